From an optimization exercise on the open Yosys and OpenROAD flow, aimed at small area and a short achievable clock period; shortcuts taken in it are not production practice.
At most, simulation tests tie the RTL to the original design; equivalence was not proved.
The runs stand in the order in which they began. Some may have run side by side, so a run need not build on the results above it, and the first need not be the original design.
Some runs may be left out. An edit can pass the tests and still lose a function that they never use.
No functional check of the RTL was part of runs 2 to 6, 8 to 10, 12 and 14 to 17.

--- flow/design.v ---
module fpmul_queue_wrapper #(
  parameter int DW    = 32,
  parameter int DEPTH = 4,
  parameter int CNT_W = $clog2(DEPTH) + 1
) (
  input  logic          Clk,
  input  logic          Rst_n,
  input  logic [2:0]    A,
  input  logic          WE,
  input  logic          RE,
  input  logic [DW-1:0] InData,
  output logic [DW-1:0] OutData,
  output logic          irq,
  output logic          done_sig
);
  localparam int PW = $clog2(DEPTH);
  localparam logic [CNT_W-1:0] FULL = CNT_W'(DEPTH);
  localparam logic [8:0] E_ZERO   = 9'd0;
  localparam logic [8:0] E_ZERO_D = 9'd1;
  localparam logic [8:0] E_NAN_D  = 9'd509;
  localparam logic [8:0] E_INF    = 9'd510;
  localparam logic [8:0] E_NAN    = 9'd511;
  logic wr_opa, wr_opb, wr_ctrl, rd_pop, flush, err_clr;
  logic cmd_full, cmd_empty, res_empty, res_full, cmd_push, cmd_pop, res_push, res_pop;
  logic [DW-1:0]    opa_q, opb_q;
  logic             irq_en_q, ovf_q, unf_q;
  logic [PW-1:0]    cmd_rd_q, res_rd_q;
  logic [CNT_W-1:0] cmd_cnt_q, res_cnt_q;
  logic [2:0]       ph_q;
  logic             drop_q;
  assign wr_opa    = WE && (A == 3'd0);
  assign wr_opb    = WE && (A == 3'd1);
  assign wr_ctrl   = WE && (A == 3'd5);
  assign rd_pop    = RE && (A == 3'd2);
  assign flush     = wr_ctrl && InData[1];
  assign err_clr   = wr_ctrl && InData[0];
  assign cmd_full  = (cmd_cnt_q == FULL);
  assign cmd_empty = (cmd_cnt_q == '0);
  assign res_empty = (res_cnt_q == '0);
  assign res_full  = (res_cnt_q == FULL);
  assign cmd_push  = wr_opb && !cmd_full;
  assign res_pop   = rd_pop && !res_empty && !flush;
  assign cmd_pop   = (ph_q == 3'd1) && !flush;
  assign res_push  = (ph_q == 3'd7) && !flush;
  assign irq       = irq_en_q && !res_empty;
  assign done_sig  = res_push;
  logic [7:0]  ea, eb;
  logic [22:0] fa, fb;
  logic        a_z, b_z, a_m, b_m, a_fz, b_fz, nan_r, inf_r, zero_r, dnf;
  logic [8:0]  esum_in;
  logic [55:0] cmd_in;
  assign ea   = opa_q[30:23];
  assign eb   = InData[30:23];
  assign fa   = opa_q[22:0];
  assign fb   = InData[22:0];
  assign a_z  = (ea == 8'h00);
  assign b_z  = (eb == 8'h00);
  assign a_m  = (ea == 8'hFF);
  assign b_m  = (eb == 8'hFF);
  assign a_fz = (fa == '0);
  assign b_fz = (fb == '0);
  assign nan_r  = (a_m && !a_fz) || (b_m && !b_fz) || (a_m && b_z) || (b_m && a_z);
  assign inf_r  = a_m || b_m;
  assign zero_r = a_z || b_z;
  assign dnf    = (a_z && !a_fz) || (b_z && !b_fz);
  always_comb begin
    if (nan_r)       esum_in = dnf ? E_NAN_D : E_NAN;
    else if (inf_r)  esum_in = E_INF;
    else if (zero_r) esum_in = dnf ? E_ZERO_D : E_ZERO;
    else             esum_in = 9'(ea) + 9'(eb);
  end
  assign cmd_in = {opa_q[31] ^ InData[31], esum_in, fa, fb};
  logic [55:0] cmd_mem_q [DEPTH];
  logic [31:0] res_mem_q [DEPTH];
  logic [55:0] cmd_head;
  logic [31:0] res_head, res_in;
  logic [PW-1:0] cmd_wr, res_wr;
  assign cmd_wr   = cmd_rd_q + PW'(cmd_cnt_q);
  assign res_wr   = res_rd_q + PW'(res_cnt_q);
  assign cmd_head = cmd_mem_q[cmd_rd_q];
  assign res_head = res_mem_q[res_rd_q];
  always_ff @(posedge Clk) begin
    if (cmd_push) cmd_mem_q[cmd_wr] <= cmd_in;
    if (res_push) res_mem_q[res_wr] <= res_in;
  end
  logic        sign_q;
  logic [8:0]  esum_q;
  logic [22:0] am_q, bm_q;
  logic [25:0] r_q;
  logic        s_q;
  logic [23:0] r_in;
  logic [27:0] sum;
  logic        ph0, ph1;
  assign ph0  = (ph_q == 3'd0);
  assign ph1  = (ph_q == 3'd1);
  assign r_in = ph1 ? 24'd0 : r_q[25:2];
  assign sum  = 28'(r_in) + 28'({1'b1, am_q}) * 28'(bm_q[3:0]);
  always_ff @(posedge Clk) begin
    if (ph0) begin
      sign_q <= cmd_head[55];
      esum_q <= cmd_head[54:46];
      am_q   <= cmd_head[45:23];
      bm_q   <= cmd_head[22:0];
    end else begin
      bm_q   <= {4'hF, bm_q[22:4]};
    end
    r_q <= sum[27:2];
    s_q <= (!ph1 && (s_q || (|r_q[1:0]))) || (|sum[1:0]);
  end
  logic        norm, g, st, rnd, cy;
  logic [22:0] frac_t, frac_r;
  logic [9:0]  e_r;
  logic        spec, s_nan, s_inf, s_dnf;
  always_comb begin
    norm   = r_q[25];
    frac_t = norm ? r_q[24:2] : r_q[23:1];
    g      = norm ? r_q[1] : r_q[0];
    st     = s_q || (norm && r_q[0]);
    rnd    = g && (st || frac_t[0]);
    {cy, frac_r} = {1'b0, frac_t} + 24'(rnd);
    e_r    = 10'(esum_q) + 10'(norm) + 10'(cy) - 10'd127;
    spec   = (esum_q == E_ZERO) || (esum_q == E_ZERO_D) || (esum_q == E_NAN_D) ||
             (esum_q == E_INF) || (esum_q == E_NAN);
    s_nan  = (esum_q == E_NAN) || (esum_q == E_NAN_D);
    s_inf  = (esum_q == E_INF);
    s_dnf  = (esum_q == E_ZERO_D) || (esum_q == E_NAN_D);
    if (spec) begin
      if (s_nan)      res_in = {1'b0, 8'hFF, 1'b1, 21'b0, s_dnf};
      else if (s_inf) res_in = {sign_q, 8'hFF, 23'b0};
      else            res_in = {sign_q, 8'h00, 22'b0, s_dnf};
    end else if (!e_r[9] && (e_r[8] || (e_r[7:0] == 8'hFF))) begin
      res_in = {sign_q, 8'hFF, 21'b0, 1'b1, 1'b0};           
    end else if (e_r[9] || (e_r[7:0] == 8'h00)) begin
      res_in = {sign_q, 8'h00, 21'b0, 1'b1, 1'b0};           
    end else begin
      res_in = {sign_q, e_r[7:0], frac_r};
    end
  end
  logic go;
  assign go = !cmd_empty && !res_full && !flush;
  always_ff @(posedge Clk or negedge Rst_n) begin
    if (!Rst_n) begin
      ph_q      <= 3'd0;
      drop_q    <= 1'b0;
      opa_q     <= '0;
      opb_q     <= '0;
      irq_en_q  <= 1'b0;
      ovf_q     <= 1'b0;
      unf_q     <= 1'b0;
      cmd_rd_q  <= '0;
      cmd_cnt_q <= '0;
      res_rd_q  <= '0;
      res_cnt_q <= '0;
    end else begin
      case (ph_q)
        3'd0:    ph_q <= go ? 3'd1 : 3'd0;
        3'd6:    ph_q <= (drop_q || flush) ? 3'd0 : 3'd7;
        3'd7:    ph_q <= 3'd0;
        default: ph_q <= ph_q + 3'd1;
      endcase
      drop_q <= !ph0 && (drop_q || flush);
      if (wr_opa) opa_q <= InData;
      if (wr_opb) opb_q <= InData;
      if (wr_ctrl) irq_en_q <= InData[2];
      ovf_q <= err_clr ? 1'b0 : (ovf_q | (wr_opb && cmd_full));
      unf_q <= err_clr ? 1'b0 : (unf_q | (rd_pop && res_empty));
      if (flush) begin
        cmd_rd_q  <= '0;
        cmd_cnt_q <= '0;
        res_rd_q  <= '0;
        res_cnt_q <= '0;
      end else begin
        cmd_rd_q  <= cmd_rd_q + PW'(cmd_pop);
        cmd_cnt_q <= cmd_cnt_q + CNT_W'(cmd_push) - CNT_W'(cmd_pop);
        res_rd_q  <= res_rd_q + PW'(res_pop);
        res_cnt_q <= res_cnt_q + CNT_W'(res_push) - CNT_W'(res_pop);
      end
    end
  end
  logic [31:0] rp;
  logic        r_ff, r_00, r_sp, busy;
  assign rp   = res_head;
  assign r_ff = (rp[30:23] == 8'hFF);
  assign r_00 = (rp[30:23] == 8'h00);
  assign r_sp = r_ff || r_00;
  assign busy = !ph0 || !cmd_empty;
  always_comb begin
    OutData = '0;
    case (A)
      3'd0: OutData = opa_q;
      3'd1: OutData = opb_q;
      3'd2: if (!res_empty) OutData = {rp[31:2], rp[1:0] & {2{!r_sp}}};
      3'd3: if (!res_empty) OutData = {26'b0, r_ff && rp[1], r_00 && rp[1], r_ff && rp[22],
                                       r_ff && !rp[22], r_sp && rp[0], r_00};
      3'd4: OutData = DW'({8'b0, 8'(cmd_cnt_q), 8'(res_cnt_q), 3'b0,
                           irq_en_q, busy, cmd_full, ovf_q, unf_q});
      3'd5: OutData = DW'({irq_en_q, 2'b0});
      default: OutData = '0;
    endcase
  end
endmodule
--- flow/constraint.sdc ---
create_clock -name core_clock -period 12.0 [get_ports {Clk}]
set_input_delay 2.4000 -clock core_clock [delete_from_list [all_inputs] [get_ports {Clk}]]
set_output_delay 2.4000 -clock core_clock [all_outputs]
set_load 0.01 [all_outputs]
--- flow/config.mk ---
export PLATFORM = sky130hd
export DESIGN_NAME = fpmul_queue_wrapper
export DESIGN_NICKNAME = fpmul_queue_wrapper
export VERILOG_FILES = /design/flow/design.v
export SDC_FILE = /design/flow/constraint.sdc
export NUM_CORES = 4
export LEC_CHECK = 0
export CAP_MARGIN = 20
export CORE_MARGIN = 2
export CORE_UTILIZATION = 40
export SLEW_MARGIN = 20
--- flow/run.sh ---
#!/bin/bash
# synth_recipe.tcl (not shown) runs the flow's synth.tcl, then flattens the netlist and writes it again
# the make line also repeats each setting of config.mk as NAME=value (left out here)
make -C /OpenROAD-flow-scripts/flow DESIGN_CONFIG=/design/flow/config.mk WORK_HOME=/design/flow/orfs CLKGATE_MAP_FILE= SYNTH_SCRIPT=/design/flow/synth_recipe.tcl finish
==> metrics.md, run 1 <==
| Metric | Value |
|---|---|
| Outcome | `no timing/DRC/antenna violations` |
| Die W | `254.0 microns` |
| Async set-reset flop share out of synthesis | `0.1570` |
| WL met2 | `29320 microns` |
| CTS tree | `done` |
| Clk root buf | `clkbuf_16` |
| Netlist cell types | `70` |
| Fin Setup TNS | `0 ns` |
| CP endpoint kind | `output port` |
| DP Wirelength | `41490 microns` |
| PortBufs | `72` |
| CTS H-tree depth | `2` |
| Critical Path Fanout Max | `22` |
| Synthesized flop and latch total | `516` |
| Top sig layer | `met4` |
| Area delta synth->final | `14.01%` |
| Antenna violations before repair | `0` |
| Clk buf depth | `3` |
| Commonest non-fill, non-tap cell in the layout | `edfxtp_1` |
| Syn Std Cell Area | `25010 sq um` |
| WL met1 | `26830 microns` |
| R2r setup slk | `6.04 ns` |
| Via-to-Cell Ratio | `5.418` |
| Syn Area/Cell | `14.23 sq um` |
| RSZ-0062 raised after global routing | `false` |
| WL final | `60390 microns` |
| Via count | `14700` |
| Cells after Synth | `1757` |
| Most frequent cells in the layout | `edfxtp_1, inv_1, and2_1` |
| Worst Path Required | `9.60 ns` |
| R2r endpoint | `res_mem_q[0][4]` |
| Starting Density | `0.4052` |
| Hold Crit Start | `bm_q[13]` |
| Worst Skew | `0.01835 ns` |
| 1st-iter DRT viols | `1333` |
| # diodes | `0` |
| TritonCTS Buffers | `53` |
| GRT Overall Usage | `0.1931` |
| Setup violators final | `0` |
| Gr ovfl total | `0` |
| FF-to-FF path depth | `16` |
| F_max | `0.1358 GHz` |
| Arr. time, crit path | `4.96 ns` |
| Drt drc | `0` |
| Main synth FF type | `edfxtp_1` |
| Routed Antenna Nets | `0` |
| Largest net degree at the start of global routing | `60` |
| Net Count, Synth | `1930` |
| Die area | `64540 sq um` |
| Clk pin slew, worst setup/hold paths | `0.06 ns` |
| Startpoint Class | `input port` |
| Pins Over Slew Limit | `0` |
| Reg-to-reg critical path startpoint | `r_q[25]` |
| Post-Layout Cell Count | `2713` |
| Worst hold path type | `flop to flop` |
| Yosys warns | `1` |
| Hold Fails Final Rpt | `0` |
| Vias in the first global route | `15426` |
| Post-CTS setup buffer count | `0` |
| Final nets | `2006` |
| Worst Hold End | `bm_q[9]` |
| Share of cells above drive strength 1 | `0.1599` |
| Placed insts | `2613` |
| Cts repair resizes | `0` |
| Chip Height | `254.0 microns` |
| Ports | `73` |
| First-pass GRT wire length | `93490 microns` |
| CTS Sinks | `516` |
| Routed length on met3 | `2785 microns` |
| Slew of the pin with the lowest slew margin | `0.9815 ns` |
| # rows | `91` |
| Part of the Yosys area used for sequential elements | `0.5834` |
| Core area | `61710 sq um` |
| Wirelength per Cell | `22.26 microns` |
| Detailed Routing Iterations Pass 1 | `6` |
| Placer congestion estimate | `0.8777` |
| Slew HR | `0.3417` |
| Clock Latency Late Sink | `0.60 ns` |
| Cell depth of the worst min-delay path | `1` |
| Tmin final | `7.363 ns` |
| Number of flops mapped to enable cells by yosys | `385` |
| CTS Hold Bufs | `0` |
| CP Class | `input port to output port` |
| Max-cap check violation count | `0` |
| Ratio of final minimum period to clock period | `0.6135` |
==> synthesized netlist by cell type, drive strengths merged, types with 3 or more instances <==
| cell | instances | area share |
|---|---|---|
| nor2 | 86 | 0.013 |
| xor2 | 27 | 0.0095 |
| o21a | 5 | 0.0015 |
| o211ai | 6 | 0.0018 |
| dfrtp | 81 | 0.081 |
| a221o | 3 | 0.0012 |
| nor2b | 12 | 0.0030 |
| a31oi | 7 | 0.0018 |
| nand4 | 18 | 0.0045 |
| buf | 26 | 0.0050 |
| clkbuf | 48 | 0.0073 |
| nor3 | 18 | 0.0036 |
| a21oi | 52 | 0.011 |
| a2111oi | 3 | 0.0026 |
| nor3b | 3 | 0.0011 |
| a211oi | 16 | 0.0048 |
| o21ai | 48 | 0.0096 |
| nand2b | 13 | 0.0033 |
| nand3 | 24 | 0.0050 |
| or4 | 3 | 0.00090 |
| mux4 | 89 | 0.080 |
| and3 | 6 | 0.0015 |
| mux2i | 20 | 0.0080 |
| mux2 | 86 | 0.039 |
| ha | 63 | 0.032 |
| a21o | 15 | 0.0045 |
| and2 | 101 | 0.025 |
| dfxtp | 50 | 0.040 |
| edfxtp | 385 | 0.46 |
| xnor2 | 51 | 0.018 |
| a222oi | 21 | 0.0084 |
| o21bai | 5 | 0.0015 |
| or2 | 3 | 0.00075 |
| fa | 71 | 0.057 |
| inv | 142 | 0.021 |
| o31ai | 3 | 0.00090 |
| nor4 | 18 | 0.0045 |
| nand2 | 100 | 0.015 |
==> flip-flops by register name (all words and copies together), names as in the netlist, 3 cells and up <==
| name | cells |
|---|---|
| cmd_mem_q | 224 |
| res_mem_q | 128 |
| opa_q | 32 |
| opb_q | 32 |
| r_q | 26 |
| am_q | 23 |
| bm_q | 23 |
| esum_q | 9 |
| cmd_cnt_q | 3 |
| ph_q | 3 |
| res_cnt_q | 3 |
==> metal layers <==
metal	track usage	vias to the layer above
met5	0	-
met4	0.05311	0
met3	0.02827	72
met2	0.3257	372
met1	0.2611	7649
li1	-	6607
==> worst max-delay path, cell delays in order <==
cell and delay [ns]:
clkdlybuf4s50_1 0.88, inv_1 0.17, nand2_1 0.15, nor2_1 0.05, buf_4 0.25, a222oi_1 0.42, nand2_1 0.13, clkdlybuf4s50_1 0.50
==> through the flow <==
stage,hold slack (ns),instance area [sq um],util,worst slack [ns]
after floorplan,0.4340,25010,-,5.529
after global placement,0.4397,26700,0.4327,4.805
after detailed placement,0.4453,26700,0.4327,4.697
after CTS,0.4618,28460,0.4611,4.692
after global routing,0.4687,28510,0.4620,4.456
final,0.4542,28510,0.4620,4.637
==> worst max-delay path by stage <==
stage	startpoint	endpoint
floorplan	A[0]	cmd_mem_q[1][0]
global placement	A[2]	OutData[5]
detailed placement	A[2]	OutData[5]
CTS	A[2]	OutData[5]
global route	A[2]	OutData[2]
finish	A[2]	OutData[5]
==> area by class of cell <==
class,instances,area [sq um]
fillers,5509,33200
flip-flops and latches,516,14600
multi-input cells,1025,9652
clock buffers,70,1443
well taps,837,1047
repair buffers,95,930.9
inverters,142,533.0
clock inverters,28,309.0
==> logic make-up after synthesis <==
kind of cell,Yosys count,synth area share
AOI/OAI and AO/OA,205,0.05614
xor gates and xnor gates,78,0.02732
adders and majority gates,134,0.08836
buffers and inverters,216,0.03357
DFF,516,0.5834
muxes,195,0.1269
and+or+nand+nor,413,0.08436
Power of run 1 is left out: the tool's default activity adds up to more than one toggle a clock period on the data nets, which glitch-free logic cannot reach.
==> run 2: changes to the inputs <==
--- a/flow/design.v
+++ b/flow/design.v
@@ -25,2 +25,3 @@
   logic [DW-1:0]    opa_q, opb_q;
+  logic             va_q, vb_q;
   logic             irq_en_q, ovf_q, unf_q;
@@ -55,7 +56,7 @@
   assign fb   = InData[22:0];
-  assign a_z  = (ea == 8'h00);
+  assign a_z  = !va_q || (ea == 8'h00);
   assign b_z  = (eb == 8'h00);
-  assign a_m  = (ea == 8'hFF);
+  assign a_m  = va_q && (ea == 8'hFF);
   assign b_m  = (eb == 8'hFF);
-  assign a_fz = (fa == '0);
+  assign a_fz = !va_q || (fa == '0);
   assign b_fz = (fb == '0);
@@ -71,3 +72,3 @@
   end
-  assign cmd_in = {opa_q[31] ^ InData[31], esum_in, fa, fb};
+  assign cmd_in = {(va_q && opa_q[31]) ^ InData[31], esum_in, fa, fb};
   logic [55:0] cmd_mem_q [DEPTH];
@@ -144,4 +145,4 @@
       drop_q    <= 1'b0;
-      opa_q     <= '0;
-      opb_q     <= '0;
+      va_q      <= 1'b0;
+      vb_q      <= 1'b0;
       irq_en_q  <= 1'b0;
@@ -161,4 +162,4 @@
       drop_q <= !ph0 && (drop_q || flush);
-      if (wr_opa) opa_q <= InData;
-      if (wr_opb) opb_q <= InData;
+      if (wr_opa) va_q <= 1'b1;
+      if (wr_opb) vb_q <= 1'b1;
       if (wr_ctrl) irq_en_q <= InData[2];
@@ -179,2 +180,6 @@
   end
+  always_ff @(posedge Clk) begin
+    if (wr_opa) opa_q <= InData;
+    if (wr_opb) opb_q <= InData;
+  end
   logic [31:0] rp;
@@ -189,4 +194,4 @@
     case (A)
-      3'd0: OutData = opa_q;
-      3'd1: OutData = opb_q;
+      3'd0: if (va_q) OutData = opa_q;
+      3'd1: if (vb_q) OutData = opb_q;
       3'd2: if (!res_empty) OutData = {rp[31:2], rp[1:0] & {2{!r_sp}}};
--- a/flow/config.mk
+++ b/flow/config.mk
@@ -10,2 +10,3 @@
 export CORE_UTILIZATION = 40
+export SETUP_SLACK_MARGIN = 5
 export SLEW_MARGIN = 20
==> run 2 against run 1 <==
  * Setup slack improved by 0.46 ns
  * First-iteration DRC count grew 2.5%
  * Synthesized area fell by 0.91%
  * Wire length rose by 0.62%
  * Non-clock buffer count shrank 1
  * Die area decreased by 0.90%
  * Critical path type unchanged
  * Largest cell class unchanged
  * Clock skew grew 0.012 ns
  * Still clean on timing, DRC and antenna
  * Count of clock-buffer cells in the layout is 2 higher
  * Final cell count is 4.1% lower
  * Hold slack gained 0.0059 ns
  * Sequential share of layout area is 1.7 points higher
  * Core utilization down 0.15 points
  * Critical endpoint is now OutData[0]
==> metrics.md, run 2 <==
| Metric | Value |
|---|---|
| Number of flip-flops in the largest register | `224 (unchanged)` |
| Worst Skew | `0.03081 ns (+0.01247 ns)` |
| Clock Latency Late Sink | `0.62 ns (+0.02 ns)` |
| CP Class | `input port to output port` |
| Crit path from | `A[1]` |
| Top post-synthesis cells by count | `edfxtp_1, inv_1, and2_1` |
| Slowest stage delay, CP | `0.59 ns (-0.29 ns)` |
| Via count | `14558 (-0.97%)` |
| F_max | `0.1449 GHz (+6.7%)` |
| FF/Latch Area | `14970 sq um (+2.5%)` |
| Async set-reset flop share out of synthesis | `0.03668 (-0.1203)` |
| Core area | `61480 sq um (-0.37%)` |
| Commonest non-fill, non-tap cell in the layout | `edfxtp_1` |
| CP endpoint kind | `output port` |
| Top flop regs | `cmd_mem_q (224), res_mem_q (128)` |
| Largest family of logic cells by synthesized area | `multiplexers` |
| Ports | `73 (unchanged)` |
| Routed Antenna Nets | `0 (unchanged)` |
| Number of flops mapped to enable cells by yosys | `449 (+17%)` |
| CTS tree | `done` |
| WL final | `60760 microns (+0.62%)` |
| Slew HR | `0.3027 (-0.03895)` |
| Netlist cell types | `73 (+4.3%)` |
| First-pass GRT wire length | `92830 microns (-0.71%)` |
| Most instantiated library cell after synthesis | `edfxtp_1` |
| Clk pin slew, worst setup/hold paths | `0.06 ns (about the same)` |
| Startpoint Class | `input port` |
| Ratio of final minimum period to clock period | `0.5750 (-0.03858)` |
| Wirelength per Cell | `23.34 microns (+4.9%)` |
| WL met2 | `28610 microns (-2.4%)` |
| Post-synthesis compound-gate area fraction | `0.06231 (+0.006171)` |
| Synth top area share | `0.5441 (+0.08180)` |
| Area delta synth->final | `14.26%` |
| R2r setup slk | `6.40 ns (+0.36 ns)` |
| R2r endpoint | `res_mem_q[2][2]` |
| CTS H-tree depth | `2 (unchanged)` |
| Post-synthesis mux area share | `0.09402 (-0.03287)` |
| CTS Sinks | `518 (+0.39%)` |
| GRT Overall Usage | `0.1933 (+0.0002064)` |
| Vias in the first global route | `14908 (-3.4%)` |
| Syn Area/Cell | `14.65 sq um (+3.0%)` |
| FF-to-FF path depth | `15 (-1)` |
| Fillers | `5379 (-2.4%)` |
| # diodes | `0 (unchanged)` |
| Via-to-Cell Ratio | `5.593 (+3.2%)` |
| Cells after Synth | `1691 (-3.8%)` |
| Detailed Routing Iterations Pass 1 | `7 (+1)` |
| TritonCTS Buffers | `53 (unchanged)` |
| Setup violators final | `0 (unchanged)` |
| Slew of the pin with the lowest slew margin | `1.043 ns (+0.06188 ns)` |
| Placer congestion estimate | `0.9232 (+5.2%)` |
| Simple-gate share of the synthesized area | `0.09008 (+0.005723)` |
| WL met1 | `27060 microns (+0.86%)` |
| DP Wirelength | `41530 microns (about the same)` |
| Antenna violations before repair | `0 (unchanged)` |
| Arr. time, crit path | `4.50 ns (-0.46 ns)` |
| Net Count, Synth | `1864 (-3.4%)` |
| Die W | `252.9 microns (-0.45%)` |
| Share of cells above drive strength 1 | `0.1467 (-0.01320)` |
| Post-synthesis xor/xnor area fraction | `0.02686 (-0.0004559)` |
| Fin Setup TNS | `0 ns (unchanged)` |
| Outcome | `no timing/DRC/antenna violations` |
| Most frequent cells in the layout | `edfxtp_1, inv_1, and2_1` |
| Worst-path cell chain | `clkdlybuf4s15_2 -> nor3b_2 -> nor2b_4 -> buf_4 -> nand2_1 -> o211ai_1 -> clkdlybuf4s50_1` |
| Multi-input logic area | `9089 sq um (-5.8%)` |
| Main synth FF type | `edfxtp_1` |
| Reg-to-reg critical path startpoint | `r_q[25]` |
| # rows | `91 (unchanged)` |
| Worst Path Required | `9.60 ns (about the same)` |
| Max-cap check violation count | `0 (unchanged)` |
| Cell depth of the worst min-delay path | `1 (unchanged)` |
| Syn Std Cell Area | `24780 sq um (-0.91%)` |
| Routed length on met3 | `3568 microns (+28%)` |
| Starting Density | `0.4030 (-0.002203)` |
| Drt drc | `0 (unchanged)` |
| Top sig layer | `met4` |
| Pins Over Slew Limit | `0 (unchanged)` |
| Yosys warns | `1 (unchanged)` |
| Adder-cell share of the synthesized area | `0.08917 (+0.0008120)` |
| Die area | `63960 sq um (-0.90%)` |
| Worst hold path type | `flop to flop` |
| Largest net degree at the start of global routing | `60 (unchanged)` |
| Chip Height | `252.9 microns (-0.45%)` |
| Gr ovfl total | `0 (unchanged)` |
| Clk root buf | `clkbuf_16` |
| PortBufs | `72 (unchanged)` |
| Part of the Yosys area used for sequential elements | `0.6037 (+0.02031)` |
| Clk buf depth | `3 (unchanged)` |
| Cell taking the most area after synthesis | `edfxtp_1` |
| Critical Path End | `OutData[0]` |
| Hold Fails Final Rpt | `0 (unchanged)` |
| Critical Path Fanout Max | `21 (-4.5%)` |
| Cell at the slowest stage of the critical path | `clkdlybuf4s50_1` |
| Synth top area cells | `edfxtp_1, mux4_2, fa_1` |
| Synthesized flop and latch total | `518 (+0.39%)` |
| Tmin final | `6.900 ns (-0.4630 ns)` |
| Final nets | `1941 (-3.2%)` |
| Reg with most FFs | `cmd_mem_q` |
| 1st-iter DRT viols | `1366 (+2.5%)` |
| RSZ-0062 raised after global routing | `true` |
run 2: worst min path at each step:
stage / startpoint / end / slack, ns
final: bm_q[21] / bm_q[17] / 0.46
after global routing: bm_q[15] / bm_q[11] / 0.48
after CTS: bm_q[17] / bm_q[13] / 0.46
after detailed placement: bm_q[13] / bm_q[9] / 0.44
after global placement: bm_q[21] / bm_q[17] / 0.44
after floorplan: bm_q[4] / bm_q[0] / 0.43
run 2: per-stage QoR:
| step | hold WS (ns) | setup WS, ns | utilization | cell area [sq um] | std cells |
|---|---|---|---|---|---|
| floorplan | 0.4340 | 4.865 | - | 24800 | 1691 |
| global placement | 0.4447 | 4.122 | 0.4297 | 26420 | 2500 |
| detailed placement | 0.4421 | 4.082 | 0.4297 | 26420 | 2500 |
| CTS | 0.4639 | 5.101 | 0.4599 | 28280 | 2602 |
| global route | 0.4796 | 4.982 | 0.4605 | 28310 | 2603 |
| finish | 0.4602 | 5.100 | 0.4605 | 28310 | 2603 |
run 2: routing by layer:
layer / up-vias / global-route usage
met5: - / 0
met4: 0 / 0.05325
met3: 86 / 0.03485
met2: 443 / 0.3082
met1: 7542 / 0.2729
li1: 6487 / -
run 2: repair_timing:
action	CTS	global route
endpoints found under the setup margin	33	9
pin swaps	1	0
resized for setup	14	2
hold buffers	0	0
setup buffers	2	0
run 2: worst max-delay path, delay by kind of cell:
kind                   cells  cell delay (ns)
AO/OA/AOI/OAI              1             0.26
buffers and inverters      3             1.13
AND/OR/NAND/NOR            3             0.69
run 2: logic make-up after synthesis:
| logic type | Yosys count |
|---|---|
| flip-flops | 518 |
| multiplexers | 121 |
| XOR/XNOR | 76 |
| adder cells (fa/ha/maj) | 134 |
| AND/OR/NAND/NOR | 421 |
| AO/OA/AOI/OAI | 208 |
| buffers and inverters | 213 |
run 2: area by class of cell:
| cell class | instances | area share |
|---|---|---|
| clock buffer | 72 | 0.05183 |
| clock inverter | 28 | 0.01264 |
| inverter | 141 | 0.01869 |
| multi-input combinational | 960 | 0.3210 |
| sequential | 518 | 0.5286 |
| tap | 790 | 0.03491 |
| timing repair buffer | 94 | 0.03235 |
Power of run 2 is left out for the same reason.
==> run 3: changes to the inputs <==
--- a/flow/config.mk
+++ b/flow/config.mk
@@ -10,3 +10,3 @@
 export CORE_UTILIZATION = 40
-export SETUP_SLACK_MARGIN = 5
+export SETUP_SLACK_MARGIN = 3
 export SLEW_MARGIN = 20
==> run 3 against run 2 <==
  * Via count rose by 0.23%
  * Clock skew rose by 0.0045 ns
  * First-iteration DRC count decreased by 4.5%
  * Hold slack worse by 0.0053 ns
  * Maximum frequency fell by 13%
  * Global-route usage fell by 0.10 points
  * Wire length shrank 0.26%
  * Final cell count barely moved
  * Synthesized cell count did not move
  * Sequential cell count stayed put
  * Core utilization decreased by 0.079 points
  * Setup slack lost 1.1 ns
==> metrics.md, run 3 <==
| Metric | Value |
|---|---|
| CP Class | `input port to output port` |
| Placer congestion estimate | `0.9397 (+1.8%)` |
| Clk buf depth | `3 (unchanged)` |
| Most used cell, CP | `clkdlybuf4s50_1` |
| Synthesized flop and latch total | `518 (unchanged)` |
| F_max | `0.1257 GHz (-13%)` |
| Ratio of final minimum period to clock period | `0.6629 (+0.08791)` |
| Die area | `63960 sq um (unchanged)` |
| Slew of the pin with the lowest slew margin | `0.9314 ns (-0.1120 ns)` |
| Starting Density | `0.4030 (unchanged)` |
| Critical Path Fanout Max | `21 (unchanged)` |
| Worst Path Required | `9.60 ns (about the same)` |
| Via count | `14592 (+0.23%)` |
| # rows | `91 (unchanged)` |
| Number of flops mapped to enable cells by yosys | `449 (unchanged)` |
| Part of the Yosys area used for sequential elements | `0.6037 (unchanged)` |
| Via-to-Cell Ratio | `5.608 (+0.27%)` |
| Gr ovfl total | `0 (unchanged)` |
| Cell family with most CP delay | `buffers and inverters` |
| Cell at the slowest stage of the critical path | `nor2b_2` |
| Hold Fails Final Rpt | `0 (unchanged)` |
| Hold Crit Start | `bm_q[17]` |
| Cts repair resizes | `0 (-14)` |
| FF-to-FF path depth | `16 (+1)` |
| Largest net degree at the start of global routing | `60 (unchanged)` |
| CTS H-tree depth | `2 (unchanged)` |
| Commonest non-fill, non-tap cell in the layout | `edfxtp_1` |
| Final nets | `1941 (unchanged)` |
| Worst path bufs/invs | `3 (unchanged)` |
| CTS tree | `done` |
| Most instantiated library cell after synthesis | `edfxtp_1` |
| Netlist cell types | `73 (unchanged)` |
| Chip Height | `252.9 microns (unchanged)` |
| Top flop regs | `cmd_mem_q (224), res_mem_q (128)` |
| 1st-iter DRT viols | `1304 (-4.5%)` |
| Top post-synthesis cells by count | `edfxtp_1, inv_1, and2_1` |
| Tmin final | `7.955 ns (+1.055 ns)` |
| Net Count, Synth | `1864 (unchanged)` |
| CTS Hold Bufs | `0 (unchanged)` |
| Setup violators final | `0 (unchanged)` |
| Fin Setup TNS | `0 ns (unchanged)` |
| Wirelength per Cell | `23.29 microns (-0.23%)` |
| CTS Sinks | `518 (unchanged)` |
| Detailed Routing Iterations Pass 1 | `6 (-1)` |
| TritonCTS Buffers | `53 (unchanged)` |
| Most frequent cells in the layout | `edfxtp_1, inv_1, and2_1` |
| Slowest stage delay, CP | `0.69 ns (+0.10 ns)` |
| Antenna violations before repair | `0 (unchanged)` |
| Fillers | `5413 (+0.63%)` |
| Worst Hold End | `bm_q[13]` |
| WL final | `60600 microns (-0.26%)` |
| Clk root buf | `clkbuf_16` |
| GRT Overall Usage | `0.1923 (-0.001037)` |
| Synth top area share | `0.5441 (unchanged)` |
| Yosys warns | `1 (unchanged)` |
| Worst Skew | `0.03527 ns (+0.004457 ns)` |
| DP Wirelength | `41570 microns (+0.10%)` |
| Pins Over Slew Limit | `0 (unchanged)` |
| Routed Antenna Nets | `0 (unchanged)` |
| Slew HR | `0.3790 (+0.07629)` |
| Number of flip-flops in the largest register | `224 (unchanged)` |
| Synth top area cells | `edfxtp_1, mux4_2, fa_1` |
| Reg-to-reg critical path startpoint | `r_q[25]` |
| Worst hold path type | `flop to flop` |
| Startpoint Class | `input port` |
| Ports | `73 (unchanged)` |
| Cell taking the most area after synthesis | `edfxtp_1` |
| Core area | `61480 sq um (unchanged)` |
| Clock Latency Late Sink | `0.62 ns (about the same)` |
| Crit path from | `A[1]` |
| # diodes | `0 (unchanged)` |
| PortBufs | `72 (unchanged)` |
| RSZ-0062 raised after global routing | `false` |
| Drt drc | `0 (unchanged)` |
| Syn Area/Cell | `14.65 sq um (unchanged)` |
| Cell depth of the worst min-delay path | `1 (unchanged)` |
| Vias in the first global route | `14796 (-0.75%)` |
| Main synth FF type | `edfxtp_1` |
| Die W | `252.9 microns (unchanged)` |
| Arr. time, crit path | `5.55 ns (+1.05 ns)` |
| First-pass GRT wire length | `92350 microns (-0.51%)` |
| CP endpoint kind | `output port` |
| Clk pin slew, worst setup/hold paths | `0.06 ns (about the same)` |
| Outcome | `no timing/DRC/antenna violations` |
| Area delta synth->final | `14.07%` |
| Syn Std Cell Area | `24780 sq um (unchanged)` |
| R2r endpoint | `res_mem_q[3][2]` |
| Reg with most FFs | `cmd_mem_q` |
| Async set-reset flop share out of synthesis | `0.03668 (unchanged)` |
| Cells after Synth | `1691 (unchanged)` |
| R2r setup slk | `5.99 ns (-0.41 ns)` |
| Post-CTS setup buffer count | `0 (-2)` |
| Worst-path cell chain | `clkdlybuf4s50_1 -> nor3b_1 -> nor2b_2 -> buf_4 -> nand2_1 -> o211ai_1 -> clkdlybuf4s50_1` |
| Max-cap check violation count | `0 (unchanged)` |
| Share of cells above drive strength 1 | `0.1424 (-0.004334)` |
==> run 3: cell counts after synthesis <==
No cell type changed its count.
==> run 3: worst max path at each step <==
stage                                  to  slack [ns]  depth (start not counted)
after floorplan           cmd_mem_q[2][0]        2.13                          5
after global placement         OutData[0]        4.20                          7
after detailed placement       OutData[0]        4.18                          7
after CTS                      OutData[0]        4.15                          7
after global routing           OutData[0]        3.98                          7
final                          OutData[0]        4.05                          7
==> run 3: routing by layer <==
layer	vias to the layer above	global-route usage	share of wire
met4	0	0.05833	0.025
li1	6487	-	-
met1	7535	0.2724	0.44
met3	83	0.02745	0.060
met5	-	0	0
met2	487	0.3086	0.47
==> run 3: area by class of cell <==
class | count | area [sq um] | area share
clock buffer | 72 | 1488 | 0.05263
clock inverter | 27 | 336.6 | 0.01191
inverter | 141 | 529.3 | 0.01872
multi-input combinational | 960 | 9051 | 0.3202
sequential | 518 | 14970 | 0.5295
tap | 790 | 988.4 | 0.03497
timing repair buffer | 94 | 905.9 | 0.03205
==> run 3: cells by family (layout without fill, tap and decap cells) <==
logic type      count (synthesis)  after routing  share of synthesized area
flops                         518            518                     0.6037
compound gates                208            208                    0.06231
fa+ha+maj                     134            134                    0.08917
buf+inv                       213            334                    0.03388
simple gates                  421            421                    0.09008
mux                           121            121                    0.09402
xor+xnor                       76             76                    0.02686
==> run 3: through the flow <==
stage / setup slack, ns / util / cells / hold WS, ns / cell area [sq um]
final: 4.045 / 0.4597 / 2602 / 0.4549 / 28270
after global routing: 3.979 / 0.4597 / 2602 / 0.4768 / 28270
after CTS: 4.152 / 0.4595 / 2601 / 0.4616 / 28250
after detailed placement: 4.180 / 0.4298 / 2502 / 0.4473 / 26430
after global placement: 4.196 / 0.4295 / 2501 / 0.4449 / 26410
after floorplan: 2.131 / - / 1691 / 0.4340 / 24780
==> run 3: worst register-to-register path, delay by kind of cell, from the launching register on <==
| kind | cells | cell delay [ns] |
|---|---|---|
| simple gates | 5 | 1.27 |
| flops | 1 | 0.76 |
| buf+inv | 3 | 0.72 |
| xor+xnor | 1 | 0.19 |
| compound gates | 4 | 1.82 |
| fa+ha+maj | 3 | 0.99 |
Power of run 3 is left out for the same reason.
==> run 4: changes to the inputs <==
--- a/flow/design.v
+++ b/flow/design.v
@@ -97,3 +97,14 @@
   assign r_in = ph1 ? 24'd0 : r_q[25:2];
-  assign sum  = 28'(r_in) + 28'({1'b1, am_q}) * 28'(bm_q[3:0]);
+  logic [27:0] pp0, pp1, pp2, pp3, s1, c1, s2, c2, s3, c3;
+  assign pp0 = 28'({1'b1, am_q} & {24{bm_q[0]}});
+  assign pp1 = 28'({1'b1, am_q} & {24{bm_q[1]}}) << 1;
+  assign pp2 = 28'({1'b1, am_q} & {24{bm_q[2]}}) << 2;
+  assign pp3 = 28'({1'b1, am_q} & {24{bm_q[3]}}) << 3;
+  assign s1  = 28'(r_in) ^ pp0 ^ pp1;
+  assign c1  = ((28'(r_in) & pp0) | (28'(r_in) & pp1) | (pp0 & pp1)) << 1;
+  assign s2  = s1 ^ c1 ^ pp2;
+  assign c2  = ((s1 & c1) | (s1 & pp2) | (c1 & pp2)) << 1;
+  assign s3  = s2 ^ c2 ^ pp3;
+  assign c3  = ((s2 & c2) | (s2 & pp3) | (c2 & pp3)) << 1;
+  assign sum = s3 + c3;
   always_ff @(posedge Clk) begin
--- a/flow/config.mk
+++ b/flow/config.mk
@@ -10,3 +10,4 @@
 export CORE_UTILIZATION = 40
-export SETUP_SLACK_MARGIN = 3
+export CTS_BUF_LIST = sky130_fd_sc_hd__clkbuf_4 sky130_fd_sc_hd__clkbuf_8
+export SETUP_SLACK_MARGIN = 5
 export SLEW_MARGIN = 20
==> run 4 against run 3 <==
  * Maximum frequency up 17%
  * Die area decreased by 1.4%
  * Register-to-register slack gained 0.02 ns
  * Largest cell class unchanged
  * Count of clock-buffer cells in the layout rose by 66
  * Highest routed layer unchanged
  * Critical path type unchanged
  * Global-route usage is 0.36 points lower
  * Non-clock buffer count rose by 4
  * Via count decreased by 0.39%
  * Wire length down 2.9%
  * Critical endpoint is now OutData[6]
==> metrics.md, run 4 <==
| Metric | Value |
|---|---|
| Outcome | `no timing/DRC/antenna violations` |
| Netlist cell types | `86 (+18%)` |
| Drt drc | `0 (unchanged)` |
| Antenna violations before repair | `0 (unchanged)` |
| FF-to-FF path depth | `20 (+4)` |
| Worst Skew | `0.02608 ns (-0.009191 ns)` |
| Largest net degree at the start of global routing | `60 (unchanged)` |
| Final nets | `1934 (-0.36%)` |
| Via count | `14535 (-0.39%)` |
| Part of the Yosys area used for sequential elements | `0.6123 (+0.008626)` |
| # diodes | `0 (unchanged)` |
| WL final | `58850 microns (-2.9%)` |
| Core area | `60360 sq um (-1.8%)` |
| Fin Setup TNS | `0 ns (unchanged)` |
| Pre-CTS setup slack | `4.251 ns (+0.07149 ns)` |
| Main synth FF type | `edfxtp_1` |
| Synth top area cells | `edfxtp_1, mux4_2, fa_1` |
| Setup violators final | `0 (unchanged)` |
| Share of cells above drive strength 1 | `0.1799 (+0.03751)` |
| Starting Density | `0.4048 (+0.001736)` |
| Top post-synthesis cells by count | `edfxtp_1, nand2_1, inv_1` |
| CP Class | `input port to output port` |
| Pins Over Slew Limit | `0 (unchanged)` |
| DP Wirelength | `40040 microns (-3.7%)` |
| Vias in the first global route | `15089 (+2.0%)` |
| PortBufs | `72 (unchanged)` |
| Max-cap check violation count | `0 (unchanged)` |
| Clock Latency Late Sink | `0.66 ns (+0.04 ns)` |
| Clk pin slew, worst setup/hold paths | `0.06 ns (about the same)` |
| Synthesized flop and latch total | `518 (unchanged)` |
| Hold Fails Final Rpt | `0 (unchanged)` |
| Top flop regs | `cmd_mem_q (224), res_mem_q (128)` |
| First-pass GRT wire length | `90070 microns (-2.5%)` |
| Async set-reset flop share out of synthesis | `0.03668 (unchanged)` |
| TritonCTS Buffers | `87 (+64%)` |
| Slowest stage delay, CP | `0.68 ns (about the same)` |
| Placed insts | `2457 (-1.8%)` |
| Most frequent cells in the layout | `edfxtp_1, nand2_1, inv_1` |
| Slew HR | `0.2850 (-0.09404)` |
| CTS H-tree depth | `3 (+1)` |
| Chip Height | `251.1 microns (-0.69%)` |
| 1st-iter DRT viols | `1375 (+5.4%)` |
| Arr. time, crit path | `4.40 ns (-1.15 ns)` |
| Detailed Routing Iterations Pass 1 | `10 (+4)` |
| Worst-path cell chain | `clkbuf_4 -> nor2_1 -> and3b_1 -> buf_4 -> a222oi_1 -> inv_1 -> clkdlybuf4s50_1` |
| Net Count, Synth | `1816 (-2.6%)` |
| Clk root buf | `clkbuf_8` |
| RSZ-0062 raised after global routing | `false` |
| Wirelength per Cell | `22.45 microns (-3.6%)` |
| Commonest non-fill, non-tap cell in the layout | `edfxtp_1` |
| Most instantiated library cell after synthesis | `edfxtp_1` |
| CP endpoint kind | `output port` |
| Via-to-Cell Ratio | `5.543 (-1.2%)` |
| Cell at the slowest stage of the critical path | `a222oi_1` |
| Post-Layout Cell Count | `2622 (+0.77%)` |
| CTS tree | `done` |
| Cell depth of the worst min-delay path | `1 (unchanged)` |
| Syn Std Cell Area | `24430 sq um (-1.4%)` |
| Cells after Synth | `1648 (-2.5%)` |
| GRT Overall Usage | `0.1887 (-0.003632)` |
| Number of flops mapped to enable cells by yosys | `449 (unchanged)` |
| Critical Path Fanout Max | `31 (+48%)` |
| Ratio of final minimum period to clock period | `0.5666 (-0.09628)` |
| Worst Path Required | `9.60 ns (about the same)` |
| Slew of the pin with the lowest slew margin | `1.071 ns (+0.1396 ns)` |
| Synth top area share | `0.5519 (+0.007775)` |
| Reg with most FFs | `cmd_mem_q` |
| Cell taking the most area after synthesis | `edfxtp_1` |
| Routed Antenna Nets | `0 (unchanged)` |
| Worst hold path type | `flop to flop` |
| Die W | `251.1 microns (-0.69%)` |
| Clk buf depth | `3 (unchanged)` |
| Die area | `63070 sq um (-1.4%)` |
| Tmin final | `6.799 ns (-1.155 ns)` |
| Ports | `73 (unchanged)` |
| CTS Sinks | `518 (unchanged)` |
| Number of flip-flops in the largest register | `224 (unchanged)` |
| F_max | `0.1471 GHz (+17%)` |
| Syn Area/Cell | `14.82 sq um (+1.2%)` |
| Fin worst setup slack | `5.201 ns (+1.155 ns)` |
| Placer congestion estimate | `0.8414 (-10%)` |
| # rows | `90 (-1.1%)` |
| CTS Hold Bufs | `0 (unchanged)` |
| Startpoint Class | `input port` |
| Area delta synth->final | `14.64%` |
| Yosys warns | `1 (unchanged)` |
| Gr ovfl total | `0 (unchanged)` |
## run 4: cell types whose count changed after synthesis, sizes merged, moves of 5 or more
cell,delta
and2,-55
nand4,-7
inv,-33
ha,-8
nand2,+58
a21o,-9
xnor2,-10
nor2,+5
nand3,-14
nor2b,+12
## run 4: cells by family after synthesis
kind of cell / count (synthesis) / synth area share
AO/OA/AOI/OAI: 206 / 0.06033
XOR/XNOR: 63 / 0.02289
adder cells (fa/ha/maj): 129 / 0.08880
buffers and inverters: 178 / 0.02924
flip-flops: 518 / 0.6123
multiplexers: 121 / 0.09531
AND/OR/NAND/NOR: 433 / 0.09111
## run 4: cell type report
cell class | instances | area [sq um]
multi-input cells | 952 | 8855
inverters | 109 | 409.1
fillers | 5299 | 32350
well taps | 782 | 978.4
repair buffers | 98 | 929.6
clock inverters | 25 | 187.7
clock buffers | 138 | 1680
flip-flops and latches | 518 | 14970
## run 4: metrics by stage
stage	hold slack, ns	area, sq um	utilization
5_1_grt	0.4746	28010	0.4640
6_report	0.4583	28010	0.4640
3_5_place_dp	0.4451	26100	0.4324
2_1_floorplan	0.4340	24440	-
4_1_cts	0.4617	27980	0.4636
3_3_place_gp	0.4450	26100	0.4324
## run 4: metal layers
metal | GRT usage | share of wire
met2 | 0.3080 | 0.48
met3 | 0.03583 | 0.063
met4 | 0.04677 | 0.017
met5 | 0 | 0
met1 | 0.2618 | 0.44
## run 4: worst paths after layout
check,from,end,slack [ns]
worst max register to register,r_q[25],res_mem_q[2][16],6.01
min in group asynchronous,Rst_n,res_cnt_q[1],2.24
worst max-delay path,A[0],OutData[6],5.20
worst min-delay path,bm_q[20],bm_q[16],0.46
max in group asynchronous,Rst_n,cmd_rd_q[0],9.12
worst min register to register,bm_q[20],bm_q[16],0.46
## run 4: worst max-delay path: cells and delay by family
family / cells / cell delay (ns)
compound gates: 1 / 0.68
buf+inv: 4 / 1.02
simple gates: 2 / 0.27
## run 4: repair_timing
| item | CTS | global route |
|---|---|---|
| hold endpoints to repair | 0 | 0 |
| endpoints found under the setup margin | 33 | 2 |
| setup buffers | 1 | 0 |
| pin swaps | 2 | 1 |
| resized for setup | 14 | 5 |
Power of run 4 is left out for the same reason.
==> run 5: changes to the inputs <==
==> flow/flow/run.sh (new file) <==
#!/bin/bash
set -euo pipefail
bash standard.sh SETUP_SLACK_MARGIN=6.5 finish > standard.log 2>&1
==> flow/standard.sh (new file) <==
#!/bin/bash
# synth_recipe.tcl (not shown) runs the flow's synth.tcl, then flattens the netlist and writes it again
# the make line also repeats each setting of config.mk as NAME=value (left out here)
make -C /OpenROAD-flow-scripts/flow DESIGN_CONFIG=/design/flow/config.mk WORK_HOME=/design/flow/orfs CLKGATE_MAP_FILE= SYNTH_SCRIPT=/design/flow/synth_recipe.tcl "${@:-finish}"
--- a/flow/config.mk
+++ b/flow/config.mk
@@ -11,3 +11,2 @@
 export CTS_BUF_LIST = sky130_fd_sc_hd__clkbuf_4 sky130_fd_sc_hd__clkbuf_8
-export SETUP_SLACK_MARGIN = 5
 export SLEW_MARGIN = 20
removed: flow/run.sh
==> run 5 against run 4 <==
  * Still clean on timing, DRC and antenna
  * Design area rose by 2.3%
  * Hold slack got worse by 0.0076 ns
  * Maximum frequency increased by 10%
  * Synthesized cell count is the same
  * Die area stayed put
  * Wire length increased by 3.7%
  * Critical path depth increased by 2
  * Highest routed layer unchanged
==> metrics.md, run 5 <==
| Metric | Value |
|---|---|
| Syn Std Cell Area | `24430 sq um (unchanged)` |
| Worst Skew | `0.02701 ns (+0.0009299 ns)` |
| RSZ-0062 raised after global routing | `true` |
| Max-cap check violation count | `0 (unchanged)` |
| Commonest non-fill, non-tap cell in the layout | `edfxtp_1` |
| Hold Fails Final Rpt | `0 (unchanged)` |
| Via count | `14794 (+1.8%)` |
| Clk buf depth | `3 (unchanged)` |
| Fin Setup TNS | `0 ns (unchanged)` |
| Synth top area share | `0.5519 (unchanged)` |
| Syn Area/Cell | `14.82 sq um (unchanged)` |
| CP Class | `input port to output port` |
| Die W | `251.1 microns (unchanged)` |
| Gr ovfl total | `0 (unchanged)` |
| Die area | `63070 sq um (unchanged)` |
| Net Count, Synth | `1816 (unchanged)` |
| Placer congestion estimate | `0.8608 (+2.3%)` |
| Cell taking the most area after synthesis | `edfxtp_1` |
| Clock Latency Late Sink | `0.68 ns (+0.02 ns)` |
| Most frequent cells in the layout | `edfxtp_1, nand2_1, inv_1` |
| Chip Height | `251.1 microns (unchanged)` |
| F_max | `0.1622 GHz (+10%)` |
| 1st-iter DRT viols | `1256 (-8.7%)` |
| Critical Path Fanout Max | `4 (-87%)` |
| DP Wirelength | `39690 microns (-0.88%)` |
| TritonCTS Buffers | `88 (+1.1%)` |
| Synth top area cells | `edfxtp_1, mux4_2, fa_1` |
| Netlist cell types | `86 (unchanged)` |
| Worst path bufs/invs | `5 (+1)` |
| Wirelength per Cell | `22.87 microns (+1.9%)` |
| Yosys warns | `1 (unchanged)` |
| Ratio of final minimum period to clock period | `0.5138 (-0.05282)` |
| Share of cells above drive strength 1 | `0.2283 (+0.04839)` |
| Slew of the pin with the lowest slew margin | `0.9905 ns (-0.08050 ns)` |
| Slowest stage delay, CP | `0.32 ns (-0.36 ns)` |
| WL final | `61050 microns (+3.7%)` |
| First-pass GRT wire length | `91960 microns (+2.1%)` |
| Drt drc | `0 (unchanged)` |
| # diodes | `0 (unchanged)` |
| CP endpoint kind | `output port` |
| Antenna violations before repair | `0 (unchanged)` |
| Number of flops mapped to enable cells by yosys | `449 (unchanged)` |
| Final nets | `1984 (+2.6%)` |
| Async set-reset flop share out of synthesis | `0.03668 (unchanged)` |
| Starting Density | `0.4048 (unchanged)` |
| Tmin final | `6.165 ns (-0.6338 ns)` |
| Most used cell, CP | `buf_12` |
| Largest net degree at the start of global routing | `61 (+1.7%)` |
| Reg with most FFs | `cmd_mem_q` |
| Ports | `73 (unchanged)` |
| Core area | `60360 sq um (unchanged)` |
| Multi-input logic area | `8939 sq um (+0.95%)` |
| Cell family with most CP delay | `buffers and inverters` |
| Vias in the first global route | `15246 (+1.0%)` |
| Part of the Yosys area used for sequential elements | `0.6123 (unchanged)` |
| CTS H-tree depth | `3 (unchanged)` |
| Slew HR | `0.3396 (+0.05464)` |
| Synthesized flop and latch total | `518 (unchanged)` |
| Fillers | `5184 (-2.2%)` |
| Detailed Routing Iterations Pass 1 | `9 (-1)` |
| Outcome | `no timing/DRC/antenna violations` |
| Setup violators final | `0 (unchanged)` |
| Most instantiated library cell after synthesis | `edfxtp_1` |
| # rows | `90 (unchanged)` |
| Via-to-Cell Ratio | `5.541 (about the same)` |
| Routed Antenna Nets | `0 (unchanged)` |
| GRT Overall Usage | `0.1942 (+0.005542)` |
| Worst hold path type | `flop to flop` |
| PortBufs | `72 (unchanged)` |
| Clk pin slew, worst setup/hold paths | `0.06 ns (about the same)` |
| Startpoint Class | `input port` |
| Number of flip-flops in the largest register | `224 (unchanged)` |
| Pins Over Slew Limit | `0 (unchanged)` |
| Arr. time, crit path | `3.77 ns (-0.63 ns)` |
| Top flop regs | `cmd_mem_q (224), res_mem_q (128)` |
| Main synth FF type | `edfxtp_1` |
| CTS tree | `done` |
| FF/Latch Area | `14970 sq um (about the same)` |
| Top post-synthesis cells by count | `edfxtp_1, nand2_1, inv_1` |
| Area delta synth->final | `17.23%` |
| Worst-path cell chain | `buf_12 -> nor4bb_4 -> buf_6 -> buf_16 -> buf_12 -> a221o_1 -> a21oi_2 -> o21ai_1 -> buf_2` |
| Worst Path Required | `9.60 ns (about the same)` |
| Cell at the slowest stage of the critical path | `a221o_1` |
| CTS Sinks | `518 (unchanged)` |
| Clk root buf | `clkbuf_8` |
| Cells after Synth | `1648 (unchanged)` |
## run 5: cell counts after synthesis
Identical to the previous run, type by type.
## run 5: final cells by class
cell class	count	area share
sequential	518	0.5227
multi-input combinational	952	0.3121
clock buffer	130	0.05570
timing repair buffer	147	0.05116
tap	782	0.03416
inverter	109	0.01429
clock inverter	32	0.009917
## run 5: cell families after synthesis
logic type | Yosys count | synth area share
simple gates | 433 | 0.09111
xor+xnor | 63 | 0.02289
buf+inv | 178 | 0.02924
mux | 121 | 0.09531
fa+ha+maj | 129 | 0.08880
compound gates | 206 | 0.06033
flops | 518 | 0.6123
## run 5: worst paths after layout
| path | start | endpoint | slack, ns | depth (start not counted) |
|---|---|---|---|---|
| max | A[0] | OutData[3] | 5.83 | 9 |
| min | bm_q[19] | bm_q[15] | 0.45 | 1 |
| max reg2reg | ph_q[1] | r_q[25] | 6.82 | 17 |
| min reg2reg | bm_q[19] | bm_q[15] | 0.45 | 1 |
| max in group asynchronous | Rst_n | cmd_rd_q[0] | 9.09 | 1 |
| min in group asynchronous | Rst_n | vb_q | 2.23 | 1 |
## run 5: what timing repair did
action / CTS / global route
endpoints found under the setup margin: 138 / 141
hold endpoints to repair: 0 / 0
setup buffers: 39 / 8
gates resized for setup: 200 / 17
pin swaps: 43 / 29
hold buffers: 0 / 0
gates cloned: 4 / 0
## run 5: metrics by stage
stage / worst slack, ns / std cells / hold slack, ns / area [sq um] / util
finish: 5.835 / 2670 / 0.4508 / 28640 / 0.4745
global route: 5.829 / 2670 / 0.4738 / 28640 / 0.4745
CTS: 5.815 / 2661 / 0.4481 / 28470 / 0.4717
detailed placement: 4.212 / 2456 / 0.4416 / 26140 / 0.4330
global placement: 4.263 / 2456 / 0.4413 / 26140 / 0.4330
floorplan: 6.196 / 1648 / 0.4340 / 24590 / -
## run 5: metal layers
metal | vias to the layer above | track usage | routed length (microns)
met3 | 104 | 0.03562 | 3582
met1 | 7614 | 0.2628 | 26460
li1 | 6568 | - | -
met5 | - | 0 | 0
met4 | 0 | 0.05952 | 1456
met2 | 508 | 0.3202 | 29550
Power of run 5 is left out for the same reason.
==> run 6: changes to the inputs <==
--- a/flow/design.v
+++ b/flow/design.v
@@ -108,3 +108,22 @@
   assign c3  = ((s2 & c2) | (s2 & pp3) | (c2 & pp3)) << 1;
-  assign sum = s3 + c3;
+  always_comb begin
+    logic [27:0] g, p, gg, pp;
+    g  = s3 & c3;
+    p  = s3 ^ c3;
+    gg = g;
+    pp = p;
+    for (int l = 0; l < 5; l++)
+      for (int i = 0; i < 28; i++)
+        if ((i + 1) % (2 << l) == 0) begin
+          gg[i] = gg[i] | (pp[i] & gg[i - (1 << l)]);
+          pp[i] = pp[i] & pp[i - (1 << l)];
+        end
+    for (int l = 3; l >= 0; l--)
+      for (int i = 0; i < 28; i++)
+        if ((i + 1) % (2 << l) == (1 << l) && i >= (2 << l)) begin
+          gg[i] = gg[i] | (pp[i] & gg[i - (1 << l)]);
+          pp[i] = pp[i] & pp[i - (1 << l)];
+        end
+    sum = p ^ {gg[26:0], 1'b0};
+  end
   always_ff @(posedge Clk) begin
@@ -202,15 +221,18 @@
   assign busy = !ph0 || !cmd_empty;
-  always_comb begin
-    OutData = '0;
-    case (A)
-      3'd0: if (va_q) OutData = opa_q;
-      3'd1: if (vb_q) OutData = opb_q;
-      3'd2: if (!res_empty) OutData = {rp[31:2], rp[1:0] & {2{!r_sp}}};
-      3'd3: if (!res_empty) OutData = {26'b0, r_ff && rp[1], r_00 && rp[1], r_ff && rp[22],
-                                       r_ff && !rp[22], r_sp && rp[0], r_00};
-      3'd4: OutData = DW'({8'b0, 8'(cmd_cnt_q), 8'(res_cnt_q), 3'b0,
-                           irq_en_q, busy, cmd_full, ovf_q, unf_q});
-      3'd5: OutData = DW'({irq_en_q, 2'b0});
-      default: OutData = '0;
+  logic [31:0] rd_p, rd_f, rd_s, rd_c, rd_lo, rd_hi;
+  logic        en_lo;
+  assign rd_p = {rp[31:2], rp[1:0] & {2{!r_sp}}};
+  assign rd_f = {26'b0, r_ff && rp[1], r_00 && rp[1], r_ff && rp[22],
+                 r_ff && !rp[22], r_sp && rp[0], r_00};
+  assign rd_s = DW'({8'b0, 8'(cmd_cnt_q), 8'(res_cnt_q), 3'b0,
+                     irq_en_q, busy, cmd_full, ovf_q, unf_q});
+  assign rd_c = DW'({irq_en_q, 2'b0});
+  always_comb begin
+    case (A[1:0])
+      2'd0:    begin rd_lo = opa_q; en_lo = va_q;       rd_hi = rd_s; end
+      2'd1:    begin rd_lo = opb_q; en_lo = vb_q;       rd_hi = rd_c; end
+      2'd2:    begin rd_lo = rd_p;  en_lo = !res_empty; rd_hi = '0;   end
+      default: begin rd_lo = rd_f;  en_lo = !res_empty; rd_hi = '0;   end
     endcase
+    OutData = A[2] ? rd_hi : (rd_lo & {32{en_lo}});
   end
==> flow/flow/run.sh (replaced) <==
#!/bin/bash
set -euo pipefail
CTS="-sink_clustering_enable -repair_clock_nets -dont_use_dummy_load"
CTS="$CTS -buf_list {sky130_fd_sc_hd__clkbuf_8 sky130_fd_sc_hd__clkbuf_16}"
CTS="$CTS -sink_clustering_size 20 -sink_clustering_max_diameter 100"
bash standard.sh SETUP_SLACK_MARGIN=6.5 "CTS_ARGS=$CTS" finish > standard.log 2>&1
--- a/flow/config.mk
+++ b/flow/config.mk
@@ -10,3 +10,2 @@
 export CORE_UTILIZATION = 40
-export CTS_BUF_LIST = sky130_fd_sc_hd__clkbuf_4 sky130_fd_sc_hd__clkbuf_8
 export SLEW_MARGIN = 20
==> run 6 against run 5 <==
  * Still clean
  * Synthesized cell count grew 1.7%
  * Die area shrank 0.37%
  * Hold slack lost 0.024 ns
  * First-iteration DRC count shrank 4.2%
  * Count of clock-buffer cells in the layout shrank 99
  * Critical path type unchanged
  * Largest cell class unchanged
==> metrics.md, run 6 <==
| Metric | Value |
|---|---|
| Outcome | `no timing/DRC/antenna violations` |
| Post-DP Area | `26320 sq um (+0.70%)` |
| Most frequent cells in the layout | `edfxtp_1, nand2_1, inv_1` |
| Cell taking the most area after synthesis | `edfxtp_1` |
| Synthesized flop and latch total | `518 (unchanged)` |
| Worst-path cell chain | `buf_12 -> buf_12 -> mux2_4 -> o211ai_1 -> buf_4 -> buf_8 -> o21bai_4 -> o22ai_2 -> buf_2` |
| Starting Density | `0.4040 (-0.0007803)` |
| CP Class | `input port to output port` |
| Netlist cell types | `61 (-29%)` |
| Final nets | `1947 (-1.9%)` |
| Async set-reset flop share out of synthesis | `0.03668 (unchanged)` |
| Max-cap check violation count | `0 (unchanged)` |
| Part of the Yosys area used for sequential elements | `0.6146 (+0.002329)` |
| Yosys warns | `1 (unchanged)` |
| Core area | `60250 sq um (-0.19%)` |
| Synth top area share | `0.5540 (+0.002099)` |
| Worst path bufs/invs | `5 (unchanged)` |
| Ratio of final minimum period to clock period | `0.5206 (+0.006796)` |
| Clock Latency Late Sink | `0.61 ns (-0.07 ns)` |
| Pins Over Slew Limit | `0 (unchanged)` |
| Detailed Routing Iterations Pass 1 | `5 (-4)` |
| Fillers | `5249 (+1.3%)` |
| Gr ovfl total | `0 (unchanged)` |
| Die W | `250.7 microns (-0.19%)` |
| Cell family with most CP delay | `buffers and inverters` |
| Vias in the first global route | `14326 (-6.0%)` |
| Clk buf depth | `3 (unchanged)` |
| Placer congestion estimate | `0.8775 (+1.9%)` |
| Clk root buf | `clkbuf_16` |
| Syn Std Cell Area | `24340 sq um (-0.38%)` |
| Worst Path Required | `9.60 ns (about the same)` |
| Cell area after layout | `27800 sq um (-2.9%)` |
| Cell depth of the worst min-delay path | `2 (+1)` |
| Chip Height | `250.7 microns (-0.19%)` |
| CTS Sinks | `518 (unchanged)` |
| FF-to-FF path depth | `17 (unchanged)` |
| CTS tree | `done` |
| Synth top area cells | `edfxtp_1, mux4_2, fa_1` |
| Clk pin slew, worst setup/hold paths | `0.08 ns (+0.02 ns)` |
| CP endpoint kind | `output port` |
| Tmin final | `6.247 ns (+0.08155 ns)` |
| RSZ-0062 raised after global routing | `true` |
| WL final | `58840 microns (-3.6%)` |
| Via count | `13955 (-5.7%)` |
| Setup violators final | `0 (unchanged)` |
| Syn Area/Cell | `14.52 sq um (-2.0%)` |
| Critical Path Fanout Max | `6 (+2)` |
| F_max | `0.1601 GHz (-1.3%)` |
| Net Count, Synth | `1853 (+2.0%)` |
| Main synth FF type | `edfxtp_1` |
| Number of flops mapped to enable cells by yosys | `449 (unchanged)` |
| DP Wirelength | `38960 microns (-1.8%)` |
| Number of flip-flops in the largest register | `224 (unchanged)` |
| # rows | `90 (unchanged)` |
| Top flop regs | `cmd_mem_q (224), res_mem_q (128)` |
| Top post-synthesis cells by count | `edfxtp_1, nand2_1, inv_1` |
| CP Depth | `9 (unchanged)` |
| Slowest stage delay, CP | `0.29 ns (-0.03 ns)` |
| Die area | `62840 sq um (-0.37%)` |
| Antenna violations before repair | `4 (+4)` |
| CTS H-tree depth | `1 (-2)` |
| Area delta synth->final | `14.23%` |
| PortBufs | `72 (unchanged)` |
| Slew HR | `0.3569 (+0.01725)` |
| Commonest non-fill, non-tap cell in the layout | `edfxtp_1` |
| Startpoint Class | `input port` |
| Routed Antenna Nets | `0 (unchanged)` |
| Largest net degree at the start of global routing | `60 (-1.6%)` |
| Reg with most FFs | `cmd_mem_q` |
| GRT Overall Usage | `0.1879 (-0.006272)` |
| Hold Fails Final Rpt | `0 (unchanged)` |
| Pre-CTS setup slack | `4.597 ns (+0.3850 ns)` |
| First-pass GRT wire length | `88460 microns (-3.8%)` |
| Worst Skew | `0.04726 ns (+0.02025 ns)` |
| Share of cells above drive strength 1 | `0.1731 (-0.05521)` |
| Worst hold path type | `flop to flop` |
| Arr. time, crit path | `3.85 ns (+0.08 ns)` |
| Post-Layout Cell Count | `2550 (-4.5%)` |
| Ports | `73 (unchanged)` |
| Most instantiated library cell after synthesis | `edfxtp_1` |
| Drt drc | `0 (unchanged)` |
| Placed insts | `2486 (+1.2%)` |
| Most used cell, CP | `buf_12` |
| TritonCTS Buffers | `31 (-65%)` |
| Slew of the pin with the lowest slew margin | `0.9647 ns (-0.02588 ns)` |
| # diodes | `0 (unchanged)` |
| Fin worst setup slack | `5.753 ns (-0.08155 ns)` |
| 1st-iter DRT viols | `1203 (-4.2%)` |
| Cell at the slowest stage of the critical path | `mux2_4` |
| Cells after Synth | `1676 (+1.7%)` |
| Fin Setup TNS | `0 ns (unchanged)` |
| Via-to-Cell Ratio | `5.473 (-1.2%)` |
| Wirelength per Cell | `23.07 microns (+0.91%)` |
-- run 6: cells by family after synthesis --
family | count (synthesis) | synth area share
AO/OA/AOI/OAI | 173 | 0.04411
XOR/XNOR | 58 | 0.02087
adder cells (fa/ha/maj) | 138 | 0.09716
buffers and inverters | 191 | 0.02971
flip-flops | 518 | 0.6146
multiplexers | 138 | 0.1044
AND/OR/NAND/NOR | 460 | 0.08914
-- run 6: layout make-up --
class                   instances  area, sq um  share of cell area
flip-flops and latches        518        14970              0.5385
multi-input cells             968         9190              0.3306
repair buffers                128         1425             0.05126
well taps                     782        978.4             0.03519
clock buffers                  31        775.7             0.02790
inverters                     123        461.7             0.01661
-- run 6: timing repair --
item / 4_1_cts / 5_1_grt
setup buffers: 19 / 8
hold buffers: 0 / 0
setup endpoints to repair: 106 / 156
pin swaps: 5 / 8
gates cloned: 4 / 2
resized for setup: 197 / 38
-- run 6: worst paths after layout --
path,from,endpoint,slack (ns)
max in group asynchronous,Rst_n,cmd_rd_q[0],9.02
worst min-delay path,bm_q[18],bm_q[14],0.43
min in group asynchronous,Rst_n,unf_q,2.32
worst max-delay path,A[0],OutData[2],5.75
worst max register to register,ph_q[0],r_q[24],6.84
worst min register to register,bm_q[18],bm_q[14],0.43
-- run 6: metal layers --
metal,part of all wire,up-vias,track usage
met5,0.00022,-,0
met4,0.030,2,0.06176
met3,0.067,89,0.03720
met2,0.47,394,0.3002
met1,0.43,7230,0.2592
li1,-,6240,-
-- run 6: per-stage QoR --
step           hold WS (ns)  utilization
6_report             0.4263       0.4615
5_1_grt              0.4473       0.4615
4_1_cts              0.4310       0.4573
3_5_place_dp         0.4132       0.4369
3_3_place_gp         0.4119       0.4368
2_1_floorplan        0.3989            -
-- run 6: tightest hold or removal path, cell delays in order, from the launching register on --
cell and delay, ns:
dfxtp_1 0.31, nand2_1 0.05, nand2_1 0.04
Power of run 6 is not shown: the default activity estimate is doubtful for this run.
==> run 7: changes to the inputs <==
--- a/flow/design.v
+++ b/flow/design.v
@@ -221,18 +221,15 @@
   assign busy = !ph0 || !cmd_empty;
-  logic [31:0] rd_p, rd_f, rd_s, rd_c, rd_lo, rd_hi;
-  logic        en_lo;
-  assign rd_p = {rp[31:2], rp[1:0] & {2{!r_sp}}};
-  assign rd_f = {26'b0, r_ff && rp[1], r_00 && rp[1], r_ff && rp[22],
-                 r_ff && !rp[22], r_sp && rp[0], r_00};
-  assign rd_s = DW'({8'b0, 8'(cmd_cnt_q), 8'(res_cnt_q), 3'b0,
-                     irq_en_q, busy, cmd_full, ovf_q, unf_q});
-  assign rd_c = DW'({irq_en_q, 2'b0});
-  always_comb begin
-    case (A[1:0])
-      2'd0:    begin rd_lo = opa_q; en_lo = va_q;       rd_hi = rd_s; end
-      2'd1:    begin rd_lo = opb_q; en_lo = vb_q;       rd_hi = rd_c; end
-      2'd2:    begin rd_lo = rd_p;  en_lo = !res_empty; rd_hi = '0;   end
-      default: begin rd_lo = rd_f;  en_lo = !res_empty; rd_hi = '0;   end
+  always_comb begin
+    OutData = '0;
+    case (A)
+      3'd0: if (va_q) OutData = opa_q;
+      3'd1: if (vb_q) OutData = opb_q;
+      3'd2: if (!res_empty) OutData = {rp[31:2], rp[1:0] & {2{!r_sp}}};
+      3'd3: if (!res_empty) OutData = {26'b0, r_ff && rp[1], r_00 && rp[1], r_ff && rp[22],
+                                       r_ff && !rp[22], r_sp && rp[0], r_00};
+      3'd4: OutData = DW'({8'b0, 8'(cmd_cnt_q), 8'(res_cnt_q), 3'b0,
+                           irq_en_q, busy, cmd_full, ovf_q, unf_q});
+      3'd5: OutData = DW'({irq_en_q, 2'b0});
+      default: OutData = '0;
     endcase
-    OutData = A[2] ? rd_hi : (rd_lo & {32{en_lo}});
   end
==> run 7 against run 6 <==
  * Still clean on timing, DRC and antenna
  * Setup slack better by 0.0032 ns
  * Sequential cell count unchanged
  * Synthesized cell count shrank 5.4%
  * First-iteration DRC count is 8.2% higher
  * Count of clock-buffer cells in the layout decreased by 1
  * Non-clock buffer count increased by 19
  * Clock skew is 0.0017 ns lower
  * Hold slack gained 0.032 ns
==> metrics.md, run 7 <==
| Metric | Value |
|---|---|
| DP Wirelength | `40820 microns (+4.8%)` |
| FF-to-FF path depth | `16 (-1)` |
| Area delta synth->final | `12.68%` |
| Top flop regs | `cmd_mem_q (224), res_mem_q (128)` |
| Critical Path Fanout Max | `5 (-1)` |
| # diodes | `0 (unchanged)` |
| CTS Sinks | `518 (unchanged)` |
| Synth top area share | `0.5559 (+0.001915)` |
| F_max | `0.1602 GHz (about the same)` |
| Cells after Synth | `1586 (-5.4%)` |
| Arr. time, crit path | `3.84 ns (about the same)` |
| Met1 Use GR | `0.2561 (-0.003123)` |
| Detailed Routing Iterations Pass 1 | `9 (+4)` |
| CTS Hold Bufs | `0 (unchanged)` |
| Fin worst setup slack | `5.756 ns (+0.003200 ns)` |
| Wirelength per Cell | `24.21 microns (+4.9%)` |
| Syn Std Cell Area | `24250 sq um (-0.34%)` |
| Tmin final | `6.244 ns (-0.003200 ns)` |
| Clk buf depth | `3 (unchanged)` |
| Reg with most FFs | `cmd_mem_q` |
| Drt drc | `0 (unchanged)` |
| Max-cap check violation count | `0 (unchanged)` |
| R2r setup slk | `6.76 ns (-0.08 ns)` |
| Worst Hold End | `bm_q[6]` |
| Syn Area/Cell | `15.29 sq um (+5.3%)` |
| Share of cells above drive strength 1 | `0.1820 (+0.008956)` |
| Commonest non-fill, non-tap cell in the layout | `edfxtp_1` |
| Cell taking the most area after synthesis | `edfxtp_1` |
| Main synth FF type | `edfxtp_1` |
| 1st-iter DRT viols | `1302 (+8.2%)` |
| Worst Skew | `0.04560 ns (-0.001663 ns)` |
| Vias in the first global route | `13975 (-2.5%)` |
| Met2 Resource Use GR | `0.3148 (+0.01468)` |
| Die area | `62620 sq um (-0.34%)` |
| Netlist cell types | `72 (+18%)` |
| Fillers | `5263 (+0.27%)` |
| CP Class | `input port to output port` |
| Slew HR | `0.3205 (-0.03643)` |
| Yosys warns | `1 (unchanged)` |
| Clock Latency Late Sink | `0.61 ns (about the same)` |
| First-pass GRT wire length | `89990 microns (+1.7%)` |
| R2r endpoint | `res_mem_q[2][22]` |
| RSZ-0062 raised after global routing | `true` |
| Core area | `60130 sq um (-0.19%)` |
| Async set-reset flop share out of synthesis | `0.03668 (unchanged)` |
| Cell area after layout | `27330 sq um (-1.7%)` |
| Routed Antenna Nets | `0 (unchanged)` |
| Fin Setup TNS | `0 ns (unchanged)` |
| Die W | `250.2 microns (-0.17%)` |
| Slew of the pin with the lowest slew margin | `1.016 ns (+0.05146 ns)` |
| Clk pin slew, worst setup/hold paths | `0.08 ns (about the same)` |
| Synthesized flop and latch total | `518 (unchanged)` |
| Via count | `13739 (-1.5%)` |
| Setup violators final | `0 (unchanged)` |
| Chip Height | `250.2 microns (-0.17%)` |
| Net Count, Synth | `1763 (-4.9%)` |
| # rows | `90 (unchanged)` |
| Met3 usage | `0.03731 (+0.0001039)` |
| CP endpoint kind | `output port` |
| Pins Over Slew Limit | `0 (unchanged)` |
| Worst hold path type | `flop to flop` |
| WL final | `59890 microns (+1.8%)` |
| Synth top area cells | `edfxtp_1, mux4_2, fa_1` |
| Ports | `73 (unchanged)` |
| GRT Overall Usage | `0.1926 (+0.004647)` |
| Cell depth of the worst min-delay path | `1 (-1)` |
| Number of flops mapped to enable cells by yosys | `449 (unchanged)` |
| Post-DP Area | `26030 sq um (-1.1%)` |
| TritonCTS Buffers | `30 (-3.2%)` |
| Hold Crit Start | `bm_q[10]` |
| Largest net degree at the start of global routing | `60 (unchanged)` |
| Global route hottest layer | `met2` |
| Starting Density | `0.4033 (-0.0006376)` |
| Clk root buf | `clkbuf_16` |
| Hold Fails Final Rpt | `0 (unchanged)` |
| Outcome | `no timing/DRC/antenna violations` |
| Startpoint Class | `input port` |
| Worst Path Required | `9.60 ns (about the same)` |
| Placer congestion estimate | `0.8856 (+0.92%)` |
| Reg-to-reg critical path startpoint | `r_q[25]` |
| Most instantiated library cell after synthesis | `edfxtp_1` |
| Top post-synthesis cells by count | `edfxtp_1, nand2_1, inv_1` |
| Via-to-Cell Ratio | `5.553 (+1.5%)` |
| Antenna violations before repair | `3 (-1)` |
| CTS H-tree depth | `1 (unchanged)` |
| Gr ovfl total | `0 (unchanged)` |
| Pre-CTS setup slack | `4.166 ns (-0.4315 ns)` |
| Part of the Yosys area used for sequential elements | `0.6168 (+0.002124)` |
| PortBufs | `72 (unchanged)` |
| Number of flip-flops in the largest register | `224 (unchanged)` |
| Most frequent cells in the layout | `edfxtp_1, nand2_1, inv_1` |
| CTS tree | `done` |
| Final nets | `1871 (-3.9%)` |
| Ratio of final minimum period to clock period | `0.5203 (about the same)` |
[run 7: cell types whose count changed after synthesis, sizes merged, moves of 9 or more]
cell    before  now
mux2i       40   18
mux2         6   23
nand3       12   22
inv        122  133
a211oi       4   14
nand2      183  139
a21oi       66   28
nand4       13   22
a222oi       0   31
nor2       100   53
[run 7: worst max path at each step]
stage                     slack (ns)  start  cells after the start              end
final                           5.76   A[0]                      7       OutData[9]
after global routing            5.71   A[0]                      7       OutData[9]
after detailed placement        4.17   A[2]                      6       OutData[9]
after CTS                       5.79   A[1]                      7       OutData[9]
after floorplan                 6.06   A[1]                      5  cmd_mem_q[1][0]
after global placement          4.24   A[2]                      6       OutData[9]
[run 7: per-stage QoR]
| step | std cells | hold slack, ns | utilization |
|---|---|---|---|
| 2_1_floorplan | 1586 | 0.4340 | - |
| 3_3_place_gp | 2399 | 0.4404 | 0.4329 |
| 3_5_place_dp | 2399 | 0.4413 | 0.4329 |
| 4_1_cts | 2457 | 0.4608 | 0.4504 |
| 5_1_grt | 2474 | 0.4799 | 0.4545 |
| 6_report | 2474 | 0.4582 | 0.4545 |
[run 7: area by class of cell]
| cell class | count | area, sq um | share of cell area |
|---|---|---|---|
| Sequential cell | 518 | 14970 | 0.5476 |
| Multi-Input combinational cell | 864 | 8707 | 0.3186 |
| Timing Repair Buffer | 147 | 1425 | 0.05214 |
| Tap cell | 782 | 978.4 | 0.03580 |
| Clock buffer | 30 | 750.7 | 0.02747 |
| Inverter | 133 | 501.7 | 0.01836 |
[run 7: cell families after synthesis]
| family | after synthesis | synth area share |
|---|---|---|
| flops | 518 | 0.6168 |
| simple gates | 382 | 0.08166 |
| fa+ha+maj | 138 | 0.09750 |
| mux | 128 | 0.09936 |
| compound gates | 149 | 0.04632 |
| xor+xnor | 67 | 0.02419 |
| buf+inv | 204 | 0.03420 |
[run 7: timing repair]
| item | CTS | global route |
|---|---|---|
| gates cloned | 5 | 1 |
| endpoints found under the setup margin | 117 | 124 |
| pin swaps | 45 | 33 |
| setup buffers | 23 | 16 |
| gates resized for setup | 184 | 34 |
[run 7: routing by layer]
| layer | share of wire | vias up | wire [microns] |
|---|---|---|---|
| li1 | - | 6080 | - |
| met1 | 0.42 | 7084 | 24910 |
| met2 | 0.47 | 465 | 28380 |
| met3 | 0.067 | 104 | 4005 |
| met4 | 0.043 | 6 | 2556 |
| met5 | 0.00062 | - | 37 |
[run 7: critical path: stages]
cell and delay (ns):
buf_12 0.12, nor4bb_4 0.15, buf_6 0.13, buf_12 0.13, a222oi_1 0.54, nand2_1 0.18
buf_2 0.19
Power of run 7 is not shown: the default activity estimate is doubtful for this run.
==> run 8: changes to the inputs <==
--- a/flow/design.v
+++ b/flow/design.v
@@ -81,3 +81,7 @@
   assign cmd_head = cmd_mem_q[cmd_rd_q];
-  assign res_head = res_mem_q[res_rd_q];
+  always_comb begin
+    res_head = '0;
+    for (int k = 0; k < DEPTH; k++)
+      if (!res_empty && res_rd_q == PW'(k)) res_head = res_head | res_mem_q[k];
+  end
   always_ff @(posedge Clk) begin
@@ -221,16 +225,46 @@
   assign busy = !ph0 || !cmd_empty;
-  always_comb begin
-    OutData = '0;
-    case (A)
-      3'd0: if (va_q) OutData = opa_q;
-      3'd1: if (vb_q) OutData = opb_q;
-      3'd2: if (!res_empty) OutData = {rp[31:2], rp[1:0] & {2{!r_sp}}};
-      3'd3: if (!res_empty) OutData = {26'b0, r_ff && rp[1], r_00 && rp[1], r_ff && rp[22],
-                                       r_ff && !rp[22], r_sp && rp[0], r_00};
-      3'd4: OutData = DW'({8'b0, 8'(cmd_cnt_q), 8'(res_cnt_q), 3'b0,
-                           irq_en_q, busy, cmd_full, ovf_q, unf_q});
-      3'd5: OutData = DW'({irq_en_q, 2'b0});
-      default: OutData = '0;
-    endcase
-  end
-endmodule
+  logic [31:0] rd_a, rd_b, rd_p, rd_f, rd_s, rd_c;
+  logic [5:0]  sel;
+  assign rd_a = opa_q;
+  assign rd_b = opb_q;
+  assign rd_p = {rp[31:2], rp[1:0] & {2{!r_sp}}};
+  assign rd_f = {26'b0, r_ff && rp[1], r_00 && rp[1], r_ff && rp[22],
+                 r_ff && !rp[22], r_sp && rp[0], r_00 && !res_empty};
+  assign rd_s = DW'({8'b0, 8'(cmd_cnt_q), 8'(res_cnt_q), 3'b0,
+                     irq_en_q, busy, cmd_full, ovf_q, unf_q});
+  assign rd_c = DW'({irq_en_q, 2'b0});
+  assign sel  = {A == 3'd5, A == 3'd4, A == 3'd3, A == 3'd2,
+                 (A == 3'd1) && vb_q, (A == 3'd0) && va_q};
+  for (genvar i = 0; i < 32; i++) begin : g_out
+    logic ta, tb, tp, tf, ts, tc;
+    assign ta = !(sel[0] && rd_a[i]);
+    assign tb = !(sel[1] && rd_b[i]);
+    assign tp = !(sel[2] && rd_p[i]);
+    assign tf = !(sel[3] && rd_f[i]);
+    assign ts = !(sel[4] && rd_s[i]);
+    assign tc = !(sel[5] && rd_c[i]);
+    if (i == 2) begin : g_n6
+      fpmul_nand6 u_n (.x({ta, tb, tp, tf, ts, tc}), .y(OutData[i]));
+    end else if (i < 5) begin : g_n5
+      fpmul_nand5 u_n (.x({ta, tb, tp, tf, ts}), .y(OutData[i]));
+    end else if (i == 5) begin : g_n4f
+      fpmul_nand4 u_n (.x({ta, tb, tp, tf}), .y(OutData[i]));
+    end else if ((i >= 8 && i <= 10) || (i >= 16 && i <= 18)) begin : g_n4s
+      fpmul_nand4 u_n (.x({ta, tb, tp, ts}), .y(OutData[i]));
+    end else begin : g_n3
+      fpmul_nand3 u_n (.x({ta, tb, tp}), .y(OutData[i]));
+    end
+  end
+endmodule
+module fpmul_nand3 (input logic [2:0] x, output logic y);
+  assign y = !(&x);
+endmodule
+module fpmul_nand4 (input logic [3:0] x, output logic y);
+  assign y = !(&x);
+endmodule
+module fpmul_nand5 (input logic [4:0] x, output logic y);
+  assign y = !(&x);
+endmodule
+module fpmul_nand6 (input logic [5:0] x, output logic y);
+  assign y = !(&x);
+endmodule
--- a/flow/config.mk
+++ b/flow/config.mk
@@ -11 +11,2 @@
 export SLEW_MARGIN = 20
+export SYNTH_HIERARCHICAL = 1
==> run 8 against run 7 <==
  * Maximum frequency grew 5.0%
  * Final cell count grew 6.1%
  * Count of clock-buffer cells in the layout down 1
  * Clock skew fell by 0.034 ns
  * Core utilization grew 1.1 points
  * Still clean on timing, DRC and antenna
  * Largest cell class unchanged
==> metrics.md, run 8 <==
| Metric | Value |
|---|---|
| Outcome | `no timing/DRC/antenna violations` |
| Worst-path cell chain | `buf_12 -> nor2b_4 -> nand2_2 -> nor3_4 -> buf_4 -> nand2_4 -> nand4_1 -> buf_2` |
| Synth top area share | `0.5577 (+0.001784)` |
| Wirelength per Cell | `23.04 microns (-4.8%)` |
| Syn Std Cell Area | `24180 sq um (-0.32%)` |
| Pins Over Slew Limit | `0 (unchanged)` |
| R2r endpoint | `res_mem_q[2][25]` |
| Arr. time, crit path | `3.55 ns (-0.29 ns)` |
| Reg-to-reg critical path startpoint | `r_q[25]` |
| Number of flip-flops in the largest register | `224 (unchanged)` |
| CP Depth | `8 (+1)` |
| Reg with most FFs | `cmd_mem_q` |
| First-pass GRT wire length | `91200 microns (+1.3%)` |
| Synthesized flop and latch total | `518 (unchanged)` |
| Fin worst setup slack | `6.054 ns (+0.2973 ns)` |
| Worst Path Required | `9.60 ns (about the same)` |
| CTS tree | `done` |
| Slew HR | `0.3560 (+0.03558)` |
| Max-cap check violation count | `0 (unchanged)` |
| Clk buf depth | `3 (unchanged)` |
| DP Wirelength | `39140 microns (-4.1%)` |
| Clk pin slew, worst setup/hold paths | `0.08 ns (about the same)` |
| Top flop regs | `cmd_mem_q (224), res_mem_q (128)` |
| Syn Area/Cell | `13.95 sq um (-8.8%)` |
| # rows | `90 (unchanged)` |
| Share of cells above drive strength 1 | `0.1922 (+0.01015)` |
| Ratio of final minimum period to clock period | `0.4955 (-0.02478)` |
| Critical Path End | `OutData[5]` |
| Vias in the first global route | `14542 (+4.1%)` |
| Cell family with most CP delay | `simple AND/OR/NAND/NOR gates` |
| GRT Overall Usage | `0.1926 (about the same)` |
| Cells after Synth | `1733 (+9.3%)` |
| CP Class | `input port to output port` |
| Largest net degree at the start of global routing | `60 (unchanged)` |
| Cell at the slowest stage of the critical path | `nor3_4` |
| Startpoint Class | `input port` |
| Hold Fails Final Rpt | `0 (unchanged)` |
| WL final | `60450 microns (+0.94%)` |
| Routed Antenna Nets | `0 (unchanged)` |
| Die area | `62430 sq um (-0.32%)` |
| Core area | `60020 sq um (-0.19%)` |
| Gr ovfl total | `0 (unchanged)` |
| CP endpoint kind | `output port` |
| CTS H-tree depth | `1 (unchanged)` |
| Via count | `14617 (+6.4%)` |
| Antenna violations before repair | `1 (-2)` |
| Placed insts | `2543 (+6.0%)` |
| R2r setup slk | `6.70 ns (-0.06 ns)` |
| Via-to-Cell Ratio | `5.571 (+0.31%)` |
| Die W | `249.9 microns (-0.16%)` |
| RSZ-0062 raised after global routing | `true` |
| Most frequent cells in the layout | `edfxtp_1, nand2_1, inv_1` |
| Ports | `73 (unchanged)` |
| Pre-CTS setup slack | `4.477 ns (+0.3112 ns)` |
| Chip Height | `249.9 microns (-0.16%)` |
| CTS Sinks | `518 (unchanged)` |
| Part of the Yosys area used for sequential elements | `0.6187 (+0.001979)` |
| FF-to-FF path depth | `17 (+1)` |
| Most instantiated library cell after synthesis | `edfxtp_1` |
| Clock Latency Late Sink | `0.59 ns (-0.02 ns)` |
| Slowest stage delay, CP | `0.25 ns (-0.29 ns)` |
| Worst Skew | `0.01152 ns (-0.03408 ns)` |
| 1st-iter DRT viols | `1505 (+16%)` |
| Worst path bufs/invs | `3 (-1)` |
| Cell taking the most area after synthesis | `edfxtp_1` |
| Tmin final | `5.946 ns (-0.2973 ns)` |
| Slew of the pin with the lowest slew margin | `0.9629 ns (-0.05321 ns)` |
| Detailed Routing Iterations Pass 1 | `5 (-4)` |
| Placer congestion estimate | `0.8407 (-5.1%)` |
| F_max | `0.1682 GHz (+5.0%)` |
| Worst hold path type | `flop to flop` |
| Starting Density | `0.4028 (-0.0005357)` |
| Fin Hold WS | `0.4610 ns (+0.002804 ns)` |
| Drt drc | `0 (unchanged)` |
| Clk root buf | `clkbuf_16` |
| Main synth FF type | `edfxtp_1` |
| Yosys warns | `7 (+6)` |
| TritonCTS Buffers | `29 (-3.3%)` |
| Async set-reset flop share out of synthesis | `0.03668 (unchanged)` |
| Crit path from | `A[1]` |
| Commonest non-fill, non-tap cell in the layout | `edfxtp_1` |
| Number of flops mapped to enable cells by yosys | `449 (unchanged)` |
| Top post-synthesis cells by count | `edfxtp_1, nand2_1, inv_1` |
| Setup violators final | `0 (unchanged)` |
| Net Count, Synth | `1910 (+8.3%)` |
| Synth top area cells | `edfxtp_1, fa_1, mux4_2` |
| Final nets | `2021 (+8.0%)` |
| # diodes | `0 (unchanged)` |
| Critical Path Fanout Max | `6 (+1)` |
| Post-Layout Cell Count | `2624 (+6.1%)` |
| Netlist cell types | `73 (+1.4%)` |
| PortBufs | `72 (unchanged)` |
| Hold Crit Start | `bm_q[14]` |
| Area delta synth->final | `15.46%` |
| Fin Setup TNS | `0 ns (unchanged)` |
-- run 8: cells by family after synthesis --
family / after synthesis / share of synthesized area
simple gates: 579 / 0.1142
flops: 518 / 0.6187
buf+inv: 191 / 0.03115
compound gates: 155 / 0.04803
fa+ha+maj: 138 / 0.09781
mux: 91 / 0.06800
xor+xnor: 61 / 0.02210
-- run 8: per-stage QoR --
| stage | instance area, sq um | util |
|---|---|---|
| after detailed placement | 25960 | 0.4325 |
| after floorplan | 24370 | - |
| after CTS | 27620 | 0.4602 |
| after global placement | 25950 | 0.4324 |
| after global routing | 27910 | 0.4651 |
| final | 27910 | 0.4651 |
-- run 8: area by class of cell --
cell class / instances / area, sq um
inverters: 119 / 449.2
clock buffers: 29 / 725.7
well taps: 782 / 978.4
flip-flops and latches: 518 / 14970
repair buffers: 151 / 1629
multi-input cells: 1025 / 9160
fillers: 5163 / 32110
-- run 8: how the worst min path moves through the flow --
stage                     to  slack, ns  depth (start not counted)
global placement    bm_q[17]       0.44                          1
floorplan           bm_q[14]       0.43                          1
detailed placement   bm_q[2]       0.44                          1
CTS                  bm_q[8]       0.47                          1
finish              bm_q[10]       0.46                          1
global route         bm_q[2]       0.48                          1
-- run 8: timing repair --
item,4_1_cts,5_1_grt
setup buffers,33,10
hold buffers,0,0
cloned,8,1
pin swaps,42,15
setup endpoints to repair,181,152
gates resized for setup,313,33
-- run 8: worst register-to-register path, delay by kind of cell (launching register included) --
family	cells	cell delay [ns]
and+or+nand+nor	6	1.67
AOI/OAI and AO/OA	4	1.47
adders and majority gates	3	1.01
DFF	1	0.39
buffers and inverters	3	0.30
xor gates and xnor gates	1	0.18
-- run 8: per-module statistics from Yosys (local to each module, per instance) --
module / flip-flops and latches / times used
fpmul_nand6: 0 / 1
fpmul_nand4: 0 / 7
fpmul_queue_wrapper: 518 / 1
fpmul_nand3: 0 / 20
fpmul_nand5: 0 / 4
-- run 8: layer usage --
metal / track usage / vias up / share of wire
met5: 0 / - / 0
met4: 0.05972 / 0 / 0.032
met3: 0.02524 / 93 / 0.062
met2: 0.3028 / 494 / 0.46
met1: 0.2791 / 7505 / 0.44
li1: - / 6525 / -
Power of run 8 is not shown: the default activity estimate is doubtful for this run.
==> run 9: changes to the inputs <==
--- a/flow/design.v
+++ b/flow/design.v
@@ -46,3 +46,3 @@
   assign irq       = irq_en_q && !res_empty;
-  assign done_sig  = res_push;
+  fpmul_done u_done (.ph7(ph_q == 3'd7), .we(WE), .a(A), .d1(InData[1]), .y(done_sig));
   logic [7:0]  ea, eb;
@@ -226,3 +226,3 @@
   logic [31:0] rd_a, rd_b, rd_p, rd_f, rd_s, rd_c;
-  logic [5:0]  sel;
+  logic [5:0]  sel [4];
   assign rd_a = opa_q;
@@ -235,12 +235,13 @@
   assign rd_c = DW'({irq_en_q, 2'b0});
-  assign sel  = {A == 3'd5, A == 3'd4, A == 3'd3, A == 3'd2,
-                 (A == 3'd1) && vb_q, (A == 3'd0) && va_q};
+  for (genvar k = 0; k < 4; k++) begin : g_adec
+    fpmul_adec u_adec (.a(A), .va(va_q), .vb(vb_q), .sel(sel[k]));
+  end
   for (genvar i = 0; i < 32; i++) begin : g_out
     logic ta, tb, tp, tf, ts, tc;
-    assign ta = !(sel[0] && rd_a[i]);
-    assign tb = !(sel[1] && rd_b[i]);
-    assign tp = !(sel[2] && rd_p[i]);
-    assign tf = !(sel[3] && rd_f[i]);
-    assign ts = !(sel[4] && rd_s[i]);
-    assign tc = !(sel[5] && rd_c[i]);
+    assign ta = !(sel[i/8][0] && rd_a[i]);
+    assign tb = !(sel[i/8][1] && rd_b[i]);
+    assign tp = !(sel[i/8][2] && rd_p[i]);
+    assign tf = !(sel[i/8][3] && rd_f[i]);
+    assign ts = !(sel[i/8][4] && rd_s[i]);
+    assign tc = !(sel[i/8][5] && rd_c[i]);
     if (i == 2) begin : g_n6
@@ -258,2 +259,20 @@
 endmodule
+module fpmul_adec (
+  input  logic [2:0] a,
+  input  logic       va,
+  input  logic       vb,
+  output logic [5:0] sel
+);
+  assign sel = {a == 3'd5, a == 3'd4, a == 3'd3, a == 3'd2,
+                (a == 3'd1) && vb, (a == 3'd0) && va};
+endmodule
+module fpmul_done (
+  input  logic       ph7,
+  input  logic       we,
+  input  logic [2:0] a,
+  input  logic       d1,
+  output logic       y
+);
+  assign y = ph7 && !(we && (a == 3'd5) && d1);
+endmodule
 module fpmul_nand3 (input logic [2:0] x, output logic y);
--- a/flow/flow/run.sh
+++ b/flow/flow/run.sh
@@ -5,2 +5,2 @@
 CTS="$CTS -sink_clustering_size 20 -sink_clustering_max_diameter 100"
-bash standard.sh SETUP_SLACK_MARGIN=6.5 "CTS_ARGS=$CTS" finish > standard.log 2>&1
+bash standard.sh SETUP_SLACK_MARGIN=6.8 "CTS_ARGS=$CTS" finish > standard.log 2>&1
==> run 9 against run 8 <==
  * Maximum frequency shrank 0.78%
  * Setup slack lost 0.047 ns
  * Sequential cell count is the same
  * Register-to-register slack gained 0.40 ns
  * Still clean on timing, DRC and antenna
  * Critical endpoint is now OutData[0]
  * Count of clock-buffer cells in the layout grew 1
  * Hold slack is essentially flat
==> metrics.md, run 9 <==
| Metric | Value |
|---|---|
| Worst path bufs/invs | `5 (+2)` |
| Die area | `63240 sq um (+1.3%)` |
| Wirelength per Cell | `23.04 microns (about the same)` |
| Drt drc | `0 (unchanged)` |
| Clk buf depth | `3 (unchanged)` |
| Slowest stage delay, CP | `0.23 ns (-0.02 ns)` |
| Clk pin slew, worst setup/hold paths | `0.08 ns (about the same)` |
| CTS Hold Bufs | `0 (unchanged)` |
| Fin Setup TNS | `0 ns (unchanged)` |
| # diodes | `0 (unchanged)` |
| Number of flip-flops in the largest register | `224 (unchanged)` |
| Clk root buf | `clkbuf_16` |
| Arr. time, crit path | `3.59 ns (+0.04 ns)` |
| Ports | `73 (unchanged)` |
| Placer congestion estimate | `0.8459 (+0.62%)` |
| Via-to-Cell Ratio | `5.518 (-0.95%)` |
| Worst-path cell chain | `buf_12 -> buf_12 -> and3b_2 -> buf_4 -> buf_4 -> nand4_1 -> and3_4 -> nand3_4 -> buf_6` |
| Cell at the slowest stage of the critical path | `and3b_2` |
| Starting Density | `0.4052 (+0.002338)` |
| Most frequent cells in the layout | `edfxtp_1, nand2_1, inv_1` |
| TritonCTS Buffers | `30 (+3.4%)` |
| Top flop regs | `cmd_mem_q (224), res_mem_q (128)` |
| Syn Area/Cell | `14.06 sq um (+0.81%)` |
| Reg with most FFs | `cmd_mem_q` |
| Critical Path Fanout Max | `6 (unchanged)` |
| PortBufs | `72 (unchanged)` |
| Gr ovfl total | `0 (unchanged)` |
| F_max | `0.1669 GHz (-0.78%)` |
| GRT Overall Usage | `0.1916 (-0.0009685)` |
| RSZ-0062 raised after global routing | `true` |
| Worst Path Required | `9.60 ns (about the same)` |
| Chip Height | `251.5 microns (+0.65%)` |
| Vias in the first global route | `14848 (+2.1%)` |
| Net Count, Synth | `1919 (+0.47%)` |
| Detailed Routing Iterations Pass 1 | `8 (+3)` |
| Cells after Synth | `1742 (+0.52%)` |
| CTS tree | `done` |
| Yosys warns | `8 (+1)` |
| Outcome | `no timing/DRC/antenna violations` |
| Slew HR | `0.3044 (-0.05162)` |
| Share of cells above drive strength 1 | `0.1992 (+0.007062)` |
| Tmin final | `5.993 ns (+0.04682 ns)` |
| Die W | `251.5 microns (+0.65%)` |
| CP endpoint kind | `output port` |
| DP Wirelength | `39870 microns (+1.9%)` |
| Routed Antenna Nets | `0 (unchanged)` |
| Commonest non-fill, non-tap cell in the layout | `edfxtp_1` |
| Area delta synth->final | `14.94%` |
| Via count | `14534 (-0.57%)` |
| Largest net degree at the start of global routing | `60 (unchanged)` |
| Hold Fails Final Rpt | `0 (unchanged)` |
| Worst Skew | `0.1042 ns (+0.09265 ns)` |
| Slew of the pin with the lowest slew margin | `1.042 ns (+0.07902 ns)` |
| CP Class | `input port to output port` |
| Pins Over Slew Limit | `0 (unchanged)` |
| Ratio of final minimum period to clock period | `0.4994 (+0.003902)` |
| 1st-iter DRT viols | `1392 (-7.5%)` |
| Antenna violations before repair | `2 (+1)` |
| CTS Sinks | `518 (unchanged)` |
| Setup violators final | `0 (unchanged)` |
| WL final | `60700 microns (+0.41%)` |
| First-pass GRT wire length | `91470 microns (+0.29%)` |
| Cell family with most CP delay | `buffers and inverters` |
| Core area | `60470 sq um (+0.75%)` |
| Startpoint Class | `input port` |
| CTS H-tree depth | `1 (unchanged)` |
| Syn Std Cell Area | `24500 sq um (+1.3%)` |
| Max-cap check violation count | `0 (unchanged)` |
| Final nets | `2031 (+0.49%)` |
| Clock Latency Late Sink | `0.64 ns (+0.05 ns)` |
| # rows | `90 (unchanged)` |
| Worst hold path type | `flop to flop` |
-- run 9: repair_timing --
| item | 4_1_cts | 5_1_grt |
|---|---|---|
| gates cloned | 4 | 1 |
| setup buffers | 42 | 9 |
| setup endpoints to repair | 336 | 129 |
| gates resized for setup | 265 | 63 |
| pin swaps | 35 | 30 |
-- run 9: path summary, 6_finish.rpt --
path                            depth (start not counted)               end     from  slack [ns]
worst max-delay path                                    9        OutData[0]     A[2]        6.01
worst min-delay path                                    1           bm_q[2]  bm_q[6]        0.46
worst max register to register                         18  res_mem_q[1][10]  r_q[25]        7.10
worst min register to register                          1           bm_q[2]  bm_q[6]        0.46
max in group asynchronous                               1      res_cnt_q[0]    Rst_n        9.79
min in group asynchronous                               1              vb_q    Rst_n        1.73
-- run 9: layout make-up --
cell class | count | area [sq um]
inverter | 115 | 431.7
multi-input combinational | 1038 | 9457
timing repair buffer | 151 | 1572
fill | 5212 | 32310
tap | 782 | 978.4
clock buffer | 30 | 750.7
sequential | 518 | 14970
-- run 9: metal layers --
layer / up-vias / routed length, microns / global-route usage
li1: 6573 / - / -
met1: 7457 / 26020 / 0.2656
met2: 428 / 29020 / 0.3127
met3: 74 / 4318 / 0.03611
met4: 2 / 1339 / 0.04745
met5: - / 7 / 0
-- run 9: per-stage QoR --
step | std cells | instance area, sq um | setup slack [ns] | hold WS [ns] | utilization
6_report | 2634 | 28160 | 6.007 | 0.4611 | 0.4657
5_1_grt | 2634 | 28160 | 5.982 | 0.4669 | 0.4657
4_1_cts | 2624 | 27840 | 5.999 | 0.4622 | 0.4604
3_5_place_dp | 2548 | 26360 | 4.460 | 0.4410 | 0.4359
3_3_place_gp | 2548 | 26360 | 4.507 | 0.4431 | 0.4359
2_1_floorplan | 1742 | 24780 | 5.824 | 0.4340 | -
Power of run 9 is not shown: the default activity estimate is doubtful for this run.
==> run 10: changes to the inputs <==
--- a/flow/design.v
+++ b/flow/design.v
@@ -219,8 +219,10 @@
   logic [31:0] rp;
-  logic        r_ff, r_00, r_sp, busy;
-  assign rp   = res_head;
-  assign r_ff = (rp[30:23] == 8'hFF);
-  assign r_00 = (rp[30:23] == 8'h00);
-  assign r_sp = r_ff || r_00;
-  assign busy = !ph0 || !cmd_empty;
+  logic [1:0]  rp_lo;
+  logic [5:0]  flags;
+  logic        busy, full;
+  assign rp = res_head;
+  fpmul_rdata u_rdata (
+    .rp_e(rp[30:23]), .rp_f22(rp[22]), .rp_f(rp[1:0]), .empty(res_empty),
+    .ph0(ph0), .cmd_cnt(cmd_cnt_q), .p_lo(rp_lo), .flags(flags), .busy(busy), .full(full)
+  );
   logic [31:0] rd_a, rd_b, rd_p, rd_f, rd_s, rd_c;
@@ -229,7 +231,6 @@
   assign rd_b = opb_q;
-  assign rd_p = {rp[31:2], rp[1:0] & {2{!r_sp}}};
-  assign rd_f = {26'b0, r_ff && rp[1], r_00 && rp[1], r_ff && rp[22],
-                 r_ff && !rp[22], r_sp && rp[0], r_00 && !res_empty};
+  assign rd_p = {rp[31:2], rp_lo};
+  assign rd_f = DW'(flags);
   assign rd_s = DW'({8'b0, 8'(cmd_cnt_q), 8'(res_cnt_q), 3'b0,
-                     irq_en_q, busy, cmd_full, ovf_q, unf_q});
+                     irq_en_q, busy, full, ovf_q, unf_q});
   assign rd_c = DW'({irq_en_q, 2'b0});
@@ -259,2 +260,24 @@
 endmodule
+module fpmul_rdata (
+  input  logic [7:0] rp_e,
+  input  logic       rp_f22,
+  input  logic [1:0] rp_f,
+  input  logic       empty,
+  input  logic       ph0,
+  input  logic [2:0] cmd_cnt,
+  output logic [1:0] p_lo,
+  output logic [5:0] flags,
+  output logic       busy,
+  output logic       full
+);
+  logic r_ff, r_00, r_sp;
+  assign r_ff  = (rp_e == 8'hFF);
+  assign r_00  = (rp_e == 8'h00);
+  assign r_sp  = r_ff || r_00;
+  assign p_lo  = rp_f & {2{!r_sp}};
+  assign flags = {r_ff && rp_f[1], r_00 && rp_f[1], r_ff && rp_f22,
+                  r_ff && !rp_f22, r_sp && rp_f[0], r_00 && !empty};
+  assign busy  = !ph0 || (cmd_cnt != 3'd0);
+  assign full  = (cmd_cnt == 3'd4);
+endmodule
 module fpmul_adec (
==> run 10 against run 9 <==
  * Critical path depth decreased by 1
  * Hold slack improved by 0.00055 ns
  * Count of clock-buffer cells in the layout is the same
  * Highest routed layer is now met4
  * First-iteration DRC count shrank 12%
  * Sequential cell count did not move
  * Final cell count decreased by 1.2%
  * Clock skew decreased by 0.038 ns
  * Die area down 0.52%
  * Synthesized cell count fell by 1.8%
  * Core utilization is 0.64 points higher
  * Critical path type unchanged
  * Register-to-register slack worse by 0.04 ns
==> metrics.md, run 10 <==
| Metric | Value |
|---|---|
| Outcome | `no timing/DRC/antenna violations` |
| Detailed Routing Iterations Pass 1 | `5 (-3)` |
| Startpoint Class | `input port` |
| Gr ovfl total | `0 (unchanged)` |
| Area delta synth->final | `16.69%` |
| Ratio of final minimum period to clock period | `0.4958 (-0.003642)` |
| CP endpoint kind | `output port` |
| First-pass GRT wire length | `91250 microns (-0.24%)` |
| Starting Density | `0.4045 (-0.0006246)` |
| R2r setup slk | `7.06 ns (-0.04 ns)` |
| Placer congestion estimate | `0.8710 (+3.0%)` |
| Fin Setup TNS | `0 ns (unchanged)` |
| Via-to-Cell Ratio | `5.513 (about the same)` |
| GRT Overall Usage | `0.1930 (+0.001385)` |
| Antenna violations before repair | `0 (-2)` |
| Slew of the pin with the lowest slew margin | `0.9888 ns (-0.05319 ns)` |
| DP Wirelength | `39790 microns (-0.22%)` |
| Reg-to-reg critical path startpoint | `ph_q[1]` |
| Die W | `250.8 microns (-0.26%)` |
| Critical Path Fanout Max | `7 (+1)` |
| Chip Height | `250.8 microns (-0.26%)` |
| Commonest non-fill, non-tap cell in the layout | `edfxtp_1` |
| Slew HR | `0.3408 (+0.03641)` |
| TritonCTS Buffers | `30 (unchanged)` |
| Cells after Synth | `1710 (-1.8%)` |
| FF/Latch Area | `14970 sq um (about the same)` |
| Routed Antenna Nets | `0 (unchanged)` |
| Syn Std Cell Area | `24370 sq um (-0.53%)` |
| Setup violators final | `0 (unchanged)` |
| Ports | `73 (unchanged)` |
| # rows | `90 (unchanged)` |
| CTS Hold Bufs | `0 (unchanged)` |
| Hold Fails Final Rpt | `0 (unchanged)` |
| PortBufs | `72 (unchanged)` |
| Reg with most FFs | `cmd_mem_q` |
| Global route hottest layer | `met2` |
| Final nets | `1999 (-1.6%)` |
| Syn Area/Cell | `14.25 sq um (+1.3%)` |
| Clk root buf | `clkbuf_16` |
| Core area | `60250 sq um (-0.37%)` |
| F_max | `0.1681 GHz (+0.73%)` |
| CP Class | `input port to output port` |
| 1st-iter DRT viols | `1224 (-12%)` |
| Met3 usage | `0.03137 (-0.004736)` |
| Tmin final | `5.949 ns (-0.04370 ns)` |
| Met1 Use GR | `0.2616 (-0.003975)` |
| Via count | `14344 (-1.3%)` |
| Pins Over Slew Limit | `0 (unchanged)` |
| Clock Latency Late Sink | `0.61 ns (-0.03 ns)` |
| RSZ-0062 raised after global routing | `true` |
| CTS H-tree depth | `1 (unchanged)` |
| Clk buf depth | `3 (unchanged)` |
| Clk pin slew, worst setup/hold paths | `0.08 ns (about the same)` |
| Top flop regs | `cmd_mem_q (224), res_mem_q (128)` |
| Worst Path Required | `9.60 ns (about the same)` |
| Crit path from | `A[2]` |
| R2r endpoint | `r_q[21]` |
| Share of cells above drive strength 1 | `0.2176 (+0.01834)` |
| Multi-input logic area | `9587 sq um (+1.4%)` |
| Largest net degree at the start of global routing | `60 (unchanged)` |
| Max-cap check violation count | `0 (unchanged)` |
| CTS Sinks | `518 (unchanged)` |
| Critical Path End | `OutData[0]` |
| Worst hold path type | `flop to flop` |
| Cell at the slowest stage of the critical path | `nor4b_4` |
| # diodes | `0 (unchanged)` |
| Fillers | `5141 (-1.4%)` |
| Worst Skew | `0.06652 ns (-0.03765 ns)` |
| Drt drc | `0 (unchanged)` |
| FF-to-FF path depth | `18 (unchanged)` |
| Net Count, Synth | `1887 (-1.7%)` |
| Die area | `62920 sq um (-0.52%)` |
| Worst path bufs/invs | `4 (-1)` |
| Number of flip-flops in the largest register | `224 (unchanged)` |
| CP Depth | `8 (-1)` |
| Met2 Resource Use GR | `0.3217 (+0.008959)` |
| CTS tree | `done` |
| Yosys warns | `8 (unchanged)` |
| WL final | `60460 microns (-0.39%)` |
| Worst-path cell chain | `buf_12 -> buf_12 -> nor4b_4 -> buf_6 -> nand2_1 -> and3_1 -> nand3_2 -> buf_6` |
| Arr. time, crit path | `3.55 ns (-0.04 ns)` |
| Slowest stage delay, CP | `0.32 ns (+0.09 ns)` |
| Vias in the first global route | `14857 (+0.061%)` |
| Cell family with most CP delay | `simple AND/OR/NAND/NOR gates` |
| Wirelength per Cell | `23.24 microns (+0.83%)` |
| Most frequent cells in the layout | `edfxtp_1, nand2_1, inv_1` |
## run 10: how the worst min path moves through the flow
stage | from | to | slack [ns] | depth (start not counted)
4_1_cts | bm_q[21] | bm_q[17] | 0.46 | 1
6_report | bm_q[21] | bm_q[17] | 0.46 | 1
3_5_place_dp | bm_q[17] | bm_q[13] | 0.44 | 1
2_1_floorplan | bm_q[4] | bm_q[0] | 0.43 | 1
5_1_grt | bm_q[19] | bm_q[15] | 0.47 | 1
3_3_place_gp | bm_q[21] | bm_q[17] | 0.44 | 1
## run 10: routing by layer
metal,wire length [microns],part of all wire
met2,29420,0.49
met3,4090,0.068
met5,0,0
met4,1753,0.029
met1,25200,0.42
## run 10: metrics by stage
step	worst slack, ns	utilization	hold slack, ns	instances	instance area, sq um
2_1_floorplan	6.118	-	0.4340	1710	24590
3_3_place_gp	4.832	0.4358	0.4442	2519	26260
3_5_place_dp	4.746	0.4358	0.4407	2519	26260
4_1_cts	6.081	0.4650	0.4638	2589	28020
5_1_grt	6.019	0.4720	0.4734	2602	28440
6_report	6.051	0.4720	0.4617	2602	28440
## run 10: repair_timing
item / CTS / global route
setup buffers: 34 / 10
setup endpoints to repair: 198 / 142
cloned: 6 / 2
resized for setup: 334 / 64
pin swaps: 37 / 26
## run 10: worst reg2reg max path, stage by stage (launching register included)
cell,delay (ns)
dfrtp_1,0.40
inv_1,0.08
ha_1,0.14
nand2b_1,0.09
buf_12,0.17
and2_1,0.22
fa_1,0.47
inv_1,0.05
fa_1,0.48
inv_1,0.05
fa_1,0.41
ha_4,0.28
a21o_1,0.17
a211o_1,0.29
o32a_2,0.45
a2111oi_2,0.31
nor3_1,0.13
fa_1,0.44
xor2_1,0.15
## run 10: final cells by class
cell class	instances	area share
clock buffer	30	0.02640
inverter	109	0.01439
multi-input combinational	1013	0.3371
sequential	518	0.5263
tap	782	0.03441
timing repair buffer	150	0.06138
Power of run 10 is not shown: the default activity estimate is doubtful for this run.
==> run 11: changes to the inputs <==
--- a/flow/design.v
+++ b/flow/design.v
@@ -46,3 +46,3 @@
   assign irq       = irq_en_q && !res_empty;
-  fpmul_done u_done (.ph7(ph_q == 3'd7), .we(WE), .a(A), .d1(InData[1]), .y(done_sig));
+  assign done_sig  = res_push;
   logic [7:0]  ea, eb;
@@ -219,30 +219,27 @@
   logic [31:0] rp;
-  logic [1:0]  rp_lo;
-  logic [5:0]  flags;
-  logic        busy, full;
-  assign rp = res_head;
-  fpmul_rdata u_rdata (
-    .rp_e(rp[30:23]), .rp_f22(rp[22]), .rp_f(rp[1:0]), .empty(res_empty),
-    .ph0(ph0), .cmd_cnt(cmd_cnt_q), .p_lo(rp_lo), .flags(flags), .busy(busy), .full(full)
-  );
+  logic        r_ff, r_00, r_sp, busy;
+  assign rp   = res_head;
+  assign r_ff = (rp[30:23] == 8'hFF);
+  assign r_00 = (rp[30:23] == 8'h00);
+  assign r_sp = r_ff || r_00;
+  assign busy = !ph0 || !cmd_empty;
   logic [31:0] rd_a, rd_b, rd_p, rd_f, rd_s, rd_c;
-  logic [5:0]  sel [4];
+  logic [5:0]  sel;
   assign rd_a = opa_q;
   assign rd_b = opb_q;
-  assign rd_p = {rp[31:2], rp_lo};
-  assign rd_f = DW'(flags);
+  assign rd_p = {rp[31:2], rp[1:0] & {2{!r_sp}}};
+  assign rd_f = {26'b0, r_ff && rp[1], r_00 && rp[1], r_ff && rp[22],
+                 r_ff && !rp[22], r_sp && rp[0], r_00 && !res_empty};
   assign rd_s = DW'({8'b0, 8'(cmd_cnt_q), 8'(res_cnt_q), 3'b0,
-                     irq_en_q, busy, full, ovf_q, unf_q});
+                     irq_en_q, busy, cmd_full, ovf_q, unf_q});
   assign rd_c = DW'({irq_en_q, 2'b0});
-  for (genvar k = 0; k < 4; k++) begin : g_adec
-    fpmul_adec u_adec (.a(A), .va(va_q), .vb(vb_q), .sel(sel[k]));
-  end
+  fpmul_adec u_adec (.a(A), .va(va_q), .vb(vb_q), .sel(sel));
   for (genvar i = 0; i < 32; i++) begin : g_out
     logic ta, tb, tp, tf, ts, tc;
-    assign ta = !(sel[i/8][0] && rd_a[i]);
-    assign tb = !(sel[i/8][1] && rd_b[i]);
-    assign tp = !(sel[i/8][2] && rd_p[i]);
-    assign tf = !(sel[i/8][3] && rd_f[i]);
-    assign ts = !(sel[i/8][4] && rd_s[i]);
-    assign tc = !(sel[i/8][5] && rd_c[i]);
+    assign ta = !(sel[0] && rd_a[i]);
+    assign tb = !(sel[1] && rd_b[i]);
+    assign tp = !(sel[2] && rd_p[i]);
+    assign tf = !(sel[3] && rd_f[i]);
+    assign ts = !(sel[4] && rd_s[i]);
+    assign tc = !(sel[5] && rd_c[i]);
     if (i == 2) begin : g_n6
@@ -260,24 +257,2 @@
 endmodule
-module fpmul_rdata (
-  input  logic [7:0] rp_e,
-  input  logic       rp_f22,
-  input  logic [1:0] rp_f,
-  input  logic       empty,
-  input  logic       ph0,
-  input  logic [2:0] cmd_cnt,
-  output logic [1:0] p_lo,
-  output logic [5:0] flags,
-  output logic       busy,
-  output logic       full
-);
-  logic r_ff, r_00, r_sp;
-  assign r_ff  = (rp_e == 8'hFF);
-  assign r_00  = (rp_e == 8'h00);
-  assign r_sp  = r_ff || r_00;
-  assign p_lo  = rp_f & {2{!r_sp}};
-  assign flags = {r_ff && rp_f[1], r_00 && rp_f[1], r_ff && rp_f22,
-                  r_ff && !rp_f22, r_sp && rp_f[0], r_00 && !empty};
-  assign busy  = !ph0 || (cmd_cnt != 3'd0);
-  assign full  = (cmd_cnt == 3'd4);
-endmodule
 module fpmul_adec (
@@ -291,11 +266,2 @@
 endmodule
-module fpmul_done (
-  input  logic       ph7,
-  input  logic       we,
-  input  logic [2:0] a,
-  input  logic       d1,
-  output logic       y
-);
-  assign y = ph7 && !(we && (a == 3'd5) && d1);
-endmodule
 module fpmul_nand3 (input logic [2:0] x, output logic y);
--- a/flow/flow/run.sh
+++ b/flow/flow/run.sh
@@ -5,2 +5,2 @@
 CTS="$CTS -sink_clustering_size 20 -sink_clustering_max_diameter 100"
-bash standard.sh SETUP_SLACK_MARGIN=6.8 "CTS_ARGS=$CTS" finish > standard.log 2>&1
+bash standard.sh SETUP_SLACK_MARGIN=6.5 "CTS_ARGS=$CTS" finish > standard.log 2>&1
==> run 11 against run 10 <==
  * Wire length shrank 2.2%
  * Critical endpoint is now OutData[27]
  * Core utilization shrank 0.82 points
  * Clock skew grew 0.011 ns
  * Setup slack gained 0.0025 ns
  * Count of clock-buffer cells in the layout is the same
  * Synthesized cell count grew 0.58%
  * Design area shrank 2.1%
  * Critical path type unchanged
  * Largest cell class unchanged
  * Final cell count grew 0.27%
  * Hold slack gained 0.0037 ns
  * Global-route usage shrank 0.51 points
  * Via count grew 0.23%
==> metrics.md, run 11 <==
| Metric | Value |
|---|---|
| Slowest stage delay, CP | `0.28 ns (-0.04 ns)` |
| Commonest non-fill, non-tap cell in the layout | `edfxtp_1` |
| Part of the Yosys area used for sequential elements | `0.6186` |
| PortBufs | `72 (unchanged)` |
| Arr. time, crit path | `3.55 ns (about the same)` |
| Core area | `60020 sq um (-0.37%)` |
| Starting Density | `0.4029 (-0.001609)` |
| Synthesized flop and latch total | `518` |
| Routed Antenna Nets | `0 (unchanged)` |
| Clock Latency Late Sink | `0.62 ns (about the same)` |
| Wirelength per Cell | `22.66 microns (-2.5%)` |
| TritonCTS Buffers | `30 (unchanged)` |
| Via-to-Cell Ratio | `5.511 (about the same)` |
| Net Count, Synth | `1897 (+0.53%)` |
| Placer congestion estimate | `0.8012 (-8.0%)` |
| Clk buf depth | `3 (unchanged)` |
| DP Wirelength | `38570 microns (-3.1%)` |
| Share of cells above drive strength 1 | `0.1850 (-0.03258)` |
| Hold Fails Final Rpt | `0 (unchanged)` |
| Most frequent cells in the layout | `edfxtp_1, nand2_1, inv_1` |
| Worst hold path type | `flop to flop` |
| Chip Height | `249.9 microns (-0.38%)` |
| CTS Sinks | `518 (unchanged)` |
| Top post-synthesis cells by count | `edfxtp_1, nand2_1, inv_1` |
| Ratio of final minimum period to clock period | `0.4956 (about the same)` |
| CTS Hold Bufs | `0 (unchanged)` |
| Yosys warns | `7 (-1)` |
| Antenna violations before repair | `1 (+1)` |
| Top flop regs | `cmd_mem_q (224), res_mem_q (128)` |
| Critical Path Fanout Max | `6 (-1)` |
| Syn Area/Cell | `14.06 sq um (-1.3%)` |
| Outcome | `no timing/DRC/antenna violations` |
| Startpoint Class | `input port` |
| Worst Path Required | `9.60 ns (about the same)` |
| Cell family with most CP delay | `buffers and inverters` |
| Reg with most FFs | `cmd_mem_q` |
| CP endpoint kind | `output port` |
| # rows | `90 (unchanged)` |
| RSZ-0062 raised after global routing | `true` |
| R2r setup slk | `6.79 ns (-0.27 ns)` |
| Most used cell, CP | `buf_6` |
| Detailed Routing Iterations Pass 1 | `6 (+1)` |
| # diodes | `0 (unchanged)` |
| Largest net degree at the start of global routing | `60 (unchanged)` |
| Die W | `249.9 microns (-0.38%)` |
| Main synth FF type | `edfxtp_1` |
| FF-to-FF path depth | `17 (-1)` |
| Cells after Synth | `1720 (+0.58%)` |
| Drt drc | `0 (unchanged)` |
| Clk pin slew, worst setup/hold paths | `0.08 ns (about the same)` |
| First-pass GRT wire length | `89520 microns (-1.9%)` |
| Vias in the first global route | `14431 (-2.9%)` |
| Slew HR | `0.3444 (+0.003524)` |
| Most instantiated library cell after synthesis | `edfxtp_1` |
| Via count | `14377 (+0.23%)` |
| CP Class | `input port to output port` |
| Slew of the pin with the lowest slew margin | `0.9804 ns (-0.008358 ns)` |
| Fin Hold WS | `0.4654 ns (+0.003733 ns)` |
| Cell depth of the worst min-delay path | `1 (unchanged)` |
| Async set-reset flop share out of synthesis | `0.03668` |
| Area delta synth->final | `15.12%` |
| 1st-iter DRT viols | `1314 (+7.4%)` |
| CTS H-tree depth | `1 (unchanged)` |
| Number of flops mapped to enable cells by yosys | `449` |
| CTS tree | `done` |
| Clk root buf | `clkbuf_16` |
| Tmin final | `5.947 ns (-0.002540 ns)` |
| Max-cap check violation count | `0 (unchanged)` |
| Ports | `73 (unchanged)` |
| Cell at the slowest stage of the critical path | `nor4b_4` |
| Worst-path cell chain | `buf_12 -> nor4b_4 -> buf_6 -> buf_6 -> buf_8 -> buf_6 -> nand2_4 -> nand3_2 -> buf_6` |
| WL final | `59120 microns (-2.2%)` |
| Fin Setup TNS | `0 ns (unchanged)` |
| GRT Overall Usage | `0.1879 (-0.005078)` |
| CP Depth | `9 (+1)` |
| Synth top area cells | `edfxtp_1, fa_1, mux4_2` |
| Pins Over Slew Limit | `0 (unchanged)` |
| Netlist cell types | `70` |
| Number of flip-flops in the largest register | `224 (unchanged)` |
| Setup violators final | `0 (unchanged)` |
| Syn Std Cell Area | `24180 sq um (-0.77%)` |
| Synth top area share | `0.5575` |
| F_max | `0.1682 GHz (about the same)` |
| Gr ovfl total | `0 (unchanged)` |
| Final nets | `2006 (+0.35%)` |
| Cell taking the most area after synthesis | `edfxtp_1` |
| Worst Skew | `0.07719 ns (+0.01067 ns)` |
| Die area | `62440 sq um (-0.76%)` |
| Worst path bufs/invs | `6 (+2)` |
run 11: changes by cell type in the layout (fill, tap and decap cells not counted), moves of 9 or more:
| cell | previous run | this run |
|---|---|---|
| a222oi_1 | 0 | 24 |
| a22o_1 | 43 | 2 |
| a22oi_1 | 19 | 1 |
| buf_4 | 36 | 45 |
| o21ai_2 | 10 | 0 |
| buf_6 | 42 | 32 |
| nand2_2 | 31 | 16 |
| nand2_1 | 171 | 235 |
| and3_1 | 4 | 15 |
run 11: through the flow:
stage / util / cells / cell area (sq um) / setup slack, ns
detailed placement: 0.4347 / 2533 / 26090 / 4.313
global placement: 0.4347 / 2533 / 26090 / 4.366
global route: 0.4639 / 2609 / 27840 / 6.000
floorplan: - / 1720 / 24460 / 5.824
finish: 0.4639 / 2609 / 27840 / 6.053
CTS: 0.4575 / 2598 / 27460 / 6.003
run 11: kinds of logic (layout without fill, tap and decap cells):
| logic type | Yosys count | after routing | share of synthesized area |
|---|---|---|---|
| adders and majority gates | 138 | 138 | 0.09779 |
| and+or+nand+nor | 576 | 578 | 0.1167 |
| buffers and inverters | 183 | 287 | 0.03016 |
| muxes | 92 | 92 | 0.06824 |
| xor gates and xnor gates | 65 | 65 | 0.02354 |
| AOI/OAI and AO/OA | 148 | 149 | 0.04501 |
| DFF | 518 | 518 | 0.6186 |
run 11: routing by layer:
| metal | vias up | global-route usage | wire length, microns |
|---|---|---|---|
| li1 | 6474 | - | - |
| met1 | 7382 | 0.2678 | 25880 |
| met2 | 452 | 0.3028 | 27970 |
| met3 | 69 | 0.03233 | 4143 |
| met4 | 0 | 0.04114 | 1122 |
| met5 | - | 0 | 0 |
run 11: final timing paths:
check | end | from
setup / recovery | OutData[27] | A[1]
hold / removal | bm_q[4] | bm_q[8]
setup reg to reg | res_mem_q[3][22] | r_q[25]
hold reg to reg | bm_q[4] | bm_q[8]
max in group asynchronous | res_cnt_q[0] | Rst_n
min in group asynchronous | vb_q | Rst_n
run 11: cell type report:
type | instances | area (sq um)
timing repair buffer | 142 | 1541
tap | 782 | 978.4
inverter | 115 | 434.2
clock buffer | 30 | 750.7
fill | 5208 | 32180
sequential | 518 | 14970
multi-input combinational | 1022 | 9164
run 11: worst register-to-register path: stages, from the launching register on:
cell	delay (ns)
dfxtp_2	0.33
clkbuf_8	0.34
mux2i_1	0.23
or4b_1	0.75
nor3_4	0.30
nand3_1	0.23
ha_1	0.39
inv_1	0.06
ha_1	0.17
inv_1	0.07
fa_1	0.47
nand2b_1	0.20
nor3_1	0.21
xnor2_1	0.28
a31oi_1	0.10
nand4_1	0.13
buf_4	0.39
o21ai_1	0.23
run 11: timing repair:
action,in CTS,in global routing
pin swaps,14,11
gates cloned,9,3
gates resized for setup,216,80
endpoints found under the setup margin,89,104
setup buffers,26,8
run 11: modules after synthesis, one instance, submodules excluded:
module	flops+latches	cells
fpmul_nand5	0	2
fpmul_adec	0	6
fpmul_nand4	0	1
fpmul_nand6	0	2
fpmul_queue_wrapper	518	1677
fpmul_nand3	0	1
Power of run 11 is not shown: the default activity estimate is doubtful for this run.
==> run 12: changes to the inputs <==
==> flow/design.v: back to that of run 10 <==
--- a/flow/flow/run.sh
+++ b/flow/flow/run.sh
@@ -5,2 +5,2 @@
 CTS="$CTS -sink_clustering_size 20 -sink_clustering_max_diameter 100"
-bash standard.sh SETUP_SLACK_MARGIN=6.5 "CTS_ARGS=$CTS" finish > standard.log 2>&1
+bash standard.sh SETUP_SLACK_MARGIN=6.8 "CTS_ARGS=$CTS" finish > standard.log 2>&1
--- a/flow/config.mk
+++ b/flow/config.mk
@@ -9,3 +9,3 @@
 export CORE_MARGIN = 2
-export CORE_UTILIZATION = 40
+export CORE_UTILIZATION = 60
 export SLEW_MARGIN = 20
==> run 12 against run 11 <==
  * Die area decreased by 32%
  * First-iteration DRC count increased by 9.7%
  * Maximum frequency decreased by 0.45%
  * Global-route usage increased by 10 points
  * Final cell count decreased by 9.3%
  * Count of clock-buffer cells in the layout decreased by 1
  * Sequential share of layout area decreased by 0.46 points
  * Critical endpoint is now OutData[2]
==> metrics.md, run 12 <==
| Metric | Value |
|---|---|
| Cell at the slowest stage of the critical path | `nor4b_4` |
| CP endpoint kind | `output port` |
| CTS Hold Bufs | `0 (unchanged)` |
| Fin Setup TNS | `0 ns (unchanged)` |
| Worst path bufs/invs | `5 (-1)` |
| Cell family with most CP delay | `buffers and inverters` |
| Post-DP Area | `25910 sq um (-0.68%)` |
| Final nets | `2021 (+0.75%)` |
| PortBufs | `72 (unchanged)` |
| Commonest non-fill, non-tap cell in the layout | `edfxtp_1` |
| Fin Hold WS | `0.4551 ns (-0.01033 ns)` |
| Routed Antenna Nets | `0 (unchanged)` |
| CP Class | `input port to output port` |
| Core area | `39910 sq um (-33%)` |
| Wirelength per Cell | `25.15 microns (+11%)` |
| # rows | `73 (-19%)` |
| Worst Path Required | `9.60 ns (about the same)` |
| Clk pin slew, worst setup/hold paths | `0.08 ns (about the same)` |
| DP Wirelength | `38110 microns (-1.2%)` |
| Die W | `205.5 microns (-18%)` |
| Via-to-Cell Ratio | `6.205 (+13%)` |
| Pins Over Slew Limit | `0 (unchanged)` |
| WL final | `59530 microns (+0.70%)` |
| Most frequent cells in the layout | `edfxtp_1, nand2_1, inv_1` |
| Slew of the pin with the lowest slew margin | `0.9678 ns (-0.01261 ns)` |
| Clock Latency Late Sink | `0.60 ns (-0.02 ns)` |
| Cells after Synth | `1710 (-0.58%)` |
| Startpoint Class | `input port` |
| Area delta synth->final | `15.24% (about the same)` |
| CTS tree | `done` |
| Arr. time, crit path | `3.57 ns (+0.02 ns)` |
| Number of flip-flops in the largest register | `224 (unchanged)` |
| Yosys warns | `8 (+1)` |
| Syn Std Cell Area | `24370 sq um (+0.78%)` |
| Syn Area/Cell | `14.25 sq um (+1.4%)` |
| TritonCTS Buffers | `29 (-3.3%)` |
| CTS Sinks | `518 (unchanged)` |
| Worst Skew | `0.03600 ns (-0.04119 ns)` |
| Detailed Routing Iterations Pass 1 | `6 (unchanged)` |
| Top flop regs | `cmd_mem_q (224), res_mem_q (128)` |
| Net Count, Synth | `1887 (-0.53%)` |
| Outcome | `no timing/DRC/antenna violations` |
| Antenna violations before repair | `2 (+1)` |
| Cell area after layout | `28080 sq um (+0.88%)` |
| Worst-path cell chain | `buf_12 -> buf_12 -> nor4b_4 -> buf_4 -> buf_6 -> nand2_2 -> and4_1 -> nand3_2 -> buf_6` |
| Chip Height | `205.5 microns (-18%)` |
| Share of cells above drive strength 1 | `0.2199 (+0.03487)` |
| GRT Overall Usage | `0.2875 (+0.09955)` |
| Tmin final | `5.974 ns (+0.02711 ns)` |
| Slew HR | `0.3548 (+0.01045)` |
| Ports | `73 (unchanged)` |
| Critical Path Fanout Max | `6 (unchanged)` |
| RSZ-0062 raised after global routing | `true` |
| Ratio of final minimum period to clock period | `0.4978 (+0.002259)` |
| Starting Density | `0.6106 (+0.2077)` |
| Gr ovfl total | `0 (unchanged)` |
| Drt drc | `0 (unchanged)` |
| Via count | `14688 (+2.2%)` |
| Hold Fails Final Rpt | `0 (unchanged)` |
| F_max | `0.1674 GHz (-0.45%)` |
| Reg with most FFs | `cmd_mem_q` |
| Max-cap check violation count | `0 (unchanged)` |
| First-pass GRT wire length | `89000 microns (-0.59%)` |
| Clk buf depth | `3 (unchanged)` |
| Vias in the first global route | `14653 (+1.5%)` |
| Worst hold path type | `flop to flop` |
| Setup violators final | `0 (unchanged)` |
| 1st-iter DRT viols | `1442 (+9.7%)` |
| # diodes | `0 (unchanged)` |
| Placer congestion estimate | `0.8620 (+7.6%)` |
| Largest net degree at the start of global routing | `61 (+1.7%)` |
| Clk root buf | `clkbuf_16` |
| Slowest stage delay, CP | `0.26 ns (-0.02 ns)` |
| CTS H-tree depth | `1 (unchanged)` |
| Die area | `42250 sq um (-32%)` |
-- run 12: cell count changes in the layout (fill, tap and decap cells not counted), sizes merged, moves of 6 or more --
cell	before	now
a211o	9	1
a222oi	24	0
a22o	2	43
a22oi	1	23
a32o	8	0
and3	17	6
buf	103	136
inv	115	109
nand2	268	217
nor3b	5	14
o21ai	26	45
-- run 12: routing by layer --
metal	GRT usage	routed length, microns	up-vias
met4	0.07297	1549	0
met3	0.03532	5087	108
li1	-	-	6491
met1	0.4240	24590	7468
met2	0.4610	28310	621
met5	0	0	-
-- run 12: layout make-up --
type | instances | area (sq um)
sequential | 518 | 14970
inverter | 109 | 409.1
multi-input combinational | 1013 | 9499
fill | 2659 | 11830
timing repair buffer | 173 | 1821
clock buffer | 29 | 725.7
tap | 525 | 656.9
-- run 12: final timing paths --
kind / end / slack [ns] / startpoint / cells past startpoint
max: OutData[2] / 6.03 / A[1] / 9
min: bm_q[16] / 0.46 / bm_q[20] / 1
max reg2reg: r_q[21] / 7.03 / ph_q[1] / 18
min reg2reg: bm_q[16] / 0.46 / bm_q[20] / 1
max in group asynchronous: cmd_rd_q[0] / 9.03 / Rst_n / 1
min in group asynchronous: res_cnt_q[1] / 2.31 / Rst_n / 1
-- run 12: what timing repair did --
item,4_1_cts,5_1_grt
gates cloned,7,0
resized for setup,325,45
setup endpoints to repair,124,119
setup buffers,50,20
pin swaps,40,28
-- run 12: metrics by stage --
step | cells | worst slack [ns] | utilization
after floorplan | 1710 | 6.118 | -
after global routing | 2367 | 5.974 | 0.7036
after global placement | 2261 | 4.916 | 0.6493
after CTS | 2347 | 6.063 | 0.6948
final | 2367 | 6.026 | 0.7036
after detailed placement | 2261 | 4.817 | 0.6493
Power of run 12 is not shown: the default activity estimate is doubtful for this run.
==> run 13: changes to the inputs <==
==> flow/design.v: back to that of run 11 <==
--- a/flow/flow/run.sh
+++ b/flow/flow/run.sh
@@ -5,2 +5,2 @@
 CTS="$CTS -sink_clustering_size 20 -sink_clustering_max_diameter 100"
-bash standard.sh SETUP_SLACK_MARGIN=6.8 "CTS_ARGS=$CTS" finish > standard.log 2>&1
+bash standard.sh SETUP_SLACK_MARGIN=6.1 "CTS_ARGS=$CTS" finish > standard.log 2>&1
--- a/flow/config.mk
+++ b/flow/config.mk
@@ -9,3 +9,3 @@
 export CORE_MARGIN = 2
-export CORE_UTILIZATION = 60
+export CORE_UTILIZATION = 40
 export SLEW_MARGIN = 20
==> run 13 against run 12 <==
  * Critical path depth decreased by 2
  * Highest routed layer unchanged
  * Design area decreased by 2.8%
  * Clock skew decreased by 0.022 ns
  * Setup slack worse by 0.022 ns
  * Die area up 48%
  * Critical endpoint is now OutData[10]
  * Critical path type unchanged
==> metrics.md, run 13 <==
| Metric | Value |
|---|---|
| Outcome | `no timing/DRC/antenna violations` |
| Fin Setup TNS | `0 ns (unchanged)` |
| Main synth FF type | `edfxtp_1` |
| Worst-path cell chain | `buf_12 -> nor4b_4 -> buf_6 -> buf_12 -> nand2_4 -> nand4_1 -> buf_2` |
| Pins Over Slew Limit | `0 (unchanged)` |
| Worst hold path type | `flop to flop` |
| Placer congestion estimate | `0.8504 (-1.3%)` |
| Slew HR | `0.2612 (-0.09364)` |
| Most instantiated library cell after synthesis | `edfxtp_1` |
| Vias in the first global route | `14166 (-3.3%)` |
| Via count | `14192 (-3.4%)` |
| Part of the Yosys area used for sequential elements | `0.6186` |
| Cells after Synth | `1720 (+0.58%)` |
| R2r endpoint | `res_mem_q[3][19]` |
| CTS tree | `done` |
| Netlist cell types | `70` |
| Critical Path Fanout Max | `5 (-1)` |
| Yosys warns | `7 (-1)` |
| GRT Overall Usage | `0.1875 (-0.09993)` |
| Hold Fails Final Rpt | `0 (unchanged)` |
| Number of flip-flops in the largest register | `224 (unchanged)` |
| Wirelength per Cell | `22.69 microns (-9.8%)` |
| Gr ovfl total | `0 (unchanged)` |
| F_max | `0.1668 GHz (-0.36%)` |
| TritonCTS Buffers | `29 (unchanged)` |
| Final nets | `1987 (-1.7%)` |
| Largest net degree at the start of global routing | `61 (unchanged)` |
| R2r setup slk | `6.50 ns (-0.53 ns)` |
| Commonest non-fill, non-tap cell in the layout | `edfxtp_1` |
| CP Class | `input port to output port` |
| Synthesized flop and latch total | `518` |
| Crit path from | `A[1]` |
| Die area | `62440 sq um (+48%)` |
| Routed Antenna Nets | `0 (unchanged)` |
| Fillers | `5256 (+98%)` |
| Cell taking the most area after synthesis | `edfxtp_1` |
| Syn Std Cell Area | `24180 sq um (-0.77%)` |
| Worst Path Required | `9.60 ns (about the same)` |
| Syn Area/Cell | `14.06 sq um (-1.3%)` |
| Via-to-Cell Ratio | `5.480 (-12%)` |
| Worst path bufs/invs | `4 (-1)` |
| CTS Sinks | `518 (unchanged)` |
| Cell family with most CP delay | `buffers and inverters` |
| Synth top area share | `0.5575` |
| Tmin final | `5.996 ns (+0.02153 ns)` |
| # rows | `90 (+23%)` |
| Clk buf depth | `3 (unchanged)` |
| Max-cap check violation count | `0 (unchanged)` |
| CP endpoint kind | `output port` |
| Starting Density | `0.4029 (-0.2077)` |
| Startpoint Class | `input port` |
| Cell at the slowest stage of the critical path | `nor4b_4` |
| Drt drc | `0 (unchanged)` |
| Hold Crit Start | `bm_q[12]` |
| Core area | `60020 sq um (+50%)` |
| Detailed Routing Iterations Pass 1 | `6 (unchanged)` |
| CTS H-tree depth | `1 (unchanged)` |
| Clk pin slew, worst setup/hold paths | `0.09 ns (about the same)` |
| Worst Skew | `0.01385 ns (-0.02215 ns)` |
| Synth top area cells | `edfxtp_1, fa_1, mux4_2` |
| Slowest stage delay, CP | `0.27 ns (about the same)` |
| Worst Hold End | `bm_q[8]` |
| Top post-synthesis cells by count | `edfxtp_1, nand2_1, inv_1` |
| Ratio of final minimum period to clock period | `0.4996 (+0.001794)` |
| Area delta synth->final | `12.85%` |
| Most frequent cells in the layout | `edfxtp_1, nand2_1, inv_1` |
| Setup violators final | `0 (unchanged)` |
| Slew of the pin with the lowest slew margin | `1.102 ns (+0.1345 ns)` |
| Async set-reset flop share out of synthesis | `0.03668` |
| Antenna violations before repair | `1 (-1)` |
| Chip Height | `249.9 microns (+22%)` |
| Top flop regs | `cmd_mem_q (224), res_mem_q (128)` |
| First-pass GRT wire length | `88460 microns (-0.60%)` |
| Number of flops mapped to enable cells by yosys | `449` |
| Share of cells above drive strength 1 | `0.1527 (-0.06721)` |
| DP Wirelength | `39500 microns (+3.7%)` |
| Reg-to-reg critical path startpoint | `r_q[25]` |
| PortBufs | `72 (unchanged)` |
| Ports | `73 (unchanged)` |
| Clk root buf | `clkbuf_16` |
| Die W | `249.9 microns (+22%)` |
| Net Count, Synth | `1897 (+0.53%)` |
| 1st-iter DRT viols | `1266 (-12%)` |
| WL final | `58770 microns (-1.3%)` |
| Clock Latency Late Sink | `0.59 ns (about the same)` |
| Reg with most FFs | `cmd_mem_q` |
| # diodes | `0 (unchanged)` |
| FF-to-FF path depth | `17 (-1)` |
| RSZ-0062 raised after global routing | `true` |
| Arr. time, crit path | `3.60 ns (+0.03 ns)` |
| Cell depth of the worst min-delay path | `1 (unchanged)` |
| Most used cell, CP | `buf_12` |
## run 13: repair_timing
action                                  4_1_cts  5_1_grt
pin swaps                                    22        4
gates resized for setup                     208       30
endpoints found under the setup margin       37       90
cloned                                        5        0
hold buffers                                  0        0
setup buffers                                19        5
hold endpoints to repair                      0        0
## run 13: area by class of cell
class	instances	area (sq um)	area share
Timing Repair Buffer	126	1321	0.04842
Multi-Input combinational cell	1020	8861	0.3247
Sequential cell	518	14970	0.5486
Tap cell	782	978.4	0.03585
Inverter	115	431.7	0.01582
Clock buffer	29	725.7	0.02659
## run 13: per-module statistics from Yosys (local to each module, per instance)
| module | cell area (sq um) | flip-flops and latches | copies in the design |
|---|---|---|---|
| fpmul_nand6 | 13.76 | 0 | 1 |
| fpmul_nand5 | 11.26 | 0 | 4 |
| fpmul_queue_wrapper | 23920 | 518 | 1 |
| fpmul_nand3 | 5.005 | 0 | 20 |
| fpmul_nand4 | 6.256 | 0 | 7 |
| fpmul_adec | 62.56 | 0 | 1 |
## run 13: how the worst max path moves through the flow
stage / cells past startpoint / endpoint
2_1_floorplan: 5 / cmd_mem_q[1][0]
3_3_place_gp: 6 / OutData[10]
3_5_place_dp: 6 / OutData[10]
4_1_cts: 7 / OutData[10]
5_1_grt: 7 / OutData[10]
6_report: 7 / OutData[10]
## run 13: routing by layer
metal,routed length (microns),track usage
met3,3753,0.03369
met1,26120,0.2677
met2,27800,0.3000
met5,0,0
met4,1087,0.04217
## run 13: worst register-to-register path, cell delays in order, from the launching register on
cell and delay (ns):
dfxtp_2 0.33, buf_6 0.33, mux2i_1 0.24, or4b_1 0.76
nor3_4 0.35, nand3_1 0.27, ha_1 0.39, inv_1 0.06
ha_1 0.17, inv_1 0.07, fa_1 0.49, nand2b_1 0.21
nor3_1 0.22, xnor2_1 0.21, a31oi_1 0.28, nand4_1 0.12
buf_4 0.26, a211oi_1 0.48
## run 13: kinds of logic after synthesis
logic type	count (synthesis)	share of synthesized area
compound gates	148	0.04501
buf+inv	183	0.03016
simple gates	576	0.1167
fa+ha+maj	138	0.09779
xor+xnor	65	0.02354
mux	92	0.06824
flops	518	0.6186
## run 13: stage by stage
stage / setup slack, ns / util / instance area [sq um] / hold slack [ns] / std cells
3_5_place_dp: 4.483 / 0.4314 / 25890 / 0.4428 / 2531
6_report: 6.004 / 0.4547 / 27290 / 0.4625 / 2590
4_1_cts: 6.021 / 0.4514 / 27090 / 0.4633 / 2584
5_1_grt: 5.976 / 0.4547 / 27290 / 0.4667 / 2590
3_3_place_gp: 4.577 / 0.4314 / 25890 / 0.4391 / 2531
2_1_floorplan: 5.824 / - / 24230 / 0.4306 / 1720
Power of run 13 is not shown: the default activity estimate is doubtful for this run.
==> run 14: changes to the inputs <==
--- a/flow/design.v
+++ b/flow/design.v
@@ -80,3 +80,9 @@
   assign res_wr   = res_rd_q + PW'(res_cnt_q);
-  assign cmd_head = cmd_mem_q[cmd_rd_q];
+  logic [DEPTH-1:0] cmd_sel;
+  fpmul_dec4 u_cdec (.a(cmd_rd_q), .y(cmd_sel));
+  always_comb begin
+    cmd_head = '0;
+    for (int k = 0; k < DEPTH; k++)
+      if (cmd_sel[k]) cmd_head = cmd_head | cmd_mem_q[k];
+  end
   always_comb begin
@@ -101,17 +107,40 @@
   assign r_in = ph1 ? 24'd0 : r_q[25:2];
-  logic [27:0] pp0, pp1, pp2, pp3, s1, c1, s2, c2, s3, c3;
-  assign pp0 = 28'({1'b1, am_q} & {24{bm_q[0]}});
-  assign pp1 = 28'({1'b1, am_q} & {24{bm_q[1]}}) << 1;
-  assign pp2 = 28'({1'b1, am_q} & {24{bm_q[2]}}) << 2;
-  assign pp3 = 28'({1'b1, am_q} & {24{bm_q[3]}}) << 3;
-  assign s1  = 28'(r_in) ^ pp0 ^ pp1;
-  assign c1  = ((28'(r_in) & pp0) | (28'(r_in) & pp1) | (pp0 & pp1)) << 1;
-  assign s2  = s1 ^ c1 ^ pp2;
-  assign c2  = ((s1 & c1) | (s1 & pp2) | (c1 & pp2)) << 1;
-  assign s3  = s2 ^ c2 ^ pp3;
-  assign c3  = ((s2 & c2) | (s2 & pp3) | (c2 & pp3)) << 1;
-  always_comb begin
-    logic [27:0] g, p, gg, pp;
-    g  = s3 & c3;
-    p  = s3 ^ c3;
+  logic [23:0] mm;
+  logic [23:0] q0, q1, q2, q3;
+  logic [26:0] s1, c1, s2, c2, s3, c3;
+  assign mm = {1'b1, am_q};
+  assign q0 = mm & {24{bm_q[0]}};
+  assign q1 = mm & {24{bm_q[1]}};
+  assign q2 = mm & {24{bm_q[2]}};
+  assign q3 = mm & {24{bm_q[3]}};
+  fpmul_ha u_r1h (.a(r_in[0]), .b(q0[0]), .s(s1[0]), .co(c1[1]));
+  for (genvar i = 1; i < 24; i++) begin : g_r1
+    fpmul_fa u_fa (.a(r_in[i]), .b(q0[i]), .c(q1[i-1]), .s(s1[i]), .co(c1[i+1]));
+  end
+  assign s1[24] = q1[23];
+  assign c1[0]  = 1'b0;
+  assign s1[26:25] = '0;
+  assign c1[26:25] = '0;
+  assign s2[0] = s1[0];
+  fpmul_ha u_r2h (.a(s1[1]), .b(c1[1]), .s(s2[1]), .co(c2[2]));
+  for (genvar i = 2; i < 25; i++) begin : g_r2
+    fpmul_fa u_fa (.a(s1[i]), .b(c1[i]), .c(q2[i-2]), .s(s2[i]), .co(c2[i+1]));
+  end
+  assign s2[25] = q2[23];
+  assign c2[1:0] = '0;
+  assign s2[26] = 1'b0;
+  assign c2[26] = 1'b0;
+  assign s3[1:0] = s2[1:0];
+  fpmul_ha u_r3h (.a(s2[2]), .b(c2[2]), .s(s3[2]), .co(c3[3]));
+  for (genvar i = 3; i < 26; i++) begin : g_r3
+    fpmul_fa u_fa (.a(s2[i]), .b(c2[i]), .c(q3[i-3]), .s(s3[i]), .co(c3[i+1]));
+  end
+  assign s3[26] = q3[23];
+  assign c3[2:0] = '0;
+  always_comb begin
+    logic [23:0] g, p, gg, pp;
+    for (int i = 0; i < 24; i++) begin
+      g[i] = s3[i+3] & c3[i+3];
+      p[i] = s3[i+3] ^ c3[i+3];
+    end
     gg = g;
@@ -119,3 +148,3 @@
     for (int l = 0; l < 5; l++)
-      for (int i = 0; i < 28; i++)
+      for (int i = 0; i < 24; i++)
         if ((i + 1) % (2 << l) == 0) begin
@@ -125,3 +154,3 @@
     for (int l = 3; l >= 0; l--)
-      for (int i = 0; i < 28; i++)
+      for (int i = 0; i < 24; i++)
         if ((i + 1) % (2 << l) == (1 << l) && i >= (2 << l)) begin
@@ -130,3 +159,3 @@
         end
-    sum = p ^ {gg[26:0], 1'b0};
+    sum = {gg[23], p ^ {gg[22:0], 1'b0}, s3[2:0]};
   end
@@ -257,2 +286,13 @@
 endmodule
+module fpmul_fa (input logic a, b, c, output logic s, co);
+  assign s  = a ^ b ^ c;
+  assign co = (a & b) | (a & c) | (b & c);
+endmodule
+module fpmul_ha (input logic a, b, output logic s, co);
+  assign s  = a ^ b;
+  assign co = a & b;
+endmodule
+module fpmul_dec4 (input logic [1:0] a, output logic [3:0] y);
+  assign y = 4'b0001 << a;
+endmodule
 module fpmul_adec (
==> run 14 against run 13 <==
  * Non-clock buffer count rose by 1
  * Wire length rose by 5.3%
  * Via count rose by 5.1%
  * Sequential share of layout area rose by 0.67 points
  * Critical endpoint is now OutData[2]
  * Core utilization rose by 0.28 points
  * Clock skew rose by 0.045 ns
  * Synthesized cell count rose by 2.4%
==> metrics.md, run 14 <==
| Metric | Value |
|---|---|
| Outcome | `no timing/DRC/antenna violations` |
| Ratio of final minimum period to clock period | `0.5069 (+0.007315)` |
| Net Count, Synth | `1938 (+2.2%)` |
| Synth top area cells | `edfxtp_1, fa_1, dfxtp_1` |
| Drt drc | `0 (unchanged)` |
| Via-to-Cell Ratio | `5.718 (+4.3%)` |
| Ports | `73 (unchanged)` |
| Clk root buf | `clkbuf_16` |
| Pins Over Slew Limit | `0 (unchanged)` |
| Die area | `61520 sq um (-1.5%)` |
| Wirelength per Cell | `23.72 microns (+4.5%)` |
| PortBufs | `72 (unchanged)` |
| Vias in the first global route | `14664 (+3.5%)` |
| Cell depth of the worst min-delay path | `2 (+1)` |
| Worst Skew | `0.05932 ns (+0.04547 ns)` |
| Top post-synthesis cells by count | `edfxtp_1, nand2_1, and2_1` |
| Via count | `14917 (+5.1%)` |
| Async set-reset flop share out of synthesis | `0.03668 (unchanged)` |
| CTS Hold Bufs | `0 (unchanged)` |
| Chip Height | `248.0 microns (-0.74%)` |
| GRT Overall Usage | `0.1991 (+0.01152)` |
| Slew of the pin with the lowest slew margin | `0.9584 ns (-0.1438 ns)` |
| Syn Std Cell Area | `23820 sq um (-1.5%)` |
| DP Wirelength | `39480 microns (about the same)` |
| Most instantiated library cell after synthesis | `edfxtp_1` |
| F_max | `0.1644 GHz (-1.4%)` |
| Slew HR | `0.3591 (+0.09790)` |
| Multi-input logic area | `8894 sq um (+0.37%)` |
| First-pass GRT wire length | `92560 microns (+4.6%)` |
| Fin Setup TNS | `0 ns (unchanged)` |
| Cell taking the most area after synthesis | `edfxtp_1` |
| Worst Path Required | `9.60 ns (about the same)` |
| Core area | `58910 sq um (-1.9%)` |
| Top flop regs | `cmd_mem_q (224), res_mem_q (128)` |
| Cell area after layout | `26950 sq um (-1.3%)` |
| Main synth FF type | `edfxtp_1` |
| FF/Latch Area | `14970 sq um (about the same)` |
| Detailed Routing Iterations Pass 1 | `6 (unchanged)` |
| Pre-CTS setup slack | `4.415 ns (-0.06802 ns)` |
| Starting Density | `0.4043 (+0.001427)` |
| Tmin final | `6.083 ns (+0.08778 ns)` |
| FF-to-FF path depth | `13 (-4)` |
| Synth top area share | `0.5661 (+0.008522)` |
| CTS Sinks | `518 (unchanged)` |
| Part of the Yosys area used for sequential elements | `0.6280 (+0.009456)` |
| Netlist cell types | `73 (+4.3%)` |
| Cells after Synth | `1761 (+2.4%)` |
| # rows | `89 (-1.1%)` |
| CTS tree | `done` |
| Synthesized flop and latch total | `518 (unchanged)` |
| Gr ovfl total | `0 (unchanged)` |
| Clock Latency Late Sink | `0.61 ns (+0.02 ns)` |
| Clk buf depth | `3 (unchanged)` |
| Number of flops mapped to enable cells by yosys | `449 (unchanged)` |
| Post-Layout Cell Count | `2609 (+0.73%)` |
| TritonCTS Buffers | `29 (unchanged)` |
| Placed insts | `2547 (+0.63%)` |
| Share of cells above drive strength 1 | `0.1243 (-0.02840)` |
| CTS H-tree depth | `1 (unchanged)` |
| Area delta synth->final | `13.13%` |
| Hold Fails Final Rpt | `0 (unchanged)` |
| Antenna violations before repair | `1 (unchanged)` |
| Startpoint Class | `input port` |
| WL final | `61890 microns (+5.3%)` |
| Setup violators final | `0 (unchanged)` |
| Syn Area/Cell | `13.53 sq um (-3.8%)` |
| Max-cap check violation count | `0 (unchanged)` |
| Largest net degree at the start of global routing | `60 (-1.6%)` |
| Most frequent cells in the layout | `edfxtp_1, nand2_1, and2_1` |
| Post-DP Area | `25450 sq um (-1.7%)` |
| Die W | `248.0 microns (-0.74%)` |
| Final nets | `2014 (+1.4%)` |
| Yosys warns | `7 (unchanged)` |
| Worst hold path type | `flop to flop` |
| CP Class | `input port to output port` |
| Routed Antenna Nets | `0 (unchanged)` |
| CP endpoint kind | `output port` |
| Number of flip-flops in the largest register | `224 (unchanged)` |
| Critical Path Fanout Max | `6 (+1)` |
| Placer congestion estimate | `0.8667 (+1.9%)` |
| Commonest non-fill, non-tap cell in the layout | `edfxtp_1` |
| 1st-iter DRT viols | `1508 (+19%)` |
| RSZ-0062 raised after global routing | `true` |
| Clk pin slew, worst setup/hold paths | `0.08 ns (about the same)` |
| Arr. time, crit path | `3.68 ns (+0.08 ns)` |
| Fillers | `5155 (-1.9%)` |
| Fin worst setup slack | `5.917 ns (-0.08778 ns)` |
| Reg with most FFs | `cmd_mem_q` |
==> run 14: cell types whose count changed in the layout (fill, tap and decap cells not counted), moves of 15 or more <==
| cell | delta |
|---|---|
| mux2_2 | -20 |
| a22oi_1 | +112 |
| inv_1 | -81 |
| nand2_1 | -46 |
| a31oi_1 | +19 |
| and2_1 | +66 |
| mux4_2 | -56 |
| nor2_1 | +15 |
==> run 14: what timing repair did <==
action,CTS,global route
setup buffers,16,6
pin swaps,28,9
gates resized for setup,218,62
endpoints found under the setup margin,121,92
cloned,6,4
==> run 14: cell type report <==
cell class / count / share of cell area
antenna: 1 / 0.00009286
clock buffer: 29 / 0.02693
inverter: 34 / 0.004736
multi-input combinational: 1127 / 0.3300
sequential: 518 / 0.5554
tap: 773 / 0.03589
timing repair buffer: 127 / 0.04694
==> run 14: final timing paths <==
check | from | to | slack, ns
min | bm_q[14] | bm_q[10] | 0.47
max in group asynchronous | Rst_n | res_cnt_q[2] | 8.98
max reg2reg | bm_q[0] | r_q[20] | 6.43
min reg2reg | bm_q[14] | bm_q[10] | 0.47
max | A[2] | OutData[2] | 5.92
min in group asynchronous | Rst_n | vb_q | 2.31
==> run 14: logic make-up after synthesis <==
| group | synth area share |
|---|---|
| and+or+nand+nor | 0.1315 |
| DFF | 0.6280 |
| AOI/OAI and AO/OA | 0.08951 |
| adders and majority gates | 0.09928 |
| buffers and inverters | 0.02064 |
| xor gates and xnor gates | 0.02500 |
| muxes | 0.006041 |
==> run 14: worst max-delay path, cell delays in order <==
cell     delay [ns]
buf_12         0.11
nor4b_4        0.33
buf_4          0.17
buf_6          0.12
buf_12         0.11
nand2_2        0.04
and4_1         0.18
nand3_2        0.10
buf_6          0.11
==> run 14: per-module statistics from Yosys (local to each module, per instance) <==
module               copies in the design  flops+latches
fpmul_adec                              1              0
fpmul_dec4                              1              0
fpmul_fa                               69              0
fpmul_ha                                3              0
fpmul_nand3                            20              0
fpmul_nand4                             7              0
fpmul_nand5                             4              0
fpmul_nand6                             1              0
fpmul_queue_wrapper                     1            518
==> run 14: per-stage QoR <==
step                hold slack, ns  utilization
global route                0.4975       0.4574
finish                      0.4719       0.4574
CTS                         0.4714       0.4521
floorplan                   0.4306            -
global placement            0.4616       0.4321
detailed placement          0.4603       0.4321
==> run 14: metal layers <==
| metal | wire, microns | GRT usage | vias to the layer above |
|---|---|---|---|
| li1 | - | - | 6676 |
| met1 | 27600 | 0.2901 | 7616 |
| met2 | 28770 | 0.3146 | 527 |
| met3 | 3909 | 0.03092 | 98 |
| met4 | 1609 | 0.04526 | 0 |
| met5 | 0 | 0 | - |
Power of run 14 is not shown: the default activity estimate is doubtful for this run.
==> run 15: changes to the inputs <==
--- a/flow/flow/run.sh
+++ b/flow/flow/run.sh
@@ -5,2 +5,2 @@
 CTS="$CTS -sink_clustering_size 20 -sink_clustering_max_diameter 100"
-bash standard.sh SETUP_SLACK_MARGIN=6.1 "CTS_ARGS=$CTS" finish > standard.log 2>&1
+bash standard.sh SETUP_SLACK_MARGIN=5.9 "CTS_ARGS=$CTS" finish > standard.log 2>&1
==> run 15 against run 14 <==
  * Highest routed layer unchanged
  * Sequential share of layout area rose by 0.98 points
  * Still clean
  * Non-clock buffer count fell by 8
  * Die area did not move
  * Design area fell by 1.8%
==> metrics.md, run 15 <==
| Metric | Value |
|---|---|
| Yosys warns | `7 (unchanged)` |
| Hold Fails Final Rpt | `0 (unchanged)` |
| Detailed Routing Iterations Pass 1 | `7 (+1)` |
| Slew of the pin with the lowest slew margin | `1.002 ns (+0.04331 ns)` |
| Syn Std Cell Area | `23820 sq um (unchanged)` |
| Routed length on met3 | `3961 microns (+1.3%)` |
| CTS tree | `done` |
| Slew HR | `0.3322 (-0.02687)` |
| CTS Hold Bufs | `0 (unchanged)` |
| Syn Area/Cell | `13.53 sq um (unchanged)` |
| Startpoint Class | `input port` |
| CTS H-tree depth | `1 (unchanged)` |
| WL met1 | `26860 microns (-2.7%)` |
| Wirelength per Cell | `23.16 microns (-2.4%)` |
| Worst hold path type | `flop to flop` |
| Clk root buf | `clkbuf_16` |
| Worst Skew | `0.04634 ns (-0.01298 ns)` |
| Starting Density | `0.4043 (unchanged)` |
| TritonCTS Buffers | `29 (unchanged)` |
| Slowest stage delay, CP | `0.26 ns (-0.07 ns)` |
| Die W | `248.0 microns (unchanged)` |
| Synth top area cells | `edfxtp_1, fa_1, dfxtp_1` |
| Share of cells above drive strength 1 | `0.09200 (-0.03225)` |
| Multi-input logic area | `8657 sq um (-2.7%)` |
| Area delta synth->final | `11.14%` |
| Cell taking the most area after synthesis | `edfxtp_1` |
| Most frequent cells in the layout | `edfxtp_1, nand2_1, and2_1` |
| Vias in the first global route | `14433 (-1.6%)` |
| Cell family with most CP delay | `buffers and inverters` |
| Antenna violations before repair | `1 (unchanged)` |
| Setup violators final | `0 (unchanged)` |
| Pins Over Slew Limit | `0 (unchanged)` |
| Fillers | `5133 (-0.43%)` |
| Worst Path Required | `9.60 ns (about the same)` |
| WL met2 | `28020 microns (-2.6%)` |
| Synth top area share | `0.5661 (unchanged)` |
| Ratio of final minimum period to clock period | `0.5091 (+0.002203)` |
| Fin Hold WS | `0.4759 ns (+0.004065 ns)` |
| Outcome | `no timing/DRC/antenna violations` |
| Synthesized flop and latch total | `518 (unchanged)` |
| Worst-path cell chain | `buf_12 -> nor4b_4 -> buf_4 -> buf_6 -> buf_12 -> buf_8 -> buf_4 -> nand2_1 -> nand4_1 -> buf_2` |
| Top flop regs | `cmd_mem_q (224), res_mem_q (128)` |
| CTS Sinks | `518 (unchanged)` |
| Max-cap check violation count | `0 (unchanged)` |
| Via count | `14755 (-1.1%)` |
| Cell at the slowest stage of the critical path | `nor4b_4` |
| Number of flops mapped to enable cells by yosys | `449 (unchanged)` |
| Main synth FF type | `edfxtp_1` |
| Net Count, Synth | `1938 (unchanged)` |
| Tmin final | `6.110 ns (+0.02644 ns)` |
| CP Class | `input port to output port` |
| Final nets | `2005 (-0.45%)` |
| Die area | `61520 sq um (unchanged)` |
| Netlist cell types | `73 (unchanged)` |
| Clk buf depth | `3 (unchanged)` |
| GRT Overall Usage | `0.1962 (-0.002918)` |
| DP Wirelength | `39420 microns (-0.16%)` |
| PortBufs | `72 (unchanged)` |
| CP endpoint kind | `output port` |
| Clock Latency Late Sink | `0.60 ns (about the same)` |
| Reg with most FFs | `cmd_mem_q` |
| # rows | `89 (unchanged)` |
| Drt drc | `0 (unchanged)` |
| FF/Latch Area | `14960 sq um (about the same)` |
| Top post-synthesis cells by count | `edfxtp_1, nand2_1, and2_1` |
| 1st-iter DRT viols | `1486 (-1.5%)` |
| First-pass GRT wire length | `90940 microns (-1.7%)` |
| Chip Height | `248.0 microns (unchanged)` |
| Largest net degree at the start of global routing | `77 (+28%)` |
| Routed Antenna Nets | `0 (unchanged)` |
| Worst path bufs/invs | `7 (+2)` |
| Part of the Yosys area used for sequential elements | `0.6280 (unchanged)` |
| Number of flip-flops in the largest register | `224 (unchanged)` |
| Most instantiated library cell after synthesis | `edfxtp_1` |
| Async set-reset flop share out of synthesis | `0.03668 (unchanged)` |
| F_max | `0.1637 GHz (-0.43%)` |
| Arr. time, crit path | `3.71 ns (+0.03 ns)` |
| Critical Path Fanout Max | `6 (unchanged)` |
| Via-to-Cell Ratio | `5.675 (-0.74%)` |
| Placer congestion estimate | `0.8460 (-2.4%)` |
| Fin Setup TNS | `0 ns (unchanged)` |
| Gr ovfl total | `0 (unchanged)` |
| Clk pin slew, worst setup/hold paths | `0.08 ns (about the same)` |
| WL final | `60220 microns (-2.7%)` |
| Top sig layer | `met4` |
| Ports | `73 (unchanged)` |
| Core area | `58910 sq um (unchanged)` |
| Commonest non-fill, non-tap cell in the layout | `edfxtp_1` |
| Cells after Synth | `1761 (unchanged)` |
| RSZ-0062 raised after global routing | `true` |
==> run 15: cell counts after synthesis <==
Identical to the previous run, type by type.
==> run 15: routing by layer <==
metal / GRT usage / vias up
met2: 0.3078 / 465
met5: 0 / -
met4: 0.04473 / 0
met3: 0.03394 / 67
met1: 0.2854 / 7567
li1: - / 6656
==> run 15: what timing repair did <==
action	CTS	global route
cloned	2	0
endpoints found under the setup margin	53	116
resized for setup	118	44
setup buffers	11	10
pin swaps	16	4
==> run 15: area by class of cell <==
class	count	share of cell area
Antenna cell	1	0.00009453
Clock buffer	29	0.02741
Inverter	34	0.004821
Multi-Input combinational cell	1126	0.3270
Sequential cell	518	0.5652
Tap cell	773	0.03654
Timing Repair Buffer	119	0.03895
==> run 15: cells by family after synthesis <==
| group | after synthesis | share of synthesized area |
|---|---|---|
| multiplexers | 14 | 0.006041 |
| adder cells (fa/ha/maj) | 138 | 0.09928 |
| AND/OR/NAND/NOR | 617 | 0.1315 |
| XOR/XNOR | 68 | 0.02500 |
| buffers and inverters | 118 | 0.02064 |
| AO/OA/AOI/OAI | 288 | 0.08951 |
| flip-flops | 518 | 0.6280 |
==> run 15: tightest hold or removal path, cell delays in order (launching register included) <==
cell	delay, ns
dfxtp_1	0.30
nor2_1	0.09
a31oi_1	0.04
==> run 15: worst paths after layout <==
path	start	endpoint	slack, ns	cells after the start
max	A[0]	OutData[10]	5.89	10
min	bm_q[8]	bm_q[4]	0.48	2
max reg2reg	r_q[25]	res_mem_q[0][18]	6.27	17
min reg2reg	bm_q[8]	bm_q[4]	0.48	2
max in group asynchronous	Rst_n	res_rd_q[0]	9.08	1
min in group asynchronous	Rst_n	vb_q	2.31	1
==> run 15: stage by stage <==
stage	utilization	setup slack (ns)	std cells	area, sq um
2_1_floorplan	-	5.823	1761	23870
3_3_place_gp	0.4321	4.581	2547	25450
3_5_place_dp	0.4321	4.554	2547	25450
4_1_cts	0.4469	5.749	2589	26320
5_1_grt	0.4493	5.886	2599	26470
6_report	0.4494	5.890	2600	26470
==> run 15: per-module statistics from Yosys (local to each module, per instance), excerpt <==
| module | times used | cell area [sq um] |
|---|---|---|
| fpmul_dec4 | 1 | 26.28 |
| fpmul_adec | 1 | 62.56 |
| fpmul_nand4 | 7 | 6.256 |
| fpmul_queue_wrapper | 1 | 22110 |
| fpmul_nand3 | 20 | 5.005 |
| fpmul_nand6 | 1 | 13.76 |
| fpmul_nand5 | 4 | 11.26 |
Power of run 15 is not shown: the default activity estimate is doubtful for this run.
==> run 16: changes to the inputs <==
--- a/flow/flow/run.sh
+++ b/flow/flow/run.sh
@@ -5,2 +5,2 @@
 CTS="$CTS -sink_clustering_size 20 -sink_clustering_max_diameter 100"
-bash standard.sh SETUP_SLACK_MARGIN=5.9 "CTS_ARGS=$CTS" finish > standard.log 2>&1
+bash standard.sh SETUP_SLACK_MARGIN=5.6 "CTS_ARGS=$CTS" finish > standard.log 2>&1
==> run 16 against run 15 <==
  * First-iteration DRC count is 4.2% higher
  * Sequential cell count unchanged
  * Count of clock-buffer cells in the layout increased by 1
  * Synthesized cell count is the same
  * Core utilization decreased by 0.055 points
  * Maximum frequency fell by 3.3%
  * Clock skew decreased by 0.011 ns
  * Critical endpoint is now OutData[15]
  * Hold slack worse by 0.012 ns
  * Final cell count fell by 0.38%
  * Sequential share of layout area grew 0.084 points
  * Via count down 0.67%
==> metrics.md, run 16 <==
| Metric | Value |
|---|---|
| Outcome | `no timing/DRC/antenna violations` |
| Cells after Synth | `1761 (unchanged)` |
| Arr. time, crit path | `3.92 ns (+0.21 ns)` |
| Hold Fails Final Rpt | `0 (unchanged)` |
| TritonCTS Buffers | `30 (+3.4%)` |
| WL final | `60630 microns (+0.68%)` |
| Area delta synth->final | `11.00%` |
| Top flop regs | `cmd_mem_q (224), res_mem_q (128)` |
| Met1 Use GR | `0.2748 (-0.01058)` |
| Worst Hold End | `bm_q[0]` |
| Synth top area share | `0.5661 (unchanged)` |
| Clock Latency Late Sink | `0.61 ns (about the same)` |
| DP Wirelength | `39830 microns (+1.0%)` |
| Via count | `14656 (-0.67%)` |
| # rows | `89 (unchanged)` |
| Syn Std Cell Area | `23820 sq um (unchanged)` |
| Slowest stage delay, CP | `0.54 ns (+0.28 ns)` |
| Tmin final | `6.319 ns (+0.2088 ns)` |
| Ports | `73 (unchanged)` |
| Placer congestion estimate | `0.8471 (+0.13%)` |
| Net Count, Synth | `1938 (unchanged)` |
| Setup violators final | `0 (unchanged)` |
| Die area | `61520 sq um (unchanged)` |
| Main synth FF type | `edfxtp_1` |
| PortBufs | `72 (unchanged)` |
| Max-cap check violation count | `0 (unchanged)` |
| Fin worst setup slack | `5.681 ns (-0.2088 ns)` |
| Slew of the pin with the lowest slew margin | `1.001 ns (-0.0002676 ns)` |
| Via-to-Cell Ratio | `5.659 (-0.29%)` |
| Fin Setup TNS | `0 ns (unchanged)` |
| GRT Overall Usage | `0.1954 (-0.0007606)` |
| Cell at the slowest stage of the critical path | `clkdlybuf4s50_1` |
| F_max | `0.1583 GHz (-3.3%)` |
| Share of cells above drive strength 1 | `0.07320 (-0.01881)` |
| Slew HR | `0.3302 (-0.001990)` |
| Pre-CTS setup slack | `4.579 ns (+0.02489 ns)` |
| Syn Area/Cell | `13.53 sq um (unchanged)` |
| R2r setup slk | `6.03 ns (-0.24 ns)` |
| Reg-to-reg critical path startpoint | `r_q[25]` |
| Final nets | `1996 (-0.45%)` |
| Reg with most FFs | `cmd_mem_q` |
| Vias in the first global route | `14289 (-1.0%)` |
| Cell taking the most area after synthesis | `edfxtp_1` |
| Netlist cell types | `73 (unchanged)` |
| Largest net degree at the start of global routing | `57 (-26%)` |
| Worst-path cell chain | `buf_4 -> nor4b_4 -> buf_6 -> nand2_1 -> nand3_1 -> clkdlybuf4s50_1` |
| Clk pin slew, worst setup/hold paths | `0.09 ns (about the same)` |
| Core area | `58910 sq um (unchanged)` |
| Starting Density | `0.4043 (unchanged)` |
| Cell family with most CP delay | `buffers and inverters` |
| FF-to-FF path depth | `17 (unchanged)` |
| Global route hottest layer | `met2` |
| # diodes | `0 (-1)` |
| Cell depth of the worst min-delay path | `2 (unchanged)` |
| First-pass GRT wire length | `89850 microns (-1.2%)` |
| Yosys warns | `7 (unchanged)` |
| Die W | `248.0 microns (unchanged)` |
| CTS Hold Bufs | `0 (unchanged)` |
| Number of flops mapped to enable cells by yosys | `449 (unchanged)` |
| Clk buf depth | `3 (unchanged)` |
| R2r endpoint | `res_mem_q[2][12]` |
| Drt drc | `0 (unchanged)` |
| Worst Path Required | `9.60 ns (about the same)` |
| Number of flip-flops in the largest register | `224 (unchanged)` |
| Antenna violations before repair | `0 (-1)` |
| Synth top area cells | `edfxtp_1, fa_1, dfxtp_1` |
| Clk root buf | `clkbuf_16` |
| 1st-iter DRT viols | `1548 (+4.2%)` |
| Commonest non-fill, non-tap cell in the layout | `edfxtp_1` |
| CTS Sinks | `518 (unchanged)` |
| Worst path bufs/invs | `3 (-4)` |
| Most instantiated library cell after synthesis | `edfxtp_1` |
| Synthesized flop and latch total | `518 (unchanged)` |
| CP Class | `input port to output port` |
| Most frequent cells in the layout | `edfxtp_1, nand2_1, and2_1` |
| Met2 Resource Use GR | `0.3082 (+0.0004096)` |
| Post-DP Area | `25440 sq um (about the same)` |
| Gr ovfl total | `0 (unchanged)` |
| Wirelength per Cell | `23.41 microns (+1.1%)` |
| Detailed Routing Iterations Pass 1 | `6 (-1)` |
| Critical Path Fanout Max | `11 (+5)` |
| CP endpoint kind | `output port` |
| Async set-reset flop share out of synthesis | `0.03668 (unchanged)` |
| RSZ-0062 raised after global routing | `false` |
| Worst hold path type | `flop to flop` |
| Top post-synthesis cells by count | `edfxtp_1, nand2_1, and2_1` |
| Met3 usage | `0.03997 (+0.006033)` |
| Cell area after layout | `26440 sq um (-0.12%)` |
| Placed insts | `2546 (-0.039%)` |
| CTS H-tree depth | `1 (unchanged)` |
| Chip Height | `248.0 microns (unchanged)` |
| Part of the Yosys area used for sequential elements | `0.6280 (unchanged)` |
| Startpoint Class | `input port` |
| Hold Crit Start | `bm_q[4]` |
| Ratio of final minimum period to clock period | `0.5266 (+0.01740)` |
| Post-Layout Cell Count | `2590 (-0.38%)` |
| Routed Antenna Nets | `0 (unchanged)` |
| CTS tree | `done` |
| Pins Over Slew Limit | `0 (unchanged)` |
| Worst Skew | `0.03536 ns (-0.01098 ns)` |
run 16: cell counts after synthesis:
Identical to the previous run, type by type.
run 16: cells by family (layout without fill, tap and decap cells):
kind of cell | Yosys count | in the layout | share of synthesized area
AOI/OAI and AO/OA | 288 | 289 | 0.08951
xor gates and xnor gates | 68 | 68 | 0.02500
adders and majority gates | 138 | 138 | 0.09928
buffers and inverters | 118 | 172 | 0.02064
DFF | 518 | 518 | 0.6280
muxes | 14 | 14 | 0.006041
and+or+nand+nor | 617 | 618 | 0.1315
run 16: worst min-delay path: stages, from the launching register on:
cell	delay, ns
dfxtp_1	0.30
nor2_1	0.09
a31oi_1	0.05
run 16: area by class of cell:
cell class | count | area, sq um
multi-input combinational | 1127 | 8611
sequential | 518 | 14960
fill | 5231 | 32470
tap | 773 | 967.2
clock buffer | 30 | 750.7
timing repair buffer | 108 | 1018
inverter | 34 | 127.6
run 16: metal layers:
layer	wire length, microns	part of all wire
met1	26520	0.44
met2	28240	0.47
met3	4436	0.073
met4	1429	0.024
met5	0	0
run 16: how the worst max path moves through the flow:
| stage | start | to | depth (start not counted) |
|---|---|---|---|
| floorplan | A[2] | opa_q[0] | 1 |
| global placement | A[2] | OutData[4] | 7 |
| detailed placement | A[2] | OutData[4] | 7 |
| CTS | res_cnt_q[0] | OutData[4] | 9 |
| global route | A[0] | OutData[15] | 6 |
| finish | A[0] | OutData[15] | 6 |
run 16: timing repair:
| action | CTS | global route |
|---|---|---|
| endpoints found under the hold margin | 0 | 0 |
| pin swaps | 3 | 3 |
| cloned | 2 | 1 |
| setup buffers | 9 | 2 |
| setup endpoints to repair | 37 | 104 |
| gates resized for setup | 52 | 22 |
run 16: Yosys stat by module, one instance, submodules excluded, excerpt:
module       cells  area (sq um)  copies in the design
fpmul_dec4       4         26.28                     1
fpmul_nand6      2         13.76                     1
fpmul_fa         1         20.02                    69
fpmul_ha         1         12.51                     3
fpmul_nand3      1         5.005                    20
fpmul_nand5      2         11.26                     4
run 16: metrics by stage:
| step | hold WS [ns] | util |
|---|---|---|
| 2_1_floorplan | 0.4306 | - |
| 3_3_place_gp | 0.4623 | 0.4318 |
| 3_5_place_dp | 0.4607 | 0.4318 |
| 4_1_cts | 0.4741 | 0.4470 |
| 5_1_grt | 0.5001 | 0.4488 |
| 6_report | 0.4636 | 0.4488 |
Power of run 16 is not shown: the default activity estimate is doubtful for this run.
==> run 17: changes to the inputs <==
--- a/flow/flow/run.sh
+++ b/flow/flow/run.sh
@@ -5,2 +5,2 @@
 CTS="$CTS -sink_clustering_size 20 -sink_clustering_max_diameter 100"
-bash standard.sh SETUP_SLACK_MARGIN=5.6 "CTS_ARGS=$CTS" finish > standard.log 2>&1
+bash standard.sh SETUP_SLACK_MARGIN=5.3 "CTS_ARGS=$CTS" finish > standard.log 2>&1
==> run 17 against run 16 <==
  * Wire length down 1.2%
  * Global-route usage shrank 0.13 points
  * Critical path depth unchanged
  * Hold slack about the same
  * Non-clock buffer count decreased by 9
  * Critical path type unchanged
  * Synthesized cell count stayed put
  * Final cell count down 0.39%
  * Still clean
  * Via count down 0.77%
  * Sequential cell count unchanged
  * Core utilization decreased by 0.30 points
==> metrics.md, run 17 <==
| Metric | Value |
|---|---|
| Outcome | `no timing/DRC/antenna violations` |
| PortBufs | `72 (unchanged)` |
| Fin Setup TNS | `0 ns (unchanged)` |
| Top post-synthesis cells by count | `edfxtp_1, nand2_1, and2_1` |
| # diodes | `0 (unchanged)` |
| F_max | `0.1514 GHz (-4.3%)` |
| Chip Height | `248.0 microns (unchanged)` |
| Final nets | `1986 (-0.50%)` |
| Die area | `61520 sq um (unchanged)` |
| Arr. time, crit path | `4.20 ns (+0.28 ns)` |
| Largest net degree at the start of global routing | `57 (unchanged)` |
| Commonest non-fill, non-tap cell in the layout | `edfxtp_1` |
| First-pass GRT wire length | `89360 microns (-0.55%)` |
| CTS Hold Bufs | `0 (unchanged)` |
| DP Wirelength | `39830 microns (unchanged)` |
| Fin worst setup slack | `5.397 ns (-0.2848 ns)` |
| Worst hold path type | `flop to flop` |
| Via-to-Cell Ratio | `5.637 (-0.39%)` |
| Top flop regs | `cmd_mem_q (224), res_mem_q (128)` |
| Final core occ | `0.4458 (-0.002995)` |
| Worst Path Required | `9.60 ns (about the same)` |
| CTS H-tree depth | `1 (unchanged)` |
| Via count | `14543 (-0.77%)` |
| Tmin final | `6.603 ns (+0.2848 ns)` |
| Share of cells above drive strength 1 | `0.06032 (-0.01288)` |
| Vias in the first global route | `14214 (-0.52%)` |
| Detailed Routing Iterations Pass 1 | `7 (+1)` |
| Worst Skew | `0.03342 ns (-0.001941 ns)` |
| Die W | `248.0 microns (unchanged)` |
| Hold Fails Final Rpt | `0 (unchanged)` |
| Drt drc | `0 (unchanged)` |
| Number of flip-flops in the largest register | `224 (unchanged)` |
| Clk root buf | `clkbuf_16` |
| Synth top area cells | `edfxtp_1, fa_1, dfxtp_1` |
| CTS tree | `done` |
| Most instantiated library cell after synthesis | `edfxtp_1` |
| CTS Sinks | `518 (unchanged)` |
| Synthesized flop and latch total | `518 (unchanged)` |
| Starting Density | `0.4043 (unchanged)` |
| Syn Area/Cell | `13.53 sq um (unchanged)` |
| CP endpoint kind | `output port` |
| Ratio of final minimum period to clock period | `0.5503 (+0.02373)` |
| RSZ-0062 raised after global routing | `true` |
| Startpoint Class | `input port` |
| Wirelength per Cell | `23.22 microns (-0.81%)` |
| Async set-reset flop share out of synthesis | `0.03668 (unchanged)` |
| Gr ovfl total | `0 (unchanged)` |
| TritonCTS Buffers | `30 (unchanged)` |
| Placer congestion estimate | `0.8471 (unchanged)` |
| CP Class | `input port to output port` |
| Net Count, Synth | `1938 (unchanged)` |
| Reg with most FFs | `cmd_mem_q` |
| 1st-iter DRT viols | `1495 (-3.4%)` |
| Core area | `58910 sq um (unchanged)` |
| GRT Overall Usage | `0.1941 (-0.001278)` |
| Number of flops mapped to enable cells by yosys | `449 (unchanged)` |
| Critical Path Fanout Max | `7 (-4)` |
| Cells after Synth | `1761 (unchanged)` |
| Most frequent cells in the layout | `edfxtp_1, nand2_1, and2_1` |
| Clk pin slew, worst setup/hold paths | `0.09 ns (about the same)` |
| Setup violators final | `0 (unchanged)` |
| Max-cap check violation count | `0 (unchanged)` |
| Routed Antenna Nets | `0 (unchanged)` |
| # rows | `89 (unchanged)` |
| Fillers | `5235 (+0.076%)` |
| Pins Over Slew Limit | `0 (unchanged)` |
| Area delta synth->final | `10.26%` |
| Part of the Yosys area used for sequential elements | `0.6280 (unchanged)` |
| Slew of the pin with the lowest slew margin | `1.011 ns (+0.009961 ns)` |
| WL final | `59900 microns (-1.2%)` |
| Cell taking the most area after synthesis | `edfxtp_1` |
| Syn Std Cell Area | `23820 sq um (unchanged)` |
| Clock Latency Late Sink | `0.61 ns (about the same)` |
| Ports | `73 (unchanged)` |
| Yosys warns | `7 (unchanged)` |
| Slew HR | `0.3257 (-0.004473)` |
| Antenna violations before repair | `0 (unchanged)` |
| Main synth FF type | `edfxtp_1` |
| Pre-CTS setup slack | `4.579 ns (unchanged)` |
| Clk buf depth | `3 (unchanged)` |
| Netlist cell types | `73 (unchanged)` |
| Synth top area share | `0.5661 (unchanged)` |
## run 17: cell types whose count changed in the layout (fill, tap and decap cells not counted), sizes merged
| cell | delta |
|---|---|
| clkdlybuf4s50 | +22 |
| buf | -8 |
| dlymetal6s2s | -5 |
| o311a | -1 |
| dlygate4sd2 | -17 |
| clkbuf | -1 |
## run 17: kinds of logic after synthesis
logic type                 count (synthesis)  synth area share
DFF                                      518            0.6280
AOI/OAI and AO/OA                        288           0.08951
xor gates and xnor gates                  68           0.02500
buffers and inverters                    118           0.02064
adders and majority gates                138           0.09928
muxes                                     14          0.006041
and+or+nand+nor                          617            0.1315
## run 17: path summary, 6_finish.rpt
path | end | from | depth (start not counted) | slack, ns
worst max-delay path | done_sig | WE | 6 | 5.40
worst min-delay path | bm_q[0] | bm_q[4] | 2 | 0.46
worst max register to register | res_mem_q[3][18] | r_q[25] | 16 | 5.64
worst min register to register | bm_q[0] | bm_q[4] | 2 | 0.46
max in group asynchronous | res_rd_q[0] | Rst_n | 1 | 9.11
min in group asynchronous | irq_en_q | Rst_n | 1 | 2.31
## run 17: metrics by stage
stage                     instances  instance area (sq um)  hold WS (ns)
final                          2580                  26260        0.4634
after floorplan                1761                  23860        0.4306
after global routing           2580                  26260        0.5001
after CTS                      2578                  26220        0.4741
after global placement         2546                  25440        0.4623
after detailed placement       2546                  25440        0.4607
## run 17: per-layer routing
| metal | global-route usage | share of wire | vias to the layer above |
|---|---|---|---|
| li1 | - | - | 6624 |
| met1 | 0.2715 | 0.43 | 7359 |
| met2 | 0.3076 | 0.46 | 483 |
| met3 | 0.04374 | 0.081 | 77 |
| met4 | 0.04843 | 0.022 | 0 |
| met5 | 0 | 0 | - |
## run 17: area by class of cell
| class | count | area (sq um) | share of cell area |
|---|---|---|---|
| Multi-Input combinational cell | 1126 | 8531 | 0.3248 |
| Tap cell | 773 | 967.2 | 0.03683 |
| Inverter | 34 | 127.6 | 0.004859 |
| Sequential cell | 518 | 14960 | 0.5697 |
| Clock buffer | 30 | 750.7 | 0.02859 |
| Timing Repair Buffer | 99 | 925.9 | 0.03525 |
## run 17: Yosys stat by module, one instance, submodules excluded, excerpt
| module | flops+latches | times used |
|---|---|---|
| fpmul_dec4 | 0 | 1 |
| fpmul_adec | 0 | 1 |
| fpmul_nand6 | 0 | 1 |
| fpmul_queue_wrapper | 518 | 1 |
| fpmul_nand4 | 0 | 7 |
| fpmul_ha | 0 | 3 |
| fpmul_fa | 0 | 69 |
## run 17: timing repair
| item | 4_1_cts | 5_1_grt |
|---|---|---|
| gates cloned | 1 | 1 |
| endpoints found under the setup margin | 33 | 29 |
| setup buffers | 1 | 1 |
| gates resized for setup | 19 | 7 |
| pin swaps | 2 | 1 |
## run 17: worst max-delay path: stages
cell             delay (ns)
clkdlybuf4s50_1        0.50
and4b_1                0.36
nand2_2                0.16
nand2_1                0.17
inv_1                  0.12
clkdlybuf4s50_1        0.49
Power of run 17 is not shown: the default activity estimate is doubtful for this run.
==> run 18: changes to the inputs <==
--- a/flow/design.v
+++ b/flow/design.v
@@ -107,3 +107,3 @@
   assign r_in = ph1 ? 24'd0 : r_q[25:2];
-  logic [23:0] mm;
+  logic [23:0] mm, nr;
   logic [23:0] q0, q1, q2, q3;
@@ -111,16 +111,17 @@
   assign mm = {1'b1, am_q};
-  assign q0 = mm & {24{bm_q[0]}};
-  assign q1 = mm & {24{bm_q[1]}};
-  assign q2 = mm & {24{bm_q[2]}};
-  assign q3 = mm & {24{bm_q[3]}};
-  fpmul_ha u_r1h (.a(r_in[0]), .b(q0[0]), .s(s1[0]), .co(c1[1]));
+  assign nr = ~(r_q[25:2] & {24{!ph1}});
+  assign q0 = ~(mm & {24{bm_q[0]}});
+  assign q1 = ~(mm & {24{bm_q[1]}});
+  assign q2 = ~(mm & {24{bm_q[2]}});
+  assign q3 = ~(mm & {24{bm_q[3]}});
+  fpmul_hai u_r1h (.a(nr[0]), .b(q0[0]), .s(s1[0]), .co(c1[1]));
   for (genvar i = 1; i < 24; i++) begin : g_r1
-    fpmul_fa u_fa (.a(r_in[i]), .b(q0[i]), .c(q1[i-1]), .s(s1[i]), .co(c1[i+1]));
+    fpmul_fa u_fa (.a(nr[i]), .b(q0[i]), .c(q1[i-1]), .s(s1[i]), .co(c1[i+1]));
   end
   assign s1[24] = q1[23];
-  assign c1[0]  = 1'b0;
-  assign s1[26:25] = '0;
-  assign c1[26:25] = '0;
+  assign c1[0]  = 1'b1;
+  assign s1[26:25] = '1;
+  assign c1[26:25] = '1;
   assign s2[0] = s1[0];
-  fpmul_ha u_r2h (.a(s1[1]), .b(c1[1]), .s(s2[1]), .co(c2[2]));
+  fpmul_hai u_r2h (.a(s1[1]), .b(c1[1]), .s(s2[1]), .co(c2[2]));
   for (genvar i = 2; i < 25; i++) begin : g_r2
@@ -129,7 +130,7 @@
   assign s2[25] = q2[23];
-  assign c2[1:0] = '0;
-  assign s2[26] = 1'b0;
-  assign c2[26] = 1'b0;
+  assign c2[1:0] = '1;
+  assign s2[26] = 1'b1;
+  assign c2[26] = 1'b1;
   assign s3[1:0] = s2[1:0];
-  fpmul_ha u_r3h (.a(s2[2]), .b(c2[2]), .s(s3[2]), .co(c3[3]));
+  fpmul_hai u_r3h (.a(s2[2]), .b(c2[2]), .s(s3[2]), .co(c3[3]));
   for (genvar i = 3; i < 26; i++) begin : g_r3
@@ -138,11 +139,11 @@
   assign s3[26] = q3[23];
-  assign c3[2:0] = '0;
+  assign c3[2:0] = '1;
+  logic [23:0] cg, cp;
+  for (genvar i = 0; i < 24; i++) begin : g_gp
+    fpmul_ha u_gp (.a(s3[i+3]), .b(c3[i+3]), .s(cp[i]), .co(cg[i]));
+  end
   always_comb begin
-    logic [23:0] g, p, gg, pp;
-    for (int i = 0; i < 24; i++) begin
-      g[i] = s3[i+3] & c3[i+3];
-      p[i] = s3[i+3] ^ c3[i+3];
-    end
-    gg = g;
-    pp = p;
+    logic [23:0] gg, pp;
+    gg = {cg[23:1], cg[0] | cp[0]};
+    pp = cp;
     for (int l = 0; l < 5; l++)
@@ -159,3 +160,3 @@
         end
-    sum = {gg[23], p ^ {gg[22:0], 1'b0}, s3[2:0]};
+    sum = {!gg[23], ~(cp ^ {gg[22:0], 1'b1}), ~s3[2:0]};
   end
@@ -290,2 +291,6 @@
 endmodule
+module fpmul_hai (input logic a, b, output logic s, co);
+  assign s  = !(a ^ b);
+  assign co = a | b;
+endmodule
 module fpmul_ha (input logic a, b, output logic s, co);
--- a/flow/flow/run.sh
+++ b/flow/flow/run.sh
@@ -5,2 +5,2 @@
 CTS="$CTS -sink_clustering_size 20 -sink_clustering_max_diameter 100"
-bash standard.sh SETUP_SLACK_MARGIN=5.3 "CTS_ARGS=$CTS" finish > standard.log 2>&1
+bash standard.sh SETUP_SLACK_MARGIN=6.0 "CTS_ARGS=$CTS" finish > standard.log 2>&1
==> run 18 against run 17 <==
  * Still clean on timing, DRC and antenna
  * Final cell count increased by 2.7%
  * Via count is 3.7% higher
  * Critical path depth rose by 3
  * Sequential share of layout area is 0.71 points lower
  * Core utilization grew 1.3 points
  * Synthesized area shrank 1.1%
  * First-iteration DRC count increased by 12%
  * Setup slack better by 0.53 ns
  * Global-route usage is 1.0 points higher
  * Count of clock-buffer cells in the layout shrank 1
  * Register-to-register slack better by 0.81 ns
  * Critical path type unchanged
==> metrics.md, run 18 <==
| Metric | Value |
|---|---|
| Outcome | `no timing/DRC/antenna violations` |
| Wirelength per Cell | `23.53 microns (+1.4%)` |
| Drt drc | `0 (unchanged)` |
| Largest net degree at the start of global routing | `77 (+35%)` |
| Via-to-Cell Ratio | `5.691 (+0.97%)` |
| CTS tree | `done` |
| Post-synthesis compound-gate area fraction | `0.09137 (+0.001858)` |
| Fillers | `5121 (-2.2%)` |
| PortBufs | `72 (unchanged)` |
| WL met2 | `31140 microns (+12%)` |
| Worst path bufs/invs | `5 (+2)` |
| Net Count, Synth | `1979 (+2.1%)` |
| Gr ovfl total | `0 (unchanged)` |
| Area delta synth->final | `12.88%` |
| Worst hold path type | `flop to flop` |
| Syn Area/Cell | `13.09 sq um (-3.3%)` |
| CP Class | `input port to output port` |
| Most frequent cells in the layout | `edfxtp_1, nand2_1, a22oi_1` |
| # diodes | `0 (unchanged)` |
| Startpoint Class | `input port` |
| WL final | `62370 microns (+4.1%)` |
| Synth top area share | `0.5721 (+0.006040)` |
| Cell taking the most area after synthesis | `edfxtp_1` |
| Die W | `246.7 microns (-0.52%)` |
| # rows | `88 (-1.1%)` |
| TritonCTS Buffers | `29 (-3.3%)` |
| Pre-CTS setup slack | `4.532 ns (-0.04684 ns)` |
| First-pass GRT wire length | `94070 microns (+5.3%)` |
| Core area | `58030 sq um (-1.5%)` |
| Cells after Synth | `1801 (+2.3%)` |
| Routed Antenna Nets | `0 (unchanged)` |
| Top post-synthesis cells by count | `edfxtp_1, nand2_1, a22oi_1` |
| Antenna violations before repair | `1 (+1)` |
| Ratio of final minimum period to clock period | `0.5064 (-0.04384)` |
| Worst-path cell chain | `buf_12 -> nor4b_4 -> buf_4 -> buf_6 -> buf_16 -> nand2_2 -> and4_1 -> nand3_2 -> buf_6` |
| Most instantiated library cell after synthesis | `edfxtp_1` |
| F_max | `0.1645 GHz (+8.7%)` |
| Vias in the first global route | `15052 (+5.9%)` |
| Largest family of logic cells by synthesized area | `simple AND/OR/NAND/NOR gates` |
| Clk buf depth | `3 (unchanged)` |
| Async set-reset flop share out of synthesis | `0.03668 (unchanged)` |
| Yosys warns | `7 (unchanged)` |
| Routed length on met3 | `3591 microns (-26%)` |
| Number of flip-flops in the largest register | `224 (unchanged)` |
| CP endpoint kind | `output port` |
| RSZ-0062 raised after global routing | `true` |
| Slew HR | `0.2973 (-0.02845)` |
| Number of flops mapped to enable cells by yosys | `449 (unchanged)` |
| Top sig layer | `met5` |
| Clk root buf | `clkbuf_16` |
| FF/Latch Area | `14970 sq um (about the same)` |
| Critical Path Fanout Max | `5 (-2)` |
| Final nets | `2065 (+4.0%)` |
| Clk pin slew, worst setup/hold paths | `0.08 ns (about the same)` |
| Die area | `60880 sq um (-1.0%)` |
| Placer congestion estimate | `0.8349 (-1.4%)` |
| Most used cell, CP | `buf_6` |
| Chip Height | `246.7 microns (-0.52%)` |
| Fin Setup TNS | `0 ns (unchanged)` |
| Max-cap check violation count | `0 (unchanged)` |
| Via count | `15082 (+3.7%)` |
| Pins Over Slew Limit | `0 (unchanged)` |
| Starting Density | `0.4062 (+0.001813)` |
| Setup violators final | `0 (unchanged)` |
| Post-synthesis mux area share | `0.003929 (-0.002112)` |
| Worst Path Required | `9.60 ns (about the same)` |
| Adder-cell share of the synthesized area | `0.09705 (-0.002232)` |
| Simple-gate share of the synthesized area | `0.1240 (-0.007463)` |
| 1st-iter DRT viols | `1680 (+12%)` |
| CTS H-tree depth | `1 (unchanged)` |
| Multi-input logic area | `8418 sq um (-1.3%)` |
| Post-synthesis xor/xnor area fraction | `0.02490 (-0.0001048)` |
| Reg with most FFs | `cmd_mem_q` |
| CTS Sinks | `518 (unchanged)` |
| Fin worst setup slack | `5.923 ns (+0.5261 ns)` |
| Worst Skew | `0.04246 ns (+0.009040 ns)` |
| Cell family with most CP delay | `buffers and inverters` |
| Clock Latency Late Sink | `0.60 ns (about the same)` |
| Commonest non-fill, non-tap cell in the layout | `edfxtp_1` |
| Main synth FF type | `edfxtp_1` |
| WL met1 | `26190 microns (+0.85%)` |
| Cell at the slowest stage of the critical path | `nor4b_4` |
| DP Wirelength | `40560 microns (+1.8%)` |
| Synthesized flop and latch total | `518 (unchanged)` |
| Synth top area cells | `edfxtp_1, fa_1, nand2_1` |
| Share of cells above drive strength 1 | `0.1098 (+0.04949)` |
| Ports | `73 (unchanged)` |
| Detailed Routing Iterations Pass 1 | `6 (-1)` |
| Top flop regs | `cmd_mem_q (224), res_mem_q (128)` |
| Tmin final | `6.077 ns (-0.5261 ns)` |
| Slew of the pin with the lowest slew margin | `1.054 ns (+0.04268 ns)` |
| GRT Overall Usage | `0.2045 (+0.01043)` |
| Syn Std Cell Area | `23570 sq um (-1.1%)` |
| Slowest stage delay, CP | `0.28 ns (-0.22 ns)` |
| Netlist cell types | `74 (+1.4%)` |
| Hold Fails Final Rpt | `0 (unchanged)` |
| Part of the Yosys area used for sequential elements | `0.6347 (+0.006702)` |
| Arr. time, crit path | `3.68 ns (-0.52 ns)` |
==> run 18: area by class of cell <==
cell class                      count  share of cell area
Tap cell                          765             0.03598
Inverter                           62            0.008748
Timing Repair Buffer              134             0.04896
Clock buffer                       29             0.02728
Sequential cell                   518              0.5626
Multi-Input combinational cell   1142              0.3164
==> run 18: worst paths after layout <==
| path | from | endpoint | slack (ns) | cells past startpoint |
|---|---|---|---|---|
| setup reg to reg | r_q[25] | res_mem_q[3][0] | 6.45 | 18 |
| setup / recovery | A[0] | OutData[2] | 5.92 | 9 |
| max in group asynchronous | Rst_n | res_cnt_q[1] | 9.01 | 1 |
| min in group asynchronous | Rst_n | cmd_cnt_q[0] | 2.35 | 1 |
| hold / removal | cmd_mem_q[2][20] | bm_q[20] | 0.47 | 2 |
| hold reg to reg | cmd_mem_q[2][20] | bm_q[20] | 0.47 | 2 |
==> run 18: routing by layer <==
layer  global-route usage  vias up
met5                    0        -
met2               0.3526      525
met4              0.05333        2
met1               0.2788     7696
li1                     -     6774
met3              0.01791       85
==> run 18: what timing repair did <==
item                       4_1_cts  5_1_grt
pin swaps                       16       13
setup buffers                   19        9
setup endpoints to repair       37      151
cloned                           5        1
resized for setup              150       54
hold buffers                     0        0
==> run 18: kinds of logic (layout without fill, tap and decap cells) <==
group | count (synthesis) | after routing
multiplexers | 9 | 9
adder cells (fa/ha/maj) | 139 | 139
buffers and inverters | 144 | 225
AO/OA/AOI/OAI | 285 | 286
flip-flops | 518 | 518
AND/OR/NAND/NOR | 639 | 641
XOR/XNOR | 67 | 67
==> run 18: tightest hold or removal path: stages (launching register included) <==
cell	delay, ns
edfxtp_1	0.33
a22oi_1	0.06
nand3_1	0.08
==> run 18: Yosys stat by module (local to each module, per instance) <==
module,cells,flip-flops and latches
fpmul_adec,6,0
fpmul_dec4,4,0
fpmul_fa,1,0
fpmul_ha,1,0
fpmul_hai,5,0
fpmul_nand3,1,0
fpmul_nand4,1,0
fpmul_nand5,2,0
fpmul_nand6,2,0
fpmul_queue_wrapper,1646,518
==> run 18: through the flow <==
| step | instance area [sq um] | hold WS [ns] | utilization | std cells |
|---|---|---|---|---|
| 2_1_floorplan | 23620 | 0.4306 | - | 1801 |
| 3_3_place_gp | 25280 | 0.4574 | 0.4356 | 2587 |
| 3_5_place_dp | 25280 | 0.4543 | 0.4356 | 2587 |
| 4_1_cts | 26390 | 0.4663 | 0.4549 | 2640 |
| 5_1_grt | 26600 | 0.4957 | 0.4585 | 2650 |
| 6_report | 26600 | 0.4712 | 0.4585 | 2650 |
Power of run 18 is left out: the tool's default activity adds up to more than one toggle a clock period on the data nets, which glitch-free logic cannot reach.
==> run 19: changes to the inputs <==
--- a/flow/flow/run.sh
+++ b/flow/flow/run.sh
@@ -5,2 +5,3 @@
 CTS="$CTS -sink_clustering_size 20 -sink_clustering_max_diameter 100"
-bash standard.sh SETUP_SLACK_MARGIN=6.0 "CTS_ARGS=$CTS" finish > standard.log 2>&1
+bash standard.sh SETUP_SLACK_MARGIN=5.9 "CTS_ARGS=$CTS" \
+  "BUFFER_PORTS_ARGS=-buffer_cell sky130_fd_sc_hd__buf_2" finish > standard.log 2>&1
==> run 19 against run 18 <==
  * First-iteration DRC count down 18%
  * Sequential share of layout area up 1.6 points
  * Register-to-register slack worse by 0.23 ns
  * Synthesized cell count unchanged
  * Non-clock buffer count down 21
  * Critical endpoint unchanged
  * Highest routed layer unchanged
==> metrics.md, run 19 <==
| Metric | Value |
|---|---|
| Outcome | `no timing/DRC/antenna violations` |
| Number of flip-flops in the largest register | `224 (unchanged)` |
| Worst Skew | `0.06366 ns (+0.02120 ns)` |
| Ports | `73 (unchanged)` |
| Cell taking the most area after synthesis | `edfxtp_1` |
| Via-to-Cell Ratio | `5.662 (-0.51%)` |
| Starting Density | `0.4062 (unchanged)` |
| Tmin final | `6.080 ns (+0.002690 ns)` |
| Slew HR | `0.3283 (+0.03103)` |
| Final nets | `2043 (-1.1%)` |
| Detailed Routing Iterations Pass 1 | `8 (+2)` |
| Clk root buf | `clkbuf_16` |
| Synth top area share | `0.5721 (unchanged)` |
| Placer congestion estimate | `0.8566 (+2.6%)` |
| 1st-iter DRT viols | `1380 (-18%)` |
| Die W | `246.7 microns (unchanged)` |
| Share of cells above drive strength 1 | `0.1079 (-0.001924)` |
| Fin Setup TNS | `0 ns (unchanged)` |
| Chip Height | `246.7 microns (unchanged)` |
| Largest net degree at the start of global routing | `77 (unchanged)` |
| Core area | `58030 sq um (unchanged)` |
| Main synth FF type | `edfxtp_1` |
| Max-cap check violation count | `0 (unchanged)` |
| Cells after Synth | `1801 (unchanged)` |
| Worst hold path type | `flop to flop` |
| TritonCTS Buffers | `29 (unchanged)` |
| PortBufs | `72 (unchanged)` |
| Ratio of final minimum period to clock period | `0.5067 (about the same)` |
| Most instantiated library cell after synthesis | `edfxtp_1` |
| Clk pin slew, worst setup/hold paths | `0.08 ns (about the same)` |
| Synthesized flop and latch total | `518 (unchanged)` |
| Die area | `60880 sq um (unchanged)` |
| Slew of the pin with the lowest slew margin | `1.008 ns (-0.04655 ns)` |
| Commonest non-fill, non-tap cell in the layout | `edfxtp_1` |
| Gr ovfl total | `0 (unchanged)` |
| Async set-reset flop share out of synthesis | `0.03668 (unchanged)` |
| Antenna violations before repair | `2 (+1)` |
| CTS H-tree depth | `1 (unchanged)` |
| Hold Fails Final Rpt | `0 (unchanged)` |
| Reg with most FFs | `cmd_mem_q` |
| Slowest stage delay, CP | `0.38 ns (+0.10 ns)` |
| Syn Area/Cell | `13.09 sq um (unchanged)` |
| Syn Std Cell Area | `23570 sq um (unchanged)` |
| Setup violators final | `0 (unchanged)` |
| Yosys warns | `7 (unchanged)` |
| # diodes | `0 (unchanged)` |
| Number of flops mapped to enable cells by yosys | `449 (unchanged)` |
| Routed Antenna Nets | `0 (unchanged)` |
| CTS Hold Bufs | `0 (unchanged)` |
| Via count | `14881 (-1.3%)` |
| Pins Over Slew Limit | `0 (unchanged)` |
| Clk buf depth | `3 (unchanged)` |
| CP endpoint kind | `output port` |
| WL final | `59680 microns (-4.3%)` |
| Critical Path Fanout Max | `11 (+6)` |
| R2r setup slk | `6.22 ns (-0.23 ns)` |
| # rows | `88 (unchanged)` |
| Netlist cell types | `74 (unchanged)` |
| Net Count, Synth | `1979 (unchanged)` |
| Clock Latency Late Sink | `0.61 ns (about the same)` |
| Part of the Yosys area used for sequential elements | `0.6347 (unchanged)` |
| DP Wirelength | `39520 microns (-2.6%)` |
| Top flop regs | `cmd_mem_q (224), res_mem_q (128)` |
| Worst-path cell chain | `buf_4 -> nor4b_4 -> buf_6 -> nand2_1 -> and4_1 -> nand3_1 -> buf_2` |
| Synth top area cells | `edfxtp_1, fa_1, nand2_1` |
| Startpoint Class | `input port` |
| CTS Sinks | `518 (unchanged)` |
| F_max | `0.1645 GHz (about the same)` |
| Vias in the first global route | `14679 (-2.5%)` |
| First-pass GRT wire length | `89800 microns (-4.5%)` |
| Worst Path Required | `9.60 ns (about the same)` |
| Most frequent cells in the layout | `edfxtp_1, nand2_1, a22oi_1` |
| GRT Overall Usage | `0.1943 (-0.01025)` |
| Cell at the slowest stage of the critical path | `nor4b_4` |
| RSZ-0062 raised after global routing | `true` |
| Drt drc | `0 (unchanged)` |
| Top post-synthesis cells by count | `edfxtp_1, nand2_1, a22oi_1` |
| CTS tree | `done` |
| Area delta synth->final | `9.657%` |
| Wirelength per Cell | `22.71 microns (-3.5%)` |
| Arr. time, crit path | `3.68 ns (about the same)` |
| CP Class | `input port to output port` |
## run 19: cell counts after synthesis
No cell type changed its count.
## run 19: logic make-up (layout without fill, tap and decap cells)
group / Yosys count / after routing / synth area share
AOI/OAI and AO/OA: 285 / 286 / 0.09137
xor gates and xnor gates: 67 / 67 / 0.02490
adders and majority gates: 139 / 139 / 0.09705
buffers and inverters: 144 / 204 / 0.02400
DFF: 518 / 518 / 0.6347
muxes: 9 / 9 / 0.003929
and+or+nand+nor: 639 / 640 / 0.1240
## run 19: worst max-delay path: cells and delay by family
family                 cells  cell delay (ns)
AND/OR/NAND/NOR            4             0.75
buffers and inverters      3             0.51
## run 19: through the flow
| step | std cells | setup WS (ns) | instance area (sq um) | hold slack, ns | utilization |
|---|---|---|---|---|---|
| final | 2628 | 5.920 | 25840 | 0.4798 | 0.4454 |
| after global routing | 2628 | 5.867 | 25840 | 0.4939 | 0.4454 |
| after CTS | 2617 | 5.896 | 25700 | 0.4788 | 0.4430 |
| after detailed placement | 2585 | 5.155 | 24900 | 0.4512 | 0.4291 |
| after global placement | 2585 | 5.185 | 24900 | 0.4639 | 0.4291 |
| after floorplan | 1801 | 5.823 | 23620 | 0.4306 | - |
## run 19: Yosys stat by module (local to each module, per instance)
module               flops+latches  cells inside  copies in the design
fpmul_queue_wrapper            518          1646                     1
fpmul_fa                         0             1                    69
fpmul_nand4                      0             1                     7
fpmul_nand6                      0             2                     1
fpmul_hai                        0             5                     3
fpmul_nand3                      0             1                    20
fpmul_ha                         0             1                    24
fpmul_nand5                      0             2                     4
fpmul_adec                       0             6                     1
fpmul_dec4                       0             4                     1
## run 19: path summary, 6_finish.rpt
path	startpoint	endpoint	cells past startpoint
worst min register to register	bm_q[14]	bm_q[10]	2
min in group asynchronous	Rst_n	cmd_rd_q[1]	1
worst min-delay path	bm_q[14]	bm_q[10]	2
worst max register to register	r_q[25]	res_mem_q[3][0]	18
worst max-delay path	A[0]	OutData[2]	7
max in group asynchronous	Rst_n	vb_q	1
## run 19: cell type report
| cell class | count | area [sq um] |
|---|---|---|
| timing repair buffer | 113 | 714.4 |
| inverter | 62 | 232.7 |
| fill | 5192 | 32180 |
| multi-input combinational | 1141 | 8253 |
| sequential | 518 | 14960 |
| tap | 765 | 957.2 |
| clock buffer | 29 | 725.7 |
## run 19: repair_timing
| action | CTS | global route |
|---|---|---|
| gates cloned | 1 | 1 |
| resized for setup | 11 | 10 |
| setup endpoints to repair | 32 | 122 |
| setup buffers | 2 | 10 |
| pin swaps | 3 | 6 |
## run 19: metal layers
| metal | vias to the layer above | track usage | routed length [microns] |
|---|---|---|---|
| li1 | 6733 | - | - |
| met1 | 7561 | 0.2653 | 25430 |
| met2 | 514 | 0.3312 | 29540 |
| met3 | 71 | 0.02138 | 3534 |
| met4 | 2 | 0.05032 | 1164 |
| met5 | - | 0 | 13 |
Power of run 19 is left out for the same reason.
==> run 20: changes to the inputs <==
==> flow/flow/run.sh (replaced) <==
#!/bin/bash
set -euo pipefail
CTS="-sink_clustering_enable -repair_clock_nets -dont_use_dummy_load"
CTS="$CTS -buf_list {sky130_fd_sc_hd__clkbuf_8 sky130_fd_sc_hd__clkbuf_16}"
CTS="$CTS -sink_clustering_size 20 -sink_clustering_max_diameter 100"
bash standard.sh SETUP_SLACK_MARGIN=5.9 "CTS_ARGS=$CTS" finish > standard.log 2>&1
==> run 20 against run 19 <==
  * Register-to-register slack improved by 0.09 ns
  * Hold slack got worse by 0.0093 ns
  * Sequential cell count unchanged
==> metrics.md, run 20 <==
| Metric | Value |
|---|---|
| Clk pin slew, worst setup/hold paths | `0.08 ns (about the same)` |
| Most instantiated library cell after synthesis | `edfxtp_1` |
| Clk buf depth | `3 (unchanged)` |
| CTS H-tree depth | `1 (unchanged)` |
| Die area | `60880 sq um (unchanged)` |
| PortBufs | `72 (unchanged)` |
| F_max | `0.1646 GHz (+0.10%)` |
| Pins Over Slew Limit | `0 (unchanged)` |
| Share of cells above drive strength 1 | `0.09280 (-0.01509)` |
| CP Class | `input port to output port` |
| Syn Area/Cell | `13.09 sq um (unchanged)` |
| Critical Path Fanout Max | `9 (-2)` |
| Slew HR | `0.2943 (-0.03399)` |
| First-pass GRT wire length | `92930 microns (+3.5%)` |
| Commonest non-fill, non-tap cell in the layout | `edfxtp_1` |
| Worst Path Required | `9.60 ns (about the same)` |
| Final nets | `2055 (+0.59%)` |
| Top post-synthesis cells by count | `edfxtp_1, nand2_1, a22oi_1` |
| CTS tree | `done` |
| Routed Antenna Nets | `0 (unchanged)` |
| Number of flip-flops in the largest register | `224 (unchanged)` |
| Placer congestion estimate | `0.8349 (-2.5%)` |
| Outcome | `no timing/DRC/antenna violations` |
| Async set-reset flop share out of synthesis | `0.03668 (unchanged)` |
| Simple-gate share of the synthesized area | `0.1240 (unchanged)` |
| Synth top area share | `0.5721 (unchanged)` |
| Via count | `15036 (+1.0%)` |
| CP endpoint kind | `output port` |
| Vias in the first global route | `14919 (+1.6%)` |
| Main synth FF type | `edfxtp_1` |
| Yosys warns | `7 (unchanged)` |
| Ports | `73 (unchanged)` |
| Netlist cell types | `74 (unchanged)` |
| Part of the Yosys area used for sequential elements | `0.6347 (unchanged)` |
| Post-synthesis mux area share | `0.003929 (unchanged)` |
| GRT Overall Usage | `0.2016 (+0.007281)` |
| DP Wirelength | `40560 microns (+2.6%)` |
| Antenna violations before repair | `1 (-1)` |
| Wirelength per Cell | `23.63 microns (+4.1%)` |
| Hold Fails Final Rpt | `0 (unchanged)` |
| Cells after Synth | `1801 (unchanged)` |
| Post-synthesis compound-gate area fraction | `0.09137 (unchanged)` |
| RSZ-0062 raised after global routing | `true` |
| Most frequent cells in the layout | `edfxtp_1, nand2_1, a22oi_1` |
| Core area | `58030 sq um (unchanged)` |
| Synth top area cells | `edfxtp_1, fa_1, nand2_1` |
| Largest family of logic cells by synthesized area | `simple AND/OR/NAND/NOR gates` |
| Net Count, Synth | `1979 (unchanged)` |
| Number of flops mapped to enable cells by yosys | `449 (unchanged)` |
| Chip Height | `246.7 microns (unchanged)` |
| 1st-iter DRT viols | `1672 (+21%)` |
| Drt drc | `0 (unchanged)` |
| Largest net degree at the start of global routing | `77 (unchanged)` |
| Startpoint Class | `input port` |
| TritonCTS Buffers | `29 (unchanged)` |
| Arr. time, crit path | `3.67 ns (about the same)` |
| Slew of the pin with the lowest slew margin | `1.059 ns (+0.05098 ns)` |
| Starting Density | `0.4062 (unchanged)` |
| Reg with most FFs | `cmd_mem_q` |
| Adder-cell share of the synthesized area | `0.09705 (unchanged)` |
| CTS Sinks | `518 (unchanged)` |
| Cell taking the most area after synthesis | `edfxtp_1` |
| Via-to-Cell Ratio | `5.695 (+0.58%)` |
| Post-synthesis xor/xnor area fraction | `0.02490 (unchanged)` |
| Setup violators final | `0 (unchanged)` |
| Ratio of final minimum period to clock period | `0.5061 (-0.0005242)` |
| Max-cap check violation count | `0 (unchanged)` |
| Synthesized flop and latch total | `518 (unchanged)` |
| Detailed Routing Iterations Pass 1 | `8 (unchanged)` |
| Fin Setup TNS | `0 ns (unchanged)` |
| Clk root buf | `clkbuf_16` |
| Top flop regs | `cmd_mem_q (224), res_mem_q (128)` |
| Syn Std Cell Area | `23570 sq um (unchanged)` |
| # diodes | `0 (unchanged)` |
| Area delta synth->final | `12.37%` |
| WL final | `62390 microns (+4.5%)` |
| Tmin final | `6.074 ns (-0.006290 ns)` |
| Die W | `246.7 microns (unchanged)` |
| Gr ovfl total | `0 (unchanged)` |
| Worst hold path type | `flop to flop` |
| Clock Latency Late Sink | `0.61 ns (about the same)` |
| # rows | `88 (unchanged)` |
| Worst Skew | `0.04036 ns (-0.02329 ns)` |
run 20: cells by family after synthesis:
| group | Yosys count |
|---|---|
| compound gates | 285 |
| xor+xnor | 67 |
| fa+ha+maj | 139 |
| buf+inv | 144 |
| flops | 518 |
| mux | 9 |
| simple gates | 639 |
run 20: modules after synthesis, one instance, submodules excluded:
module               cells inside  flip-flops and latches  area, sq um  copies in the design
fpmul_queue_wrapper          1646                     518        21510                     1
fpmul_adec                      6                       0        62.56                     1
fpmul_hai                       5                       0        27.53                     3
fpmul_nand4                     1                       0        6.256                     7
fpmul_nand6                     2                       0        13.76                     1
fpmul_ha                        1                       0        12.51                    24
fpmul_fa                        1                       0        20.02                    69
fpmul_dec4                      4                       0        26.28                     1
fpmul_nand5                     2                       0        11.26                     4
fpmul_nand3                     1                       0        5.005                    20
run 20: area by class of cell:
class	count	area [sq um]
Clock buffer	29	725.7
Fill cell	5133	31540
Inverter	62	232.7
Multi-Input combinational cell	1142	8396
Sequential cell	518	14960
Tap cell	765	957.2
Timing Repair Buffer	124	1207
run 20: per-layer routing:
| metal | wire length (microns) | GRT usage | up-vias |
|---|---|---|---|
| met5 | 13 | 0 | - |
| met4 | 1263 | 0.04607 | 2 |
| met3 | 3612 | 0.01975 | 70 |
| met2 | 31080 | 0.3491 | 548 |
| met1 | 26420 | 0.2746 | 7660 |
| li1 | - | - | 6756 |
run 20: metrics by stage:
stage	area (sq um)	util	hold WS [ns]	setup WS, ns	std cells
floorplan	23620	-	0.4306	5.823	1801
global placement	25280	0.4356	0.4574	4.574	2587
detailed placement	25280	0.4356	0.4543	4.532	2587
CTS	26190	0.4514	0.4663	5.736	2629
global route	26480	0.4564	0.4957	5.868	2640
finish	26480	0.4564	0.4705	5.926	2640
run 20: final timing paths:
kind	startpoint	end	slack [ns]	cells past startpoint
worst max-delay path	InData[1]	done_sig	5.93	6
worst min-delay path	cmd_mem_q[2][20]	bm_q[20]	0.47	2
worst min register to register	cmd_mem_q[2][20]	bm_q[20]	0.47	2
min in group asynchronous	Rst_n	res_rd_q[0]	2.35	1
max in group asynchronous	Rst_n	res_cnt_q[2]	9.01	1
worst max register to register	r_q[25]	res_mem_q[2][0]	6.31	18
run 20: timing repair:
item | 4_1_cts | 5_1_grt
pin swaps | 6 | 14
endpoints found under the setup margin | 33 | 144
cloned | 2 | 3
setup buffers | 11 | 8
resized for setup | 94 | 48
hold buffers | 0 | 0
run 20: worst max-delay path, cell delays in order:
cell             delay, ns
clkdlybuf4s50_1       0.49
buf_6                 0.17
nand2_4               0.10
nand2_4               0.10
inv_1                 0.08
dlygate4sd2_1         0.32
Power of run 20 is left out for the same reason.
==> run 21: changes to the inputs <==
==> flow/flow/run.sh (replaced) <==
#!/bin/bash
set -euo pipefail
CTS="-sink_clustering_enable -repair_clock_nets -dont_use_dummy_load"
CTS="$CTS -buf_list {sky130_fd_sc_hd__clkbuf_8 sky130_fd_sc_hd__clkbuf_16}"
CTS="$CTS -sink_clustering_size 26 -sink_clustering_max_diameter 110"
bash standard.sh SETUP_SLACK_MARGIN=5.9 "CTS_ARGS=$CTS" finish > standard.log 2>&1
==> run 21 against run 20 <==
  * Still clean on timing, DRC and antenna
  * Sequential share of layout area rose by 0.41 points
  * Global-route usage fell by 0.078 points
  * Core utilization down 0.32 points
  * Critical endpoint is now OutData[1]
  * Largest cell class unchanged
  * Highest routed layer unchanged
==> metrics.md, run 21 <==
| Metric | Value |
|---|---|
| Outcome | `no timing/DRC/antenna violations` |
| Synth top area cells | `edfxtp_1, fa_1, nand2_1` |
| Part of the Yosys area used for sequential elements | `0.6347 (unchanged)` |
| Commonest non-fill, non-tap cell in the layout | `edfxtp_1` |
| Netlist cell types | `74 (unchanged)` |
| Largest net degree at the start of global routing | `77 (unchanged)` |
| RSZ-0062 raised after global routing | `true` |
| F_max | `0.1643 GHz (-0.20%)` |
| Pre-CTS setup slack | `4.532 ns (unchanged)` |
| Final nets | `2049 (-0.29%)` |
| Clk pin slew, worst setup/hold paths | `0.09 ns (about the same)` |
| Vias in the first global route | `14934 (+0.10%)` |
| Wirelength per Cell | `23.54 microns (-0.41%)` |
| Slew of the pin with the lowest slew margin | `1.056 ns (-0.002920 ns)` |
| Starting Density | `0.4062 (unchanged)` |
| Core area | `58030 sq um (unchanged)` |
| Syn Std Cell Area | `23570 sq um (unchanged)` |
| Via count | `14981 (-0.37%)` |
| Clk buf depth | `3 (unchanged)` |
| Worst Skew | `0.03003 ns (-0.01033 ns)` |
| Fillers | `5152 (+0.37%)` |
| Via-to-Cell Ratio | `5.688 (-0.14%)` |
| Fin worst setup slack | `5.914 ns (-0.01187 ns)` |
| Post-DP Area | `25280 sq um (unchanged)` |
| Yosys warns | `7 (unchanged)` |
| Drt drc | `0 (unchanged)` |
| Area delta synth->final | `11.58%` |
| TritonCTS Buffers | `23 (-21%)` |
| Async set-reset flop share out of synthesis | `0.03668 (unchanged)` |
| DP Wirelength | `40560 microns (unchanged)` |
| Clk root buf | `clkbuf_16` |
| Reg-to-reg critical path startpoint | `r_q[25]` |
| Hold Fails Final Rpt | `0 (unchanged)` |
| R2r setup slk | `6.31 ns (about the same)` |
| Tmin final | `6.086 ns (+0.01187 ns)` |
| Antenna violations before repair | `1 (unchanged)` |
| FF-to-FF path depth | `18 (unchanged)` |
| Setup violators final | `0 (unchanged)` |
| Synth top area share | `0.5721 (unchanged)` |
| CP Class | `input port to output port` |
| Worst Path Required | `9.60 ns (about the same)` |
| Most instantiated library cell after synthesis | `edfxtp_1` |
| Net Count, Synth | `1979 (unchanged)` |
| CTS tree | `done` |
| # rows | `88 (unchanged)` |
| CTS H-tree depth | `1 (unchanged)` |
| Cell taking the most area after synthesis | `edfxtp_1` |
| Reg with most FFs | `cmd_mem_q` |
| Cells after Synth | `1801 (unchanged)` |
| CP endpoint kind | `output port` |
| Syn Area/Cell | `13.09 sq um (unchanged)` |
| Startpoint Class | `input port` |
| Share of cells above drive strength 1 | `0.08828 (-0.004517)` |
| 1st-iter DRT viols | `1625 (-2.8%)` |
| GRT Overall Usage | `0.2008 (-0.0007844)` |
| Number of flip-flops in the largest register | `224 (unchanged)` |
| Cell depth of the worst min-delay path | `2 (unchanged)` |
| CTS Sinks | `518 (unchanged)` |
| Max-cap check violation count | `0 (unchanged)` |
| Pins Over Slew Limit | `0 (unchanged)` |
| Detailed Routing Iterations Pass 1 | `8 (unchanged)` |
| Die area | `60880 sq um (unchanged)` |
| R2r endpoint | `res_mem_q[0][3]` |
| Ratio of final minimum period to clock period | `0.5071 (+0.0009892)` |
| # diodes | `0 (unchanged)` |
| PortBufs | `72 (unchanged)` |
| Cell area after layout | `26300 sq um (-0.70%)` |
| Slew HR | `0.2963 (+0.001946)` |
| Worst hold path type | `flop to flop` |
| Die W | `246.7 microns (unchanged)` |
| Worst Hold End | `bm_q[9]` |
| Number of flops mapped to enable cells by yosys | `449 (unchanged)` |
| Most frequent cells in the layout | `edfxtp_1, nand2_1, a22oi_1` |
| Hold Crit Start | `bm_q[13]` |
| Arr. time, crit path | `3.69 ns (+0.02 ns)` |
| Main synth FF type | `edfxtp_1` |
| Chip Height | `246.7 microns (unchanged)` |
| Synthesized flop and latch total | `518 (unchanged)` |
| Top post-synthesis cells by count | `edfxtp_1, nand2_1, a22oi_1` |
| Fin Setup TNS | `0 ns (unchanged)` |
| Routed Antenna Nets | `0 (unchanged)` |
| First-pass GRT wire length | `92670 microns (-0.28%)` |
| Crit path from | `A[0]` |
| Placer congestion estimate | `0.8349 (unchanged)` |
| Clock Latency Late Sink | `0.57 ns (-0.04 ns)` |
| Top flop regs | `cmd_mem_q (224), res_mem_q (128)` |
| Ports | `73 (unchanged)` |
| Gr ovfl total | `0 (unchanged)` |
| Critical Path Fanout Max | `8 (-1)` |
| WL final | `62000 microns (-0.63%)` |
run 21: per-module statistics from Yosys (local to each module, per instance):
module               cells  cell area, sq um
fpmul_queue_wrapper   1646             21510
fpmul_adec               6             62.56
fpmul_hai                5             27.53
fpmul_dec4               4             26.28
fpmul_fa                 1             20.02
fpmul_nand6              2             13.76
fpmul_ha                 1             12.51
fpmul_nand5              2             11.26
fpmul_nand4              1             6.256
fpmul_nand3              1             5.005
run 21: cell families after synthesis:
family | Yosys count | synth area share
adder cells (fa/ha/maj) | 139 | 0.09705
AND/OR/NAND/NOR | 639 | 0.1240
AO/OA/AOI/OAI | 285 | 0.09137
flip-flops | 518 | 0.6347
XOR/XNOR | 67 | 0.02490
multiplexers | 9 | 0.003929
buffers and inverters | 144 | 0.02400
run 21: what timing repair did:
item / CTS / global route
pin swaps: 6 / 14
setup buffers: 11 / 8
hold buffers: 0 / 0
endpoints found under the hold margin: 0 / 0
gates resized for setup: 94 / 41
setup endpoints to repair: 33 / 144
gates cloned: 2 / 3
run 21: worst max-delay path, cell delays in order:
cell and delay (ns):
buf_12 0.11, nor4b_4 0.31, buf_4 0.19, buf_12 0.14, buf_8 0.12, nand2_1 0.05
and3_1 0.15, nand3_1 0.08, buf_2 0.14
run 21: worst max path at each step:
stage,endpoint,slack [ns]
after floorplan,cmd_mem_q[1][0],5.82
after global placement,OutData[20],4.57
after detailed placement,OutData[2],4.53
after CTS,OutData[2],5.74
after global routing,OutData[1],5.85
final,OutData[1],5.91
run 21: layout make-up:
cell class,instances,area [sq um],area share
Multi-Input combinational cell,1142,8368,0.3182
Sequential cell,518,14970,0.5691
Inverter,62,232.7,0.008850
Timing Repair Buffer,124,1197,0.04553
Clock buffer,23,575.6,0.02189
Tap cell,765,957.2,0.03640
run 21: per-layer routing:
| layer | vias up | wire length [microns] | global-route usage |
|---|---|---|---|
| li1 | 6742 | - | - |
| met1 | 7651 | 26360 | 0.2754 |
| met2 | 522 | 30840 | 0.3461 |
| met3 | 64 | 3328 | 0.01595 |
| met4 | 2 | 1457 | 0.05085 |
| met5 | - | 13 | 0 |
run 21: per-stage QoR:
| stage | hold WS [ns] | cells | util |
|---|---|---|---|
| 5_1_grt | 0.5094 | 2634 | 0.4532 |
| 2_1_floorplan | 0.4306 | 1801 | - |
| 3_5_place_dp | 0.4543 | 2587 | 0.4356 |
| 4_1_cts | 0.4869 | 2623 | 0.4488 |
| 6_report | 0.4804 | 2634 | 0.4532 |
| 3_3_place_gp | 0.4574 | 2587 | 0.4356 |
Power of run 21 is left out for the same reason.
==> run 22: changes to the inputs <==
--- a/flow/flow/run.sh
+++ b/flow/flow/run.sh
@@ -5,2 +5,3 @@
 CTS="$CTS -sink_clustering_size 26 -sink_clustering_max_diameter 110"
-bash standard.sh SETUP_SLACK_MARGIN=5.9 "CTS_ARGS=$CTS" finish > standard.log 2>&1
+bash standard.sh SETUP_SLACK_MARGIN=5.9 "CTS_ARGS=$CTS" \
+  "BUFFER_PORTS_ARGS=-buffer_cell sky130_fd_sc_hd__buf_2" finish > standard.log 2>&1
==> run 22 against run 21 <==
  * Still clean on timing, DRC and antenna
  * Final cell count shrank 0.57%
  * Die area unchanged
  * Sequential share of layout area up 1.4 points
  * First-iteration DRC count decreased by 13%
  * Core utilization fell by 1.1 points
  * Design area is 2.5% lower
  * Count of clock-buffer cells in the layout unchanged
  * Synthesized area unchanged
  * Maximum frequency rose by 0.28%
  * Critical endpoint is now OutData[2]
  * Largest cell class unchanged
==> metrics.md, run 22 <==
| Metric | Value |
|---|---|
| Cell area after layout | `25640 sq um (-2.5%)` |
| Netlist cell types | `74 (unchanged)` |
| Drt drc | `0 (unchanged)` |
| R2r endpoint | `res_mem_q[2][0]` |
| First-pass GRT wire length | `89500 microns (-3.4%)` |
| PortBufs | `72 (unchanged)` |
| Die W | `246.7 microns (unchanged)` |
| Synth top area cells | `edfxtp_1, fa_1, nand2_1` |
| Outcome | `no timing/DRC/antenna violations` |
| Max-cap check violation count | `0 (unchanged)` |
| Hold Fails Final Rpt | `0 (unchanged)` |
| Area delta synth->final | `8.807%` |
| TritonCTS Buffers | `23 (unchanged)` |
| Clock Latency Late Sink | `0.57 ns (about the same)` |
| Clk pin slew, worst setup/hold paths | `0.10 ns (about the same)` |
| Largest net degree at the start of global routing | `77 (unchanged)` |
| Clk root buf | `clkbuf_16` |
| Arr. time, crit path | `3.67 ns (-0.02 ns)` |
| Number of flip-flops in the largest register | `224 (unchanged)` |
| Synth top area share | `0.5721 (unchanged)` |
| Slew of the pin with the lowest slew margin | `1.003 ns (-0.05222 ns)` |
| Ratio of final minimum period to clock period | `0.5057 (-0.001429)` |
| Top post-synthesis cells by count | `edfxtp_1, nand2_1, a22oi_1` |
| # rows | `88 (unchanged)` |
| Placer congestion estimate | `0.8566 (+2.6%)` |
| 1st-iter DRT viols | `1408 (-13%)` |
| Cell depth of the worst min-delay path | `2 (unchanged)` |
| Critical Path Fanout Max | `11 (+3)` |
| Top flop regs | `cmd_mem_q (224), res_mem_q (128)` |
| DP Wirelength | `39520 microns (-2.6%)` |
| Hold Crit Start | `bm_q[12]` |
| Starting Density | `0.4062 (unchanged)` |
| Clk buf depth | `3 (unchanged)` |
| CP endpoint kind | `output port` |
| Part of the Yosys area used for sequential elements | `0.6347 (unchanged)` |
| CTS Hold Bufs | `0 (unchanged)` |
| Worst Hold End | `bm_q[8]` |
| Worst hold path type | `flop to flop` |
| Async set-reset flop share out of synthesis | `0.03668 (unchanged)` |
| CP Class | `input port to output port` |
| Cell taking the most area after synthesis | `edfxtp_1` |
| Number of flops mapped to enable cells by yosys | `449 (unchanged)` |
| Final nets | `2034 (-0.73%)` |
| Antenna violations before repair | `2 (+1)` |
| Setup violators final | `0 (unchanged)` |
| GRT Overall Usage | `0.1939 (-0.006896)` |
| Syn Std Cell Area | `23570 sq um (unchanged)` |
| R2r setup slk | `6.28 ns (-0.03 ns)` |
| Vias in the first global route | `14600 (-2.2%)` |
| CTS H-tree depth | `1 (unchanged)` |
| Ports | `73 (unchanged)` |
| Syn Area/Cell | `13.09 sq um (unchanged)` |
| # diodes | `0 (unchanged)` |
| Via count | `14744 (-1.6%)` |
| Detailed Routing Iterations Pass 1 | `8 (unchanged)` |
| Net Count, Synth | `1979 (unchanged)` |
| Placed insts | `2585 (-0.077%)` |
| Post-Layout Cell Count | `2619 (-0.57%)` |
| Yosys warns | `7 (unchanged)` |
| Reg-to-reg critical path startpoint | `r_q[25]` |
| Via-to-Cell Ratio | `5.630 (-1.0%)` |
| Core area | `58030 sq um (unchanged)` |
| Most frequent cells in the layout | `edfxtp_1, nand2_1, a22oi_1` |
| Cell at the slowest stage of the critical path | `nor4b_4` |
| Gr ovfl total | `0 (unchanged)` |
| Reg with most FFs | `cmd_mem_q` |
| Pins Over Slew Limit | `0 (unchanged)` |
| RSZ-0062 raised after global routing | `true` |
| WL final | `59040 microns (-4.8%)` |
| Fin Setup TNS | `0 ns (unchanged)` |
| F_max | `0.1648 GHz (+0.28%)` |
| FF-to-FF path depth | `18 (unchanged)` |
| Chip Height | `246.7 microns (unchanged)` |
| Slowest stage delay, CP | `0.36 ns (+0.05 ns)` |
| Commonest non-fill, non-tap cell in the layout | `edfxtp_1` |
| Fin worst setup slack | `5.932 ns (+0.01715 ns)` |
| Synthesized flop and latch total | `518 (unchanged)` |
| CTS tree | `done` |
| Worst-path cell chain | `buf_4 -> nor4b_4 -> buf_6 -> nand2_1 -> and4_1 -> nand3_1 -> buf_2` |
| Tmin final | `6.068 ns (-0.01715 ns)` |
| Share of cells above drive strength 1 | `0.1036 (+0.01528)` |
| CTS Sinks | `518 (unchanged)` |
| Most instantiated library cell after synthesis | `edfxtp_1` |
| Main synth FF type | `edfxtp_1` |
| Worst Path Required | `9.60 ns (about the same)` |
| Post-DP Area | `24900 sq um (-1.5%)` |
| Pre-CTS setup slack | `5.155 ns (+0.6221 ns)` |
| Startpoint Class | `input port` |
| Worst Skew | `0.02010 ns (-0.009926 ns)` |
| Cells after Synth | `1801 (unchanged)` |
| Slew HR | `0.3311 (+0.03481)` |
| Wirelength per Cell | `22.54 microns (-4.2%)` |
| Routed Antenna Nets | `0 (unchanged)` |
| Die area | `60880 sq um (unchanged)` |
## run 22: cell count changes in the layout (fill, tap and decap cells not counted), moves of 4 or more
| cell | before | now |
|---|---|---|
| buf_2 | 2 | 69 |
| clkdlybuf4s50_1 | 35 | 0 |
| dlygate4sd2_1 | 23 | 0 |
| buf_4 | 43 | 36 |
| nand3_1 | 46 | 52 |
| buf_12 | 6 | 1 |
| nand2_1 | 344 | 349 |
| nand3_2 | 4 | 0 |
## run 22: kinds of logic (layout without fill, tap and decap cells)
kind of cell | after synthesis | after routing | synth area share
AND/OR/NAND/NOR | 639 | 640 | 0.1240
flip-flops | 518 | 518 | 0.6347
AO/OA/AOI/OAI | 285 | 285 | 0.09137
buffers and inverters | 144 | 196 | 0.02400
adder cells (fa/ha/maj) | 139 | 139 | 0.09705
XOR/XNOR | 67 | 67 | 0.02490
multiplexers | 9 | 9 | 0.003929
## run 22: stage by stage
| step | utilization | hold WS, ns |
|---|---|---|
| 6_report | 0.4419 | 0.4777 |
| 5_1_grt | 0.4419 | 0.5037 |
| 4_1_cts | 0.4404 | 0.4790 |
| 3_5_place_dp | 0.4291 | 0.4512 |
| 3_3_place_gp | 0.4291 | 0.4639 |
| 2_1_floorplan | - | 0.4306 |
## run 22: timing repair
item                                    in CTS  in global routing
cloned                                       1                  0
endpoints found under the setup margin      32                 87
setup buffers                                2                  8
gates resized for setup                     11                  6
pin swaps                                    3                  4
## run 22: worst max-delay path by stage
stage	slack, ns	startpoint	to	cells past startpoint
finish	5.93	A[0]	OutData[2]	7
global route	5.83	res_cnt_q[0]	OutData[1]	10
CTS	5.90	A[0]	OutData[3]	7
detailed placement	5.15	A[2]	OutData[3]	7
global placement	5.19	A[2]	OutData[3]	7
floorplan	5.82	WE	cmd_mem_q[1][0]	5
## run 22: area by class of cell
cell class | instances | area, sq um
inverters | 62 | 232.7
flip-flops and latches | 518 | 14960
well taps | 765 | 957.2
repair buffers | 111 | 695.7
multi-input cells | 1140 | 8222
clock buffers | 23 | 575.6
fillers | 5228 | 32380
## run 22: critical path, delay by kind of cell
kind	cells	cell delay (ns)
simple gates	4	0.74
buf+inv	3	0.51
## run 22: per-layer routing
metal / GRT usage / vias to the layer above / part of all wire / routed length, microns
li1: - / 6710 / - / -
met1: 0.2649 / 7536 / 0.43 / 25560
met2: 0.3285 / 439 / 0.50 / 29330
met3: 0.02247 / 57 / 0.051 / 2998
met4: 0.05227 / 2 / 0.019 / 1131
met5: 0 / - / 0.00022 / 13
## run 22: Yosys stat by module, one instance, submodules excluded
module,copies in the design,cells,flops+latches
fpmul_queue_wrapper,1,1646,518
fpmul_nand4,7,1,0
fpmul_fa,69,1,0
fpmul_hai,3,5,0
fpmul_adec,1,6,0
fpmul_dec4,1,4,0
fpmul_nand6,1,2,0
fpmul_nand3,20,1,0
fpmul_ha,24,1,0
fpmul_nand5,4,2,0
Power of run 22 is left out for the same reason.
==> run 23: changes to the inputs <==
--- a/flow/config.mk
+++ b/flow/config.mk
@@ -7,6 +7,6 @@
 export LEC_CHECK = 0
-export CAP_MARGIN = 20
+export CAP_MARGIN = 5
 export CORE_MARGIN = 2
 export CORE_UTILIZATION = 40
-export SLEW_MARGIN = 20
+export SLEW_MARGIN = 5
 export SYNTH_HIERARCHICAL = 1
==> run 23 against run 22 <==
  * Final cell count stayed put
  * Global-route usage stayed put
  * Synthesized area stayed put
  * Synthesized cell count stayed put
  * Still clean on timing, DRC and antenna
  * Core utilization stayed put
  * Non-clock buffer count stayed put
  * Wire length stayed put
  * Setup slack stayed put
  * Design area stayed put
==> metrics.md, run 23 <==
| Metric | Value |
|---|---|
| Outcome | `no timing/DRC/antenna violations` |
| Clk buf depth | `3 (unchanged)` |
| Top post-synthesis cells by count | `edfxtp_1, nand2_1, a22oi_1` |
| Top flop regs | `cmd_mem_q (224), res_mem_q (128)` |
| Fillers | `5228 (unchanged)` |
| Crit path from | `A[0]` |
| DP Wirelength | `39520 microns (unchanged)` |
| Number of flip-flops in the largest register | `224 (unchanged)` |
| Core area | `58030 sq um (unchanged)` |
| Detailed Routing Iterations Pass 1 | `8 (unchanged)` |
| CTS Hold Bufs | `0 (unchanged)` |
| Cell at the slowest stage of the critical path | `nor4b_4` |
| Via-to-Cell Ratio | `5.630 (unchanged)` |
| Setup violators final | `0 (unchanged)` |
| F_max | `0.1648 GHz (unchanged)` |
| 1st-iter DRT viols | `1408 (unchanged)` |
| R2r setup slk | `6.28 ns (about the same)` |
| Clk root buf | `clkbuf_16` |
| Multi-input logic area | `8222 sq um (unchanged)` |
| Via count | `14744 (unchanged)` |
| Reg-to-reg critical path startpoint | `r_q[25]` |
| CTS Sinks | `518 (unchanged)` |
| Wirelength per Cell | `22.54 microns (unchanged)` |
| Critical Path Fanout Max | `11 (unchanged)` |
| Async set-reset flop share out of synthesis | `0.03668 (unchanged)` |
| # diodes | `0 (unchanged)` |
| RSZ-0062 raised after global routing | `true` |
| Netlist cell types | `74 (unchanged)` |
| Net Count, Synth | `1979 (unchanged)` |
| Reg with most FFs | `cmd_mem_q` |
| Worst-path cell chain | `buf_4 -> nor4b_4 -> buf_6 -> nand2_1 -> and4_1 -> nand3_1 -> buf_2` |
| Synthesized flop and latch total | `518 (unchanged)` |
| Die W | `246.7 microns (unchanged)` |
| Critical Path End | `OutData[2]` |
| Placer congestion estimate | `0.8566 (unchanged)` |
| Hold Fails Final Rpt | `0 (unchanged)` |
| Commonest non-fill, non-tap cell in the layout | `edfxtp_1` |
| FF/Latch Area | `14960 sq um (unchanged)` |
| Share of cells above drive strength 1 | `0.1036 (unchanged)` |
| First-pass GRT wire length | `89500 microns (unchanged)` |
| Fin worst setup slack | `5.932 ns (unchanged)` |
| CP endpoint kind | `output port` |
| Starting Density | `0.4062 (unchanged)` |
| Gr ovfl total | `0 (unchanged)` |
| Worst Skew | `0.02010 ns (unchanged)` |
| Die area | `60880 sq um (unchanged)` |
| Area delta synth->final | `8.807% (unchanged)` |
| FF-to-FF path depth | `18 (unchanged)` |
| CTS H-tree depth | `1 (unchanged)` |
| Drt drc | `0 (unchanged)` |
| Tmin final | `6.068 ns (unchanged)` |
| Arr. time, crit path | `3.67 ns (about the same)` |
| Number of flops mapped to enable cells by yosys | `449 (unchanged)` |
| Vias in the first global route | `14600 (unchanged)` |
| Most instantiated library cell after synthesis | `edfxtp_1` |
| Pins Over Slew Limit | `0 (unchanged)` |
| Part of the Yosys area used for sequential elements | `0.6347 (unchanged)` |
| Synth top area share | `0.5721 (unchanged)` |
| Worst hold path type | `flop to flop` |
| Chip Height | `246.7 microns (unchanged)` |
| Pre-CTS setup slack | `5.155 ns (unchanged)` |
| Synth top area cells | `edfxtp_1, fa_1, nand2_1` |
| PortBufs | `72 (unchanged)` |
| Max-cap check violation count | `0 (unchanged)` |
| Worst path bufs/invs | `3 (unchanged)` |
| WL final | `59040 microns (unchanged)` |
| Slowest stage delay, CP | `0.36 ns (about the same)` |
| Startpoint Class | `input port` |
| Yosys warns | `7 (unchanged)` |
| Cell family with most CP delay | `simple AND/OR/NAND/NOR gates` |
| Slew of the pin with the lowest slew margin | `1.003 ns (unchanged)` |
| Cells after Synth | `1801 (unchanged)` |
| Ports | `73 (unchanged)` |
| Largest net degree at the start of global routing | `77 (unchanged)` |
| Main synth FF type | `edfxtp_1` |
| Clk pin slew, worst setup/hold paths | `0.10 ns (about the same)` |
| Clock Latency Late Sink | `0.57 ns (about the same)` |
| CP Depth | `7 (unchanged)` |
| TritonCTS Buffers | `23 (unchanged)` |
| Worst Path Required | `9.60 ns (about the same)` |
| GRT Overall Usage | `0.1939 (unchanged)` |
| Cell taking the most area after synthesis | `edfxtp_1` |
| Antenna violations before repair | `2 (unchanged)` |
| CTS tree | `done` |
| Final nets | `2034 (unchanged)` |
| Most frequent cells in the layout | `edfxtp_1, nand2_1, a22oi_1` |
| R2r endpoint | `res_mem_q[2][0]` |
| Syn Area/Cell | `13.09 sq um (unchanged)` |
| # rows | `88 (unchanged)` |
| Syn Std Cell Area | `23570 sq um (unchanged)` |
| Ratio of final minimum period to clock period | `0.5057 (unchanged)` |
| Fin Setup TNS | `0 ns (unchanged)` |
| Routed Antenna Nets | `0 (unchanged)` |
| CP Class | `input port to output port` |
| Slew HR | `0.3311 (unchanged)` |
==> run 23: logic make-up after synthesis <==
logic type,Yosys count,share of synthesized area
simple gates,639,0.1240
flops,518,0.6347
compound gates,285,0.09137
buf+inv,144,0.02400
fa+ha+maj,139,0.09705
xor+xnor,67,0.02490
mux,9,0.003929
==> run 23: worst min-delay path by stage <==
stage          slack, ns             start  cells after the start        to
3_3_place_gp        0.46  cmd_mem_q[2][22]                      2  bm_q[22]
2_1_floorplan       0.43              vb_q                      1      vb_q
5_1_grt             0.50           bm_q[7]                      2   bm_q[3]
4_1_cts             0.48           bm_q[6]                      2   bm_q[2]
3_5_place_dp        0.45              vb_q                      1      vb_q
6_report            0.48          bm_q[12]                      2   bm_q[8]
==> run 23: through the flow <==
step                      cells  hold slack [ns]  utilization  area, sq um
after global placement     2585           0.4639       0.4291        24900
after floorplan            1801           0.4306            -        23620
final                      2619           0.4777       0.4419        25640
after global routing       2619           0.5037       0.4419        25640
after CTS                  2611           0.4790       0.4404        25550
after detailed placement   2585           0.4512       0.4291        24900
==> run 23: layout make-up <==
cell class,count,share of cell area
clock buffer,23,0.02244
inverter,62,0.009075
multi-input combinational,1140,0.3206
sequential,518,0.5834
tap,765,0.03733
timing repair buffer,111,0.02713
==> run 23: Yosys stat by module (local to each module, per instance) <==
module / copies in the design / area, sq um / cells inside
fpmul_adec: 1 / 62.56 / 6
fpmul_dec4: 1 / 26.28 / 4
fpmul_fa: 69 / 20.02 / 1
fpmul_ha: 24 / 12.51 / 1
fpmul_hai: 3 / 27.53 / 5
fpmul_nand3: 20 / 5.005 / 1
fpmul_nand4: 7 / 6.256 / 1
fpmul_nand5: 4 / 11.26 / 2
fpmul_nand6: 1 / 13.76 / 2
fpmul_queue_wrapper: 1 / 21510 / 1646
==> run 23: timing repair <==
item / in CTS / in global routing
endpoints found under the setup margin: 32 / 87
setup buffers: 2 / 8
pin swaps: 3 / 4
resized for setup: 11 / 6
gates cloned: 1 / 0
==> run 23: routing by layer <==
metal,global-route usage,wire length (microns),vias to the layer above
met5,0,13,-
met4,0.05227,1131,2
met3,0.02247,2998,57
met2,0.3285,29330,439
met1,0.2649,25560,7536
li1,-,-,6710
==> run 23: worst min-delay path: cells and delay by family (launching register included) <==
kind             cells  cell delay, ns
AND/OR/NAND/NOR      1            0.09
AO/OA/AOI/OAI        1            0.04
flip-flops           1            0.31
Power of run 23 is left out for the same reason.
==> run 24: changes to the inputs <==
--- a/flow/design.v
+++ b/flow/design.v
@@ -66,8 +66,13 @@
   assign dnf    = (a_z && !a_fz) || (b_z && !b_fz);
-  always_comb begin
-    if (nan_r)       esum_in = dnf ? E_NAN_D : E_NAN;
-    else if (inf_r)  esum_in = E_INF;
-    else if (zero_r) esum_in = dnf ? E_ZERO_D : E_ZERO;
-    else             esum_in = 9'(ea) + 9'(eb);
+  logic spec_in, hi_in;
+  assign spec_in = nan_r || inf_r || zero_r;
+  assign hi_in   = nan_r || inf_r;
+  logic [8:0] esum_rc;
+  logic [8:0] esum_ab;
+  assign esum_rc[0] = 1'b0;
+  for (genvar i = 0; i < 8; i++) begin : g_eadd
+    fpmul_fa u_fa (.a(ea[i]), .b(eb[i]), .c(esum_rc[i]), .s(esum_ab[i]), .co(esum_rc[i+1]));
   end
+  assign esum_ab[8] = esum_rc[8];
+  assign esum_in = spec_in ? {{7{hi_in}}, hi_in && !(nan_r && dnf), nan_r || dnf} : esum_ab;
   assign cmd_in = {(va_q && opa_q[31]) ^ InData[31], esum_in, fa, fb};
@@ -176,29 +181,40 @@
   logic [22:0] frac_t, frac_r;
-  logic [9:0]  e_r;
-  logic        spec, s_nan, s_inf, s_dnf;
+  logic        x_z0, x_z1, x_n1, x_inf, x_nan, x_spec, x_dnf;
+  logic        x_ge380, x_ge381, x_ge382, x_le125, x_le126, x_le127, x_of, x_uf, x_nrm;
+  logic [7:0]  x_e0, x_e;
+  assign x_z0   = (esum_q == 9'd0);
+  assign x_z1   = (esum_q == 9'd1);
+  assign x_n1   = (esum_q == 9'd509);
+  assign x_inf  = (esum_q == 9'd510);
+  assign x_nan  = (esum_q == 9'd511) || x_n1;
+  assign x_spec = x_z0 || x_z1 || x_nan || x_inf;
+  assign x_dnf  = x_z1 || x_n1;
+  assign norm   = r_q[25];
+  assign frac_t = norm ? r_q[24:2] : r_q[23:1];
+  assign g      = norm ? r_q[1] : r_q[0];
+  assign st     = s_q || (norm && r_q[0]);
+  assign rnd    = g && (st || frac_t[0]);
+  assign {cy, frac_r} = {1'b0, frac_t} + 24'(rnd);
+  assign x_ge380 = (esum_q >= 9'd380);
+  assign x_ge381 = (esum_q >= 9'd381);
+  assign x_ge382 = (esum_q >= 9'd382);
+  assign x_le125 = (esum_q <= 9'd125);
+  assign x_le126 = (esum_q <= 9'd126);
+  assign x_le127 = (esum_q <= 9'd127);
   always_comb begin
-    norm   = r_q[25];
-    frac_t = norm ? r_q[24:2] : r_q[23:1];
-    g      = norm ? r_q[1] : r_q[0];
-    st     = s_q || (norm && r_q[0]);
-    rnd    = g && (st || frac_t[0]);
-    {cy, frac_r} = {1'b0, frac_t} + 24'(rnd);
-    e_r    = 10'(esum_q) + 10'(norm) + 10'(cy) - 10'd127;
-    spec   = (esum_q == E_ZERO) || (esum_q == E_ZERO_D) || (esum_q == E_NAN_D) ||
-             (esum_q == E_INF) || (esum_q == E_NAN);
-    s_nan  = (esum_q == E_NAN) || (esum_q == E_NAN_D);
-    s_inf  = (esum_q == E_INF);
-    s_dnf  = (esum_q == E_ZERO_D) || (esum_q == E_NAN_D);
-    if (spec) begin
-      if (s_nan)      res_in = {1'b0, 8'hFF, 1'b1, 21'b0, s_dnf};
-      else if (s_inf) res_in = {sign_q, 8'hFF, 23'b0};
-      else            res_in = {sign_q, 8'h00, 22'b0, s_dnf};
-    end else if (!e_r[9] && (e_r[8] || (e_r[7:0] == 8'hFF))) begin
-      res_in = {sign_q, 8'hFF, 21'b0, 1'b1, 1'b0};           
-    end else if (e_r[9] || (e_r[7:0] == 8'h00)) begin
-      res_in = {sign_q, 8'h00, 21'b0, 1'b1, 1'b0};           
-    end else begin
-      res_in = {sign_q, e_r[7:0], frac_r};
-    end
-  end
+    case ({norm, cy})
+      2'b00:   begin x_of = x_ge382; x_uf = x_le127; end
+      2'b11:   begin x_of = x_ge380; x_uf = x_le125; end
+      default: begin x_of = x_ge381; x_uf = x_le126; end
+    endcase
+  end
+  assign x_e0  = esum_q[7:0] + 8'h81 + 8'(norm);
+  assign x_e   = x_e0 + 8'(cy);
+  assign x_nrm = !x_spec && !x_of && !x_uf;
+  assign res_in[31]    = sign_q && !x_nan;
+  assign res_in[30:23] = (x_nan || x_inf || (!x_spec && x_of)) ? 8'hFF : (x_nrm ? x_e : 8'h00);
+  assign res_in[22]    = x_nan || (x_nrm && frac_r[22]);
+  assign res_in[21:2]  = frac_r[21:2] & {20{x_nrm}};
+  assign res_in[1]     = (!x_spec && (x_of || x_uf)) || (x_nrm && frac_r[1]);
+  assign res_in[0]     = x_dnf || (x_nrm && frac_r[0]);
   logic go;
--- a/flow/flow/run.sh
+++ b/flow/flow/run.sh
@@ -6,2 +6,2 @@
 bash standard.sh SETUP_SLACK_MARGIN=5.9 "CTS_ARGS=$CTS" \
-  "BUFFER_PORTS_ARGS=-buffer_cell sky130_fd_sc_hd__buf_2" finish > standard.log 2>&1
+  "BUFFER_PORTS_ARGS=-buffer_cell sky130_fd_sc_hd__buf_1" finish > standard.log 2>&1
--- a/flow/config.mk
+++ b/flow/config.mk
@@ -7,6 +7,6 @@
 export LEC_CHECK = 0
-export CAP_MARGIN = 5
+export CAP_MARGIN = 20
 export CORE_MARGIN = 2
 export CORE_UTILIZATION = 40
-export SLEW_MARGIN = 5
+export SLEW_MARGIN = 20
 export SYNTH_HIERARCHICAL = 1
==> run 24 against run 23 <==
  * Still clean on timing, DRC and antenna
  * Design area is 0.41% lower
  * Non-clock buffer count is 7 higher
  * Maximum frequency is 0.59% lower
  * Critical endpoint is now OutData[9]
  * Clock skew is 0.052 ns higher
  * Synthesized cell count is 4.8% lower
  * Die area is 1.2% lower
==> metrics.md, run 24 <==
| Metric | Value |
|---|---|
| FF/Latch Area | `14970 sq um (about the same)` |
| TritonCTS Buffers | `25 (+8.7%)` |
| CTS Sinks | `518 (unchanged)` |
| R2r setup slk | `6.38 ns (+0.10 ns)` |
| Part of the Yosys area used for sequential elements | `0.6423 (+0.007536)` |
| Post-synthesis mux area share | `0.01805 (+0.01412)` |
| Area delta synth->final | `9.648%` |
| R2r endpoint | `r_q[22]` |
| Multi-input logic area | `8006 sq um (-2.6%)` |
| Syn Std Cell Area | `23290 sq um (-1.2%)` |
| Fillers | `5114 (-2.2%)` |
| Worst hold path type | `flop to flop` |
| Final nets | `1963 (-3.5%)` |
| Core area | `57590 sq um (-0.76%)` |
| Most instantiated library cell after synthesis | `edfxtp_1` |
| Post-synthesis compound-gate area fraction | `0.08885 (-0.002515)` |
| PortBufs | `72 (unchanged)` |
| Netlist cell types | `66 (-11%)` |
| Final core occ | `0.4435 (+0.001555)` |
| Clk pin slew, worst setup/hold paths | `0.09 ns (about the same)` |
| Hold Fails Final Rpt | `0 (unchanged)` |
| Ratio of final minimum period to clock period | `0.5087 (+0.003017)` |
| Share of cells above drive strength 1 | `0.08408 (-0.01948)` |
| Routed Antenna Nets | `0 (unchanged)` |
| Most frequent cells in the layout | `edfxtp_1, nand2_1, a22oi_1` |
| Chip Height | `245.3 microns (-0.58%)` |
| Clock Latency Late Sink | `0.58 ns (about the same)` |
| Ports | `73 (unchanged)` |
| Startpoint Class | `input port` |
| CTS H-tree depth | `1 (unchanged)` |
| Placer congestion estimate | `0.8481 (-0.99%)` |
| Critical Path End | `OutData[9]` |
| Synth top area cells | `edfxtp_1, fa_1, nand2_1` |
| Worst Path Required | `9.60 ns (about the same)` |
| CP Class | `input port to output port` |
| CTS Hold Bufs | `0 (unchanged)` |
| Top post-synthesis cells by count | `edfxtp_1, nand2_1, a22oi_1` |
| # diodes | `0 (unchanged)` |
| # rows | `88 (unchanged)` |
| Vias in the first global route | `14608 (+0.055%)` |
| Clk root buf | `clkbuf_16` |
| Via count | `14503 (-1.6%)` |
| Post-Layout Cell Count | `2549 (-2.7%)` |
| Max-cap check violation count | `0 (unchanged)` |
| GRT Overall Usage | `0.2012 (+0.007290)` |
| DP Wirelength | `38930 microns (-1.5%)` |
| Net Count, Synth | `1891 (-4.4%)` |
| Reg with most FFs | `cmd_mem_q` |
| First-pass GRT wire length | `90760 microns (+1.4%)` |
| Post-synthesis xor/xnor area fraction | `0.02181 (-0.003089)` |
| Cells after Synth | `1714 (-4.8%)` |
| CP endpoint kind | `output port` |
| Synth top area share | `0.5789 (+0.006792)` |
| Outcome | `no timing/DRC/antenna violations` |
| Commonest non-fill, non-tap cell in the layout | `edfxtp_1` |
| 1st-iter DRT viols | `1418 (+0.71%)` |
| WL final | `60480 microns (+2.4%)` |
| Tmin final | `6.105 ns (+0.03621 ns)` |
| Simple-gate share of the synthesized area | `0.1067 (-0.01728)` |
| Gr ovfl total | `0 (unchanged)` |
| Slew HR | `0.3197 (-0.01132)` |
| Adder-cell share of the synthesized area | `0.09992 (+0.002871)` |
| Top flop regs | `cmd_mem_q (224), res_mem_q (128)` |
| Die area | `60170 sq um (-1.2%)` |
| Antenna violations before repair | `0 (-2)` |
| Clk buf depth | `3 (unchanged)` |
| Starting Density | `0.4045 (-0.001695)` |
| CTS tree | `done` |
| Pins Over Slew Limit | `0 (unchanged)` |
| Number of flops mapped to enable cells by yosys | `449 (unchanged)` |
| Setup violators final | `0 (unchanged)` |
| FF-to-FF path depth | `20 (+2)` |
| Syn Area/Cell | `13.59 sq um (+3.8%)` |
| Crit path from | `A[0]` |
| Async set-reset flop share out of synthesis | `0.03668 (unchanged)` |
| Yosys warns | `7 (unchanged)` |
| Number of flip-flops in the largest register | `224 (unchanged)` |
| Via-to-Cell Ratio | `5.690 (+1.1%)` |
| Reg-to-reg critical path startpoint | `ph_q[1]` |
| Slew of the pin with the lowest slew margin | `1.014 ns (+0.01087 ns)` |
| Arr. time, crit path | `3.70 ns (+0.03 ns)` |
| Critical Path Fanout Max | `10 (-1)` |
| Placed insts | `2506 (-3.1%)` |
| Worst Skew | `0.07203 ns (+0.05193 ns)` |
| Main synth FF type | `edfxtp_1` |
| Largest net degree at the start of global routing | `57 (-26%)` |
| Die W | `245.3 microns (-0.58%)` |
| Largest family of logic cells by synthesized area | `simple AND/OR/NAND/NOR gates` |
| Detailed Routing Iterations Pass 1 | `5 (-3)` |
| RSZ-0062 raised after global routing | `true` |
| F_max | `0.1638 GHz (-0.59%)` |
| Fin Setup TNS | `0 ns (unchanged)` |
| Wirelength per Cell | `23.73 microns (+5.3%)` |
| Synthesized flop and latch total | `518 (unchanged)` |
| Cell taking the most area after synthesis | `edfxtp_1` |
| Drt drc | `0 (unchanged)` |
## run 24: cell count changes after synthesis, moves of 11 or more
cell      change
nand3_1      -11
a22o_1       +41
nand2_1      -69
o21ai_0      +22
a21oi_1      -12
a222oi_1     -24
## run 24: layout make-up
| class | instances | area share |
|---|---|---|
| sequential | 518 | 0.5860 |
| clock buffer | 25 | 0.02450 |
| multi-input combinational | 1064 | 0.3135 |
| tap | 765 | 0.03748 |
| timing repair buffer | 118 | 0.02984 |
| inverter | 59 | 0.008672 |
## run 24: what timing repair did
action,4_1_cts,5_1_grt
endpoints found under the setup margin,33,16
cloned,3,0
setup buffers,9,6
pin swaps,5,5
resized for setup,33,21
## run 24: kinds of logic after synthesis
family | count (synthesis)
xor+xnor | 58
flops | 518
fa+ha+maj | 138
simple gates | 544
compound gates | 291
mux | 31
buf+inv | 133
other cells | 1
## run 24: how the worst min path moves through the flow
stage,from,to,cells past startpoint
floorplan,vb_q,vb_q,1
global placement,cmd_mem_q[3][22],bm_q[22],2
detailed placement,bm_q[11],bm_q[7],2
CTS,bm_q[12],bm_q[8],2
global route,bm_q[11],bm_q[7],2
finish,bm_q[11],bm_q[7],2
## run 24: metrics by stage
step                hold slack, ns  setup WS [ns]  area, sq um
global placement            0.4632          5.021        24580
CTS                         0.4777          5.877        25420
detailed placement          0.4618          5.004        24580
floorplan                   0.4306          5.823        23340
finish                      0.4785          5.895        25540
global route                0.4838          5.860        25540
## run 24: metal layers
metal,vias to the layer above,track usage,share of wire
met1,7424,0.2806,0.43
met2,549,0.3318,0.48
met5,-,0,0
met4,0,0.05882,0.026
li1,6450,-,-
met3,80,0.02390,0.065
## run 24: critical path: stages
cell and delay, ns:
buf_12 0.12, nor4b_4 0.29, buf_4 0.18, buf_12 0.13
buf_12 0.14, buf_6 0.10, nand2_1 0.04, nand4_1 0.15
buf_2 0.16
## run 24: per-module statistics from Yosys, one instance, submodules excluded
module / flip-flops and latches / copies in the design / cells / cell area [sq um]
fpmul_nand5: 0 / 4 / 2 / 11.26
fpmul_queue_wrapper: 518 / 1 / 1551 / 21080
fpmul_ha: 0 / 24 / 1 / 12.51
fpmul_nand4: 0 / 7 / 1 / 6.256
fpmul_dec4: 0 / 1 / 4 / 26.28
fpmul_adec: 0 / 1 / 6 / 62.56
fpmul_fa: 0 / 77 / 1 / 20.02
fpmul_nand3: 0 / 20 / 1 / 5.005
fpmul_hai: 0 / 3 / 5 / 27.53
fpmul_nand6: 0 / 1 / 2 / 13.76
Power of run 24 is left out for the same reason.
==> run 25: changes to the inputs <==
==> flow/design.v: back to that of run 18 <==
==> run 25 against run 24 <==
  * Synthesized cell count is 5.1% higher
  * Die area increased by 1.2%
  * Maximum frequency rose by 1.1%
  * Setup slack better by 0.067 ns
  * Sequential share of layout area fell by 0.32 points
  * Global-route usage decreased by 0.37 points
  * Hold slack improved by 0.0026 ns
  * Final cell count rose by 3.0%
  * Critical path type unchanged
  * Still clean
  * Via count up 2.2%
  * Non-clock buffer count is 2 lower
  * Wire length down 1.4%
  * Design area grew 0.51%
==> metrics.md, run 25 <==
| Metric | Value |
|---|---|
| Clock Latency Late Sink | `0.58 ns (about the same)` |
| Gr ovfl total | `0 (unchanged)` |
| FF/Latch Area | `14960 sq um (about the same)` |
| Clk buf depth | `3 (unchanged)` |
| DP Wirelength | `40120 microns (+3.1%)` |
| Hold Fails Final Rpt | `0 (unchanged)` |
| Final nets | `2040 (+3.9%)` |
| Synth top area cells | `edfxtp_1, fa_1, nand2_1` |
| Via count | `14822 (+2.2%)` |
| Cell taking the most area after synthesis | `edfxtp_1` |
| F_max | `0.1656 GHz (+1.1%)` |
| # rows | `88 (unchanged)` |
| Detailed Routing Iterations Pass 1 | `5 (unchanged)` |
| Slew HR | `0.3169 (-0.002895)` |
| WL final | `59650 microns (-1.4%)` |
| Top sig layer | `met5` |
| CP endpoint kind | `output port` |
| Arr. time, crit path | `3.64 ns (-0.06 ns)` |
| Starting Density | `0.4062 (+0.001695)` |
| Placer congestion estimate | `0.8569 (+1.0%)` |
| Share of cells above drive strength 1 | `0.07527 (-0.008812)` |
| Fin Setup TNS | `0 ns (unchanged)` |
| Synth top area share | `0.5721 (-0.006792)` |
| Wirelength per Cell | `22.72 microns (-4.2%)` |
| Top post-synthesis cells by count | `edfxtp_1, nand2_1, a22oi_1` |
| Most frequent cells in the layout | `edfxtp_1, nand2_1, a22oi_1` |
| Most instantiated library cell after synthesis | `edfxtp_1` |
| Setup violators final | `0 (unchanged)` |
| Area delta synth->final | `8.914%` |
| Syn Std Cell Area | `23570 sq um (+1.2%)` |
| 1st-iter DRT viols | `1241 (-12%)` |
| PortBufs | `72 (unchanged)` |
| Syn Area/Cell | `13.09 sq um (-3.7%)` |
| Yosys warns | `7 (unchanged)` |
| Part of the Yosys area used for sequential elements | `0.6347 (-0.007536)` |
| Reg with most FFs | `cmd_mem_q` |
| Async set-reset flop share out of synthesis | `0.03668 (unchanged)` |
| Clk root buf | `clkbuf_16` |
| Number of flip-flops in the largest register | `224 (unchanged)` |
| FF-to-FF path depth | `18 (-10%)` |
| CTS Sinks | `518 (unchanged)` |
| Largest net degree at the start of global routing | `77 (+35%)` |
| Top flop regs | `cmd_mem_q (224), res_mem_q (128)` |
| Chip Height | `246.7 microns (+0.58%)` |
| Post-Layout Cell Count | `2625 (+3.0%)` |
| Die area | `60880 sq um (+1.2%)` |
| Cell depth of the worst min-delay path | `2 (unchanged)` |
| Routed length on met3 | `3136 microns (-20%)` |
| Critical Path Fanout Max | `12 (+2)` |
| Tmin final | `6.037 ns (-0.06745 ns)` |
| Synthesized flop and latch total | `518 (unchanged)` |
| Net Count, Synth | `1979 (+4.7%)` |
| Placed insts | `2587 (+3.2%)` |
| Ports | `73 (unchanged)` |
| Number of flops mapped to enable cells by yosys | `449 (unchanged)` |
| WL met1 | `25760 microns (-0.93%)` |
| WL met2 | `29790 microns (+2.9%)` |
| CTS Hold Bufs | `0 (unchanged)` |
| Max-cap check violation count | `0 (unchanged)` |
| Via-to-Cell Ratio | `5.646 (-0.76%)` |
| First-pass GRT wire length | `91270 microns (+0.56%)` |
| CP Class | `input port to output port` |
| # diodes | `0 (unchanged)` |
| CTS H-tree depth | `1 (unchanged)` |
| Pins Over Slew Limit | `0 (unchanged)` |
| Worst hold path type | `flop to flop` |
| Routed Antenna Nets | `0 (unchanged)` |
| Commonest non-fill, non-tap cell in the layout | `edfxtp_1` |
| Drt drc | `0 (unchanged)` |
| Core area | `58030 sq um (+0.76%)` |
| Cell area after layout | `25670 sq um (+0.51%)` |
| TritonCTS Buffers | `24 (-4.0%)` |
| Multi-input logic area | `8228 sq um (+2.8%)` |
| Slew of the pin with the lowest slew margin | `1.025 ns (+0.01046 ns)` |
| CTS tree | `done` |
| GRT Overall Usage | `0.1975 (-0.003717)` |
| Main synth FF type | `edfxtp_1` |
| Netlist cell types | `74 (+12%)` |
| RSZ-0062 raised after global routing | `true` |
| Antenna violations before repair | `1 (+1)` |
| Post-DP Area | `24830 sq um (+1.0%)` |
| Fillers | `5221 (+2.1%)` |
| Cells after Synth | `1801 (+5.1%)` |
| Worst Path Required | `9.60 ns (about the same)` |
| Ratio of final minimum period to clock period | `0.5031 (-0.005621)` |
| Clk pin slew, worst setup/hold paths | `0.09 ns (about the same)` |
| Worst Skew | `0.04785 ns (-0.02418 ns)` |
| Startpoint Class | `input port` |
| Die W | `246.7 microns (+0.58%)` |
| Outcome | `no timing/DRC/antenna violations` |
| Vias in the first global route | `14741 (+0.91%)` |
==> run 25: cell types whose count changed after synthesis, sizes merged, moves of 9 or more <==
cell,change
a222oi,+24
xnor2,+9
nand3,+11
nand4,+10
o21ai,-22
a22o,-41
nor3,-9
nand2,+69
a21oi,+13
==> run 25: worst max-delay path: stages <==
cell	delay, ns
buf_6	0.14
nor4b_4	0.26
buf_4	0.19
buf_6	0.15
nand2_1	0.06
and4_1	0.21
nand3_1	0.09
buf_2	0.14
==> run 25: worst paths after layout <==
path,startpoint,to,slack [ns]
max,A[1],OutData[2],5.96
min,bm_q[16],bm_q[12],0.48
max reg2reg,r_q[25],res_mem_q[1][0],6.28
min reg2reg,bm_q[16],bm_q[12],0.48
max in group asynchronous,Rst_n,va_q,9.87
min in group asynchronous,Rst_n,res_rd_q[0],1.79
==> run 25: per-module statistics from Yosys, one instance, submodules excluded, a selection <==
module | flops+latches | area [sq um] | cells
fpmul_adec | 0 | 62.56 | 6
fpmul_fa | 0 | 20.02 | 1
fpmul_ha | 0 | 12.51 | 1
fpmul_hai | 0 | 27.53 | 5
fpmul_nand4 | 0 | 6.256 | 1
fpmul_nand6 | 0 | 13.76 | 2
fpmul_queue_wrapper | 518 | 21510 | 1646
==> run 25: timing repair <==
item	in CTS	in global routing
resized for setup	16	16
pin swaps	3	2
gates cloned	2	0
endpoints found under the setup margin	33	23
setup buffers	11	1
==> run 25: layout make-up <==
| class | instances | share of cell area |
|---|---|---|
| clock buffers | 24 | 0.02340 |
| inverters | 62 | 0.009067 |
| flip-flops and latches | 518 | 0.5828 |
| multi-input cells | 1140 | 0.3205 |
| repair buffers | 116 | 0.02686 |
| well taps | 765 | 0.03729 |
==> run 25: cells by family after synthesis <==
| logic type | after synthesis | synth area share |
|---|---|---|
| AND/OR/NAND/NOR | 639 | 0.1240 |
| flip-flops | 518 | 0.6347 |
| AO/OA/AOI/OAI | 285 | 0.09137 |
| buffers and inverters | 144 | 0.02400 |
| adder cells (fa/ha/maj) | 139 | 0.09705 |
| XOR/XNOR | 67 | 0.02490 |
| multiplexers | 9 | 0.003929 |
==> run 25: through the flow <==
step,hold WS [ns],setup slack [ns],util
after floorplan,0.4306,5.823,-
after global placement,0.4685,5.042,0.4279
after detailed placement,0.4440,4.897,0.4279
after CTS,0.4773,5.912,0.4416
after global routing,0.4996,5.861,0.4424
final,0.4811,5.963,0.4424
==> run 25: per-layer routing <==
metal  vias up  GRT usage
met4         2    0.04146
met1      7610     0.2745
li1       6722          -
met5         -          0
met3        52    0.01715
met2       436     0.3391
Power of run 25 is left out for the same reason.
==> run 26: changes to the inputs <==
==> flow/design.v: back to that of run 24 <==
--- a/flow/flow/run.sh
+++ b/flow/flow/run.sh
@@ -5,3 +5,3 @@
 CTS="$CTS -sink_clustering_size 26 -sink_clustering_max_diameter 110"
-bash standard.sh SETUP_SLACK_MARGIN=5.9 "CTS_ARGS=$CTS" \
+bash standard.sh SETUP_SLACK_MARGIN=6.0 "CTS_ARGS=$CTS" \
   "BUFFER_PORTS_ARGS=-buffer_cell sky130_fd_sc_hd__buf_1" finish > standard.log 2>&1
==> run 26 against run 25 <==
  * Still clean
  * Design area increased by 0.52%
  * Die area shrank 1.2%
  * Wire length rose by 2.4%
  * Count of clock-buffer cells in the layout grew 1
  * First-iteration DRC count rose by 3.9%
  * Register-to-register slack gained 0.17 ns
  * Synthesized area shrank 1.2%
  * Via count fell by 1.8%
  * Final cell count down 2.4%
  * Maximum frequency shrank 0.46%
  * Core utilization is 0.57 points higher
  * Sequential share of layout area shrank 0.29 points
  * Critical path type unchanged
  * Critical endpoint is now OutData[18]
  * Highest routed layer is now met4
==> metrics.md, run 26 <==
| Metric | Value |
|---|---|
| Net Count, Synth | `1891 (-4.4%)` |
| Async set-reset flop share out of synthesis | `0.03668 (unchanged)` |
| Post-synthesis xor/xnor area fraction | `0.02181 (-0.003089)` |
| TritonCTS Buffers | `25 (+4.2%)` |
| Slew of the pin with the lowest slew margin | `1.033 ns (+0.008594 ns)` |
| Yosys warns | `7 (unchanged)` |
| GRT Overall Usage | `0.2036 (+0.006117)` |
| Most frequent cells in the layout | `edfxtp_1, nand2_1, a22oi_1` |
| Top post-synthesis cells by count | `edfxtp_1, nand2_1, a22oi_1` |
| Drt drc | `0 (unchanged)` |
| WL final | `61050 microns (+2.4%)` |
| Worst Hold End | `bm_q[7]` |
| CP Class | `input port to output port` |
| Cell taking the most area after synthesis | `edfxtp_1` |
| CP endpoint kind | `output port` |
| Tmin final | `6.065 ns (+0.02794 ns)` |
| Chip Height | `245.3 microns (-0.58%)` |
| Clk root buf | `clkbuf_16` |
| Netlist cell types | `66 (-11%)` |
| PortBufs | `72 (unchanged)` |
| Simple-gate share of the synthesized area | `0.1067 (-0.01728)` |
| Gr ovfl total | `0 (unchanged)` |
| Worst Path Required | `9.60 ns (about the same)` |
| Syn Area/Cell | `13.59 sq um (+3.8%)` |
| Clock Latency Late Sink | `0.58 ns (about the same)` |
| Cell depth of the worst min-delay path | `2 (unchanged)` |
| Worst Skew | `0.06630 ns (+0.01844 ns)` |
| Via count | `14554 (-1.8%)` |
| Max-cap check violation count | `0 (unchanged)` |
| Fin Setup TNS | `0 ns (unchanged)` |
| Synthesized flop and latch total | `518 (unchanged)` |
| Number of flops mapped to enable cells by yosys | `449 (unchanged)` |
| Syn Std Cell Area | `23290 sq um (-1.2%)` |
| Share of cells above drive strength 1 | `0.1018 (+0.02657)` |
| Antenna violations before repair | `1 (unchanged)` |
| Outcome | `no timing/DRC/antenna violations` |
| Wirelength per Cell | `23.82 microns (+4.8%)` |
| Post-synthesis mux area share | `0.01805 (+0.01412)` |
| Post-synthesis compound-gate area fraction | `0.08885 (-0.002515)` |
| Detailed Routing Iterations Pass 1 | `6 (+1)` |
| Part of the Yosys area used for sequential elements | `0.6423 (+0.007536)` |
| Area delta synth->final | `10.78%` |
| Final nets | `1976 (-3.1%)` |
| Ratio of final minimum period to clock period | `0.5054 (+0.002328)` |
| Starting Density | `0.4045 (-0.001695)` |
| R2r setup slk | `6.45 ns (+0.17 ns)` |
| Via-to-Cell Ratio | `5.679 (+0.57%)` |
| Synth top area cells | `edfxtp_1, fa_1, nand2_1` |
| Most instantiated library cell after synthesis | `edfxtp_1` |
| Slew HR | `0.3070 (-0.009886)` |
| Placed insts | `2506 (-3.1%)` |
| DP Wirelength | `38930 microns (-3.0%)` |
| Fillers | `5074 (-2.8%)` |
| Vias in the first global route | `14802 (+0.41%)` |
| Arr. time, crit path | `3.67 ns (+0.03 ns)` |
| CTS tree | `done` |
| R2r endpoint | `res_mem_q[1][5]` |
| Die area | `60170 sq um (-1.2%)` |
| Largest family of logic cells by synthesized area | `simple AND/OR/NAND/NOR gates` |
| Commonest non-fill, non-tap cell in the layout | `edfxtp_1` |
| First-pass GRT wire length | `91650 microns (+0.42%)` |
| Hold Crit Start | `bm_q[11]` |
| Core area | `57590 sq um (-0.76%)` |
| Main synth FF type | `edfxtp_1` |
| Ports | `73 (unchanged)` |
| Adder-cell share of the synthesized area | `0.09992 (+0.002871)` |
| FF-to-FF path depth | `13 (-5)` |
| Placer congestion estimate | `0.8481 (-1.0%)` |
| Clk pin slew, worst setup/hold paths | `0.09 ns (about the same)` |
| Hold Fails Final Rpt | `0 (unchanged)` |
| Setup violators final | `0 (unchanged)` |
| Routed Antenna Nets | `0 (unchanged)` |
| CTS Sinks | `518 (unchanged)` |
| Critical Path Fanout Max | `6 (-6)` |
| 1st-iter DRT viols | `1290 (+3.9%)` |
| Reg-to-reg critical path startpoint | `r_q[25]` |
| F_max | `0.1649 GHz (-0.46%)` |
| Synth top area share | `0.5789 (+0.006792)` |
| RSZ-0062 raised after global routing | `true` |
| CTS H-tree depth | `1 (unchanged)` |
| Cells after Synth | `1714 (-4.8%)` |
| Pins Over Slew Limit | `0 (unchanged)` |
| Startpoint Class | `input port` |
| Reg with most FFs | `cmd_mem_q` |
| Post-Layout Cell Count | `2563 (-2.4%)` |
| Clk buf depth | `3 (unchanged)` |
| Number of flip-flops in the largest register | `224 (unchanged)` |
| # rows | `88 (unchanged)` |
| Die W | `245.3 microns (-0.58%)` |
| Worst hold path type | `flop to flop` |
| Largest net degree at the start of global routing | `57 (-26%)` |
| Top flop regs | `cmd_mem_q (224), res_mem_q (128)` |
run 26: changes by cell type after synthesis, sizes merged, moves of 10 or more:
| cell | previous run | this run |
|---|---|---|
| o21ai | 24 | 46 |
| a222oi | 24 | 0 |
| nand4 | 28 | 18 |
| nand2 | 349 | 280 |
| nand3 | 53 | 42 |
| a21oi | 30 | 17 |
| a22o | 1 | 42 |
run 26: through the flow:
step	cell area (sq um)	worst slack, ns	util	hold slack [ns]
6_report	25800	5.935	0.4480	0.4810
5_1_grt	25800	5.892	0.4480	0.4838
4_1_cts	25650	5.961	0.4454	0.4777
3_5_place_dp	24580	5.004	0.4268	0.4618
3_3_place_gp	24580	5.021	0.4268	0.4632
2_1_floorplan	23340	5.823	-	0.4306
run 26: routing by layer:
layer / global-route usage / part of all wire / wire length (microns) / up-vias
met2: 0.3309 / 0.47 / 28800 / 550
met4: 0.07192 / 0.035 / 2126 / 0
met3: 0.02521 / 0.070 / 4304 / 94
met1: 0.2825 / 0.42 / 25820 / 7432
li1: - / - / - / 6478
met5: 0 / 0 / 0 / -
run 26: cell families after synthesis:
| family | after synthesis |
|---|---|
| AOI/OAI and AO/OA | 291 |
| xor gates and xnor gates | 58 |
| adders and majority gates | 138 |
| buffers and inverters | 133 |
| DFF | 518 |
| muxes | 31 |
| other | 1 |
| and+or+nand+nor | 544 |
run 26: how the worst max path moves through the flow:
stage / start / endpoint / slack (ns) / depth (start not counted)
detailed placement: A[1] / OutData[1] / 5.00 / 8
global route: A[1] / OutData[18] / 5.89 / 7
finish: A[1] / OutData[18] / 5.93 / 7
CTS: A[1] / OutData[18] / 5.96 / 7
global placement: A[1] / OutData[1] / 5.02 / 8
floorplan: WE / cmd_mem_q[1][0] / 5.82 / 5
run 26: per-module statistics from Yosys (local to each module, per instance):
module	area, sq um	cells	flops+latches
fpmul_fa	20.02	1	0
fpmul_hai	27.53	5	0
fpmul_adec	62.56	6	0
fpmul_queue_wrapper	21080	1551	518
fpmul_ha	12.51	1	0
fpmul_nand3	5.005	1	0
fpmul_nand4	6.256	1	0
fpmul_nand6	13.76	2	0
fpmul_dec4	26.28	4	0
fpmul_nand5	11.26	2	0
run 26: worst max-delay path, stage by stage:
cell and delay [ns]:
buf_12 0.11, nor4b_4 0.32, buf_6 0.20, buf_12 0.14
nand2_2 0.05, nand4_1 0.25, buf_2 0.19
run 26: what timing repair did:
| item | in CTS | in global routing |
|---|---|---|
| setup buffers | 17 | 8 |
| resized for setup | 59 | 28 |
| setup endpoints to repair | 33 | 21 |
| hold buffers | 0 | 0 |
| pin swaps | 6 | 13 |
| cloned | 6 | 0 |
run 26: final cells by class:
class	instances	area, sq um	share of cell area
antenna	1	2.502	0.00009699
multi-input combinational	1065	8108	0.3142
inverter	59	221.5	0.008583
sequential	518	14960	0.5799
clock buffer	25	625.6	0.02425
timing repair buffer	130	924.6	0.03584
tap	765	957.2	0.03710
Power of run 26 is left out for the same reason.
==> run 27: changes to the inputs <==
==> flow/design.v: back to that of run 18 <==
==> flow/flow/run.sh (replaced) <==
#!/bin/bash
set -euo pipefail
CTS="-sink_clustering_enable -repair_clock_nets -dont_use_dummy_load"
CTS="$CTS -buf_list {sky130_fd_sc_hd__clkbuf_8 sky130_fd_sc_hd__clkbuf_16}"
CTS="$CTS -sink_clustering_size 26 -sink_clustering_max_diameter 110"
bash standard.sh SETUP_SLACK_MARGIN=5.9 "CTS_ARGS=$CTS" \
  "BUFFER_PORTS_ARGS=-buffer_cell sky130_fd_sc_hd__buf_1" \
  "PRE_IO_PLACEMENT_TCL=$PWD/flow/io.tcl" finish > standard.log 2>&1
==> flow/flow/io.tcl (new file) <==
# Keep the bus ports whose paths run from input to output (A, WE, RE to OutData,
# done_sig) together on one edge of the die.
set pins {A[0] A[1] A[2] WE RE done_sig irq}
for {set i 0} {$i < 32} {incr i} { lappend pins "OutData\[$i\]" }
set_io_pin_constraint -pin_names $pins -region left:*
==> run 27 against run 26 <==
  * Still clean
  * First-iteration DRC count rose by 4.8%
  * Critical path depth fell by 1
  * Synthesized cell count rose by 5.1%
  * Via count rose by 1.9%
  * Final cell count rose by 2.1%
  * Design area fell by 1.0%
==> metrics.md, run 27 <==
| Metric | Value |
|---|---|
| RSZ-0062 raised after global routing | `true` |
| Starting Density | `0.4062 (+0.001695)` |
| Most instantiated library cell after synthesis | `edfxtp_1` |
| Worst path bufs/invs | `2 (-2)` |
| CTS Hold Bufs | `0 (unchanged)` |
| Pins Over Slew Limit | `0 (unchanged)` |
| Most frequent cells in the layout | `edfxtp_1, nand2_1, a22oi_1` |
| Vias in the first global route | `14778 (-0.16%)` |
| Detailed Routing Iterations Pass 1 | `8 (+2)` |
| DP Wirelength | `39080 microns (+0.38%)` |
| TritonCTS Buffers | `23 (-8.0%)` |
| Syn Std Cell Area | `23570 sq um (+1.2%)` |
| Arr. time, crit path | `3.78 ns (+0.11 ns)` |
| Post-DP Area | `24850 sq um (+1.1%)` |
| Clk buf depth | `3 (unchanged)` |
| CTS tree | `done` |
| Max-cap check violation count | `0 (unchanged)` |
| Worst Path Required | `9.60 ns (about the same)` |
| Top post-synthesis cells by count | `edfxtp_1, nand2_1, a22oi_1` |
| Setup violators final | `0 (unchanged)` |
| Slowest stage delay, CP | `0.65 ns (+0.33 ns)` |
| Main synth FF type | `edfxtp_1` |
| Cell at the slowest stage of the critical path | `and4bb_4` |
| Wirelength per Cell | `22.32 microns (-6.3%)` |
| WL final | `58390 microns (-4.4%)` |
| Cell area after layout | `25540 sq um (-1.0%)` |
| Final nets | `2030 (+2.7%)` |
| Worst Skew | `0.03449 ns (-0.03180 ns)` |
| CP endpoint kind | `output port` |
| Cells after Synth | `1801 (+5.1%)` |
| Reg with most FFs | `cmd_mem_q` |
| Drt drc | `0 (unchanged)` |
| Net Count, Synth | `1979 (+4.7%)` |
| Largest net degree at the start of global routing | `76 (+33%)` |
| Outcome | `no timing/DRC/antenna violations` |
| Die W | `246.7 microns (+0.58%)` |
| Cell taking the most area after synthesis | `edfxtp_1` |
| Ports | `73 (unchanged)` |
| Via count | `14827 (+1.9%)` |
| Ratio of final minimum period to clock period | `0.5149 (+0.009504)` |
| CTS Sinks | `518 (unchanged)` |
| Synth top area share | `0.5721 (-0.006792)` |
| Async set-reset flop share out of synthesis | `0.03668 (unchanged)` |
| Placer congestion estimate | `0.8846 (+4.3%)` |
| 1st-iter DRT viols | `1352 (+4.8%)` |
| F_max | `0.1618 GHz (-1.8%)` |
| Chip Height | `246.7 microns (+0.58%)` |
| Antenna violations before repair | `0 (-1)` |
| Fin Setup TNS | `0 ns (unchanged)` |
| Hold Fails Final Rpt | `0 (unchanged)` |
| Routed Antenna Nets | `0 (unchanged)` |
| Critical Path Fanout Max | `32 (+26)` |
| Die area | `60880 sq um (+1.2%)` |
| Cell family with most CP delay | `simple AND/OR/NAND/NOR gates` |
| Clock Latency Late Sink | `0.58 ns (about the same)` |
| Startpoint Class | `input port` |
| Clk pin slew, worst setup/hold paths | `0.09 ns (about the same)` |
| CP Class | `input port to output port` |
| Gr ovfl total | `0 (unchanged)` |
| Number of flops mapped to enable cells by yosys | `449 (unchanged)` |
| Number of flip-flops in the largest register | `224 (unchanged)` |
| Worst-path cell chain | `clkbuf_4 -> and4bb_4 -> nand2_1 -> and4_1 -> nand3_1 -> buf_1` |
| Worst hold path type | `flop to flop` |
| Tmin final | `6.179 ns (+0.1141 ns)` |
| # rows | `88 (unchanged)` |
| Syn Area/Cell | `13.09 sq um (-3.7%)` |
| First-pass GRT wire length | `89580 microns (-2.3%)` |
| Synth top area cells | `edfxtp_1, fa_1, nand2_1` |
| Area delta synth->final | `8.356%` |
| Commonest non-fill, non-tap cell in the layout | `edfxtp_1` |
| Slew of the pin with the lowest slew margin | `1.067 ns (+0.03363 ns)` |
| PortBufs | `72 (unchanged)` |
| Core area | `58030 sq um (+0.76%)` |
| Via-to-Cell Ratio | `5.668 (-0.19%)` |
| CTS H-tree depth | `1 (unchanged)` |
| Synthesized flop and latch total | `518 (unchanged)` |
| GRT Overall Usage | `0.1926 (-0.01100)` |
| Part of the Yosys area used for sequential elements | `0.6347 (-0.007536)` |
| Netlist cell types | `74 (+12%)` |
| Share of cells above drive strength 1 | `0.06595 (-0.03589)` |
| Top flop regs | `cmd_mem_q (224), res_mem_q (128)` |
| Clk root buf | `clkbuf_16` |
| Slew HR | `0.2887 (-0.01826)` |
| Yosys warns | `7 (unchanged)` |
-- run 27: cell types whose count changed in the layout (fill, tap and decap cells not counted), sizes merged, moves of 9 or more --
cell    delta
nand4     +10
o21ai     -22
xnor2      +9
a21oi     +13
a222oi    +24
a22o      -41
nand2     +69
nand3     +11
nor3       -9
buf       -20
-- run 27: final timing paths --
path	startpoint	to	slack, ns	depth (start not counted)
max in group asynchronous	Rst_n	res_rd_q[1]	9.88	1
min in group asynchronous	Rst_n	irq_en_q	1.78	1
max	A[1]	OutData[2]	5.82	6
max reg2reg	r_q[25]	res_mem_q[1][0]	6.23	18
min reg2reg	bm_q[21]	bm_q[17]	0.48	2
min	bm_q[21]	bm_q[17]	0.48	2
-- run 27: through the flow --
stage          worst slack, ns  hold WS, ns  cells  utilization
2_1_floorplan            5.823       0.4306   1801            -
3_3_place_gp             5.496       0.4611   2587       0.4278
3_5_place_dp             5.469       0.4637   2588       0.4283
4_1_cts                  5.824       0.4790   2612       0.4388
5_1_grt                  5.736       0.5040   2615       0.4401
6_report                 5.821       0.4790   2616       0.4401
-- run 27: cell families after synthesis --
group | Yosys count | synth area share
DFF | 518 | 0.6347
buffers and inverters | 144 | 0.02400
and+or+nand+nor | 639 | 0.1240
AOI/OAI and AO/OA | 285 | 0.09137
muxes | 9 | 0.003929
adders and majority gates | 139 | 0.09705
xor gates and xnor gates | 67 | 0.02490
-- run 27: layout make-up --
cell class	count	area, sq um
repair buffers	107	564.3
inverters	62	232.7
flip-flops and latches	518	14960
fillers	5233	32490
well taps	765	957.2
multi-input cells	1140	8244
clock buffers	23	575.6
diodes	1	2.502
-- run 27: repair_timing --
action | in CTS | in global routing
pin swaps | 1 | 2
hold endpoints to repair | 0 | 0
setup buffers | 1 | 1
resized for setup | 10 | 11
setup endpoints to repair | 33 | 77
cloned | 0 | 2
-- run 27: routing by layer --
| layer | wire, microns | track usage |
|---|---|---|
| met4 | 1000 | 0.04217 |
| met2 | 27250 | 0.3122 |
| met3 | 3673 | 0.02105 |
| met5 | 0 | 0 |
| met1 | 26470 | 0.2802 |
-- run 27: worst register-to-register path, stage by stage, from the launching register on --
cell and delay (ns):
dfxtp_2 0.33, buf_4 0.46, nand2_1 0.25, a2111oi_2 0.33, buf_4 0.26, and3_1 0.26, and4b_1 0.29, nand3_1 0.18
ha_1 0.32, inv_1 0.07, ha_1 0.18, inv_1 0.07, fa_1 0.49, nand3b_1 0.23, xor2_1 0.18, or3_1 0.42
o41ai_4 0.55, or3b_4 0.37, o22ai_1 0.22
-- run 27: Yosys stat by module (local to each module, per instance), a selection --
module               flip-flops and latches  cell area, sq um
fpmul_queue_wrapper                     518             21510
fpmul_adec                                0             62.56
fpmul_hai                                 0             27.53
fpmul_dec4                                0             26.28
fpmul_nand5                               0             11.26
fpmul_nand4                               0             6.256
Power of run 27 is left out for the same reason.
==> run 28: changes to the inputs <==
--- a/flow/flow/run.sh
+++ b/flow/flow/run.sh
@@ -5,3 +5,3 @@
 CTS="$CTS -sink_clustering_size 26 -sink_clustering_max_diameter 110"
-bash standard.sh SETUP_SLACK_MARGIN=5.9 "CTS_ARGS=$CTS" \
+bash standard.sh SETUP_SLACK_MARGIN=6.2 "CTS_ARGS=$CTS" \
   "BUFFER_PORTS_ARGS=-buffer_cell sky130_fd_sc_hd__buf_1" \
==> run 28 against run 27 <==
  * Core utilization up 1.1 points
  * Critical path depth up 2
  * Clock skew down 0.0089 ns
  * Synthesized area unchanged
  * Design area up 2.6%
  * First-iteration DRC count up 21%
  * Non-clock buffer count up 19
  * Wire length up 2.6%
  * Sequential share of layout area down 1.4 points
  * Die area unchanged
  * Maximum frequency up 4.4%
  * Hold slack better by 0.0013 ns
  * Critical path type unchanged
  * Largest cell class unchanged
  * Highest routed layer unchanged
==> metrics.md, run 28 <==
| Metric | Value |
|---|---|
| # diodes | `0 (-1)` |
| GRT Overall Usage | `0.1976 (+0.004976)` |
| Fillers | `5113 (-2.3%)` |
| Fin Setup TNS | `0 ns (unchanged)` |
| CTS H-tree depth | `1 (unchanged)` |
| Ratio of final minimum period to clock period | `0.4933 (-0.02167)` |
| Share of cells above drive strength 1 | `0.1160 (+0.05003)` |
| Core area | `58030 sq um (unchanged)` |
| Outcome | `no timing/DRC/antenna violations` |
| R2r setup slk | `6.49 ns (+0.26 ns)` |
| Most instantiated library cell after synthesis | `edfxtp_1` |
| Wirelength per Cell | `22.73 microns (+1.9%)` |
| Routed Antenna Nets | `0 (unchanged)` |
| Cell depth of the worst min-delay path | `2 (unchanged)` |
| Final nets | `2051 (+1.0%)` |
| 1st-iter DRT viols | `1635 (+21%)` |
| Tmin final | `5.919 ns (-0.2600 ns)` |
| # rows | `88 (unchanged)` |
| Worst Path Required | `9.60 ns (about the same)` |
| Netlist cell types | `74 (unchanged)` |
| Number of flip-flops in the largest register | `224 (unchanged)` |
| Main synth FF type | `edfxtp_1` |
| Commonest non-fill, non-tap cell in the layout | `edfxtp_1` |
| Area delta synth->final | `11.12%` |
| Ports | `73 (unchanged)` |
| Async set-reset flop share out of synthesis | `0.03668 (unchanged)` |
| Cell taking the most area after synthesis | `edfxtp_1` |
| Hold Fails Final Rpt | `0 (unchanged)` |
| DP Wirelength | `39150 microns (+0.18%)` |
| Synthesized flop and latch total | `518 (unchanged)` |
| Gr ovfl total | `0 (unchanged)` |
| Syn Std Cell Area | `23570 sq um (unchanged)` |
| Most frequent cells in the layout | `edfxtp_1, nand2_1, a22oi_1` |
| Clk buf depth | `3 (unchanged)` |
| TritonCTS Buffers | `23 (unchanged)` |
| Placed insts | `2590 (+0.077%)` |
| Top flop regs | `cmd_mem_q (224), res_mem_q (128)` |
| Reg with most FFs | `cmd_mem_q` |
| Clock Latency Late Sink | `0.58 ns (about the same)` |
| Max-cap check violation count | `0 (unchanged)` |
| Setup violators final | `0 (unchanged)` |
| FF-to-FF path depth | `18 (unchanged)` |
| CTS tree | `done` |
| Yosys warns | `7 (unchanged)` |
| Hold Crit Start | `bm_q[21]` |
| First-pass GRT wire length | `91000 microns (+1.6%)` |
| Via count | `14957 (+0.88%)` |
| Synth top area share | `0.5721 (unchanged)` |
| Worst hold path type | `flop to flop` |
| WL final | `59920 microns (+2.6%)` |
| Pins Over Slew Limit | `0 (unchanged)` |
| Net Count, Synth | `1979 (unchanged)` |
| Reg-to-reg critical path startpoint | `r_q[25]` |
| Detailed Routing Iterations Pass 1 | `8 (unchanged)` |
| Largest net degree at the start of global routing | `66 (-13%)` |
| CTS Sinks | `518 (unchanged)` |
| Part of the Yosys area used for sequential elements | `0.6347 (unchanged)` |
| Drt drc | `0 (unchanged)` |
| Cells after Synth | `1801 (unchanged)` |
| Placer congestion estimate | `0.8640 (-2.3%)` |
| Starting Density | `0.4062 (unchanged)` |
| Critical Path Fanout Max | `8 (-75%)` |
| Vias in the first global route | `14924 (+0.99%)` |
| R2r endpoint | `res_mem_q[3][17]` |
| Post-Layout Cell Count | `2636 (+0.76%)` |
| Die W | `246.7 microns (unchanged)` |
| Synth top area cells | `edfxtp_1, fa_1, nand2_1` |
| Worst Skew | `0.02554 ns (-0.008949 ns)` |
| Clk pin slew, worst setup/hold paths | `0.09 ns (about the same)` |
| Clk root buf | `clkbuf_16` |
| Startpoint Class | `input port` |
| Slew HR | `0.3695 (+0.08079)` |
| Slew of the pin with the lowest slew margin | `0.9458 ns (-0.1212 ns)` |
| Top post-synthesis cells by count | `edfxtp_1, nand2_1, a22oi_1` |
| CP endpoint kind | `output port` |
| Worst Hold End | `bm_q[17]` |
| Arr. time, crit path | `3.52 ns (-0.26 ns)` |
| CTS Hold Bufs | `0 (unchanged)` |
| CP Class | `input port to output port` |
| Antenna violations before repair | `0 (unchanged)` |
| Syn Area/Cell | `13.09 sq um (unchanged)` |
| F_max | `0.1689 GHz (+4.4%)` |
| Number of flops mapped to enable cells by yosys | `449 (unchanged)` |
| RSZ-0062 raised after global routing | `true` |
| PortBufs | `72 (unchanged)` |
| Die area | `60880 sq um (unchanged)` |
| Chip Height | `246.7 microns (unchanged)` |
| Via-to-Cell Ratio | `5.674 (+0.11%)` |
## run 28: cell counts after synthesis
No cell type changed its count.
## run 28: cell families (layout without fill, tap and decap cells)
group	count (synthesis)	count (layout)	synth area share
compound gates	285	285	0.09137
flops	518	518	0.6347
buf+inv	144	211	0.02400
xor+xnor	67	67	0.02490
mux	9	9	0.003929
fa+ha+maj	139	139	0.09705
simple gates	639	642	0.1240
## run 28: critical path, stage by stage
cell and delay (ns):
buf_12 0.11, nor4b_4 0.28, buf_6 0.16, buf_12 0.13, nand2_2 0.05, and4_1 0.19
nand3_1 0.07, buf_2 0.13
## run 28: final cells by class
class                   instances  area (sq um)  area share
flip-flops and latches        518         14960      0.5714
clock buffers                  23         575.6     0.02198
well taps                     765         957.2     0.03655
inverters                      62         232.7    0.008886
multi-input cells            1142          8487      0.3241
repair buffers                126         973.4     0.03717
## run 28: layer usage
| metal | wire length, microns | up-vias | track usage | share of wire |
|---|---|---|---|---|
| li1 | - | 6740 | - | - |
| met1 | 27300 | 7621 | 0.2887 | 0.46 |
| met2 | 27350 | 520 | 0.3151 | 0.46 |
| met3 | 3790 | 76 | 0.02279 | 0.063 |
| met4 | 1477 | 0 | 0.04961 | 0.025 |
| met5 | 0 | - | 0 | 0 |
## run 28: stage by stage
stage	area [sq um]	setup WS [ns]	util	hold slack, ns
detailed placement	24840	5.465	0.4281	0.4639
global placement	24840	5.502	0.4281	0.4625
global route	26190	6.022	0.4513	0.5081
floorplan	23620	5.828	-	0.4306
finish	26190	6.081	0.4513	0.4803
CTS	25800	6.102	0.4447	0.4745
## run 28: what timing repair did
item	in CTS	in global routing
pin swaps	29	17
setup buffers	8	8
resized for setup	80	68
cloned	5	2
endpoints found under the setup margin	77	153
## run 28: worst max-delay path by stage
stage	start	end	depth (start not counted)	slack (ns)
2_1_floorplan	WE	cmd_mem_q[1][0]	5	5.83
5_1_grt	A[0]	OutData[11]	8	6.02
4_1_cts	A[1]	OutData[2]	8	6.10
3_5_place_dp	A[1]	OutData[2]	8	5.46
6_report	A[0]	OutData[2]	8	6.08
3_3_place_gp	A[1]	OutData[2]	8	5.50
## run 28: per-module statistics from Yosys (local to each module, per instance), excerpt
| module | flip-flops and latches | area (sq um) |
|---|---|---|
| fpmul_queue_wrapper | 518 | 21510 |
| fpmul_adec | 0 | 62.56 |
| fpmul_hai | 0 | 27.53 |
| fpmul_dec4 | 0 | 26.28 |
| fpmul_ha | 0 | 12.51 |
| fpmul_nand4 | 0 | 6.256 |
| fpmul_nand3 | 0 | 5.005 |
Power of run 28 is left out for the same reason.
==> run 29: changes to the inputs <==
==> flow/design.v: back to that of run 24 <==
==> run 29 against run 28 <==
  * Final cell count decreased by 3.0%
  * Sequential share of layout area up 0.62 points
  * Via count shrank 2.3%
  * First-iteration DRC count fell by 11%
  * Non-clock buffer count stayed put
  * Global-route usage shrank 0.068 points
  * Count of clock-buffer cells in the layout rose by 1
  * Still clean on timing, DRC and antenna
  * Synthesized cell count shrank 4.8%
  * Design area shrank 1.1%
  * Clock skew grew 0.020 ns
  * Hold slack worse by 0.0022 ns
==> metrics.md, run 29 <==
| Metric | Value |
|---|---|
| Ports | `73 (unchanged)` |
| Pre-CTS setup slack | `4.637 ns (-0.8282 ns)` |
| Outcome | `no timing/DRC/antenna violations` |
| CTS Hold Bufs | `0 (unchanged)` |
| Wirelength per Cell | `23.32 microns (+2.6%)` |
| First-pass GRT wire length | `89760 microns (-1.4%)` |
| Setup violators final | `0 (unchanged)` |
| Netlist cell types | `66 (-11%)` |
| Most instantiated library cell after synthesis | `edfxtp_1` |
| Final core occ | `0.4500 (-0.001372)` |
| Cell taking the most area after synthesis | `edfxtp_1` |
| Met1 Use GR | `0.2855 (-0.003215)` |
| Vias in the first global route | `14264 (-4.4%)` |
| Worst hold path type | `flop to flop` |
| GRT Overall Usage | `0.1969 (-0.0006782)` |
| Cell depth of the worst min-delay path | `2 (unchanged)` |
| Slew of the pin with the lowest slew margin | `1.027 ns (+0.08102 ns)` |
| Number of flops mapped to enable cells by yosys | `449 (unchanged)` |
| Max-cap check violation count | `0 (unchanged)` |
| Detailed Routing Iterations Pass 1 | `6 (-2)` |
| Yosys warns | `7 (unchanged)` |
| Fin worst setup slack | `6.025 ns (-0.05605 ns)` |
| Syn Std Cell Area | `23290 sq um (-1.2%)` |
| Met3 usage | `0.03056 (+0.007766)` |
| FF-to-FF path depth | `13 (-5)` |
| Chip Height | `245.3 microns (-0.58%)` |
| Antenna violations before repair | `0 (unchanged)` |
| Tmin final | `5.975 ns (+0.05605 ns)` |
| RSZ-0062 raised after global routing | `true` |
| Largest net degree at the start of global routing | `59 (-11%)` |
| Startpoint Class | `input port` |
| Die area | `60170 sq um (-1.2%)` |
| Via count | `14608 (-2.3%)` |
| Placer congestion estimate | `0.9233 (+6.9%)` |
| Global route hottest layer | `met2` |
| Area delta synth->final | `11.25%` |
| Via-to-Cell Ratio | `5.713 (+0.68%)` |
| WL final | `59630 microns (-0.49%)` |
| Gr ovfl total | `0 (unchanged)` |
| CTS tree | `done` |
| Async set-reset flop share out of synthesis | `0.03668 (unchanged)` |
| TritonCTS Buffers | `24 (+4.3%)` |
| Fin Setup TNS | `0 ns (unchanged)` |
| Drt drc | `0 (unchanged)` |
| Synth top area cells | `edfxtp_1, fa_1, nand2_1` |
| Worst Skew | `0.04530 ns (+0.01976 ns)` |
| Reg with most FFs | `cmd_mem_q` |
| Slew HR | `0.3102 (-0.05928)` |
| # diodes | `0 (unchanged)` |
| Synth top area share | `0.5789 (+0.006792)` |
| Clk pin slew, worst setup/hold paths | `0.09 ns (about the same)` |
| Part of the Yosys area used for sequential elements | `0.6423 (+0.007536)` |
| Core area | `57590 sq um (-0.76%)` |
| Synthesized flop and latch total | `518 (unchanged)` |
| # rows | `88 (unchanged)` |
| CTS H-tree depth | `1 (unchanged)` |
| Top flop regs | `cmd_mem_q (224), res_mem_q (128)` |
| Starting Density | `0.4045 (-0.001695)` |
| Met2 Resource Use GR | `0.3093 (-0.005780)` |
| Arr. time, crit path | `3.58 ns (+0.06 ns)` |
| DP Wirelength | `39080 microns (-0.18%)` |
| Clk root buf | `clkbuf_16` |
| Number of flip-flops in the largest register | `224 (unchanged)` |
| Clk buf depth | `3 (unchanged)` |
| Die W | `245.3 microns (-0.58%)` |
| Most frequent cells in the layout | `edfxtp_1, nand2_1, a22oi_1` |
| Critical Path Fanout Max | `8 (unchanged)` |
| CTS Sinks | `518 (unchanged)` |
| Top post-synthesis cells by count | `edfxtp_1, nand2_1, a22oi_1` |
| Final nets | `1971 (-3.9%)` |
| CP endpoint kind | `output port` |
| Routed Antenna Nets | `0 (unchanged)` |
| Fin Hold WS | `0.4781 ns (-0.002164 ns)` |
| Worst Path Required | `9.60 ns (about the same)` |
| Syn Area/Cell | `13.59 sq um (+3.8%)` |
| Share of cells above drive strength 1 | `0.1194 (+0.003439)` |
| PortBufs | `72 (unchanged)` |
| Net Count, Synth | `1891 (-4.4%)` |
| Main synth FF type | `edfxtp_1` |
| F_max | `0.1674 GHz (-0.94%)` |
| Clock Latency Late Sink | `0.58 ns (about the same)` |
| Cells after Synth | `1714 (-4.8%)` |
| 1st-iter DRT viols | `1448 (-11%)` |
| Pins Over Slew Limit | `0 (unchanged)` |
| Hold Fails Final Rpt | `0 (unchanged)` |
| CP Class | `input port to output port` |
| Commonest non-fill, non-tap cell in the layout | `edfxtp_1` |
| Ratio of final minimum period to clock period | `0.4979 (+0.004671)` |
[run 29: final timing paths]
check,from,end,slack (ns)
max,A[0],OutData[2],6.02
min,bm_q[7],bm_q[3],0.48
max reg2reg,r_q[25],res_mem_q[1][8],6.46
min reg2reg,bm_q[7],bm_q[3],0.48
max in group asynchronous,Rst_n,res_rd_q[1],9.97
min in group asynchronous,Rst_n,irq_en_q,1.77
[run 29: what timing repair did]
action | 4_1_cts | 5_1_grt
setup endpoints to repair | 33 | 42
pin swaps | 39 | 11
resized for setup | 90 | 42
cloned | 5 | 1
setup buffers | 15 | 4
[run 29: per-module statistics from Yosys (local to each module, per instance), a selection]
module	cells	cell area, sq um	flops+latches	times used
fpmul_nand5	2	11.26	0	4
fpmul_dec4	4	26.28	0	1
fpmul_nand3	1	5.005	0	20
fpmul_fa	1	20.02	0	77
fpmul_adec	6	62.56	0	1
fpmul_hai	5	27.53	0	3
fpmul_nand4	1	6.256	0	7
fpmul_queue_wrapper	1551	21080	518	1
[run 29: metal layers]
metal	up-vias	share of wire
li1	6456	-
met1	7462	0.44
met2	598	0.46
met3	92	0.073
met4	0	0.026
met5	-	0
[run 29: cells by family after synthesis]
family / after synthesis / share of synthesized area
XOR/XNOR: 58 / 0.02181
buffers and inverters: 133 / 0.02219
AO/OA/AOI/OAI: 291 / 0.08885
multiplexers: 31 / 0.01805
adder cells (fa/ha/maj): 138 / 0.09992
flip-flops: 518 / 0.6423
AND/OR/NAND/NOR: 544 / 0.1067
other: 1 / 0.0001610
[run 29: layout make-up]
| cell class | count | area, sq um |
|---|---|---|
| clock buffer | 24 | 600.6 |
| fill | 5104 | 31670 |
| inverter | 59 | 221.5 |
| multi-input combinational | 1065 | 8187 |
| sequential | 518 | 14970 |
| tap | 765 | 957.2 |
| timing repair buffer | 126 | 979.7 |
[run 29: per-stage QoR]
stage	std cells	cell area, sq um
6_report	2557	25910
5_1_grt	2557	25910
2_1_floorplan	1714	23360
3_5_place_dp	2508	24630
4_1_cts	2552	25740
3_3_place_gp	2506	24580
[run 29: worst max-delay path, cell delays in order]
cell	delay, ns
buf_12	0.11
nor4b_4	0.29
buf_4	0.18
buf_12	0.12
nand2_2	0.05
and4_1	0.19
nand3_1	0.08
buf_2	0.14
Power of run 29 is left out for the same reason.
==> run 30: changes to the inputs <==
--- a/flow/design.v
+++ b/flow/design.v
@@ -291,5 +291,10 @@
     if (i == 2) begin : g_n6
-      fpmul_nand6 u_n (.x({ta, tb, tp, tf, ts, tc}), .y(OutData[i]));
+      logic tfsc;
+      fpmul_aoi222 u_t (.a(sel[3]), .b(rd_f[i]), .c(sel[4]), .d(rd_s[i]), .e(sel[5]), .f(rd_c[i]),
+                        .y(tfsc));
+      fpmul_nand4 u_n (.x({ta, tb, tp, tfsc}), .y(OutData[i]));
     end else if (i < 5) begin : g_n5
-      fpmul_nand5 u_n (.x({ta, tb, tp, tf, ts}), .y(OutData[i]));
+      logic tfs;
+      fpmul_aoi22 u_t (.a(sel[3]), .b(rd_f[i]), .c(sel[4]), .d(rd_s[i]), .y(tfs));
+      fpmul_nand4 u_n (.x({ta, tb, tp, tfs}), .y(OutData[i]));
     end else if (i == 5) begin : g_n4f
@@ -333,7 +338,7 @@
 endmodule
-module fpmul_nand5 (input logic [4:0] x, output logic y);
-  assign y = !(&x);
+module fpmul_aoi22 (input logic a, b, c, d, output logic y);
+  assign y = !((a && b) || (c && d));
 endmodule
-module fpmul_nand6 (input logic [5:0] x, output logic y);
-  assign y = !(&x);
+module fpmul_aoi222 (input logic a, b, c, d, e, f, output logic y);
+  assign y = !((a && b) || (c && d) || (e && f));
 endmodule
==> run 30 against run 29 <==
  * Still clean
  * Maximum frequency is essentially flat
  * Design area grew 0.41%
  * Critical path type unchanged
  * Non-clock buffer count shrank 6
  * Wire length grew 0.93%
  * Synthesized area grew 0.77%
  * Register-to-register slack gained 0.09 ns
==> metrics.md, run 30 <==
| Metric | Value |
|---|---|
| Worst Path Required | `9.60 ns (about the same)` |
| Cell taking the most area after synthesis | `edfxtp_1` |
| Yosys warns | `7 (unchanged)` |
| R2r setup slk | `6.55 ns (+0.09 ns)` |
| FF-to-FF path depth | `13 (unchanged)` |
| CTS tree | `done` |
| Top flop regs | `cmd_mem_q (224), res_mem_q (128)` |
| DP Wirelength | `39030 microns (-0.11%)` |
| Arr. time, crit path | `3.58 ns (about the same)` |
| Worst path bufs/invs | `3 (-1)` |
| Setup violators final | `0 (unchanged)` |
| Ratio of final minimum period to clock period | `0.4980 (about the same)` |
| # rows | `88 (unchanged)` |
| Clk root buf | `clkbuf_16` |
| F_max | `0.1673 GHz (about the same)` |
| Vias in the first global route | `14568 (+2.1%)` |
| Area delta synth->final | `10.85%` |
| Most used cell, CP | `buf_2` |
| Syn Area/Cell | `13.55 sq um (-0.28%)` |
| Antenna violations before repair | `0 (unchanged)` |
| Commonest non-fill, non-tap cell in the layout | `edfxtp_1` |
| Critical Path Fanout Max | `6 (-2)` |
| WL final | `60180 microns (+0.93%)` |
| Net Count, Synth | `1909 (+0.95%)` |
| Core area | `57810 sq um (+0.38%)` |
| Slowest stage delay, CP | `0.37 ns (+0.08 ns)` |
| Netlist cell types | `78 (+18%)` |
| Cell at the slowest stage of the critical path | `a222oi_1` |
| Startpoint Class | `input port` |
| Worst Hold End | `bm_q[15]` |
| CTS Sinks | `518 (unchanged)` |
| Top post-synthesis cells by count | `edfxtp_1, nand2_1, a22oi_1` |
| Worst Skew | `0.06484 ns (+0.01954 ns)` |
| Reg with most FFs | `cmd_mem_q` |
| Wirelength per Cell | `23.46 microns (+0.62%)` |
| Syn Std Cell Area | `23470 sq um (+0.77%)` |
| Detailed Routing Iterations Pass 1 | `8 (+2)` |
| Drt drc | `0 (unchanged)` |
| Clock Latency Late Sink | `0.58 ns (about the same)` |
| Tmin final | `5.976 ns (+0.0008700 ns)` |
| Die W | `246.2 microns (+0.38%)` |
| Starting Density | `0.4060 (+0.001554)` |
| Main synth FF type | `edfxtp_1` |
| Synthesized flop and latch total | `518 (unchanged)` |
| RSZ-0062 raised after global routing | `true` |
| PortBufs | `72 (unchanged)` |
| Die area | `60630 sq um (+0.76%)` |
| Via count | `14654 (+0.31%)` |
| 1st-iter DRT viols | `1439 (-0.62%)` |
| Outcome | `no timing/DRC/antenna violations` |
| Most frequent cells in the layout | `edfxtp_1, nand2_1, a22oi_1` |
| Hold Crit Start | `bm_q[19]` |
| Cells after Synth | `1732 (+1.1%)` |
| Chip Height | `246.2 microns (+0.38%)` |
| Max-cap check violation count | `0 (unchanged)` |
| Clk buf depth | `3 (unchanged)` |
| CP Class | `input port to output port` |
| Multi-input logic area | `8349 sq um (+2.0%)` |
| CTS H-tree depth | `1 (unchanged)` |
| Clk pin slew, worst setup/hold paths | `0.10 ns (about the same)` |
| Placer congestion estimate | `0.8959 (-3.0%)` |
| R2r endpoint | `res_mem_q[3][15]` |
| Final core occ | `0.4501 (about the same)` |
| Pins Over Slew Limit | `0 (unchanged)` |
| Most instantiated library cell after synthesis | `edfxtp_1` |
| Hold Fails Final Rpt | `0 (unchanged)` |
| GRT Overall Usage | `0.1977 (+0.0008346)` |
| CP endpoint kind | `output port` |
| Part of the Yosys area used for sequential elements | `0.6374 (-0.004896)` |
| Largest net degree at the start of global routing | `57 (-3.4%)` |
| Fin Setup TNS | `0 ns (unchanged)` |
| Worst-path cell chain | `buf_12 -> buf_2 -> and3b_2 -> a222oi_1 -> nand4_1 -> buf_2` |
| FF/Latch Area | `14960 sq um (about the same)` |
| Fillers | `5156 (+1.0%)` |
| Routed Antenna Nets | `0 (unchanged)` |
| Slew of the pin with the lowest slew margin | `1.027 ns (+0.0002778 ns)` |
| TritonCTS Buffers | `24 (unchanged)` |
| Ports | `73 (unchanged)` |
| Slew HR | `0.3137 (+0.003456)` |
| CP Depth | `6 (-2)` |
| Cell family with most CP delay | `buffers and inverters` |
| Share of cells above drive strength 1 | `0.1217 (+0.002315)` |
| Cell depth of the worst min-delay path | `2 (unchanged)` |
| First-pass GRT wire length | `90720 microns (+1.1%)` |
| Via-to-Cell Ratio | `5.713 (about the same)` |
| Worst hold path type | `flop to flop` |
| Synth top area share | `0.5745 (-0.004413)` |
| Number of flip-flops in the largest register | `224 (unchanged)` |
| Synth top area cells | `edfxtp_1, fa_1, dfxtp_1` |
| Number of flops mapped to enable cells by yosys | `449 (unchanged)` |
| Async set-reset flop share out of synthesis | `0.03668 (unchanged)` |
| Gr ovfl total | `0 (unchanged)` |
| Reg-to-reg critical path startpoint | `r_q[25]` |
| Final nets | `1978 (+0.36%)` |
[run 30: cell count changes after synthesis, sizes merged, moves of 3 or more]
| cell | previous run | this run |
|---|---|---|
| nor3b | 4 | 7 |
| clkbuf | 59 | 64 |
| nand2 | 280 | 266 |
| mux2i | 15 | 23 |
| nor3 | 22 | 26 |
| mux4 | 8 | 4 |
| nand4 | 18 | 24 |
| nor2 | 87 | 91 |
[run 30: worst max path at each step]
stage                     slack, ns               end  startpoint
after floorplan                6.22  cmd_mem_q[0][53]  InData[23]
after global placement         5.49        OutData[2]        A[2]
after detailed placement       5.46        OutData[2]        A[2]
after CTS                      6.15        OutData[2]        A[1]
after global routing           5.95        OutData[2]        A[0]
final                          6.02        OutData[2]        A[0]
[run 30: logic make-up (layout without fill, tap and decap cells)]
family | Yosys count | in the layout | synth area share
xor+xnor | 57 | 57 | 0.02127
compound gates | 298 | 298 | 0.09132
flops | 518 | 518 | 0.6374
fa+ha+maj | 138 | 138 | 0.09916
other cells | 1 | 2 | 0.0001598
mux | 37 | 37 | 0.01845
buf+inv | 138 | 202 | 0.02298
simple gates | 545 | 548 | 0.1093
[run 30: per-layer routing]
layer,vias up,share of wire,global-route usage
met1,7418,0.45,0.2915
met3,64,0.081,0.03148
met5,-,0,0
met2,656,0.46,0.3102
met4,0,0.017,0.03868
li1,6516,-,-
[run 30: timing repair]
| item | 4_1_cts | 5_1_grt |
|---|---|---|
| cloned | 7 | 2 |
| gates resized for setup | 107 | 46 |
| hold buffers | 0 | 0 |
| setup endpoints to repair | 33 | 40 |
| pin swaps | 15 | 13 |
| setup buffers | 11 | 2 |
| endpoints found under the hold margin | 0 | 0 |
[run 30: Yosys stat by module, one instance, submodules excluded]
| module | flops+latches | cells |
|---|---|---|
| fpmul_queue_wrapper | 518 | 1569 |
| fpmul_nand4 | 0 | 1 |
| fpmul_aoi222 | 0 | 1 |
| fpmul_fa | 0 | 1 |
| fpmul_adec | 0 | 6 |
| fpmul_nand3 | 0 | 1 |
| fpmul_hai | 0 | 5 |
| fpmul_dec4 | 0 | 4 |
| fpmul_ha | 0 | 1 |
| fpmul_aoi22 | 0 | 1 |
[run 30: metrics by stage]
| stage | cells | hold WS, ns | cell area [sq um] | setup WS (ns) |
|---|---|---|---|---|
| 5_1_grt | 2564 | 0.5000 | 26010 | 5.952 |
| 4_1_cts | 2560 | 0.4834 | 25800 | 6.149 |
| 2_1_floorplan | 1732 | 0.4306 | 23500 | 6.225 |
| 3_3_place_gp | 2516 | 0.4571 | 24700 | 5.486 |
| 3_5_place_dp | 2518 | 0.4622 | 24750 | 5.462 |
| 6_report | 2565 | 0.4798 | 26020 | 6.024 |
[run 30: area by class of cell]
| cell class | instances | share of cell area |
|---|---|---|
| antenna | 1 | 0.00009619 |
| timing repair buffer | 120 | 0.03564 |
| sequential | 518 | 0.5751 |
| inverter | 58 | 0.008368 |
| tap | 765 | 0.03679 |
| multi-input combinational | 1079 | 0.3209 |
| clock buffer | 24 | 0.02308 |
[run 30: tightest hold or removal path, delay by kind of cell, from the launching register on]
| family | cells | cell delay, ns |
|---|---|---|
| simple gates | 1 | 0.09 |
| compound gates | 1 | 0.05 |
| flops | 1 | 0.31 |
Power of run 30 is left out for the same reason.

-- port drivers added, routing unchanged --
In the flow no input, the clock included, has a driving cell. The finished layouts below were timed again as built, in two steps. Step 1, drivers: a clkbuf_16 drives Clk and a buf_2 each remaining input, both assumed. Step 2 times the ports against the registers' clock, not the clock port: input delays grow and output delays shrink by t, the midpoint of the rising clock arrivals with the driver on. Slacks: no drivers / after step 1 / after step 2; pairs: no drivers / after step 1.
run	shift t [ns]	setup WS [ns]	worst hold slack (ns)	worst slew at a driven data input, ns	pins driven straight from the clock port
run 1	0.651	4.637 / 4.599 / 4.599	0.454 / 0.454 / 0.454	0.05	1
run 2	0.661	5.100 / 5.068 / 5.068	0.460 / 0.460 / 0.460	0.06	1
run 3	0.662	4.045 / 4.013 / 4.013	0.455 / 0.455 / 0.455	0.06	1
run 4	0.706	5.201 / 5.178 / 5.178	0.458 / 0.458 / 0.458	0.05	1
run 5	0.722	5.835 / 5.773 / 5.773	0.451 / 0.451 / 0.451	0.08	1
run 6	0.649	5.753 / 5.702 / 5.702	0.426 / 0.426 / 0.426	0.07	1
run 7	0.642	5.756 / 5.605 / 5.605	0.458 / 0.458 / 0.458	0.16	1
run 8	0.639	6.054 / 5.987 / 5.987	0.461 / 0.461 / 0.461	0.06	1
run 9	0.643	6.007 / 5.932 / 5.932	0.461 / 0.461 / 0.461	0.07	1
run 10	0.641	6.051 / 6.003 / 6.003	0.462 / 0.462 / 0.462	0.06	1
run 11	0.638	6.053 / 5.952 / 5.952	0.465 / 0.465 / 0.465	0.15	1
run 12	0.637	6.026 / 5.978 / 5.978	0.455 / 0.455 / 0.455	0.07	1
run 13	0.640	6.004 / 5.909 / 5.909	0.463 / 0.463 / 0.463	0.14	1
run 14	0.635	5.917 / 5.850 / 5.850	0.472 / 0.472 / 0.472	0.09	1
run 15	0.635	5.890 / 5.831 / 5.831	0.476 / 0.476 / 0.476	0.08	1
run 16	0.645	5.681 / 5.649 / 5.649	0.464 / 0.464 / 0.464	0.04	1
run 17	0.647	5.397 / 5.359 / 5.359	0.463 / 0.463 / 0.463	0.05	1
run 18	0.639	5.923 / 5.868 / 5.868	0.471 / 0.471 / 0.471	0.08	1
run 19	0.639	5.920 / 5.889 / 5.889	0.480 / 0.480 / 0.480	0.05	1
run 20	0.640	5.926 / 5.869 / 5.869	0.471 / 0.471 / 0.471	0.07	1
run 21	0.617	5.914 / 5.859 / 5.859	0.480 / 0.480 / 0.480	0.07	1
run 22	0.615	5.932 / 5.901 / 5.901	0.478 / 0.478 / 0.478	0.05	1
run 23	0.615	5.932 / 5.901 / 5.901	0.478 / 0.478 / 0.478	0.05	1
run 24	0.602	5.895 / 5.834 / 5.649	0.479 / 0.479 / 0.479	0.08	1
run 25	0.614	5.963 / 5.924 / 5.924	0.481 / 0.481 / 0.481	0.07	1
run 26	0.603	5.935 / 5.861 / 5.641	0.481 / 0.481 / 0.481	0.10	1
run 27	0.618	5.821 / 5.799 / 5.799	0.479 / 0.479 / 0.479	0.05	1
run 28	0.627	6.081 / 6.004 / 6.004	0.480 / 0.480 / 0.480	0.13	1
run 29	0.609	6.025 / 5.954 / 5.808	0.478 / 0.478 / 0.478	0.14	1
run 30	0.604	6.024 / 5.948 / 5.850	0.480 / 0.480 / 0.480	0.09	1
After both steps every run listed still meets setup and hold. The setup slack of run 26, which loses most, moves by -0.074 ns with the drivers and by -0.294 ns with both steps.
